From an optimization exercise on the open Yosys and OpenROAD flow, aimed at small area and a short achievable clock period; shortcuts taken in it are not production practice.
RTL that was checked went through simulation tests only; none was proved equivalent to the original.
The runs stand in the order in which they began. Some may have run side by side, so a run need not build on the results above it, and the first need not be the original design.
The series may have gaps, and a smaller design here may also do less where the tests do not look.
Function not checked in runs 2 to 9, 14, 17, 18, 20, 22, 26 and 28: the RTL went through the layout flow alone.
Power figures rest on the tool's default switching activity, not on a simulated workload.

`design/flow/design.v`:
```
`default_nettype none
module rx_dma_packetizer #(
    parameter int FIFO_DEPTH    = 64,
    parameter int FRAME_SAMPLES = 256
) (
    input  logic        clk,
    input  logic        rst,
    input  logic        enable,
    input  logic        s_valid,
    input  logic [15:0] s_i,
    input  logic [15:0] s_q,
    output logic        m_axis_valid,
    input  logic        m_axis_ready,
    output logic [7:0]  m_axis_data,
    output logic        m_axis_last,
    output logic        overflow,
    output logic [15:0] drop_count,
    input  logic        clear_status
);
    localparam int c_AW = $clog2(FIFO_DEPTH);
    localparam int c_FW = $clog2(FRAME_SAMPLES);
    localparam logic [c_AW:0]   c_FIFO_FULL  = (c_AW+1)'(FIFO_DEPTH);
    localparam logic [c_FW-1:0] c_FRAME_LAST = c_FW'(FRAME_SAMPLES - 1);
    localparam logic [1:0] c_ST_IDLE = 2'd0;
    localparam logic [1:0] c_ST_RUN  = 2'd1;
    localparam logic [1:0] c_ST_PAD  = 2'd2;
    logic [1:0]      r_state;
    logic [1:0]      w_state_next;
    logic            w_run_accept;
    logic            w_in_pad;
    logic [32:0]     r_mem [0:FIFO_DEPTH-1];
    logic [c_AW-1:0] r_wr_ptr;
    logic [c_AW-1:0] r_rd_ptr;
    logic [c_AW:0]   r_count;
    logic            w_full;
    logic            w_empty;
    logic            w_sample_write;
    logic            w_pad_write;
    logic            w_push;
    logic            w_pop;
    logic            w_drop;
    logic [32:0]     w_wr_entry;
    logic [32:0]     w_rd_entry;
    logic [c_FW-1:0] r_frame_cnt;
    logic            w_frame_last;
    logic            r_valid;
    logic [7:0]      r_data;
    logic            r_last;
    logic [1:0]      r_byte_idx;
    logic [24:0]     r_hold;         
    logic            w_handshake;
    logic [7:0]      w_next_byte;
    logic            r_overflow;
    logic [15:0]     r_drop_count;
    logic [15:0]     w_drop_inc;
    always_ff @(posedge clk) begin
        if (rst) begin
            r_state <= c_ST_IDLE;
        end else begin
            r_state <= w_state_next;
        end
    end
    always_comb begin
        w_state_next = r_state;
        case (r_state)
            c_ST_IDLE: if (enable) w_state_next = c_ST_RUN;
            c_ST_RUN: begin
                if (!enable) begin
                    w_state_next = (r_frame_cnt == '0) ? c_ST_IDLE : c_ST_PAD;
                end
            end
            c_ST_PAD: if (w_pad_write && w_frame_last) w_state_next = c_ST_IDLE;
            default:  w_state_next = c_ST_IDLE;
        endcase
    end
    always_comb begin
        w_run_accept = (r_state == c_ST_RUN) && enable;
        w_in_pad     = (r_state == c_ST_PAD);
    end
    assign w_full         = (r_count == c_FIFO_FULL);
    assign w_empty        = (r_count == '0);
    assign w_frame_last   = (r_frame_cnt == c_FRAME_LAST);
    assign w_sample_write = w_run_accept && s_valid && !w_full;
    assign w_pad_write    = w_in_pad && !w_full;
    assign w_drop         = w_run_accept && s_valid && w_full;
    assign w_push         = w_sample_write || w_pad_write;
    assign w_wr_entry     = {w_frame_last, (w_pad_write ? 32'd0 : {s_q, s_i})};
    assign w_rd_entry     = r_mem[r_rd_ptr];
    always_ff @(posedge clk) begin
        if (w_push) begin
            r_mem[r_wr_ptr] <= w_wr_entry;
        end
    end
    always_ff @(posedge clk) begin
        if (rst) begin
            r_wr_ptr <= '0;
            r_rd_ptr <= '0;
            r_count  <= '0;
        end else begin
            if (w_push) r_wr_ptr <= r_wr_ptr + c_AW'(1);
            if (w_pop)  r_rd_ptr <= r_rd_ptr + c_AW'(1);
            case ({w_push, w_pop})
                2'b10:   r_count <= r_count + (c_AW+1)'(1);
                2'b01:   r_count <= r_count - (c_AW+1)'(1);
                default: r_count <= r_count;
            endcase
        end
    end
    always_ff @(posedge clk) begin
        if (rst) begin
            r_frame_cnt <= '0;
        end else if (w_push) begin
            r_frame_cnt <= w_frame_last ? '0 : r_frame_cnt + c_FW'(1);
        end
    end
    assign w_handshake = r_valid && m_axis_ready;
    assign w_pop = (!r_valid || (w_handshake && (r_byte_idx == 2'd3))) && !w_empty;
    always_comb begin
        w_next_byte = r_hold[23:16];
        case (r_byte_idx)
            2'd0:    w_next_byte = r_hold[7:0];
            2'd1:    w_next_byte = r_hold[15:8];
            default: w_next_byte = r_hold[23:16];
        endcase
    end
    always_ff @(posedge clk) begin
        if (rst) begin
            r_valid    <= 1'b0;
            r_data     <= 8'd0;
            r_last     <= 1'b0;
            r_byte_idx <= 2'd0;
            r_hold     <= '0;
        end else if (w_pop) begin
            r_valid    <= 1'b1;
            r_data     <= w_rd_entry[7:0];
            r_last     <= 1'b0;
            r_byte_idx <= 2'd0;
            r_hold     <= w_rd_entry[32:8];
        end else if (w_handshake) begin
            if (r_byte_idx == 2'd3) begin
                r_valid    <= 1'b0;
                r_last     <= 1'b0;
                r_byte_idx <= 2'd0;
            end else begin
                r_data     <= w_next_byte;
                r_last     <= (r_byte_idx == 2'd2) && r_hold[24];
                r_byte_idx <= r_byte_idx + 2'd1;
            end
        end
    end
    assign w_drop_inc = (r_drop_count == 16'hFFFF) ? r_drop_count : r_drop_count + 16'd1;
    always_ff @(posedge clk) begin
        if (rst) begin
            r_overflow   <= 1'b0;
            r_drop_count <= 16'd0;
        end else if (w_drop) begin
            r_overflow   <= 1'b1;
            r_drop_count <= clear_status ? 16'd1 : w_drop_inc;
        end else if (clear_status) begin
            r_overflow   <= 1'b0;
            r_drop_count <= 16'd0;
        end
    end
    assign m_axis_valid = r_valid;
    assign m_axis_data  = r_data;
    assign m_axis_last  = r_last;
    assign overflow     = r_overflow;
    assign drop_count   = r_drop_count;
endmodule
`default_nettype wire
```
`design/flow/run.sh`:
```
#!/bin/bash
# synth_recipe.tcl (not shown) runs the flow's synth.tcl, then flattens the netlist and writes it again
# the make line also repeats each setting of config.mk as NAME=value (left out here)
make -C /OpenROAD-flow-scripts/flow DESIGN_CONFIG=/design/flow/config.mk WORK_HOME=/design/flow/orfs CLKGATE_MAP_FILE= SYNTH_SCRIPT=/design/flow/synth_recipe.tcl finish
```
`design/flow/config.mk`:
```
export PLATFORM = sky130hd
export DESIGN_NAME = rx_dma_packetizer
export DESIGN_NICKNAME = rx_dma_packetizer
export VERILOG_FILES = /design/flow/design.v
export SDC_FILE = /design/flow/constraint.sdc
export NUM_CORES = 4
export LEC_CHECK = 0
export CAP_MARGIN = 20
export CORE_MARGIN = 2
export CORE_UTILIZATION = 45
export SLEW_MARGIN = 20
```
`design/flow/constraint.sdc`:
```
create_clock -name core_clock -period 5.0 [get_ports {clk}]
set_input_delay 1.0000 -clock core_clock [delete_from_list [all_inputs] [get_ports {clk}]]
set_output_delay 1.0000 -clock core_clock [all_outputs]
set_load 0.01 [all_outputs]
```
==> results of run 1 <==
[logic make-up after synthesis]
| kind of cell | Yosys count | share of synthesized area |
|---|---|---|
| flops | 2201 | 0.764 |
| mux | 696 | 0.151 |
| simple gates | 505 | 0.0278 |
| compound gates | 437 | 0.0345 |
| buf+inv | 254 | 0.0182 |
| xor+xnor | 32 | 0.00328 |
| fa+ha+maj | 12 | 0.00176 |
[power by group through the flow]
stage | Combinational [mW] | Clock [mW] | Sequential, mW
after global routing | 7.64 | 16.8 | 20.6
after detailed placement | 7.24 | 0 | 21.0
after floorplan | 5.04 | 0 | 20.8
after global placement | 7.21 | 0 | 21.0
after CTS | 7.26 | 16.0 | 20.6
final | 7.22 | 15.8 | 20.6
[metal layers]
metal	global-route usage	share of wire	up-vias
met1	0.336	0.42	22919
li1	-	-	17782
met5	0	0.000045	-
met3	0.0433	0.084	280
met2	0.363	0.48	1879
met4	0.0536	0.022	2
[path summary, 6_finish.rpt]
kind	to	cells past startpoint	slack, ns	startpoint
min	flip-flop	2	0.49	r_rd_ptr[1]
max	r_hold[14]	6	1.16	flip-flop
min reg2reg	flip-flop	2	0.49	r_rd_ptr[1]
max reg2reg	r_hold[14]	6	1.16	flip-flop
[final cells by class]
type	count	area (um2)	share of cell area
antenna	5	12.5	0.000128
timing repair buffer	288	2880	0.0295
sequential	2201	65200	0.668
inverter	18	75.1	0.000769
clock buffer	289	5930	0.0608
clock inverter	117	966	0.00990
tap	2495	3120	0.0320
multi-input combinational	1682	19400	0.198
[critical path: cells and delay by family, from the launching register on]
kind | cells | cell delay [ns]
and+or+nand+nor | 1 | 0.74
DFF | 1 | 0.90
buffers and inverters | 1 | 0.57
AOI/OAI and AO/OA | 4 | 1.49
[sequential cells by signal, summed over array words and instances, names as in the netlist, named ones only]
register and cells:
r_valid 1, r_hold 25, r_frame_cnt 8, r_drop_count 16
r_count 7, r_overflow 1, r_data 8, r_mem 2112
r_rd_ptr 6, r_last 1, r_wr_ptr 6, r_byte_idx 2
r_state 2
[synth_stat cells, drive strengths merged (3+ instances only)]
cell and n:
o211ai 5, nor3 36, xnor2 8, a31oi 29, a22o 14, and3 7
a311oi 9, o31ai 3, edfxtp 2112, nand2 146, or2 6, xor2 24
mux2i 227, a2111oi 4, nand3b 4, a211oi 29, nand3 33, nor2 151
o2bb2ai 8, ha 12, buf 148, nor2b 40, a21o 8, mux4 466
mux2 3, inv 16, a21oi 90, o21ai 70, nor3b 3, a22oi 36
dfxtp 89, nand2b 8, o22ai 48, and4 3, and2 27, or3 5
clkbuf 87, nand4 13, o221ai 64, nor4 13
[stage by stage]
stage | worst slack [ns] | power (mW)
after floorplan | 0.513 | 25.9
after global placement | 0.750 | 28.2
after detailed placement | 0.776 | 28.3
after CTS | 1.22 | 43.9
after global routing | 0.951 | 45.1
final | 1.16 | 43.7
==> results.rst, run 1 <==
.. list-table::
   :header-rows: 1

   * - Metric
     - Value
   * - Setup Total Neg Slack
     - 0 ns
   * - Boundary pin count
     - 65
   * - Area share of the largest cell type after synthesis
     - 0.743
   * - Largest clock skew in the final design
     - 0.0396 ns
   * - Share of power burned in registers
     - 0.473
   * - Maximum clock path buffer count
     - 3
   * - Most area-hungry cell type in the Yosys netlist
     - sky130_fd_sc_hd__edfxtp_1
   * - Top FF cell, synth
     - sky130_fd_sc_hd__edfxtp_1
   * - Portion of total power attributed to the clock network
     - 0.362
   * - Final HPWL DP
     - 136000 um
   * - Number of cells upsized or downsized after cts
     - 0
   * - Largest voltage drop on the vdd net
     - 0.000311 V
   * - Starting Density
     - 0.454
   * - Final slew viol count
     - 0
   * - Clock period minus final worst setup slack
     - 3.84 ns
   * - Highest-count cells in the layout ignoring fill and taps
     - sky130_fd_sc_hd__edfxtp_1 (2112), sky130_fd_sc_hd__mux4_2 (453), sky130_fd_sc_hd__mux2i_1 (227), sky130_fd_sc_hd__clkbuf_16 (224), sky130_fd_sc_hd__buf_4 (180)
   * - Number of nets with antenna violations after routing
     - 0
   * - Post-Route Hold Slack
     - 0.489 ns
   * - DRC marker count from the first detailed-route iteration
     - 5173
   * - GRT Util Overall
     - 0.231
   * - Power Dens Cells
     - 447 nW/um2
   * - Area of all placed cells without fillers
     - 97600 um2
   * - Overall via count from detail_route
     - 42862
   * - Final critical-path share of the clock period
     - 0.768
   * - Post-layout nets
     - 4459
   * - Final cell count without fillers
     - 7095
   * - Final routed wirelength across all metal layers
     - 223000 um
   * - Antenna violations before repair
     - 12
   * - Clock tree from TritonCTS
     - done
   * - H-tree level count
     - 4
   * - Placed cell count
     - 6681
   * - Buffers inserted by post-CTS timing repair
     - 0
   * - Required @ worst endpoint
     - 5.76 ns
   * - Sink Count
     - 2201
   * - Clock tree root driver cell
     - sky130_fd_sc_hd__clkbuf_16
   * - Unrepaired setup endpoints after global routing
     - false
   * - Startpoint kind of the worst setup timing path
     - flip-flop
   * - Number of enable-type register cells in the synthesized netlist
     - 2112
   * - Wire length of the first global-routing pass
     - 317000 um
   * - Cell internal pwr
     - 32.3 mW
   * - Max FO, Critical Path
     - 27
   * - Die outline area
     - 193000 um2
   * - Core outline area
     - 188000 um2
   * - Cell row count
     - 159
   * - Drt drc
     - 0
   * - # hold bufs at CTS
     - 0
   * - Power share of the combinational group
     - 0.165
   * - Synthesis warning total
     - 1
   * - X dimension of the die
     - 440 um
   * - Post-Syn Area
     - 85400 um2
   * - RePlAce Congestion
     - 0.835
   * - Via/cell ratio
     - 6.04
   * - Number of setup violations in the final report
     - 0
   * - Syn Area/Cell
     - 20.6 um2
   * - Type of the worst setup path
     - flip-flop to flip-flop
   * - Critical path data arrival time
     - 4.60 ns
   * - Maximum number of pins on one net before global-route repair
     - 98
   * - Switch share
     - 0.261
   * - Drt pass-1 iters
     - 5
   * - Top post-synthesis cells by area
     - sky130_fd_sc_hd__edfxtp_1 (74%), sky130_fd_sc_hd__mux4_2 (12%), sky130_fd_sc_hd__mux2i_1 (2.7%)
   * - Proportion of synthesized flip-flops having asynchronous set or reset
     - 0
   * - Fillcell total
     - 14823
   * - Vias in the first global route
     - 42201
   * - Highest attainable clock frequency
     - 0.260 GHz
   * - Crit path max-delay cell type
     - sky130_fd_sc_hd__dfxtp_4
   * - Hold crit path type
     - flip-flop to flip-flop
   * - Net switching power of the design
     - 11.4 mW
   * - Syn-to-layout area delta
     - 14.3%
   * - Clock latency of the later-clocked register in the worst-skew pair
     - 0.86 ns
   * - Die extent in y
     - 440 um
   * - Number of instances in the synthesized netlist
     - 4137
   * - Flops & latches, synth
     - 2201
   * - Worst max-slew margin expressed relative to the limit
     - 0.236
   * - Max-cap check violation count
     - 0
   * - Static leakage
     - 30.3 nW
   * - Share of final-layout standard cells stronger than drive strength 1
     - 0.242
   * - Total CTS buffers
     - 218
   * - Synth cell types
     - 74
   * - Final Core Density
     - 0.518
   * - Area of placed instances
     - 90600 um2
   * - Final global-route overflow total
     - 0
   * - Number of port buffers
     - 64
   * - Slowest stage delay, CP
     - 0.90 ns
   * - Post-CTS clock slew at the launch and capture registers of the worst setup and hold paths
     - 0.06 ns
   * - Status
     - complete, no violations
   * - Most common cell after layout, fill and taps aside
     - sky130_fd_sc_hd__edfxtp_1
   * - Critical Path End Type
     - flip-flop
   * - Sequential area share after synthesis
     - 0.764
   * - Routed length per placed instance
     - 31.5 um
   * - Slew of the pin with the lowest slew margin
     - 1.15 ns
   * - Sequence of cells on the critical path
     - buf_4 -> and2_1 -> a22oi_1 -> a21oi_1 -> a31oi_1 -> a311oi_1
   * - Synthesized Nets
     - 4187
   * - Final Hold Vio Count
     - 0
==> run 2: changes to the inputs <==
==> design/flow/design.v (replaced) <==
`default_nettype none
module rx_dma_packetizer #(
    parameter int FIFO_DEPTH    = 64,
    parameter int FRAME_SAMPLES = 256
) (
    input  logic        clk,
    input  logic        rst,
    input  logic        enable,
    input  logic        s_valid,
    input  logic [15:0] s_i,
    input  logic [15:0] s_q,
    output logic        m_axis_valid,
    input  logic        m_axis_ready,
    output logic [7:0]  m_axis_data,
    output logic        m_axis_last,
    output logic        overflow,
    output logic [15:0] drop_count,
    input  logic        clear_status
);
    localparam logic [1:0] c_ST_IDLE = 2'd0;
    localparam logic [1:0] c_ST_RUN  = 2'd1;
    localparam logic [1:0] c_ST_PAD  = 2'd2;
    logic [1:0]  r_state;
    logic [7:0]  r_wr_pos;       
    logic [7:0]  r_rd_pos;       
    logic [31:0] r_mem [0:63];
    logic        r_valid;
    logic [1:0]  r_byte_idx;
    logic [31:0] r_hold;
    logic        r_last;
    logic        r_overflow;
    logic [15:0] r_drop_count;
    wire w_lo_eq   = (r_wr_pos[5:0] == r_rd_pos[5:0]);
    wire w_hi_eq   = (r_wr_pos[7:6] == r_rd_pos[7:6]);
    wire w_full    = w_lo_eq && !w_hi_eq;
    wire w_empty   = w_lo_eq && w_hi_eq;
    wire w_run     = (r_state == c_ST_RUN);
    wire w_in_pad  = (r_state == c_ST_PAD);
    wire w_run_acc = w_run && enable;
    wire w_frame_last = (r_wr_pos == 8'hFF);
    wire w_pad_write  = w_in_pad && !w_full;
    wire w_push    = (w_run_acc && s_valid && !w_full) || w_pad_write;
    wire w_drop    = w_run_acc && s_valid && w_full;
    wire w_hs      = r_valid && m_axis_ready;
    wire w_pop     = !w_empty && (!r_valid || (w_hs && (r_byte_idx == 2'd3)));
    always_ff @(posedge clk) begin
        if (rst) begin
            r_state <= c_ST_IDLE;
        end else begin
            case (r_state)
                c_ST_IDLE: if (enable) r_state <= c_ST_RUN;
                c_ST_RUN:  if (!enable) r_state <= (r_wr_pos == 8'd0) ? c_ST_IDLE : c_ST_PAD;
                c_ST_PAD:  if (w_pad_write && w_frame_last) r_state <= c_ST_IDLE;
                default:   r_state <= c_ST_IDLE;
            endcase
        end
    end
    always_ff @(posedge clk) begin
        if (!w_full) begin
            r_mem[r_wr_pos[5:0]] <= w_in_pad ? 32'd0 : {s_q, s_i};
        end
    end
    always_ff @(posedge clk) begin
        if (rst) begin
            r_wr_pos <= '0;
            r_rd_pos <= '0;
        end else begin
            if (w_push) r_wr_pos <= r_wr_pos + 8'd1;
            if (w_pop)  r_rd_pos <= r_rd_pos + 8'd1;
        end
    end
    always_ff @(posedge clk) begin
        if (rst) begin
            r_valid    <= 1'b0;
            r_byte_idx <= 2'd0;
        end else begin
            if (w_pop)
                r_valid <= 1'b1;
            else if (w_hs && (r_byte_idx == 2'd3))
                r_valid <= 1'b0;
            if (w_hs)
                r_byte_idx <= r_byte_idx + 2'd1;
        end
    end
    always_ff @(posedge clk) begin
        if (w_pop) begin
            r_hold <= r_mem[r_rd_pos[5:0]];
            r_last <= (r_rd_pos == 8'hFF);
        end
    end
    always_comb begin
        case (r_byte_idx)
            2'd0:    m_axis_data = r_hold[7:0];
            2'd1:    m_axis_data = r_hold[15:8];
            2'd2:    m_axis_data = r_hold[23:16];
            default: m_axis_data = r_hold[31:24];
        endcase
    end
    assign m_axis_last  = r_last && (r_byte_idx == 2'd3);
    assign m_axis_valid = r_valid;
    always_ff @(posedge clk) begin
        if (rst) begin
            r_overflow   <= 1'b0;
            r_drop_count <= 16'd0;
        end else if (w_drop) begin
            r_overflow   <= 1'b1;
            r_drop_count <= clear_status ? 16'd1 :
                            (&r_drop_count) ? r_drop_count : r_drop_count + 16'd1;
        end else if (clear_status) begin
            r_overflow   <= 1'b0;
            r_drop_count <= 16'd0;
        end
    end
    assign overflow   = r_overflow;
    assign drop_count = r_drop_count;
endmodule
`default_nettype wire
==> run 2 against run 1 <==
Against the previous run:
- utilization shrank 0.39 points
- total power shrank 11%
- non-clock buffer count shrank 44
- synthesized cell count shrank 11%
- sequential power shrank 4%
- still clean on timing, DRC and antenna
- cell area shrank 4.7%
- die area shrank 4.0%
- final cell count shrank 8.7%
==> results.rst, run 2 <==
.. list-table::
   :header-rows: 1

   * - Metric
     - Value
   * - Status
     - complete, no violations
   * - Slew of the pin with the lowest slew margin
     - 1.19 ns (+0.0417 ns)
   * - Buffers inserted by post-CTS timing repair
     - 0 (unchanged)
   * - GRT Util Overall
     - 0.232 (+0.000849)
   * - Share of final-layout standard cells stronger than drive strength 1
     - 0.271 (+0.0290)
   * - Number of setup violations in the final report
     - 0 (unchanged)
   * - Flops & latches, synth
     - 2119 (-3.7%)
   * - Most area-hungry cell type in the Yosys netlist
     - sky130_fd_sc_hd__edfxtp_1
   * - X dimension of the die
     - 431 um (-2.0%)
   * - Clock tree root driver cell
     - sky130_fd_sc_hd__clkbuf_16
   * - Die outline area
     - 185000 um2 (-4.0%)
   * - Die extent in y
     - 431 um (-2.0%)
   * - Via/cell ratio
     - 6.08 (+0.58%)
   * - Type of the worst setup path
     - flip-flop to output port
   * - Total CTS buffers
     - 207 (-5.0%)
   * - Proportion of synthesized flip-flops having asynchronous set or reset
     - 0 (unchanged)
   * - Final routed wirelength across all metal layers
     - 213000 um (-4.6%)
   * - Maximum clock path buffer count
     - 3 (unchanged)
   * - Number of buffers and inverters on the critical path
     - 1 (unchanged)
   * - Placed cell count
     - 6092 (-8.8%)
   * - Final global-route overflow total
     - 0 (unchanged)
   * - Post-CTS clock slew at the launch and capture registers of the worst setup and hold paths
     - 0.07 ns (about the same)
   * - Number of enable-type register cells in the synthesized netlist
     - 2081 (-1.5%)
   * - Most common cell after layout, fill and taps aside
     - sky130_fd_sc_hd__edfxtp_1
   * - Slowest stage delay, CP
     - 0.84 ns (-0.06 ns)
   * - Setup Total Neg Slack
     - 0 ns (unchanged)
   * - Synth cell types
     - 59 (-20%)
   * - Boundary pin count
     - 65 (unchanged)
   * - Highest attainable clock frequency
     - 0.233 GHz (-10%)
   * - Drt pass-1 iters
     - 8 (+3)
   * - Sequential area share after synthesis
     - 0.772 (+0.00840)
   * - Clock period minus final worst setup slack
     - 4.28 ns (+0.443 ns)
   * - RePlAce Congestion
     - 0.955 (+14%)
   * - # hold bufs at CTS
     - 0 (unchanged)
   * - Final slew viol count
     - 0 (unchanged)
   * - Most numerous cell in the Yosys netlist
     - sky130_fd_sc_hd__edfxtp_1
   * - Core outline area
     - 181000 um2 (-4.0%)
   * - Syn Area/Cell
     - 22.2 um2 (+7.7%)
   * - Synthesis warning total
     - 1 (unchanged)
   * - Clock tree from TritonCTS
     - done
   * - Required @ worst endpoint
     - 4.00 ns (-1.76 ns)
   * - Post-Syn Area
     - 81900 um2 (-4.0%)
   * - Vias in the first global route
     - 39609 (-6.1%)
   * - Largest clock skew in the final design
     - 0.0315 ns (-0.00808 ns)
   * - Top FF cell, synth
     - sky130_fd_sc_hd__edfxtp_1
   * - Maximum number of pins on one net before global-route repair
     - 138 (+41%)
   * - Startpoint kind of the worst setup timing path
     - flip-flop
   * - Crit path setup slack, layout
     - 0.716 ns (-0.443 ns)
   * - Static leakage
     - 27.9 nW (-8.0%)
   * - Final Power
     - 39.0 mW (-11%)
   * - Post-layout nets
     - 3979 (-11%)
   * - Max-cap check violation count
     - 0 (unchanged)
   * - Wire length of the first global-routing pass
     - 303000 um (-4.6%)
   * - Max FO, Critical Path
     - 8 (-70%)
   * - Clock latency of the later-clocked register in the worst-skew pair
     - 0.86 ns (about the same)
   * - Final HPWL DP
     - 124000 um (-9.1%)
   * - Area of all placed cells without fillers
     - 93000 um2 (-4.7%)
   * - Top post-synthesis cells by area
     - sky130_fd_sc_hd__edfxtp_1 (76%), sky130_fd_sc_hd__mux4_2 (14%), sky130_fd_sc_hd__mux2i_1 (1.9%)
   * - Highest-count cells in the layout ignoring fill and taps
     - sky130_fd_sc_hd__edfxtp_1 (2081), sky130_fd_sc_hd__mux4_2 (511), sky130_fd_sc_hd__clkbuf_16 (208), sky130_fd_sc_hd__buf_4 (166), sky130_fd_sc_hd__mux2i_1 (156)
   * - Number of port buffers
     - 64 (unchanged)
   * - Worst max-slew margin expressed relative to the limit
     - 0.205 (-0.0307)
   * - Commonest cells in the synthesized netlist
     - sky130_fd_sc_hd__edfxtp_1 (2081), sky130_fd_sc_hd__mux4_2 (511), sky130_fd_sc_hd__mux2i_1 (157), sky130_fd_sc_hd__nor2_1 (136), sky130_fd_sc_hd__clkbuf_1 (66)
   * - Drt drc
     - 0 (unchanged)
   * - Overall via count from detail_route
     - 39363 (-8.2%)
   * - Routed length per placed instance
     - 32.9 um (+4.5%)
   * - Crit path max-delay cell type
     - sky130_fd_sc_hd__mux2i_1
   * - Number of nets with antenna violations after routing
     - 0 (unchanged)
   * - Starting Density
     - 0.453 (about the same)
   * - Final cell count without fillers
     - 6478 (-8.7%)
   * - Power Dens Cells
     - 419 nW/um2 (-6.3%)
   * - Critical path data arrival time
     - 3.28 ns (-1.32 ns)
   * - Area of placed instances
     - 86300 um2 (-4.7%)
   * - Final Hold Vio Count
     - 0 (unchanged)
   * - Number of instances in the synthesized netlist
     - 3686 (-11%)
   * - Synthesized Nets
     - 3733 (-11%)
   * - Unrepaired setup endpoints after global routing
     - false
   * - Largest delay share family, worst path
     - multiplexers
   * - Largest voltage drop on the vdd net
     - 0.000342 V (+10%)
   * - Hold crit path type
     - flip-flop to flip-flop
   * - Area share of the largest cell type after synthesis
     - 0.763 (+0.0200)
   * - DRC marker count from the first detailed-route iteration
     - 4617 (-11%)
   * - Sequence of cells on the critical path
     - ha_1 -> mux2i_1 -> clkdlybuf4s50_1
   * - Number of cells upsized or downsized after cts
     - 0 (unchanged)
   * - H-tree level count
     - 4 (unchanged)
   * - Sink Count
     - 2119 (-3.7%)
   * - Antenna violations before repair
     - 9 (-3)
   * - Worst-case setup slack after placement
     - 1.06 ns (+0.280 ns)
   * - Flip-flop count of the largest register after layout
     - 2048 (-3.0%)
   * - Final critical-path share of the clock period
     - 0.857 (+0.0886)
   * - Critical Path End Type
     - output port
   * - Syn-to-layout area delta
     - 13.6%
   * - Cell row count
     - 156 (-1.9%)
-- run 2: cell count changes in the layout (fill, tap and decap cells not counted), moves of 31 or more --
cell,delta
sky130_fd_sc_hd__edfxtp_1,-31
sky130_fd_sc_hd__nor2b_4,-32
sky130_fd_sc_hd__mux2i_1,-71
sky130_fd_sc_hd__a21oi_1,-48
sky130_fd_sc_hd__o21ai_0,-55
sky130_fd_sc_hd__mux4_2,+58
sky130_fd_sc_hd__nand2_1,-98
sky130_fd_sc_hd__dfxtp_1,-52
sky130_fd_sc_hd__buf_12,-32
sky130_fd_sc_hd__o221ai_1,-46
-- run 2: cells by family (layout without fill, tap and decap cells) --
kind of cell | after synthesis | after routing | synth area share
flip-flops | 2119 | 2119 | 0.772
multiplexers | 695 | 695 | 0.163
AND/OR/NAND/NOR | 342 | 342 | 0.0204
AO/OA/AOI/OAI | 257 | 257 | 0.0227
buffers and inverters | 231 | 647 | 0.0163
XOR/XNOR | 33 | 33 | 0.00353
adder cells (fa/ha/maj) | 9 | 9 | 0.00137
other | 0 | 6 | 0
-- run 2: final timing paths --
kind                            cells after the start              to  slack [ns]           from
worst min-delay path                                2      r_overflow        0.48     r_overflow
worst max register to register                      7      r_hold[16]        1.06    r_rd_pos[0]
worst max-delay path                                3  m_axis_data[7]        0.72  r_byte_idx[1]
worst min register to register                      2      r_overflow        0.48     r_overflow
-- run 2: worst register-to-register path: stages (launching register included) --
cell	delay (ns)
sky130_fd_sc_hd__dfxtp_4	0.65
sky130_fd_sc_hd__buf_12	0.45
sky130_fd_sc_hd__and2_1	0.45
sky130_fd_sc_hd__nand2_1	0.52
sky130_fd_sc_hd__o221ai_1	0.41
sky130_fd_sc_hd__a21oi_1	0.20
sky130_fd_sc_hd__a211oi_1	0.81
sky130_fd_sc_hd__o221a_1	0.31
-- run 2: layout make-up --
type	instances	area [um2]
antenna	6	15.0
sequential	2119	63300
multi-input combinational	1336	17900
inverter	24	90.1
clock inverter	120	1230
fill	14059	87700
timing repair buffer	244	2150
clock buffer	259	5400
tap	2370	2970
-- run 2: per-layer routing --
layer	global-route usage	vias up	part of all wire	wire length [um]
li1	-	16074	-	-
met1	0.320	21317	0.41	86800
met2	0.367	1645	0.48	102000
met3	0.0470	325	0.076	16300
met4	0.0866	2	0.039	8210
met5	0	-	0.000075	16
-- run 2: stage by stage --
step	utilization	hold slack, ns
3_3_place_gp	0.478	0.452
6_report	0.515	0.475
3_5_place_dp	0.478	0.465
2_1_floorplan	-	0.418
5_1_grt	0.515	0.497
4_1_cts	0.514	0.476
-- run 2: report_power, final --
group | leakage [nW] | switching [mW] | internal [mW] | total [mW]
Combinational | 5.58 | 2.18 | 1.65 | 3.83
Sequential | 19.1 | 0.137 | 19.7 | 19.8
Clock | 3.22 | 6.65 | 8.65 | 15.3
==> run 3: changes to the inputs <==
--- a/design/flow/design.v
+++ b/design/flow/design.v
@@ -27,5 +27,6 @@
     logic        r_valid;
     logic [1:0]  r_byte_idx;
-    logic [31:0] r_hold;
+    logic [7:0]  r_data;
+    logic [23:0] r_hold;
     logic        r_last;
     logic        r_overflow;
@@ -35,11 +36,10 @@
     wire w_full    = w_lo_eq && !w_hi_eq;
     wire w_empty   = w_lo_eq && w_hi_eq;
-    wire w_run     = (r_state == c_ST_RUN);
-    wire w_in_pad  = (r_state == c_ST_PAD);
-    wire w_run_acc = w_run && enable;
+    wire w_run_acc    = (r_state == c_ST_RUN) && enable;
+    wire w_in_pad     = (r_state == c_ST_PAD);
     wire w_frame_last = (r_wr_pos == 8'hFF);
     wire w_pad_write  = w_in_pad && !w_full;
-    wire w_push    = (w_run_acc && s_valid && !w_full) || w_pad_write;
-    wire w_drop    = w_run_acc && s_valid && w_full;
+    wire w_push       = (w_run_acc && s_valid && !w_full) || w_pad_write;
+    wire w_drop       = w_run_acc && s_valid && w_full;
     wire w_hs      = r_valid && m_axis_ready;
     wire w_pop     = !w_empty && (!r_valid || (w_hs && (r_byte_idx == 2'd3)));
@@ -56,7 +56,20 @@
         end
     end
+    logic [63:0] w_wr_sel;
+    logic [63:0] w_rd_sel;
+    logic [31:0] w_wr_data;
+    logic [31:0] w_rd_data;
+    assign w_wr_sel  = 64'd1 << r_wr_pos[5:0];
+    assign w_rd_sel  = 64'd1 << r_rd_pos[5:0];
+    assign w_wr_data = w_in_pad ? 32'd0 : {s_q, s_i};
     always_ff @(posedge clk) begin
-        if (!w_full) begin
-            r_mem[r_wr_pos[5:0]] <= w_in_pad ? 32'd0 : {s_q, s_i};
+        for (int k = 0; k < 64; k++) begin
+            if (w_wr_sel[k] && !w_full) r_mem[k] <= w_wr_data;
+        end
+    end
+    always_comb begin
+        w_rd_data = '0;
+        for (int k = 0; k < 64; k++) begin
+            w_rd_data = w_rd_data | ({32{w_rd_sel[k]}} & r_mem[k]);
         end
     end
@@ -74,4 +87,5 @@
             r_valid    <= 1'b0;
             r_byte_idx <= 2'd0;
+            r_last     <= 1'b0;
         end else begin
             if (w_pop)
@@ -79,23 +93,24 @@
             else if (w_hs && (r_byte_idx == 2'd3))
                 r_valid <= 1'b0;
-            if (w_hs)
+            if (w_hs) begin
                 r_byte_idx <= r_byte_idx + 2'd1;
+                r_last     <= (r_byte_idx == 2'd2) && (r_rd_pos == 8'd0);
+            end
         end
     end
     always_ff @(posedge clk) begin
         if (w_pop) begin
-            r_hold <= r_mem[r_rd_pos[5:0]];
-            r_last <= (r_rd_pos == 8'hFF);
+            r_data <= w_rd_data[7:0];
+            r_hold <= w_rd_data[31:8];
+        end else if (w_hs) begin
+            case (r_byte_idx)
+                2'd0:    r_data <= r_hold[7:0];
+                2'd1:    r_data <= r_hold[15:8];
+                default: r_data <= r_hold[23:16];
+            endcase
         end
     end
-    always_comb begin
-        case (r_byte_idx)
-            2'd0:    m_axis_data = r_hold[7:0];
-            2'd1:    m_axis_data = r_hold[15:8];
-            2'd2:    m_axis_data = r_hold[23:16];
-            default: m_axis_data = r_hold[31:24];
-        endcase
-    end
-    assign m_axis_last  = r_last && (r_byte_idx == 2'd3);
+    assign m_axis_data  = r_data;
+    assign m_axis_last  = r_last;
     assign m_axis_valid = r_valid;
     always_ff @(posedge clk) begin
==> run 3 against run 2 <==
Against the previous run:
- global-route usage up 13 points
- critical path type is now flip-flop to flip-flop
- maximum frequency decreased by 5.1%
- hold slack got worse by 0.0023 ns
- routed wire length increased by 54%
- synthesized area fell by 4.0%
- total power is 1.3% lower
- sequential power about the same
- utilization grew 1.3 points
- clock-buffer cell count decreased by 4
- final cell count grew 13%
- still clean on timing, DRC and antenna
- worst setup slack got worse by 0.23 ns
==> results.rst, run 3 <==
.. list-table::
   :header-rows: 1

   * - Metric
     - Value
   * - Hold crit path type
     - flip-flop to flip-flop
   * - Final global-route overflow total
     - 0 (unchanged)
   * - Buffers inserted by post-CTS timing repair
     - 0 (unchanged)
   * - Core outline area
     - 174000 um2 (-3.8%)
   * - Clock latency of the later-clocked register in the worst-skew pair
     - 0.89 ns (+0.03 ns)
   * - Total CTS buffers
     - 208 (+0.48%)
   * - Number of enable-type register cells in the synthesized netlist
     - 2080 (-0.048%)
   * - Post-CTS clock slew at the launch and capture registers of the worst setup and hold paths
     - 0.07 ns (about the same)
   * - Slew of the pin with the lowest slew margin
     - 1.30 ns (+0.116 ns)
   * - Highest attainable clock frequency
     - 0.221 GHz (-5.1%)
   * - Boundary pin count
     - 65 (unchanged)
   * - Final critical-path share of the clock period
     - 0.903 (+0.0465)
   * - Crit path setup slack, layout
     - 0.483 ns (-0.232 ns)
   * - Met2 global-route usage
     - 0.516 (+0.149)
   * - Worst-case setup slack after placement
     - 0.716 ns (-0.341 ns)
   * - Flops & latches, synth
     - 2119 (unchanged)
   * - Status
     - complete, no violations
   * - DRC marker count from the first detailed-route iteration
     - 11530 (+150%)
   * - Syn Area/Cell
     - 17.5 um2 (-21%)
   * - Drt drc
     - 0 (unchanged)
   * - # hold bufs at CTS
     - 0 (unchanged)
   * - Unrepaired setup endpoints after global routing
     - false
   * - Share of power burned in registers
     - 0.521 (+0.012)
   * - Largest clock skew in the final design
     - 0.0528 ns (+0.0213 ns)
   * - Switch share
     - 0.244 (+0.0143)
   * - Type of the worst setup path
     - flip-flop to flip-flop
   * - Number of port buffers
     - 64 (unchanged)
   * - Sequential area share after synthesis
     - 0.804 (+0.0317)
   * - Via/cell ratio
     - 7.09 (+17%)
   * - Flip-flop count of the largest register after layout
     - 2048 (unchanged)
   * - Most area-hungry cell type in the Yosys netlist
     - sky130_fd_sc_hd__edfxtp_1
   * - Final Hold Vio Count
     - 0 (unchanged)
   * - Vias in the first global route
     - 46683 (+18%)
   * - Highest-count cells in the layout ignoring fill and taps
     - sky130_fd_sc_hd__edfxtp_1 (2080), sky130_fd_sc_hd__a22oi_1 (678), sky130_fd_sc_hd__buf_4 (248), sky130_fd_sc_hd__nand2_1 (219), sky130_fd_sc_hd__clkbuf_16 (209)
   * - GRT Util Overall
     - 0.361 (+0.129)
   * - Static leakage
     - 28.9 nW (+3.7%)
   * - Commonest cells in the synthesized netlist
     - sky130_fd_sc_hd__edfxtp_1 (2080), sky130_fd_sc_hd__a22oi_1 (678), sky130_fd_sc_hd__nand2_1 (219), sky130_fd_sc_hd__nor2_1 (197), sky130_fd_sc_hd__clkbuf_1 (152)
   * - Required @ worst endpoint
     - 5.57 ns (+1.57 ns)
   * - Max FO, Critical Path
     - 13 (+5)
   * - Worst max-slew margin expressed relative to the limit
     - 0.127 (-0.0781)
   * - Global-route layer with the greatest usage
     - met2
   * - Final routed wirelength across all metal layers
     - 329000 um (+54%)
   * - RePlAce Congestion
     - 0.976 (+2.3%)
   * - Clock period minus final worst setup slack
     - 4.52 ns (+0.232 ns)
   * - Maximum number of pins on one net before global-route repair
     - 67 (-51%)
   * - Final Core Density
     - 0.527 (+0.0129)
   * - Met3 track utilization from global routing
     - 0.135 (+0.0885)
   * - Top FF cell, synth
     - sky130_fd_sc_hd__edfxtp_1
   * - Wire length of the first global-routing pass
     - 430000 um (+42%)
   * - Clock tree root driver cell
     - sky130_fd_sc_hd__clkbuf_16
   * - Reg-to-Reg Start
     - r_rd_pos[0]
   * - Cell row count
     - 153 (-1.9%)
   * - Antenna violations before repair
     - 26 (+17)
   * - Setup Total Neg Slack
     - 0 ns (unchanged)
   * - Top post-synthesis cells by area
     - sky130_fd_sc_hd__edfxtp_1 (79%), sky130_fd_sc_hd__a22oi_1 (6.5%), sky130_fd_sc_hd__mux2i_1 (1.5%)
   * - H-tree level count
     - 4 (unchanged)
   * - Overall via count from detail_route
     - 51883 (+32%)
   * - Synthesized Nets
     - 4544 (+22%)
   * - Fraction of met1 tracks used by global routing
     - 0.475 (+0.155)
   * - Portion of total power attributed to the clock network
     - 0.405 (+0.012)
   * - Cell internal pwr
     - 29.1 mW (-3.1%)
   * - Synthesis warning total
     - 2 (+1)
   * - Power Dens Cells
     - 420 nW/um2 (+0.15%)
   * - Final slew viol count
     - 0 (unchanged)
   * - Final HPWL DP
     - 197000 um (+60%)
   * - Synth cell types
     - 74 (+25%)
   * - Critical Path End Type
     - flip-flop
   * - Number of nets with antenna violations after routing
     - 0 (unchanged)
   * - Syn-to-layout area delta
     - 16.5%
   * - Largest voltage drop on the vdd net
     - 0.000460 V (+35%)
   * - Power share of the combinational group
     - 0.075 (-0.023)
   * - X dimension of the die
     - 422 um (-2.0%)
   * - Startpoint kind of the worst setup timing path
     - flip-flop
   * - Post-Syn Area
     - 78700 um2 (-4.0%)
   * - Share of final-layout standard cells stronger than drive strength 1
     - 0.156 (-0.114)
   * - Number of instances in the synthesized netlist
     - 4489 (+22%)
   * - Proportion of synthesized flip-flops having asynchronous set or reset
     - 0 (unchanged)
   * - Starting Density
     - 0.453 (-0.000598)
   * - Number of setup violations in the final report
     - 0 (unchanged)
   * - Routed length per placed instance
     - 44.9 um (+36%)
   * - Start point of the critical path
     - r_rd_pos[0]
   * - Die outline area
     - 178000 um2 (-3.9%)
   * - Most numerous cell in the Yosys netlist
     - sky130_fd_sc_hd__edfxtp_1
   * - Max-cap check violation count
     - 0 (unchanged)
   * - Sink Count
     - 2119 (unchanged)
   * - Launch instance of the worst min-delay path
     - r_state[1]
   * - Number of cells upsized or downsized after cts
     - 0 (unchanged)
   * - Post-layout nets
     - 4874 (+22%)
   * - Die extent in y
     - 422 um (-2.0%)
   * - Maximum clock path buffer count
     - 3 (unchanged)
   * - Most common cell after layout, fill and taps aside
     - sky130_fd_sc_hd__edfxtp_1
   * - Clock tree from TritonCTS
     - done
   * - Fillcell total
     - 13836 (-1.6%)
   * - Critical path data arrival time
     - 5.09 ns (+1.81 ns)
   * - Net switching power of the design
     - 9.41 mW (+4.8%)
   * - Drt pass-1 iters
     - 7 (-1)
   * - Area share of the largest cell type after synthesis
     - 0.794 (+0.0310)
[run 3: changes by cell type in the layout (fill, tap and decap cells not counted), moves of 24 or more]
| cell | before | now |
|---|---|---|
| sky130_fd_sc_hd__a32oi_1 | 0 | 24 |
| sky130_fd_sc_hd__nor2_4 | 65 | 105 |
| sky130_fd_sc_hd__a22oi_1 | 36 | 678 |
| sky130_fd_sc_hd__nand3_1 | 22 | 72 |
| sky130_fd_sc_hd__nor4_1 | 8 | 40 |
| sky130_fd_sc_hd__nand4_1 | 8 | 118 |
| sky130_fd_sc_hd__nand2_1 | 47 | 219 |
| sky130_fd_sc_hd__nor3_1 | 10 | 40 |
| sky130_fd_sc_hd__buf_12 | 13 | 45 |
| sky130_fd_sc_hd__mux2i_1 | 156 | 114 |
| sky130_fd_sc_hd__buf_4 | 166 | 248 |
| sky130_fd_sc_hd__mux4_2 | 511 | 6 |
| sky130_fd_sc_hd__a22o_1 | 19 | 58 |
| sky130_fd_sc_hd__and3_1 | 6 | 70 |
[run 3: kinds of logic (layout without fill, tap and decap cells)]
family,Yosys count,in the layout,synth area share
fa+ha+maj,17,17,0.00270
mux,137,137,0.0187
compound gates,1027,1027,0.100
flops,2119,2119,0.804
buf+inv,258,757,0.0135
other cells,0,7,0
simple gates,902,902,0.0580
xor+xnor,29,29,0.00323
[run 3: worst max-delay path: stages (launching register included)]
cell                        delay, ns
sky130_fd_sc_hd__dfxtp_1         0.40
sky130_fd_sc_hd__ha_1            0.32
sky130_fd_sc_hd__ha_1            0.52
sky130_fd_sc_hd__nand2_1         0.21
sky130_fd_sc_hd__buf_4           0.28
sky130_fd_sc_hd__nor3_1          0.11
sky130_fd_sc_hd__buf_4           0.21
sky130_fd_sc_hd__a32o_1          0.20
sky130_fd_sc_hd__or4_1           0.71
sky130_fd_sc_hd__nor4_1          1.02
sky130_fd_sc_hd__nand4bb_1       0.21
[run 3: worst paths after layout]
| check | depth (start not counted) | end | slack, ns |
|---|---|---|---|
| worst min register to register | 1 | r_state[0] | 0.47 |
| worst max-delay path | 10 | r_hold[16] | 0.48 |
| worst min-delay path | 1 | r_state[0] | 0.47 |
| worst max register to register | 10 | r_hold[16] | 0.48 |
[run 3: power groups by stage]
stage / Combinational (mW) / Sequential, mW / Clock, mW
floorplan: 1.10 / 20.3 / 0
global placement: 2.65 / 20.4 / 0
detailed placement: 2.69 / 20.4 / 0
CTS: 2.70 / 20.0 / 15.5
global route: 2.82 / 20.0 / 16.2
finish: 2.88 / 20.0 / 15.6
[run 3: layer usage]
metal | wire length, um | vias up
met5 | 294 | -
met4 | 23000 | 32
met3 | 55800 | 1123
met2 | 138000 | 5543
met1 | 111000 | 26016
li1 | - | 19169
[run 3: cell type report]
type | instances | area (um2) | share of cell area
Timing Repair Buffer | 360 | 3450 | 0.0376
Clock inverter | 124 | 1240 | 0.0135
Antenna cell | 7 | 17.5 | 0.000191
Sequential cell | 2119 | 63300 | 0.690
Inverter | 18 | 67.6 | 0.000737
Multi-Input combinational cell | 2112 | 15300 | 0.167
Tap cell | 2325 | 2910 | 0.0317
Clock buffer | 255 | 5400 | 0.0589
[run 3: metrics by stage]
step                      power (mW)  instances  cell area (um2)  hold WS, ns
final                           38.5       7320            91700        0.473
after detailed placement        23.1       6934            85000        0.471
after CTS                       38.2       7313            91700        0.480
after floorplan                 21.4       4489            78700        0.436
after global placement          23.0       6929            84900        0.442
after global routing            39.0       7313            91700        0.503
==> run 4: changes to the inputs <==
--- a/design/flow/config.mk
+++ b/design/flow/config.mk
@@ -9,3 +9,4 @@
 export CORE_MARGIN = 2
 export CORE_UTILIZATION = 45
+export SETUP_SLACK_MARGIN = 2.0
 export SLEW_MARGIN = 20
==> run 4 against run 3 <==
Against the previous run:
- clock power shrank 4%
- first-iteration DRC count up 5.5%
- critical endpoint is now r_hold[8]
- largest power group unchanged
- utilization is 2.1 points higher
- combinational power grew 22%
- via count up 3.5%
- clock skew down 0.0061 ns
- routed wire length increased by 1.2%
==> results.rst, run 4 <==
.. list-table::
   :header-rows: 1

   * - Metric
     - Value
   * - Startpoint kind of the worst setup timing path
     - flip-flop
   * - Number of port buffers
     - 64 (unchanged)
   * - Number of setup violations in the final report
     - 0 (unchanged)
   * - Flip-flop count of the largest register after layout
     - 2048 (unchanged)
   * - Synthesis warning total
     - 2 (unchanged)
   * - DRC marker count from the first detailed-route iteration
     - 12166 (+5.5%)
   * - Critical path data arrival time
     - 3.94 ns (-1.15 ns)
   * - Wire length of the first global-routing pass
     - 435000 um (+1.2%)
   * - Post-layout nets
     - 5144 (+5.5%)
   * - Worst max-slew margin expressed relative to the limit
     - 0.153 (+0.0255)
   * - Overall via count from detail_route
     - 53681 (+3.5%)
   * - Post-Route Hold Slack
     - 0.479 ns (+0.00648 ns)
   * - Commonest cells in the synthesized netlist
     - sky130_fd_sc_hd__edfxtp_1 (2080), sky130_fd_sc_hd__a22oi_1 (678), sky130_fd_sc_hd__nand2_1 (219), sky130_fd_sc_hd__nor2_1 (197), sky130_fd_sc_hd__clkbuf_1 (152)
   * - Share of final-layout standard cells stronger than drive strength 1
     - 0.226 (+0.0697)
   * - Sequential area share after synthesis
     - 0.804 (unchanged)
   * - Largest delay share family, worst path
     - simple AND/OR/NAND/NOR gates
   * - Max-cap check violation count
     - 0 (unchanged)
   * - Top FF cell, synth
     - sky130_fd_sc_hd__edfxtp_1
   * - Proportion of synthesized flip-flops having asynchronous set or reset
     - 0 (unchanged)
   * - Vias in the first global route
     - 48708 (+4.3%)
   * - Most area-hungry cell type in the Yosys netlist
     - sky130_fd_sc_hd__edfxtp_1
   * - Final critical-path share of the clock period
     - 0.650 (-0.254)
   * - Required @ worst endpoint
     - 5.69 ns (+0.12 ns)
   * - Max FO, Critical Path
     - 13 (unchanged)
   * - Area taken by flip-flops and latches
     - 63300 um2 (about the same)
   * - Slew of the pin with the lowest slew margin
     - 1.27 ns (-0.0326 ns)
   * - Clock tree from TritonCTS
     - done
   * - Status
     - complete, no violations
   * - Final global-route overflow total
     - 0 (unchanged)
   * - Highest-count cells in the layout ignoring fill and taps
     - sky130_fd_sc_hd__edfxtp_1 (2080), sky130_fd_sc_hd__a22oi_1 (658), sky130_fd_sc_hd__buf_4 (408), sky130_fd_sc_hd__clkbuf_16 (213), sky130_fd_sc_hd__nand2_1 (208)
   * - GRT Util Overall
     - 0.364 (+0.00332)
   * - RePlAce Congestion
     - 0.977 (+0.11%)
   * - Power Dens Cells
     - 403 nW/um2 (-4.0%)
   * - Critical Path End Type
     - flip-flop
   * - Antenna violations before repair
     - 16 (-38%)
   * - Core outline area
     - 174000 um2 (unchanged)
   * - Drt drc
     - 0 (unchanged)
   * - Area of placed instances
     - 84900 um2 (-0.13%)
   * - Area of all placed cells without fillers
     - 95400 um2 (+4.1%)
   * - Die outline area
     - 178000 um2 (unchanged)
   * - Number of instances in the synthesized netlist
     - 4489 (unchanged)
   * - Final routed wirelength across all metal layers
     - 333000 um (+1.2%)
   * - Clock tree root driver cell
     - sky130_fd_sc_hd__clkbuf_16
   * - Most numerous cell in the Yosys netlist
     - sky130_fd_sc_hd__edfxtp_1
   * - Fillcell total
     - 13565 (-2.0%)
   * - Static leakage
     - 30.7 nW (+6.2%)
   * - Final Hold Vio Count
     - 0 (unchanged)
   * - Final Power
     - 38.5 mW (about the same)
   * - Number of enable-type register cells in the synthesized netlist
     - 2080 (unchanged)
   * - Sequence of cells on the critical path
     - buf_12 -> buf_4 -> clkinv_2 -> nor3_2 -> a221oi_1 -> o2111a_1 -> nand4_1
   * - Top post-synthesis cells by area
     - sky130_fd_sc_hd__edfxtp_1 (79%), sky130_fd_sc_hd__a22oi_1 (6.5%), sky130_fd_sc_hd__mux2i_1 (1.5%)
   * - Cell row count
     - 153 (unchanged)
   * - Number of nets with antenna violations after routing
     - 0 (unchanged)
   * - Unrepaired setup endpoints after global routing
     - true
   * - Total CTS buffers
     - 209 (+0.48%)
   * - Synthesized Nets
     - 4544 (unchanged)
   * - Post-CTS clock slew at the launch and capture registers of the worst setup and hold paths
     - 0.07 ns (about the same)
   * - Clock latency of the later-clocked register in the worst-skew pair
     - 0.87 ns (-0.02 ns)
   * - Hold crit path type
     - flip-flop to flip-flop
   * - Crit path max-delay cell type
     - sky130_fd_sc_hd__nor3_2
   * - Most common cell after layout, fill and taps aside
     - sky130_fd_sc_hd__edfxtp_1
   * - Syn-to-layout area delta
     - 21.3%
   * - Setup Total Neg Slack
     - 0 ns (unchanged)
   * - Die extent in y
     - 422 um (unchanged)
   * - Flops & latches, synth
     - 2119 (unchanged)
   * - Sink Count
     - 2119 (unchanged)
   * - Largest clock skew in the final design
     - 0.0467 ns (-0.00613 ns)
   * - Clock period minus final worst setup slack
     - 3.25 ns (-1.27 ns)
   * - Synth cell types
     - 74 (unchanged)
   * - Maximum number of pins on one net before global-route repair
     - 65 (-3.0%)
   * - Area occupied by multi-input gates
     - 16400 um2 (+6.9%)
   * - Post-Syn Area
     - 78700 um2 (unchanged)
   * - Via/cell ratio
     - 7.07 (-0.25%)
   * - Highest attainable clock frequency
     - 0.308 GHz (+39%)
   * - X dimension of the die
     - 422 um (unchanged)
   * - Final HPWL DP
     - 193000 um (-2.2%)
   * - # hold bufs at CTS
     - 0 (unchanged)
   * - Largest voltage drop on the vdd net
     - 0.000340 V (-26%)
   * - Area share of the largest cell type after synthesis
     - 0.794 (unchanged)
   * - Routed length per placed instance
     - 43.8 um (-2.5%)
   * - Starting Density
     - 0.453 (unchanged)
   * - Number of buffers and inverters on the critical path
     - 3 (+1)
   * - Final slew viol count
     - 0 (unchanged)
   * - Syn Area/Cell
     - 17.5 um2 (unchanged)
   * - Slowest stage delay, CP
     - 1.00 ns (-0.02 ns)
   * - Boundary pin count
     - 65 (unchanged)
   * - H-tree level count
     - 4 (unchanged)
   * - Maximum clock path buffer count
     - 3 (unchanged)
   * - Drt pass-1 iters
     - 9 (+2)
   * - Type of the worst setup path
     - flip-flop to flip-flop
==> run 4: worst reg2reg max path: cells and delay by family (launching register included) <==
kind            cells  cell delay, ns
simple gates        2            1.26
compound gates      2            0.71
flops               1            0.38
buf+inv             3            0.73
==> run 4: metrics by stage <==
step                worst slack (ns)   util  std cells
finish                          1.75  0.549       7593
floorplan                       1.48      -       4489
CTS                             1.75  0.542       7509
detailed placement             0.769  0.488       6942
global route                    1.87  0.549       7585
global placement               0.644  0.488       6938
==> run 4: per-layer routing <==
| metal | global-route usage | wire, um | up-vias |
|---|---|---|---|
| met2 | 0.519 | 140000 | 5711 |
| li1 | - | - | 19712 |
| met3 | 0.136 | 56600 | 1244 |
| met5 | 0.00134 | 105 | - |
| met4 | 0.220 | 24600 | 18 |
| met1 | 0.475 | 111000 | 26996 |
==> run 4: cell families after synthesis <==
logic type,count (synthesis),synth area share
and+or+nand+nor,902,0.0580
adders and majority gates,17,0.00270
xor gates and xnor gates,29,0.00323
muxes,137,0.0187
DFF,2119,0.804
buffers and inverters,258,0.0135
AOI/OAI and AO/OA,1027,0.100
==> run 4: repair_timing <==
item | in CTS | in global routing
pin swaps | 76 | 63
setup buffers | 186 | 71
resized for setup | 248 | 112
cloned | 3 | 1
endpoints found under the setup margin | 1858 | 557
==> run 4: power breakdown <==
part           switching [mW]  total [mW]  internal, mW
registers               0.232        20.0          19.8
clock network            6.86        14.9          8.03
logic                    2.44        3.52          1.09
total                    9.52        38.5          28.9
==> run 4: area by class of cell <==
type / instances / share of cell area
Clock inverter: 111 / 0.00879
Multi-Input combinational cell: 2112 / 0.172
Clock buffer: 267 / 0.0573
Inverter: 18 / 0.000800
Sequential cell: 2119 / 0.663
Antenna cell: 12 / 0.000315
Tap cell: 2325 / 0.0305
Timing Repair Buffer: 629 / 0.0672
==> run 4: final timing paths <==
| check | from | end | slack (ns) | depth (start not counted) |
|---|---|---|---|---|
| setup / recovery | r_rd_pos[3] | r_hold[8] | 1.75 | 7 |
| setup reg to reg | r_rd_pos[3] | r_hold[8] | 1.75 | 7 |
| hold reg to reg | r_state[1] | r_state[0] | 0.48 | 1 |
| hold / removal | r_state[1] | r_state[0] | 0.48 | 1 |
==> run 5: changes to the inputs <==
--- a/design/flow/design.v
+++ b/design/flow/design.v
@@ -58,8 +58,9 @@
     logic [63:0] w_wr_sel;
     logic [63:0] w_rd_sel;
+    logic [63:0] r_rd_sel;       
     logic [31:0] w_wr_data;
     logic [31:0] w_rd_data;
     assign w_wr_sel  = 64'd1 << r_wr_pos[5:0];
-    assign w_rd_sel  = 64'd1 << r_rd_pos[5:0];
+    assign w_rd_sel  = r_rd_sel;
     assign w_wr_data = w_in_pad ? 32'd0 : {s_q, s_i};
     always_ff @(posedge clk) begin
@@ -81,4 +82,11 @@
             if (w_push) r_wr_pos <= r_wr_pos + 8'd1;
             if (w_pop)  r_rd_pos <= r_rd_pos + 8'd1;
+        end
+    end
+    always_ff @(posedge clk) begin
+        if (rst) begin
+            r_rd_sel <= 64'd1;
+        end else if (w_pop) begin
+            r_rd_sel <= {r_rd_sel[62:0], r_rd_sel[63]};
         end
     end
--- a/design/flow/config.mk
+++ b/design/flow/config.mk
@@ -9,4 +9,4 @@
 export CORE_MARGIN = 2
 export CORE_UTILIZATION = 45
-export SETUP_SLACK_MARGIN = 2.0
+export SETUP_SLACK_MARGIN = 2.5
 export SLEW_MARGIN = 20
==> run 5 against run 4 <==
Against the previous run:
- synthesized area about the same
- routed wire length up 4.0%
- cell area shrank 0.95%
- worst setup slack better by 0.62 ns
- non-clock buffer count is 152 lower
- critical path depth is 2 lower
- combinational power is 44% lower
- sequential share of layout area grew 2.2 points
- critical path type unchanged
- still clean
==> results.rst, run 5 <==
.. list-table::
   :header-rows: 1

   * - Metric
     - Value
   * - Highest attainable clock frequency
     - 0.381 GHz (+24%)
   * - Final slew viol count
     - 0 (unchanged)
   * - Synthesized Nets
     - 4305 (-5.3%)
   * - Synthesis warning total
     - 2 (unchanged)
   * - Share of power burned in registers
     - 0.532 (+0.011)
   * - Sink Count
     - 2183 (+3.0%)
   * - Share of final-layout standard cells stronger than drive strength 1
     - 0.211 (-0.0149)
   * - Critical Path End Type
     - flip-flop
   * - Unrepaired setup endpoints after global routing
     - true
   * - # hold bufs at CTS
     - 0 (unchanged)
   * - Overall via count from detail_route
     - 53023 (-1.2%)
   * - Max FO, Critical Path
     - 27 (+14)
   * - H-tree level count
     - 4 (unchanged)
   * - Top FF cell, synth
     - sky130_fd_sc_hd__edfxtp_1
   * - Hold crit path type
     - flip-flop to flip-flop
   * - Largest clock skew in the final design
     - 0.0378 ns (-0.00894 ns)
   * - Maximum number of pins on one net before global-route repair
     - 73 (+12%)
   * - Cell internal pwr
     - 29.7 mW (+2.8%)
   * - Clock period minus final worst setup slack
     - 2.63 ns (-0.622 ns)
   * - Total CTS buffers
     - 207 (-0.96%)
   * - Startpoint kind of the worst setup timing path
     - flip-flop
   * - Die outline area
     - 178000 um2 (about the same)
   * - Clock tree root driver cell
     - sky130_fd_sc_hd__clkbuf_16
   * - Post-layout nets
     - 4685 (-8.9%)
   * - Largest delay share family, worst path
     - simple AND/OR/NAND/NOR gates
   * - Via/cell ratio
     - 7.41 (+4.8%)
   * - Critical path data arrival time
     - 3.21 ns (-0.73 ns)
   * - Sequential area share after synthesis
     - 0.820 (+0.0164)
   * - Drt drc
     - 0 (unchanged)
   * - Wire length of the first global-routing pass
     - 441000 um (+1.4%)
   * - Number of enable-type register cells in the synthesized netlist
     - 2080 (unchanged)
   * - Final HPWL DP
     - 185000 um (-4.0%)
   * - Final global-route overflow total
     - 0 (unchanged)
   * - RePlAce Congestion
     - 0.901 (-7.8%)
   * - Antenna violations before repair
     - 21 (+5)
   * - Worst max-slew margin expressed relative to the limit
     - 0.224 (+0.0710)
   * - Most common cell after layout, fill and taps aside
     - sky130_fd_sc_hd__edfxtp_1
   * - Slowest stage delay, CP
     - 0.64 ns (-0.36 ns)
   * - Post-CTS clock slew at the launch and capture registers of the worst setup and hold paths
     - 0.07 ns (about the same)
   * - Required @ worst endpoint
     - 5.58 ns (-0.11 ns)
   * - Setup Total Neg Slack
     - 0 ns (unchanged)
   * - Most area-hungry cell type in the Yosys netlist
     - sky130_fd_sc_hd__edfxtp_1
   * - Top post-synthesis cells by area
     - sky130_fd_sc_hd__edfxtp_1 (79%), sky130_fd_sc_hd__a22o_1 (5.0%), sky130_fd_sc_hd__a221oi_1 (4.9%)
   * - Die extent in y
     - 422 um (about the same)
   * - DRC marker count from the first detailed-route iteration
     - 12661 (+4.1%)
   * - Vias in the first global route
     - 47477 (-2.5%)
   * - Number of nets with antenna violations after routing
     - 0 (unchanged)
   * - Post-Syn Area
     - 78700 um2 (about the same)
   * - Worst-case setup slack after placement
     - 1.46 ns (+0.689 ns)
   * - Maximum clock path buffer count
     - 3 (unchanged)
   * - Number of instances in the synthesized netlist
     - 4254 (-5.2%)
   * - GRT Util Overall
     - 0.374 (+0.00938)
   * - Number of setup violations in the final report
     - 0 (unchanged)
   * - Proportion of synthesized flip-flops having asynchronous set or reset
     - 0 (unchanged)
   * - Syn Area/Cell
     - 18.5 um2 (+5.5%)
   * - Core outline area
     - 174000 um2 (unchanged)
   * - Boundary pin count
     - 65 (unchanged)
   * - Status
     - complete, no violations
   * - Portion of total power attributed to the clock network
     - 0.417 (+0.030)
   * - Post-Route Hold Slack
     - 0.485 ns (+0.00530 ns)
   * - Final Core Density
     - 0.544 (-0.00520)
   * - Number of port buffers
     - 64 (unchanged)
   * - Final routed wirelength across all metal layers
     - 346000 um (+4.0%)
   * - Final critical-path share of the clock period
     - 0.525 (-0.124)
   * - Flops & latches, synth
     - 2183 (+3.0%)
   * - Net switching power of the design
     - 8.67 mW (-9.0%)
   * - Commonest cells in the synthesized netlist
     - sky130_fd_sc_hd__edfxtp_1 (2080), sky130_fd_sc_hd__a22o_1 (447), sky130_fd_sc_hd__a221oi_1 (439), sky130_fd_sc_hd__clkbuf_1 (262), sky130_fd_sc_hd__nand2_1 (155)
   * - Syn-to-layout area delta
     - 20.1%
   * - Crit path max-delay cell type
     - sky130_fd_sc_hd__nor4_1
   * - Static leakage
     - 29.9 nW (-2.8%)
   * - Clock tree from TritonCTS
     - done
   * - Starting Density
     - 0.452 (about the same)
   * - Crit path setup slack, layout
     - 2.37 ns (+0.622 ns)
   * - Power Dens Cells
     - 407 nW/um2 (+0.83%)
   * - Routed length per placed instance
     - 48.4 um (+10%)
   * - Most numerous cell in the Yosys netlist
     - sky130_fd_sc_hd__edfxtp_1
   * - Slew of the pin with the lowest slew margin
     - 1.16 ns (-0.106 ns)
   * - X dimension of the die
     - 422 um (about the same)
   * - Switch share
     - 0.226 (-0.0220)
   * - Highest-count cells in the layout ignoring fill and taps
     - sky130_fd_sc_hd__edfxtp_1 (2080), sky130_fd_sc_hd__a22o_1 (447), sky130_fd_sc_hd__a221oi_1 (389), sky130_fd_sc_hd__clkbuf_16 (229), sky130_fd_sc_hd__buf_4 (202)
   * - Final Hold Vio Count
     - 0 (unchanged)
   * - Clock latency of the later-clocked register in the worst-skew pair
     - 0.87 ns (about the same)
   * - Drt pass-1 iters
     - 6 (-3)
   * - Cell row count
     - 153 (unchanged)
   * - Power share of the combinational group
     - 0.051 (-0.041)
   * - Max-cap check violation count
     - 0 (unchanged)
   * - Largest voltage drop on the vdd net
     - 0.000365 V (+7.5%)
   * - Area share of the largest cell type after synthesis
     - 0.794 (about the same)
   * - Type of the worst setup path
     - flip-flop to flip-flop
   * - Number of buffers and inverters on the critical path
     - 1 (-2)
   * - Synth cell types
     - 54 (-27%)
   * - Final cell count without fillers
     - 7155 (-5.8%)
   * - Placed cell count
     - 6569 (-5.4%)
   * - Sequence of cells on the critical path
     - buf_6 -> a22oi_1 -> nand4_1 -> nor4_1 -> a31oi_1
   * - Flip-flop count of the largest register after layout
     - 2048 (unchanged)
## run 5: worst register-to-register path, cell delays in order (launching register included)
cell and delay, ns:
sky130_fd_sc_hd__dfxtp_2 0.46, sky130_fd_sc_hd__buf_6 0.33, sky130_fd_sc_hd__a22oi_1 0.48, sky130_fd_sc_hd__nand4_1 0.27
sky130_fd_sc_hd__nor4_1 0.64, sky130_fd_sc_hd__a31oi_1 0.17
## run 5: power by group through the flow
stage,Combinational (mW),Clock [mW],Sequential (mW)
2_1_floorplan,0.831,0,20.7
3_3_place_gp,1.76,0,20.8
3_5_place_dp,1.79,0,20.8
4_1_cts,1.81,15.9,20.4
5_1_grt,1.95,16.6,20.4
6_report,1.96,16.0,20.4
## run 5: final timing paths
path	from	end	slack, ns	depth (start not counted)
worst max-delay path	r_rd_sel[6]	r_data[7]	2.37	5
worst min register to register	r_overflow	r_overflow	0.48	2
worst max register to register	r_rd_sel[6]	r_data[7]	2.37	5
worst min-delay path	r_overflow	r_overflow	0.48	2
## run 5: final cells by class
cell class | count | area (um2)
Antenna cell | 14 | 35.0
Inverter | 13 | 53.8
Fill cell | 13508 | 79300
Timing Repair Buffer | 477 | 5930
Clock inverter | 137 | 1300
Tap cell | 2325 | 2910
Clock buffer | 254 | 5500
Sequential cell | 2183 | 64800
Multi-Input combinational cell | 1752 | 14000
## run 5: cells by family after synthesis
logic type,Yosys count,share of synthesized area
AOI/OAI and AO/OA,1177,0.124
DFF,2183,0.820
and+or+nand+nor,545,0.0360
xor gates and xnor gates,14,0.00194
adders and majority gates,13,0.00207
buffers and inverters,319,0.0157
muxes,3,0.000429
## run 5: routing by layer
metal | share of wire | GRT usage | up-vias | routed length [um]
li1 | - | - | 18825 | -
met1 | 0.33 | 0.487 | 26823 | 113000
met2 | 0.42 | 0.530 | 6008 | 144000
met3 | 0.18 | 0.130 | 1349 | 60700
met4 | 0.082 | 0.246 | 18 | 28300
met5 | 0.00056 | 0.00403 | - | 193
## run 5: stage by stage
step	power, mW	instance area (um2)
floorplan	21.5	79200
global placement	22.6	83800
detailed placement	22.6	83800
CTS	38.2	93100
global route	39.0	94500
finish	38.4	94500
## run 5: timing repair
action,in CTS,in global routing
pin swaps,48,20
setup buffers,115,34
resized for setup,347,130
endpoints found under the setup margin,2333,925
gates cloned,13,18
==> run 6: changes to the inputs <==
--- a/design/flow/config.mk
+++ b/design/flow/config.mk
@@ -8,5 +8,5 @@
 export CAP_MARGIN = 20
 export CORE_MARGIN = 2
-export CORE_UTILIZATION = 45
+export CORE_UTILIZATION = 60
 export SETUP_SLACK_MARGIN = 2.5
 export SLEW_MARGIN = 20
==> run 6 against run 5 <==
Against the previous run:
- critical path type unchanged
- still clean
- highest routed layer unchanged
- worst setup slack got worse by 0.088 ns
- hold slack got worse by 0.017 ns
- clock power fell by 3%
- critical path depth fell by 1
- final cell count fell by 8.8%
- clock-buffer cell count rose by 23
- via count fell by 0.72%
- maximum frequency fell by 3.2%
- synthesized area did not move
- non-clock buffer count fell by 38
==> results.rst, run 6 <==
.. list-table::
   :header-rows: 1

   * - Metric
     - Value
   * - Synthesized Nets
     - 4305 (unchanged)
   * - Slew of the pin with the lowest slew margin
     - 1.14 ns (-0.0286 ns)
   * - X dimension of the die
     - 366 um (-13%)
   * - Clock tree root driver cell
     - sky130_fd_sc_hd__clkbuf_16
   * - Depth of the worst hold-timing path
     - 2 (unchanged)
   * - Final slew viol count
     - 0 (unchanged)
   * - Crit path setup slack, layout
     - 2.29 ns (-0.0877 ns)
   * - Highest-count cells in the layout ignoring fill and taps
     - sky130_fd_sc_hd__edfxtp_1 (2080), sky130_fd_sc_hd__a22o_1 (447), sky130_fd_sc_hd__a221oi_1 (380), sky130_fd_sc_hd__buf_4 (227), sky130_fd_sc_hd__clkbuf_16 (218)
   * - Switch share
     - 0.223 (-0.00250)
   * - Sequential area share after synthesis
     - 0.820 (unchanged)
   * - Number of instances in the synthesized netlist
     - 4254 (unchanged)
   * - Highest attainable clock frequency
     - 0.368 GHz (-3.2%)
   * - Boundary pin count
     - 65 (unchanged)
   * - Final cell count without fillers
     - 6526 (-8.8%)
   * - DRC marker count from the first detailed-route iteration
     - 12378 (-2.2%)
   * - Largest voltage drop on the vdd net
     - 0.000376 V (+3.1%)
   * - Static leakage
     - 29.4 nW (-1.6%)
   * - Core outline area
     - 130000 um2 (-25%)
   * - Required @ worst endpoint
     - 5.54 ns (-0.04 ns)
   * - Status
     - complete, no violations
   * - Commonest cells in the synthesized netlist
     - sky130_fd_sc_hd__edfxtp_1 (2080), sky130_fd_sc_hd__a22o_1 (447), sky130_fd_sc_hd__a221oi_1 (439), sky130_fd_sc_hd__clkbuf_1 (262), sky130_fd_sc_hd__nand2_1 (155)
   * - Syn-to-layout area delta
     - 17.9%
   * - Maximum number of pins on one net before global-route repair
     - 73 (unchanged)
   * - Final HPWL DP
     - 183000 um (-1.2%)
   * - Share of final-layout standard cells stronger than drive strength 1
     - 0.203 (-0.00832)
   * - Area share of the largest cell type after synthesis
     - 0.794 (unchanged)
   * - Starting Density
     - 0.606 (+0.153)
   * - Number of enable-type register cells in the synthesized netlist
     - 2080 (unchanged)
   * - Routed length per placed instance
     - 51.2 um (+5.8%)
   * - Final critical-path share of the clock period
     - 0.543 (+0.0175)
   * - Power share of the combinational group
     - 0.056 (+0.005)
   * - Top FF cell, synth
     - sky130_fd_sc_hd__edfxtp_1
   * - Post-CTS clock slew at the launch and capture registers of the worst setup and hold paths
     - 0.06 ns (about the same)
   * - Type of the worst setup path
     - flip-flop to flip-flop
   * - Drt drc
     - 0 (unchanged)
   * - Post-Route Hold Slack
     - 0.468 ns (-0.0168 ns)
   * - Most numerous cell in the Yosys netlist
     - sky130_fd_sc_hd__edfxtp_1
   * - Overall via count from detail_route
     - 52643 (-0.72%)
   * - Setup Total Neg Slack
     - 0 ns (unchanged)
   * - Number of nets with antenna violations after routing
     - 0 (unchanged)
   * - Top post-synthesis cells by area
     - sky130_fd_sc_hd__edfxtp_1 (79%), sky130_fd_sc_hd__a22o_1 (5.0%), sky130_fd_sc_hd__a221oi_1 (4.9%)
   * - Share of power burned in registers
     - 0.535 (+0.003)
   * - Cell row count
     - 132 (-14%)
   * - Synthesis warning total
     - 2 (unchanged)
   * - H-tree level count
     - 4 (unchanged)
   * - Clock period minus final worst setup slack
     - 2.71 ns (+0.0877 ns)
   * - Post-Syn Area
     - 78700 um2 (unchanged)
   * - Flops & latches, synth
     - 2183 (unchanged)
   * - Vias in the first global route
     - 47419 (-0.12%)
   * - Max FO, Critical Path
     - 23 (-15%)
   * - Final Hold Vio Count
     - 0 (unchanged)
   * - Clock tree from TritonCTS
     - done
   * - Final Core Density
     - 0.714 (+0.171)
   * - GRT Util Overall
     - 0.493 (+0.120)
   * - Startpoint kind of the worst setup timing path
     - flip-flop
   * - Clock latency of the later-clocked register in the worst-skew pair
     - 0.84 ns (-0.03 ns)
   * - Flip-flop count of the largest register after layout
     - 2048 (unchanged)
   * - Critical path data arrival time
     - 3.25 ns (+0.04 ns)
   * - Drt pass-1 iters
     - 8 (+2)
   * - Power Dens Cells
     - 411 nW/um2 (+1.1%)
   * - Cell internal pwr
     - 29.6 mW (-0.48%)
   * - Syn Area/Cell
     - 18.5 um2 (unchanged)
   * - Die outline area
     - 134000 um2 (-25%)
   * - Total CTS buffers
     - 208 (+0.48%)
   * - Worst max-slew margin expressed relative to the limit
     - 0.243 (+0.0191)
   * - Worst-case setup slack after placement
     - 1.43 ns (-0.0233 ns)
   * - Hold crit path type
     - flip-flop to flip-flop
   * - Maximum clock path buffer count
     - 3 (unchanged)
   * - Net switching power of the design
     - 8.50 mW (-1.9%)
   * - Final global-route overflow total
     - 0 (unchanged)
   * - Unrepaired setup endpoints after global routing
     - true
   * - Number of setup violations in the final report
     - 0 (unchanged)
   * - Portion of total power attributed to the clock network
     - 0.409 (-0.008)
   * - Wire length of the first global-routing pass
     - 436000 um (-1.2%)
   * - Critical Path End Type
     - flip-flop
   * - Final routed wirelength across all metal layers
     - 334000 um (-3.5%)
   * - Largest clock skew in the final design
     - 0.0243 ns (-0.0135 ns)
   * - Placed cell count
     - 5987 (-8.9%)
   * - Most area-hungry cell type in the Yosys netlist
     - sky130_fd_sc_hd__edfxtp_1
   * - Fillcell total
     - 8158 (-40%)
   * - Most common cell after layout, fill and taps aside
     - sky130_fd_sc_hd__edfxtp_1
   * - Proportion of synthesized flip-flops having asynchronous set or reset
     - 0 (unchanged)
   * - Number of port buffers
     - 64 (unchanged)
   * - Max-cap check violation count
     - 0 (unchanged)
   * - RePlAce Congestion
     - 0.919 (+2.0%)
   * - FF-to-FF path depth
     - 4 (-1)
   * - Synth cell types
     - 54 (unchanged)
   * - Antenna violations before repair
     - 13 (-38%)
   * - Post-layout nets
     - 4649 (-0.77%)
   * - Sink Count
     - 2183 (unchanged)
   * - Die extent in y
     - 366 um (-13%)
   * - Via/cell ratio
     - 8.07 (+8.9%)
-- run 6: final timing paths --
check                                  from          to  slack (ns)
worst max-delay path            r_rd_sel[2]  r_hold[13]        2.29
worst min-delay path             r_overflow  r_overflow        0.47
worst max register to register  r_rd_sel[2]  r_hold[13]        2.29
worst min register to register   r_overflow  r_overflow        0.47
-- run 6: cell families (layout without fill, tap and decap cells) --
logic type | count (synthesis) | in the layout | synth area share
flip-flops | 2183 | 2183 | 0.820
XOR/XNOR | 14 | 14 | 0.00194
buffers and inverters | 319 | 836 | 0.0157
AO/OA/AOI/OAI | 1177 | 1177 | 0.124
multiplexers | 3 | 3 | 0.000429
adder cells (fa/ha/maj) | 13 | 13 | 0.00207
AND/OR/NAND/NOR | 545 | 546 | 0.0360
other | 0 | 12 | 0
-- run 6: area by class of cell --
type	count	area (um2)	area share
multi-input cells	1753	14100	0.152
clock inverters	107	946	0.0102
inverters	13	75.1	0.000810
well taps	1742	2180	0.0235
diodes	12	30.0	0.000324
flip-flops and latches	2183	64800	0.698
clock buffers	277	5660	0.0611
repair buffers	439	4980	0.0537
-- run 6: per-stage QoR --
| step | power (mW) | instance area, um2 |
|---|---|---|
| after global routing | 38.7 | 92700 |
| after global placement | 22.6 | 83200 |
| after CTS | 37.8 | 91900 |
| after detailed placement | 22.6 | 83200 |
| final | 38.1 | 92700 |
| after floorplan | 21.5 | 79200 |
-- run 6: power groups by stage --
stage          combinational [mW]  clock (mW)  sequential, mW
2_1_floorplan               0.831           0            20.7
3_3_place_gp                 1.81           0            20.8
3_5_place_dp                 1.83           0            20.8
4_1_cts                      1.91        15.5            20.4
5_1_grt                      2.09        16.2            20.4
6_report                     2.12        15.6            20.4
-- run 6: critical path, stage by stage (launching register included) --
cell,delay [ns]
sky130_fd_sc_hd__dfxtp_2,0.51
sky130_fd_sc_hd__buf_6,0.34
sky130_fd_sc_hd__a221oi_2,0.45
sky130_fd_sc_hd__nand4_1,0.33
sky130_fd_sc_hd__or4_1,0.72
-- run 6: repair_timing --
action,in CTS,in global routing
hold buffers,0,0
setup buffers,93,41
endpoints found under the hold margin,0,0
endpoints found under the setup margin,3501,810
gates cloned,4,5
pin swaps,45,24
resized for setup,285,74
-- run 6: metal layers --
layer,global-route usage,wire length [um],share of wire,vias up
li1,-,-,-,18709
met1,0.657,107000,0.32,26464
met2,0.684,139000,0.41,6084
met3,0.182,60600,0.18,1374
met4,0.329,27700,0.083,12
met5,0.00499,162,0.00048,-
==> run 7: changes to the inputs <==
--- a/design/flow/config.mk
+++ b/design/flow/config.mk
@@ -8,5 +8,7 @@
 export CAP_MARGIN = 20
 export CORE_MARGIN = 2
-export CORE_UTILIZATION = 60
+export CORE_UTILIZATION = 45
+export CTS_CLUSTER_DIAMETER = 60
+export CTS_CLUSTER_SIZE = 30
 export SETUP_SLACK_MARGIN = 2.5
 export SLEW_MARGIN = 20
==> run 7 against run 6 <==
Against the previous run:
- non-clock buffer count grew 6
- via count shrank 1.3%
- still clean
- worst setup slack gained 0.098 ns
==> results.rst, run 7 <==
.. list-table::
   :header-rows: 1

   * - Metric
     - Value
   * - Drt drc
     - 0 (unchanged)
   * - Clock latency of the later-clocked register in the worst-skew pair
     - 0.82 ns (-0.02 ns)
   * - Maximum number of pins on one net before global-route repair
     - 73 (unchanged)
   * - Final Core Density
     - 0.526 (-0.188)
   * - Die outline area
     - 178000 um2 (+33%)
   * - Synthesized Nets
     - 4305 (unchanged)
   * - Die extent in y
     - 422 um (+15%)
   * - Worst-case setup slack after placement
     - 1.46 ns (+0.0233 ns)
   * - # hold bufs at CTS
     - 0 (unchanged)
   * - Via/cell ratio
     - 7.46 (-7.5%)
   * - Power share of the combinational group
     - 0.057 (about the same)
   * - Max FO, Critical Path
     - 16 (-30%)
   * - Cell internal pwr
     - 26.5 mW (-10%)
   * - Highest-count cells in the layout ignoring fill and taps
     - sky130_fd_sc_hd__edfxtp_1 (2080), sky130_fd_sc_hd__a22o_1 (447), sky130_fd_sc_hd__a221oi_1 (394), sky130_fd_sc_hd__buf_4 (219), sky130_fd_sc_hd__nand2_1 (155)
   * - Final Power
     - 34.9 mW (-8.5%)
   * - Number of enable-type register cells in the synthesized netlist
     - 2080 (unchanged)
   * - Share of final-layout standard cells stronger than drive strength 1
     - 0.193 (-0.00954)
   * - Synthesis warning total
     - 2 (unchanged)
   * - Critical path data arrival time
     - 3.08 ns (-0.17 ns)
   * - Final routed wirelength across all metal layers
     - 340000 um (+1.7%)
   * - Critical Path End Type
     - flip-flop
   * - Drt pass-1 iters
     - 17 (+9)
   * - Largest voltage drop on the vdd net
     - 0.000360 V (-4.4%)
   * - Boundary pin count
     - 65 (unchanged)
   * - Post-Syn Area
     - 78700 um2 (unchanged)
   * - Antenna violations before repair
     - 14 (+1)
   * - Synth cell types
     - 54 (unchanged)
   * - Final Hold Vio Count
     - 0 (unchanged)
   * - Setup Total Neg Slack
     - 0 ns (unchanged)
   * - Static leakage
     - 28.5 nW (-3.2%)
   * - H-tree level count
     - 4 (unchanged)
   * - Startpoint kind of the worst setup timing path
     - flip-flop
   * - Sink Count
     - 2183 (unchanged)
   * - Syn-to-layout area delta
     - 16.3%
   * - Cell row count
     - 153 (+16%)
   * - Proportion of synthesized flip-flops having asynchronous set or reset
     - 0 (unchanged)
   * - Power Dens Cells
     - 381 nW/um2 (-7.2%)
   * - Flip-flop count of the largest register after layout
     - 2048 (unchanged)
   * - Commonest cells in the synthesized netlist
     - sky130_fd_sc_hd__edfxtp_1 (2080), sky130_fd_sc_hd__a22o_1 (447), sky130_fd_sc_hd__a221oi_1 (439), sky130_fd_sc_hd__clkbuf_1 (262), sky130_fd_sc_hd__nand2_1 (155)
   * - Worst max-slew margin expressed relative to the limit
     - 0.228 (-0.0149)
   * - Post-layout nets
     - 4580 (-1.5%)
   * - Highest attainable clock frequency
     - 0.382 GHz (+3.8%)
   * - Share of power burned in registers
     - 0.586 (+0.051)
   * - Maximum clock path buffer count
     - 3 (unchanged)
   * - Top FF cell, synth
     - sky130_fd_sc_hd__edfxtp_1
   * - Depth of the worst hold-timing path
     - 2 (unchanged)
   * - X dimension of the die
     - 422 um (+15%)
   * - FF-to-FF path depth
     - 8 (+4)
   * - DRC marker count from the first detailed-route iteration
     - 12174 (-1.6%)
   * - Unrepaired setup endpoints after global routing
     - true
   * - Final HPWL DP
     - 185000 um (+1.2%)
   * - Number of instances in the synthesized netlist
     - 4254 (unchanged)
   * - Worst-case hold path end point
     - r_overflow
   * - RePlAce Congestion
     - 0.901 (-1.9%)
   * - Total CTS buffers
     - 133 (-36%)
   * - Top post-synthesis cells by area
     - sky130_fd_sc_hd__edfxtp_1 (79%), sky130_fd_sc_hd__a22o_1 (5.0%), sky130_fd_sc_hd__a221oi_1 (4.9%)
   * - Core outline area
     - 174000 um2 (+34%)
   * - Clock tree root driver cell
     - sky130_fd_sc_hd__clkbuf_16
   * - Routed length per placed instance
     - 48.8 um (-4.7%)
   * - Starting Density
     - 0.452 (-0.153)
   * - Required @ worst endpoint
     - 5.47 ns (-0.07 ns)
   * - Vias in the first global route
     - 46279 (-2.4%)
   * - Most numerous cell in the Yosys netlist
     - sky130_fd_sc_hd__edfxtp_1
   * - Area share of the largest cell type after synthesis
     - 0.794 (unchanged)
   * - Sequential area share after synthesis
     - 0.820 (unchanged)
   * - Reg-to-Reg Start
     - r_rd_pos[7]
   * - Status
     - complete, no violations
   * - GRT Util Overall
     - 0.370 (-0.124)
   * - Flops & latches, synth
     - 2183 (unchanged)
   * - Portion of total power attributed to the clock network
     - 0.358 (-0.051)
   * - Switch share
     - 0.240 (+0.0165)
   * - Clock tree from TritonCTS
     - done
   * - Launch instance of the worst min-delay path
     - r_overflow
   * - Largest clock skew in the final design
     - 0.0458 ns (+0.0215 ns)
   * - Max-cap check violation count
     - 0 (unchanged)
   * - Final critical-path share of the clock period
     - 0.523 (-0.0196)
   * - Post-CTS clock slew at the launch and capture registers of the worst setup and hold paths
     - 0.08 ns (+0.02 ns)
   * - Final global-route overflow total
     - 0 (unchanged)
   * - Slew of the pin with the lowest slew margin
     - 1.16 ns (+0.0223 ns)
   * - Overall via count from detail_route
     - 51982 (-1.3%)
   * - Worst setup slack for register-to-register paths
     - 2.38 ns (+0.10 ns)
   * - Endpoint of the lowest-slack register-to-register path
     - r_mem[12][1]
   * - Clock period minus final worst setup slack
     - 2.62 ns (-0.0981 ns)
   * - Final slew viol count
     - 0 (unchanged)
   * - Syn Area/Cell
     - 18.5 um2 (unchanged)
   * - Most common cell after layout, fill and taps aside
     - sky130_fd_sc_hd__edfxtp_1
   * - Area of placed instances
     - 83800 um2 (+0.76%)
   * - Type of the worst setup path
     - flip-flop to flip-flop
   * - Area of all placed cells without fillers
     - 91400 um2 (-1.4%)
   * - Hold crit path type
     - flip-flop to flip-flop
   * - Number of port buffers
     - 64 (unchanged)
   * - Most area-hungry cell type in the Yosys netlist
     - sky130_fd_sc_hd__edfxtp_1
   * - Number of nets with antenna violations after routing
     - 0 (unchanged)
   * - Crit path setup slack, layout
     - 2.38 ns (+0.0981 ns)
   * - Number of setup violations in the final report
     - 0 (unchanged)
   * - Wire length of the first global-routing pass
     - 436000 um (about the same)
   * - Net switching power of the design
     - 8.36 mW (-1.7%)
-- run 7: worst max-delay path, cell delays in order, from the launching register on --
cell and delay [ns]:
sky130_fd_sc_hd__dfxtp_4 0.37, sky130_fd_sc_hd__xor2_1 0.15, sky130_fd_sc_hd__o211ai_1 0.27, sky130_fd_sc_hd__or2_4 0.21, sky130_fd_sc_hd__or3b_4 0.46, sky130_fd_sc_hd__buf_12 0.18
sky130_fd_sc_hd__nor2_4 0.10, sky130_fd_sc_hd__buf_12 0.14, sky130_fd_sc_hd__buf_6 0.36
-- run 7: through the flow --
| step | cells | hold WS, ns |
|---|---|---|
| final | 6968 | 0.480 |
| after global routing | 6961 | 0.522 |
| after CTS | 6915 | 0.481 |
| after detailed placement | 6569 | 0.469 |
| after global placement | 6564 | 0.464 |
| after floorplan | 4254 | 0.436 |
-- run 7: power by group through the flow --
stage | clock, mW | sequential, mW | combinational (mW)
global route | 13.0 | 20.4 | 1.97
CTS | 12.4 | 20.4 | 1.82
global placement | 0 | 20.8 | 1.76
detailed placement | 0 | 20.8 | 1.79
floorplan | 0 | 20.7 | 0.831
finish | 12.5 | 20.4 | 1.98
-- run 7: area by class of cell --
type,instances,area (um2)
antenna,8,20.0
fill,13784,82400
multi-input combinational,1753,14000
timing repair buffer,445,5060
clock inverter,97,1130
inverter,13,62.6
sequential,2183,64800
tap,2325,2910
clock buffer,144,3520
-- run 7: cell families after synthesis --
kind of cell,count (synthesis),share of synthesized area
xor+xnor,14,0.00194
flops,2183,0.820
buf+inv,319,0.0157
mux,3,0.000429
compound gates,1177,0.124
simple gates,545,0.0360
fa+ha+maj,13,0.00207
-- run 7: layer usage --
layer | share of wire | track usage | vias up | wire (um)
li1 | - | - | 18519 | -
met1 | 0.33 | 0.483 | 26364 | 112000
met2 | 0.42 | 0.527 | 5869 | 142000
met3 | 0.17 | 0.131 | 1216 | 57500
met4 | 0.083 | 0.231 | 14 | 28200
met5 | 0.00046 | 0 | - | 158
-- run 7: worst max path at each step --
stage / from / cells past startpoint / end / slack [ns]
after detailed placement: r_wr_pos[5] / 6 / r_mem[58][16] / 1.46
after global routing: r_state[0] / 3 / r_mem[6][0] / 2.35
final: r_rd_pos[7] / 8 / r_mem[12][1] / 2.38
after global placement: r_wr_pos[5] / 6 / r_mem[16][13] / 1.12
after floorplan: r_wr_pos[2] / 5 / r_mem[0][0] / 2.08
after CTS: r_data[7] / 1 / m_axis_data[7] / 2.41
-- run 7: what timing repair did --
| item | CTS | global route |
|---|---|---|
| gates resized for setup | 281 | 89 |
| setup buffers | 99 | 33 |
| cloned | 6 | 10 |
| pin swaps | 46 | 19 |
| hold endpoints to repair | 0 | 0 |
| setup endpoints to repair | 2277 | 590 |
==> run 8: changes to the inputs <==
--- a/design/flow/design.v
+++ b/design/flow/design.v
@@ -107,14 +107,19 @@
         end
     end
+    wire w_take_new = !r_valid || (r_byte_idx == 2'd3);
+    logic [7:0] w_next_byte;
+    always_comb begin
+        case (r_byte_idx)
+            2'd0:    w_next_byte = r_hold[7:0];
+            2'd1:    w_next_byte = r_hold[15:8];
+            default: w_next_byte = r_hold[23:16];
+        endcase
+    end
     always_ff @(posedge clk) begin
+        if (w_pop || w_hs) begin
+            r_data <= w_take_new ? w_rd_data[7:0] : w_next_byte;
+        end
         if (w_pop) begin
-            r_data <= w_rd_data[7:0];
             r_hold <= w_rd_data[31:8];
-        end else if (w_hs) begin
-            case (r_byte_idx)
-                2'd0:    r_data <= r_hold[7:0];
-                2'd1:    r_data <= r_hold[15:8];
-                default: r_data <= r_hold[23:16];
-            endcase
         end
     end
==> run 8 against run 7 <==
Against the previous run:
- global-route usage fell by 0.77 points
- non-clock buffer count rose by 15
- register-to-register slack lost 0.06 ns
- clock-buffer cell count grew 6
- largest cell class unchanged
- largest power group unchanged
- via count hardly changed
- critical endpoint is now r_mem[32][10]
==> results.rst, run 8 <==
.. list-table::
   :header-rows: 1

   * - Metric
     - Value
   * - Met3 wire len
     - 57500 um (-0.15%)
   * - Most numerous cell in the Yosys netlist
     - sky130_fd_sc_hd__edfxtp_1
   * - Final routed wirelength across all metal layers
     - 337000 um (-0.93%)
   * - Critical Path End Type
     - flip-flop
   * - Final Power
     - 35.5 mW (+1.9%)
   * - Clock period minus final worst setup slack
     - 2.67 ns (+0.0566 ns)
   * - Post-CTS clock slew at the launch and capture registers of the worst setup and hold paths
     - 0.08 ns (about the same)
   * - Hold crit path type
     - flip-flop to flip-flop
   * - Sequence of cells on the critical path
     - inv_1 -> ha_1 -> nand2b_1 -> or3_4 -> nor3_4 -> buf_4
   * - Core outline area
     - 174000 um2 (unchanged)
   * - Max FO, Critical Path
     - 12 (-4)
   * - Share of final-layout standard cells stronger than drive strength 1
     - 0.201 (+0.00759)
   * - Number of enable-type register cells in the synthesized netlist
     - 2080 (unchanged)
   * - Flops & latches, synth
     - 2183 (unchanged)
   * - Worst-case hold path end point
     - r_overflow
   * - Wire length of the first global-routing pass
     - 429000 um (-1.5%)
   * - Synthesis warning total
     - 2 (unchanged)
   * - Share of power burned in registers
     - 0.575 (-0.011)
   * - Post-layout nets
     - 4618 (+0.83%)
   * - FF-to-FF path depth
     - 6 (-2)
   * - DRC marker count from the first detailed-route iteration
     - 12810 (+5.2%)
   * - Startpoint kind of the worst setup timing path
     - flip-flop
   * - Number of setup violations in the final report
     - 0 (unchanged)
   * - Worst setup slack for register-to-register paths
     - 2.33 ns (-0.06 ns)
   * - Highest attainable clock frequency
     - 0.374 GHz (-2.1%)
   * - Proportion of synthesized flip-flops having asynchronous set or reset
     - 0 (unchanged)
   * - Die outline area
     - 178000 um2 (about the same)
   * - Boundary pin count
     - 65 (unchanged)
   * - GRT Util Overall
     - 0.362 (-0.00771)
   * - Via/cell ratio
     - 7.41 (-0.64%)
   * - Clock tree root driver cell
     - sky130_fd_sc_hd__clkbuf_16
   * - Final Hold Vio Count
     - 0 (unchanged)
   * - Post-Route Hold Slack
     - 0.475 ns (-0.00479 ns)
   * - Net switching power of the design
     - 8.85 mW (+5.9%)
   * - Depth of the worst hold-timing path
     - 2 (unchanged)
   * - Sequential area share after synthesis
     - 0.820 (about the same)
   * - Most area-hungry cell type in the Yosys netlist
     - sky130_fd_sc_hd__edfxtp_1
   * - Commonest cells in the synthesized netlist
     - sky130_fd_sc_hd__edfxtp_1 (2080), sky130_fd_sc_hd__a22o_1 (414), sky130_fd_sc_hd__a221oi_1 (412), sky130_fd_sc_hd__clkbuf_1 (257), sky130_fd_sc_hd__a22oi_1 (182)
   * - Drt pass-1 iters
     - 8 (-9)
   * - Topmost layer with routed signal wires
     - met5
   * - H-tree level count
     - 4 (unchanged)
   * - Max-cap check violation count
     - 0 (unchanged)
   * - Endpoint of the lowest-slack register-to-register path
     - r_mem[32][10]
   * - Starting Density
     - 0.453 (about the same)
   * - Number of port buffers
     - 64 (unchanged)
   * - Slowest stage delay, CP
     - 0.46 ns (about the same)
   * - Area taken by flip-flops and latches
     - 64800 um2 (about the same)
   * - Number of buffers and inverters on the critical path
     - 2 (-1)
   * - Status
     - complete, no violations
   * - Antenna violations before repair
     - 16 (+2)
   * - Required @ worst endpoint
     - 5.49 ns (+0.02 ns)
   * - Area occupied by multi-input gates
     - 14200 um2 (+1.8%)
   * - Static leakage
     - 28.7 nW (+1.0%)
   * - Fillcell total
     - 13616 (-1.2%)
   * - Syn Area/Cell
     - 18.4 um2 (-0.46%)
   * - Number of instances in the synthesized netlist
     - 4274 (+0.47%)
   * - Reg-to-Reg Start
     - r_wr_pos[0]
   * - Final HPWL DP
     - 182000 um (-2.0%)
   * - Number of nets with antenna violations after routing
     - 0 (unchanged)
   * - Clock tree from TritonCTS
     - done
   * - Largest voltage drop on the vdd net
     - 0.000317 V (-12%)
   * - Slew of the pin with the lowest slew margin
     - 0.993 ns (-0.165 ns)
   * - Routed length per placed instance
     - 48.0 um (-1.6%)
   * - Most common cell after layout, fill and taps aside
     - sky130_fd_sc_hd__edfxtp_1
   * - Synth cell types
     - 56 (+3.7%)
   * - Final critical-path share of the clock period
     - 0.534 (+0.0113)
   * - Synthesized Nets
     - 4325 (+0.46%)
   * - Post-Syn Area
     - 78700 um2 (about the same)
   * - Largest delay share family, worst path
     - simple AND/OR/NAND/NOR gates
   * - Switch share
     - 0.249 (+0.00925)
   * - Power share of the combinational group
     - 0.066 (+0.009)
   * - Crit path setup slack, layout
     - 2.33 ns (-0.0566 ns)
   * - Clock latency of the later-clocked register in the worst-skew pair
     - 0.85 ns (+0.03 ns)
   * - Highest-count cells in the layout ignoring fill and taps
     - sky130_fd_sc_hd__edfxtp_1 (2080), sky130_fd_sc_hd__a22o_1 (414), sky130_fd_sc_hd__a221oi_1 (351), sky130_fd_sc_hd__buf_4 (201), sky130_fd_sc_hd__a22oi_1 (181)
   * - Portion of total power attributed to the clock network
     - 0.359 (about the same)
   * - Maximum number of pins on one net before global-route repair
     - 76 (+4.1%)
   * - X dimension of the die
     - 422 um (about the same)
   * - Type of the worst setup path
     - flip-flop to flip-flop
   * - Worst max-slew margin expressed relative to the limit
     - 0.338 (+0.110)
   * - Die extent in y
     - 422 um (about the same)
   * - Largest clock skew in the final design
     - 0.0608 ns (+0.0149 ns)
   * - Final global-route overflow total
     - 0 (unchanged)
   * - Setup Total Neg Slack
     - 0 ns (unchanged)
   * - Vias in the first global route
     - 46716 (+0.94%)
   * - Final slew viol count
     - 0 (unchanged)
   * - Maximum clock path buffer count
     - 3 (unchanged)
   * - Length of routed wiring on met1
     - 111000 um (-1.4%)
   * - Cell internal pwr
     - 26.7 mW (+0.68%)
   * - Total CTS buffers
     - 136 (+2.3%)
   * - RePlAce Congestion
     - 0.905 (+0.44%)
   * - Crit path max-delay cell type
     - sky130_fd_sc_hd__or3_4
   * - Syn-to-layout area delta
     - 17.7%
   * - Cell row count
     - 153 (unchanged)
   * - Top FF cell, synth
     - sky130_fd_sc_hd__edfxtp_1
   * - Sink Count
     - 2183 (unchanged)
   * - Routed length on met2
     - 145000 um (+2.6%)
   * - Overall via count from detail_route
     - 51989 (+0.013%)
   * - Launch instance of the worst min-delay path
     - r_overflow
   * - Worst-case setup slack after placement
     - 1.31 ns (-0.146 ns)
   * - Flip-flop count of the largest register after layout
     - 2048 (unchanged)
   * - Drt drc
     - 0 (unchanged)
   * - Power Dens Cells
     - 384 nW/um2 (+0.69%)
   * - Area share of the largest cell type after synthesis
     - 0.794 (about the same)
   * - Critical path data arrival time
     - 3.16 ns (+0.08 ns)
   * - Unrepaired setup endpoints after global routing
     - true
   * - Top post-synthesis cells by area
     - sky130_fd_sc_hd__edfxtp_1 (79%), sky130_fd_sc_hd__a22o_1 (4.6%), sky130_fd_sc_hd__a221oi_1 (4.6%)
-- run 8: cell type report --
cell class                      count  area share
Sequential cell                  2183       0.700
Multi-Input combinational cell   1767       0.154
Timing Repair Buffer              460      0.0613
Clock buffer                      150      0.0389
Tap cell                         2325      0.0314
Clock inverter                    100      0.0135
Inverter                           19    0.000798
Antenna cell                       10    0.000270
-- run 8: worst max path at each step --
stage	slack, ns	startpoint	depth (start not counted)	endpoint
3_3_place_gp	1.30	r_wr_pos[3]	7	r_mem[2][18]
6_report	2.33	r_wr_pos[0]	6	r_mem[32][10]
3_5_place_dp	1.31	r_wr_pos[3]	7	r_mem[2][12]
2_1_floorplan	2.16	r_rd_pos[7]	8	r_mem[33][0]
4_1_cts	2.07	r_rd_pos[6]	7	r_mem[12][25]
5_1_grt	2.28	r_rd_pos[7]	10	r_mem[4][10]
-- run 8: routing by layer --
metal	vias up	track usage
met1	26444	0.478
met5	-	0
met3	1160	0.115
met2	5699	0.536
li1	18666	-
met4	20	0.192
-- run 8: cells by family (layout without fill, tap and decap cells) --
family / Yosys count / count (layout) / share of synthesized area
flops: 2183 / 2183 / 0.820
mux: 2 / 2 / 0.000255
xor+xnor: 14 / 14 / 0.00175
other cells: 0 / 10 / 0
compound gates: 1176 / 1176 / 0.122
simple gates: 557 / 562 / 0.0374
buf+inv: 329 / 729 / 0.0162
fa+ha+maj: 13 / 13 / 0.00207
-- run 8: stage by stage --
stage / std cells / utilization / area [um2]
6_report: 7014 / 0.532 / 92600
5_1_grt: 7004 / 0.532 / 92500
4_1_cts: 6944 / 0.524 / 91100
3_5_place_dp: 6586 / 0.482 / 83900
3_3_place_gp: 6586 / 0.482 / 83800
2_1_floorplan: 4274 / - / 79300
-- run 8: worst reg2reg max path: stages (launching register included) --
cell and delay, ns:
sky130_fd_sc_hd__dfxtp_2 0.36, sky130_fd_sc_hd__inv_1 0.12, sky130_fd_sc_hd__ha_1 0.40, sky130_fd_sc_hd__nand2b_1 0.33, sky130_fd_sc_hd__or3_4 0.47, sky130_fd_sc_hd__nor3_4 0.28, sky130_fd_sc_hd__buf_4 0.37
-- run 8: what timing repair did --
| item | in CTS | in global routing |
|---|---|---|
| gates cloned | 11 | 18 |
| pin swaps | 39 | 23 |
| setup buffers | 97 | 42 |
| hold buffers | 0 | 0 |
| endpoints found under the setup margin | 2764 | 1069 |
| endpoints found under the hold margin | 0 | 0 |
| gates resized for setup | 340 | 127 |
-- run 8: power groups by stage --
stage | registers [mW] | clock network [mW] | logic, mW
global route | 20.5 | 13.3 | 2.34
finish | 20.5 | 12.8 | 2.34
detailed placement | 20.9 | 0 | 2.10
floorplan | 20.8 | 0 | 1.03
CTS | 20.4 | 12.7 | 2.20
global placement | 20.9 | 0 | 2.08
==> run 9: changes to the inputs <==
--- a/design/flow/design.v
+++ b/design/flow/design.v
@@ -34,5 +34,6 @@
     wire w_lo_eq   = (r_wr_pos[5:0] == r_rd_pos[5:0]);
     wire w_hi_eq   = (r_wr_pos[7:6] == r_rd_pos[7:6]);
-    wire w_full    = w_lo_eq && !w_hi_eq;
+    logic r_full;                
+    wire w_full    = r_full;
     wire w_empty   = w_lo_eq && w_hi_eq;
     wire w_run_acc    = (r_state == c_ST_RUN) && enable;
@@ -59,7 +60,8 @@
     logic [63:0] w_rd_sel;
     logic [63:0] r_rd_sel;       
+    logic [63:0] r_wr_sel;       
     logic [31:0] w_wr_data;
     logic [31:0] w_rd_data;
-    assign w_wr_sel  = 64'd1 << r_wr_pos[5:0];
+    assign w_wr_sel  = r_wr_sel;
     assign w_rd_sel  = r_rd_sel;
     assign w_wr_data = w_in_pad ? 32'd0 : {s_q, s_i};
@@ -82,4 +84,21 @@
             if (w_push) r_wr_pos <= r_wr_pos + 8'd1;
             if (w_pop)  r_rd_pos <= r_rd_pos + 8'd1;
+        end
+    end
+    wire w_count_63 = ((r_wr_pos + 8'd1 - r_rd_pos) == 8'd64);
+    always_ff @(posedge clk) begin
+        if (rst) begin
+            r_full <= 1'b0;
+        end else if (w_pop) begin
+            r_full <= 1'b0;
+        end else if (w_push) begin
+            r_full <= w_count_63;
+        end
+    end
+    always_ff @(posedge clk) begin
+        if (rst) begin
+            r_wr_sel <= 64'd1;
+        end else if (w_push) begin
+            r_wr_sel <= {r_wr_sel[62:0], r_wr_sel[63]};
         end
     end
==> run 9 against run 8 <==
Against the previous run:
- clock power down 3%
- still clean on timing, DRC and antenna
- total power is 1.1% lower
- non-clock buffer count fell by 101
- synthesized cell count is 4.8% higher
- first-iteration DRC count fell by 11%
- largest cell class unchanged
- routed wire length decreased by 1.4%
- clock-buffer cell count decreased by 3
- sequential power is 2% higher
- combinational power fell by 21%
- clock skew up 0.0013 ns
- sequential cell count grew 65
- highest routed layer unchanged
- critical path type unchanged
==> results.rst, run 9 <==
.. list-table::
   :header-rows: 1

   * - Metric
     - Value
   * - Status
     - complete, no violations
   * - Maximum clock path buffer count
     - 3 (unchanged)
   * - Post-CTS clock slew at the launch and capture registers of the worst setup and hold paths
     - 0.10 ns (+0.02 ns)
   * - Share of final-layout standard cells stronger than drive strength 1
     - 0.159 (-0.0416)
   * - Final Hold Vio Count
     - 0 (unchanged)
   * - Critical Path End Type
     - flip-flop
   * - Static leakage
     - 28.7 nW (-0.11%)
   * - Type of the worst setup path
     - flip-flop to flip-flop
   * - Share of synthesized cell area in full adder, half adder and majority cells
     - 0.00247 (+0.000399)
   * - Synth cell types
     - 61 (+8.9%)
   * - Unrepaired setup endpoints after global routing
     - true
   * - Sequential area share after synthesis
     - 0.811 (-0.00905)
   * - Largest voltage drop on the vdd net
     - 0.000270 V (-15%)
   * - Drt drc
     - 0 (unchanged)
   * - Startpoint kind of the worst setup timing path
     - flip-flop
   * - Depth of the worst hold-timing path
     - 2 (unchanged)
   * - Wire length of the first global-routing pass
     - 431000 um (+0.45%)
   * - Setup Total Neg Slack
     - 0 ns (unchanged)
   * - Critical path data arrival time
     - 3.21 ns (+0.05 ns)
   * - Slew of the pin with the lowest slew margin
     - 1.29 ns (+0.294 ns)
   * - Switch share
     - 0.237 (-0.0119)
   * - Fillcell total
     - 14242 (+4.6%)
   * - Sequence of cells on the critical path
     - buf_4 -> a22o_1 -> a221oi_1 -> nand4_1 -> nor3_1 -> a31oi_1
   * - Vias in the first global route
     - 46650 (-0.14%)
   * - Crit path max-delay cell type
     - sky130_fd_sc_hd__dfxtp_4
   * - Combinational family with the most area after synthesis
     - compound AO/OA/AOI/OAI gates
   * - Core outline area
     - 179000 um2 (+2.9%)
   * - Most numerous cell in the Yosys netlist
     - sky130_fd_sc_hd__edfxtp_1
   * - Number of nets with antenna violations after routing
     - 0 (unchanged)
   * - FF-to-FF path depth
     - 6 (unchanged)
   * - Die outline area
     - 184000 um2 (+3.1%)
   * - Commonest cells in the synthesized netlist
     - sky130_fd_sc_hd__edfxtp_1 (2080), sky130_fd_sc_hd__a22o_1 (411), sky130_fd_sc_hd__a221oi_1 (410), sky130_fd_sc_hd__clkbuf_1 (268), sky130_fd_sc_hd__a22oi_1 (188)
   * - Final global-route overflow total
     - 0 (unchanged)
   * - Max-cap check violation count
     - 0 (unchanged)
   * - Routed length per placed instance
     - 46.6 um (-3.0%)
   * - Power Dens Cells
     - 381 nW/um2 (-0.78%)
   * - Portion of total power attributed to the clock network
     - 0.354 (-0.005)
   * - Worst max-slew margin expressed relative to the limit
     - 0.142 (-0.196)
   * - Syn-to-layout area delta
     - 13.7%
   * - Number of setup violations in the final report
     - 0 (unchanged)
   * - Synthesis warning total
     - 2 (unchanged)
   * - Area share of the largest cell type after synthesis
     - 0.770 (-0.0243)
   * - Flops & latches, synth
     - 2248 (+3.0%)
   * - Most area-hungry cell type in the Yosys netlist
     - sky130_fd_sc_hd__edfxtp_1
   * - Multiplexer fraction of the synthesized cell area
     - 0.00840 (+0.00815)
   * - Largest delay share family, worst path
     - compound AO/OA/AOI/OAI gates
   * - Top FF cell, synth
     - sky130_fd_sc_hd__edfxtp_1
   * - Share of power burned in registers
     - 0.594 (+0.019)
   * - Number of port buffers
     - 64 (unchanged)
   * - Sink Count
     - 2248 (+3.0%)
   * - Clock latency of the later-clocked register in the worst-skew pair
     - 0.86 ns (about the same)
   * - Slowest stage delay, CP
     - 0.75 ns (+0.29 ns)
   * - Cell row count
     - 155 (+1.3%)
   * - Cell count along the critical path
     - 6 (unchanged)
   * - Final Power
     - 35.1 mW (-1.1%)
   * - Number of instances in the synthesized netlist
     - 4481 (+4.8%)
   * - Final critical-path share of the clock period
     - 0.530 (-0.00417)
   * - Largest clock skew in the final design
     - 0.0621 ns (+0.00131 ns)
   * - Final Core Density
     - 0.516 (-0.0167)
   * - Clock tree root driver cell
     - sky130_fd_sc_hd__clkbuf_16
   * - Total CTS buffers
     - 133 (-2.2%)
   * - Area of placed instances
     - 86200 um2 (+2.8%)
   * - Crit path setup slack, layout
     - 2.35 ns (+0.0208 ns)
   * - Final slew viol count
     - 0 (unchanged)
   * - Number of buffers and inverters on the critical path
     - 1 (-1)
   * - Area fraction in compound gates after synthesis
     - 0.118 (-0.00409)
   * - Clock period minus final worst setup slack
     - 2.65 ns (-0.0208 ns)
   * - Share of the synthesized netlist area taken by xor and xnor gates
     - 0.00389 (+0.00214)
   * - Final cell count without fillers
     - 7127 (+1.6%)
   * - Syn Area/Cell
     - 18.1 um2 (-1.6%)
   * - Net switching power of the design
     - 8.33 mW (-5.9%)
   * - Max FO, Critical Path
     - 19 (+7)
   * - Highest attainable clock frequency
     - 0.377 GHz (+0.79%)
   * - Die extent in y
     - 429 um (+1.6%)
   * - DRC marker count from the first detailed-route iteration
     - 11348 (-11%)
   * - Final routed wirelength across all metal layers
     - 332000 um (-1.4%)
   * - Post-Syn Area
     - 81100 um2 (+3.2%)
   * - Highest-count cells in the layout ignoring fill and taps
     - sky130_fd_sc_hd__edfxtp_1 (2080), sky130_fd_sc_hd__a22o_1 (411), sky130_fd_sc_hd__a221oi_1 (395), sky130_fd_sc_hd__buf_4 (194), sky130_fd_sc_hd__a22oi_1 (188)
   * - Post-Route Hold Slack
     - 0.449 ns (-0.0260 ns)
   * - Area of all placed cells without fillers
     - 92200 um2 (-0.37%)
   * - Clock tree from TritonCTS
     - done
   * - Proportion of synthesized flip-flops having asynchronous set or reset
     - 0 (unchanged)
   * - Flip-flop count of the largest register after layout
     - 2048 (unchanged)
   * - Simple logic cell fraction of the synthesized area
     - 0.0397 (+0.00236)
   * - X dimension of the die
     - 429 um (+1.6%)
   * - Maximum number of pins on one net before global-route repair
     - 83 (+9.2%)
   * - GRT Util Overall
     - 0.352 (-0.00956)
   * - Cell internal pwr
     - 26.8 mW (+0.43%)
   * - Via/cell ratio
     - 7.29 (-1.6%)
   * - Overall via count from detail_route
     - 51972 (-0.033%)
   * - H-tree level count
     - 4 (unchanged)
   * - Antenna violations before repair
     - 13 (-3)
   * - Power share of the combinational group
     - 0.052 (-0.014)
   * - Most common cell after layout, fill and taps aside
     - sky130_fd_sc_hd__edfxtp_1
   * - Post-layout nets
     - 4707 (+1.9%)
   * - Worst-case setup slack after placement
     - 1.62 ns (+0.304 ns)
   * - Final HPWL DP
     - 179000 um (-1.5%)
   * - Hold crit path type
     - flip-flop to flip-flop
   * - RePlAce Congestion
     - 0.876 (-3.2%)
   * - Required @ worst endpoint
     - 5.56 ns (+0.07 ns)
   * - Drt pass-1 iters
     - 8 (unchanged)
   * - Synthesized Nets
     - 4535 (+4.9%)
   * - Boundary pin count
     - 65 (unchanged)
   * - Placed cell count
     - 6793 (+3.1%)
   * - Starting Density
     - 0.454 (+0.00125)
   * - Number of enable-type register cells in the synthesized netlist
     - 2080 (unchanged)
   * - Top post-synthesis cells by area
     - sky130_fd_sc_hd__edfxtp_1 (77%), sky130_fd_sc_hd__a22o_1 (4.4%), sky130_fd_sc_hd__a221oi_1 (4.4%)
## run 9: layout make-up
cell class	count	area (um2)	share of cell area
antenna	7	17.5	0.000190
tap	2355	2950	0.0320
sequential	2248	66100	0.716
clock inverter	100	1080	0.0117
inverter	14	52.6	0.000570
timing repair buffer	359	3830	0.0415
multi-input combinational	1897	14700	0.160
clock buffer	147	3500	0.0379
## run 9: worst min-delay path: stages, from the launching register on
cell and delay [ns]:
sky130_fd_sc_hd__dfxtp_1 0.33, sky130_fd_sc_hd__nand2_1 0.06, sky130_fd_sc_hd__a21oi_1 0.05
## run 9: logic make-up after synthesis
| family | Yosys count |
|---|---|
| xor gates and xnor gates | 36 |
| DFF | 2248 |
| and+or+nand+nor | 613 |
| AOI/OAI and AO/OA | 1164 |
| muxes | 68 |
| buffers and inverters | 336 |
| adders and majority gates | 16 |
## run 9: final timing paths
kind	to	slack (ns)	from
worst max-delay path	r_data[5]	2.35	r_rd_sel[1]
worst min-delay path	r_wr_sel[16]	0.45	r_wr_sel[15]
worst max register to register	r_data[5]	2.35	r_rd_sel[1]
worst min register to register	r_wr_sel[16]	0.45	r_wr_sel[15]
## run 9: power by group through the flow
| stage | registers [mW] | logic [mW] | clock network, mW |
|---|---|---|---|
| finish | 20.9 | 1.84 | 12.4 |
| global route | 20.9 | 1.85 | 13.0 |
| CTS | 20.8 | 1.74 | 12.4 |
| detailed placement | 21.3 | 1.71 | 0 |
| global placement | 21.3 | 1.69 | 0 |
| floorplan | 21.2 | 0.937 | 0 |
## run 9: layer usage
metal,vias up,global-route usage,share of wire
li1,18994,-,-
met1,26701,0.470,0.34
met2,5202,0.516,0.43
met3,1063,0.103,0.16
met4,12,0.204,0.069
met5,-,0,0.00034
## run 9: timing repair
action | CTS | global route
resized for setup | 187 | 39
pin swaps | 5 | 4
endpoints found under the hold margin | 0 | 0
endpoints found under the setup margin | 2232 | 701
hold buffers | 0 | 0
setup buffers | 51 | 26
==> run 10: changes to the inputs <==
--- a/design/flow/design.v
+++ b/design/flow/design.v
@@ -60,8 +60,13 @@
     logic [63:0] w_rd_sel;
     logic [63:0] r_rd_sel;       
-    logic [63:0] r_wr_sel;       
+    logic [7:0]  r_wr_lo;        
+    logic [7:0]  r_wr_hi;        
     logic [31:0] w_wr_data;
     logic [31:0] w_rd_data;
-    assign w_wr_sel  = r_wr_sel;
+    always_comb begin
+        for (int k = 0; k < 64; k++) begin
+            w_wr_sel[k] = r_wr_lo[k % 8] && r_wr_hi[k / 8];
+        end
+    end
     assign w_rd_sel  = r_rd_sel;
     assign w_wr_data = w_in_pad ? 32'd0 : {s_q, s_i};
@@ -98,7 +103,9 @@
     always_ff @(posedge clk) begin
         if (rst) begin
-            r_wr_sel <= 64'd1;
+            r_wr_lo <= 8'd1;
+            r_wr_hi <= 8'd1;
         end else if (w_push) begin
-            r_wr_sel <= {r_wr_sel[62:0], r_wr_sel[63]};
+            r_wr_lo <= {r_wr_lo[6:0], r_wr_lo[7]};
+            if (r_wr_lo[7]) r_wr_hi <= {r_wr_hi[6:0], r_wr_hi[7]};
         end
     end
==> run 10 against run 9 <==
Against the previous run:
- cell area decreased by 2.5%
- utilization decreased by 0.41 points
- non-clock buffer count decreased by 50
- clock power about the same
- via count decreased by 0.35%
- maximum frequency increased by 1.6%
- combinational power increased by 4%
- first-iteration DRC count increased by 10%
- register-to-register slack improved by 0.04 ns
- critical path depth decreased by 4
==> results.rst, run 10 <==
.. list-table::
   :header-rows: 1

   * - Metric
     - Value
   * - Status
     - complete, no violations
   * - Number of enable-type register cells in the synthesized netlist
     - 2080 (unchanged)
   * - Cell internal pwr
     - 26.7 mW (-0.30%)
   * - Sink Count
     - 2200 (-2.1%)
   * - Number of instances in the synthesized netlist
     - 4260 (-4.9%)
   * - Final critical-path share of the clock period
     - 0.522 (-0.00831)
   * - Final Hold Vio Count
     - 0 (unchanged)
   * - Portion of total power attributed to the clock network
     - 0.360 (+0.006)
   * - Highest attainable clock frequency
     - 0.383 GHz (+1.6%)
   * - Final cell count without fillers
     - 6889 (-3.3%)
   * - Type of the worst setup path
     - flip-flop to flip-flop
   * - Static leakage
     - 28.1 nW (-2.1%)
   * - Antenna violations before repair
     - 29 (+16)
   * - H-tree level count
     - 4 (unchanged)
   * - Largest delay share family, worst path
     - flip-flops
   * - Worst max-slew margin expressed relative to the limit
     - 0.104 (-0.0384)
   * - Highest-count cells in the layout ignoring fill and taps
     - sky130_fd_sc_hd__edfxtp_1 (2080), sky130_fd_sc_hd__a22o_1 (411), sky130_fd_sc_hd__a221oi_1 (400), sky130_fd_sc_hd__a22oi_1 (194), sky130_fd_sc_hd__buf_4 (170)
   * - Hold crit path type
     - flip-flop to flip-flop
   * - Share of final-layout standard cells stronger than drive strength 1
     - 0.162 (+0.00259)
   * - Drt pass-1 iters
     - 7 (-1)
   * - Critical path data arrival time
     - 3.06 ns (-0.15 ns)
   * - Startpoint kind of the worst setup timing path
     - flip-flop
   * - Area share of the largest cell type after synthesis
     - 0.786 (+0.0163)
   * - Top FF cell, synth
     - sky130_fd_sc_hd__edfxtp_1
   * - Synth cell types
     - 68 (+11%)
   * - Core outline area
     - 176000 um2 (-1.7%)
   * - Critical Path End Type
     - flip-flop
   * - Via/cell ratio
     - 7.52 (+3.1%)
   * - Overall via count from detail_route
     - 51792 (-0.35%)
   * - Clock tree root driver cell
     - sky130_fd_sc_hd__clkbuf_16
   * - Placed cell count
     - 6530 (-3.9%)
   * - Final Core Density
     - 0.512 (-0.00409)
   * - Power share of the combinational group
     - 0.054 (+0.002)
   * - Drt drc
     - 0 (unchanged)
   * - Final HPWL DP
     - 172000 um (-3.7%)
   * - Clock period minus final worst setup slack
     - 2.61 ns (-0.0416 ns)
   * - DRC marker count from the first detailed-route iteration
     - 12478 (+10%)
   * - RePlAce Congestion
     - 0.859 (-2.0%)
   * - Synthesized Nets
     - 4314 (-4.9%)
   * - Clock tree from TritonCTS
     - done
   * - Share of power burned in registers
     - 0.585 (-0.009)
   * - Cell row count
     - 154 (-0.65%)
   * - Post-Syn Area
     - 79500 um2 (-2.1%)
   * - Number of port buffers
     - 64 (unchanged)
   * - Required @ worst endpoint
     - 5.45 ns (-0.11 ns)
   * - Proportion of synthesized flip-flops having asynchronous set or reset
     - 0 (unchanged)
   * - Power Dens Cells
     - 390 nW/um2 (+2.3%)
   * - Sequence of cells on the critical path
     - and2_4 -> buf_4
   * - Clock latency of the later-clocked register in the worst-skew pair
     - 0.84 ns (-0.02 ns)
   * - Post-Route Hold Slack
     - 0.482 ns (+0.0329 ns)
   * - Slowest stage delay, CP
     - 0.86 ns (+0.11 ns)
   * - Slew of the pin with the lowest slew margin
     - 1.34 ns (+0.0576 ns)
   * - Total CTS buffers
     - 134 (+0.75%)
   * - Post-CTS clock slew at the launch and capture registers of the worst setup and hold paths
     - 0.09 ns (about the same)
   * - Vias in the first global route
     - 45928 (-1.5%)
   * - Number of buffers and inverters on the critical path
     - 1 (unchanged)
   * - Starting Density
     - 0.452 (-0.00160)
   * - Most numerous cell in the Yosys netlist
     - sky130_fd_sc_hd__edfxtp_1
   * - Unrepaired setup endpoints after global routing
     - true
   * - Flops & latches, synth
     - 2200 (-2.1%)
   * - GRT Util Overall
     - 0.377 (+0.0248)
   * - Final slew viol count
     - 0 (unchanged)
   * - Routed length per placed instance
     - 50.4 um (+8.2%)
   * - Max FO, Critical Path
     - 17 (-2)
   * - Flip-flop count of the largest register after layout
     - 2048 (unchanged)
   * - Syn-to-layout area delta
     - 13.2%
   * - Sequential area share after synthesis
     - 0.816 (+0.00505)
   * - Final routed wirelength across all metal layers
     - 347000 um (+4.5%)
   * - Most area-hungry cell type in the Yosys netlist
     - sky130_fd_sc_hd__edfxtp_1
   * - Largest voltage drop on the vdd net
     - 0.000345 V (+28%)
   * - Wire length of the first global-routing pass
     - 445000 um (+3.2%)
   * - Top post-synthesis cells by area
     - sky130_fd_sc_hd__edfxtp_1 (79%), sky130_fd_sc_hd__a22o_1 (4.5%), sky130_fd_sc_hd__a221oi_1 (4.5%)
   * - Most common cell after layout, fill and taps aside
     - sky130_fd_sc_hd__edfxtp_1
   * - Boundary pin count
     - 65 (unchanged)
   * - Commonest cells in the synthesized netlist
     - sky130_fd_sc_hd__edfxtp_1 (2080), sky130_fd_sc_hd__a22o_1 (411), sky130_fd_sc_hd__a221oi_1 (410), sky130_fd_sc_hd__clkbuf_1 (259), sky130_fd_sc_hd__a22oi_1 (194)
   * - Max-cap check violation count
     - 0 (unchanged)
   * - Crit path setup slack, layout
     - 2.39 ns (+0.0416 ns)
   * - Syn Area/Cell
     - 18.7 um2 (+3.0%)
   * - Die extent in y
     - 424 um (-1.0%)
   * - Net switching power of the design
     - 8.32 mW (about the same)
   * - Maximum number of pins on one net before global-route repair
     - 80 (-3.6%)
   * - Worst-case setup slack after placement
     - 1.64 ns (+0.0233 ns)
   * - Die outline area
     - 180000 um2 (-2.1%)
   * - X dimension of the die
     - 424 um (-1.0%)
   * - Switch share
     - 0.237 (+0.000448)
   * - Number of nets with antenna violations after routing
     - 0 (unchanged)
   * - Final global-route overflow total
     - 0 (unchanged)
   * - Number of setup violations in the final report
     - 0 (unchanged)
   * - Largest clock skew in the final design
     - 0.0513 ns (-0.0108 ns)
   * - Setup Total Neg Slack
     - 0 ns (unchanged)
   * - Synthesis warning total
     - 2 (unchanged)
   * - Post-layout nets
     - 4482 (-4.8%)
   * - Crit path max-delay cell type
     - sky130_fd_sc_hd__dfxtp_1
   * - Maximum clock path buffer count
     - 3 (unchanged)
   * - # hold bufs at CTS
     - 0 (unchanged)
==> run 10: cell types whose count changed after synthesis, moves of 16 or more <==
cell	delta
sky130_fd_sc_hd__and2_1	+64
sky130_fd_sc_hd__nor2b_1	-56
sky130_fd_sc_hd__nand2_1	-118
sky130_fd_sc_hd__buf_1	-16
sky130_fd_sc_hd__dfxtp_1	-48
sky130_fd_sc_hd__a21oi_1	-53
==> run 10: power groups by stage <==
stage | Combinational [mW] | Clock (mW) | Sequential (mW)
CTS | 1.79 | 12.5 | 20.5
finish | 1.91 | 12.6 | 20.5
global placement | 1.73 | 0 | 20.9
floorplan | 0.933 | 0 | 20.8
detailed placement | 1.74 | 0 | 20.9
global route | 1.91 | 13.1 | 20.5
==> run 10: what timing repair did <==
item                        CTS  global route
pin swaps                    19             2
gates cloned                 20             2
resized for setup           188            51
setup endpoints to repair  1684           661
setup buffers                70             8
==> run 10: final timing paths <==
kind              start            end  slack [ns]  cells past startpoint
max reg2reg  r_wr_lo[6]  r_mem[14][25]        2.39                      2
max          r_wr_lo[6]  r_mem[14][25]        2.39                      2
min reg2reg  r_overflow     r_overflow        0.48                      2
min          r_overflow     r_overflow        0.48                      2
==> run 10: routing by layer <==
| layer | wire, um | up-vias | global-route usage |
|---|---|---|---|
| met4 | 29000 | 36 | 0.244 |
| met5 | 626 | - | 0.00926 |
| met2 | 144000 | 5754 | 0.531 |
| li1 | - | 18363 | - |
| met1 | 113000 | 26261 | 0.484 |
| met3 | 60500 | 1378 | 0.151 |
==> run 10: logic make-up after synthesis <==
logic type / share of synthesized area
muxes: 0.00861
and+or+nand+nor: 0.0361
xor gates and xnor gates: 0.00276
AOI/OAI and AO/OA: 0.118
DFF: 0.816
buffers and inverters: 0.0154
adders and majority gates: 0.00252
==> run 10: area by class of cell <==
type	instances	area [um2]
fill	14114	85800
sequential	2200	65100
multi-input combinational	1767	14000
clock buffer	147	3530
timing repair buffer	309	3110
tap	2340	2930
clock inverter	95	1170
inverter	16	60.1
antenna	15	37.5
==> run 10: per-stage QoR <==
stage	cell area, um2	power (mW)
3_3_place_gp	83500	22.7
5_1_grt	89900	35.6
2_1_floorplan	79500	21.8
3_5_place_dp	83500	22.7
6_report	89900	35.1
4_1_cts	89600	34.8
==> run 10: worst min-delay path, cell delays in order, from the launching register on <==
cell                       delay (ns)
sky130_fd_sc_hd__dfxtp_1         0.32
sky130_fd_sc_hd__nand2b_1        0.06
sky130_fd_sc_hd__a21oi_1         0.06
==> run 11: changes to the inputs <==
--- a/design/flow/config.mk
+++ b/design/flow/config.mk
@@ -11,4 +11,4 @@
 export CTS_CLUSTER_DIAMETER = 60
 export CTS_CLUSTER_SIZE = 30
-export SETUP_SLACK_MARGIN = 2.5
+export SETUP_SLACK_MARGIN = 2.8
 export SLEW_MARGIN = 20
==> run 11 against run 10 <==
Against the previous run:
- hold slack better by 0.0049 ns
- highest routed layer unchanged
- still clean
- clock-buffer cell count grew 3
- sequential share of layout area fell by 3.4 points
- die area did not move
- utilization rose by 2.6 points
- sequential cell count did not move
- maximum frequency rose by 3.0%
- worst setup slack better by 0.075 ns
- cell area is 5.0% higher
==> results.rst, run 11 <==
.. list-table::
   :header-rows: 1

   * - Metric
     - Value
   * - Required @ worst endpoint
     - 4.00 ns (-1.45 ns)
   * - Most common cell after layout, fill and taps aside
     - sky130_fd_sc_hd__edfxtp_1
   * - Syn-to-layout area delta
     - 18.9%
   * - Launch instance of the worst min-delay path
     - r_last
   * - Cell row count
     - 154 (unchanged)
   * - Starting Density
     - 0.452 (unchanged)
   * - Flip-flop count of the largest register after layout
     - 2048 (unchanged)
   * - Static leakage
     - 30.3 nW (+7.6%)
   * - Die extent in y
     - 424 um (unchanged)
   * - Share of final-layout standard cells stronger than drive strength 1
     - 0.248 (+0.0860)
   * - Hold crit path type
     - flip-flop to flip-flop
   * - Number of enable-type register cells in the synthesized netlist
     - 2080 (unchanged)
   * - Synthesized Nets
     - 4314 (unchanged)
   * - Number of buffers and inverters on the critical path
     - 1 (unchanged)
   * - Sequence of cells on the critical path
     - buf_2
   * - Share of the synthesized netlist area taken by xor and xnor gates
     - 0.00276 (unchanged)
   * - Worst-case setup slack after placement
     - 1.46 ns (-0.175 ns)
   * - Drt drc
     - 0 (unchanged)
   * - Post-CTS clock slew at the launch and capture registers of the worst setup and hold paths
     - 0.10 ns (about the same)
   * - Final Core Density
     - 0.537 (+0.0258)
   * - Final Power
     - 35.5 mW (+1.3%)
   * - Combinational family with the most area after synthesis
     - compound AO/OA/AOI/OAI gates
   * - Maximum number of pins on one net before global-route repair
     - 83 (+3.8%)
   * - DRC marker count from the first detailed-route iteration
     - 13958 (+12%)
   * - Startpoint kind of the worst setup timing path
     - flip-flop
   * - Worst max-slew margin expressed relative to the limit
     - 0.171 (+0.0668)
   * - Max FO, Critical Path
     - 2 (-15)
   * - Final slew viol count
     - 0 (unchanged)
   * - Final routed wirelength across all metal layers
     - 362000 um (+4.4%)
   * - Antenna violations before repair
     - 30 (+3.4%)
   * - Overall via count from detail_route
     - 54571 (+5.4%)
   * - Reg-to-Reg Start
     - r_wr_lo[2]
   * - Max-cap check violation count
     - 0 (unchanged)
   * - Number of nets with antenna violations after routing
     - 0 (unchanged)
   * - # hold bufs at CTS
     - 0 (unchanged)
   * - Proportion of synthesized flip-flops having asynchronous set or reset
     - 0 (unchanged)
   * - Largest clock skew in the final design
     - 0.0449 ns (-0.00639 ns)
   * - Crit path setup slack, layout
     - 2.46 ns (+0.0749 ns)
   * - Via/cell ratio
     - 7.62 (+1.4%)
   * - Largest voltage drop on the vdd net
     - 0.000280 V (-19%)
   * - Drt pass-1 iters
     - 7 (unchanged)
   * - Number of port buffers
     - 64 (unchanged)
   * - Slew of the pin with the lowest slew margin
     - 1.24 ns (-0.100 ns)
   * - Commonest cells in the synthesized netlist
     - sky130_fd_sc_hd__edfxtp_1 (2080), sky130_fd_sc_hd__a22o_1 (411), sky130_fd_sc_hd__a221oi_1 (410), sky130_fd_sc_hd__clkbuf_1 (259), sky130_fd_sc_hd__a22oi_1 (194)
   * - Placed cell count
     - 6549 (+0.29%)
   * - Highest-count cells in the layout ignoring fill and taps
     - sky130_fd_sc_hd__edfxtp_1 (2080), sky130_fd_sc_hd__a22o_1 (409), sky130_fd_sc_hd__buf_4 (303), sky130_fd_sc_hd__a221oi_1 (275), sky130_fd_sc_hd__a22oi_1 (194)
   * - Wire length of the first global-routing pass
     - 457000 um (+2.6%)
   * - H-tree level count
     - 4 (unchanged)
   * - Syn Area/Cell
     - 18.7 um2 (unchanged)
   * - Clock latency of the later-clocked register in the worst-skew pair
     - 0.83 ns (about the same)
   * - Vias in the first global route
     - 47264 (+2.9%)
   * - Sequential area share after synthesis
     - 0.816 (unchanged)
   * - Critical path data arrival time
     - 1.54 ns (-1.52 ns)
   * - Final critical-path share of the clock period
     - 0.507 (-0.0150)
   * - Share of synthesized cell area in full adder, half adder and majority cells
     - 0.00252 (unchanged)
   * - Number of setup violations in the final report
     - 0 (unchanged)
   * - Slowest stage delay, CP
     - 0.52 ns (-0.34 ns)
   * - Final HPWL DP
     - 177000 um (+2.6%)
   * - Post-Syn Area
     - 79500 um2 (unchanged)
   * - Die outline area
     - 180000 um2 (unchanged)
   * - Clock tree from TritonCTS
     - done
   * - Power Dens Cells
     - 376 nW/um2 (-3.6%)
   * - Unrepaired setup endpoints after global routing
     - true
   * - Final Hold Vio Count
     - 0 (unchanged)
   * - Setup Total Neg Slack
     - 0 ns (unchanged)
   * - Area share of the largest cell type after synthesis
     - 0.786 (unchanged)
   * - Routed length per placed instance
     - 50.6 um (+0.43%)
   * - Post-layout nets
     - 4743 (+5.8%)
   * - Synth cell types
     - 68 (unchanged)
   * - Synthesis warning total
     - 2 (unchanged)
   * - Largest delay share family, worst path
     - flip-flops
   * - Highest attainable clock frequency
     - 0.394 GHz (+3.0%)
   * - Final cell count without fillers
     - 7161 (+3.9%)
   * - Type of the worst setup path
     - flip-flop to output port
   * - Crit path max-delay cell type
     - sky130_fd_sc_hd__edfxtp_1
   * - Top FF cell, synth
     - sky130_fd_sc_hd__edfxtp_1
   * - X dimension of the die
     - 424 um (unchanged)
   * - Area fraction in compound gates after synthesis
     - 0.118 (unchanged)
   * - Start point of the critical path
     - r_data[0]
   * - Status
     - complete, no violations
   * - Number of instances in the synthesized netlist
     - 4260 (unchanged)
   * - Critical Path End Type
     - output port
   * - Clock period minus final worst setup slack
     - 2.54 ns (-0.0749 ns)
   * - Clock tree root driver cell
     - sky130_fd_sc_hd__clkbuf_16
   * - Maximum clock path buffer count
     - 3 (unchanged)
   * - Core outline area
     - 176000 um2 (unchanged)
   * - RePlAce Congestion
     - 0.892 (+3.8%)
   * - GRT Util Overall
     - 0.388 (+0.0108)
   * - Simple logic cell fraction of the synthesized area
     - 0.0361 (unchanged)
   * - Top post-synthesis cells by area
     - sky130_fd_sc_hd__edfxtp_1 (79%), sky130_fd_sc_hd__a22o_1 (4.5%), sky130_fd_sc_hd__a221oi_1 (4.5%)
   * - Boundary pin count
     - 65 (unchanged)
   * - Total CTS buffers
     - 133 (-0.75%)
   * - Most area-hungry cell type in the Yosys netlist
     - sky130_fd_sc_hd__edfxtp_1
   * - Flops & latches, synth
     - 2200 (unchanged)
   * - Most numerous cell in the Yosys netlist
     - sky130_fd_sc_hd__edfxtp_1
   * - Sink Count
     - 2200 (unchanged)
   * - Final global-route overflow total
     - 0 (unchanged)
   * - Multiplexer fraction of the synthesized cell area
     - 0.00861 (unchanged)
[run 11: per-layer routing]
layer	track usage	vias to the layer above	share of wire	routed length [um]
li1	-	18909	-	-
met1	0.499	27467	0.32	116000
met2	0.530	6519	0.40	145000
met3	0.176	1646	0.19	69200
met4	0.250	30	0.088	31700
met5	0.00820	-	0.0012	426
[run 11: worst paths after layout]
kind,slack [ns],end,depth (start not counted)
min,0.49,r_last,2
min reg2reg,0.49,r_last,2
max reg2reg,2.59,r_mem[18][28],2
max,2.46,m_axis_data[0],1
[run 11: cell families (layout without fill, tap and decap cells)]
kind of cell,Yosys count,after routing
buffers and inverters,313,822
adders and majority gates,16,16
and+or+nand+nor,514,536
DFF,2200,2200
xor gates and xnor gates,25,25
other,0,29
AOI/OAI and AO/OA,1124,1125
muxes,68,68
[run 11: final cells by class]
cell class	instances	area (um2)
fillers	13645	81300
flip-flops and latches	2200	65200
multi-input cells	1770	15100
repair buffers	568	6390
clock buffers	150	3530
well taps	2340	2930
clock inverters	88	1200
diodes	29	72.6
inverters	16	60.1
[run 11: report_power, final]
| part | total (mW) | switching [mW] | leakage, nW | internal, mW |
|---|---|---|---|---|
| logic | 2.22 | 1.50 | 8.17 | 0.720 |
| registers | 20.4 | 0.110 | 19.8 | 20.3 |
| clock network | 12.8 | 6.77 | 2.29 | 6.08 |
[run 11: repair_timing]
| action | CTS | global route |
|---|---|---|
| resized for setup | 537 | 185 |
| setup endpoints to repair | 3801 | 758 |
| cloned | 24 | 10 |
| setup buffers | 257 | 53 |
| pin swaps | 50 | 67 |
[run 11: stage by stage]
step                      hold WS (ns)  area [um2]
after detailed placement         0.454       83600
after global routing             0.517       94400
after floorplan                  0.433       79500
final                            0.487       94400
after global placement           0.446       83600
after CTS                        0.486       92600
==> run 12: changes to the inputs <==
==> design/flow/flow/run.sh (new file) <==
#!/bin/bash
set -o pipefail
cp standard.sh standard.sh.orig.log
cp config.mk config.mk.orig.log
echo 'export BUFFER_PORTS_ARGS = -buffer_cell sky130_fd_sc_hd__buf_4' >> config.mk
bash standard.sh > standard.log 2>&1
==> design/flow/standard.sh (new file) <==
#!/bin/bash
# synth_recipe.tcl (not shown) runs the flow's synth.tcl, then flattens the netlist and writes it again
# the make line also repeats each setting of config.mk as NAME=value (left out here)
make -C /OpenROAD-flow-scripts/flow DESIGN_CONFIG=/design/flow/config.mk WORK_HOME=/design/flow/orfs CLKGATE_MAP_FILE= SYNTH_SCRIPT=/design/flow/synth_recipe.tcl "${@:-finish}"
--- a/design/flow/config.mk
+++ b/design/flow/config.mk
@@ -11,4 +11,5 @@
 export CTS_CLUSTER_DIAMETER = 60
 export CTS_CLUSTER_SIZE = 30
-export SETUP_SLACK_MARGIN = 2.8
+export SETUP_SLACK_MARGIN = 2.5
 export SLEW_MARGIN = 20
+export BUFFER_PORTS_ARGS = -buffer_cell sky130_fd_sc_hd__buf_4
removed: design/flow/run.sh
==> run 12 against run 11 <==
Against the previous run:
- global-route usage shrank 2.5 points
- total power shrank 1.2%
- clock power is essentially flat
- maximum frequency shrank 13%
- cell area shrank 5.9%
- synthesized area is the same
- non-clock buffer count shrank 299
- routed wire length shrank 6.3%
- die area is the same
- hold slack lost 0.0059 ns
- clock skew grew 0.017 ns
- utilization shrank 3.1 points
- critical endpoint is now r_mem[10][7]
- largest cell class unchanged
- largest power group unchanged
==> results.rst, run 12 <==
.. list-table::
   :header-rows: 1

   * - Metric
     - Value
   * - Static leakage
     - 27.7 nW (-8.3%)
   * - Final HPWL DP
     - 173000 um (-2.3%)
   * - Number of port buffers
     - 64 (unchanged)
   * - Status
     - complete, no violations
   * - Most numerous cell in the Yosys netlist
     - sky130_fd_sc_hd__edfxtp_1
   * - Top post-synthesis cells by area
     - sky130_fd_sc_hd__edfxtp_1 (79%), sky130_fd_sc_hd__a22o_1 (4.5%), sky130_fd_sc_hd__a221oi_1 (4.5%)
   * - Routed length per placed instance
     - 49.6 um (-2.0%)
   * - Startpoint kind of the worst setup timing path
     - flip-flop
   * - Number of setup violations in the final report
     - 0 (unchanged)
   * - RePlAce Congestion
     - 0.873 (-2.1%)
   * - Maximum clock path buffer count
     - 3 (unchanged)
   * - Final slew viol count
     - 0 (unchanged)
   * - Most common cell after layout, fill and taps aside
     - sky130_fd_sc_hd__edfxtp_1
   * - H-tree level count
     - 4 (unchanged)
   * - Hold crit path type
     - flip-flop to flip-flop
   * - Cell row count
     - 154 (unchanged)
   * - GRT Util Overall
     - 0.363 (-0.0247)
   * - Maximum number of pins on one net before global-route repair
     - 90 (+8.4%)
   * - Clock latency of the later-clocked register in the worst-skew pair
     - 0.84 ns (about the same)
   * - DRC marker count from the first detailed-route iteration
     - 12831 (-8.1%)
   * - Post-CTS clock slew at the launch and capture registers of the worst setup and hold paths
     - 0.08 ns (-0.02 ns)
   * - Share of final-layout standard cells stronger than drive strength 1
     - 0.158 (-0.0899)
   * - Wire length of the first global-routing pass
     - 433000 um (-5.3%)
   * - Final global-route overflow total
     - 0 (unchanged)
   * - Required @ worst endpoint
     - 5.46 ns (+1.46 ns)
   * - Largest voltage drop on the vdd net
     - 0.000285 V (+1.8%)
   * - Sequential area share after synthesis
     - 0.816 (unchanged)
   * - Critical Path End Type
     - flip-flop
   * - Via/cell ratio
     - 7.52 (-1.3%)
   * - Area taken by flip-flops and latches
     - 65000 um2 (-0.23%)
   * - Syn-to-layout area delta
     - 11.9%
   * - Topmost layer with routed signal wires
     - met5
   * - Slew of the pin with the lowest slew margin
     - 1.28 ns (+0.0332 ns)
   * - Flops & latches, synth
     - 2200 (unchanged)
   * - Clock tree root driver cell
     - sky130_fd_sc_hd__clkbuf_16
   * - Vias in the first global route
     - 45577 (-3.6%)
   * - Unrepaired setup endpoints after global routing
     - true
   * - Overall via count from detail_route
     - 51456 (-5.7%)
   * - Core outline area
     - 176000 um2 (unchanged)
   * - Largest clock skew in the final design
     - 0.0616 ns (+0.0167 ns)
   * - Number of buffers and inverters on the critical path
     - 1 (unchanged)
   * - Post-layout nets
     - 4431 (-6.6%)
   * - Synth cell types
     - 68 (unchanged)
   * - Proportion of synthesized flip-flops having asynchronous set or reset
     - 0 (unchanged)
   * - Drt pass-1 iters
     - 9 (+2)
   * - Sequence of cells on the critical path
     - nor2b_2 -> and2_4 -> buf_4
   * - Highest attainable clock frequency
     - 0.343 GHz (-13%)
   * - Boundary pin count
     - 65 (unchanged)
   * - Type of the worst setup path
     - flip-flop to flip-flop
   * - Commonest cells in the synthesized netlist
     - sky130_fd_sc_hd__edfxtp_1 (2080), sky130_fd_sc_hd__a22o_1 (411), sky130_fd_sc_hd__a221oi_1 (410), sky130_fd_sc_hd__clkbuf_1 (259), sky130_fd_sc_hd__a22oi_1 (194)
   * - Flip-flop count of the largest register after layout
     - 2048 (unchanged)
   * - Top FF cell, synth
     - sky130_fd_sc_hd__edfxtp_1
   * - Crit path max-delay cell type
     - sky130_fd_sc_hd__nor2b_2
   * - Synthesis warning total
     - 2 (unchanged)
   * - Setup Total Neg Slack
     - 0 ns (unchanged)
   * - Worst max-slew margin expressed relative to the limit
     - 0.149 (-0.0221)
   * - Most area-hungry cell type in the Yosys netlist
     - sky130_fd_sc_hd__edfxtp_1
   * - Highest-count cells in the layout ignoring fill and taps
     - sky130_fd_sc_hd__edfxtp_1 (2080), sky130_fd_sc_hd__a22o_1 (411), sky130_fd_sc_hd__a221oi_1 (407), sky130_fd_sc_hd__buf_4 (221), sky130_fd_sc_hd__a22oi_1 (194)
   * - Number of instances in the synthesized netlist
     - 4260 (unchanged)
   * - Die extent in y
     - 424 um (unchanged)
   * - Syn Area/Cell
     - 18.7 um2 (unchanged)
   * - Number of nets with antenna violations after routing
     - 0 (unchanged)
   * - Final critical-path share of the clock period
     - 0.583 (+0.0756)
   * - Area share of the largest cell type after synthesis
     - 0.786 (unchanged)
   * - Drt drc
     - 0 (unchanged)
   * - Area occupied by multi-input gates
     - 13800 um2 (-8.9%)
   * - Max-cap check violation count
     - 0 (unchanged)
   * - Critical path data arrival time
     - 3.37 ns (+1.83 ns)
   * - Post-Syn Area
     - 79500 um2 (unchanged)
   * - Final Hold Vio Count
     - 0 (unchanged)
   * - Final Core Density
     - 0.506 (-0.0314)
   * - Total CTS buffers
     - 133 (unchanged)
   * - Largest delay share family, worst path
     - simple AND/OR/NAND/NOR gates
   * - Number of enable-type register cells in the synthesized netlist
     - 2080 (unchanged)
   * - Starting Density
     - 0.452 (unchanged)
   * - Routed length on met2
     - 142000 um (-1.8%)
   * - Met3 wire len
     - 59500 um (-14%)
   * - Clock period minus final worst setup slack
     - 2.91 ns (+0.378 ns)
   * - Final routed wirelength across all metal layers
     - 339000 um (-6.3%)
   * - Power Dens Cells
     - 395 nW/um2 (+5.0%)
   * - Max FO, Critical Path
     - 13 (+11)
   * - Synthesized Nets
     - 4314 (unchanged)
   * - Slowest stage delay, CP
     - 0.84 ns (+0.32 ns)
   * - Fillcell total
     - 14180 (+3.9%)
   * - Die outline area
     - 180000 um2 (unchanged)
   * - Sink Count
     - 2200 (unchanged)
   * - Clock tree from TritonCTS
     - done
   * - Antenna violations before repair
     - 13 (-57%)
   * - X dimension of the die
     - 424 um (unchanged)
   * - Length of routed wiring on met1
     - 113000 um (-2.6%)
## run 12: cell counts after synthesis
No cell type changed its count.
## run 12: final cells by class
| type | count | share of cell area |
|---|---|---|
| multi-input cells | 1757 | 0.155 |
| well taps | 2340 | 0.0329 |
| clock inverters | 102 | 0.0141 |
| inverters | 16 | 0.000675 |
| diodes | 16 | 0.000450 |
| clock buffers | 142 | 0.0388 |
| flip-flops and latches | 2200 | 0.731 |
| repair buffers | 269 | 0.0272 |
## run 12: cell families (layout without fill, tap and decap cells)
| group | count (synthesis) | count (layout) | synth area share |
|---|---|---|---|
| flip-flops | 2200 | 2200 | 0.816 |
| AO/OA/AOI/OAI | 1124 | 1124 | 0.118 |
| AND/OR/NAND/NOR | 514 | 524 | 0.0361 |
| buffers and inverters | 313 | 529 | 0.0154 |
| multiplexers | 68 | 68 | 0.00861 |
| XOR/XNOR | 25 | 25 | 0.00276 |
| adder cells (fa/ha/maj) | 16 | 16 | 0.00252 |
| other | 0 | 16 | 0 |
## run 12: layer usage
layer	up-vias	global-route usage
li1	18221	-
met1	26314	0.495
met2	5743	0.525
met3	1165	0.116
met4	13	0.187
met5	-	0
## run 12: where the power goes
part	total, mW	internal (mW)	switching, mW
clock network	12.6	5.71	6.87
logic	1.86	0.573	1.29
registers	20.6	20.4	0.287
## run 12: repair_timing
item                        CTS  global route
resized for setup            57            38
hold buffers                  0             0
setup buffers                20            19
setup endpoints to repair  2175           565
pin swaps                     8            10
gates cloned                  0            11
## run 12: path summary, 6_finish.rpt
path | startpoint | depth (start not counted) | end | slack [ns]
worst max-delay path | r_full | 3 | r_mem[10][7] | 2.09
worst max register to register | r_full | 3 | r_mem[10][7] | 2.09
worst min register to register | r_wr_hi[0] | 2 | r_wr_hi[0] | 0.48
worst min-delay path | r_wr_hi[0] | 2 | r_wr_hi[0] | 0.48
## run 12: worst register-to-register path, cell delays in order, from the launching register on
cell,delay [ns]
sky130_fd_sc_hd__dfxtp_1,0.47
sky130_fd_sc_hd__nor2b_2,0.85
sky130_fd_sc_hd__and2_4,0.67
sky130_fd_sc_hd__buf_4,0.57
## run 12: through the flow
step | hold WS (ns) | setup slack, ns | instance area (um2) | std cells | total power [mW]
floorplan | 0.433 | 2.73 | 79500 | 4260 | 21.8
global placement | 0.448 | 1.23 | 83300 | 6526 | 22.7
detailed placement | 0.465 | 2.04 | 83300 | 6527 | 22.7
CTS | 0.462 | 2.30 | 88400 | 6791 | 34.8
global route | 0.480 | 2.26 | 88900 | 6827 | 35.6
finish | 0.481 | 2.09 | 88900 | 6842 | 35.1
==> run 13: changes to the inputs <==
==> design/flow/run.sh (new file) <==
#!/bin/bash
# synth_recipe.tcl (not shown) runs the flow's synth.tcl, then flattens the netlist and writes it again
# the make line also repeats each setting of config.mk as NAME=value (left out here)
make -C /OpenROAD-flow-scripts/flow DESIGN_CONFIG=/design/flow/config.mk WORK_HOME=/design/flow/orfs CLKGATE_MAP_FILE= SYNTH_SCRIPT=/design/flow/synth_recipe.tcl finish
--- a/design/flow/config.mk
+++ b/design/flow/config.mk
@@ -11,5 +11,4 @@
 export CTS_CLUSTER_DIAMETER = 60
 export CTS_CLUSTER_SIZE = 30
-export SETUP_SLACK_MARGIN = 2.5
+export SETUP_SLACK_MARGIN = 2.2
 export SLEW_MARGIN = 20
-export BUFFER_PORTS_ARGS = -buffer_cell sky130_fd_sc_hd__buf_4
removed: design/flow/flow/run.sh
removed: design/flow/standard.sh
==> run 13 against run 12 <==
Against the previous run:
- global-route usage fell by 0.42 points
- largest cell class unchanged
- maximum frequency fell by 3.7%
- hold slack gained 0.0034 ns
- critical path depth did not move
- worst setup slack worse by 0.11 ns
- still clean on timing, DRC and antenna
- die area stayed put
- synthesized cell count stayed put
- via count down 1.3%
==> results.rst, run 13 <==
.. list-table::
   :header-rows: 1

   * - Metric
     - Value
   * - Status
     - complete, no violations
   * - Largest clock skew in the final design
     - 0.0455 ns (-0.0161 ns)
   * - Static leakage
     - 27.5 nW (-0.98%)
   * - Slew of the pin with the lowest slew margin
     - 1.27 ns (-0.00342 ns)
   * - Drt pass-1 iters
     - 9 (unchanged)
   * - Number of enable-type register cells in the synthesized netlist
     - 2080 (unchanged)
   * - Crit path max-delay cell type
     - sky130_fd_sc_hd__and2_4
   * - Hold crit path type
     - flip-flop to flip-flop
   * - Final slew viol count
     - 0 (unchanged)
   * - Worst max-slew margin expressed relative to the limit
     - 0.151 (+0.00228)
   * - Routed length per placed instance
     - 49.0 um (-1.2%)
   * - Post-Syn Area
     - 79500 um2 (unchanged)
   * - Final critical-path share of the clock period
     - 0.605 (+0.0227)
   * - Max-cap check violation count
     - 0 (unchanged)
   * - Depth of the worst hold-timing path
     - 2 (unchanged)
   * - Sink Count
     - 2200 (unchanged)
   * - Sequence of cells on the critical path
     - nor2b_2 -> and2_4 -> buf_4
   * - Top post-synthesis cells by area
     - sky130_fd_sc_hd__edfxtp_1 (79%), sky130_fd_sc_hd__a22o_1 (4.5%), sky130_fd_sc_hd__a221oi_1 (4.5%)
   * - Final Core Density
     - 0.504 (-0.00222)
   * - Boundary pin count
     - 65 (unchanged)
   * - Maximum number of pins on one net before global-route repair
     - 80 (-11%)
   * - Core outline area
     - 176000 um2 (unchanged)
   * - Sequential area share after synthesis
     - 0.816 (unchanged)
   * - Endpoint of the lowest-slack register-to-register path
     - r_mem[11][17]
   * - Cell row count
     - 154 (unchanged)
   * - Final global-route overflow total
     - 0 (unchanged)
   * - Clock latency of the later-clocked register in the worst-skew pair
     - 0.83 ns (about the same)
   * - Startpoint kind of the worst setup timing path
     - flip-flop
   * - Post-layout nets
     - 4400 (-0.70%)
   * - Overall via count from detail_route
     - 50807 (-1.3%)
   * - Capturing element of the worst setup path
     - r_mem[11][17]
   * - Maximum clock path buffer count
     - 3 (unchanged)
   * - Starting Density
     - 0.452 (unchanged)
   * - Simple logic cell fraction of the synthesized area
     - 0.0361 (unchanged)
   * - X dimension of the die
     - 424 um (unchanged)
   * - Max FO, Critical Path
     - 22 (+9)
   * - Commonest cells in the synthesized netlist
     - sky130_fd_sc_hd__edfxtp_1 (2080), sky130_fd_sc_hd__a22o_1 (411), sky130_fd_sc_hd__a221oi_1 (410), sky130_fd_sc_hd__clkbuf_1 (259), sky130_fd_sc_hd__a22oi_1 (194)
   * - Share of synthesized cell area in full adder, half adder and majority cells
     - 0.00252 (unchanged)
   * - Share of final-layout standard cells stronger than drive strength 1
     - 0.137 (-0.0213)
   * - Final Power
     - 35.0 mW (-0.38%)
   * - Clock tree root driver cell
     - sky130_fd_sc_hd__clkbuf_16
   * - Top FF cell, synth
     - sky130_fd_sc_hd__edfxtp_1
   * - Combinational family with the most area after synthesis
     - compound AO/OA/AOI/OAI gates
   * - Most numerous cell in the Yosys netlist
     - sky130_fd_sc_hd__edfxtp_1
   * - Critical Path End Type
     - flip-flop
   * - Unrepaired setup endpoints after global routing
     - true
   * - Reg-to-Reg Start
     - r_full
   * - Multiplexer fraction of the synthesized cell area
     - 0.00861 (unchanged)
   * - Largest voltage drop on the vdd net
     - 0.000346 V (+21%)
   * - Proportion of synthesized flip-flops having asynchronous set or reset
     - 0 (unchanged)
   * - Required @ worst endpoint
     - 5.46 ns (about the same)
   * - Clock period minus final worst setup slack
     - 3.03 ns (+0.113 ns)
   * - H-tree level count
     - 4 (unchanged)
   * - FF-to-FF path depth
     - 3 (unchanged)
   * - Number of port buffers
     - 64 (unchanged)
   * - Syn-to-layout area delta
     - 11.4%
   * - Synthesized Nets
     - 4314 (unchanged)
   * - Flip-flop count of the largest register after layout
     - 2048 (unchanged)
   * - Synth cell types
     - 68 (unchanged)
   * - Total CTS buffers
     - 134 (+0.75%)
   * - Syn Area/Cell
     - 18.7 um2 (unchanged)
   * - GRT Util Overall
     - 0.359 (-0.00421)
   * - Drt drc
     - 0 (unchanged)
   * - Worst setup slack for register-to-register paths
     - 1.97 ns (-0.11 ns)
   * - Wire length of the first global-routing pass
     - 427000 um (-1.2%)
   * - Via/cell ratio
     - 7.47 (-0.72%)
   * - Setup Total Neg Slack
     - 0 ns (unchanged)
   * - Area fraction in compound gates after synthesis
     - 0.118 (unchanged)
   * - Most area-hungry cell type in the Yosys netlist
     - sky130_fd_sc_hd__edfxtp_1
   * - Number of setup violations in the final report
     - 0 (unchanged)
   * - Vias in the first global route
     - 44986 (-1.3%)
   * - Flops & latches, synth
     - 2200 (unchanged)
   * - Final routed wirelength across all metal layers
     - 333000 um (-1.8%)
   * - Fillcell total
     - 14221 (+0.29%)
   * - RePlAce Congestion
     - 0.859 (-1.5%)
   * - Number of nets with antenna violations after routing
     - 0 (unchanged)
   * - Antenna violations before repair
     - 23 (+10)
   * - Start point of the critical path
     - r_full
   * - Die extent in y
     - 424 um (unchanged)
   * - Die outline area
     - 180000 um2 (unchanged)
   * - DRC marker count from the first detailed-route iteration
     - 12115 (-5.6%)
   * - Power Dens Cells
     - 395 nW/um2 (about the same)
   * - Synthesis warning total
     - 2 (unchanged)
   * - Number of instances in the synthesized netlist
     - 4260 (unchanged)
   * - Area share of the largest cell type after synthesis
     - 0.786 (unchanged)
   * - Final Hold Vio Count
     - 0 (unchanged)
   * - Final HPWL DP
     - 172000 um (-0.27%)
   * - Clock tree from TritonCTS
     - done
   * - Type of the worst setup path
     - flip-flop to flip-flop
   * - Most common cell after layout, fill and taps aside
     - sky130_fd_sc_hd__edfxtp_1
   * - Share of the synthesized netlist area taken by xor and xnor gates
     - 0.00276 (unchanged)
   * - Critical path data arrival time
     - 3.49 ns (+0.12 ns)
   * - Slowest stage delay, CP
     - 0.90 ns (+0.06 ns)
   * - Post-CTS clock slew at the launch and capture registers of the worst setup and hold paths
     - 0.08 ns (about the same)
   * - Highest attainable clock frequency
     - 0.330 GHz (-3.7%)
   * - Highest-count cells in the layout ignoring fill and taps
     - sky130_fd_sc_hd__edfxtp_1 (2080), sky130_fd_sc_hd__a22o_1 (411), sky130_fd_sc_hd__a221oi_1 (409), sky130_fd_sc_hd__a22oi_1 (194), sky130_fd_sc_hd__buf_4 (161)
[run 13: repair_timing]
item,CTS,global route
pin swaps,1,8
gates cloned,0,6
endpoints found under the setup margin,763,578
hold buffers,0,0
resized for setup,37,20
setup buffers,2,10
[run 13: worst max-delay path: cells and delay by family, from the launching register on]
| kind | cells | cell delay (ns) |
|---|---|---|
| and+or+nand+nor | 2 | 1.63 |
| DFF | 1 | 0.51 |
| buffers and inverters | 1 | 0.49 |
[run 13: worst min path at each step]
stage	start	endpoint	slack [ns]
after floorplan	r_wr_hi[0]	r_wr_hi[0]	0.43
after global placement	r_wr_hi[0]	r_wr_hi[0]	0.44
after detailed placement	r_wr_hi[0]	r_wr_hi[0]	0.46
after CTS	r_wr_hi[0]	r_wr_hi[0]	0.48
after global routing	r_overflow	r_overflow	0.50
final	r_overflow	r_overflow	0.48
[run 13: cells by family (layout without fill, tap and decap cells)]
| logic type | Yosys count | after routing |
|---|---|---|
| DFF | 2200 | 2200 |
| other | 0 | 13 |
| buffers and inverters | 313 | 499 |
| muxes | 68 | 68 |
| adders and majority gates | 16 | 16 |
| and+or+nand+nor | 514 | 520 |
| xor gates and xnor gates | 25 | 25 |
| AOI/OAI and AO/OA | 1124 | 1124 |
[run 13: power by group]
group / total (mW) / internal, mW / switching (mW)
Clock: 12.6 / 5.81 / 6.79
Sequential: 20.5 / 20.4 / 0.168
Combinational: 1.83 / 0.546 / 1.28
Total: 35.0 / 26.7 / 8.24
[run 13: area by class of cell]
type / count / area, um2 / share of cell area
repair buffers: 241 / 2140 / 0.0242
inverters: 16 / 60.1 / 0.000678
clock buffers: 147 / 3530 / 0.0399
clock inverters: 95 / 1170 / 0.0132
multi-input cells: 1753 / 13700 / 0.155
flip-flops and latches: 2200 / 65000 / 0.734
diodes: 13 / 32.5 / 0.000367
well taps: 2340 / 2930 / 0.0331
[run 13: metal layers]
layer / wire (um) / global-route usage / vias to the layer above / share of wire
li1: - / - / 18154 / -
met1: 113000 / 0.485 / 26092 / 0.34
met2: 142000 / 0.521 / 5422 / 0.43
met3: 54600 / 0.111 / 1113 / 0.16
met4: 23500 / 0.195 / 26 / 0.070
met5: 327 / 0 / - / 0.00098
[run 13: per-stage QoR]
stage                     hold WS, ns  setup slack, ns  area [um2]  std cells
after floorplan                 0.433             2.73       79500       4260
after global placement          0.444             1.67       83500       6530
after detailed placement        0.459             1.64       83500       6530
after CTS                       0.479             2.15       88300       6774
after global routing            0.500             2.03       88500       6792
final                           0.485             1.97       88500       6805
==> run 14: changes to the inputs <==
--- a/design/flow/design.v
+++ b/design/flow/design.v
@@ -62,9 +62,10 @@
     logic [7:0]  r_wr_lo;        
     logic [7:0]  r_wr_hi;        
+    logic [7:0]  r_wr_hen;       
     logic [31:0] w_wr_data;
     logic [31:0] w_rd_data;
     always_comb begin
         for (int k = 0; k < 64; k++) begin
-            w_wr_sel[k] = r_wr_lo[k % 8] && r_wr_hi[k / 8];
+            w_wr_sel[k] = r_wr_lo[k % 8] && r_wr_hen[k / 8];
         end
     end
@@ -73,5 +74,5 @@
     always_ff @(posedge clk) begin
         for (int k = 0; k < 64; k++) begin
-            if (w_wr_sel[k] && !w_full) r_mem[k] <= w_wr_data;
+            if (w_wr_sel[k]) r_mem[k] <= w_wr_data;
         end
     end
@@ -92,20 +93,17 @@
     end
     wire w_count_63 = ((r_wr_pos + 8'd1 - r_rd_pos) == 8'd64);
+    wire w_full_next = w_pop ? 1'b0 : (w_push ? w_count_63 : r_full);
+    wire [7:0] w_wr_hi_next = (w_push && r_wr_lo[7]) ? {r_wr_hi[6:0], r_wr_hi[7]} : r_wr_hi;
     always_ff @(posedge clk) begin
         if (rst) begin
-            r_full <= 1'b0;
-        end else if (w_pop) begin
-            r_full <= 1'b0;
-        end else if (w_push) begin
-            r_full <= w_count_63;
-        end
-    end
-    always_ff @(posedge clk) begin
-        if (rst) begin
-            r_wr_lo <= 8'd1;
-            r_wr_hi <= 8'd1;
-        end else if (w_push) begin
-            r_wr_lo <= {r_wr_lo[6:0], r_wr_lo[7]};
-            if (r_wr_lo[7]) r_wr_hi <= {r_wr_hi[6:0], r_wr_hi[7]};
+            r_full   <= 1'b0;
+            r_wr_lo  <= 8'd1;
+            r_wr_hi  <= 8'd1;
+            r_wr_hen <= 8'd1;
+        end else begin
+            r_full   <= w_full_next;
+            r_wr_hi  <= w_wr_hi_next;
+            r_wr_hen <= w_wr_hi_next & {8{!w_full_next}};
+            if (w_push) r_wr_lo <= {r_wr_lo[6:0], r_wr_lo[7]};
         end
     end
--- a/design/flow/config.mk
+++ b/design/flow/config.mk
@@ -11,4 +11,4 @@
 export CTS_CLUSTER_DIAMETER = 60
 export CTS_CLUSTER_SIZE = 30
-export SETUP_SLACK_MARGIN = 2.2
+export SETUP_SLACK_MARGIN = 2.5
 export SLEW_MARGIN = 20
==> run 14 against run 13 <==
Against the previous run:
- clock power up 3%
- still clean on timing, DRC and antenna
- routed wire length up 1.5%
- hold slack lost 0.0074 ns
- combinational power about the same
- final cell count is 0.66% higher
- maximum frequency grew 11%
- total power is 1.1% higher
- critical path type unchanged
==> results.rst, run 14 <==
.. list-table::
   :header-rows: 1

   * - Metric
     - Value
   * - Status
     - complete, no violations
   * - Clock latency of the later-clocked register in the worst-skew pair
     - 0.85 ns (+0.02 ns)
   * - Highest-count cells in the layout ignoring fill and taps
     - sky130_fd_sc_hd__edfxtp_1 (2080), sky130_fd_sc_hd__a22o_1 (415), sky130_fd_sc_hd__a221oi_1 (400), sky130_fd_sc_hd__a22oi_1 (182), sky130_fd_sc_hd__buf_4 (152)
   * - Synth cell types
     - 59 (-13%)
   * - Starting Density
     - 0.453 (+0.000600)
   * - Overall via count from detail_route
     - 51558 (+1.5%)
   * - Die outline area
     - 180000 um2 (+0.24%)
   * - Drt pass-1 iters
     - 6 (-3)
   * - Final HPWL DP
     - 175000 um (+1.5%)
   * - Core outline area
     - 176000 um2 (+0.11%)
   * - Largest voltage drop on the vdd net
     - 0.000291 V (-16%)
   * - Clock tree from TritonCTS
     - done
   * - Cell row count
     - 154 (unchanged)
   * - Final Hold Vio Count
     - 0 (unchanged)
   * - # hold bufs at CTS
     - 0 (unchanged)
   * - Max-cap check violation count
     - 0 (unchanged)
   * - Boundary pin count
     - 65 (unchanged)
   * - Max FO, Critical Path
     - 7 (-68%)
   * - Post-Syn Area
     - 79700 um2 (+0.24%)
   * - Maximum clock path buffer count
     - 3 (unchanged)
   * - DRC marker count from the first detailed-route iteration
     - 11942 (-1.4%)
   * - Commonest cells in the synthesized netlist
     - sky130_fd_sc_hd__edfxtp_1 (2080), sky130_fd_sc_hd__a22o_1 (415), sky130_fd_sc_hd__a221oi_1 (412), sky130_fd_sc_hd__clkbuf_1 (246), sky130_fd_sc_hd__a22oi_1 (182)
   * - Antenna violations before repair
     - 15 (-35%)
   * - Endpoint of the lowest-slack register-to-register path
     - r_wr_hen[5]
   * - Via/cell ratio
     - 7.53 (+0.81%)
   * - Global-route layer with the greatest usage
     - met2
   * - Met3 track utilization from global routing
     - 0.114 (+0.00376)
   * - Reg-to-Reg Start
     - r_wr_pos[0]
   * - H-tree level count
     - 4 (unchanged)
   * - Worst max-slew margin expressed relative to the limit
     - 0.117 (-0.0342)
   * - Final routed wirelength across all metal layers
     - 338000 um (+1.5%)
   * - Vias in the first global route
     - 46169 (+2.6%)
   * - Sink Count
     - 2208 (+0.36%)
   * - Number of setup violations in the final report
     - 0 (unchanged)
   * - Highest attainable clock frequency
     - 0.367 GHz (+11%)
   * - GRT Util Overall
     - 0.368 (+0.00861)
   * - Routed length per placed instance
     - 49.4 um (+0.88%)
   * - Proportion of synthesized flip-flops having asynchronous set or reset
     - 0 (unchanged)
   * - Maximum number of pins on one net before global-route repair
     - 81 (+1.3%)
   * - Slew of the pin with the lowest slew margin
     - 1.32 ns (+0.0513 ns)
   * - Top FF cell, synth
     - sky130_fd_sc_hd__edfxtp_1
   * - Static leakage
     - 28.0 nW (+2.0%)
   * - Post-CTS clock slew at the launch and capture registers of the worst setup and hold paths
     - 0.08 ns (about the same)
   * - Post-layout nets
     - 4441 (+0.93%)
   * - Critical path data arrival time
     - 3.42 ns (-0.07 ns)
   * - Syn-to-layout area delta
     - 12.5%
   * - FF-to-FF path depth
     - 11 (+8)
   * - Depth of the worst hold-timing path
     - 2 (unchanged)
   * - Worst setup slack for register-to-register paths
     - 2.27 ns (+0.30 ns)
   * - Most area-hungry cell type in the Yosys netlist
     - sky130_fd_sc_hd__edfxtp_1
   * - Met2 global-route usage
     - 0.529 (+0.00729)
   * - X dimension of the die
     - 425 um (+0.12%)
   * - Largest clock skew in the final design
     - 0.0543 ns (+0.00883 ns)
   * - Wire length of the first global-routing pass
     - 436000 um (+2.0%)
   * - Drt drc
     - 0 (unchanged)
   * - Power Dens Cells
     - 394 nW/um2 (-0.14%)
   * - Area share of the largest cell type after synthesis
     - 0.784 (-0.00190)
   * - Launch instance of the worst min-delay path
     - r_overflow
   * - Startpoint kind of the worst setup timing path
     - flip-flop
   * - Clock period minus final worst setup slack
     - 2.73 ns (-0.299 ns)
   * - Fraction of met1 tracks used by global routing
     - 0.487 (+0.00234)
   * - Top post-synthesis cells by area
     - sky130_fd_sc_hd__edfxtp_1 (78%), sky130_fd_sc_hd__a22o_1 (4.6%), sky130_fd_sc_hd__a221oi_1 (4.5%)
   * - Share of final-layout standard cells stronger than drive strength 1
     - 0.153 (+0.0160)
   * - Synthesis warning total
     - 2 (unchanged)
   * - Number of instances in the synthesized netlist
     - 4267 (+0.16%)
   * - Type of the worst setup path
     - flip-flop to flip-flop
   * - RePlAce Congestion
     - 0.874 (+1.7%)
   * - Final Core Density
     - 0.509 (+0.00572)
   * - Final global-route overflow total
     - 0 (unchanged)
   * - Syn Area/Cell
     - 18.7 um2 (about the same)
   * - Most common cell after layout, fill and taps aside
     - sky130_fd_sc_hd__edfxtp_1
   * - Flip-flop count of the largest register after layout
     - 2048 (unchanged)
   * - Unrepaired setup endpoints after global routing
     - true
   * - Synthesized Nets
     - 4321 (+0.16%)
   * - Number of enable-type register cells in the synthesized netlist
     - 2080 (unchanged)
   * - Flops & latches, synth
     - 2208 (+0.36%)
   * - Final slew viol count
     - 0 (unchanged)
   * - Number of nets with antenna violations after routing
     - 0 (unchanged)
   * - Fillcell total
     - 14137 (-0.59%)
   * - Most numerous cell in the Yosys netlist
     - sky130_fd_sc_hd__edfxtp_1
   * - Hold crit path type
     - flip-flop to flip-flop
   * - Required @ worst endpoint
     - 5.69 ns (+0.23 ns)
   * - Post-Route Hold Slack
     - 0.477 ns (-0.00738 ns)
   * - Number of port buffers
     - 64 (unchanged)
   * - Worst-case hold path end point
     - r_overflow
   * - Sequential area share after synthesis
     - 0.816 (about the same)
   * - Total CTS buffers
     - 137 (+2.2%)
   * - Clock tree root driver cell
     - sky130_fd_sc_hd__clkbuf_16
   * - Critical Path End Type
     - flip-flop
   * - Setup Total Neg Slack
     - 0 ns (unchanged)
   * - Die extent in y
     - 425 um (+0.12%)
   * - Final critical-path share of the clock period
     - 0.545 (-0.0599)
==> run 14: cell count changes in the layout (fill, tap and decap cells not counted), sizes merged, moves of 6 or more <==
cell / previous run / this run
dlygate4sd2: 6 / 20
dfxtp: 120 / 128
mux2i: 65 / 73
a22oi: 194 / 182
a21boi: 2 / 8
inv: 56 / 64
buf: 178 / 210
clkinv: 38 / 29
clkbuf: 147 / 157
clkdlybuf4s50: 56 / 36
nor2b: 13 / 7
==> run 14: cells by family (layout without fill, tap and decap cells) <==
group / Yosys count / after routing / synth area share
AO/OA/AOI/OAI: 1118 / 1118 / 0.118
adder cells (fa/ha/maj): 16 / 16 / 0.00251
XOR/XNOR: 27 / 27 / 0.00314
other: 0 / 8 / 0
multiplexers: 77 / 77 / 0.00974
buffers and inverters: 313 / 543 / 0.0150
flip-flops: 2208 / 2208 / 0.816
AND/OR/NAND/NOR: 508 / 513 / 0.0354
==> run 14: worst max-delay path by stage <==
stage,from,end,slack [ns],cells past startpoint
6_report,r_wr_pos[0],r_wr_hen[5],2.27,11
5_1_grt,r_wr_pos[0],r_wr_hen[0],2.20,10
4_1_cts,r_wr_pos[1],r_wr_hen[5],2.27,11
3_5_place_dp,m_axis_ready,r_rd_sel[0],1.33,8
3_3_place_gp,m_axis_ready,r_rd_sel[0],1.37,8
2_1_floorplan,r_wr_pos[0],r_wr_hen[0],2.50,10
==> run 14: timing repair <==
item / CTS / global route
hold endpoints to repair: 0 / 0
gates resized for setup: 160 / 60
endpoints found under the setup margin: 1377 / 247
gates cloned: 1 / 4
setup buffers: 22 / 16
pin swaps: 18 / 19
==> run 14: power breakdown <==
group / internal (mW) / switching, mW / leakage (nW)
clock: 6.19 / 6.79 / 2.35
sequential: 20.4 / 0.125 / 19.8
combinational: 0.521 / 1.32 / 5.82
==> run 14: critical path, stage by stage (launching register included) <==
cell	delay (ns)
sky130_fd_sc_hd__dfxtp_4	0.38
sky130_fd_sc_hd__buf_6	0.11
sky130_fd_sc_hd__inv_2	0.04
sky130_fd_sc_hd__ha_4	0.28
sky130_fd_sc_hd__ha_4	0.20
sky130_fd_sc_hd__nor2b_4	0.13
sky130_fd_sc_hd__o2111a_1	0.26
sky130_fd_sc_hd__o41a_1	0.46
sky130_fd_sc_hd__buf_4	0.16
sky130_fd_sc_hd__o41ai_4	0.34
sky130_fd_sc_hd__buf_6	0.17
sky130_fd_sc_hd__a21boi_1	0.06
==> run 14: routing by layer <==
layer / vias to the layer above / routed length [um] / part of all wire
li1: 18214 / - / -
met1: 26493 / 112000 / 0.33
met2: 5584 / 143000 / 0.42
met3: 1261 / 56900 / 0.17
met4: 6 / 27000 / 0.080
met5: - / 55 / 0.00016
==> run 14: final cells by class <==
type / instances / area [um2] / share of cell area
clock buffer: 156 / 3650 / 0.0407
clock inverter: 98 / 1230 / 0.0137
sequential: 2208 / 65200 / 0.728
tap: 2340 / 2930 / 0.0327
multi-input combinational: 1751 / 13900 / 0.156
antenna: 8 / 20.0 / 0.000223
inverter: 18 / 80.1 / 0.000893
timing repair buffer: 271 / 2540 / 0.0284
==> run 14: stage by stage <==
stage          power (mW)  cells  setup slack, ns  cell area [um2]
6_report             35.3   6850             2.27            89600
5_1_grt              35.9   6843             2.20            89600
4_1_cts              35.2   6820             2.27            89200
3_5_place_dp         22.7   6543             1.33            83800
3_3_place_gp         22.7   6543             1.37            83800
2_1_floorplan        21.8   4267             2.50            79700
==> run 15: changes to the inputs <==
--- a/design/flow/design.v
+++ b/design/flow/design.v
@@ -28,5 +28,5 @@
     logic [1:0]  r_byte_idx;
     logic [7:0]  r_data;
-    logic [23:0] r_hold;
+    logic [31:0] r_hold;
     logic        r_last;
     logic        r_overflow;
@@ -131,19 +131,18 @@
         end
     end
-    wire w_take_new = !r_valid || (r_byte_idx == 2'd3);
-    logic [7:0] w_next_byte;
+    wire [1:0] w_idx_next = r_byte_idx + {1'b0, w_hs};
+    logic [7:0] w_hold_byte;
     always_comb begin
-        case (r_byte_idx)
-            2'd0:    w_next_byte = r_hold[7:0];
-            2'd1:    w_next_byte = r_hold[15:8];
-            default: w_next_byte = r_hold[23:16];
+        case (w_idx_next)
+            2'd0:    w_hold_byte = r_hold[7:0];
+            2'd1:    w_hold_byte = r_hold[15:8];
+            2'd2:    w_hold_byte = r_hold[23:16];
+            default: w_hold_byte = r_hold[31:24];
         endcase
     end
     always_ff @(posedge clk) begin
-        if (w_pop || w_hs) begin
-            r_data <= w_take_new ? w_rd_data[7:0] : w_next_byte;
-        end
+        r_data <= w_pop ? w_rd_data[7:0] : w_hold_byte;
         if (w_pop) begin
-            r_hold <= w_rd_data[31:8];
+            r_hold <= w_rd_data;
         end
     end
==> run 15 against run 14 <==
Against the previous run:
- critical path type unchanged
- still clean
- worst setup slack gained 0.083 ns
- clock skew decreased by 0.0080 ns
- critical endpoint is now r_mem[61][4]
- clock-buffer cell count down 8
==> results.rst, run 15 <==
.. list-table::
   :header-rows: 1

   * - Metric
     - Value
   * - Status
     - complete, no violations
   * - Sink Count
     - 2216 (+0.36%)
   * - GRT Util Overall
     - 0.346 (-0.0215)
   * - Final HPWL DP
     - 173000 um (-1.3%)
   * - Number of enable-type register cells in the synthesized netlist
     - 2080 (unchanged)
   * - Number of setup violations in the final report
     - 0 (unchanged)
   * - Final Hold Vio Count
     - 0 (unchanged)
   * - Largest delay share family, worst path
     - simple AND/OR/NAND/NOR gates
   * - Commonest cells in the synthesized netlist
     - sky130_fd_sc_hd__edfxtp_1 (2080), sky130_fd_sc_hd__a221oi_1 (512), sky130_fd_sc_hd__a22o_1 (512), sky130_fd_sc_hd__clkbuf_1 (260), sky130_fd_sc_hd__nand2_1 (203)
   * - Syn-to-layout area delta
     - 12.1%
   * - Top FF cell, synth
     - sky130_fd_sc_hd__edfxtp_1
   * - Most numerous cell in the Yosys netlist
     - sky130_fd_sc_hd__edfxtp_1
   * - Worst-case setup slack after placement
     - 1.51 ns (+0.177 ns)
   * - Slowest stage delay, CP
     - 0.96 ns (+0.50 ns)
   * - Share of final-layout standard cells stronger than drive strength 1
     - 0.149 (-0.00318)
   * - Clock latency of the later-clocked register in the worst-skew pair
     - 0.83 ns (-0.02 ns)
   * - Clock period minus final worst setup slack
     - 2.64 ns (-0.0833 ns)
   * - Starting Density
     - 0.453 (about the same)
   * - Fillcell total
     - 14193 (+0.40%)
   * - Number of instances in the synthesized netlist
     - 4314 (+1.1%)
   * - Final slew viol count
     - 0 (unchanged)
   * - Final routed wirelength across all metal layers
     - 319000 um (-5.7%)
   * - Most area-hungry cell type in the Yosys netlist
     - sky130_fd_sc_hd__edfxtp_1
   * - Number of buffers and inverters on the critical path
     - 1 (-3)
   * - Vias in the first global route
     - 44710 (-3.2%)
   * - Crit path setup slack, layout
     - 2.36 ns (+0.0833 ns)
   * - Final critical-path share of the clock period
     - 0.529 (-0.0167)
   * - X dimension of the die
     - 425 um (about the same)
   * - Slew of the pin with the lowest slew margin
     - 1.26 ns (-0.0607 ns)
   * - Antenna violations before repair
     - 17 (+2)
   * - Area occupied by multi-input gates
     - 13700 um2 (-1.9%)
   * - Clock tree from TritonCTS
     - done
   * - Boundary pin count
     - 65 (unchanged)
   * - Sequential area share after synthesis
     - 0.817 (about the same)
   * - Drt pass-1 iters
     - 8 (+2)
   * - Critical Path End Type
     - flip-flop
   * - Static leakage
     - 27.8 nW (-0.67%)
   * - Area of placed instances
     - 83700 um2 (about the same)
   * - Die outline area
     - 181000 um2 (+0.18%)
   * - Unrepaired setup endpoints after global routing
     - true
   * - Synthesized Nets
     - 4367 (+1.1%)
   * - Worst max-slew margin expressed relative to the limit
     - 0.157 (+0.0405)
   * - Drt drc
     - 0 (unchanged)
   * - Type of the worst setup path
     - flip-flop to flip-flop
   * - Synth cell types
     - 49 (-17%)
   * - Routed length per placed instance
     - 46.4 um (-6.1%)
   * - Max FO, Critical Path
     - 17 (+10)
   * - Total CTS buffers
     - 133 (-2.9%)
   * - H-tree level count
     - 4 (unchanged)
   * - Hold crit path type
     - flip-flop to flip-flop
   * - Post-Syn Area
     - 79800 um2 (+0.18%)
   * - Top post-synthesis cells by area
     - sky130_fd_sc_hd__edfxtp_1 (78%), sky130_fd_sc_hd__a221oi_1 (5.6%), sky130_fd_sc_hd__a22o_1 (5.6%)
   * - Area taken by flip-flops and latches
     - 65400 um2 (+0.31%)
   * - Required @ worst endpoint
     - 5.42 ns (-0.27 ns)
   * - Setup Total Neg Slack
     - 0 ns (unchanged)
   * - Post-layout nets
     - 4481 (+0.90%)
   * - # hold bufs at CTS
     - 0 (unchanged)
   * - Critical path data arrival time
     - 3.06 ns (-0.36 ns)
   * - Maximum clock path buffer count
     - 3 (unchanged)
   * - Flops & latches, synth
     - 2216 (+0.36%)
   * - Crit path max-delay cell type
     - sky130_fd_sc_hd__and2_2
   * - Syn Area/Cell
     - 18.5 um2 (-0.91%)
   * - Maximum number of pins on one net before global-route repair
     - 85 (+4.9%)
   * - Flip-flop count of the largest register after layout
     - 2048 (unchanged)
   * - Proportion of synthesized flip-flops having asynchronous set or reset
     - 0 (unchanged)
   * - Overall via count from detail_route
     - 50279 (-2.5%)
   * - Synthesis warning total
     - 2 (unchanged)
   * - Max-cap check violation count
     - 0 (unchanged)
   * - Core outline area
     - 176000 um2 (+0.11%)
   * - Most common cell after layout, fill and taps aside
     - sky130_fd_sc_hd__edfxtp_1
   * - Cell row count
     - 154 (unchanged)
   * - Highest attainable clock frequency
     - 0.378 GHz (+3.2%)
   * - Clock tree root driver cell
     - sky130_fd_sc_hd__clkbuf_16
   * - Highest-count cells in the layout ignoring fill and taps
     - sky130_fd_sc_hd__edfxtp_1 (2080), sky130_fd_sc_hd__a22o_1 (512), sky130_fd_sc_hd__a221oi_1 (504), sky130_fd_sc_hd__nand2_1 (203), sky130_fd_sc_hd__buf_4 (150)
   * - Post-CTS clock slew at the launch and capture registers of the worst setup and hold paths
     - 0.11 ns (+0.03 ns)
   * - Wire length of the first global-routing pass
     - 415000 um (-4.8%)
   * - Via/cell ratio
     - 7.30 (-2.9%)
   * - Final global-route overflow total
     - 0 (unchanged)
   * - Area of all placed cells without fillers
     - 89500 um2 (-0.16%)
   * - Number of port buffers
     - 64 (unchanged)
   * - Area share of the largest cell type after synthesis
     - 0.783 (-0.00140)
   * - Largest clock skew in the final design
     - 0.0463 ns (-0.00802 ns)
   * - Largest voltage drop on the vdd net
     - 0.000377 V (+30%)
   * - Sequence of cells on the critical path
     - and2_2 -> buf_4
   * - Startpoint kind of the worst setup timing path
     - flip-flop
   * - Die extent in y
     - 425 um (about the same)
   * - Power Dens Cells
     - 390 nW/um2 (-1.1%)
   * - DRC marker count from the first detailed-route iteration
     - 11048 (-7.5%)
   * - RePlAce Congestion
     - 0.895 (+2.4%)
   * - Number of nets with antenna violations after routing
     - 0 (unchanged)
## run 15: cell count changes after synthesis, sizes merged, moves of 11 or more
cell	previous run	this run
nand3	33	11
mux2i	73	3
a22oi	182	0
xnor2	10	22
clkbuf	247	260
a221oi	412	512
a21oi	38	99
nor3	19	8
a22o	415	512
nand2	37	203
nor2	110	40
## run 15: routing by layer
layer | vias up | share of wire | track usage
li1 | 18332 | - | -
met2 | 5063 | 0.43 | 0.512
met5 | - | 0.00039 | 0
met4 | 18 | 0.060 | 0.158
met1 | 25923 | 0.34 | 0.470
met3 | 943 | 0.17 | 0.109
## run 15: layout make-up
type,count,area share
inverter,16,0.000755
multi-input combinational,1781,0.153
antenna,12,0.000336
clock inverter,90,0.0122
sequential,2216,0.731
clock buffer,148,0.0389
tap,2340,0.0327
timing repair buffer,280,0.0310
## run 15: kinds of logic after synthesis
| group | count (synthesis) | share of synthesized area |
|---|---|---|
| buf+inv | 317 | 0.0156 |
| fa+ha+maj | 15 | 0.00235 |
| mux | 11 | 0.00273 |
| flops | 2216 | 0.817 |
| compound gates | 1145 | 0.121 |
| simple gates | 573 | 0.0378 |
| xor+xnor | 37 | 0.00406 |
## run 15: final timing paths
path / startpoint / end / slack, ns / depth (start not counted)
worst min-delay path: r_wr_hi[5] / r_wr_hi[6] / 0.46 / 2
worst min register to register: r_wr_hi[5] / r_wr_hi[6] / 0.46 / 2
worst max-delay path: r_wr_lo[5] / r_mem[61][4] / 2.36 / 2
worst max register to register: r_wr_lo[5] / r_mem[61][4] / 2.36 / 2
## run 15: worst register-to-register path, stage by stage, from the launching register on
cell                      delay [ns]
sky130_fd_sc_hd__dfxtp_1        0.63
sky130_fd_sc_hd__and2_2         0.97
sky130_fd_sc_hd__buf_4          0.64
## run 15: power by group
group	switching [mW]	leakage, nW	total [mW]	internal, mW
combinational	1.27	5.70	1.83	0.563
clock	6.72	2.20	12.4	5.64
sequential	0.222	19.9	20.7	20.5
## run 15: repair_timing
item | 4_1_cts | 5_1_grt
setup buffers | 27 | 21
endpoints found under the setup margin | 2010 | 135
gates cloned | 0 | 2
resized for setup | 207 | 49
pin swaps | 6 | 8
## run 15: stage by stage
step                      total power [mW]  hold WS, ns  cells   util
after floorplan                       21.9        0.435   4314      -
after global placement                22.7        0.462   6582  0.475
after detailed placement              22.7        0.459   6583  0.475
after CTS                             34.7        0.455   6848  0.506
after global routing                  35.5        0.483   6877  0.508
final                                 34.9        0.455   6883  0.508
==> run 16: changes to the inputs <==
--- a/design/flow/config.mk
+++ b/design/flow/config.mk
@@ -9,6 +9,7 @@
 export CORE_MARGIN = 2
 export CORE_UTILIZATION = 45
+export CTS_BUF_LIST = sky130_fd_sc_hd__clkbuf_8
 export CTS_CLUSTER_DIAMETER = 60
-export CTS_CLUSTER_SIZE = 30
+export CTS_CLUSTER_SIZE = 16
 export SETUP_SLACK_MARGIN = 2.5
 export SLEW_MARGIN = 20
==> run 16 against run 15 <==
Against the previous run:
- final cell count up 0.60%
- clock-buffer cell count up 25
- cell area down 1.6%
- utilization down 0.82 points
- critical path type unchanged
- still clean
- total power down 8.4%
- sequential power about the same
- worst setup slack better by 0.015 ns
==> results.rst, run 16 <==
.. list-table::
   :header-rows: 1

   * - Metric
     - Value
   * - Highest-count cells in the layout ignoring fill and taps
     - sky130_fd_sc_hd__edfxtp_1 (2080), sky130_fd_sc_hd__a22o_1 (512), sky130_fd_sc_hd__a221oi_1 (500), sky130_fd_sc_hd__nand2_1 (203), sky130_fd_sc_hd__buf_4 (178)
   * - Synthesized Nets
     - 4367 (unchanged)
   * - Total CTS buffers
     - 163 (+23%)
   * - Area share of the largest cell type after synthesis
     - 0.783 (unchanged)
   * - Launch instance of the worst min-delay path
     - r_wr_hi[1]
   * - Type of the worst setup path
     - flip-flop to flip-flop
   * - Final global-route overflow total
     - 0 (unchanged)
   * - Post-CTS clock slew at the launch and capture registers of the worst setup and hold paths
     - 0.10 ns (about the same)
   * - Maximum number of pins on one net before global-route repair
     - 85 (unchanged)
   * - Routed length per placed instance
     - 46.3 um (-0.10%)
   * - Commonest cells in the synthesized netlist
     - sky130_fd_sc_hd__edfxtp_1 (2080), sky130_fd_sc_hd__a221oi_1 (512), sky130_fd_sc_hd__a22o_1 (512), sky130_fd_sc_hd__clkbuf_1 (260), sky130_fd_sc_hd__nand2_1 (203)
   * - Static leakage
     - 27.5 nW (-1.2%)
   * - Die extent in y
     - 425 um (unchanged)
   * - Placed cell count
     - 6583 (unchanged)
   * - Reg-to-Reg Start
     - r_wr_lo[0]
   * - Number of instances in the synthesized netlist
     - 4314 (unchanged)
   * - Wire length of the first global-routing pass
     - 417000 um (+0.44%)
   * - H-tree level count
     - 4 (unchanged)
   * - Hold crit path type
     - flip-flop to flip-flop
   * - Synth cell types
     - 49 (unchanged)
   * - Highest attainable clock frequency
     - 0.380 GHz (+0.58%)
   * - Clock latency of the later-clocked register in the worst-skew pair
     - 0.99 ns (+0.16 ns)
   * - Final Power
     - 32.0 mW (-8.4%)
   * - Critical Path End Type
     - flip-flop
   * - Boundary pin count
     - 65 (unchanged)
   * - Vias in the first global route
     - 45270 (+1.3%)
   * - X dimension of the die
     - 425 um (unchanged)
   * - Power Dens Cells
     - 363 nW/um2 (-6.9%)
   * - Starting Density
     - 0.453 (unchanged)
   * - Post-Syn Area
     - 79800 um2 (unchanged)
   * - Slew of the pin with the lowest slew margin
     - 1.28 ns (+0.0205 ns)
   * - Core outline area
     - 176000 um2 (unchanged)
   * - Number of enable-type register cells in the synthesized netlist
     - 2080 (unchanged)
   * - DRC marker count from the first detailed-route iteration
     - 11438 (+3.5%)
   * - Cell row count
     - 154 (unchanged)
   * - Synthesis warning total
     - 2 (unchanged)
   * - Number of port buffers
     - 64 (unchanged)
   * - Clock tree from TritonCTS
     - done
   * - Critical path data arrival time
     - 3.22 ns (+0.16 ns)
   * - Fillcell total
     - 14414 (+1.6%)
   * - # hold bufs at CTS
     - 0 (unchanged)
   * - Worst-case setup slack after placement
     - 1.51 ns (unchanged)
   * - Final Core Density
     - 0.500 (-0.00816)
   * - Final routed wirelength across all metal layers
     - 321000 um (+0.49%)
   * - Max FO, Critical Path
     - 20 (+3)
   * - Antenna violations before repair
     - 19 (+2)
   * - Required @ worst endpoint
     - 5.59 ns (+0.17 ns)
   * - Via/cell ratio
     - 7.30 (about the same)
   * - Final critical-path share of the clock period
     - 0.526 (-0.00307)
   * - Die outline area
     - 181000 um2 (unchanged)
   * - Largest voltage drop on the vdd net
     - 0.000339 V (-10%)
   * - Unrepaired setup endpoints after global routing
     - true
   * - Share of final-layout standard cells stronger than drive strength 1
     - 0.154 (+0.00458)
   * - Status
     - complete, no violations
   * - Final HPWL DP
     - 173000 um (unchanged)
   * - RePlAce Congestion
     - 0.895 (unchanged)
   * - Startpoint kind of the worst setup timing path
     - flip-flop
   * - Crit path setup slack, layout
     - 2.37 ns (+0.0154 ns)
   * - Overall via count from detail_route
     - 50571 (+0.58%)
   * - Drt pass-1 iters
     - 6 (-2)
   * - Proportion of synthesized flip-flops having asynchronous set or reset
     - 0 (unchanged)
   * - Setup Total Neg Slack
     - 0 ns (unchanged)
   * - Final cell count without fillers
     - 6924 (+0.60%)
   * - Drt drc
     - 0 (unchanged)
   * - Sink Count
     - 2216 (unchanged)
   * - Clock period minus final worst setup slack
     - 2.63 ns (-0.0154 ns)
   * - Maximum clock path buffer count
     - 3 (unchanged)
   * - Largest clock skew in the final design
     - 0.0596 ns (+0.0134 ns)
   * - Post-layout nets
     - 4536 (+1.2%)
   * - Worst max-slew margin expressed relative to the limit
     - 0.144 (-0.0137)
   * - Most area-hungry cell type in the Yosys netlist
     - sky130_fd_sc_hd__edfxtp_1
   * - GRT Util Overall
     - 0.348 (+0.00156)
   * - Syn Area/Cell
     - 18.5 um2 (unchanged)
   * - Flip-flop count of the largest register after layout
     - 2048 (unchanged)
   * - Top post-synthesis cells by area
     - sky130_fd_sc_hd__edfxtp_1 (78%), sky130_fd_sc_hd__a221oi_1 (5.6%), sky130_fd_sc_hd__a22o_1 (5.6%)
   * - Clock tree root driver cell
     - sky130_fd_sc_hd__clkbuf_8
   * - Area of all placed cells without fillers
     - 88000 um2 (-1.6%)
   * - Final slew viol count
     - 0 (unchanged)
   * - Number of nets with antenna violations after routing
     - 0 (unchanged)
   * - Max-cap check violation count
     - 0 (unchanged)
   * - Number of setup violations in the final report
     - 0 (unchanged)
   * - Start point of the critical path
     - r_wr_lo[0]
   * - Flops & latches, synth
     - 2216 (unchanged)
   * - Sequential area share after synthesis
     - 0.817 (unchanged)
   * - Top FF cell, synth
     - sky130_fd_sc_hd__edfxtp_1
   * - Most common cell after layout, fill and taps aside
     - sky130_fd_sc_hd__edfxtp_1
   * - Syn-to-layout area delta
     - 10.3%
   * - Area of placed instances
     - 83700 um2 (unchanged)
   * - Most numerous cell in the Yosys netlist
     - sky130_fd_sc_hd__edfxtp_1
   * - Final Hold Vio Count
     - 0 (unchanged)
   * - Post-Route Hold Slack
     - 0.457 ns (+0.00189 ns)
## run 16: cell counts after synthesis
No cell type changed its count.
## run 16: metal layers
layer	vias to the layer above	GRT usage	share of wire
li1	18331	-	-
met1	26107	0.470	0.34
met2	5127	0.515	0.43
met3	974	0.108	0.16
met4	32	0.161	0.062
met5	-	0	0.00063
## run 16: logic make-up after synthesis
logic type	Yosys count	share of synthesized area
AOI/OAI and AO/OA	1145	0.121
buffers and inverters	317	0.0156
adders and majority gates	15	0.00235
xor gates and xnor gates	37	0.00406
and+or+nand+nor	573	0.0378
DFF	2216	0.817
muxes	11	0.00273
## run 16: timing repair
| item | in CTS | in global routing |
|---|---|---|
| setup endpoints to repair | 1987 | 134 |
| gates resized for setup | 319 | 40 |
| setup buffers | 45 | 28 |
| hold endpoints to repair | 0 | 0 |
| gates cloned | 0 | 2 |
| pin swaps | 5 | 10 |
## run 16: worst max-delay path, cell delays in order, from the launching register on
cell and delay [ns]:
sky130_fd_sc_hd__dfxtp_1 0.62, sky130_fd_sc_hd__and2_2 0.84, sky130_fd_sc_hd__buf_4 0.74
## run 16: worst paths after layout
check,to,slack (ns),depth (start not counted)
worst max-delay path,r_mem[24][8],2.37,2
worst min-delay path,r_wr_hi[2],0.46,2
worst min register to register,r_wr_hi[2],0.46,2
worst max register to register,r_mem[24][8],2.37,2
## run 16: report_power, final
group / total, mW / switching (mW) / internal, mW
clock network: 9.39 / 5.95 / 3.44
logic: 1.88 / 1.26 / 0.613
registers: 20.7 / 0.233 / 20.5
## run 16: area by class of cell
type	instances	area, um2	area share
clock buffers	173	2380	0.0270
well taps	2340	2930	0.0333
multi-input cells	1781	13700	0.156
clock inverters	87	533	0.00605
flip-flops and latches	2216	65500	0.744
repair buffers	305	2930	0.0333
diodes	6	15.0	0.000171
inverters	16	73.8	0.000838
==> run 17: changes to the inputs <==
--- a/design/flow/design.v
+++ b/design/flow/design.v
@@ -24,5 +24,10 @@
     logic [7:0]  r_wr_pos;       
     logic [7:0]  r_rd_pos;       
+    logic [6:0]  r_count;        
     logic [31:0] r_mem [0:63];
+    logic [7:0]  r_wr_lo;        
+    logic [7:0]  r_wr_hi;        
+    logic [63:0] r_wr_en;        
+    logic [63:0] r_rd_sel;       
     logic        r_valid;
     logic [1:0]  r_byte_idx;
@@ -32,9 +37,6 @@
     logic        r_overflow;
     logic [15:0] r_drop_count;
-    wire w_lo_eq   = (r_wr_pos[5:0] == r_rd_pos[5:0]);
-    wire w_hi_eq   = (r_wr_pos[7:6] == r_rd_pos[7:6]);
-    logic r_full;                
-    wire w_full    = r_full;
-    wire w_empty   = w_lo_eq && w_hi_eq;
+    wire w_full    = r_count[6];
+    wire w_empty   = (r_count == 7'd0);
     wire w_run_acc    = (r_state == c_ST_RUN) && enable;
     wire w_in_pad     = (r_state == c_ST_PAD);
@@ -57,28 +59,11 @@
         end
     end
-    logic [63:0] w_wr_sel;
-    logic [63:0] w_rd_sel;
-    logic [63:0] r_rd_sel;       
-    logic [7:0]  r_wr_lo;        
-    logic [7:0]  r_wr_hi;        
-    logic [7:0]  r_wr_hen;       
-    logic [31:0] w_wr_data;
-    logic [31:0] w_rd_data;
+    wire       w_full_next = w_full ? !w_pop : ((r_count == 7'd63) && w_push && !w_pop);
+    wire [7:0] w_wr_lo_next = w_push ? {r_wr_lo[6:0], r_wr_lo[7]} : r_wr_lo;
+    wire [7:0] w_wr_hi_next = (w_push && r_wr_lo[7]) ? {r_wr_hi[6:0], r_wr_hi[7]} : r_wr_hi;
+    logic [63:0] w_wr_en_next;
     always_comb begin
         for (int k = 0; k < 64; k++) begin
-            w_wr_sel[k] = r_wr_lo[k % 8] && r_wr_hen[k / 8];
-        end
-    end
-    assign w_rd_sel  = r_rd_sel;
-    assign w_wr_data = w_in_pad ? 32'd0 : {s_q, s_i};
-    always_ff @(posedge clk) begin
-        for (int k = 0; k < 64; k++) begin
-            if (w_wr_sel[k]) r_mem[k] <= w_wr_data;
-        end
-    end
-    always_comb begin
-        w_rd_data = '0;
-        for (int k = 0; k < 64; k++) begin
-            w_rd_data = w_rd_data | ({32{w_rd_sel[k]}} & r_mem[k]);
+            w_wr_en_next[k] = w_wr_lo_next[k % 8] && w_wr_hi_next[k / 8] && !w_full_next;
         end
     end
@@ -87,30 +72,35 @@
             r_wr_pos <= '0;
             r_rd_pos <= '0;
+            r_count  <= '0;
+            r_wr_lo  <= 8'd1;
+            r_wr_hi  <= 8'd1;
+            r_wr_en  <= 64'd1;
+            r_rd_sel <= 64'd1;
         end else begin
             if (w_push) r_wr_pos <= r_wr_pos + 8'd1;
             if (w_pop)  r_rd_pos <= r_rd_pos + 8'd1;
+            case ({w_push, w_pop})
+                2'b10:   r_count <= r_count + 7'd1;
+                2'b01:   r_count <= r_count - 7'd1;
+                default: r_count <= r_count;
+            endcase
+            r_wr_lo <= w_wr_lo_next;
+            r_wr_hi <= w_wr_hi_next;
+            r_wr_en <= w_wr_en_next;
+            if (w_pop) r_rd_sel <= {r_rd_sel[62:0], r_rd_sel[63]};
         end
     end
-    wire w_count_63 = ((r_wr_pos + 8'd1 - r_rd_pos) == 8'd64);
-    wire w_full_next = w_pop ? 1'b0 : (w_push ? w_count_63 : r_full);
-    wire [7:0] w_wr_hi_next = (w_push && r_wr_lo[7]) ? {r_wr_hi[6:0], r_wr_hi[7]} : r_wr_hi;
+    logic [31:0] w_wr_data;
+    logic [31:0] w_rd_data;
+    assign w_wr_data = w_in_pad ? 32'd0 : {s_q, s_i};
     always_ff @(posedge clk) begin
-        if (rst) begin
-            r_full   <= 1'b0;
-            r_wr_lo  <= 8'd1;
-            r_wr_hi  <= 8'd1;
-            r_wr_hen <= 8'd1;
-        end else begin
-            r_full   <= w_full_next;
-            r_wr_hi  <= w_wr_hi_next;
-            r_wr_hen <= w_wr_hi_next & {8{!w_full_next}};
-            if (w_push) r_wr_lo <= {r_wr_lo[6:0], r_wr_lo[7]};
+        for (int k = 0; k < 64; k++) begin
+            if (r_wr_en[k]) r_mem[k] <= w_wr_data;
         end
     end
-    always_ff @(posedge clk) begin
-        if (rst) begin
-            r_rd_sel <= 64'd1;
-        end else if (w_pop) begin
-            r_rd_sel <= {r_rd_sel[62:0], r_rd_sel[63]};
+    always_comb begin
+        w_rd_data = '0;
+        for (int k = 0; k < 64; k++) begin
+            w_rd_data = w_rd_data | ({32{r_rd_sel[k]}} & r_mem[k]);
         end
     end
==> design/flow/flow/run.sh (new file) <==
#!/bin/bash
set -o pipefail
cp standard.sh standard.sh.orig.log
cp config.mk config.mk.orig.log
echo 'export BUFFER_PORTS_ARGS = -buffer_cell sky130_fd_sc_hd__buf_4' >> config.mk
bash standard.sh > standard.log 2>&1
==> design/flow/standard.sh (new file) <==
#!/bin/bash
# synth_recipe.tcl (not shown) runs the flow's synth.tcl, then flattens the netlist and writes it again
# the make line also repeats each setting of config.mk as NAME=value (left out here)
make -C /OpenROAD-flow-scripts/flow DESIGN_CONFIG=/design/flow/config.mk WORK_HOME=/design/flow/orfs CLKGATE_MAP_FILE= SYNTH_SCRIPT=/design/flow/synth_recipe.tcl "${@:-finish}"
--- a/design/flow/config.mk
+++ b/design/flow/config.mk
@@ -14,2 +14,3 @@
 export SETUP_SLACK_MARGIN = 2.5
 export SLEW_MARGIN = 20
+export BUFFER_PORTS_ARGS = -buffer_cell sky130_fd_sc_hd__buf_4
removed: design/flow/run.sh
==> run 17 against run 16 <==
Against the previous run:
- still clean on timing, DRC and antenna
- clock-buffer cell count rose by 1
- via count rose by 2.4%
- combinational power is 69% higher
- cell area rose by 2.2%
- clock power grew 3.1%
- utilization is 0.43 points higher
- worst setup slack worse by 0.41 ns
- register-to-register slack worse by 0.41 ns
- synthesized area increased by 1.3%
- die area grew 1.3%
- sequential cell count grew 62
- largest power group unchanged
==> results.rst, run 17 <==
.. list-table::
   :header-rows: 1

   * - Metric
     - Value
   * - Final global-route overflow total
     - 0 (unchanged)
   * - Area share of the largest cell type after synthesis
     - 0.773 (-0.0102)
   * - Placed cell count
     - 6588 (+0.076%)
   * - Top FF cell, synth
     - sky130_fd_sc_hd__edfxtp_1
   * - Syn Area/Cell
     - 18.7 um2 (+1.0%)
   * - Worst-case hold path end point
     - r_state[0]
   * - Required @ worst endpoint
     - 5.90 ns (+0.31 ns)
   * - Flops & latches, synth
     - 2278 (+2.8%)
   * - Post-Syn Area
     - 80800 um2 (+1.3%)
   * - Number of setup violations in the final report
     - 0 (unchanged)
   * - Clock tree root driver cell
     - sky130_fd_sc_hd__clkbuf_8
   * - Most common cell after layout, fill and taps aside
     - sky130_fd_sc_hd__edfxtp_1
   * - Synthesized Nets
     - 4380 (+0.30%)
   * - Start point of the critical path
     - r_count[2]
   * - Commonest cells in the synthesized netlist
     - sky130_fd_sc_hd__edfxtp_1 (2080), sky130_fd_sc_hd__a221oi_1 (512), sky130_fd_sc_hd__a22o_1 (512), sky130_fd_sc_hd__clkbuf_1 (233), sky130_fd_sc_hd__dfxtp_1 (198)
   * - Highest attainable clock frequency
     - 0.329 GHz (-14%)
   * - Final critical-path share of the clock period
     - 0.608 (+0.0828)
   * - Starting Density
     - 0.453 (about the same)
   * - Cell row count
     - 155 (+0.65%)
   * - Net switching power of the design
     - 8.37 mW (+12%)
   * - Worst max-slew margin expressed relative to the limit
     - 0.108 (-0.0356)
   * - Post-CTS clock slew at the launch and capture registers of the worst setup and hold paths
     - 0.09 ns (about the same)
   * - Maximum clock path buffer count
     - 3 (unchanged)
   * - Die extent in y
     - 428 um (+0.65%)
   * - Final routed wirelength across all metal layers
     - 339000 um (+5.6%)
   * - Sink Count
     - 2278 (+2.8%)
   * - Total CTS buffers
     - 167 (+2.5%)
   * - Post-layout nets
     - 4566 (+0.66%)
   * - Max-cap check violation count
     - 0 (unchanged)
   * - H-tree level count
     - 4 (unchanged)
   * - Highest-count cells in the layout ignoring fill and taps
     - sky130_fd_sc_hd__edfxtp_1 (2080), sky130_fd_sc_hd__a22o_1 (512), sky130_fd_sc_hd__a221oi_1 (488), sky130_fd_sc_hd__buf_4 (208), sky130_fd_sc_hd__clkbuf_8 (174)
   * - Final HPWL DP
     - 165000 um (-4.7%)
   * - Largest clock skew in the final design
     - 0.0694 ns (+0.00983 ns)
   * - Max FO, Critical Path
     - 5 (-75%)
   * - Critical Path End Type
     - flip-flop
   * - Unrepaired setup endpoints after global routing
     - true
   * - Wire length of the first global-routing pass
     - 436000 um (+4.7%)
   * - Startpoint kind of the worst setup timing path
     - flip-flop
   * - Share of power burned in registers
     - 0.624 (-0.024)
   * - Vias in the first global route
     - 46473 (+2.7%)
   * - Syn-to-layout area delta
     - 11.3%
   * - Via/cell ratio
     - 7.45 (+2.0%)
   * - Proportion of synthesized flip-flops having asynchronous set or reset
     - 0 (unchanged)
   * - Antenna violations before repair
     - 18 (-1)
   * - Status
     - complete, no violations
   * - Number of enable-type register cells in the synthesized netlist
     - 2080 (unchanged)
   * - Switch share
     - 0.245 (+0.0119)
   * - Boundary pin count
     - 65 (unchanged)
   * - Final Hold Vio Count
     - 0 (unchanged)
   * - X dimension of the die
     - 428 um (+0.65%)
   * - Final cell count without fillers
     - 6956 (+0.46%)
   * - Synth cell types
     - 52 (+6.1%)
   * - Number of instances in the synthesized netlist
     - 4327 (+0.30%)
   * - Flip-flop count of the largest register after layout
     - 2048 (unchanged)
   * - Most numerous cell in the Yosys netlist
     - sky130_fd_sc_hd__edfxtp_1
   * - Hold crit path type
     - input port to flip-flop
   * - Critical path data arrival time
     - 3.94 ns (+0.72 ns)
   * - Slew of the pin with the lowest slew margin
     - 1.34 ns (+0.0534 ns)
   * - Reg-to-Reg Start
     - r_count[2]
   * - Drt drc
     - 0 (unchanged)
   * - Routed length per placed instance
     - 48.7 um (+5.1%)
   * - Setup Total Neg Slack
     - 0 ns (unchanged)
   * - Power Dens Cells
     - 380 nW/um2 (+4.7%)
   * - Depth of the worst hold-timing path
     - 2 (unchanged)
   * - Number of nets with antenna violations after routing
     - 0 (unchanged)
   * - Launch instance of the worst min-delay path
     - enable
   * - Die outline area
     - 183000 um2 (+1.3%)
   * - Number of port buffers
     - 64 (unchanged)
   * - Clock tree from TritonCTS
     - done
   * - Synthesis warning total
     - 2 (unchanged)
   * - Most area-hungry cell type in the Yosys netlist
     - sky130_fd_sc_hd__edfxtp_1
   * - Clock period minus final worst setup slack
     - 3.04 ns (+0.414 ns)
   * - Worst-case setup slack after placement
     - 1.26 ns (-0.244 ns)
   * - Worst setup slack for register-to-register paths
     - 1.96 ns (-0.41 ns)
   * - RePlAce Congestion
     - 0.844 (-5.7%)
   * - Type of the worst setup path
     - flip-flop to flip-flop
   * - Overall via count from detail_route
     - 51796 (+2.4%)
   * - Endpoint of the lowest-slack register-to-register path
     - r_count[6]
   * - Top post-synthesis cells by area
     - sky130_fd_sc_hd__edfxtp_1 (77%), sky130_fd_sc_hd__a221oi_1 (5.5%), sky130_fd_sc_hd__a22o_1 (5.5%)
   * - Core outline area
     - 178000 um2 (+1.3%)
   * - DRC marker count from the first detailed-route iteration
     - 12472 (+9.0%)
   * - Sequential area share after synthesis
     - 0.822 (+0.00475)
   * - GRT Util Overall
     - 0.359 (+0.0116)
   * - Drt pass-1 iters
     - 8 (+2)
   * - Power share of the combinational group
     - 0.093 (+0.034)
   * - Cell internal pwr
     - 25.8 mW (+5.3%)
   * - Share of final-layout standard cells stronger than drive strength 1
     - 0.177 (+0.0230)
   * - Static leakage
     - 28.0 nW (+1.9%)
   * - Portion of total power attributed to the clock network
     - 0.283 (-0.011)
   * - Clock latency of the later-clocked register in the worst-skew pair
     - 1.00 ns (about the same)
   * - Final Power
     - 34.2 mW (+7.0%)
   * - Largest voltage drop on the vdd net
     - 0.000369 V (+8.9%)
   * - Crit path setup slack, layout
     - 1.96 ns (-0.414 ns)
   * - Post-Route Hold Slack
     - 0.308 ns (-0.150 ns)
   * - Final slew viol count
     - 0 (unchanged)
   * - Maximum number of pins on one net before global-route repair
     - 84 (-1.2%)
   * - FF-to-FF path depth
     - 12 (+10)
## run 17: changes by cell type in the layout (fill, tap and decap cells not counted), moves of 18 or more
cell and delta:
sky130_fd_sc_hd__nor2_1 +72, sky130_fd_sc_hd__dfxtp_4 +60, sky130_fd_sc_hd__nand2_1 -56, sky130_fd_sc_hd__and2_4 -36, sky130_fd_sc_hd__clkdlybuf4s50_1 -36, sky130_fd_sc_hd__buf_4 +30, sky130_fd_sc_hd__and2_2 -28, sky130_fd_sc_hd__a21oi_1 -24
sky130_fd_sc_hd__buf_12 +20, sky130_fd_sc_hd__inv_1 -18
## run 17: worst max path at each step
stage                 endpoint  slack, ns
finish              r_count[6]       1.96
global route        r_count[6]       1.86
CTS                 r_count[6]       1.94
detailed placement  r_count[6]       1.26
global placement    r_count[6]       1.29
floorplan           r_count[6]       1.67
## run 17: worst max-delay path, stage by stage (launching register included)
cell	delay, ns
sky130_fd_sc_hd__dfxtp_4	0.35
sky130_fd_sc_hd__or4_4	0.53
sky130_fd_sc_hd__o41ai_4	0.22
sky130_fd_sc_hd__buf_6	0.19
sky130_fd_sc_hd__inv_16	0.03
sky130_fd_sc_hd__ha_4	0.18
sky130_fd_sc_hd__inv_2	0.07
sky130_fd_sc_hd__fa_2	0.23
sky130_fd_sc_hd__nor2b_4	0.05
sky130_fd_sc_hd__o31a_1	0.30
sky130_fd_sc_hd__or4_4	0.43
sky130_fd_sc_hd__a31o_2	0.26
sky130_fd_sc_hd__a21oi_2	0.13
## run 17: stage by stage
stage          utilization  cell area (um2)
3_3_place_gp         0.475            84700
4_1_cts              0.500            89200
2_1_floorplan            -            81000
5_1_grt              0.504            89900
3_5_place_dp         0.475            84800
6_report             0.504            90000
## run 17: metal layers
metal  vias up  track usage  part of all wire
met2      5480        0.521              0.42
met4        10        0.205             0.077
li1      18464            -                 -
met1     26575        0.487              0.33
met5         -            0           0.00022
met3      1267        0.103              0.17
## run 17: logic make-up (layout without fill, tap and decap cells)
| logic type | after synthesis | count (layout) | share of synthesized area |
|---|---|---|---|
| AOI/OAI and AO/OA | 1138 | 1138 | 0.119 |
| buffers and inverters | 310 | 577 | 0.0149 |
| muxes | 33 | 33 | 0.00556 |
| other | 0 | 7 | 0 |
| adders and majority gates | 15 | 15 | 0.00241 |
| xor gates and xnor gates | 27 | 27 | 0.00292 |
| and+or+nand+nor | 526 | 526 | 0.0333 |
| DFF | 2278 | 2278 | 0.822 |
## run 17: what timing repair did
item                                    in CTS  in global routing
setup buffers                               62                 41
gates resized for setup                    245                 43
endpoints found under the setup margin    2143                176
pin swaps                                   12                  7
hold buffers                                 0                  0
cloned                                       2                  2
## run 17: area by class of cell
| class | count | area (um2) |
|---|---|---|
| multi-input cells | 1739 | 13800 |
| repair inverters | 1 | 8.76 |
| clock inverters | 76 | 561 |
| inverters | 14 | 71.3 |
| fillers | 14366 | 88500 |
| clock buffers | 174 | 2390 |
| diodes | 7 | 17.5 |
| well taps | 2355 | 2950 |
| repair buffers | 312 | 3240 |
| flip-flops and latches | 2278 | 66900 |
## run 17: power groups by stage
stage / logic, mW / registers, mW / clock network [mW]
3_5_place_dp: 2.47 / 21.8 / 0
3_3_place_gp: 2.44 / 21.8 / 0
5_1_grt: 3.20 / 21.4 / 10.3
6_report: 3.17 / 21.4 / 9.68
4_1_cts: 2.88 / 21.3 / 9.62
2_1_floorplan: 1.50 / 21.7 / 0
==> run 18: changes to the inputs <==
==> design/flow/run.sh (new file) <==
#!/bin/bash
# synth_recipe.tcl (not shown) runs the flow's synth.tcl, then flattens the netlist and writes it again
# the make line also repeats each setting of config.mk as NAME=value (left out here)
make -C /OpenROAD-flow-scripts/flow DESIGN_CONFIG=/design/flow/config.mk WORK_HOME=/design/flow/orfs CLKGATE_MAP_FILE= SYNTH_SCRIPT=/design/flow/synth_recipe.tcl finish
--- a/design/flow/config.mk
+++ b/design/flow/config.mk
@@ -14,3 +14,2 @@
 export SETUP_SLACK_MARGIN = 2.5
 export SLEW_MARGIN = 20
-export BUFFER_PORTS_ARGS = -buffer_cell sky130_fd_sc_hd__buf_4
removed: design/flow/flow/run.sh
removed: design/flow/standard.sh
==> run 18 against run 17 <==
Against the previous run:
- register-to-register slack lost 0.07 ns
- sequential share of layout area is 0.56 points higher
- sequential power hardly changed
- worst setup slack worse by 0.066 ns
- largest cell class unchanged
==> results.rst, run 18 <==
.. list-table::
   :header-rows: 1

   * - Metric
     - Value
   * - Sink Count
     - 2278 (unchanged)
   * - Start point of the critical path
     - r_count[2]
   * - Syn Area/Cell
     - 18.7 um2 (unchanged)
   * - Syn-to-layout area delta
     - 10.4%
   * - Final cell count without fillers
     - 6938 (-0.26%)
   * - GRT Util Overall
     - 0.355 (-0.00399)
   * - Flip-flop count of the largest register after layout
     - 2048 (unchanged)
   * - Final Core Density
     - 0.500 (-0.00383)
   * - Status
     - complete, no violations
   * - Critical Path End Type
     - flip-flop
   * - Number of port buffers
     - 64 (unchanged)
   * - Most numerous cell in the Yosys netlist
     - sky130_fd_sc_hd__edfxtp_1
   * - # hold bufs at CTS
     - 0 (unchanged)
   * - Endpoint of the lowest-slack register-to-register path
     - r_count[6]
   * - Top post-synthesis cells by area
     - sky130_fd_sc_hd__edfxtp_1 (77%), sky130_fd_sc_hd__a221oi_1 (5.5%), sky130_fd_sc_hd__a22o_1 (5.5%)
   * - Die extent in y
     - 428 um (unchanged)
   * - Final global-route overflow total
     - 0 (unchanged)
   * - Reg-to-Reg Start
     - r_count[2]
   * - Clock period minus final worst setup slack
     - 3.11 ns (+0.0656 ns)
   * - Proportion of synthesized flip-flops having asynchronous set or reset
     - 0 (unchanged)
   * - Synth cell types
     - 52 (unchanged)
   * - Die outline area
     - 183000 um2 (unchanged)
   * - Hold crit path type
     - input port to flip-flop
   * - Max-cap check violation count
     - 0 (unchanged)
   * - Critical path data arrival time
     - 3.98 ns (+0.04 ns)
   * - Final slew viol count
     - 0 (unchanged)
   * - Worst max-slew margin expressed relative to the limit
     - 0.107 (-0.000711)
   * - Largest clock skew in the final design
     - 0.0574 ns (-0.0121 ns)
   * - Clock tree from TritonCTS
     - done
   * - Drt pass-1 iters
     - 6 (-2)
   * - Final Hold Vio Count
     - 0 (unchanged)
   * - Number of nets with antenna violations after routing
     - 0 (unchanged)
   * - Final HPWL DP
     - 167000 um (+1.3%)
   * - Clock tree root driver cell
     - sky130_fd_sc_hd__clkbuf_8
   * - Antenna violations before repair
     - 16 (-2)
   * - Boundary pin count
     - 65 (unchanged)
   * - Type of the worst setup path
     - flip-flop to flip-flop
   * - Sequential area share after synthesis
     - 0.822 (unchanged)
   * - Fillcell total
     - 14448 (+0.57%)
   * - Area share of the largest cell type after synthesis
     - 0.773 (unchanged)
   * - Synthesis warning total
     - 2 (unchanged)
   * - Highest attainable clock frequency
     - 0.322 GHz (-2.1%)
   * - RePlAce Congestion
     - 0.861 (+2.0%)
   * - Number of enable-type register cells in the synthesized netlist
     - 2080 (unchanged)
   * - Final critical-path share of the clock period
     - 0.622 (+0.0131)
   * - Starting Density
     - 0.453 (unchanged)
   * - Drt drc
     - 0 (unchanged)
   * - Overall via count from detail_route
     - 51499 (-0.57%)
   * - Number of instances in the synthesized netlist
     - 4327 (unchanged)
   * - Unrepaired setup endpoints after global routing
     - true
   * - Total CTS buffers
     - 165 (-1.2%)
   * - Setup Total Neg Slack
     - 0 ns (unchanged)
   * - Final Power
     - 33.7 mW (-1.6%)
   * - Placed cell count
     - 6598 (+0.15%)
   * - Flops & latches, synth
     - 2278 (unchanged)
   * - Maximum clock path buffer count
     - 3 (unchanged)
   * - Startpoint kind of the worst setup timing path
     - flip-flop
   * - Final routed wirelength across all metal layers
     - 333000 um (-1.5%)
   * - Capturing element of the worst setup path
     - r_count[6]
   * - Max FO, Critical Path
     - 6 (+1)
   * - Maximum number of pins on one net before global-route repair
     - 85 (+1.2%)
   * - Top FF cell, synth
     - sky130_fd_sc_hd__edfxtp_1
   * - DRC marker count from the first detailed-route iteration
     - 11883 (-4.7%)
   * - X dimension of the die
     - 428 um (unchanged)
   * - Post-CTS clock slew at the launch and capture registers of the worst setup and hold paths
     - 0.10 ns (about the same)
   * - Area taken by flip-flops and latches
     - 66900 um2 (about the same)
   * - Most common cell after layout, fill and taps aside
     - sky130_fd_sc_hd__edfxtp_1
   * - Area occupied by multi-input gates
     - 13800 um2 (about the same)
   * - Required @ worst endpoint
     - 5.87 ns (-0.03 ns)
   * - Via/cell ratio
     - 7.42 (-0.32%)
   * - Largest voltage drop on the vdd net
     - 0.000287 V (-22%)
   * - Post-layout nets
     - 4544 (-0.48%)
   * - FF-to-FF path depth
     - 10 (-2)
   * - Number of setup violations in the final report
     - 0 (unchanged)
   * - Cell row count
     - 155 (unchanged)
   * - Synthesized Nets
     - 4380 (unchanged)
   * - Commonest cells in the synthesized netlist
     - sky130_fd_sc_hd__edfxtp_1 (2080), sky130_fd_sc_hd__a221oi_1 (512), sky130_fd_sc_hd__a22o_1 (512), sky130_fd_sc_hd__clkbuf_1 (233), sky130_fd_sc_hd__dfxtp_1 (198)
   * - Worst setup slack for register-to-register paths
     - 1.89 ns (-0.07 ns)
   * - Static leakage
     - 27.7 nW (-1.1%)
   * - Post-Syn Area
     - 80800 um2 (unchanged)
   * - Power Dens Cells
     - 377 nW/um2 (-0.86%)
   * - Highest-count cells in the layout ignoring fill and taps
     - sky130_fd_sc_hd__edfxtp_1 (2080), sky130_fd_sc_hd__a22o_1 (512), sky130_fd_sc_hd__a221oi_1 (488), sky130_fd_sc_hd__clkbuf_8 (169), sky130_fd_sc_hd__buf_4 (162)
   * - H-tree level count
     - 4 (unchanged)
   * - Clock latency of the later-clocked register in the worst-skew pair
     - 0.98 ns (-0.02 ns)
   * - Vias in the first global route
     - 46738 (+0.57%)
   * - Share of final-layout standard cells stronger than drive strength 1
     - 0.162 (-0.0153)
   * - Wire length of the first global-routing pass
     - 433000 um (-0.74%)
   * - Most area-hungry cell type in the Yosys netlist
     - sky130_fd_sc_hd__edfxtp_1
   * - Core outline area
     - 178000 um2 (unchanged)
   * - Slew of the pin with the lowest slew margin
     - 1.34 ns (+0.00107 ns)
   * - Routed length per placed instance
     - 48.1 um (-1.3%)
-- run 18: cell types whose count changed in the layout (fill, tap and decap cells not counted), sizes merged --
cell,change
bufinv,-4
buf,-57
clkbuf,-7
clkdlybuf4s50,+36
mux2i,+4
clkinvlp,-4
inv,+13
diode,+4
clkinv,-3
-- run 18: what timing repair did --
action / CTS / global route
pin swaps: 7 / 12
gates resized for setup: 301 / 50
endpoints found under the setup margin: 2096 / 89
gates cloned: 0 / 4
setup buffers: 51 / 24
-- run 18: final cells by class --
type | instances | share of cell area
Multi-Input combinational cell | 1743 | 0.154
Inverter | 14 | 0.000771
Tap cell | 2355 | 0.0330
Antenna cell | 11 | 0.000308
Clock buffer | 169 | 0.0261
Timing Repair Buffer | 289 | 0.0310
Sequential cell | 2278 | 0.750
Clock inverter | 79 | 0.00489
-- run 18: cells by family (layout without fill, tap and decap cells) --
family                     Yosys count  in the layout  share of synthesized area
AOI/OAI and AO/OA                 1138           1138                      0.119
xor gates and xnor gates            27             27                    0.00292
adders and majority gates           15             15                    0.00241
buffers and inverters              310            551                     0.0149
DFF                               2278           2278                      0.822
muxes                               33             37                    0.00556
other                                0             11                          0
and+or+nand+nor                    526            526                     0.0333
-- run 18: worst min-delay path by stage --
stage,from,end,cells past startpoint
after detailed placement,r_last,r_last,2
final,rst,r_overflow,2
after CTS,rst,r_wr_pos[6],2
after global routing,rst,r_wr_hi[2],2
after global placement,r_last,r_last,2
after floorplan,r_state[1],r_state[0],1
-- run 18: metrics by stage --
step	instance area [um2]	setup WS [ns]	hold WS, ns
6_report	89300	1.89	0.397
2_1_floorplan	81000	1.67	0.457
4_1_cts	88800	1.92	0.336
3_5_place_dp	85000	0.988	0.484
3_3_place_gp	85000	0.952	0.475
5_1_grt	89300	1.82	0.378
-- run 18: power by group --
part	switching [mW]	internal, mW
Clock	6.08	3.26
Combinational	1.85	1.06
Sequential	0.307	21.1
Total	8.23	25.4
-- run 18: critical path, cell delays in order (launching register included) --
cell and delay (ns):
sky130_fd_sc_hd__dfxtp_4 0.35, sky130_fd_sc_hd__or4_4 0.56, sky130_fd_sc_hd__o41ai_4 0.23, sky130_fd_sc_hd__bufinv_8 0.24, sky130_fd_sc_hd__ha_4 0.19, sky130_fd_sc_hd__ha_4 0.22
sky130_fd_sc_hd__nor2b_4 0.12, sky130_fd_sc_hd__o31a_1 0.31, sky130_fd_sc_hd__or4_4 0.44, sky130_fd_sc_hd__a31o_4 0.24, sky130_fd_sc_hd__a21oi_1 0.13
-- run 18: routing by layer --
metal	global-route usage	share of wire	vias up	wire, um
met3	0.0981	0.16	1182	53500
met5	0	0.00017	-	57
met1	0.474	0.34	26608	112000
met2	0.527	0.43	5274	143000
li1	-	-	18427	-
met4	0.202	0.073	8	24300
==> run 19: changes to the inputs <==
==> design/flow/design.v: back to that of run 15 <==
==> design/flow/flow/run.sh (new file) <==
#!/bin/bash
set -o pipefail
cp standard.sh standard.sh.orig.log
cp config.mk config.mk.orig.log
echo 'export BUFFER_PORTS_ARGS = -buffer_cell sky130_fd_sc_hd__buf_4' >> config.mk
bash standard.sh > standard.log 2>&1
==> design/flow/standard.sh (new file) <==
#!/bin/bash
# synth_recipe.tcl (not shown) runs the flow's synth.tcl, then flattens the netlist and writes it again
# the make line also repeats each setting of config.mk as NAME=value (left out here)
make -C /OpenROAD-flow-scripts/flow DESIGN_CONFIG=/design/flow/config.mk WORK_HOME=/design/flow/orfs CLKGATE_MAP_FILE= SYNTH_SCRIPT=/design/flow/synth_recipe.tcl "${@:-finish}"
--- a/design/flow/config.mk
+++ b/design/flow/config.mk
@@ -9,7 +9,7 @@
 export CORE_MARGIN = 2
 export CORE_UTILIZATION = 45
-export CTS_BUF_LIST = sky130_fd_sc_hd__clkbuf_8
 export CTS_CLUSTER_DIAMETER = 60
-export CTS_CLUSTER_SIZE = 16
+export CTS_CLUSTER_SIZE = 30
 export SETUP_SLACK_MARGIN = 2.5
 export SLEW_MARGIN = 20
+export BUFFER_PORTS_ARGS = -buffer_cell sky130_fd_sc_hd__buf_4
removed: design/flow/run.sh
==> run 19 against run 18 <==
Against the previous run:
- die area decreased by 1.3%
- maximum frequency is 20% higher
- sequential share of layout area is 1.8 points lower
- synthesized cell count fell by 0.30%
- register-to-register slack better by 0.52 ns
- routed wire length is 4.4% lower
- total power rose by 4.9%
- critical path depth fell by 5
- synthesized area down 1.3%
- hold slack improved by 0.070 ns
- via count down 2.6%
==> results.rst, run 19 <==
.. list-table::
   :header-rows: 1

   * - Metric
     - Value
   * - Number of nets with antenna violations after routing
     - 0 (unchanged)
   * - Sequential area share after synthesis
     - 0.817 (-0.00475)
   * - Worst-case setup slack after placement
     - 1.67 ns (+0.682 ns)
   * - Net switching power of the design
     - 8.33 mW (+1.1%)
   * - Crit path setup slack, layout
     - 2.41 ns (+0.516 ns)
   * - Clock tree root driver cell
     - sky130_fd_sc_hd__clkbuf_16
   * - Reg-to-Reg Start
     - r_rd_sel[24]
   * - Final Power
     - 35.3 mW (+4.9%)
   * - Post-CTS clock slew at the launch and capture registers of the worst setup and hold paths
     - 0.09 ns (about the same)
   * - Clock tree from TritonCTS
     - done
   * - Clock latency of the later-clocked register in the worst-skew pair
     - 0.84 ns (-0.14 ns)
   * - Boundary pin count
     - 65 (unchanged)
   * - Number of setup violations in the final report
     - 0 (unchanged)
   * - Maximum number of pins on one net before global-route repair
     - 84 (-1.2%)
   * - Cell internal pwr
     - 27.0 mW (+6.1%)
   * - Number of instances in the synthesized netlist
     - 4314 (-0.30%)
   * - Highest-count cells in the layout ignoring fill and taps
     - sky130_fd_sc_hd__edfxtp_1 (2080), sky130_fd_sc_hd__a22o_1 (512), sky130_fd_sc_hd__a221oi_1 (500), sky130_fd_sc_hd__nand2_1 (203), sky130_fd_sc_hd__buf_4 (203)
   * - Met2 global-route usage
     - 0.509 (-0.0189)
   * - Die outline area
     - 181000 um2 (-1.3%)
   * - Core outline area
     - 176000 um2 (-1.3%)
   * - Sequence of cells on the critical path
     - buf_6 -> a22o_1 -> a221oi_1 -> nand4_1 -> or4_1
   * - Final critical-path share of the clock period
     - 0.518 (-0.103)
   * - Drt pass-1 iters
     - 8 (+2)
   * - Vias in the first global route
     - 45625 (-2.4%)
   * - Cell row count
     - 154 (-0.65%)
   * - Clock period minus final worst setup slack
     - 2.59 ns (-0.516 ns)
   * - Post-Syn Area
     - 79800 um2 (-1.3%)
   * - Final routed wirelength across all metal layers
     - 319000 um (-4.4%)
   * - Proportion of synthesized flip-flops having asynchronous set or reset
     - 0 (unchanged)
   * - Largest voltage drop on the vdd net
     - 0.000364 V (+27%)
   * - Flops & latches, synth
     - 2216 (-2.7%)
   * - Post-layout nets
     - 4464 (-1.8%)
   * - Area share of the largest cell type after synthesis
     - 0.783 (+0.0102)
   * - Syn Area/Cell
     - 18.5 um2 (-1.0%)
   * - Critical Path End Type
     - flip-flop
   * - Starting Density
     - 0.453 (about the same)
   * - Share of power burned in registers
     - 0.587 (-0.049)
   * - Area of placed instances
     - 83500 um2 (-1.8%)
   * - Syn-to-layout area delta
     - 12.0%
   * - Routed length per placed instance
     - 46.4 um (-3.4%)
   * - Top post-synthesis cells by area
     - sky130_fd_sc_hd__edfxtp_1 (78%), sky130_fd_sc_hd__a221oi_1 (5.6%), sky130_fd_sc_hd__a22o_1 (5.6%)
   * - Flip-flop count of the largest register after layout
     - 2048 (unchanged)
   * - Synthesized Nets
     - 4367 (-0.30%)
   * - Wire length of the first global-routing pass
     - 416000 um (-3.8%)
   * - Sink Count
     - 2216 (-2.7%)
   * - Most area-hungry cell type in the Yosys netlist
     - sky130_fd_sc_hd__edfxtp_1
   * - Required @ worst endpoint
     - 5.53 ns (-0.34 ns)
   * - Most numerous cell in the Yosys netlist
     - sky130_fd_sc_hd__edfxtp_1
   * - Largest clock skew in the final design
     - 0.0676 ns (+0.0102 ns)
   * - Total CTS buffers
     - 135 (-18%)
   * - Slowest stage delay, CP
     - 0.64 ns (+0.08 ns)
   * - Most common cell after layout, fill and taps aside
     - sky130_fd_sc_hd__edfxtp_1
   * - Endpoint of the lowest-slack register-to-register path
     - r_hold[30]
   * - Final Core Density
     - 0.507 (+0.00698)
   * - RePlAce Congestion
     - 0.896 (+4.0%)
   * - Setup Total Neg Slack
     - 0 ns (unchanged)
   * - Depth of the worst hold-timing path
     - 2 (unchanged)
   * - Via/cell ratio
     - 7.30 (-1.7%)
   * - Slew of the pin with the lowest slew margin
     - 1.28 ns (-0.0616 ns)
   * - Area occupied by multi-input gates
     - 13700 um2 (-0.48%)
   * - Area of all placed cells without fillers
     - 89400 um2 (about the same)
   * - Status
     - complete, no violations
   * - Fillcell total
     - 14217 (-1.6%)
   * - Number of enable-type register cells in the synthesized netlist
     - 2080 (unchanged)
   * - Drt drc
     - 0 (unchanged)
   * - Fraction of met1 tracks used by global routing
     - 0.470 (-0.00357)
   * - Max-cap check violation count
     - 0 (unchanged)
   * - Max FO, Critical Path
     - 20 (+14)
   * - Static leakage
     - 27.8 nW (+0.46%)
   * - Highest attainable clock frequency
     - 0.386 GHz (+20%)
   * - Unrepaired setup endpoints after global routing
     - true
   * - Worst setup slack for register-to-register paths
     - 2.41 ns (+0.52 ns)
   * - Launch instance of the worst min-delay path
     - r_wr_hi[2]
   * - Area taken by flip-flops and latches
     - 65400 um2 (-2.3%)
   * - Synth cell types
     - 49 (-5.8%)
   * - Power share of the combinational group
     - 0.049 (-0.037)
   * - Final slew viol count
     - 0 (unchanged)
   * - Final global-route overflow total
     - 0 (unchanged)
   * - Worst-case hold path end point
     - r_wr_hi[3]
   * - Maximum clock path buffer count
     - 3 (unchanged)
   * - Hold crit path type
     - flip-flop to flip-flop
   * - Final Hold Vio Count
     - 0 (unchanged)
   * - Number of port buffers
     - 64 (unchanged)
   * - Switch share
     - 0.236 (-0.00869)
   * - Portion of total power attributed to the clock network
     - 0.364 (+0.086)
   * - Synthesis warning total
     - 2 (unchanged)
   * - GRT Util Overall
     - 0.347 (-0.00864)
   * - Crit path max-delay cell type
     - sky130_fd_sc_hd__or4_1
   * - Commonest cells in the synthesized netlist
     - sky130_fd_sc_hd__edfxtp_1 (2080), sky130_fd_sc_hd__a221oi_1 (512), sky130_fd_sc_hd__a22o_1 (512), sky130_fd_sc_hd__clkbuf_1 (260), sky130_fd_sc_hd__nand2_1 (203)
   * - FF-to-FF path depth
     - 5 (-5)
   * - DRC marker count from the first detailed-route iteration
     - 11070 (-6.8%)
   * - Global-route layer with the greatest usage
     - met2
   * - Die extent in y
     - 425 um (-0.65%)
   * - Final HPWL DP
     - 172000 um (+3.3%)
   * - Top FF cell, synth
     - sky130_fd_sc_hd__edfxtp_1
   * - H-tree level count
     - 4 (unchanged)
   * - Startpoint kind of the worst setup timing path
     - flip-flop
   * - Worst max-slew margin expressed relative to the limit
     - 0.148 (+0.0410)
   * - Overall via count from detail_route
     - 50137 (-2.6%)
   * - Share of final-layout standard cells stronger than drive strength 1
     - 0.156 (-0.00577)
   * - Met3 track utilization from global routing
     - 0.107 (+0.00866)
   * - Antenna violations before repair
     - 13 (-3)
   * - Critical path data arrival time
     - 3.12 ns (-0.86 ns)
   * - Power Dens Cells
     - 395 nW/um2 (+4.8%)
   * - X dimension of the die
     - 425 um (-0.65%)
   * - Type of the worst setup path
     - flip-flop to flip-flop
## run 19: changes by cell type after synthesis, sizes merged, moves of 15 or more
cell,previous run,this run
nor2,110,40
dfxtp,198,136
and2,42,98
nand2,148,203
clkbuf,233,260
buf,63,41
a21oi,78,99
mux2,15,0
## run 19: metal layers
| layer | up-vias | routed length [um] |
|---|---|---|
| li1 | 18289 | - |
| met1 | 25971 | 110000 |
| met2 | 4910 | 138000 |
| met3 | 957 | 51700 |
| met4 | 10 | 19500 |
| met5 | - | 114 |
## run 19: through the flow
step | hold WS, ns | instances
2_1_floorplan | 0.435 | 4314
3_3_place_gp | 0.459 | 6572
3_5_place_dp | 0.466 | 6572
4_1_cts | 0.456 | 6839
6_report | 0.467 | 6872
5_1_grt | 0.480 | 6864
## run 19: logic make-up (layout without fill, tap and decap cells)
group,after synthesis,after routing,share of synthesized area
AOI/OAI and AO/OA,1145,1145,0.121
xor gates and xnor gates,37,37,0.00406
adders and majority gates,15,15,0.00235
buffers and inverters,317,526,0.0156
DFF,2216,2216,0.817
muxes,11,11,0.00273
other,0,9,0
and+or+nand+nor,573,573,0.0378
## run 19: critical path, delay by kind of cell, from the launching register on
kind,cells,cell delay [ns]
buffers and inverters,1,0.31
AO/OA/AOI/OAI,2,0.49
flip-flops,1,0.54
AND/OR/NAND/NOR,2,0.92
## run 19: worst max-delay path by stage
stage	from	depth (start not counted)	end	slack, ns
final	r_rd_sel[24]	5	r_hold[30]	2.41
after global routing	r_wr_pos[0]	12	r_wr_hen[0]	2.47
after CTS	r_rd_sel[43]	5	r_hold[30]	2.48
after detailed placement	m_axis_ready	8	r_data[7]	1.67
after global placement	m_axis_ready	8	r_data[5]	1.72
after floorplan	m_axis_ready	7	r_data[0]	2.50
## run 19: layout make-up
cell class | instances | area share
clock buffer | 154 | 0.0400
clock inverter | 95 | 0.0143
timing repair buffer | 261 | 0.0265
multi-input combinational | 1781 | 0.153
sequential | 2216 | 0.732
inverter | 16 | 0.000756
antenna | 9 | 0.000252
tap | 2340 | 0.0328
## run 19: power groups by stage
| stage | combinational (mW) | sequential (mW) | clock, mW |
|---|---|---|---|
| after floorplan | 0.897 | 21.0 | 0 |
| after global placement | 1.52 | 21.1 | 0 |
| after detailed placement | 1.54 | 21.1 | 0 |
| after CTS | 1.65 | 20.7 | 12.8 |
| after global routing | 1.78 | 20.7 | 13.4 |
| final | 1.74 | 20.7 | 12.9 |
## run 19: repair_timing
action,4_1_cts,5_1_grt
cloned,0,0
setup buffers,18,24
hold buffers,0,0
resized for setup,124,47
pin swaps,8,7
endpoints found under the setup margin,2138,87
==> run 20: changes to the inputs <==
--- a/design/flow/design.v
+++ b/design/flow/design.v
@@ -60,14 +60,8 @@
     logic [63:0] w_rd_sel;
     logic [63:0] r_rd_sel;       
-    logic [7:0]  r_wr_lo;        
-    logic [7:0]  r_wr_hi;        
-    logic [7:0]  r_wr_hen;       
+    logic [63:0] r_wr_sel;       
     logic [31:0] w_wr_data;
     logic [31:0] w_rd_data;
-    always_comb begin
-        for (int k = 0; k < 64; k++) begin
-            w_wr_sel[k] = r_wr_lo[k % 8] && r_wr_hen[k / 8];
-        end
-    end
+    assign w_wr_sel = r_wr_sel & {64{!r_full}};
     assign w_rd_sel  = r_rd_sel;
     assign w_wr_data = w_in_pad ? 32'd0 : {s_q, s_i};
@@ -94,16 +88,11 @@
     wire w_count_63 = ((r_wr_pos + 8'd1 - r_rd_pos) == 8'd64);
     wire w_full_next = w_pop ? 1'b0 : (w_push ? w_count_63 : r_full);
-    wire [7:0] w_wr_hi_next = (w_push && r_wr_lo[7]) ? {r_wr_hi[6:0], r_wr_hi[7]} : r_wr_hi;
     always_ff @(posedge clk) begin
         if (rst) begin
             r_full   <= 1'b0;
-            r_wr_lo  <= 8'd1;
-            r_wr_hi  <= 8'd1;
-            r_wr_hen <= 8'd1;
+            r_wr_sel <= 64'd1;
         end else begin
             r_full   <= w_full_next;
-            r_wr_hi  <= w_wr_hi_next;
-            r_wr_hen <= w_wr_hi_next & {8{!w_full_next}};
-            if (w_push) r_wr_lo <= {r_wr_lo[6:0], r_wr_lo[7]};
+            if (w_push) r_wr_sel <= {r_wr_sel[62:0], r_wr_sel[63]};
         end
     end
--- a/design/flow/config.mk
+++ b/design/flow/config.mk
@@ -9,7 +9,9 @@
 export CORE_MARGIN = 2
 export CORE_UTILIZATION = 45
+export CTS_BUF_LIST = sky130_fd_sc_hd__clkbuf_8
 export CTS_CLUSTER_DIAMETER = 60
-export CTS_CLUSTER_SIZE = 30
+export CTS_CLUSTER_SIZE = 16
 export SETUP_SLACK_MARGIN = 2.5
 export SLEW_MARGIN = 20
+export TNS_END_PERCENT = 20
 export BUFFER_PORTS_ARGS = -buffer_cell sky130_fd_sc_hd__buf_4
==> run 20 against run 19 <==
Against the previous run:
- synthesized area is 2.6% higher
- routed wire length increased by 5.3%
- non-clock buffer count up 78
- hold slack got worse by 0.13 ns
- maximum frequency fell by 6.5%
- sequential share of layout area down 0.29 points
- synthesized cell count is 4.4% higher
- global-route usage increased by 0.54 points
- final cell count is 4.3% higher
- critical path depth decreased by 2
- first-iteration DRC count up 10%
==> results.rst, run 20 <==
.. list-table::
   :header-rows: 1

   * - Metric
     - Value
   * - Switch share
     - 0.234 (-0.00155)
   * - Number of nets with antenna violations after routing
     - 0 (unchanged)
   * - Via/cell ratio
     - 7.30 (+0.10%)
   * - Maximum clock path buffer count
     - 3 (unchanged)
   * - Area fraction in compound gates after synthesis
     - 0.123 (+0.00222)
   * - Top FF cell, synth
     - sky130_fd_sc_hd__edfxtp_1
   * - Number of enable-type register cells in the synthesized netlist
     - 2080 (unchanged)
   * - Unrepaired setup endpoints after global routing
     - true
   * - Multiplexer fraction of the synthesized cell area
     - 0.00419 (+0.00146)
   * - Clock period minus final worst setup slack
     - 2.77 ns (+0.181 ns)
   * - Sink Count
     - 2256 (+1.8%)
   * - Cell row count
     - 156 (+1.3%)
   * - Simple logic cell fraction of the synthesized area
     - 0.0407 (+0.00290)
   * - Combinational family with the most area after synthesis
     - compound AO/OA/AOI/OAI gates
   * - Required @ worst endpoint
     - 5.61 ns (+0.08 ns)
   * - Startpoint kind of the worst setup timing path
     - flip-flop
   * - Final slew viol count
     - 0 (unchanged)
   * - Number of setup violations in the final report
     - 0 (unchanged)
   * - Final routed wirelength across all metal layers
     - 336000 um (+5.3%)
   * - Clock tree from TritonCTS
     - done
   * - Most area-hungry cell type in the Yosys netlist
     - sky130_fd_sc_hd__edfxtp_1
   * - Portion of total power attributed to the clock network
     - 0.300 (-0.064)
   * - Worst-case setup slack after placement
     - 1.85 ns (+0.176 ns)
   * - Area share of the largest cell type after synthesis
     - 0.763 (-0.0200)
   * - FF-to-FF path depth
     - 3 (-2)
   * - Proportion of synthesized flip-flops having asynchronous set or reset
     - 0 (unchanged)
   * - Most common cell after layout, fill and taps aside
     - sky130_fd_sc_hd__edfxtp_1
   * - Critical Path End Type
     - flip-flop
   * - Vias in the first global route
     - 47171 (+3.4%)
   * - Maximum number of pins on one net before global-route repair
     - 84 (unchanged)
   * - Cell internal pwr
     - 24.9 mW (-7.7%)
   * - Setup Total Neg Slack
     - 0 ns (unchanged)
   * - Worst-case hold path end point
     - r_state[0]
   * - Syn-to-layout area delta
     - 10.9%
   * - Net switching power of the design
     - 7.62 mW (-8.5%)
   * - Die extent in y
     - 431 um (+1.3%)
   * - Synthesized Nets
     - 4555 (+4.3%)
   * - Crit path setup slack, layout
     - 2.23 ns (-0.181 ns)
   * - Hold crit path type
     - input port to flip-flop
   * - Power share of the combinational group
     - 0.055 (+0.006)
   * - Syn Area/Cell
     - 18.2 um2 (-1.7%)
   * - Post-layout nets
     - 4739 (+6.2%)
   * - Highest-count cells in the layout ignoring fill and taps
     - sky130_fd_sc_hd__edfxtp_1 (2080), sky130_fd_sc_hd__a22o_1 (512), sky130_fd_sc_hd__a221oi_1 (468), sky130_fd_sc_hd__nand2_1 (282), sky130_fd_sc_hd__buf_4 (246)
   * - Starting Density
     - 0.453 (about the same)
   * - GRT Util Overall
     - 0.352 (+0.00540)
   * - Final cell count without fillers
     - 7170 (+4.3%)
   * - Final Power
     - 32.5 mW (-7.9%)
   * - Final HPWL DP
     - 179000 um (+4.0%)
   * - Share of power burned in registers
     - 0.645 (+0.058)
   * - Drt pass-1 iters
     - 6 (-2)
   * - Core outline area
     - 181000 um2 (+2.6%)
   * - Static leakage
     - 28.4 nW (+2.1%)
   * - Fillcell total
     - 14597 (+2.7%)
   * - Final Hold Vio Count
     - 0 (unchanged)
   * - Number of port buffers
     - 64 (unchanged)
   * - Status
     - complete, no violations
   * - Overall via count from detail_route
     - 52364 (+4.4%)
   * - RePlAce Congestion
     - 0.867 (-3.2%)
   * - Flip-flop count of the largest register after layout
     - 2048 (unchanged)
   * - Endpoint of the lowest-slack register-to-register path
     - r_mem[49][2]
   * - Largest voltage drop on the vdd net
     - 0.000353 V (-3.1%)
   * - Type of the worst setup path
     - flip-flop to flip-flop
   * - Flops & latches, synth
     - 2256 (+1.8%)
   * - Most numerous cell in the Yosys netlist
     - sky130_fd_sc_hd__edfxtp_1
   * - Drt drc
     - 0 (unchanged)
   * - Final global-route overflow total
     - 0 (unchanged)
   * - Share of final-layout standard cells stronger than drive strength 1
     - 0.173 (+0.0168)
   * - Number of instances in the synthesized netlist
     - 4502 (+4.4%)
   * - Share of the synthesized netlist area taken by xor and xnor gates
     - 0.00289 (-0.00117)
   * - X dimension of the die
     - 431 um (+1.3%)
   * - Synthesis warning total
     - 2 (unchanged)
   * - Power Dens Cells
     - 358 nW/um2 (-9.4%)
   * - H-tree level count
     - 4 (unchanged)
   * - Total CTS buffers
     - 169 (+25%)
   * - Final critical-path share of the clock period
     - 0.555 (+0.0362)
   * - Clock tree root driver cell
     - sky130_fd_sc_hd__clkbuf_8
   * - Max FO, Critical Path
     - 70 (+250%)
   * - Boundary pin count
     - 65 (unchanged)
   * - Post-Syn Area
     - 81900 um2 (+2.6%)
   * - Highest attainable clock frequency
     - 0.361 GHz (-6.5%)
   * - Antenna violations before repair
     - 12 (-1)
   * - Max-cap check violation count
     - 0 (unchanged)
   * - Synth cell types
     - 57 (+16%)
   * - Slew of the pin with the lowest slew margin
     - 1.30 ns (+0.0191 ns)
   * - Commonest cells in the synthesized netlist
     - sky130_fd_sc_hd__edfxtp_1 (2080), sky130_fd_sc_hd__a22o_1 (512), sky130_fd_sc_hd__a221oi_1 (491), sky130_fd_sc_hd__nand2_1 (284), sky130_fd_sc_hd__dfxtp_1 (176)
   * - DRC marker count from the first detailed-route iteration
     - 12187 (+10%)
   * - Largest clock skew in the final design
     - 0.0685 ns (+0.000902 ns)
   * - Depth of the worst hold-timing path
     - 2 (unchanged)
   * - Clock latency of the later-clocked register in the worst-skew pair
     - 1.01 ns (+0.17 ns)
   * - Critical path data arrival time
     - 3.38 ns (+0.26 ns)
   * - Placed cell count
     - 6818 (+3.7%)
   * - Worst max-slew margin expressed relative to the limit
     - 0.136 (-0.0127)
   * - Sequential area share after synthesis
     - 0.806 (-0.0111)
   * - Post-CTS clock slew at the launch and capture registers of the worst setup and hold paths
     - 0.10 ns (about the same)
   * - Die outline area
     - 185000 um2 (+2.6%)
   * - Reg-to-Reg Start
     - r_full
   * - Share of synthesized cell area in full adder, half adder and majority cells
     - 0.00229 (-0.0000601)
   * - Routed length per placed instance
     - 46.8 um (+0.89%)
   * - Wire length of the first global-routing pass
     - 434000 um (+4.1%)
   * - Launch instance of the worst min-delay path
     - enable
   * - Worst setup slack for register-to-register paths
     - 2.23 ns (-0.18 ns)
   * - Top post-synthesis cells by area
     - sky130_fd_sc_hd__edfxtp_1 (76%), sky130_fd_sc_hd__a22o_1 (5.5%), sky130_fd_sc_hd__a221oi_1 (5.3%)
   * - Post-Route Hold Slack
     - 0.337 ns (-0.130 ns)
[run 20: cell count changes in the layout (fill, tap and decap cells not counted), sizes merged, moves of 6 or more]
cell      before  now
a21oi         99  143
and2          98   36
buf          261  339
clkbuf       154  174
clkinv        29   22
clkinvlp       9    3
dfxtp        136  176
inv           65   86
mux2           0   11
nand2        203  284
nor2          40   32
nor2b         10   67
xnor2         22   15
[run 20: final cells by class]
class,instances,area (um2),area share
clock inverters,101,678,0.00747
flip-flops and latches,2256,66200,0.729
clock buffers,174,2390,0.0264
repair buffers,339,3490,0.0385
well taps,2370,2970,0.0327
inverters,15,66.3,0.000730
multi-input cells,1905,15000,0.165
diodes,10,25.0,0.000276
[run 20: logic make-up after synthesis]
group	Yosys count
AND/OR/NAND/NOR	643
adder cells (fa/ha/maj)	15
AO/OA/AOI/OAI	1199
flip-flops	2256
buffers and inverters	341
XOR/XNOR	27
multiplexers	21
[run 20: critical path: stages, from the launching register on]
cell and delay (ns):
sky130_fd_sc_hd__dfxtp_4 0.37, sky130_fd_sc_hd__buf_16 0.30, sky130_fd_sc_hd__nor2b_4 0.93, sky130_fd_sc_hd__buf_4 0.70
[run 20: worst max-delay path by stage]
stage	from	endpoint	slack, ns	depth (start not counted)
2_1_floorplan	r_full	r_mem[33][0]	2.28	4
3_3_place_gp	m_axis_ready	r_data[5]	1.90	7
3_5_place_dp	m_axis_ready	r_data[5]	1.85	7
4_1_cts	r_rd_sel[17]	r_hold[30]	2.26	5
5_1_grt	r_drop_count[2]	drop_count[2]	2.32	1
6_report	r_full	r_mem[49][2]	2.23	3
[run 20: layer usage]
| metal | share of wire | vias up | wire length, um | GRT usage |
|---|---|---|---|---|
| met4 | 0.071 | 8 | 24000 | 0.208 |
| met5 | 0.00024 | - | 79 | 0 |
| met3 | 0.16 | 1157 | 52700 | 0.0901 |
| li1 | - | 19022 | - | - |
| met2 | 0.43 | 5358 | 145000 | 0.519 |
| met1 | 0.34 | 26819 | 114000 | 0.474 |
[run 20: repair_timing]
item | in CTS | in global routing
setup endpoints to repair | 2243 | 381
hold buffers | 0 | 0
pin swaps | 0 | 9
gates resized for setup | 62 | 156
setup buffers | 0 | 64
[run 20: power groups by stage]
| stage | combinational [mW] | clock, mW | sequential, mW |
|---|---|---|---|
| 3_3_place_gp | 1.57 | 0 | 21.5 |
| 4_1_cts | 1.61 | 9.72 | 21.0 |
| 2_1_floorplan | 0.909 | 0 | 21.3 |
| 6_report | 1.78 | 9.75 | 21.0 |
| 3_5_place_dp | 1.60 | 0 | 21.4 |
| 5_1_grt | 1.79 | 10.3 | 21.0 |
[run 20: stage by stage]
stage | instance area (um2) | utilization
after CTS | 89500 | 0.495
after floorplan | 81900 | -
final | 90800 | 0.502
after detailed placement | 86200 | 0.477
after global routing | 90800 | 0.502
after global placement | 86000 | 0.476
==> run 21: changes to the inputs <==
--- a/design/flow/design.v
+++ b/design/flow/design.v
@@ -60,8 +60,14 @@
     logic [63:0] w_rd_sel;
     logic [63:0] r_rd_sel;       
-    logic [63:0] r_wr_sel;       
+    logic [7:0]  r_wr_lo;        
+    logic [7:0]  r_wr_hi;        
+    logic [7:0]  r_wr_hen;       
     logic [31:0] w_wr_data;
     logic [31:0] w_rd_data;
-    assign w_wr_sel = r_wr_sel & {64{!r_full}};
+    always_comb begin
+        for (int k = 0; k < 64; k++) begin
+            w_wr_sel[k] = r_wr_lo[k % 8] && r_wr_hen[k / 8];
+        end
+    end
     assign w_rd_sel  = r_rd_sel;
     assign w_wr_data = w_in_pad ? 32'd0 : {s_q, s_i};
@@ -88,11 +94,16 @@
     wire w_count_63 = ((r_wr_pos + 8'd1 - r_rd_pos) == 8'd64);
     wire w_full_next = w_pop ? 1'b0 : (w_push ? w_count_63 : r_full);
+    wire [7:0] w_wr_hi_next = (w_push && r_wr_lo[7]) ? {r_wr_hi[6:0], r_wr_hi[7]} : r_wr_hi;
     always_ff @(posedge clk) begin
         if (rst) begin
             r_full   <= 1'b0;
-            r_wr_sel <= 64'd1;
+            r_wr_lo  <= 8'd1;
+            r_wr_hi  <= 8'd1;
+            r_wr_hen <= 8'd1;
         end else begin
             r_full   <= w_full_next;
-            if (w_push) r_wr_sel <= {r_wr_sel[62:0], r_wr_sel[63]};
+            r_wr_hi  <= w_wr_hi_next;
+            r_wr_hen <= w_wr_hi_next & {8{!w_full_next}};
+            if (w_push) r_wr_lo <= {r_wr_lo[6:0], r_wr_lo[7]};
         end
     end
--- a/design/flow/config.mk
+++ b/design/flow/config.mk
@@ -12,6 +12,6 @@
 export CTS_CLUSTER_DIAMETER = 60
 export CTS_CLUSTER_SIZE = 16
-export SETUP_SLACK_MARGIN = 2.5
+export SETUP_SLACK_MARGIN = 2.75
 export SLEW_MARGIN = 20
-export TNS_END_PERCENT = 20
+export TNS_END_PERCENT = 10
 export BUFFER_PORTS_ARGS = -buffer_cell sky130_fd_sc_hd__buf_4
==> run 21 against run 20 <==
Against the previous run:
- hold slack worse by 0.020 ns
- critical endpoint is now r_mem[23][12]
- sequential share of layout area up 0.059 points
- via count down 2.0%
- maximum frequency up 4.8%
- cell area down 1.2%
- synthesized cell count down 4.2%
==> results.rst, run 21 <==
.. list-table::
   :header-rows: 1

   * - Metric
     - Value
   * - H-tree level count
     - 4 (unchanged)
   * - Most common cell after layout, fill and taps aside
     - sky130_fd_sc_hd__edfxtp_1
   * - Final critical-path share of the clock period
     - 0.529 (-0.0253)
   * - Final Core Density
     - 0.510 (+0.00714)
   * - Start point of the critical path
     - r_wr_lo[7]
   * - Highest-count cells in the layout ignoring fill and taps
     - sky130_fd_sc_hd__edfxtp_1 (2080), sky130_fd_sc_hd__a22o_1 (512), sky130_fd_sc_hd__a221oi_1 (467), sky130_fd_sc_hd__buf_4 (259), sky130_fd_sc_hd__nand2_1 (202)
   * - Met3 track utilization from global routing
     - 0.117 (+0.0270)
   * - Number of instances in the synthesized netlist
     - 4314 (-4.2%)
   * - Proportion of synthesized flip-flops having asynchronous set or reset
     - 0 (unchanged)
   * - Maximum clock path buffer count
     - 3 (unchanged)
   * - Die extent in y
     - 425 um (-1.3%)
   * - Post-CTS clock slew at the launch and capture registers of the worst setup and hold paths
     - 0.10 ns (about the same)
   * - Reg-to-Reg Start
     - r_wr_lo[7]
   * - X dimension of the die
     - 425 um (-1.3%)
   * - Overall via count from detail_route
     - 51323 (-2.0%)
   * - Slew of the pin with the lowest slew margin
     - 1.23 ns (-0.0693 ns)
   * - Wire length of the first global-routing pass
     - 423000 um (-2.4%)
   * - Met2 global-route usage
     - 0.507 (-0.0123)
   * - Core outline area
     - 176000 um2 (-2.6%)
   * - Largest clock skew in the final design
     - 0.0595 ns (-0.00895 ns)
   * - GRT Util Overall
     - 0.353 (+0.00122)
   * - Syn-to-layout area delta
     - 12.5%
   * - Maximum number of pins on one net before global-route repair
     - 67 (-20%)
   * - Sink Count
     - 2216 (-1.8%)
   * - Max FO, Critical Path
     - 19 (-73%)
   * - Global-route layer with the greatest usage
     - met2
   * - Number of enable-type register cells in the synthesized netlist
     - 2080 (unchanged)
   * - Worst setup slack for register-to-register paths
     - 2.35 ns (+0.13 ns)
   * - Top FF cell, synth
     - sky130_fd_sc_hd__edfxtp_1
   * - Number of port buffers
     - 64 (unchanged)
   * - Final cell count without fillers
     - 7038 (-1.8%)
   * - Fraction of met1 tracks used by global routing
     - 0.471 (-0.00303)
   * - Unrepaired setup endpoints after global routing
     - true
   * - Via/cell ratio
     - 7.29 (-0.15%)
   * - Routed length per placed instance
     - 46.1 um (-1.5%)
   * - Boundary pin count
     - 65 (unchanged)
   * - Final slew viol count
     - 0 (unchanged)
   * - Final global-route overflow total
     - 0 (unchanged)
   * - Clock period minus final worst setup slack
     - 2.65 ns (-0.127 ns)
   * - Clock tree from TritonCTS
     - done
   * - Fillcell total
     - 14177 (-2.9%)
   * - Required @ worst endpoint
     - 5.61 ns (about the same)
   * - Commonest cells in the synthesized netlist
     - sky130_fd_sc_hd__edfxtp_1 (2080), sky130_fd_sc_hd__a221oi_1 (512), sky130_fd_sc_hd__a22o_1 (512), sky130_fd_sc_hd__clkbuf_1 (260), sky130_fd_sc_hd__nand2_1 (203)
   * - Power Dens Cells
     - 360 nW/um2 (+0.74%)
   * - # hold bufs at CTS
     - 0 (unchanged)
   * - Static leakage
     - 28.3 nW (-0.38%)
   * - Synth cell types
     - 49 (-14%)
   * - Critical path data arrival time
     - 3.25 ns (-0.13 ns)
   * - Final Hold Vio Count
     - 0 (unchanged)
   * - Vias in the first global route
     - 46571 (-1.3%)
   * - Type of the worst setup path
     - flip-flop to flip-flop
   * - Hold crit path type
     - input port to flip-flop
   * - Top post-synthesis cells by area
     - sky130_fd_sc_hd__edfxtp_1 (78%), sky130_fd_sc_hd__a221oi_1 (5.6%), sky130_fd_sc_hd__a22o_1 (5.6%)
   * - Clock latency of the later-clocked register in the worst-skew pair
     - 0.99 ns (-0.02 ns)
   * - Synthesized Nets
     - 4367 (-4.1%)
   * - Drt pass-1 iters
     - 8 (+2)
   * - Final routed wirelength across all metal layers
     - 325000 um (-3.3%)
   * - Share of final-layout standard cells stronger than drive strength 1
     - 0.190 (+0.0171)
   * - Cell row count
     - 154 (-1.3%)
   * - Die outline area
     - 181000 um2 (-2.5%)
   * - Slowest stage delay, CP
     - 0.94 ns (about the same)
   * - Endpoint of the lowest-slack register-to-register path
     - r_mem[23][12]
   * - Max-cap check violation count
     - 0 (unchanged)
   * - Starting Density
     - 0.453 (about the same)
   * - Number of nets with antenna violations after routing
     - 0 (unchanged)
   * - RePlAce Congestion
     - 0.883 (+1.8%)
   * - Number of buffers and inverters on the critical path
     - 1 (-1)
   * - Drt drc
     - 0 (unchanged)
   * - Setup Total Neg Slack
     - 0 ns (unchanged)
   * - Total CTS buffers
     - 165 (-2.4%)
   * - Flops & latches, synth
     - 2216 (-1.8%)
   * - Most numerous cell in the Yosys netlist
     - sky130_fd_sc_hd__edfxtp_1
   * - Crit path max-delay cell type
     - sky130_fd_sc_hd__and2_2
   * - Placed cell count
     - 6586 (-3.4%)
   * - Area share of the largest cell type after synthesis
     - 0.783 (+0.0200)
   * - Startpoint kind of the worst setup timing path
     - flip-flop
   * - Sequential area share after synthesis
     - 0.817 (+0.0111)
   * - Sequence of cells on the critical path
     - and2_2 -> buf_4
   * - DRC marker count from the first detailed-route iteration
     - 11170 (-8.3%)
   * - Capturing element of the worst setup path
     - r_mem[23][12]
   * - Largest voltage drop on the vdd net
     - 0.000302 V (-15%)
   * - Antenna violations before repair
     - 15 (+3)
   * - Final HPWL DP
     - 171000 um (-4.8%)
   * - Clock tree root driver cell
     - sky130_fd_sc_hd__clkbuf_8
   * - FF-to-FF path depth
     - 2 (-1)
   * - Flip-flop count of the largest register after layout
     - 2048 (unchanged)
   * - Post-layout nets
     - 4628 (-2.3%)
   * - Critical Path End Type
     - flip-flop
   * - Most area-hungry cell type in the Yosys netlist
     - sky130_fd_sc_hd__edfxtp_1
   * - Highest attainable clock frequency
     - 0.378 GHz (+4.8%)
   * - Synthesis warning total
     - 2 (unchanged)
   * - Post-Syn Area
     - 79800 um2 (-2.6%)
   * - Largest delay share family, worst path
     - simple AND/OR/NAND/NOR gates
   * - Syn Area/Cell
     - 18.5 um2 (+1.7%)
   * - Worst max-slew margin expressed relative to the limit
     - 0.182 (+0.0462)
   * - Status
     - complete, no violations
   * - Number of setup violations in the final report
     - 0 (unchanged)
   * - Cell count along the critical path
     - 2 (-1)
==> run 21: worst min path at each step <==
stage	start	to	slack, ns	cells after the start
final	enable	r_state[0]	0.32	2
after global routing	enable	r_state[0]	0.31	2
after CTS	enable	r_state[0]	0.24	2
after detailed placement	r_rd_sel[7]	r_rd_sel[7]	0.46	2
after global placement	r_rd_sel[7]	r_rd_sel[7]	0.45	2
after floorplan	r_state[1]	r_state[0]	0.44	1
==> run 21: cell type report <==
cell class              count  area [um2]  area share
flip-flops and latches   2216       65500       0.730
repair buffers            395        4120      0.0459
inverters                  16        70.1    0.000781
multi-input cells        1781       14100       0.157
clock buffers             172        2370      0.0264
well taps                2340        2930      0.0326
diodes                     12        30.0    0.000335
clock inverters           106         646     0.00719
==> run 21: worst register-to-register path, delay by kind of cell (launching register included) <==
family                 cells  cell delay [ns]
and+or+nand+nor            1             0.95
buffers and inverters      1             0.73
DFF                        1             0.58
==> run 21: cell families (layout without fill, tap and decap cells) <==
kind of cell	count (synthesis)	count (layout)	share of synthesized area
other cells	0	12	0
fa+ha+maj	15	15	0.00235
xor+xnor	37	37	0.00406
compound gates	1145	1145	0.121
flops	2216	2216	0.817
buf+inv	317	689	0.0156
simple gates	573	573	0.0378
mux	11	11	0.00273
==> run 21: layer usage <==
metal | vias up | part of all wire | wire (um)
met4 | 14 | 0.072 | 23400
li1 | 18572 | - | -
met3 | 1090 | 0.17 | 54500
met2 | 5352 | 0.42 | 137000
met1 | 26295 | 0.34 | 110000
met5 | - | 0.00071 | 230
==> run 21: power by group <==
| group | leakage, nW | total, mW | switching, mW | internal, mW |
|---|---|---|---|---|
| Combinational | 6.64 | 2.19 | 1.47 | 0.712 |
| Sequential | 19.9 | 20.6 | 0.180 | 20.5 |
| Clock | 1.74 | 9.52 | 6.02 | 3.50 |
| Total | 28.3 | 32.3 | 7.67 | 24.7 |
==> run 21: stage by stage <==
step | power, mW | setup WS, ns | area [um2] | hold WS, ns
after global placement | 22.7 | 1.82 | 83500 | 0.450
final | 32.3 | 2.35 | 89800 | 0.318
after detailed placement | 22.7 | 1.85 | 83600 | 0.460
after CTS | 32.2 | 2.40 | 89600 | 0.241
after floorplan | 21.9 | 2.64 | 79800 | 0.435
after global routing | 32.9 | 2.45 | 89700 | 0.309
==> run 21: timing repair <==
item	CTS	global route
setup buffers	156	0
pin swaps	30	6
setup endpoints to repair	2658	1748
cloned	6	0
resized for setup	342	23
==> run 22: changes to the inputs <==
--- a/design/flow/design.v
+++ b/design/flow/design.v
@@ -60,14 +60,8 @@
     logic [63:0] w_rd_sel;
     logic [63:0] r_rd_sel;       
-    logic [7:0]  r_wr_lo;        
-    logic [7:0]  r_wr_hi;        
-    logic [7:0]  r_wr_hen;       
+    logic [63:0] r_wr_sel;       
     logic [31:0] w_wr_data;
     logic [31:0] w_rd_data;
-    always_comb begin
-        for (int k = 0; k < 64; k++) begin
-            w_wr_sel[k] = r_wr_lo[k % 8] && r_wr_hen[k / 8];
-        end
-    end
+    assign w_wr_sel = r_wr_sel & {64{!r_full}};
     assign w_rd_sel  = r_rd_sel;
     assign w_wr_data = w_in_pad ? 32'd0 : {s_q, s_i};
@@ -94,16 +88,11 @@
     wire w_count_63 = ((r_wr_pos + 8'd1 - r_rd_pos) == 8'd64);
     wire w_full_next = w_pop ? 1'b0 : (w_push ? w_count_63 : r_full);
-    wire [7:0] w_wr_hi_next = (w_push && r_wr_lo[7]) ? {r_wr_hi[6:0], r_wr_hi[7]} : r_wr_hi;
     always_ff @(posedge clk) begin
         if (rst) begin
             r_full   <= 1'b0;
-            r_wr_lo  <= 8'd1;
-            r_wr_hi  <= 8'd1;
-            r_wr_hen <= 8'd1;
+            r_wr_sel <= 64'd1;
         end else begin
             r_full   <= w_full_next;
-            r_wr_hi  <= w_wr_hi_next;
-            r_wr_hen <= w_wr_hi_next & {8{!w_full_next}};
-            if (w_push) r_wr_lo <= {r_wr_lo[6:0], r_wr_lo[7]};
+            if (w_push) r_wr_sel <= {r_wr_sel[62:0], r_wr_sel[63]};
         end
     end
--- a/design/flow/config.mk
+++ b/design/flow/config.mk
@@ -9,9 +9,8 @@
 export CORE_MARGIN = 2
 export CORE_UTILIZATION = 45
-export CTS_BUF_LIST = sky130_fd_sc_hd__clkbuf_8
 export CTS_CLUSTER_DIAMETER = 60
-export CTS_CLUSTER_SIZE = 16
-export SETUP_SLACK_MARGIN = 2.75
-export SLEW_MARGIN = 20
-export TNS_END_PERCENT = 10
+export CTS_CLUSTER_SIZE = 30
+export SETUP_SLACK_MARGIN = 2.6
+export SLEW_MARGIN = 70
+export TNS_END_PERCENT = 20
 export BUFFER_PORTS_ARGS = -buffer_cell sky130_fd_sc_hd__buf_4
==> run 22 against run 21 <==
Against the previous run:
- via count rose by 5.7%
- combinational power is 4% lower
- maximum frequency shrank 1.7%
- synthesized area rose by 2.6%
- utilization is 3.6 points higher
- hold slack improved by 0.13 ns
- final cell count increased by 6.1%
- first-iteration DRC count up 12%
- routed wire length increased by 6.0%
- register-to-register slack got worse by 0.05 ns
- largest cell class unchanged
==> results.rst, run 22 <==
.. list-table::
   :header-rows: 1

   * - Metric
     - Value
   * - Most area-hungry cell type in the Yosys netlist
     - sky130_fd_sc_hd__edfxtp_1
   * - Highest-count cells in the layout ignoring fill and taps
     - sky130_fd_sc_hd__edfxtp_1 (2080), sky130_fd_sc_hd__a22o_1 (511), sky130_fd_sc_hd__a221oi_1 (445), sky130_fd_sc_hd__buf_4 (304), sky130_fd_sc_hd__nand2_1 (282)
   * - Critical path data arrival time
     - 3.28 ns (+0.03 ns)
   * - Static leakage
     - 31.8 nW (+12%)
   * - Clock latency of the later-clocked register in the worst-skew pair
     - 0.86 ns (-0.13 ns)
   * - Setup Total Neg Slack
     - 0 ns (unchanged)
   * - Startpoint kind of the worst setup timing path
     - flip-flop
   * - Area share of the largest cell type after synthesis
     - 0.763 (-0.0200)
   * - Required @ worst endpoint
     - 5.59 ns (-0.02 ns)
   * - Clock tree from TritonCTS
     - done
   * - Final Hold Vio Count
     - 0 (unchanged)
   * - Placed cell count
     - 7083 (+7.5%)
   * - Slowest stage delay, CP
     - 0.59 ns (-0.35 ns)
   * - Starting Density
     - 0.453 (about the same)
   * - Post-Syn Area
     - 81900 um2 (+2.6%)
   * - Post-Route Hold Slack
     - 0.444 ns (+0.127 ns)
   * - Share of power burned in registers
     - 0.575 (-0.063)
   * - Worst-case hold path end point
     - r_wr_sel[16]
   * - Number of nets with antenna violations after routing
     - 0 (unchanged)
   * - Status
     - complete, no violations
   * - Synthesized Nets
     - 4555 (+4.3%)
   * - DRC marker count from the first detailed-route iteration
     - 12493 (+12%)
   * - Post-layout nets
     - 5029 (+8.7%)
   * - Post-CTS clock slew at the launch and capture registers of the worst setup and hold paths
     - 0.10 ns (about the same)
   * - Synth cell types
     - 57 (+16%)
   * - Max FO, Critical Path
     - 16 (-3)
   * - Die outline area
     - 185000 um2 (+2.6%)
   * - Top FF cell, synth
     - sky130_fd_sc_hd__edfxtp_1
   * - Clock period minus final worst setup slack
     - 2.69 ns (+0.0469 ns)
   * - Die extent in y
     - 431 um (+1.3%)
   * - Drt pass-1 iters
     - 14 (+6)
   * - Hold crit path type
     - flip-flop to flip-flop
   * - Syn-to-layout area delta
     - 20.4%
   * - Reg-to-Reg Start
     - r_rd_sel[17]
   * - Share of final-layout standard cells stronger than drive strength 1
     - 0.237 (+0.0470)
   * - Launch instance of the worst min-delay path
     - r_wr_sel[15]
   * - Power Dens Cells
     - 370 nW/um2 (+2.7%)
   * - Worst setup slack for register-to-register paths
     - 2.31 ns (-0.05 ns)
   * - Fillcell total
     - 13656 (-3.7%)
   * - Largest delay share family, worst path
     - buffers and inverters
   * - Vias in the first global route
     - 49318 (+5.9%)
   * - Final critical-path share of the clock period
     - 0.539 (+0.00939)
   * - Syn Area/Cell
     - 18.2 um2 (-1.7%)
   * - Overall via count from detail_route
     - 54241 (+5.7%)
   * - Most common cell after layout, fill and taps aside
     - sky130_fd_sc_hd__edfxtp_1
   * - Final routed wirelength across all metal layers
     - 344000 um (+6.0%)
   * - GRT Util Overall
     - 0.364 (+0.0104)
   * - Highest attainable clock frequency
     - 0.371 GHz (-1.7%)
   * - Number of instances in the synthesized netlist
     - 4502 (+4.4%)
   * - Number of buffers and inverters on the critical path
     - 2 (+1)
   * - Wire length of the first global-routing pass
     - 448000 um (+6.0%)
   * - Power share of the combinational group
     - 0.058 (-0.010)
   * - Boundary pin count
     - 65 (unchanged)
   * - Final cell count without fillers
     - 7469 (+6.1%)
   * - Synthesis warning total
     - 2 (unchanged)
   * - Slew of the pin with the lowest slew margin
     - 0.507 ns (-0.720 ns)
   * - Max-cap check violation count
     - 0 (unchanged)
   * - Endpoint of the lowest-slack register-to-register path
     - r_hold[16]
   * - X dimension of the die
     - 431 um (+1.3%)
   * - Proportion of synthesized flip-flops having asynchronous set or reset
     - 0 (unchanged)
   * - Number of port buffers
     - 64 (unchanged)
   * - # hold bufs at CTS
     - 0 (unchanged)
   * - Maximum clock path buffer count
     - 3 (unchanged)
   * - Largest clock skew in the final design
     - 0.0549 ns (-0.00464 ns)
   * - Top post-synthesis cells by area
     - sky130_fd_sc_hd__edfxtp_1 (76%), sky130_fd_sc_hd__a22o_1 (5.5%), sky130_fd_sc_hd__a221oi_1 (5.3%)
   * - Final HPWL DP
     - 210000 um (+23%)
   * - FF-to-FF path depth
     - 6 (+4)
   * - Sequential area share after synthesis
     - 0.806 (-0.0111)
   * - Maximum number of pins on one net before global-route repair
     - 81 (+21%)
   * - Cell internal pwr
     - 27.7 mW (+12%)
   * - Type of the worst setup path
     - flip-flop to flip-flop
   * - Drt drc
     - 0 (unchanged)
   * - Final slew viol count
     - 0 (unchanged)
   * - Final global-route overflow total
     - 0 (unchanged)
   * - H-tree level count
     - 4 (unchanged)
   * - Portion of total power attributed to the clock network
     - 0.368 (+0.074)
   * - Total CTS buffers
     - 140 (-15%)
   * - Sequence of cells on the critical path
     - buf_12 -> a22o_1 -> a221oi_1 -> clkdlybuf4s50_1 -> nand4_1 -> or4_4
   * - Number of enable-type register cells in the synthesized netlist
     - 2080 (unchanged)
   * - Unrepaired setup endpoints after global routing
     - true
   * - RePlAce Congestion
     - 0.867 (-1.8%)
   * - Switch share
     - 0.241 (+0.00383)
   * - Flops & latches, synth
     - 2256 (+1.8%)
   * - Worst max-slew margin expressed relative to the limit
     - 0.662 (+0.480)
   * - Largest voltage drop on the vdd net
     - 0.000388 V (+29%)
   * - Net switching power of the design
     - 8.79 mW (+15%)
   * - Area occupied by multi-input gates
     - 15200 um2 (+8.0%)
   * - Crit path max-delay cell type
     - sky130_fd_sc_hd__or4_4
   * - Final Power
     - 36.5 mW (+13%)
   * - Critical Path End Type
     - flip-flop
   * - Sink Count
     - 2256 (+1.8%)
   * - Commonest cells in the synthesized netlist
     - sky130_fd_sc_hd__edfxtp_1 (2080), sky130_fd_sc_hd__a22o_1 (512), sky130_fd_sc_hd__a221oi_1 (491), sky130_fd_sc_hd__nand2_1 (284), sky130_fd_sc_hd__dfxtp_1 (176)
   * - Via/cell ratio
     - 7.26 (-0.41%)
   * - Antenna violations before repair
     - 16 (+1)
   * - Depth of the worst hold-timing path
     - 2 (unchanged)
   * - Routed length per placed instance
     - 46.0 um (-0.15%)
   * - Area taken by flip-flops and latches
     - 66200 um2 (+1.1%)
   * - Number of setup violations in the final report
     - 0 (unchanged)
   * - Core outline area
     - 181000 um2 (+2.6%)
   * - Flip-flop count of the largest register after layout
     - 2048 (unchanged)
   * - Clock tree root driver cell
     - sky130_fd_sc_hd__clkbuf_16
   * - Most numerous cell in the Yosys netlist
     - sky130_fd_sc_hd__edfxtp_1
   * - Cell row count
     - 156 (+1.3%)
run 22: worst max path at each step:
stage	slack, ns	cells after the start	start	endpoint
6_report	2.31	6	r_rd_sel[17]	r_hold[16]
5_1_grt	2.28	6	r_rd_sel[17]	r_hold[16]
4_1_cts	2.52	5	r_rd_sel[17]	r_hold[30]
3_5_place_dp	1.93	10	m_axis_ready	r_data[7]
3_3_place_gp	1.90	7	m_axis_ready	r_data[5]
2_1_floorplan	2.28	4	r_full	r_mem[33][0]
run 22: kinds of logic after synthesis:
kind of cell             Yosys count  synth area share
adder cells (fa/ha/maj)           15           0.00229
flip-flops                      2256             0.806
AND/OR/NAND/NOR                  643            0.0407
buffers and inverters            341            0.0214
multiplexers                      21           0.00419
XOR/XNOR                          27           0.00289
AO/OA/AOI/OAI                   1199             0.123
run 22: timing repair:
action,4_1_cts,5_1_grt
pin swaps,20,14
setup endpoints to repair,145,94
gates cloned,9,1
setup buffers,87,9
gates resized for setup,128,54
run 22: through the flow:
step	util	cell area [um2]	worst slack (ns)
2_1_floorplan	-	81900	2.28
3_3_place_gp	0.476	86000	1.90
3_5_place_dp	0.505	91300	1.93
4_1_cts	0.542	98000	2.52
5_1_grt	0.545	98600	2.28
6_report	0.546	98600	2.31
run 22: area by class of cell:
type,instances,share of cell area
Antenna cell,5,0.000127
Clock buffer,146,0.0361
Clock inverter,114,0.0157
Inverter,15,0.000723
Multi-Input combinational cell,1905,0.155
Sequential cell,2256,0.672
Tap cell,2370,0.0301
Timing Repair Buffer,658,0.0909
run 22: power by group through the flow:
stage | clock network (mW) | registers [mW] | logic (mW)
CTS | 13.4 | 21.0 | 1.98
global placement | 0 | 21.5 | 1.57
global route | 14.0 | 21.0 | 2.13
detailed placement | 0 | 21.4 | 1.92
finish | 13.4 | 21.0 | 2.10
floorplan | 0 | 21.3 | 0.909
run 22: layer usage:
layer | share of wire | GRT usage
met5 | 0.00036 | 0
met1 | 0.33 | 0.478
met4 | 0.083 | 0.239
met2 | 0.43 | 0.529
met3 | 0.16 | 0.105
run 22: tightest hold or removal path: cells and delay by family (launching register included):
family             cells  cell delay, ns
DFF                    1            0.33
AOI/OAI and AO/OA      1            0.05
and+or+nand+nor        1            0.06
==> run 23: changes to the inputs <==
--- a/design/flow/design.v
+++ b/design/flow/design.v
@@ -60,8 +60,14 @@
     logic [63:0] w_rd_sel;
     logic [63:0] r_rd_sel;       
-    logic [63:0] r_wr_sel;       
+    logic [7:0]  r_wr_lo;        
+    logic [7:0]  r_wr_hi;        
+    logic [7:0]  r_wr_hen;       
     logic [31:0] w_wr_data;
     logic [31:0] w_rd_data;
-    assign w_wr_sel = r_wr_sel & {64{!r_full}};
+    always_comb begin
+        for (int k = 0; k < 64; k++) begin
+            w_wr_sel[k] = r_wr_lo[k % 8] && r_wr_hen[k / 8];
+        end
+    end
     assign w_rd_sel  = r_rd_sel;
     assign w_wr_data = w_in_pad ? 32'd0 : {s_q, s_i};
@@ -88,11 +94,16 @@
     wire w_count_63 = ((r_wr_pos + 8'd1 - r_rd_pos) == 8'd64);
     wire w_full_next = w_pop ? 1'b0 : (w_push ? w_count_63 : r_full);
+    wire [7:0] w_wr_hi_next = (w_push && r_wr_lo[7]) ? {r_wr_hi[6:0], r_wr_hi[7]} : r_wr_hi;
     always_ff @(posedge clk) begin
         if (rst) begin
             r_full   <= 1'b0;
-            r_wr_sel <= 64'd1;
+            r_wr_lo  <= 8'd1;
+            r_wr_hi  <= 8'd1;
+            r_wr_hen <= 8'd1;
         end else begin
             r_full   <= w_full_next;
-            if (w_push) r_wr_sel <= {r_wr_sel[62:0], r_wr_sel[63]};
+            r_wr_hi  <= w_wr_hi_next;
+            r_wr_hen <= w_wr_hi_next & {8{!w_full_next}};
+            if (w_push) r_wr_lo <= {r_wr_lo[6:0], r_wr_lo[7]};
         end
     end
--- a/design/flow/config.mk
+++ b/design/flow/config.mk
@@ -9,7 +9,8 @@
 export CORE_MARGIN = 2
 export CORE_UTILIZATION = 45
+export CTS_BUF_LIST = sky130_fd_sc_hd__clkbuf_8
 export CTS_CLUSTER_DIAMETER = 60
-export CTS_CLUSTER_SIZE = 30
-export SETUP_SLACK_MARGIN = 2.6
+export CTS_CLUSTER_SIZE = 16
+export SETUP_SLACK_MARGIN = 2.5
 export SLEW_MARGIN = 70
 export TNS_END_PERCENT = 20
==> run 23 against run 22 <==
Against the previous run:
- synthesized cell count shrank 4.2%
- largest power group unchanged
- maximum frequency grew 3.5%
- largest cell class unchanged
- highest routed layer unchanged
- total power shrank 11%
- register-to-register slack gained 0.09 ns
==> results.rst, run 23 <==
.. list-table::
   :header-rows: 1

   * - Metric
     - Value
   * - DRC marker count from the first detailed-route iteration
     - 11070 (-11%)
   * - Static leakage
     - 29.5 nW (-7.2%)
   * - Drt drc
     - 0 (unchanged)
   * - Switch share
     - 0.231 (-0.00948)
   * - Crit path max-delay cell type
     - sky130_fd_sc_hd__or4_1
   * - Drt pass-1 iters
     - 5 (-9)
   * - Syn-to-layout area delta
     - 16.5%
   * - Starting Density
     - 0.453 (about the same)
   * - Top FF cell, synth
     - sky130_fd_sc_hd__edfxtp_1
   * - Most area-hungry cell type in the Yosys netlist
     - sky130_fd_sc_hd__edfxtp_1
   * - Wire length of the first global-routing pass
     - 421000 um (-6.2%)
   * - Vias in the first global route
     - 47035 (-4.6%)
   * - Net switching power of the design
     - 7.50 mW (-15%)
   * - Sequence of cells on the critical path
     - buf_8 -> buf_4 -> a22o_1 -> a221oi_1 -> nand4_1 -> or4_1
   * - Slowest stage delay, CP
     - 0.64 ns (+0.05 ns)
   * - Die extent in y
     - 425 um (-1.3%)
   * - Commonest cells in the synthesized netlist
     - sky130_fd_sc_hd__edfxtp_1 (2080), sky130_fd_sc_hd__a221oi_1 (512), sky130_fd_sc_hd__a22o_1 (512), sky130_fd_sc_hd__clkbuf_1 (260), sky130_fd_sc_hd__nand2_1 (203)
   * - Clock tree root driver cell
     - sky130_fd_sc_hd__clkbuf_8
   * - Clock latency of the later-clocked register in the worst-skew pair
     - 0.98 ns (+0.12 ns)
   * - Highest attainable clock frequency
     - 0.384 GHz (+3.5%)
   * - Startpoint kind of the worst setup timing path
     - flip-flop
   * - Core outline area
     - 176000 um2 (-2.6%)
   * - Worst setup slack for register-to-register paths
     - 2.40 ns (+0.09 ns)
   * - Most common cell after layout, fill and taps aside
     - sky130_fd_sc_hd__edfxtp_1
   * - Antenna violations before repair
     - 10 (-6)
   * - Flip-flop count of the largest register after layout
     - 2048 (unchanged)
   * - Portion of total power attributed to the clock network
     - 0.296 (-0.072)
   * - Placed cell count
     - 6779 (-4.3%)
   * - Setup Total Neg Slack
     - 0 ns (unchanged)
   * - Number of instances in the synthesized netlist
     - 4314 (-4.2%)
   * - Post-Route Hold Slack
     - 0.331 ns (-0.113 ns)
   * - Fillcell total
     - 13754 (+0.72%)
   * - Syn Area/Cell
     - 18.5 um2 (+1.7%)
   * - Routed length per placed instance
     - 45.2 um (-1.8%)
   * - Final global-route overflow total
     - 0 (unchanged)
   * - Final cell count without fillers
     - 7090 (-5.1%)
   * - RePlAce Congestion
     - 0.896 (+3.3%)
   * - Final HPWL DP
     - 197000 um (-6.2%)
   * - Synthesized Nets
     - 4367 (-4.1%)
   * - Top post-synthesis cells by area
     - sky130_fd_sc_hd__edfxtp_1 (78%), sky130_fd_sc_hd__a221oi_1 (5.6%), sky130_fd_sc_hd__a22o_1 (5.6%)
   * - Final Power
     - 32.4 mW (-11%)
   * - Most numerous cell in the Yosys netlist
     - sky130_fd_sc_hd__edfxtp_1
   * - Largest clock skew in the final design
     - 0.0713 ns (+0.0164 ns)
   * - Clock tree from TritonCTS
     - done
   * - Worst max-slew margin expressed relative to the limit
     - 0.659 (-0.00259)
   * - Final Core Density
     - 0.528 (-0.0176)
   * - Critical path data arrival time
     - 3.30 ns (+0.02 ns)
   * - Maximum number of pins on one net before global-route repair
     - 84 (+3.7%)
   * - Overall via count from detail_route
     - 51450 (-5.1%)
   * - Number of buffers and inverters on the critical path
     - 2 (unchanged)
   * - Die outline area
     - 181000 um2 (-2.5%)
   * - Max-cap check violation count
     - 0 (unchanged)
   * - Power share of the combinational group
     - 0.068 (+0.010)
   * - Post-CTS clock slew at the launch and capture registers of the worst setup and hold paths
     - 0.10 ns (about the same)
   * - Total CTS buffers
     - 166 (+19%)
   * - Type of the worst setup path
     - flip-flop to flip-flop
   * - Sequential area share after synthesis
     - 0.817 (+0.0111)
   * - Max FO, Critical Path
     - 16 (unchanged)
   * - Highest-count cells in the layout ignoring fill and taps
     - sky130_fd_sc_hd__edfxtp_1 (2080), sky130_fd_sc_hd__a22o_1 (512), sky130_fd_sc_hd__a221oi_1 (502), sky130_fd_sc_hd__nand2_1 (202), sky130_fd_sc_hd__clkbuf_8 (181)
   * - Via/cell ratio
     - 7.26 (about the same)
   * - Number of enable-type register cells in the synthesized netlist
     - 2080 (unchanged)
   * - Required @ worst endpoint
     - 5.70 ns (+0.11 ns)
   * - Slew of the pin with the lowest slew margin
     - 0.511 ns (+0.00389 ns)
   * - Area share of the largest cell type after synthesis
     - 0.783 (+0.0200)
   * - Synthesis warning total
     - 2 (unchanged)
   * - Number of setup violations in the final report
     - 0 (unchanged)
   * - GRT Util Overall
     - 0.349 (-0.0146)
   * - Critical Path End Type
     - flip-flop
   * - X dimension of the die
     - 425 um (-1.3%)
   * - Clock period minus final worst setup slack
     - 2.60 ns (-0.0908 ns)
   * - Status
     - complete, no violations
   * - Post-Syn Area
     - 79800 um2 (-2.6%)
   * - Number of nets with antenna violations after routing
     - 0 (unchanged)
   * - Final Hold Vio Count
     - 0 (unchanged)
   * - Synth cell types
     - 49 (-14%)
   * - Unrepaired setup endpoints after global routing
     - true
   * - Hold crit path type
     - input port to flip-flop
   * - Share of power burned in registers
     - 0.636 (+0.061)
   * - Flops & latches, synth
     - 2216 (-1.8%)
   * - Maximum clock path buffer count
     - 3 (unchanged)
   * - Largest voltage drop on the vdd net
     - 0.000280 V (-28%)
   * - Number of port buffers
     - 64 (unchanged)
   * - Share of final-layout standard cells stronger than drive strength 1
     - 0.187 (-0.0495)
   * - Proportion of synthesized flip-flops having asynchronous set or reset
     - 0 (unchanged)
   * - Largest delay share family, worst path
     - simple AND/OR/NAND/NOR gates
   * - Final slew viol count
     - 0 (unchanged)
   * - Sink Count
     - 2216 (-1.8%)
   * - Boundary pin count
     - 65 (unchanged)
   * - Cell internal pwr
     - 24.9 mW (-10%)
   * - Power Dens Cells
     - 348 nW/um2 (-5.9%)
   * - Final critical-path share of the clock period
     - 0.520 (-0.0182)
   * - Cell row count
     - 154 (-1.3%)
   * - H-tree level count
     - 4 (unchanged)
   * - Post-layout nets
     - 4692 (-6.7%)
   * - Final routed wirelength across all metal layers
     - 320000 um (-6.8%)
## run 23: per-layer routing
metal | track usage | vias up | wire length (um)
met3 | 0.106 | 1046 | 51600
met5 | 0 | - | 32
met4 | 0.187 | 6 | 20600
li1 | - | 18709 | -
met2 | 0.514 | 5203 | 139000
met1 | 0.467 | 26486 | 109000
## run 23: logic make-up after synthesis
group | count (synthesis) | share of synthesized area
AOI/OAI and AO/OA | 1145 | 0.121
buffers and inverters | 317 | 0.0156
muxes | 11 | 0.00273
and+or+nand+nor | 573 | 0.0378
DFF | 2216 | 0.817
adders and majority gates | 15 | 0.00235
xor gates and xnor gates | 37 | 0.00406
## run 23: power by group through the flow
stage               clock [mW]  combinational, mW  sequential [mW]
detailed placement           0               1.96             21.0
global route              10.2               2.24             20.6
floorplan                    0              0.897             21.0
CTS                       9.55               1.99             20.6
finish                    9.58               2.20             20.6
global placement             0               1.52             21.1
## run 23: timing repair
item                                    CTS  global route
cloned                                    0             2
hold endpoints to repair                  0             0
hold buffers                              0             0
endpoints found under the setup margin   96           105
gates resized for setup                  47            40
pin swaps                                 4            14
setup buffers                             5            12
## run 23: worst register-to-register path, cell delays in order (launching register included)
cell and delay [ns]:
sky130_fd_sc_hd__dfxtp_4 0.41, sky130_fd_sc_hd__buf_8 0.17, sky130_fd_sc_hd__buf_4 0.26, sky130_fd_sc_hd__a22o_1 0.27, sky130_fd_sc_hd__a221oi_1 0.28, sky130_fd_sc_hd__nand4_1 0.28, sky130_fd_sc_hd__or4_1 0.64
## run 23: cell type report
type,count,area [um2],share of cell area
Sequential cell,2216,65500,0.704
Clock buffer,176,2420,0.0261
Clock inverter,95,643,0.00692
Tap cell,2340,2930,0.0315
Antenna cell,8,20.0,0.000215
Multi-Input combinational cell,1781,13800,0.149
Timing Repair Buffer,458,7580,0.0816
Inverter,16,76.3,0.000821
## run 23: final timing paths
check	start	cells past startpoint	end
worst min register to register	r_wr_hi[0]	2	r_wr_hi[1]
worst max register to register	r_rd_sel[3]	6	r_hold[30]
worst min-delay path	enable	2	r_state[0]
worst max-delay path	r_rd_sel[3]	6	r_hold[30]
## run 23: through the flow
step,cell area [um2],setup slack [ns]
2_1_floorplan,79800,2.50
3_3_place_gp,83500,1.72
3_5_place_dp,89200,1.81
4_1_cts,92400,2.42
5_1_grt,93000,2.42
6_report,93000,2.40
==> run 24: changes to the inputs <==
--- a/design/flow/config.mk
+++ b/design/flow/config.mk
@@ -13,5 +13,5 @@
 export CTS_CLUSTER_SIZE = 16
 export SETUP_SLACK_MARGIN = 2.5
-export SLEW_MARGIN = 70
+export SLEW_MARGIN = 20
 export TNS_END_PERCENT = 20
 export BUFFER_PORTS_ARGS = -buffer_cell sky130_fd_sc_hd__buf_4
==> run 24 against run 23 <==
Against the previous run:
- still clean
- die area did not move
- clock skew grew 0.00091 ns
- worst setup slack worse by 0.034 ns
- utilization fell by 3.1 points
- sequential cell count is the same
- final cell count down 2.6%
- synthesized cell count stayed put
- register-to-register slack worse by 0.03 ns
- critical endpoint is now r_mem[33][5]
==> results.rst, run 24 <==
.. list-table::
   :header-rows: 1

   * - Metric
     - Value
   * - Status
     - complete, no violations
   * - H-tree level count
     - 4 (unchanged)
   * - # hold bufs at CTS
     - 0 (unchanged)
   * - Area share of the largest cell type after synthesis
     - 0.783 (unchanged)
   * - GRT Util Overall
     - 0.347 (-0.00218)
   * - Drt drc
     - 0 (unchanged)
   * - Highest attainable clock frequency
     - 0.379 GHz (-1.3%)
   * - Number of enable-type register cells in the synthesized netlist
     - 2080 (unchanged)
   * - Syn-to-layout area delta
     - 9.71%
   * - Post-CTS clock slew at the launch and capture registers of the worst setup and hold paths
     - 0.10 ns (about the same)
   * - Sink Count
     - 2216 (unchanged)
   * - Final Hold Vio Count
     - 0 (unchanged)
   * - Static leakage
     - 27.2 nW (-7.6%)
   * - Number of port buffers
     - 64 (unchanged)
   * - Power share of the combinational group
     - 0.054 (-0.014)
   * - Synthesis warning total
     - 2 (unchanged)
   * - Share of power burned in registers
     - 0.652 (+0.016)
   * - Final HPWL DP
     - 172000 um (-12%)
   * - Clock tree from TritonCTS
     - done
   * - Share of final-layout standard cells stronger than drive strength 1
     - 0.154 (-0.0336)
   * - Cell row count
     - 154 (unchanged)
   * - Portion of total power attributed to the clock network
     - 0.294 (-0.002)
   * - Sequential area share after synthesis
     - 0.817 (unchanged)
   * - Most common cell after layout, fill and taps aside
     - sky130_fd_sc_hd__edfxtp_1
   * - Wire length of the first global-routing pass
     - 417000 um (-0.91%)
   * - Fillcell total
     - 14478 (+5.3%)
   * - Area of all placed cells without fillers
     - 87500 um2 (-5.8%)
   * - Clock latency of the later-clocked register in the worst-skew pair
     - 0.97 ns (about the same)
   * - Max-cap check violation count
     - 0 (unchanged)
   * - X dimension of the die
     - 425 um (unchanged)
   * - Worst-case setup slack after placement
     - 1.67 ns (-0.136 ns)
   * - Number of setup violations in the final report
     - 0 (unchanged)
   * - Core outline area
     - 176000 um2 (unchanged)
   * - Power Dens Cells
     - 363 nW/um2 (+4.1%)
   * - Top FF cell, synth
     - sky130_fd_sc_hd__edfxtp_1
   * - Largest clock skew in the final design
     - 0.0722 ns (+0.000915 ns)
   * - Number of nets with antenna violations after routing
     - 0 (unchanged)
   * - Switch share
     - 0.232 (+0.000531)
   * - Crit path setup slack, layout
     - 2.36 ns (-0.0344 ns)
   * - Overall via count from detail_route
     - 50315 (-2.2%)
   * - Flops & latches, synth
     - 2216 (unchanged)
   * - Type of the worst setup path
     - flip-flop to flip-flop
   * - Required @ worst endpoint
     - 5.56 ns (-0.14 ns)
   * - Hold crit path type
     - input port to flip-flop
   * - Commonest cells in the synthesized netlist
     - sky130_fd_sc_hd__edfxtp_1 (2080), sky130_fd_sc_hd__a221oi_1 (512), sky130_fd_sc_hd__a22o_1 (512), sky130_fd_sc_hd__clkbuf_1 (260), sky130_fd_sc_hd__nand2_1 (203)
   * - Total CTS buffers
     - 164 (-1.2%)
   * - Routed length per placed instance
     - 46.2 um (+2.1%)
   * - Via/cell ratio
     - 7.29 (+0.41%)
   * - Maximum number of pins on one net before global-route repair
     - 84 (unchanged)
   * - Final slew viol count
     - 0 (unchanged)
   * - Drt pass-1 iters
     - 6 (+1)
   * - Synth cell types
     - 49 (unchanged)
   * - Post-Route Hold Slack
     - 0.360 ns (+0.0285 ns)
   * - Startpoint kind of the worst setup timing path
     - flip-flop
   * - Die extent in y
     - 425 um (unchanged)
   * - Flip-flop count of the largest register after layout
     - 2048 (unchanged)
   * - Syn Area/Cell
     - 18.5 um2 (unchanged)
   * - Highest-count cells in the layout ignoring fill and taps
     - sky130_fd_sc_hd__edfxtp_1 (2080), sky130_fd_sc_hd__a22o_1 (512), sky130_fd_sc_hd__a221oi_1 (503), sky130_fd_sc_hd__buf_4 (217), sky130_fd_sc_hd__nand2_1 (203)
   * - RePlAce Congestion
     - 0.896 (unchanged)
   * - Antenna violations before repair
     - 13 (+3)
   * - Setup Total Neg Slack
     - 0 ns (unchanged)
   * - Vias in the first global route
     - 45870 (-2.5%)
   * - Max FO, Critical Path
     - 18 (+2)
   * - Slew of the pin with the lowest slew margin
     - 1.29 ns (+0.774 ns)
   * - Proportion of synthesized flip-flops having asynchronous set or reset
     - 0 (unchanged)
   * - Synthesized Nets
     - 4367 (unchanged)
   * - Worst max-slew margin expressed relative to the limit
     - 0.143 (-0.516)
   * - Most area-hungry cell type in the Yosys netlist
     - sky130_fd_sc_hd__edfxtp_1
   * - Starting Density
     - 0.453 (unchanged)
   * - Die outline area
     - 181000 um2 (unchanged)
   * - Cell internal pwr
     - 24.4 mW (-2.0%)
   * - Number of instances in the synthesized netlist
     - 4314 (unchanged)
   * - Most numerous cell in the Yosys netlist
     - sky130_fd_sc_hd__edfxtp_1
   * - Final critical-path share of the clock period
     - 0.527 (+0.00689)
   * - Net switching power of the design
     - 7.37 mW (-1.7%)
   * - Critical Path End Type
     - flip-flop
   * - Area of placed instances
     - 83500 um2 (-6.4%)
   * - DRC marker count from the first detailed-route iteration
     - 11043 (-0.24%)
   * - Final global-route overflow total
     - 0 (unchanged)
   * - Clock period minus final worst setup slack
     - 2.64 ns (+0.0344 ns)
   * - Unrepaired setup endpoints after global routing
     - true
   * - Largest voltage drop on the vdd net
     - 0.000323 V (+15%)
   * - Maximum clock path buffer count
     - 3 (unchanged)
   * - Top post-synthesis cells by area
     - sky130_fd_sc_hd__edfxtp_1 (78%), sky130_fd_sc_hd__a221oi_1 (5.6%), sky130_fd_sc_hd__a22o_1 (5.6%)
   * - Post-Syn Area
     - 79800 um2 (unchanged)
   * - Final routed wirelength across all metal layers
     - 319000 um (-0.56%)
   * - Clock tree root driver cell
     - sky130_fd_sc_hd__clkbuf_8
   * - Boundary pin count
     - 65 (unchanged)
   * - Post-layout nets
     - 4507 (-3.9%)
   * - Critical path data arrival time
     - 3.20 ns (-0.10 ns)
==> run 24: changes by cell type in the layout (fill, tap and decap cells not counted), moves of 7 or more <==
| cell | previous run | this run |
|---|---|---|
| sky130_fd_sc_hd__and2_2 | 5 | 74 |
| sky130_fd_sc_hd__dfxtp_1 | 45 | 53 |
| sky130_fd_sc_hd__buf_4 | 115 | 217 |
| sky130_fd_sc_hd__buf_16 | 151 | 0 |
| sky130_fd_sc_hd__diode_2 | 8 | 15 |
| sky130_fd_sc_hd__buf_1 | 8 | 0 |
| sky130_fd_sc_hd__buf_6 | 83 | 30 |
| sky130_fd_sc_hd__dfxtp_2 | 27 | 17 |
| sky130_fd_sc_hd__clkbuf_8 | 181 | 174 |
| sky130_fd_sc_hd__buf_8 | 69 | 15 |
| sky130_fd_sc_hd__and2_4 | 90 | 21 |
==> run 24: stage by stage <==
stage | power [mW] | util | cells
floorplan | 21.9 | - | 4314
global placement | 22.7 | 0.474 | 6572
detailed placement | 22.7 | 0.474 | 6572
CTS | 31.7 | 0.494 | 6862
global route | 32.4 | 0.497 | 6895
finish | 31.8 | 0.497 | 6905
==> run 24: per-layer routing <==
layer / GRT usage / share of wire / vias to the layer above
met3: 0.108 / 0.16 / 939
met4: 0.158 / 0.058 / 6
met5: 0.00291 / 0.00028 / -
li1: - / - / 18282
met2: 0.515 / 0.43 / 4943
met1: 0.470 / 0.34 / 26145
==> run 24: cell families (layout without fill, tap and decap cells) <==
| family | count (synthesis) | in the layout | synth area share |
|---|---|---|---|
| multiplexers | 11 | 11 | 0.00273 |
| other | 0 | 15 | 0 |
| XOR/XNOR | 37 | 37 | 0.00406 |
| adder cells (fa/ha/maj) | 15 | 15 | 0.00235 |
| AND/OR/NAND/NOR | 573 | 573 | 0.0378 |
| flip-flops | 2216 | 2216 | 0.817 |
| buffers and inverters | 317 | 553 | 0.0156 |
| AO/OA/AOI/OAI | 1145 | 1145 | 0.121 |
==> run 24: area by class of cell <==
type | count | area [um2] | area share
repair buffers | 275 | 2450 | 0.0280
diodes | 15 | 37.5 | 0.000429
flip-flops and latches | 2216 | 65500 | 0.748
inverters | 16 | 72.6 | 0.000829
well taps | 2340 | 2930 | 0.0334
clock inverters | 88 | 512 | 0.00585
clock buffers | 174 | 2390 | 0.0274
multi-input cells | 1781 | 13700 | 0.156
==> run 24: timing repair <==
item / 4_1_cts / 5_1_grt
setup buffers: 28 / 26
endpoints found under the setup margin: 2172 / 151
resized for setup: 127 / 59
pin swaps: 8 / 4
==> run 24: power by group through the flow <==
stage / Combinational [mW] / Clock, mW / Sequential [mW]
3_5_place_dp: 1.54 / 0 / 21.1
6_report: 1.71 / 9.35 / 20.7
3_3_place_gp: 1.52 / 0 / 21.1
2_1_floorplan: 0.897 / 0 / 21.0
4_1_cts: 1.64 / 9.32 / 20.7
5_1_grt: 1.76 / 9.90 / 20.7
==> run 24: path summary, 6_finish.rpt <==
| check | cells after the start | from | slack (ns) | end |
|---|---|---|---|---|
| setup / recovery | 2 | r_wr_lo[1] | 2.36 | r_mem[33][5] |
| hold / removal | 2 | enable | 0.36 | r_state[0] |
| setup reg to reg | 2 | r_wr_lo[1] | 2.36 | r_mem[33][5] |
| hold reg to reg | 2 | r_wr_hi[1] | 0.46 | r_wr_hi[2] |
==> run 24: worst max-delay path, stage by stage (launching register included) <==
cell and delay [ns]:
sky130_fd_sc_hd__dfxtp_1 0.56, sky130_fd_sc_hd__and2_2 1.06, sky130_fd_sc_hd__buf_4 0.59
==> run 25: changes to the inputs <==
--- a/design/flow/config.mk
+++ b/design/flow/config.mk
@@ -12,4 +12,5 @@
 export CTS_CLUSTER_DIAMETER = 60
 export CTS_CLUSTER_SIZE = 16
+export PLACE_DENSITY = 0.72
 export SETUP_SLACK_MARGIN = 2.5
 export SLEW_MARGIN = 20
==> run 25 against run 24 <==
Against the previous run:
- worst setup slack got worse by 0.26 ns
- combinational power decreased by 3%
- cell area decreased by 0.86%
- first-iteration DRC count increased by 16%
- routed wire length decreased by 5.4%
- register-to-register slack got worse by 0.26 ns
- critical path depth unchanged
- clock skew increased by 0.0047 ns
- total power decreased by 0.71%
- clock-buffer cell count decreased by 7
- sequential share of layout area increased by 0.55 points
- largest cell class unchanged
- largest power group unchanged
==> results.rst, run 25 <==
.. list-table::
   :header-rows: 1

   * - Metric
     - Value
   * - Status
     - complete, no violations
   * - Number of instances in the synthesized netlist
     - 4314 (unchanged)
   * - Overall via count from detail_route
     - 51335 (+2.0%)
   * - Synthesized Nets
     - 4367 (unchanged)
   * - Switch share
     - 0.232 (-0.000293)
   * - Highest attainable clock frequency
     - 0.345 GHz (-9.1%)
   * - Final cell count without fillers
     - 6870 (-0.51%)
   * - Unrepaired setup endpoints after global routing
     - true
   * - Synth cell types
     - 49 (unchanged)
   * - Maximum clock path buffer count
     - 3 (unchanged)
   * - Die extent in y
     - 425 um (unchanged)
   * - Clock period minus final worst setup slack
     - 2.90 ns (+0.264 ns)
   * - Power share of the combinational group
     - 0.053 (about the same)
   * - Static leakage
     - 27.0 nW (-0.95%)
   * - Post-layout nets
     - 4452 (-1.2%)
   * - Final Hold Vio Count
     - 0 (unchanged)
   * - Antenna violations before repair
     - 8 (-5)
   * - DRC marker count from the first detailed-route iteration
     - 12821 (+16%)
   * - Critical Path End Type
     - flip-flop
   * - Max-cap check violation count
     - 0 (unchanged)
   * - Placed cell count
     - 6566 (-0.091%)
   * - Multiplexer fraction of the synthesized cell area
     - 0.00273 (unchanged)
   * - Commonest cells in the synthesized netlist
     - sky130_fd_sc_hd__edfxtp_1 (2080), sky130_fd_sc_hd__a221oi_1 (512), sky130_fd_sc_hd__a22o_1 (512), sky130_fd_sc_hd__clkbuf_1 (260), sky130_fd_sc_hd__nand2_1 (203)
   * - Clock latency of the later-clocked register in the worst-skew pair
     - 0.99 ns (+0.02 ns)
   * - Number of nets with antenna violations after routing
     - 0 (unchanged)
   * - Proportion of synthesized flip-flops having asynchronous set or reset
     - 0 (unchanged)
   * - Post-CTS clock slew at the launch and capture registers of the worst setup and hold paths
     - 0.09 ns (about the same)
   * - Hold crit path type
     - input port to flip-flop
   * - X dimension of the die
     - 425 um (unchanged)
   * - Highest-count cells in the layout ignoring fill and taps
     - sky130_fd_sc_hd__edfxtp_1 (2080), sky130_fd_sc_hd__a22o_1 (512), sky130_fd_sc_hd__a221oi_1 (504), sky130_fd_sc_hd__nand2_1 (203), sky130_fd_sc_hd__buf_4 (194)
   * - Slew of the pin with the lowest slew margin
     - 1.39 ns (+0.109 ns)
   * - Via/cell ratio
     - 7.47 (+2.5%)
   * - # hold bufs at CTS
     - 0 (unchanged)
   * - Total CTS buffers
     - 161 (-1.8%)
   * - Sequential area share after synthesis
     - 0.817 (unchanged)
   * - Clock tree root driver cell
     - sky130_fd_sc_hd__clkbuf_8
   * - Top post-synthesis cells by area
     - sky130_fd_sc_hd__edfxtp_1 (78%), sky130_fd_sc_hd__a221oi_1 (5.6%), sky130_fd_sc_hd__a22o_1 (5.6%)
   * - Max FO, Critical Path
     - 64 (+46)
   * - Number of enable-type register cells in the synthesized netlist
     - 2080 (unchanged)
   * - Fillcell total
     - 14134 (-2.4%)
   * - Share of power burned in registers
     - 0.659 (+0.007)
   * - Number of port buffers
     - 64 (unchanged)
   * - Most area-hungry cell type in the Yosys netlist
     - sky130_fd_sc_hd__edfxtp_1
   * - Cell row count
     - 154 (unchanged)
   * - Final slew viol count
     - 0 (unchanged)
   * - Synthesis warning total
     - 2 (unchanged)
   * - Drt pass-1 iters
     - 8 (+2)
   * - Final HPWL DP
     - 161000 um (-6.6%)
   * - Post-Syn Area
     - 79800 um2 (unchanged)
   * - Sink Count
     - 2216 (unchanged)
   * - Area taken by flip-flops and latches
     - 65400 um2 (-0.14%)
   * - Boundary pin count
     - 65 (unchanged)
   * - Required @ worst endpoint
     - 5.55 ns (about the same)
   * - Critical path data arrival time
     - 3.45 ns (+0.25 ns)
   * - Largest clock skew in the final design
     - 0.0769 ns (+0.00470 ns)
   * - Most common cell after layout, fill and taps aside
     - sky130_fd_sc_hd__edfxtp_1
   * - Clock tree from TritonCTS
     - done
   * - Final critical-path share of the clock period
     - 0.580 (+0.0529)
   * - Final routed wirelength across all metal layers
     - 301000 um (-5.4%)
   * - Starting Density
     - 0.453 (unchanged)
   * - Net switching power of the design
     - 7.31 mW (-0.84%)
   * - Number of setup violations in the final report
     - 0 (unchanged)
   * - Share of final-layout standard cells stronger than drive strength 1
     - 0.134 (-0.0196)
   * - Portion of total power attributed to the clock network
     - 0.288 (-0.006)
   * - Simple logic cell fraction of the synthesized area
     - 0.0378 (unchanged)
   * - Wire length of the first global-routing pass
     - 397000 um (-4.8%)
   * - Worst max-slew margin expressed relative to the limit
     - 0.0706 (-0.0727)
   * - Top FF cell, synth
     - sky130_fd_sc_hd__edfxtp_1
   * - Area fraction in compound gates after synthesis
     - 0.121 (unchanged)
   * - Startpoint kind of the worst setup timing path
     - flip-flop
   * - Share of the synthesized netlist area taken by xor and xnor gates
     - 0.00406 (unchanged)
   * - Setup Total Neg Slack
     - 0 ns (unchanged)
   * - Die outline area
     - 181000 um2 (unchanged)
   * - Drt drc
     - 0 (unchanged)
   * - RePlAce Congestion
     - 0.917 (+2.4%)
   * - Share of synthesized cell area in full adder, half adder and majority cells
     - 0.00235 (unchanged)
   * - Power Dens Cells
     - 363 nW/um2 (+0.15%)
   * - GRT Util Overall
     - 0.326 (-0.0213)
   * - Area share of the largest cell type after synthesis
     - 0.783 (unchanged)
   * - Largest voltage drop on the vdd net
     - 0.000352 V (+8.8%)
   * - Final global-route overflow total
     - 0 (unchanged)
   * - Maximum number of pins on one net before global-route repair
     - 91 (+8.3%)
   * - Syn-to-layout area delta
     - 8.76%
   * - Routed length per placed instance
     - 43.9 um (-4.9%)
   * - Combinational family with the most area after synthesis
     - compound AO/OA/AOI/OAI gates
   * - Cell internal pwr
     - 24.2 mW (-0.68%)
   * - Flops & latches, synth
     - 2216 (unchanged)
   * - Area of placed instances
     - 83400 um2 (about the same)
   * - H-tree level count
     - 4 (unchanged)
   * - Most numerous cell in the Yosys netlist
     - sky130_fd_sc_hd__edfxtp_1
   * - Flip-flop count of the largest register after layout
     - 2048 (unchanged)
   * - Core outline area
     - 176000 um2 (unchanged)
   * - Syn Area/Cell
     - 18.5 um2 (unchanged)
   * - Area occupied by multi-input gates
     - 13600 um2 (-0.58%)
   * - Vias in the first global route
     - 46562 (+1.5%)
   * - Type of the worst setup path
     - flip-flop to flip-flop
   * - Area of all placed cells without fillers
     - 86800 um2 (-0.86%)
-- run 25: cell counts after synthesis --
Identical to the previous run, type by type.
-- run 25: routing by layer --
layer / part of all wire / global-route usage / vias to the layer above
met5: 0.00062 / 0.00238 / -
met4: 0.077 / 0.188 / 9
met3: 0.21 / 0.158 / 1431
met2: 0.41 / 0.455 / 6318
met1: 0.31 / 0.412 / 25378
li1: - / - / 18199
-- run 25: worst max-delay path, stage by stage, from the launching register on --
cell and delay (ns):
sky130_fd_sc_hd__dfxtp_1 0.35, sky130_fd_sc_hd__nand2b_2 0.96, sky130_fd_sc_hd__and2_2 1.07
-- run 25: repair_timing --
item / CTS / global route
setup buffers: 6 / 0
endpoints found under the setup margin: 2012 / 948
pin swaps: 3 / 0
gates resized for setup: 76 / 3
gates cloned: 1 / 0
-- run 25: cell families after synthesis --
kind of cell | Yosys count
flops | 2216
compound gates | 1145
mux | 11
simple gates | 573
xor+xnor | 37
fa+ha+maj | 15
buf+inv | 317
-- run 25: through the flow --
stage               total power, mW  setup WS, ns   util  hold WS, ns
floorplan                      21.9          2.50      -        0.435
global placement               22.6          1.71  0.474        0.461
detailed placement             22.6          1.71  0.474        0.471
CTS                            31.3          2.30  0.492        0.304
global route                   32.0          2.17  0.492        0.341
finish                         31.5          2.10  0.493        0.357
-- run 25: cell type report --
type,count,share of cell area
diodes,22,0.000634
clock buffers,167,0.0265
clock inverters,105,0.00643
inverters,16,0.000750
multi-input cells,1781,0.157
flip-flops and latches,2216,0.753
well taps,2340,0.0337
repair buffers,223,0.0220
-- run 25: final timing paths --
| check | depth (start not counted) | endpoint | slack [ns] | start |
|---|---|---|---|---|
| hold / removal | 2 | r_state[0] | 0.36 | enable |
| setup reg to reg | 2 | r_mem[55][24] | 2.10 | r_state[0] |
| hold reg to reg | 2 | r_wr_hi[2] | 0.49 | r_wr_hi[2] |
| setup / recovery | 2 | r_mem[55][24] | 2.10 | r_state[0] |
-- run 25: power groups by stage --
stage / logic (mW) / registers, mW / clock network, mW
CTS: 1.56 / 20.8 / 8.99
global placement: 1.44 / 21.2 / 0
global route: 1.68 / 20.8 / 9.60
floorplan: 0.897 / 21.0 / 0
finish: 1.66 / 20.8 / 9.09
detailed placement: 1.46 / 21.2 / 0
==> run 26: changes to the inputs <==
--- a/design/flow/design.v
+++ b/design/flow/design.v
@@ -62,12 +62,9 @@
     logic [7:0]  r_wr_lo;        
     logic [7:0]  r_wr_hi;        
-    logic [7:0]  r_wr_hen;       
+    logic [63:0] r_wr_en;        
+    logic        r_c63;          
     logic [31:0] w_wr_data;
     logic [31:0] w_rd_data;
-    always_comb begin
-        for (int k = 0; k < 64; k++) begin
-            w_wr_sel[k] = r_wr_lo[k % 8] && r_wr_hen[k / 8];
-        end
-    end
+    assign w_wr_sel = r_wr_en;
     assign w_rd_sel  = r_rd_sel;
     assign w_wr_data = w_in_pad ? 32'd0 : {s_q, s_i};
@@ -92,18 +89,29 @@
         end
     end
-    wire w_count_63 = ((r_wr_pos + 8'd1 - r_rd_pos) == 8'd64);
-    wire w_full_next = w_pop ? 1'b0 : (w_push ? w_count_63 : r_full);
+    wire w_count_62  = ((r_wr_pos - r_rd_pos) == 8'd62);
+    wire w_full_next = r_full ? !w_pop : (r_c63 && w_push && !w_pop);
+    wire w_c63_next  = (r_c63 && (w_push == w_pop)) || (r_full && w_pop) ||
+                       (w_count_62 && w_push && !w_pop);
+    wire [7:0] w_wr_lo_next = w_push ? {r_wr_lo[6:0], r_wr_lo[7]} : r_wr_lo;
     wire [7:0] w_wr_hi_next = (w_push && r_wr_lo[7]) ? {r_wr_hi[6:0], r_wr_hi[7]} : r_wr_hi;
+    logic [63:0] w_wr_en_next;
+    always_comb begin
+        for (int k = 0; k < 64; k++) begin
+            w_wr_en_next[k] = w_wr_lo_next[k % 8] && w_wr_hi_next[k / 8] && !w_full_next;
+        end
+    end
     always_ff @(posedge clk) begin
         if (rst) begin
             r_full   <= 1'b0;
+            r_c63    <= 1'b0;
             r_wr_lo  <= 8'd1;
             r_wr_hi  <= 8'd1;
-            r_wr_hen <= 8'd1;
+            r_wr_en  <= 64'd1;
         end else begin
             r_full   <= w_full_next;
+            r_c63    <= w_c63_next;
+            r_wr_lo  <= w_wr_lo_next;
             r_wr_hi  <= w_wr_hi_next;
-            r_wr_hen <= w_wr_hi_next & {8{!w_full_next}};
-            if (w_push) r_wr_lo <= {r_wr_lo[6:0], r_wr_lo[7]};
+            r_wr_en  <= w_wr_en_next;
         end
     end
--- a/design/flow/config.mk
+++ b/design/flow/config.mk
@@ -12,5 +12,4 @@
 export CTS_CLUSTER_DIAMETER = 60
 export CTS_CLUSTER_SIZE = 16
-export PLACE_DENSITY = 0.72
 export SETUP_SLACK_MARGIN = 2.5
 export SLEW_MARGIN = 20
==> run 26 against run 25 <==
Against the previous run:
- clock power about the same
- combinational power grew 18%
- first-iteration DRC count fell by 3.6%
- critical path type unchanged
- largest cell class unchanged
- highest routed layer unchanged
==> results.rst, run 26 <==
.. list-table::
   :header-rows: 1

   * - Metric
     - Value
   * - Die outline area
     - 184000 um2 (+1.6%)
   * - Static leakage
     - 27.1 nW (+0.54%)
   * - Largest delay share family, worst path
     - simple AND/OR/NAND/NOR gates
   * - Antenna violations before repair
     - 16 (+8)
   * - Top FF cell, synth
     - sky130_fd_sc_hd__edfxtp_1
   * - Most area-hungry cell type in the Yosys netlist
     - sky130_fd_sc_hd__edfxtp_1
   * - RePlAce Congestion
     - 0.844 (-8.0%)
   * - Critical Path End Type
     - flip-flop
   * - Unrepaired setup endpoints after global routing
     - true
   * - Boundary pin count
     - 65 (unchanged)
   * - Number of setup violations in the final report
     - 0 (unchanged)
   * - Portion of total power attributed to the clock network
     - 0.283 (-0.005)
   * - Final Power
     - 32.2 mW (+2.0%)
   * - Most numerous cell in the Yosys netlist
     - sky130_fd_sc_hd__edfxtp_1
   * - Critical path data arrival time
     - 3.60 ns (+0.15 ns)
   * - Worst-case setup slack after placement
     - 1.49 ns (-0.217 ns)
   * - Total CTS buffers
     - 163 (+1.2%)
   * - GRT Util Overall
     - 0.354 (+0.0281)
   * - Setup Total Neg Slack
     - 0 ns (unchanged)
   * - Share of power burned in registers
     - 0.656 (-0.003)
   * - Cell row count
     - 155 (+0.65%)
   * - Synthesized Nets
     - 4401 (+0.78%)
   * - Via/cell ratio
     - 7.41 (-0.86%)
   * - Sequential area share after synthesis
     - 0.818 (+0.000850)
   * - H-tree level count
     - 4 (unchanged)
   * - Switch share
     - 0.235 (+0.00371)
   * - Reg-to-Reg Start
     - r_rd_sel[50]
   * - Top post-synthesis cells by area
     - sky130_fd_sc_hd__edfxtp_1 (77%), sky130_fd_sc_hd__a22o_1 (5.5%), sky130_fd_sc_hd__a221oi_1 (5.5%)
   * - Post-layout nets
     - 4493 (+0.92%)
   * - Final routed wirelength across all metal layers
     - 332000 um (+10%)
   * - Clock tree from TritonCTS
     - done
   * - Number of enable-type register cells in the synthesized netlist
     - 2080 (unchanged)
   * - Share of final-layout standard cells stronger than drive strength 1
     - 0.141 (+0.00685)
   * - Crit path max-delay cell type
     - sky130_fd_sc_hd__or4_4
   * - Power Dens Cells
     - 365 nW/um2 (+0.50%)
   * - Commonest cells in the synthesized netlist
     - sky130_fd_sc_hd__edfxtp_1 (2080), sky130_fd_sc_hd__a22o_1 (512), sky130_fd_sc_hd__a221oi_1 (511), sky130_fd_sc_hd__dfxtp_1 (193), sky130_fd_sc_hd__nand2_1 (161)
   * - Flip-flop count of the largest register after layout
     - 2048 (unchanged)
   * - Area share of the largest cell type after synthesis
     - 0.770 (-0.0127)
   * - Final cell count without fillers
     - 6882 (+0.17%)
   * - Required @ worst endpoint
     - 5.89 ns (+0.34 ns)
   * - Final slew viol count
     - 0 (unchanged)
   * - Power share of the combinational group
     - 0.061 (+0.008)
   * - Max-cap check violation count
     - 0 (unchanged)
   * - Crit path setup slack, layout
     - 2.28 ns (+0.186 ns)
   * - Routed length per placed instance
     - 48.2 um (+10%)
   * - Syn-to-layout area delta
     - 8.63%
   * - Clock latency of the later-clocked register in the worst-skew pair
     - 1.01 ns (+0.02 ns)
   * - Hold crit path type
     - input port to flip-flop
   * - Sink Count
     - 2273 (+2.6%)
   * - Status
     - complete, no violations
   * - Largest clock skew in the final design
     - 0.0730 ns (-0.00397 ns)
   * - Clock period minus final worst setup slack
     - 2.72 ns (-0.186 ns)
   * - Syn Area/Cell
     - 18.7 um2 (+0.87%)
   * - Max FO, Critical Path
     - 24 (-63%)
   * - Final Hold Vio Count
     - 0 (unchanged)
   * - Drt pass-1 iters
     - 7 (-1)
   * - Highest-count cells in the layout ignoring fill and taps
     - sky130_fd_sc_hd__edfxtp_1 (2080), sky130_fd_sc_hd__a22o_1 (512), sky130_fd_sc_hd__a221oi_1 (505), sky130_fd_sc_hd__buf_4 (175), sky130_fd_sc_hd__clkbuf_8 (166)
   * - Launch instance of the worst min-delay path
     - enable
   * - Wire length of the first global-routing pass
     - 431000 um (+8.6%)
   * - Maximum number of pins on one net before global-route repair
     - 65 (-29%)
   * - Placed cell count
     - 6609 (+0.65%)
   * - Final HPWL DP
     - 168000 um (+4.6%)
   * - Flops & latches, synth
     - 2273 (+2.6%)
   * - X dimension of the die
     - 429 um (+0.81%)
   * - Synth cell types
     - 65 (+33%)
   * - Net switching power of the design
     - 7.58 mW (+3.7%)
   * - Core outline area
     - 179000 um2 (+1.5%)
   * - Starting Density
     - 0.454 (+0.000511)
   * - Synthesis warning total
     - 2 (unchanged)
   * - Type of the worst setup path
     - flip-flop to flip-flop
   * - Proportion of synthesized flip-flops having asynchronous set or reset
     - 0 (unchanged)
   * - Start point of the critical path
     - r_rd_sel[50]
   * - Post-Syn Area
     - 81100 um2 (+1.6%)
   * - Worst max-slew margin expressed relative to the limit
     - 0.139 (+0.0681)
   * - Drt drc
     - 0 (unchanged)
   * - Clock tree root driver cell
     - sky130_fd_sc_hd__clkbuf_8
   * - Number of port buffers
     - 64 (unchanged)
   * - DRC marker count from the first detailed-route iteration
     - 12360 (-3.6%)
   * - Startpoint kind of the worst setup timing path
     - flip-flop
   * - Slew of the pin with the lowest slew margin
     - 1.29 ns (-0.102 ns)
   * - Vias in the first global route
     - 46153 (-0.88%)
   * - Final critical-path share of the clock period
     - 0.543 (-0.0371)
   * - Number of nets with antenna violations after routing
     - 0 (unchanged)
   * - Highest attainable clock frequency
     - 0.368 GHz (+6.8%)
   * - Number of instances in the synthesized netlist
     - 4347 (+0.76%)
   * - Overall via count from detail_route
     - 50981 (-0.69%)
   * - Post-CTS clock slew at the launch and capture registers of the worst setup and hold paths
     - 0.10 ns (about the same)
   * - Number of buffers and inverters on the critical path
     - 1 (+1)
   * - Sequence of cells on the critical path
     - buf_6 -> a22o_1 -> a221oi_1 -> nand4_1 -> or4_4 -> mux2_4
   * - Die extent in y
     - 429 um (+0.81%)
   * - Maximum clock path buffer count
     - 3 (unchanged)
   * - Largest voltage drop on the vdd net
     - 0.000352 V (about the same)
   * - Slowest stage delay, CP
     - 0.60 ns (-0.47 ns)
   * - Final global-route overflow total
     - 0 (unchanged)
   * - Most common cell after layout, fill and taps aside
     - sky130_fd_sc_hd__edfxtp_1
   * - Fillcell total
     - 14660 (+3.7%)
   * - Cell internal pwr
     - 24.6 mW (+1.5%)
## run 26: changes by cell type in the layout (fill, tap and decap cells not counted), sizes merged, moves of 8 or more
cell	change
and2	-65
nor2	+62
dfxtp	+57
nand2	-42
inv	-27
a21oi	-12
diode	-11
xor2	-11
a211o	+8
mux2	+8
## run 26: power by group through the flow
| stage | clock (mW) | combinational, mW | sequential (mW) |
|---|---|---|---|
| 2_1_floorplan | 0 | 0.892 | 21.4 |
| 5_1_grt | 9.70 | 1.96 | 21.1 |
| 3_3_place_gp | 0 | 1.59 | 21.5 |
| 3_5_place_dp | 0 | 1.61 | 21.5 |
| 4_1_cts | 9.06 | 1.80 | 21.1 |
| 6_report | 9.12 | 1.96 | 21.1 |
## run 26: cells by family after synthesis
logic type / Yosys count / share of synthesized area
fa+ha+maj: 16 / 0.00256
simple gates: 524 / 0.0331
mux: 26 / 0.00475
xor+xnor: 26 / 0.00307
flops: 2273 / 0.818
buf+inv: 322 / 0.0181
compound gates: 1160 / 0.121
## run 26: layout make-up
type | instances | area [um2] | area share
Multi-Input combinational cell | 1752 | 13600 | 0.154
Tap cell | 2355 | 2950 | 0.0334
Clock buffer | 166 | 2280 | 0.0259
Timing Repair Buffer | 227 | 2110 | 0.0239
Antenna cell | 11 | 27.5 | 0.000312
Sequential cell | 2273 | 66700 | 0.757
Inverter | 22 | 90.1 | 0.00102
Clock inverter | 76 | 370 | 0.00420
## run 26: metal layers
layer  global-route usage  routed length, um  vias up
met5                    0                162        -
met4                0.193              23100       14
met3                0.112              56300     1062
met2                0.507             140000     5208
met1                0.482             113000    26376
li1                     -                  -    18321
## run 26: worst paths after layout
path,cells past startpoint,end,slack [ns]
setup / recovery,6,r_data[5],2.28
hold / removal,2,r_state[0],0.30
setup reg to reg,6,r_data[5],2.28
hold reg to reg,0,r_mem[51][9],0.45
## run 26: worst reg2reg max path: cells and delay by family, from the launching register on
kind / cells / cell delay (ns)
and+or+nand+nor: 2 / 0.77
AOI/OAI and AO/OA: 2 / 0.68
DFF: 1 / 0.48
buffers and inverters: 1 / 0.38
muxes: 1 / 0.29
## run 26: through the flow
step	utilization	instance area (um2)	hold slack, ns
finish	0.493	88100	0.301
global route	0.493	88100	0.295
CTS	0.491	87800	0.251
detailed placement	0.474	84700	0.447
global placement	0.474	84700	0.450
floorplan	-	81200	0.451
## run 26: what timing repair did
item,4_1_cts,5_1_grt
gates cloned,3,1
gates resized for setup,78,61
pin swaps,2,1
setup endpoints to repair,1435,1586
hold buffers,0,0
setup buffers,7,6
==> run 27: changes to the inputs <==
--- a/design/flow/design.v
+++ b/design/flow/design.v
@@ -62,9 +62,12 @@
     logic [7:0]  r_wr_lo;        
     logic [7:0]  r_wr_hi;        
-    logic [63:0] r_wr_en;        
-    logic        r_c63;          
+    logic [7:0]  r_wr_hen;       
     logic [31:0] w_wr_data;
     logic [31:0] w_rd_data;
-    assign w_wr_sel = r_wr_en;
+    always_comb begin
+        for (int k = 0; k < 64; k++) begin
+            w_wr_sel[k] = r_wr_lo[k % 8] && r_wr_hen[k / 8];
+        end
+    end
     assign w_rd_sel  = r_rd_sel;
     assign w_wr_data = w_in_pad ? 32'd0 : {s_q, s_i};
@@ -89,29 +92,18 @@
         end
     end
-    wire w_count_62  = ((r_wr_pos - r_rd_pos) == 8'd62);
-    wire w_full_next = r_full ? !w_pop : (r_c63 && w_push && !w_pop);
-    wire w_c63_next  = (r_c63 && (w_push == w_pop)) || (r_full && w_pop) ||
-                       (w_count_62 && w_push && !w_pop);
-    wire [7:0] w_wr_lo_next = w_push ? {r_wr_lo[6:0], r_wr_lo[7]} : r_wr_lo;
+    wire w_count_63 = ((r_wr_pos + 8'd1 - r_rd_pos) == 8'd64);
+    wire w_full_next = w_pop ? 1'b0 : (w_push ? w_count_63 : r_full);
     wire [7:0] w_wr_hi_next = (w_push && r_wr_lo[7]) ? {r_wr_hi[6:0], r_wr_hi[7]} : r_wr_hi;
-    logic [63:0] w_wr_en_next;
-    always_comb begin
-        for (int k = 0; k < 64; k++) begin
-            w_wr_en_next[k] = w_wr_lo_next[k % 8] && w_wr_hi_next[k / 8] && !w_full_next;
-        end
-    end
     always_ff @(posedge clk) begin
         if (rst) begin
             r_full   <= 1'b0;
-            r_c63    <= 1'b0;
             r_wr_lo  <= 8'd1;
             r_wr_hi  <= 8'd1;
-            r_wr_en  <= 64'd1;
+            r_wr_hen <= 8'd1;
         end else begin
             r_full   <= w_full_next;
-            r_c63    <= w_c63_next;
-            r_wr_lo  <= w_wr_lo_next;
             r_wr_hi  <= w_wr_hi_next;
-            r_wr_en  <= w_wr_en_next;
+            r_wr_hen <= w_wr_hi_next & {8{!w_full_next}};
+            if (w_push) r_wr_lo <= {r_wr_lo[6:0], r_wr_lo[7]};
         end
     end
--- a/design/flow/config.mk
+++ b/design/flow/config.mk
@@ -9,7 +9,6 @@
 export CORE_MARGIN = 2
 export CORE_UTILIZATION = 45
-export CTS_BUF_LIST = sky130_fd_sc_hd__clkbuf_8
 export CTS_CLUSTER_DIAMETER = 60
-export CTS_CLUSTER_SIZE = 16
+export CTS_CLUSTER_SIZE = 30
 export SETUP_SLACK_MARGIN = 2.5
 export SLEW_MARGIN = 20
==> run 27 against run 26 <==
Against the previous run:
- still clean on timing, DRC and antenna
- via count down 1.6%
- critical path depth is 1 lower
- synthesized area fell by 1.6%
- cell area is 1.2% higher
- final cell count is 0.35% lower
- largest power group unchanged
- highest routed layer unchanged
==> results.rst, run 27 <==
.. list-table::
   :header-rows: 1

   * - Metric
     - Value
   * - Fraction of met1 tracks used by global routing
     - 0.470 (-0.0119)
   * - Crit path max-delay cell type
     - sky130_fd_sc_hd__or4_1
   * - FF-to-FF path depth
     - 5 (-1)
   * - Post-layout nets
     - 4452 (-0.91%)
   * - Share of final-layout standard cells stronger than drive strength 1
     - 0.153 (+0.0119)
   * - Cell row count
     - 154 (-0.65%)
   * - Highest attainable clock frequency
     - 0.373 GHz (+1.4%)
   * - Most numerous cell in the Yosys netlist
     - sky130_fd_sc_hd__edfxtp_1
   * - Type of the worst setup path
     - flip-flop to flip-flop
   * - Reg-to-Reg Start
     - r_rd_sel[50]
   * - Proportion of synthesized flip-flops having asynchronous set or reset
     - 0 (unchanged)
   * - Hold crit path type
     - flip-flop to flip-flop
   * - Critical path data arrival time
     - 3.24 ns (-0.36 ns)
   * - Number of nets with antenna violations after routing
     - 0 (unchanged)
   * - Number of enable-type register cells in the synthesized netlist
     - 2080 (unchanged)
   * - Status
     - complete, no violations
   * - Most common cell after layout, fill and taps aside
     - sky130_fd_sc_hd__edfxtp_1
   * - DRC marker count from the first detailed-route iteration
     - 11322 (-8.4%)
   * - Sink Count
     - 2216 (-2.5%)
   * - Wire length of the first global-routing pass
     - 416000 um (-3.4%)
   * - Synthesized Nets
     - 4367 (-0.77%)
   * - Critical Path End Type
     - flip-flop
   * - Top post-synthesis cells by area
     - sky130_fd_sc_hd__edfxtp_1 (78%), sky130_fd_sc_hd__a221oi_1 (5.6%), sky130_fd_sc_hd__a22o_1 (5.6%)
   * - Fillcell total
     - 14240 (-2.9%)
   * - Highest-count cells in the layout ignoring fill and taps
     - sky130_fd_sc_hd__edfxtp_1 (2080), sky130_fd_sc_hd__a22o_1 (512), sky130_fd_sc_hd__a221oi_1 (502), sky130_fd_sc_hd__nand2_1 (203), sky130_fd_sc_hd__buf_4 (196)
   * - Worst-case setup slack after placement
     - 1.67 ns (+0.177 ns)
   * - Flops & latches, synth
     - 2216 (-2.5%)
   * - Endpoint of the lowest-slack register-to-register path
     - r_hold[20]
   * - Slew of the pin with the lowest slew margin
     - 1.29 ns (-0.00148 ns)
   * - Worst max-slew margin expressed relative to the limit
     - 0.140 (+0.000986)
   * - Overall via count from detail_route
     - 50159 (-1.6%)
   * - Final routed wirelength across all metal layers
     - 318000 um (-4.2%)
   * - Final global-route overflow total
     - 0 (unchanged)
   * - Clock latency of the later-clocked register in the worst-skew pair
     - 0.84 ns (-0.17 ns)
   * - Top FF cell, synth
     - sky130_fd_sc_hd__edfxtp_1
   * - Maximum clock path buffer count
     - 3 (unchanged)
   * - Number of port buffers
     - 64 (unchanged)
   * - Syn Area/Cell
     - 18.5 um2 (-0.87%)
   * - Static leakage
     - 27.7 nW (+2.3%)
   * - Clock tree from TritonCTS
     - done
   * - Syn-to-layout area delta
     - 11.7%
   * - Number of instances in the synthesized netlist
     - 4314 (-0.76%)
   * - Global-route layer with the greatest usage
     - met2
   * - Largest voltage drop on the vdd net
     - 0.000362 V (+2.8%)
   * - Met3 track utilization from global routing
     - 0.107 (-0.00440)
   * - Crit path setup slack, layout
     - 2.32 ns (+0.0365 ns)
   * - Final critical-path share of the clock period
     - 0.536 (-0.00729)
   * - Antenna violations before repair
     - 14 (-2)
   * - Routed length per placed instance
     - 46.4 um (-3.9%)
   * - Synth cell types
     - 49 (-25%)
   * - Synthesis warning total
     - 2 (unchanged)
   * - Total CTS buffers
     - 135 (-17%)
   * - Startpoint kind of the worst setup timing path
     - flip-flop
   * - Largest clock skew in the final design
     - 0.0676 ns (-0.00536 ns)
   * - GRT Util Overall
     - 0.347 (-0.00706)
   * - Number of setup violations in the final report
     - 0 (unchanged)
   * - Slowest stage delay, CP
     - 0.60 ns (about the same)
   * - Die outline area
     - 181000 um2 (-1.6%)
   * - Power Dens Cells
     - 396 nW/um2 (+8.3%)
   * - Area share of the largest cell type after synthesis
     - 0.783 (+0.0127)
   * - Flip-flop count of the largest register after layout
     - 2048 (unchanged)
   * - Final Core Density
     - 0.506 (+0.0135)
   * - Launch instance of the worst min-delay path
     - r_wr_hi[5]
   * - Final Hold Vio Count
     - 0 (unchanged)
   * - Clock tree root driver cell
     - sky130_fd_sc_hd__clkbuf_16
   * - Starting Density
     - 0.453 (-0.000511)
   * - Commonest cells in the synthesized netlist
     - sky130_fd_sc_hd__edfxtp_1 (2080), sky130_fd_sc_hd__a221oi_1 (512), sky130_fd_sc_hd__a22o_1 (512), sky130_fd_sc_hd__clkbuf_1 (260), sky130_fd_sc_hd__nand2_1 (203)
   * - Via/cell ratio
     - 7.31 (-1.3%)
   * - Worst setup slack for register-to-register paths
     - 2.32 ns (+0.04 ns)
   * - Post-Syn Area
     - 79800 um2 (-1.6%)
   * - Core outline area
     - 176000 um2 (-1.5%)
   * - Required @ worst endpoint
     - 5.56 ns (-0.33 ns)
   * - Post-CTS clock slew at the launch and capture registers of the worst setup and hold paths
     - 0.10 ns (about the same)
   * - Clock period minus final worst setup slack
     - 2.68 ns (-0.0365 ns)
   * - Final Power
     - 35.3 mW (+9.6%)
   * - X dimension of the die
     - 425 um (-0.81%)
   * - Max-cap check violation count
     - 0 (unchanged)
   * - Boundary pin count
     - 65 (unchanged)
   * - Final slew viol count
     - 0 (unchanged)
   * - Sequence of cells on the critical path
     - buf_8 -> a22o_1 -> a221oi_1 -> nand4_1 -> or4_1
   * - Final HPWL DP
     - 172000 um (+2.4%)
   * - RePlAce Congestion
     - 0.896 (+6.1%)
   * - Most area-hungry cell type in the Yosys netlist
     - sky130_fd_sc_hd__edfxtp_1
   * - Sequential area share after synthesis
     - 0.817 (-0.000850)
   * - Vias in the first global route
     - 45618 (-1.2%)
   * - Setup Total Neg Slack
     - 0 ns (unchanged)
   * - Die extent in y
     - 425 um (-0.81%)
   * - Met2 global-route usage
     - 0.509 (+0.00170)
   * - Drt drc
     - 0 (unchanged)
   * - Depth of the worst hold-timing path
     - 2 (unchanged)
   * - Worst-case hold path end point
     - r_wr_hi[6]
   * - Drt pass-1 iters
     - 6 (-1)
   * - H-tree level count
     - 4 (unchanged)
   * - Maximum number of pins on one net before global-route repair
     - 84 (+29%)
   * - Max FO, Critical Path
     - 20 (-17%)
   * - Unrepaired setup endpoints after global routing
     - true
[run 27: cell count changes in the layout (fill, tap and decap cells not counted), moves of 22 or more]
cell	previous run	this run
sky130_fd_sc_hd__nand2_1	160	203
sky130_fd_sc_hd__and2_2	6	72
sky130_fd_sc_hd__clkbuf_8	166	0
sky130_fd_sc_hd__inv_8	1	23
sky130_fd_sc_hd__nor2_1	102	38
sky130_fd_sc_hd__clkbuf_16	1	141
sky130_fd_sc_hd__dfxtp_4	96	45
sky130_fd_sc_hd__inv_1	73	15
[run 27: kinds of logic after synthesis]
kind of cell / count (synthesis) / synth area share
adders and majority gates: 15 / 0.00235
AOI/OAI and AO/OA: 1145 / 0.121
xor gates and xnor gates: 37 / 0.00406
muxes: 11 / 0.00273
and+or+nand+nor: 573 / 0.0378
buffers and inverters: 317 / 0.0156
DFF: 2216 / 0.817
[run 27: metal layers]
metal	routed length, um	up-vias
met5	144	-
met4	19500	14
met3	51600	962
met2	137000	4925
met1	109000	25988
li1	-	18270
[run 27: what timing repair did]
item,4_1_cts,5_1_grt
hold buffers,0,0
pin swaps,8,7
endpoints found under the setup margin,2138,92
gates resized for setup,119,28
setup buffers,18,12
[run 27: area by class of cell]
type | count | area [um2] | share of cell area
tap | 2340 | 2930 | 0.0328
timing repair buffer | 249 | 2210 | 0.0248
antenna | 7 | 17.5 | 0.000196
sequential | 2216 | 65400 | 0.733
inverter | 16 | 67.6 | 0.000758
clock buffer | 154 | 3580 | 0.0401
multi-input combinational | 1781 | 13700 | 0.154
clock inverter | 95 | 1270 | 0.0143
[run 27: worst max-delay path, delay by kind of cell (launching register included)]
| kind | cells | cell delay [ns] |
|---|---|---|
| AND/OR/NAND/NOR | 2 | 0.85 |
| AO/OA/AOI/OAI | 2 | 0.62 |
| flip-flops | 1 | 0.57 |
| buffers and inverters | 1 | 0.34 |
[run 27: power by group]
group / internal (mW) / switching (mW) / total (mW)
clock: 5.97 / 6.88 / 12.9
combinational: 0.515 / 1.21 / 1.72
sequential: 20.5 / 0.235 / 20.7
total: 27.0 / 8.32 / 35.3
[run 27: how the worst max path moves through the flow]
stage / endpoint / from / slack (ns)
after floorplan: r_data[0] / m_axis_ready / 2.50
after detailed placement: r_data[7] / m_axis_ready / 1.67
final: r_hold[20] / r_rd_sel[50] / 2.32
after global routing: r_hold[20] / r_rd_sel[50] / 2.42
after CTS: m_axis_data[0] / r_data[0] / 2.36
after global placement: r_data[5] / m_axis_ready / 1.72
[run 27: per-stage QoR]
stage	hold slack, ns	instances	cell area [um2]
final	0.469	6858	89200
after global routing	0.480	6852	89100
after CTS	0.456	6839	88900
after detailed placement	0.466	6572	83500
after global placement	0.459	6572	83500
after floorplan	0.435	4314	79800
==> run 28: changes to the inputs <==
--- a/design/flow/design.v
+++ b/design/flow/design.v
@@ -62,12 +62,9 @@
     logic [7:0]  r_wr_lo;        
     logic [7:0]  r_wr_hi;        
-    logic [7:0]  r_wr_hen;       
+    logic [63:0] r_wr_en;        
+    logic        r_c63;          
     logic [31:0] w_wr_data;
     logic [31:0] w_rd_data;
-    always_comb begin
-        for (int k = 0; k < 64; k++) begin
-            w_wr_sel[k] = r_wr_lo[k % 8] && r_wr_hen[k / 8];
-        end
-    end
+    assign w_wr_sel = r_wr_en;
     assign w_rd_sel  = r_rd_sel;
     assign w_wr_data = w_in_pad ? 32'd0 : {s_q, s_i};
@@ -92,18 +89,29 @@
         end
     end
-    wire w_count_63 = ((r_wr_pos + 8'd1 - r_rd_pos) == 8'd64);
-    wire w_full_next = w_pop ? 1'b0 : (w_push ? w_count_63 : r_full);
+    wire w_count_62  = ((r_wr_pos - r_rd_pos) == 8'd62);
+    wire w_full_next = r_full ? !w_pop : (r_c63 && w_push && !w_pop);
+    wire w_c63_next  = (r_c63 && (w_push == w_pop)) || (r_full && w_pop) ||
+                       (w_count_62 && w_push && !w_pop);
+    wire [7:0] w_wr_lo_next = w_push ? {r_wr_lo[6:0], r_wr_lo[7]} : r_wr_lo;
     wire [7:0] w_wr_hi_next = (w_push && r_wr_lo[7]) ? {r_wr_hi[6:0], r_wr_hi[7]} : r_wr_hi;
+    logic [63:0] w_wr_en_next;
+    always_comb begin
+        for (int k = 0; k < 64; k++) begin
+            w_wr_en_next[k] = w_wr_lo_next[k % 8] && w_wr_hi_next[k / 8] && !w_full_next;
+        end
+    end
     always_ff @(posedge clk) begin
         if (rst) begin
             r_full   <= 1'b0;
+            r_c63    <= 1'b0;
             r_wr_lo  <= 8'd1;
             r_wr_hi  <= 8'd1;
-            r_wr_hen <= 8'd1;
+            r_wr_en  <= 64'd1;
         end else begin
             r_full   <= w_full_next;
+            r_c63    <= w_c63_next;
+            r_wr_lo  <= w_wr_lo_next;
             r_wr_hi  <= w_wr_hi_next;
-            r_wr_hen <= w_wr_hi_next & {8{!w_full_next}};
-            if (w_push) r_wr_lo <= {r_wr_lo[6:0], r_wr_lo[7]};
+            r_wr_en  <= w_wr_en_next;
         end
     end
--- a/design/flow/config.mk
+++ b/design/flow/config.mk
@@ -11,6 +11,6 @@
 export CTS_CLUSTER_DIAMETER = 60
 export CTS_CLUSTER_SIZE = 30
-export SETUP_SLACK_MARGIN = 2.5
+export SETUP_SLACK_MARGIN = 2.6
 export SLEW_MARGIN = 20
-export TNS_END_PERCENT = 20
+export TNS_END_PERCENT = 40
 export BUFFER_PORTS_ARGS = -buffer_cell sky130_fd_sc_hd__buf_4
==> run 28 against run 27 <==
Against the previous run:
- non-clock buffer count grew 39
- clock-buffer cell count shrank 6
- die area grew 1.6%
- first-iteration DRC count grew 15%
- sequential share of layout area shrank 0.13 points
- combinational power grew 13%
- critical endpoint is now r_data[2]
- via count grew 4.4%
- final cell count grew 1.5%
- sequential cell count grew 57
==> results.rst, run 28 <==
.. list-table::
   :header-rows: 1

   * - Metric
     - Value
   * - Critical path data arrival time
     - 3.33 ns (+0.09 ns)
   * - X dimension of the die
     - 429 um (+0.81%)
   * - Post-CTS clock slew at the launch and capture registers of the worst setup and hold paths
     - 0.09 ns (about the same)
   * - Power Dens Cells
     - 396 nW/um2 (+0.11%)
   * - Starting Density
     - 0.454 (+0.000511)
   * - Crit path setup slack, layout
     - 2.39 ns (+0.0673 ns)
   * - Crit path max-delay cell type
     - sky130_fd_sc_hd__or4_4
   * - Hold crit path type
     - input port to flip-flop
   * - Status
     - complete, no violations
   * - Antenna violations before repair
     - 19 (+5)
   * - Fillcell total
     - 14301 (+0.43%)
   * - Number of nets with antenna violations after routing
     - 0 (unchanged)
   * - Unrepaired setup endpoints after global routing
     - true
   * - Largest voltage drop on the vdd net
     - 0.000283 V (-22%)
   * - Via/cell ratio
     - 7.52 (+2.8%)
   * - Post-layout nets
     - 4528 (+1.7%)
   * - Final Hold Vio Count
     - 0 (unchanged)
   * - Share of final-layout standard cells stronger than drive strength 1
     - 0.164 (+0.0114)
   * - Syn Area/Cell
     - 18.7 um2 (+0.87%)
   * - Sequential area share after synthesis
     - 0.818 (+0.000850)
   * - Sink Count
     - 2273 (+2.6%)
   * - FF-to-FF path depth
     - 6 (+1)
   * - Wire length of the first global-routing pass
     - 440000 um (+5.6%)
   * - Cell count along the critical path
     - 6 (+1)
   * - Top FF cell, synth
     - sky130_fd_sc_hd__edfxtp_1
   * - Highest-count cells in the layout ignoring fill and taps
     - sky130_fd_sc_hd__edfxtp_1 (2080), sky130_fd_sc_hd__a22o_1 (512), sky130_fd_sc_hd__a221oi_1 (503), sky130_fd_sc_hd__buf_4 (208), sky130_fd_sc_hd__nand2_1 (160)
   * - Maximum number of pins on one net before global-route repair
     - 84 (unchanged)
   * - Flops & latches, synth
     - 2273 (+2.6%)
   * - Synthesized Nets
     - 4401 (+0.78%)
   * - Final global-route overflow total
     - 0 (unchanged)
   * - Core outline area
     - 179000 um2 (+1.5%)
   * - Slew of the pin with the lowest slew margin
     - 1.31 ns (+0.0224 ns)
   * - Max-cap check violation count
     - 0 (unchanged)
   * - Worst max-slew margin expressed relative to the limit
     - 0.125 (-0.0149)
   * - # hold bufs at CTS
     - 0 (unchanged)
   * - Routed length per placed instance
     - 49.0 um (+5.6%)
   * - Flip-flop count of the largest register after layout
     - 2048 (unchanged)
   * - Most numerous cell in the Yosys netlist
     - sky130_fd_sc_hd__edfxtp_1
   * - Number of setup violations in the final report
     - 0 (unchanged)
   * - Top post-synthesis cells by area
     - sky130_fd_sc_hd__edfxtp_1 (77%), sky130_fd_sc_hd__a22o_1 (5.5%), sky130_fd_sc_hd__a221oi_1 (5.5%)
   * - Synthesis warning total
     - 2 (unchanged)
   * - Type of the worst setup path
     - flip-flop to flip-flop
   * - Boundary pin count
     - 65 (unchanged)
   * - Capturing element of the worst setup path
     - r_data[2]
   * - Largest delay share family, worst path
     - simple AND/OR/NAND/NOR gates
   * - Most area-hungry cell type in the Yosys netlist
     - sky130_fd_sc_hd__edfxtp_1
   * - Final Core Density
     - 0.510 (+0.00351)
   * - Area share of the largest cell type after synthesis
     - 0.770 (-0.0127)
   * - Overall via count from detail_route
     - 52362 (+4.4%)
   * - Setup Total Neg Slack
     - 0 ns (unchanged)
   * - RePlAce Congestion
     - 0.851 (-4.9%)
   * - Clock period minus final worst setup slack
     - 2.61 ns (-0.0673 ns)
   * - Sequence of cells on the critical path
     - buf_6 -> a22o_1 -> a221oi_1 -> nand4_1 -> or4_4 -> mux2_4
   * - Critical Path End Type
     - flip-flop
   * - Clock tree from TritonCTS
     - done
   * - Static leakage
     - 28.3 nW (+2.1%)
   * - Required @ worst endpoint
     - 5.72 ns (+0.16 ns)
   * - H-tree level count
     - 4 (unchanged)
   * - Number of enable-type register cells in the synthesized netlist
     - 2080 (unchanged)
   * - Clock tree root driver cell
     - sky130_fd_sc_hd__clkbuf_16
   * - Cell row count
     - 155 (+0.65%)
   * - Number of buffers and inverters on the critical path
     - 1 (unchanged)
   * - Reg-to-Reg Start
     - r_rd_sel[40]
   * - Final slew viol count
     - 0 (unchanged)
   * - Launch instance of the worst min-delay path
     - enable
   * - Synth cell types
     - 65 (+33%)
   * - Drt drc
     - 0 (unchanged)
   * - Highest attainable clock frequency
     - 0.383 GHz (+2.6%)
   * - Die outline area
     - 184000 um2 (+1.6%)
   * - Syn-to-layout area delta
     - 12.4%
   * - Clock latency of the later-clocked register in the worst-skew pair
     - 0.83 ns (about the same)
   * - Worst-case setup slack after placement
     - 1.66 ns (-0.00818 ns)
   * - Die extent in y
     - 429 um (+0.81%)
   * - Number of port buffers
     - 64 (unchanged)
   * - Area of all placed cells without fillers
     - 91100 um2 (+2.2%)
   * - Vias in the first global route
     - 46667 (+2.3%)
   * - Startpoint kind of the worst setup timing path
     - flip-flop
   * - Final critical-path share of the clock period
     - 0.522 (-0.0135)
   * - Start point of the critical path
     - r_rd_sel[40]
   * - Final HPWL DP
     - 168000 um (-2.5%)
   * - Final routed wirelength across all metal layers
     - 341000 um (+7.2%)
   * - DRC marker count from the first detailed-route iteration
     - 13061 (+15%)
   * - Maximum clock path buffer count
     - 3 (unchanged)
   * - Commonest cells in the synthesized netlist
     - sky130_fd_sc_hd__edfxtp_1 (2080), sky130_fd_sc_hd__a22o_1 (512), sky130_fd_sc_hd__a221oi_1 (511), sky130_fd_sc_hd__dfxtp_1 (193), sky130_fd_sc_hd__nand2_1 (161)
   * - Number of instances in the synthesized netlist
     - 4347 (+0.76%)
   * - Most common cell after layout, fill and taps aside
     - sky130_fd_sc_hd__edfxtp_1
   * - Slowest stage delay, CP
     - 0.60 ns (about the same)
   * - Total CTS buffers
     - 136 (+0.74%)
   * - Endpoint of the lowest-slack register-to-register path
     - r_data[2]
   * - Largest clock skew in the final design
     - 0.0549 ns (-0.0127 ns)
   * - GRT Util Overall
     - 0.362 (+0.0153)
   * - Max FO, Critical Path
     - 18 (-10%)
   * - Worst setup slack for register-to-register paths
     - 2.39 ns (+0.07 ns)
   * - Post-Syn Area
     - 81100 um2 (+1.6%)
   * - Drt pass-1 iters
     - 9 (+3)
   * - Proportion of synthesized flip-flops having asynchronous set or reset
     - 0 (unchanged)
   * - Area of placed instances
     - 84700 um2 (+1.5%)
run 28: cell count changes in the layout (fill, tap and decap cells not counted), sizes merged, moves of 11 or more:
| cell | delta |
|---|---|
| nand2 | -42 |
| buf | +37 |
| a21oi | -12 |
| xor2 | -11 |
| and2 | -65 |
| nor2 | +62 |
| dfxtp | +57 |
| diode | +13 |
run 28: power by group:
| group | internal [mW] | total (mW) | switching [mW] |
|---|---|---|---|
| sequential | 20.9 | 21.1 | 0.233 |
| clock | 6.08 | 13.0 | 6.96 |
| combinational | 0.598 | 1.94 | 1.35 |
| total | 27.6 | 36.1 | 8.54 |
run 28: per-stage QoR:
step	cells	hold WS [ns]	power (mW)
global route	6955	0.468	36.7
floorplan	4347	0.451	22.3
finish	6963	0.480	36.1
CTS	6928	0.451	35.9
global placement	6618	0.458	23.2
detailed placement	6618	0.458	23.2
run 28: repair_timing:
action | 4_1_cts | 5_1_grt
pin swaps | 2 | 1
setup buffers | 55 | 11
setup endpoints to repair | 1442 | 620
gates resized for setup | 149 | 19
gates cloned | 3 | 1
run 28: cell type report:
cell class	instances	area (um2)	area share
diodes	20	50.0	0.000549
repair buffers	288	2850	0.0313
flip-flops and latches	2273	66700	0.732
well taps	2355	2950	0.0323
inverters	22	101	0.00111
clock buffers	148	3600	0.0395
clock inverters	104	1260	0.0138
multi-input cells	1753	13600	0.149
run 28: cells by family after synthesis:
| kind of cell | Yosys count | share of synthesized area |
|---|---|---|
| xor+xnor | 26 | 0.00307 |
| compound gates | 1160 | 0.121 |
| mux | 26 | 0.00475 |
| flops | 2273 | 0.818 |
| buf+inv | 322 | 0.0181 |
| simple gates | 524 | 0.0331 |
| fa+ha+maj | 16 | 0.00256 |
run 28: worst min path at each step:
stage,to,slack [ns],depth (start not counted)
after CTS,r_state[0],0.45,2
after detailed placement,r_mem[56][13],0.46,0
final,r_state[0],0.48,2
after global routing,r_state[0],0.47,2
after floorplan,r_state[0],0.45,1
after global placement,r_mem[56][5],0.46,0
run 28: metal layers:
metal	vias to the layer above	wire length, um	global-route usage
li1	18545	-	-
met1	26900	113000	0.483
met2	5745	143000	0.514
met3	1160	59700	0.119
met4	12	24600	0.224
met5	-	79	0
==> run 29: changes to the inputs <==
--- a/design/flow/design.v
+++ b/design/flow/design.v
@@ -62,9 +62,12 @@
     logic [7:0]  r_wr_lo;        
     logic [7:0]  r_wr_hi;        
-    logic [63:0] r_wr_en;        
-    logic        r_c63;          
+    logic [7:0]  r_wr_hen;       
     logic [31:0] w_wr_data;
     logic [31:0] w_rd_data;
-    assign w_wr_sel = r_wr_en;
+    always_comb begin
+        for (int k = 0; k < 64; k++) begin
+            w_wr_sel[k] = r_wr_lo[k % 8] && r_wr_hen[k / 8];
+        end
+    end
     assign w_rd_sel  = r_rd_sel;
     assign w_wr_data = w_in_pad ? 32'd0 : {s_q, s_i};
@@ -89,29 +92,18 @@
         end
     end
-    wire w_count_62  = ((r_wr_pos - r_rd_pos) == 8'd62);
-    wire w_full_next = r_full ? !w_pop : (r_c63 && w_push && !w_pop);
-    wire w_c63_next  = (r_c63 && (w_push == w_pop)) || (r_full && w_pop) ||
-                       (w_count_62 && w_push && !w_pop);
-    wire [7:0] w_wr_lo_next = w_push ? {r_wr_lo[6:0], r_wr_lo[7]} : r_wr_lo;
+    wire w_count_63 = ((r_wr_pos + 8'd1 - r_rd_pos) == 8'd64);
+    wire w_full_next = w_pop ? 1'b0 : (w_push ? w_count_63 : r_full);
     wire [7:0] w_wr_hi_next = (w_push && r_wr_lo[7]) ? {r_wr_hi[6:0], r_wr_hi[7]} : r_wr_hi;
-    logic [63:0] w_wr_en_next;
-    always_comb begin
-        for (int k = 0; k < 64; k++) begin
-            w_wr_en_next[k] = w_wr_lo_next[k % 8] && w_wr_hi_next[k / 8] && !w_full_next;
-        end
-    end
     always_ff @(posedge clk) begin
         if (rst) begin
             r_full   <= 1'b0;
-            r_c63    <= 1'b0;
             r_wr_lo  <= 8'd1;
             r_wr_hi  <= 8'd1;
-            r_wr_en  <= 64'd1;
+            r_wr_hen <= 8'd1;
         end else begin
             r_full   <= w_full_next;
-            r_c63    <= w_c63_next;
-            r_wr_lo  <= w_wr_lo_next;
             r_wr_hi  <= w_wr_hi_next;
-            r_wr_en  <= w_wr_en_next;
+            r_wr_hen <= w_wr_hi_next & {8{!w_full_next}};
+            if (w_push) r_wr_lo <= {r_wr_lo[6:0], r_wr_lo[7]};
         end
     end
==> design/flow/run.sh (new file) <==
#!/bin/bash
# synth_recipe.tcl (not shown) runs the flow's synth.tcl, then flattens the netlist and writes it again
# the make line also repeats each setting of config.mk as NAME=value (left out here)
make -C /OpenROAD-flow-scripts/flow DESIGN_CONFIG=/design/flow/config.mk WORK_HOME=/design/flow/orfs CLKGATE_MAP_FILE= SYNTH_SCRIPT=/design/flow/synth_recipe.tcl finish
--- a/design/flow/config.mk
+++ b/design/flow/config.mk
@@ -9,8 +9,8 @@
 export CORE_MARGIN = 2
 export CORE_UTILIZATION = 45
+export CTS_BUF_LIST = sky130_fd_sc_hd__clkbuf_8
 export CTS_CLUSTER_DIAMETER = 60
-export CTS_CLUSTER_SIZE = 30
-export SETUP_SLACK_MARGIN = 2.6
+export CTS_CLUSTER_SIZE = 16
+export SETUP_SLACK_MARGIN = 2.5
 export SLEW_MARGIN = 20
-export TNS_END_PERCENT = 40
-export BUFFER_PORTS_ARGS = -buffer_cell sky130_fd_sc_hd__buf_4
+export TNS_END_PERCENT = 20
removed: design/flow/flow/run.sh
removed: design/flow/standard.sh
==> run 29 against run 28 <==
Against the previous run:
- sequential power fell by 2%
- critical path type unchanged
- clock-buffer cell count is 25 higher
- total power shrank 11%
- cell area shrank 3.5%
- critical path depth decreased by 4
- first-iteration DRC count fell by 15%
- sequential share of layout area grew 1.2 points
- combinational power fell by 4%
- synthesized cell count shrank 0.76%
- sequential cell count fell by 57
- register-to-register slack worse by 0.05 ns
- synthesized area decreased by 1.6%
==> results.rst, run 29 <==
.. list-table::
   :header-rows: 1

   * - Metric
     - Value
   * - Number of nets with antenna violations after routing
     - 0 (unchanged)
   * - Fillcell total
     - 14425 (+0.87%)
   * - Die extent in y
     - 425 um (-0.81%)
   * - Wire length of the first global-routing pass
     - 417000 um (-5.3%)
   * - Overall via count from detail_route
     - 50695 (-3.2%)
   * - Clock latency of the later-clocked register in the worst-skew pair
     - 0.99 ns (+0.16 ns)
   * - Start point of the critical path
     - r_wr_lo[0]
   * - Routed length per placed instance
     - 46.3 um (-5.5%)
   * - Share of final-layout standard cells stronger than drive strength 1
     - 0.151 (-0.0126)
   * - Startpoint kind of the worst setup timing path
     - flip-flop
   * - Max-cap check violation count
     - 0 (unchanged)
   * - Hold crit path type
     - flip-flop to flip-flop
   * - Required @ worst endpoint
     - 5.60 ns (-0.12 ns)
   * - Top post-synthesis cells by area
     - sky130_fd_sc_hd__edfxtp_1 (78%), sky130_fd_sc_hd__a221oi_1 (5.6%), sky130_fd_sc_hd__a22o_1 (5.6%)
   * - GRT Util Overall
     - 0.348 (-0.0142)
   * - Highest-count cells in the layout ignoring fill and taps
     - sky130_fd_sc_hd__edfxtp_1 (2080), sky130_fd_sc_hd__a22o_1 (512), sky130_fd_sc_hd__a221oi_1 (502), sky130_fd_sc_hd__nand2_1 (203), sky130_fd_sc_hd__clkbuf_8 (173)
   * - Worst setup slack for register-to-register paths
     - 2.34 ns (-0.05 ns)
   * - Top FF cell, synth
     - sky130_fd_sc_hd__edfxtp_1
   * - Type of the worst setup path
     - flip-flop to flip-flop
   * - RePlAce Congestion
     - 0.895 (+5.1%)
   * - Maximum clock path buffer count
     - 3 (unchanged)
   * - Slowest stage delay, CP
     - 0.89 ns (+0.29 ns)
   * - Syn Area/Cell
     - 18.5 um2 (-0.87%)
   * - Max FO, Critical Path
     - 18 (unchanged)
   * - Most numerous cell in the Yosys netlist
     - sky130_fd_sc_hd__edfxtp_1
   * - Clock period minus final worst setup slack
     - 2.66 ns (+0.0470 ns)
   * - Die outline area
     - 181000 um2 (-1.6%)
   * - Synth cell types
     - 49 (-25%)
   * - Cell count along the critical path
     - 2 (-4)
   * - Number of setup violations in the final report
     - 0 (unchanged)
   * - Largest delay share family, worst path
     - simple AND/OR/NAND/NOR gates
   * - Flops & latches, synth
     - 2216 (-2.5%)
   * - Unrepaired setup endpoints after global routing
     - true
   * - Clock tree from TritonCTS
     - done
   * - Synthesized Nets
     - 4367 (-0.77%)
   * - Power Dens Cells
     - 363 nW/um2 (-8.2%)
   * - Number of port buffers
     - 64 (unchanged)
   * - Worst max-slew margin expressed relative to the limit
     - 0.0953 (-0.0294)
   * - Drt drc
     - 0 (unchanged)
   * - Final Core Density
     - 0.499 (-0.0103)
   * - Final critical-path share of the clock period
     - 0.532 (+0.00941)
   * - Clock tree root driver cell
     - sky130_fd_sc_hd__clkbuf_8
   * - Flip-flop count of the largest register after layout
     - 2048 (unchanged)
   * - Status
     - complete, no violations
   * - Vias in the first global route
     - 45192 (-3.2%)
   * - DRC marker count from the first detailed-route iteration
     - 11096 (-15%)
   * - Reg-to-Reg Start
     - r_wr_lo[0]
   * - Core outline area
     - 176000 um2 (-1.5%)
   * - Final global-route overflow total
     - 0 (unchanged)
   * - Antenna violations before repair
     - 22 (+3)
   * - Placed cell count
     - 6583 (-0.53%)
   * - Cell row count
     - 154 (-0.65%)
   * - Final routed wirelength across all metal layers
     - 321000 um (-6.0%)
   * - Largest clock skew in the final design
     - 0.0568 ns (+0.00196 ns)
   * - Static leakage
     - 27.4 nW (-3.3%)
   * - Number of buffers and inverters on the critical path
     - 1 (unchanged)
   * - Post-layout nets
     - 4526 (-0.044%)
   * - Number of enable-type register cells in the synthesized netlist
     - 2080 (unchanged)
   * - Final Hold Vio Count
     - 0 (unchanged)
   * - Endpoint of the lowest-slack register-to-register path
     - r_mem[56][30]
   * - FF-to-FF path depth
     - 2 (-4)
   * - Slew of the pin with the lowest slew margin
     - 1.36 ns (+0.0442 ns)
   * - Most common cell after layout, fill and taps aside
     - sky130_fd_sc_hd__edfxtp_1
   * - Crit path max-delay cell type
     - sky130_fd_sc_hd__and2_2
   * - Capturing element of the worst setup path
     - r_mem[56][30]
   * - Commonest cells in the synthesized netlist
     - sky130_fd_sc_hd__edfxtp_1 (2080), sky130_fd_sc_hd__a221oi_1 (512), sky130_fd_sc_hd__a22o_1 (512), sky130_fd_sc_hd__clkbuf_1 (260), sky130_fd_sc_hd__nand2_1 (203)
   * - Final slew viol count
     - 0 (unchanged)
   * - Critical path data arrival time
     - 3.25 ns (-0.08 ns)
   * - Syn-to-layout area delta
     - 10.2%
   * - Sequence of cells on the critical path
     - and2_2 -> buf_4
   * - Number of instances in the synthesized netlist
     - 4314 (-0.76%)
   * - Largest voltage drop on the vdd net
     - 0.000338 V (+20%)
   * - Post-Syn Area
     - 79800 um2 (-1.6%)
   * - Sequential area share after synthesis
     - 0.817 (-0.000850)
   * - Most area-hungry cell type in the Yosys netlist
     - sky130_fd_sc_hd__edfxtp_1
   * - Crit path setup slack, layout
     - 2.34 ns (-0.0470 ns)
   * - X dimension of the die
     - 425 um (-0.81%)
   * - Starting Density
     - 0.453 (-0.000511)
   * - H-tree level count
     - 4 (unchanged)
   * - # hold bufs at CTS
     - 0 (unchanged)
   * - Area share of the largest cell type after synthesis
     - 0.783 (+0.0127)
   * - Maximum number of pins on one net before global-route repair
     - 85 (+1.2%)
   * - Final cell count without fillers
     - 6926 (-0.53%)
   * - Sink Count
     - 2216 (-2.5%)
   * - Setup Total Neg Slack
     - 0 ns (unchanged)
   * - Final HPWL DP
     - 173000 um (+2.7%)
   * - Synthesis warning total
     - 2 (unchanged)
   * - Critical Path End Type
     - flip-flop
   * - Post-CTS clock slew at the launch and capture registers of the worst setup and hold paths
     - 0.10 ns (about the same)
   * - Total CTS buffers
     - 163 (+20%)
   * - Drt pass-1 iters
     - 9 (unchanged)
   * - Boundary pin count
     - 65 (unchanged)
   * - Highest attainable clock frequency
     - 0.376 GHz (-1.8%)
   * - Worst-case setup slack after placement
     - 1.51 ns (-0.156 ns)
   * - Proportion of synthesized flip-flops having asynchronous set or reset
     - 0 (unchanged)
   * - Via/cell ratio
     - 7.32 (-2.7%)
-- run 29: worst min-delay path by stage --
stage	start	endpoint	slack [ns]	cells past startpoint
6_report	r_wr_hi[1]	r_wr_hi[2]	0.46	2
5_1_grt	r_wr_hi[1]	r_wr_hi[2]	0.48	2
4_1_cts	r_wr_hi[1]	r_wr_hi[2]	0.46	2
3_5_place_dp	r_wr_hi[6]	r_wr_hi[7]	0.46	2
3_3_place_gp	r_wr_hi[5]	r_wr_hi[6]	0.46	2
2_1_floorplan	r_state[1]	r_state[0]	0.44	1
-- run 29: timing repair --
| item | in CTS | in global routing |
|---|---|---|
| gates cloned | 0 | 2 |
| endpoints found under the setup margin | 1987 | 175 |
| resized for setup | 291 | 28 |
| setup buffers | 45 | 17 |
| pin swaps | 5 | 7 |
-- run 29: metal layers --
metal  up-vias  part of all wire  GRT usage  routed length [um]
met5         -           0.00094          0                 300
met4        22             0.061      0.162               19400
met3       961              0.16      0.108               52200
met2      5116              0.43      0.515              138000
met1     26266              0.34      0.470              110000
li1      18330                 -          -                   -
-- run 29: through the flow --
| step | total power [mW] | hold WS [ns] | instance area (um2) |
|---|---|---|---|
| after detailed placement | 22.7 | 0.459 | 83700 |
| after global routing | 32.6 | 0.480 | 87900 |
| after floorplan | 21.9 | 0.435 | 79800 |
| after CTS | 31.7 | 0.458 | 87500 |
| after global placement | 22.7 | 0.462 | 83700 |
| final | 32.0 | 0.458 | 88000 |
-- run 29: kinds of logic after synthesis --
logic type | Yosys count | synth area share
buf+inv | 317 | 0.0156
compound gates | 1145 | 0.121
mux | 11 | 0.00273
flops | 2216 | 0.817
fa+ha+maj | 15 | 0.00235
simple gates | 573 | 0.0378
xor+xnor | 37 | 0.00406
-- run 29: worst min-delay path: stages (launching register included) --
cell and delay [ns]:
sky130_fd_sc_hd__dfxtp_1 0.31, sky130_fd_sc_hd__nand2_1 0.05, sky130_fd_sc_hd__a21oi_1 0.06
-- run 29: cell type report --
cell class              count  area [um2]  area share
diodes                     18        45.0    0.000512
clock buffers             173        2380      0.0271
well taps                2340        2930      0.0333
inverters                  16        73.8    0.000839
flip-flops and latches   2216       65500       0.744
multi-input cells        1781       13700       0.155
repair buffers            295        2850      0.0324
clock inverters            87         533     0.00606
-- run 29: report_power, final --
part | internal [mW] | total (mW) | switching (mW)
registers | 20.5 | 20.7 | 0.229
logic | 0.607 | 1.87 | 1.27
clock network | 3.44 | 9.39 | 5.95
==> run 30: changes to the inputs <==
==> design/flow/flow/run.sh (new file) <==
#!/bin/bash
set -o pipefail
cp standard.sh standard.sh.orig.log
cp config.mk config.mk.orig.log
echo 'export BUFFER_PORTS_ARGS = -buffer_cell sky130_fd_sc_hd__buf_4' >> config.mk
bash standard.sh > standard.log 2>&1
==> design/flow/standard.sh (new file) <==
#!/bin/bash
# synth_recipe.tcl (not shown) runs the flow's synth.tcl, then flattens the netlist and writes it again
# the make line also repeats each setting of config.mk as NAME=value (left out here)
make -C /OpenROAD-flow-scripts/flow DESIGN_CONFIG=/design/flow/config.mk WORK_HOME=/design/flow/orfs CLKGATE_MAP_FILE= SYNTH_SCRIPT=/design/flow/synth_recipe.tcl "${@:-finish}"
--- a/design/flow/config.mk
+++ b/design/flow/config.mk
@@ -12,5 +12,6 @@
 export CTS_CLUSTER_DIAMETER = 60
 export CTS_CLUSTER_SIZE = 16
-export SETUP_SLACK_MARGIN = 2.5
+export SETUP_SLACK_MARGIN = 2.6
 export SLEW_MARGIN = 20
-export TNS_END_PERCENT = 20
+export TNS_END_PERCENT = 10
+export BUFFER_PORTS_ARGS = -buffer_cell sky130_fd_sc_hd__buf_4
removed: design/flow/run.sh
==> run 30 against run 29 <==
Against the previous run:
- sequential share of layout area fell by 0.25 points
- critical path type unchanged
- first-iteration DRC count is 0.89% lower
- still clean
- combinational power increased by 6%
- total power is 0.61% higher
- critical path depth did not move
- via count rose by 0.27%
- hold slack got worse by 0.14 ns
- critical endpoint is now r_mem[10][27]
- cell area is 0.37% higher
- routed wire length barely moved
- maximum frequency rose by 0.92%
- clock skew up 0.027 ns
==> results.rst, run 30 <==
.. list-table::
   :header-rows: 1

   * - Metric
     - Value
   * - Number of setup violations in the final report
     - 0 (unchanged)
   * - Length of routed wiring on met1
     - 108000 um (-2.0%)
   * - Synth cell types
     - 49 (unchanged)
   * - Type of the worst setup path
     - flip-flop to flip-flop
   * - Routed length per placed instance
     - 46.2 um (-0.27%)
   * - Die outline area
     - 181000 um2 (unchanged)
   * - X dimension of the die
     - 425 um (unchanged)
   * - Largest delay share family, worst path
     - simple AND/OR/NAND/NOR gates
   * - Final HPWL DP
     - 171000 um (-0.75%)
   * - Fillcell total
     - 14358 (-0.46%)
   * - Required @ worst endpoint
     - 5.66 ns (+0.06 ns)
   * - Clock tree root driver cell
     - sky130_fd_sc_hd__clkbuf_8
   * - Flops & latches, synth
     - 2216 (unchanged)
   * - Most numerous cell in the Yosys netlist
     - sky130_fd_sc_hd__edfxtp_1
   * - Worst max-slew margin expressed relative to the limit
     - 0.165 (+0.0698)
   * - Boundary pin count
     - 65 (unchanged)
   * - H-tree level count
     - 4 (unchanged)
   * - Cell row count
     - 154 (unchanged)
   * - Maximum number of pins on one net before global-route repair
     - 83 (-2.4%)
   * - Synthesis warning total
     - 2 (unchanged)
   * - Sink Count
     - 2216 (unchanged)
   * - Final Hold Vio Count
     - 0 (unchanged)
   * - Number of buffers and inverters on the critical path
     - 0 (-1)
   * - RePlAce Congestion
     - 0.891 (-0.36%)
   * - Drt drc
     - 0 (unchanged)
   * - Max FO, Critical Path
     - 64 (+46)
   * - Final routed wirelength across all metal layers
     - 320000 um (about the same)
   * - GRT Util Overall
     - 0.345 (-0.00236)
   * - Status
     - complete, no violations
   * - Crit path max-delay cell type
     - sky130_fd_sc_hd__nand2b_2
   * - Drt pass-1 iters
     - 8 (-1)
   * - Number of enable-type register cells in the synthesized netlist
     - 2080 (unchanged)
   * - Maximum clock path buffer count
     - 3 (unchanged)
   * - Antenna violations before repair
     - 21 (-4.5%)
   * - Clock period minus final worst setup slack
     - 2.63 ns (-0.0242 ns)
   * - Highest-count cells in the layout ignoring fill and taps
     - sky130_fd_sc_hd__edfxtp_1 (2080), sky130_fd_sc_hd__a22o_1 (512), sky130_fd_sc_hd__a221oi_1 (500), sky130_fd_sc_hd__buf_4 (207), sky130_fd_sc_hd__nand2_1 (202)
   * - Area share of the largest cell type after synthesis
     - 0.783 (unchanged)
   * - Top FF cell, synth
     - sky130_fd_sc_hd__edfxtp_1
   * - Startpoint kind of the worst setup timing path
     - flip-flop
   * - Number of nets with antenna violations after routing
     - 0 (unchanged)
   * - Final critical-path share of the clock period
     - 0.527 (-0.00485)
   * - DRC marker count from the first detailed-route iteration
     - 10997 (-0.89%)
   * - Area of placed instances
     - 83500 um2 (-0.25%)
   * - Post-CTS clock slew at the launch and capture registers of the worst setup and hold paths
     - 0.09 ns (about the same)
   * - Met3 wire len
     - 54000 um (+3.5%)
   * - Via/cell ratio
     - 7.32 (about the same)
   * - # hold bufs at CTS
     - 0 (unchanged)
   * - Die extent in y
     - 425 um (unchanged)
   * - Wire length of the first global-routing pass
     - 416000 um (-0.21%)
   * - Vias in the first global route
     - 46211 (+2.3%)
   * - Number of port buffers
     - 64 (unchanged)
   * - Commonest cells in the synthesized netlist
     - sky130_fd_sc_hd__edfxtp_1 (2080), sky130_fd_sc_hd__a221oi_1 (512), sky130_fd_sc_hd__a22o_1 (512), sky130_fd_sc_hd__clkbuf_1 (260), sky130_fd_sc_hd__nand2_1 (203)
   * - Syn Area/Cell
     - 18.5 um2 (unchanged)
   * - Setup Total Neg Slack
     - 0 ns (unchanged)
   * - Post-layout nets
     - 4537 (+0.24%)
   * - Post-Route Hold Slack
     - 0.315 ns (-0.143 ns)
   * - Share of final-layout standard cells stronger than drive strength 1
     - 0.163 (+0.0115)
   * - Critical Path End Type
     - flip-flop
   * - Overall via count from detail_route
     - 50833 (+0.27%)
   * - Final slew viol count
     - 0 (unchanged)
   * - Top post-synthesis cells by area
     - sky130_fd_sc_hd__edfxtp_1 (78%), sky130_fd_sc_hd__a221oi_1 (5.6%), sky130_fd_sc_hd__a22o_1 (5.6%)
   * - Max-cap check violation count
     - 0 (unchanged)
   * - Starting Density
     - 0.453 (unchanged)
   * - Number of instances in the synthesized netlist
     - 4314 (unchanged)
   * - Slowest stage delay, CP
     - 0.93 ns (+0.04 ns)
   * - Highest attainable clock frequency
     - 0.380 GHz (+0.92%)
   * - Slew of the pin with the lowest slew margin
     - 1.25 ns (-0.105 ns)
   * - Total CTS buffers
     - 164 (+0.61%)
   * - Topmost layer with routed signal wires
     - met5
   * - Unrepaired setup endpoints after global routing
     - true
   * - Core outline area
     - 176000 um2 (unchanged)
   * - Area of all placed cells without fillers
     - 88300 um2 (+0.37%)
   * - Clock tree from TritonCTS
     - done
   * - Synthesized Nets
     - 4367 (unchanged)
   * - Power Dens Cells
     - 364 nW/um2 (+0.24%)
   * - Post-Syn Area
     - 79800 um2 (unchanged)
   * - Proportion of synthesized flip-flops having asynchronous set or reset
     - 0 (unchanged)
   * - Most area-hungry cell type in the Yosys netlist
     - sky130_fd_sc_hd__edfxtp_1
   * - Routed length on met2
     - 136000 um (-1.8%)
   * - Flip-flop count of the largest register after layout
     - 2048 (unchanged)
   * - Critical path data arrival time
     - 3.30 ns (+0.05 ns)
   * - Largest clock skew in the final design
     - 0.0836 ns (+0.0268 ns)
   * - Sequential area share after synthesis
     - 0.817 (unchanged)
   * - Hold crit path type
     - input port to flip-flop
   * - Static leakage
     - 27.6 nW (+0.80%)
   * - Sequence of cells on the critical path
     - nand2b_2 -> and2_4
   * - Most common cell after layout, fill and taps aside
     - sky130_fd_sc_hd__edfxtp_1
   * - Final global-route overflow total
     - 0 (unchanged)
   * - Largest voltage drop on the vdd net
     - 0.000299 V (-12%)
   * - Syn-to-layout area delta
     - 10.6%
   * - Clock latency of the later-clocked register in the worst-skew pair
     - 1.00 ns (about the same)
[run 30: through the flow]
stage | utilization | total power [mW] | std cells | setup WS [ns]
after floorplan | - | 21.9 | 4314 | 2.58
after global placement | 0.474 | 22.7 | 6577 | 1.78
after detailed placement | 0.474 | 22.7 | 6577 | 1.79
after CTS | 0.496 | 31.9 | 6887 | 2.40
after global routing | 0.501 | 32.7 | 6933 | 2.41
final | 0.501 | 32.2 | 6943 | 2.37
[run 30: worst paths after layout]
check / startpoint / end / slack (ns) / cells after the start
worst max-delay path: r_state[0] / r_mem[10][27] / 2.37 / 2
worst min-delay path: enable / r_state[0] / 0.31 / 2
worst min register to register: r_wr_hi[2] / r_wr_hi[3] / 0.47 / 2
worst max register to register: r_state[0] / r_mem[10][27] / 2.37 / 2
[run 30: kinds of logic after synthesis]
group,count (synthesis),synth area share
mux,11,0.00273
buf+inv,317,0.0156
xor+xnor,37,0.00406
compound gates,1145,0.121
flops,2216,0.817
simple gates,573,0.0378
fa+ha+maj,15,0.00235
[run 30: cell type report]
type                       count  area (um2)  area share
antenna                       15        37.5    0.000425
sequential                  2216       65500       0.742
inverter                      16        67.6    0.000765
multi-input combinational   1782       13800       0.156
timing repair buffer         304        3040      0.0345
tap                         2340        2930      0.0332
clock inverter               102         648     0.00734
clock buffer                 168        2310      0.0262
[run 30: what timing repair did]
item / in CTS / in global routing
gates cloned: 3 / 2
setup buffers: 37 / 38
endpoints found under the setup margin: 703 / 1018
pin swaps: 10 / 10
resized for setup: 167 / 97
[run 30: metal layers]
metal / GRT usage / vias up
li1: - / 18372
met1: 0.464 / 26006
met2: 0.503 / 5306
met3: 0.111 / 1139
met4: 0.183 / 10
met5: 0 / -
[run 30: where the power goes]
group	internal (mW)	total, mW	leakage [nW]	switching, mW
clock network	3.40	9.46	1.74	6.05
registers	20.5	20.7	19.9	0.257
logic	0.668	1.98	5.97	1.31

## what the ideal ports hide
No port has a modelled driver above. Below, the same layouts with a new extraction and two added sets of constraints. Step 1 (the two cells are an assumption about what drives the block):
set clk [get_ports {clk}]
set_driving_cell -lib_cell sky130_fd_sc_hd__clkbuf_16 $clk
set_driving_cell -lib_cell sky130_fd_sc_hd__buf_2 [delete_from_list [all_inputs] $clk]
Step 2 moves the port delays by t, midway between the first and last clock arrival at a register: inputs arrive t later, outputs are due t later. That takes back most of the time a late clock gives input paths. a / b / c = ideal / step 1 / step 2; a / b = the first two.
run	shift t [ns]	setup WS [ns]	worst slew at a driven data input, ns	cell pins on the clock port's net
run 1	0.921	1.159 / 1.159 / 0.611	0.05	1
run 2	0.929	0.716 / 0.626 / 1.060	0.06	1
run 3	0.945	0.483 / 0.483 / 0.483	0.09	1
run 4	0.938	1.752 / 1.752 / 1.371	0.05	1
run 5	0.942	2.374 / 2.335 / 1.694	0.04	1
run 6	0.909	2.286 / 2.286 / 1.701	0.07	1
run 7	0.890	2.384 / 2.368 / 1.664	0.04	1
run 8	0.912	2.328 / 2.328 / 1.757	0.04	1
run 9	0.923	2.348 / 2.348 / 1.851	0.07	1
run 10	0.902	2.390 / 2.390 / 1.752	0.06	1
run 11	0.889	2.465 / 2.381 / 2.033	0.07	1
run 12	0.901	2.087 / 2.087 / 2.087	0.06	1
run 13	0.897	1.974 / 1.974 / 1.599	0.06	1
run 14	0.897	2.273 / 2.273 / 1.493	0.07	1
run 15	0.881	2.356 / 2.356 / 1.708	0.05	1
run 16	1.044	2.372 / 2.346 / 1.741	0.05	1
run 17	1.036	1.958 / 1.958 / 1.446	0.06	1
run 18	1.037	1.892 / 1.892 / 0.956	0.07	1
run 19	0.893	2.408 / 2.408 / 2.227	0.08	1
run 20	1.048	2.227 / 2.227 / 1.868	0.08	1
run 21	1.043	2.354 / 2.354 / 2.295	0.07	1
run 22	0.924	2.307 / 2.307 / 1.920	0.09	1
run 23	1.030	2.398 / 2.388 / 1.818	0.07	1
run 24	1.013	2.363 / 2.359 / 2.237	0.08	1
run 25	1.023	2.099 / 2.099 / 1.592	0.08	1
run 26	1.062	2.284 / 2.226 / 1.883	0.11	1
run 27	0.889	2.321 / 2.321 / 2.224	0.09	1
run 28	0.893	2.388 / 2.388 / 1.843	0.09	1
run 29	1.044	2.341 / 2.341 / 1.747	0.05	1
run 30	1.036	2.365 / 2.365 / 2.301	0.05	1
After both steps setup and hold are still met in every run listed. For run 18, which loses most, drivers alone change the setup slack by 0.000 ns; drivers and shift together by -0.936 ns.
